Source: an optimization exercise on an open RTL-to-GDS flow (aim: small area and few clock cycles per item). Production flows keep margins and buffers that such runs may drop. At most, simulation tests tie the RTL to the original design; equivalence was not proved. The runs stand in the order in which they began. Some may have run side by side, so a run need not build on the results above it, and the first need not be the original design. Not every run is shown, and edits may drop behaviour that the tests do not exercise. Function not checked in runs 2 to 5, 7 to 11 and 21 to 25: the RTL went through the layout flow alone. No activity file was given, so power comes from the tool's default toggle rates.

## flow/config.mk

```make
export PLATFORM = sky130hd
export DESIGN_NAME = hsv_adjust_pipe
export DESIGN_NICKNAME = hsv_adjust_pipe
export VERILOG_FILES = /design/flow/design.v
export SDC_FILE = /design/flow/constraint.sdc
export NUM_CORES = 4
export LEC_CHECK = 0
export CAP_MARGIN = 20
export CORE_MARGIN = 2
export CORE_UTILIZATION = 40
export SLEW_MARGIN = 20
```

## flow/constraint.sdc

```tcl
create_clock -name core_clock -period 10.0 [get_ports {CLK}]
set_input_delay 2.0000 -clock core_clock [delete_from_list [all_inputs] [get_ports {CLK}]]
set_output_delay 2.0000 -clock core_clock [all_outputs]
set_load 0.01 [all_outputs]
```

## flow/design.v

```verilog
module hsv_adjust_pipe #(
  parameter int          HW      = 25,
  parameter int          SW      = 18,
  parameter int          FRAC    = 16,
  parameter int unsigned HUE_MAX = 360 << FRAC
) (
  input  logic                 CLK,
  input  logic                 RST_N,
  input  logic                 IN_VALID,
  output logic                 IN_READY,
  input  logic                 IN_SOF,
  input  logic [HW-1:0]        H,
  input  logic [SW-1:0]        S,
  input  logic [SW-1:0]        V,
  input  logic                 CNTL_WR,
  input  logic signed [HW:0]   CNTL_HUE,
  input  logic signed [SW-1:0] CNTL_SAT,
  input  logic signed [SW-1:0] CNTL_VAL,
  input  logic                 CNTL_BYP,
  output logic                 OUT_VALID,
  input  logic                 OUT_READY,
  output logic                 OUT_SOF,
  output logic [HW-1:0]        HO,
  output logic [SW-1:0]        SO,
  output logic [SW-1:0]        VO
);
  localparam logic [HW:0]          HMAX    = HUE_MAX[HW:0];
  localparam int unsigned          HLAST_I = HUE_MAX - 1;
  localparam logic [HW-1:0]        HLAST   = HLAST_I[HW-1:0];
  localparam logic signed [SW+2:0] ONE_X   = (SW+3)'(1 << FRAC);
  typedef struct packed {
    logic [HW-1:0] hue;
    logic [SW-1:0] sat;
    logic [SW-1:0] val;
    logic          byp;
  } cntl_t;
  function automatic logic [SW-1:0] clamp_unit(input logic signed [SW+2:0] x);
    if (x < 0)
      clamp_unit = {SW{1'b0}};
    else if (x >= ONE_X)
      clamp_unit = ONE_X[SW-1:0];
    else
      clamp_unit = x[SW-1:0];
  endfunction
  logic  stall, accept, take, pend_flag;
  logic  [HW:0] hue_norm;
  cntl_t wr_set, pend, act, use_set;
  assign stall    = OUT_VALID & ~OUT_READY;
  assign IN_READY = ~stall;
  assign accept   = IN_VALID & ~stall;
  assign take     = accept & IN_SOF & (pend_flag | CNTL_WR);
  always_comb begin
    hue_norm = CNTL_HUE;
    if (CNTL_HUE[HW])
      hue_norm = CNTL_HUE + HMAX;
    wr_set = {hue_norm[HW-1:0], CNTL_SAT, CNTL_VAL, CNTL_BYP};
    use_set = act;
    if (take)
      use_set = CNTL_WR ? wr_set : pend;
  end
  always_ff @(posedge CLK or negedge RST_N) begin
    if (!RST_N) begin
      pend      <= '0;
      act       <= '0;
      pend_flag <= 1'b0;
    end else begin
      if (CNTL_WR)
        pend <= wr_set;
      if (take) begin
        act       <= use_set;
        pend_flag <= 1'b0;
      end else if (CNTL_WR) begin
        pend_flag <= 1'b1;
      end
    end
  end
  logic [HW-1:0]        h_cl;
  logic [HW:0]          hsum_d;
  logic signed [2*SW:0] s_ext, v_ext, gs_ext, gv_ext, ps_d, pv_d;
  always_comb begin
    h_cl   = ({1'b0, H} >= HMAX) ? HLAST : H;
    hsum_d = use_set.byp ? {1'b0, H} : ({1'b0, h_cl} + {1'b0, use_set.hue});
    s_ext  = {{SW{1'b0}}, S};
    v_ext  = {{SW{1'b0}}, V};
    gs_ext = {{(SW+1){use_set.sat[SW-1]}}, use_set.sat};
    gv_ext = {{(SW+1){use_set.val[SW-1]}}, use_set.val};
    ps_d   = s_ext * gs_ext;
    pv_d   = v_ext * gv_ext;
  end
  logic                 s1_vld, s1_sof, s1_byp;
  logic [HW:0]          s1_hsum;
  logic [SW-1:0]        s1_s, s1_v;
  logic signed [SW+1:0] s1_ps, s1_pv;
  logic                 s2_vld, s2_sof, s2_byp;
  logic [HW-1:0]        s2_hue;
  logic signed [SW+2:0] s2_s, s2_v;
  logic [HW:0]          hue2;
  logic signed [SW+2:0] sres, vres;
  always_comb begin
    hue2 = s1_hsum;
    if (!s1_byp && (s1_hsum >= HMAX))
      hue2 = s1_hsum - HMAX;
    sres = {3'b000, s1_s};
    vres = {3'b000, s1_v};
    if (!s1_byp) begin
      sres = $signed({3'b000, s1_s}) + s1_ps;
      vres = $signed({3'b000, s1_v}) + s1_pv;
    end
  end
  logic unused_bits;
  assign unused_bits = ^{hue_norm[HW], hue2[HW],
                         ps_d[2*SW:FRAC+SW+2], ps_d[FRAC-1:0],
                         pv_d[2*SW:FRAC+SW+2], pv_d[FRAC-1:0]};
  always_ff @(posedge CLK or negedge RST_N) begin
    if (!RST_N) begin
      s1_vld    <= 1'b0;
      s1_sof    <= 1'b0;
      s1_byp    <= 1'b0;
      s1_hsum   <= '0;
      s1_s      <= '0;
      s1_v      <= '0;
      s1_ps     <= '0;
      s1_pv     <= '0;
      s2_vld    <= 1'b0;
      s2_sof    <= 1'b0;
      s2_byp    <= 1'b0;
      s2_hue    <= '0;
      s2_s      <= '0;
      s2_v      <= '0;
      OUT_VALID <= 1'b0;
      OUT_SOF   <= 1'b0;
      HO        <= '0;
      SO        <= '0;
      VO        <= '0;
    end else if (!stall) begin
      s1_vld    <= accept;
      s1_sof    <= accept & IN_SOF;
      s1_byp    <= use_set.byp;
      s1_hsum   <= hsum_d;
      s1_s      <= S;
      s1_v      <= V;
      s1_ps     <= ps_d[FRAC+SW+1:FRAC];
      s1_pv     <= pv_d[FRAC+SW+1:FRAC];
      s2_vld    <= s1_vld;
      s2_sof    <= s1_sof;
      s2_byp    <= s1_byp;
      s2_hue    <= hue2[HW-1:0];
      s2_s      <= sres;
      s2_v      <= vres;
      OUT_VALID <= s2_vld;
      OUT_SOF   <= s2_sof;
      HO        <= s2_hue;
      SO        <= s2_byp ? s2_s[SW-1:0] : clamp_unit(s2_s);
      VO        <= s2_byp ? s2_v[SW-1:0] : clamp_unit(s2_v);
    end
  end
endmodule
```

## flow/run.sh

```bash
#!/bin/bash
# synth_recipe.tcl (not shown) runs the flow's synth.tcl, then flattens the netlist and writes it again
# the make line also repeats each setting of config.mk as NAME=value (left out here)
make -C /OpenROAD-flow-scripts/flow DESIGN_CONFIG=/design/flow/config.mk WORK_HOME=/design/flow/orfs CLKGATE_MAP_FILE= SYNTH_SCRIPT=/design/flow/synth_recipe.tcl finish
```

==> results.txt, run 1 <==
- DRC Markers: 0
- Nets: 5204
- # H-tree levels: 2
- Type of element capturing the critical path: flip-flop
- Worst-path fanout max: 13
- Worst hold path class: flip-flop to flip-flop
- CP required: 10.49 ns
- Drt wl/cell: 17.8 µm
- Area grow syn2layout: 14.2%
- Avg Synthesized Cell Area: 9.21 µm²
- Top-area cell type share of the netlist area: 27.4%
- Buffers on Ports: 193
- Final min period: 9.42 ns
- Clk sinks: 363
- Tcrit/Tclk final: 94.2%
- Final instance area: 42800 µm²
- Post-route ant nets: 0
- Number of buffers created by CTS: 43
- Critical Path Source Type: input pin
- Async set-reset flop share out of synthesis: 100%
- Vias after detailed routing: 27300
- Cell variety after synth: 71
- Outcome: no timing/DRC/antenna violations
- Final hold vios: 0
- Initial core utilization: 40.3%
- Root Buffer: clkbuf_16
- Die height: 310 µm
- Rows: 112
- CP Class: input pin to flip-flop
- Max stage delay cell, worst path: nor3_2
- Max-slew violations: 0
- Fraction of layout cells with a size suffix above 1: 6.89%
- Max cap viols: 0
- Actual slew at the worst max-slew pin: 0.976 ns
- Slew headroom: 34.6%
- Max Clk Rate: 106 MHz
- Hold-fix buffers at CTS: 0
- DP Area: 41400 µm²
- CORE AREA: 93200 µm²
- Sum of negative setup slack: 0 ns
- Synth warn: 1
- Worst-Skew Late Latency: 0.61 ns
- Synthesized netlist cell count: 4073
- WHS: 0.460 ns
- GRT overflow: 0
- Delay of the slowest critical-path stage: 0.82 ns
- CP Data Arrival Time: 9.91 ns
- First-pass GRT wire length: 157000 µm
- Number of global-route vias before repair: 28200
- Final setup fails: 0
- Post-synth EDFFs: 0
- Routed wire length: 98600 µm
- Clk slew on worst S/H paths: 0.07 ns
- Max Clock Skew: 0.0218 ns
- Initial DRC count: 1562
- Most common cell on crit path: fa_1
- Largest net degree at the start of global routing: 162
- Via density: 4.92
- Fillers: 8988
- Register area share after synthesis: 24.2%
- Initial antenna violation count: 2
- Total I/O pin count: 194
- Antenna diodes: 0
- Top FF cell, synth: dfrtp_1
- Routability-driven placement congestion ratio: 0.880
- Area leader, netlist: fa_1
- GRT Total Usage: 21.0%
- Cts repair resizes: 0
- Post-synth top cells: 830 x nand2_1, 633 x inv_1, 513 x fa_1
- Synth area leaders: fa_1 27%, dfrtp_1 24%, ha_1 10%
- Unrepaired setup endpoints after global routing: no
- #FFs+latches synth: 363
- Total setup buffers inserted after CTS: 0
- Dpl hpwl: 77500 µm
- Die area: 96200 µm²
- Die extent in x: 310 µm
- Clock tree buffer depth: 3
- Top-count cell post-synth: nand2_1
- Drt pass-1 iters: 5
- TritonCTS clock tree: done
- Cell area after synthesis: 37500 µm²
[cell usage in the layout (no fill, tap or decap), drive strengths merged, types with 15 or more instances in the layout]
master / n
nand2b: 37
nand2: 830
a31oi: 26
o21ai: 87
xnor2: 62
or3: 15
dfrtp: 363
inv: 635
a21o: 36
mux2: 61
fa: 513
or2: 21
a22o: 34
and2: 286
nor2: 134
nor3: 23
and3: 22
buf: 126
nor2b: 72
clkdlybuf4s50: 191
o21a: 17
a21oi: 139
ha: 309
clkbuf: 56
xor2: 30
[through the flow]
stage | util, % | setup WS, ns | instances
after floorplan | - | 0.347 | 4073
after global placement | 44.4 | 0.0000311 | 5461
after detailed placement | 44.4 | -0.0461 | 5461
after CTS | 46.0 | 0.575 | 5537
after global routing | 46.0 | 0.169 | 5537
final | 46.0 | 0.579 | 5537
[layout make-up]
class	count	area [µm²]	area share, %
Clock inverter	20	288	0.672
Inverter	633	2380	5.56
Timing Repair Buffer	317	2940	6.86
Tap cell	1254	1570	3.66
Sequential cell	363	9080	21.2
Clock buffer	56	1160	2.72
Multi-Input combinational cell	2894	25400	59.3
[routing by layer]
layer	vias up	GRT usage [%]	wire length, µm
met5	-	0	0
met4	0	6.49	3010
met3	140	3.05	5090
met2	575	34.2	45900
met1	13600	29.1	44600
li1	13000	-	-
[worst max-delay path: cells and delay by family]
kind,cells,cell delay (ns)
AND/OR/NAND/NOR,8,2.68
XOR/XNOR,1,0.07
buffers and inverters,4,0.82
adder cells (fa/ha/maj),7,3.03
multiplexers,1,0.25
AO/OA/AOI/OAI,5,1.04
[sequential cells by signal (all words and copies together) (netlist names), 18 cells and up]
name,flops
s1_v,18
s2_s,21
s1_hsum,26
s1_pv,20
pend,62
s1_ps,20
VO,18
s2_v,21
SO,18
s2_hue,25
act,62
HO,25
s1_s,18
[logic make-up after synthesis]
family	after synthesis	share of synthesized area [%]
DFF	363	24.2
adders and majority gates	822	37.7
AOI/OAI and AO/OA	420	7.23
and+or+nand+nor	1488	18.4
xor gates and xnor gates	92	2.15
muxes	72	2.13
buffers and inverters	816	8.17
[path summary, 6_finish.rpt]
kind / to / depth (start not counted) / from / slack (ns)
worst max register to register: s1_pv[18] / 29 / OUT_VALID / 2.12
worst min-delay path: HO[17] / 2 / HO[17] / 0.46
worst min register to register: HO[17] / 2 / HO[17] / 0.46
max in group asynchronous: OUT_SOF / 3 / RST_N / 6.52
min in group asynchronous: pend[39] / 1 / RST_N / 1.38
worst max-delay path: s1_ps[18] / 26 / IN_SOF / 0.58
Testbench counts, summed over its fixed seeds: cycles 16,024, items 16,000.
Power of run 1 is left out: the tool's default activity adds up to more than one toggle a clock period on the data nets, which glitch-free logic cannot reach.
==> run 2: changes to the inputs <==
==> flow/design.v (replaced) <==
module hsv_adjust_pipe #(
  parameter int          HW      = 25,
  parameter int          SW      = 18,
  parameter int          FRAC    = 16,
  parameter int unsigned HUE_MAX = 360 << FRAC
) (
  input  logic                 CLK,
  input  logic                 RST_N,
  input  logic                 IN_VALID,
  output logic                 IN_READY,
  input  logic                 IN_SOF,
  input  logic [HW-1:0]        H,
  input  logic [SW-1:0]        S,
  input  logic [SW-1:0]        V,
  input  logic                 CNTL_WR,
  input  logic signed [HW:0]   CNTL_HUE,
  input  logic signed [SW-1:0] CNTL_SAT,
  input  logic signed [SW-1:0] CNTL_VAL,
  input  logic                 CNTL_BYP,
  output logic                 OUT_VALID,
  input  logic                 OUT_READY,
  output logic                 OUT_SOF,
  output logic [HW-1:0]        HO,
  output logic [SW-1:0]        SO,
  output logic [SW-1:0]        VO
);
  localparam logic [HW:0]   HMAX  = HUE_MAX[HW:0];
  localparam int unsigned   HLAST_I = HUE_MAX - 1;
  localparam logic [HW-1:0] HLAST = HLAST_I[HW-1:0];
  typedef struct packed {
    logic [HW-1:0] hue;
    logic [SW-1:0] sat;
    logic [SW-1:0] val;
    logic          byp;
  } cntl_t;
  logic  accept, take, pend_flag;
  logic  [HW:0] hue_norm;
  cntl_t wr_set, pend, pend_nx, act;
  assign IN_READY = ~OUT_VALID | OUT_READY;
  assign accept   = IN_VALID & IN_READY;
  assign take     = accept & IN_SOF & (pend_flag | CNTL_WR);
  always_comb begin
    hue_norm = CNTL_HUE;
    if (CNTL_HUE[HW])
      hue_norm = CNTL_HUE + HMAX;
    wr_set  = {hue_norm[HW-1:0], CNTL_SAT, CNTL_VAL, CNTL_BYP};
    pend_nx = CNTL_WR ? wr_set : pend;
  end
  always_ff @(posedge CLK)
    pend <= pend_nx;
  always_ff @(posedge CLK or negedge RST_N) begin
    if (!RST_N) begin
      act       <= '0;
      pend_flag <= 1'b0;
    end else begin
      if (take) begin
        act       <= pend_nx;
        pend_flag <= 1'b0;
      end else if (CNTL_WR) begin
        pend_flag <= 1'b1;
      end
    end
  end
  logic          b_sof;
  logic [HW-1:0] b_h;
  logic [SW-1:0] b_s, b_v;
  always_ff @(posedge CLK or negedge RST_N) begin
    if (!RST_N)
      OUT_VALID <= 1'b0;
    else if (IN_READY)
      OUT_VALID <= IN_VALID;
  end
  always_ff @(posedge CLK) begin
    if (IN_READY) begin
      b_sof <= IN_SOF;
      b_h   <= H;
      b_s   <= S;
      b_v   <= V;
    end
  end
  function automatic logic [SW-1:0] gain(input logic [SW-1:0] x, input logic [SW-1:0] g);
    logic [SW+1:0]   m;
    logic [2*SW+1:0] p;
    m = {{2{g[SW-1]}}, g} + (SW+2)'(1 << FRAC);
    p = x * m[SW-1:0];
    if (m[SW+1])
      gain = '0;
    else if (|p[2*SW+1:FRAC+FRAC])
      gain = SW'(1 << FRAC);
    else
      gain = {2'b00, p[FRAC+FRAC-1:FRAC]};
  endfunction
  logic [HW-1:0] h_cl;
  logic [HW:0]   hs;
  always_comb begin
    h_cl = ({1'b0, b_h} >= HMAX) ? HLAST : b_h;
    hs   = {1'b0, h_cl} + {1'b0, act.hue};
    if (hs >= HMAX)
      hs = hs - HMAX;
    OUT_SOF = b_sof;
    HO = act.byp ? b_h : hs[HW-1:0];
    SO = act.byp ? b_s : gain(b_s, act.sat);
    VO = act.byp ? b_v : gain(b_v, act.val);
  end
endmodule
==> run 2 against run 1 <==
Critical path depth down 1. Register-to-register slack gained 5.7 ns. Flip-flop and latch count shrank 175. Clock skew rose by 0.0067 ns. Via count shrank 22%.
==> results.txt, run 2 <==
- Top-count cell post-synth: inv_1
- Critical Path Start: act[17]
- Top FF cell, synth: dfrtp_1
- Max Clock Skew: 0.0286 ns
- Worst-Skew Late Latency: 0.50 ns
- GRT overflow: 0
- Setup WS pre-CTS: 0.331 ns
- Max-slew violations: 0
- Vias after detailed routing: 21300
- Max cap viols: 0
- Highest Signal Layer: met4
- DP Area: 32300 µm²
- Worst-path fanout max: 15
- Number of buffers created by CTS: 17
- Final Util: 45.8%
- Outcome: no timing/DRC/antenna violations
- Nets: 4165
- TritonCTS clock tree: done
- Initial antenna violation count: 9
- Rows: 99
- Post-synth EDFFs: 62
- Clock tree buffer depth: 2
- FF-to-FF Start: OUT_VALID
- Largest net degree at the start of global routing: 66
- Avg Synthesized Cell Area: 9.31 µm²
- CP Class: flip-flop to primary output
- Top-area cell type share of the netlist area: 34.6%
- Synthesized netlist cell count: 3164
- Clk sinks: 188
- Fin worst setup slack: 0.339 ns
- Final min period: 9.66 ns
- Slew headroom: 31.1%
- Biggest regs: act (62), pend (62), b_h (25)
- Post-synth top cells: 650 x inv_1, 509 x fa_1, 465 x nand2_1
- Routability-driven placement congestion ratio: 0.915
- Register area share after synthesis: 16.0%
- Most frequent cells in the layout: 650 x inv_1, 509 x fa_1, 465 x nand2_1, 241 x ha_1, 208 x and2_1
- Post-route ant nets: 0
- Hold-fix buffers at CTS: 0
- Final instance area: 33400 µm²
- CP Data Arrival Time: 7.66 ns
- Via density: 4.99
- Worst Min Path Start: pend[6]
- Unrepaired setup endpoints after global routing: no
- Dpl hpwl: 62500 µm
- Total I/O pin count: 194
- Most common cell on crit path: fa_1
- Root Buffer: clkbuf_16
- Buffers on Ports: 193
- Tcrit/Tclk final: 96.6%
- Synth area leaders: fa_1 35%, ha_1 10%, inv_1 8.3%
- Routed wire length: 77700 µm
- # H-tree levels: 4
- CP required: 8.00 ns
- Max Clk Rate: 104 MHz
- Die area: 75800 µm²
- GRT Total Usage: 21.7%
- DR WL met2: 38200 µm
- First-pass GRT wire length: 127000 µm
- Die height: 275 µm
- Final setup fails: 0
- Delay of the slowest critical-path stage: 0.53 ns
- Number of global-route vias before repair: 23100
- Cell variety after synth: 78
- Met1 WL: 33800 µm
- Synth warn: 1
- Die extent in x: 275 µm
- Fraction of layout cells with a size suffix above 1: 8.77%
- Area leader, netlist: fa_1
- Critical Path Source Type: flip-flop
- Commonest non-fill, non-tap cell in the layout: inv_1
- CORE AREA: 73000 µm²
- Clk slew on worst S/H paths: 0.08 ns
- Area grow syn2layout: 13.3%
- Initial DRC count: 1143
- #FFs+latches synth: 188
- Drt pass-1 iters: 5
- DR WL met3: 3600 µm
- Cell area after synthesis: 29500 µm²
- DRC Markers: 0
- Worst hold path class: flip-flop to flip-flop
- Initial core utilization: 40.4%
- Drt wl/cell: 18.2 µm
- Max stage delay cell, worst path: clkdlybuf4s50_1
- Final hold vios: 0
- Actual slew at the worst max-slew pin: 1.03 ns
- Async set-reset flop share out of synthesis: 34.0%
- Sum of negative setup slack: 0 ns
- Type of element capturing the critical path: primary output
[run 2: changes by cell type in the layout (fill, tap and decap cells not counted), sizes merged, moves of 62 or more]
cell / previous run / this run
dfxtp: 0 / 62
and2: 286 / 208
edfxtp: 0 / 62
dfrtp: 363 / 64
ha: 309 / 243
nor2: 134 / 45
nand2: 830 / 466
[run 2: cell type report]
| type | instances | area [µm²] |
|---|---|---|
| antenna | 7 | 17.5 |
| clock buffer | 17 | 425 |
| fill | 7007 | 39600 |
| clock inverter | 15 | 193 |
| inverter | 652 | 2450 |
| sequential | 188 | 4730 |
| multi-input combinational | 2142 | 21700 |
| timing repair buffer | 282 | 2710 |
| tap | 959 | 1200 |
[run 2: per-stage QoR]
stage | cells | hold slack (ns)
6_report | 4262 | 0.473
3_3_place_gp | 4194 | 0.453
5_1_grt | 4262 | 0.487
4_1_cts | 4226 | 0.476
3_5_place_dp | 4194 | 0.457
2_1_floorplan | 3164 | 0.447
[run 2: repair_timing]
| action | 4_1_cts | 5_1_grt |
|---|---|---|
| setup buffers | 0 | 29 |
| pin swaps | 0 | 1 |
| gates resized for setup | 5 | 22 |
| endpoints found under the setup margin | 33 | 34 |
[run 2: routing by layer]
| metal | GRT usage [%] | up-vias |
|---|---|---|
| met5 | 0 | - |
| met4 | 7.62 | 0 |
| met2 | 37.0 | 461 |
| met3 | 3.61 | 99 |
| met1 | 27.9 | 10700 |
| li1 | - | 9963 |
[run 2: path summary, 6_finish.rpt]
check,to,slack [ns],cells after the start
worst min-delay path,pend[6],0.47,1
worst min register to register,pend[6],0.47,1
worst max register to register,act[11],7.81,5
max in group asynchronous,act[30],7.87,1
worst max-delay path,VO[2],0.34,25
min in group asynchronous,act[52],1.55,1
[run 2: cells by family (layout without fill, tap and decap cells)]
group	count (synthesis)	after routing	synth area share, %
buf+inv	834	966	10.7
flops	188	188	16.0
xor+xnor	65	65	1.93
other cells	0	7	0
simple gates	918	918	15.3
mux	119	119	4.54
compound gates	288	288	6.66
fa+ha+maj	752	752	44.9
[run 2: critical path, delay by kind of cell (launching register included)]
family          cells  cell delay [ns]
buf+inv             7             1.10
compound gates      4             1.06
simple gates        5             0.88
flops               1             0.36
fa+ha+maj           8             3.63
xor+xnor            1             0.14
Power of run 2 is left out for the same reason.
==> run 3: changes to the inputs <==
--- a/flow/design.v
+++ b/flow/design.v
@@ -78,18 +78,9 @@
       b_v   <= V;
     end
   end
-  function automatic logic [SW-1:0] gain(input logic [SW-1:0] x, input logic [SW-1:0] g);
-    logic [SW+1:0]   m;
-    logic [2*SW+1:0] p;
-    m = {{2{g[SW-1]}}, g} + (SW+2)'(1 << FRAC);
-    p = x * m[SW-1:0];
-    if (m[SW+1])
-      gain = '0;
-    else if (|p[2*SW+1:FRAC+FRAC])
-      gain = SW'(1 << FRAC);
-    else
-      gain = {2'b00, p[FRAC+FRAC-1:FRAC]};
-  endfunction
+  logic [SW-1:0] s_gain, v_gain;
+  hsv_adjust_gain u_sg (.x(b_s), .g(act.sat), .y(s_gain));
+  hsv_adjust_gain u_vg (.x(b_v), .g(act.val), .y(v_gain));
   logic [HW-1:0] h_cl;
   logic [HW:0]   hs;
   always_comb begin
@@ -99,7 +90,1425 @@
       hs = hs - HMAX;
     OUT_SOF = b_sof;
     HO = act.byp ? b_h : hs[HW-1:0];
-    SO = act.byp ? b_s : gain(b_s, act.sat);
-    VO = act.byp ? b_v : gain(b_v, act.val);
+    SO = act.byp ? b_s : s_gain;
+    VO = act.byp ? b_v : v_gain;
   end
 endmodule
+module hsv_adjust_gain (
+  input  logic [17:0] x,
+  input  logic [17:0] g,
+  output logic [17:0] y
+);
+  logic m16, m17, neg, ovf;
+  logic [31:0] ra, rb, sum;
+  logic cout;
+  logic pp1;
+  logic pp2;
+  logic pp3;
+  logic pp4;
+  logic pp5;
+  logic pp6;
+  logic pp7;
+  logic pp8;
+  logic pp9;
+  logic pp10;
+  logic pp11;
+  logic pp12;
+  logic pp13;
+  logic pp14;
+  logic pp15;
+  logic pp16;
+  logic pp17;
+  logic pp18;
+  logic pp19;
+  logic pp20;
+  logic pp21;
+  logic pp22;
+  logic pp23;
+  logic pp24;
+  logic pp25;
+  logic pp26;
+  logic pp27;
+  logic pp28;
+  logic pp29;
+  logic pp30;
+  logic pp31;
+  logic pp32;
+  logic pp33;
+  logic pp34;
+  logic pp35;
+  logic pp36;
+  logic pp37;
+  logic pp38;
+  logic pp39;
+  logic pp40;
+  logic pp41;
+  logic pp42;
+  logic pp43;
+  logic pp44;
+  logic pp45;
+  logic pp46;
+  logic pp47;
+  logic pp48;
+  logic pp49;
+  logic pp50;
+  logic pp51;
+  logic pp52;
+  logic pp53;
+  logic pp54;
+  logic pp55;
+  logic pp56;
+  logic pp57;
+  logic pp58;
+  logic pp59;
+  logic pp60;
+  logic pp61;
+  logic pp62;
+  logic pp63;
+  logic pp64;
+  logic pp65;
+  logic pp66;
+  logic pp67;
+  logic pp68;
+  logic pp69;
+  logic pp70;
+  logic pp71;
+  logic pp72;
+  logic pp73;
+  logic pp74;
+  logic pp75;
+  logic pp76;
+  logic pp77;
+  logic pp78;
+  logic pp79;
+  logic pp80;
+  logic pp81;
+  logic pp82;
+  logic pp83;
+  logic pp84;
+  logic pp85;
+  logic pp86;
+  logic pp87;
+  logic pp88;
+  logic pp89;
+  logic pp90;
+  logic pp91;
+  logic pp92;
+  logic pp93;
+  logic pp94;
+  logic pp95;
+  logic pp96;
+  logic pp97;
+  logic pp98;
+  logic pp99;
+  logic pp100;
+  logic pp101;
+  logic pp102;
+  logic pp103;
+  logic pp104;
+  logic pp105;
+  logic pp106;
+  logic pp107;
+  logic pp108;
+  logic pp109;
+  logic pp110;
+  logic pp111;
+  logic pp112;
+  logic pp113;
+  logic pp114;
+  logic pp115;
+  logic pp116;
+  logic pp117;
+  logic pp118;
+  logic pp119;
+  logic pp120;
+  logic pp121;
+  logic pp122;
+  logic pp123;
+  logic pp124;
+  logic pp125;
+  logic pp126;
+  logic pp127;
+  logic pp128;
+  logic pp129;
+  logic pp130;
+  logic pp131;
+  logic pp132;
+  logic pp133;
+  logic pp134;
+  logic pp135;
+  logic pp136;
+  logic pp137;
+  logic pp138;
+  logic pp139;
+  logic pp140;
+  logic pp141;
+  logic pp142;
+  logic pp143;
+  logic pp144;
+  logic pp145;
+  logic pp146;
+  logic pp147;
+  logic pp148;
+  logic pp149;
+  logic pp150;
+  logic pp151;
+  logic pp152;
+  logic pp153;
+  logic pp154;
+  logic pp155;
+  logic pp156;
+  logic pp157;
+  logic pp158;
+  logic pp159;
+  logic pp160;
+  logic pp161;
+  logic pp162;
+  logic pp163;
+  logic pp164;
+  logic pp165;
+  logic pp166;
+  logic pp167;
+  logic pp168;
+  logic pp169;
+  logic pp170;
+  logic pp171;
+  logic pp172;
+  logic pp173;
+  logic pp174;
+  logic pp175;
+  logic pp176;
+  logic pp177;
+  logic pp178;
+  logic pp179;
+  logic pp180;
+  logic pp181;
+  logic pp182;
+  logic pp183;
+  logic pp184;
+  logic pp185;
+  logic pp186;
+  logic pp187;
+  logic pp188;
+  logic pp189;
+  logic pp190;
+  logic pp191;
+  logic pp192;
+  logic pp193;
+  logic pp194;
+  logic pp195;
+  logic pp196;
+  logic pp197;
+  logic pp198;
+  logic pp199;
+  logic pp200;
+  logic pp201;
+  logic pp202;
+  logic pp203;
+  logic pp204;
+  logic pp205;
+  logic pp206;
+  logic pp207;
+  logic pp208;
+  logic pp209;
+  logic pp210;
+  logic pp211;
+  logic pp212;
+  logic pp213;
+  logic pp214;
+  logic pp215;
+  logic pp216;
+  logic pp217;
+  logic pp218;
+  logic pp219;
+  logic pp220;
+  logic pp221;
+  logic pp222;
+  logic pp223;
+  logic pp224;
+  logic pp225;
+  logic pp226;
+  logic pp227;
+  logic pp228;
+  logic pp229;
+  logic pp230;
+  logic pp231;
+  logic pp232;
+  logic pp233;
+  logic pp234;
+  logic pp235;
+  logic pp236;
+  logic pp237;
+  logic pp238;
+  logic pp239;
+  logic pp240;
+  logic pp241;
+  logic pp242;
+  logic pp243;
+  logic pp244;
+  logic pp245;
+  logic pp246;
+  logic pp247;
+  logic pp248;
+  logic pp249;
+  logic pp250;
+  logic pp251;
+  logic pp252;
+  logic pp253;
+  logic pp254;
+  logic pp255;
+  logic pp256;
+  logic pp257;
+  logic pp258;
+  logic pp259;
+  logic pp260;
+  logic pp261;
+  logic pp262;
+  logic pp263;
+  logic pp264;
+  logic pp265;
+  logic pp266;
+  logic pp267;
+  logic pp268;
+  logic pp269;
+  logic pp270;
+  logic pp271;
+  logic pp272;
+  logic pp273;
+  logic pp274;
+  logic pp275;
+  logic pp276;
+  logic pp277;
+  logic pp278;
+  logic pp279;
+  logic pp280;
+  logic pp281;
+  logic pp282;
+  logic pp283;
+  logic pp284;
+  logic pp285;
+  logic pp286;
+  logic pp287;
+  logic pp288;
+  logic pp289;
+  logic pp290;
+  logic pp291;
+  logic pp292;
+  logic pp293;
+  logic pp294;
+  logic pp295;
+  logic pp296;
+  logic pp297;
+  logic pp298;
+  logic pp299;
+  logic pp300;
+  logic pp301;
+  logic pp302;
+  logic pp303;
+  logic pp304;
+  logic pp305;
+  logic pp306;
+  logic pp307;
+  logic s308;
+  logic c309;
+  logic s310;
+  logic c311;
+  logic s312;
+  logic c313;
+  logic s314;
+  logic c315;
+  logic s316;
+  logic c317;
+  logic s318;
+  logic c319;
+  logic s320;
+  logic c321;
+  logic s322;
+  logic c323;
+  logic s324;
+  logic c325;
+  logic s326;
+  logic c327;
+  logic s328;
+  logic c329;
+  logic s330;
+  logic c331;
+  logic s332;
+  logic c333;
+  logic s334;
+  logic c335;
+  logic s336;
+  logic c337;
+  logic s338;
+  logic c339;
+  logic s340;
+  logic c341;
+  logic s342;
+  logic c343;
+  logic s344;
+  logic c345;
+  logic s346;
+  logic c347;
+  logic s348;
+  logic c349;
+  logic s350;
+  logic c351;
+  logic s352;
+  logic c353;
+  logic s354;
+  logic c355;
+  logic s356;
+  logic c357;
+  logic s358;
+  logic c359;
+  logic s360;
+  logic c361;
+  logic s362;
+  logic c363;
+  logic s364;
+  logic c365;
+  logic s366;
+  logic c367;
+  logic s368;
+  logic c369;
+  logic s370;
+  logic c371;
+  logic s372;
+  logic c373;
+  logic s374;
+  logic c375;
+  logic s376;
+  logic c377;
+  logic s378;
+  logic c379;
+  logic s380;
+  logic c381;
+  logic s382;
+  logic c383;
+  logic s384;
+  logic c385;
+  logic s386;
+  logic c387;
+  logic s388;
+  logic c389;
+  logic s390;
+  logic c391;
+  logic s392;
+  logic c393;
+  logic s394;
+  logic c395;
+  logic s396;
+  logic c397;
+  logic s398;
+  logic c399;
+  logic s400;
+  logic c401;
+  logic s402;
+  logic c403;
+  logic s404;
+  logic c405;
+  logic s406;
+  logic c407;
+  logic s408;
+  logic c409;
+  logic s410;
+  logic c411;
+  logic s412;
+  logic c413;
+  logic s414;
+  logic c415;
+  logic s416;
+  logic c417;
+  logic s418;
+  logic c419;
+  logic s420;
+  logic c421;
+  logic s422;
+  logic c423;
+  logic s424;
+  logic c425;
+  logic s426;
+  logic c427;
+  logic s428;
+  logic c429;
+  logic s430;
+  logic c431;
+  logic s432;
+  logic c433;
+  logic s434;
+  logic c435;
+  logic s436;
+  logic c437;
+  logic s438;
+  logic c439;
+  logic s440;
+  logic c441;
+  logic s442;
+  logic c443;
+  logic s444;
+  logic c445;
+  logic s446;
+  logic c447;
+  logic s448;
+  logic c449;
+  logic s450;
+  logic c451;
+  logic s452;
+  logic c453;
+  logic s454;
+  logic c455;
+  logic s456;
+  logic c457;
+  logic s458;
+  logic c459;
+  logic s460;
+  logic c461;
+  logic s462;
+  logic c463;
+  logic s464;
+  logic c465;
+  logic s466;
+  logic c467;
+  logic s468;
+  logic c469;
+  logic s470;
+  logic c471;
+  logic s472;
+  logic c473;
+  logic s474;
+  logic c475;
+  logic s476;
+  logic c477;
+  logic s478;
+  logic c479;
+  logic s480;
+  logic c481;
+  logic s482;
+  logic c483;
+  logic s484;
+  logic c485;
+  logic s486;
+  logic c487;
+  logic s488;
+  logic c489;
+  logic s490;
+  logic c491;
+  logic s492;
+  logic c493;
+  logic s494;
+  logic c495;
+  logic s496;
+  logic c497;
+  logic s498;
+  logic c499;
+  logic s500;
+  logic c501;
+  logic s502;
+  logic c503;
+  logic s504;
+  logic c505;
+  logic s506;
+  logic c507;
+  logic s508;
+  logic c509;
+  logic s510;
+  logic c511;
+  logic s512;
+  logic c513;
+  logic s514;
+  logic c515;
+  logic s516;
+  logic c517;
+  logic s518;
+  logic c519;
+  logic s520;
+  logic c521;
+  logic s522;
+  logic c523;
+  logic s524;
+  logic c525;
+  logic s526;
+  logic c527;
+  logic s528;
+  logic c529;
+  logic s530;
+  logic c531;
+  logic s532;
+  logic c533;
+  logic s534;
+  logic c535;
+  logic s536;
+  logic c537;
+  logic s538;
+  logic c539;
+  logic s540;
+  logic c541;
+  logic s542;
+  logic c543;
+  logic s544;
+  logic c545;
+  logic s546;
+  logic c547;
+  logic s548;
+  logic c549;
+  logic s550;
+  logic c551;
+  logic s552;
+  logic c553;
+  logic s554;
+  logic c555;
+  logic s556;
+  logic c557;
+  logic s558;
+  logic c559;
+  logic s560;
+  logic c561;
+  logic s562;
+  logic c563;
+  logic s564;
+  logic c565;
+  logic s566;
+  logic c567;
+  logic s568;
+  logic c569;
+  logic s570;
+  logic c571;
+  logic s572;
+  logic c573;
+  logic s574;
+  logic c575;
+  logic s576;
+  logic c577;
+  logic s578;
+  logic c579;
+  logic s580;
+  logic c581;
+  logic s582;
+  logic c583;
+  logic s584;
+  logic c585;
+  logic s586;
+  logic c587;
+  logic s588;
+  logic c589;
+  logic s590;
+  logic c591;
+  logic s592;
+  logic c593;
+  logic s594;
+  logic c595;
+  logic s596;
+  logic c597;
+  logic s598;
+  logic c599;
+  logic s600;
+  logic c601;
+  logic s602;
+  logic c603;
+  logic s604;
+  logic c605;
+  logic s606;
+  logic c607;
+  logic s608;
+  logic c609;
+  logic s610;
+  logic c611;
+  logic s612;
+  logic c613;
+  logic s614;
+  logic c615;
+  logic s616;
+  logic c617;
+  logic s618;
+  logic c619;
+  logic s620;
+  logic c621;
+  logic s622;
+  logic c623;
+  logic s624;
+  logic c625;
+  logic s626;
+  logic c627;
+  logic s628;
+  logic c629;
+  logic s630;
+  logic c631;
+  logic s632;
+  logic c633;
+  logic s634;
+  logic c635;
+  logic s636;
+  logic c637;
+  logic s638;
+  logic c639;
+  logic s640;
+  logic c641;
+  logic s642;
+  logic c643;
+  logic s644;
+  logic c645;
+  logic s646;
+  logic c647;
+  logic s648;
+  logic c649;
+  logic s650;
+  logic c651;
+  logic s652;
+  logic c653;
+  logic s654;
+  logic c655;
+  logic s656;
+  logic c657;
+  logic s658;
+  logic c659;
+  logic s660;
+  logic c661;
+  logic s662;
+  logic c663;
+  logic s664;
+  logic c665;
+  logic s666;
+  logic c667;
+  logic s668;
+  logic c669;
+  logic s670;
+  logic c671;
+  logic s672;
+  logic c673;
+  logic s674;
+  logic c675;
+  logic s676;
+  logic c677;
+  logic s678;
+  logic c679;
+  logic s680;
+  logic c681;
+  logic s682;
+  logic c683;
+  logic s684;
+  logic c685;
+  logic s686;
+  logic c687;
+  logic s688;
+  logic c689;
+  logic s690;
+  logic c691;
+  logic s692;
+  logic c693;
+  logic s694;
+  logic c695;
+  logic s696;
+  logic c697;
+  logic s698;
+  logic c699;
+  logic s700;
+  logic c701;
+  logic s702;
+  logic c703;
+  logic s704;
+  logic c705;
+  logic s706;
+  logic c707;
+  logic s708;
+  logic c709;
+  logic s710;
+  logic c711;
+  logic s712;
+  logic c713;
+  logic s714;
+  logic c715;
+  logic s716;
+  logic c717;
+  logic s718;
+  logic c719;
+  logic s720;
+  logic c721;
+  logic s722;
+  logic c723;
+  logic s724;
+  logic c725;
+  logic s726;
+  logic c727;
+  logic s728;
+  logic c729;
+  logic s730;
+  logic c731;
+  logic s732;
+  logic c733;
+  logic s734;
+  logic c735;
+  logic s736;
+  logic c737;
+  logic s738;
+  logic c739;
+  logic s740;
+  logic c741;
+  logic s742;
+  logic c743;
+  logic s744;
+  logic c745;
+  logic s746;
+  logic c747;
+  logic s748;
+  logic c749;
+  logic s750;
+  logic c751;
+  logic s752;
+  logic c753;
+  logic s754;
+  logic c755;
+  logic s756;
+  logic c757;
+  logic s758;
+  logic c759;
+  logic s760;
+  logic c761;
+  logic s762;
+  logic c763;
+  logic s764;
+  logic c765;
+  logic s766;
+  logic c767;
+  logic s768;
+  logic c769;
+  logic s770;
+  logic c771;
+  logic s772;
+  logic c773;
+  logic s774;
+  logic c775;
+  logic s776;
+  logic c777;
+  logic s778;
+  logic c779;
+  logic s780;
+  logic c781;
+  logic s782;
+  logic c783;
+  logic s784;
+  logic c785;
+  logic s786;
+  logic c787;
+  logic s788;
+  logic c789;
+  logic s790;
+  logic c791;
+  logic s792;
+  logic c793;
+  logic s794;
+  logic c795;
+  logic s796;
+  logic c797;
+  logic s798;
+  logic c799;
+  logic s800;
+  logic c801;
+  logic s802;
+  logic c803;
+  logic s804;
+  logic c805;
+  logic s806;
+  logic c807;
+  logic s808;
+  logic c809;
+  logic s810;
+  logic c811;
+  logic s812;
+  logic c813;
+  logic s814;
+  logic c815;
+  assign m16 = g[17:16] == 2'b00;
+  assign m17 = g[17:16] == 2'b01;
+  assign neg = g[17:16] == 2'b10;
+  assign pp1 = x[0] & g[0];
+  assign pp2 = x[1] & g[0];
+  assign pp3 = x[2] & g[0];
+  assign pp4 = x[3] & g[0];
+  assign pp5 = x[4] & g[0];
+  assign pp6 = x[5] & g[0];
+  assign pp7 = x[6] & g[0];
+  assign pp8 = x[7] & g[0];
+  assign pp9 = x[8] & g[0];
+  assign pp10 = x[9] & g[0];
+  assign pp11 = x[10] & g[0];
+  assign pp12 = x[11] & g[0];
+  assign pp13 = x[12] & g[0];
+  assign pp14 = x[13] & g[0];
+  assign pp15 = x[14] & g[0];
+  assign pp16 = x[15] & g[0];
+  assign pp17 = x[16] & g[0];
+  assign pp18 = x[17] & g[0];
+  assign pp19 = x[0] & g[1];
+  assign pp20 = x[1] & g[1];
+  assign pp21 = x[2] & g[1];
+  assign pp22 = x[3] & g[1];
+  assign pp23 = x[4] & g[1];
+  assign pp24 = x[5] & g[1];
+  assign pp25 = x[6] & g[1];
+  assign pp26 = x[7] & g[1];
+  assign pp27 = x[8] & g[1];
+  assign pp28 = x[9] & g[1];
+  assign pp29 = x[10] & g[1];
+  assign pp30 = x[11] & g[1];
+  assign pp31 = x[12] & g[1];
+  assign pp32 = x[13] & g[1];
+  assign pp33 = x[14] & g[1];
+  assign pp34 = x[15] & g[1];
+  assign pp35 = x[16] & g[1];
+  assign pp36 = x[17] & g[1];
+  assign pp37 = x[0] & g[2];
+  assign pp38 = x[1] & g[2];
+  assign pp39 = x[2] & g[2];
+  assign pp40 = x[3] & g[2];
+  assign pp41 = x[4] & g[2];
+  assign pp42 = x[5] & g[2];
+  assign pp43 = x[6] & g[2];
+  assign pp44 = x[7] & g[2];
+  assign pp45 = x[8] & g[2];
+  assign pp46 = x[9] & g[2];
+  assign pp47 = x[10] & g[2];
+  assign pp48 = x[11] & g[2];
+  assign pp49 = x[12] & g[2];
+  assign pp50 = x[13] & g[2];
+  assign pp51 = x[14] & g[2];
+  assign pp52 = x[15] & g[2];
+  assign pp53 = x[16] & g[2];
+  assign pp54 = x[17] & g[2];
+  assign pp55 = x[0] & g[3];
+  assign pp56 = x[1] & g[3];
+  assign pp57 = x[2] & g[3];
+  assign pp58 = x[3] & g[3];
+  assign pp59 = x[4] & g[3];
+  assign pp60 = x[5] & g[3];
+  assign pp61 = x[6] & g[3];
+  assign pp62 = x[7] & g[3];
+  assign pp63 = x[8] & g[3];
+  assign pp64 = x[9] & g[3];
+  assign pp65 = x[10] & g[3];
+  assign pp66 = x[11] & g[3];
+  assign pp67 = x[12] & g[3];
+  assign pp68 = x[13] & g[3];
+  assign pp69 = x[14] & g[3];
+  assign pp70 = x[15] & g[3];
+  assign pp71 = x[16] & g[3];
+  assign pp72 = x[17] & g[3];
+  assign pp73 = x[0] & g[4];
+  assign pp74 = x[1] & g[4];
+  assign pp75 = x[2] & g[4];
+  assign pp76 = x[3] & g[4];
+  assign pp77 = x[4] & g[4];
+  assign pp78 = x[5] & g[4];
+  assign pp79 = x[6] & g[4];
+  assign pp80 = x[7] & g[4];
+  assign pp81 = x[8] & g[4];
+  assign pp82 = x[9] & g[4];
+  assign pp83 = x[10] & g[4];
+  assign pp84 = x[11] & g[4];
+  assign pp85 = x[12] & g[4];
+  assign pp86 = x[13] & g[4];
+  assign pp87 = x[14] & g[4];
+  assign pp88 = x[15] & g[4];
+  assign pp89 = x[16] & g[4];
+  assign pp90 = x[17] & g[4];
+  assign pp91 = x[0] & g[5];
+  assign pp92 = x[1] & g[5];
+  assign pp93 = x[2] & g[5];
+  assign pp94 = x[3] & g[5];
+  assign pp95 = x[4] & g[5];
+  assign pp96 = x[5] & g[5];
+  assign pp97 = x[6] & g[5];
+  assign pp98 = x[7] & g[5];
+  assign pp99 = x[8] & g[5];
+  assign pp100 = x[9] & g[5];
+  assign pp101 = x[10] & g[5];
+  assign pp102 = x[11] & g[5];
+  assign pp103 = x[12] & g[5];
+  assign pp104 = x[13] & g[5];
+  assign pp105 = x[14] & g[5];
+  assign pp106 = x[15] & g[5];
+  assign pp107 = x[16] & g[5];
+  assign pp108 = x[17] & g[5];
+  assign pp109 = x[0] & g[6];
+  assign pp110 = x[1] & g[6];
+  assign pp111 = x[2] & g[6];
+  assign pp112 = x[3] & g[6];
+  assign pp113 = x[4] & g[6];
+  assign pp114 = x[5] & g[6];
+  assign pp115 = x[6] & g[6];
+  assign pp116 = x[7] & g[6];
+  assign pp117 = x[8] & g[6];
+  assign pp118 = x[9] & g[6];
+  assign pp119 = x[10] & g[6];
+  assign pp120 = x[11] & g[6];
+  assign pp121 = x[12] & g[6];
+  assign pp122 = x[13] & g[6];
+  assign pp123 = x[14] & g[6];
+  assign pp124 = x[15] & g[6];
+  assign pp125 = x[16] & g[6];
+  assign pp126 = x[17] & g[6];
+  assign pp127 = x[0] & g[7];
+  assign pp128 = x[1] & g[7];
+  assign pp129 = x[2] & g[7];
+  assign pp130 = x[3] & g[7];
+  assign pp131 = x[4] & g[7];
+  assign pp132 = x[5] & g[7];
+  assign pp133 = x[6] & g[7];
+  assign pp134 = x[7] & g[7];
+  assign pp135 = x[8] & g[7];
+  assign pp136 = x[9] & g[7];
+  assign pp137 = x[10] & g[7];
+  assign pp138 = x[11] & g[7];
+  assign pp139 = x[12] & g[7];
+  assign pp140 = x[13] & g[7];
+  assign pp141 = x[14] & g[7];
+  assign pp142 = x[15] & g[7];
+  assign pp143 = x[16] & g[7];
+  assign pp144 = x[17] & g[7];
+  assign pp145 = x[0] & g[8];
+  assign pp146 = x[1] & g[8];
+  assign pp147 = x[2] & g[8];
+  assign pp148 = x[3] & g[8];
+  assign pp149 = x[4] & g[8];
+  assign pp150 = x[5] & g[8];
+  assign pp151 = x[6] & g[8];
+  assign pp152 = x[7] & g[8];
+  assign pp153 = x[8] & g[8];
+  assign pp154 = x[9] & g[8];
+  assign pp155 = x[10] & g[8];
+  assign pp156 = x[11] & g[8];
+  assign pp157 = x[12] & g[8];
+  assign pp158 = x[13] & g[8];
+  assign pp159 = x[14] & g[8];
+  assign pp160 = x[15] & g[8];
+  assign pp161 = x[16] & g[8];
+  assign pp162 = x[17] & g[8];
+  assign pp163 = x[0] & g[9];
+  assign pp164 = x[1] & g[9];
+  assign pp165 = x[2] & g[9];
+  assign pp166 = x[3] & g[9];
+  assign pp167 = x[4] & g[9];
+  assign pp168 = x[5] & g[9];
+  assign pp169 = x[6] & g[9];
+  assign pp170 = x[7] & g[9];
+  assign pp171 = x[8] & g[9];
+  assign pp172 = x[9] & g[9];
+  assign pp173 = x[10] & g[9];
+  assign pp174 = x[11] & g[9];
+  assign pp175 = x[12] & g[9];
+  assign pp176 = x[13] & g[9];
+  assign pp177 = x[14] & g[9];
+  assign pp178 = x[15] & g[9];
+  assign pp179 = x[16] & g[9];
+  assign pp180 = x[17] & g[9];
+  assign pp181 = x[0] & g[10];
+  assign pp182 = x[1] & g[10];
+  assign pp183 = x[2] & g[10];
+  assign pp184 = x[3] & g[10];
+  assign pp185 = x[4] & g[10];
+  assign pp186 = x[5] & g[10];
+  assign pp187 = x[6] & g[10];
+  assign pp188 = x[7] & g[10];
+  assign pp189 = x[8] & g[10];
+  assign pp190 = x[9] & g[10];
+  assign pp191 = x[10] & g[10];
+  assign pp192 = x[11] & g[10];
+  assign pp193 = x[12] & g[10];
+  assign pp194 = x[13] & g[10];
+  assign pp195 = x[14] & g[10];
+  assign pp196 = x[15] & g[10];
+  assign pp197 = x[16] & g[10];
+  assign pp198 = x[17] & g[10];
+  assign pp199 = x[0] & g[11];
+  assign pp200 = x[1] & g[11];
+  assign pp201 = x[2] & g[11];
+  assign pp202 = x[3] & g[11];
+  assign pp203 = x[4] & g[11];
+  assign pp204 = x[5] & g[11];
+  assign pp205 = x[6] & g[11];
+  assign pp206 = x[7] & g[11];
+  assign pp207 = x[8] & g[11];
+  assign pp208 = x[9] & g[11];
+  assign pp209 = x[10] & g[11];
+  assign pp210 = x[11] & g[11];
+  assign pp211 = x[12] & g[11];
+  assign pp212 = x[13] & g[11];
+  assign pp213 = x[14] & g[11];
+  assign pp214 = x[15] & g[11];
+  assign pp215 = x[16] & g[11];
+  assign pp216 = x[17] & g[11];
+  assign pp217 = x[0] & g[12];
+  assign pp218 = x[1] & g[12];
+  assign pp219 = x[2] & g[12];
+  assign pp220 = x[3] & g[12];
+  assign pp221 = x[4] & g[12];
+  assign pp222 = x[5] & g[12];
+  assign pp223 = x[6] & g[12];
+  assign pp224 = x[7] & g[12];
+  assign pp225 = x[8] & g[12];
+  assign pp226 = x[9] & g[12];
+  assign pp227 = x[10] & g[12];
+  assign pp228 = x[11] & g[12];
+  assign pp229 = x[12] & g[12];
+  assign pp230 = x[13] & g[12];
+  assign pp231 = x[14] & g[12];
+  assign pp232 = x[15] & g[12];
+  assign pp233 = x[16] & g[12];
+  assign pp234 = x[17] & g[12];
+  assign pp235 = x[0] & g[13];
+  assign pp236 = x[1] & g[13];
+  assign pp237 = x[2] & g[13];
+  assign pp238 = x[3] & g[13];
+  assign pp239 = x[4] & g[13];
+  assign pp240 = x[5] & g[13];
+  assign pp241 = x[6] & g[13];
+  assign pp242 = x[7] & g[13];
+  assign pp243 = x[8] & g[13];
+  assign pp244 = x[9] & g[13];
+  assign pp245 = x[10] & g[13];
+  assign pp246 = x[11] & g[13];
+  assign pp247 = x[12] & g[13];
+  assign pp248 = x[13] & g[13];
+  assign pp249 = x[14] & g[13];
+  assign pp250 = x[15] & g[13];
+  assign pp251 = x[16] & g[13];
+  assign pp252 = x[17] & g[13];
+  assign pp253 = x[0] & g[14];
+  assign pp254 = x[1] & g[14];
+  assign pp255 = x[2] & g[14];
+  assign pp256 = x[3] & g[14];
+  assign pp257 = x[4] & g[14];
+  assign pp258 = x[5] & g[14];
+  assign pp259 = x[6] & g[14];
+  assign pp260 = x[7] & g[14];
+  assign pp261 = x[8] & g[14];
+  assign pp262 = x[9] & g[14];
+  assign pp263 = x[10] & g[14];
+  assign pp264 = x[11] & g[14];
+  assign pp265 = x[12] & g[14];
+  assign pp266 = x[13] & g[14];
+  assign pp267 = x[14] & g[14];
+  assign pp268 = x[15] & g[14];
+  assign pp269 = x[16] & g[14];
+  assign pp270 = x[17] & g[14];
+  assign pp271 = x[0] & g[15];
+  assign pp272 = x[1] & g[15];
+  assign pp273 = x[2] & g[15];
+  assign pp274 = x[3] & g[15];
+  assign pp275 = x[4] & g[15];
+  assign pp276 = x[5] & g[15];
+  assign pp277 = x[6] & g[15];
+  assign pp278 = x[7] & g[15];
+  assign pp279 = x[8] & g[15];
+  assign pp280 = x[9] & g[15];
+  assign pp281 = x[10] & g[15];
+  assign pp282 = x[11] & g[15];
+  assign pp283 = x[12] & g[15];
+  assign pp284 = x[13] & g[15];
+  assign pp285 = x[14] & g[15];
+  assign pp286 = x[15] & g[15];
+  assign pp287 = x[16] & g[15];
+  assign pp288 = x[17] & g[15];
+  assign pp289 = (x[0] & m16);
+  assign pp290 = (x[1] & m16) | (x[0] & m17);
+  assign pp291 = (x[2] & m16) | (x[1] & m17);
+  assign pp292 = (x[3] & m16) | (x[2] & m17);
+  assign pp293 = (x[4] & m16) | (x[3] & m17);
+  assign pp294 = (x[5] & m16) | (x[4] & m17);
+  assign pp295 = (x[6] & m16) | (x[5] & m17);
+  assign pp296 = (x[7] & m16) | (x[6] & m17);
+  assign pp297 = (x[8] & m16) | (x[7] & m17);
+  assign pp298 = (x[9] & m16) | (x[8] & m17);
+  assign pp299 = (x[10] & m16) | (x[9] & m17);
+  assign pp300 = (x[11] & m16) | (x[10] & m17);
+  assign pp301 = (x[12] & m16) | (x[11] & m17);
+  assign pp302 = (x[13] & m16) | (x[12] & m17);
+  assign pp303 = (x[14] & m16) | (x[13] & m17);
+  assign pp304 = (x[15] & m16) | (x[14] & m17);
+  assign pp305 = (x[16] & m16) | (x[15] & m17);
+  assign pp306 = (x[17] & m16) | (x[16] & m17);
+  assign pp307 = (x[17] & m17);
+  assign s308 = pp14 ^ pp31;
+  assign c309 = pp14 & pp31;
+  hsv_adjust_fa u_s310 (.a(pp15), .b(pp32), .c(pp49), .s(s310), .co(c311));
+  assign s312 = pp66 ^ pp83;
+  assign c313 = pp66 & pp83;
+  hsv_adjust_fa u_s314 (.a(pp16), .b(pp33), .c(pp50), .s(s314), .co(c315));
+  hsv_adjust_fa u_s316 (.a(pp67), .b(pp84), .c(pp101), .s(s316), .co(c317));
+  assign s318 = pp118 ^ pp135;
+  assign c319 = pp118 & pp135;
+  hsv_adjust_fa u_s320 (.a(pp17), .b(pp34), .c(pp51), .s(s320), .co(c321));
+  hsv_adjust_fa u_s322 (.a(pp68), .b(pp85), .c(pp102), .s(s322), .co(c323));
+  hsv_adjust_fa u_s324 (.a(pp119), .b(pp136), .c(pp153), .s(s324), .co(c325));
+  assign s326 = pp170 ^ pp187;
+  assign c327 = pp170 & pp187;
+  hsv_adjust_fa u_s328 (.a(pp18), .b(pp35), .c(pp52), .s(s328), .co(c329));
+  hsv_adjust_fa u_s330 (.a(pp69), .b(pp86), .c(pp103), .s(s330), .co(c331));
+  hsv_adjust_fa u_s332 (.a(pp120), .b(pp137), .c(pp154), .s(s332), .co(c333));
+  hsv_adjust_fa u_s334 (.a(pp171), .b(pp188), .c(pp205), .s(s334), .co(c335));
+  hsv_adjust_fa u_s336 (.a(pp36), .b(pp53), .c(pp70), .s(s336), .co(c337));
+  hsv_adjust_fa u_s338 (.a(pp87), .b(pp104), .c(pp121), .s(s338), .co(c339));
+  hsv_adjust_fa u_s340 (.a(pp138), .b(pp155), .c(pp172), .s(s340), .co(c341));
+  assign s342 = pp189 ^ pp206;
+  assign c343 = pp189 & pp206;
+  hsv_adjust_fa u_s344 (.a(pp54), .b(pp71), .c(pp88), .s(s344), .co(c345));
+  hsv_adjust_fa u_s346 (.a(pp105), .b(pp122), .c(pp139), .s(s346), .co(c347));
+  hsv_adjust_fa u_s348 (.a(pp156), .b(pp173), .c(pp190), .s(s348), .co(c349));
+  hsv_adjust_fa u_s350 (.a(pp72), .b(pp89), .c(pp106), .s(s350), .co(c351));
+  hsv_adjust_fa u_s352 (.a(pp123), .b(pp140), .c(pp157), .s(s352), .co(c353));
+  hsv_adjust_fa u_s354 (.a(pp90), .b(pp107), .c(pp124), .s(s354), .co(c355));
+  assign s356 = pp10 ^ pp27;
+  assign c357 = pp10 & pp27;
+  hsv_adjust_fa u_s358 (.a(pp11), .b(pp28), .c(pp45), .s(s358), .co(c359));
+  assign s360 = pp62 ^ pp79;
+  assign c361 = pp62 & pp79;
+  hsv_adjust_fa u_s362 (.a(pp12), .b(pp29), .c(pp46), .s(s362), .co(c363));
+  hsv_adjust_fa u_s364 (.a(pp63), .b(pp80), .c(pp97), .s(s364), .co(c365));
+  assign s366 = pp114 ^ pp131;
+  assign c367 = pp114 & pp131;
+  hsv_adjust_fa u_s368 (.a(pp13), .b(pp30), .c(pp47), .s(s368), .co(c369));
+  hsv_adjust_fa u_s370 (.a(pp64), .b(pp81), .c(pp98), .s(s370), .co(c371));
+  hsv_adjust_fa u_s372 (.a(pp115), .b(pp132), .c(pp149), .s(s372), .co(c373));
+  assign s374 = pp166 ^ pp183;
+  assign c375 = pp166 & pp183;
+  hsv_adjust_fa u_s376 (.a(pp48), .b(pp65), .c(pp82), .s(s376), .co(c377));
+  hsv_adjust_fa u_s378 (.a(pp99), .b(pp116), .c(pp133), .s(s378), .co(c379));
+  hsv_adjust_fa u_s380 (.a(pp150), .b(pp167), .c(pp184), .s(s380), .co(c381));
+  hsv_adjust_fa u_s382 (.a(pp201), .b(pp218), .c(pp235), .s(s382), .co(c383));
+  hsv_adjust_fa u_s384 (.a(pp100), .b(pp117), .c(pp134), .s(s384), .co(c385));
+  hsv_adjust_fa u_s386 (.a(pp151), .b(pp168), .c(pp185), .s(s386), .co(c387));
+  hsv_adjust_fa u_s388 (.a(pp202), .b(pp219), .c(pp236), .s(s388), .co(c389));
+  hsv_adjust_fa u_s390 (.a(pp253), .b(s310), .c(s312), .s(s390), .co(c391));
+  hsv_adjust_fa u_s392 (.a(pp152), .b(pp169), .c(pp186), .s(s392), .co(c393));
+  hsv_adjust_fa u_s394 (.a(pp203), .b(pp220), .c(pp237), .s(s394), .co(c395));
+  hsv_adjust_fa u_s396 (.a(pp254), .b(pp271), .c(s314), .s(s396), .co(c397));
+  hsv_adjust_fa u_s398 (.a(s316), .b(s318), .c(c311), .s(s398), .co(c399));
+  hsv_adjust_fa u_s400 (.a(pp204), .b(pp221), .c(pp238), .s(s400), .co(c401));
+  hsv_adjust_fa u_s402 (.a(pp255), .b(pp272), .c(pp289), .s(s402), .co(c403));
+  hsv_adjust_fa u_s404 (.a(s320), .b(s322), .c(s324), .s(s404), .co(c405));
+  hsv_adjust_fa u_s406 (.a(s326), .b(c315), .c(c317), .s(s406), .co(c407));
+  hsv_adjust_fa u_s408 (.a(pp222), .b(pp239), .c(pp256), .s(s408), .co(c409));
+  hsv_adjust_fa u_s410 (.a(pp273), .b(pp290), .c(s328), .s(s410), .co(c411));
+  hsv_adjust_fa u_s412 (.a(s330), .b(s332), .c(s334), .s(s412), .co(c413));
+  hsv_adjust_fa u_s414 (.a(c321), .b(c323), .c(c325), .s(s414), .co(c415));
+  hsv_adjust_fa u_s416 (.a(pp223), .b(pp240), .c(pp257), .s(s416), .co(c417));
+  hsv_adjust_fa u_s418 (.a(pp274), .b(pp291), .c(s336), .s(s418), .co(c419));
+  hsv_adjust_fa u_s420 (.a(s338), .b(s340), .c(s342), .s(s420), .co(c421));
+  hsv_adjust_fa u_s422 (.a(c329), .b(c331), .c(c333), .s(s422), .co(c423));
+  hsv_adjust_fa u_s424 (.a(pp207), .b(pp224), .c(pp241), .s(s424), .co(c425));
+  hsv_adjust_fa u_s426 (.a(pp258), .b(pp275), .c(pp292), .s(s426), .co(c427));
+  hsv_adjust_fa u_s428 (.a(s344), .b(s346), .c(s348), .s(s428), .co(c429));
+  hsv_adjust_fa u_s430 (.a(c337), .b(c339), .c(c341), .s(s430), .co(c431));
+  hsv_adjust_fa u_s432 (.a(pp174), .b(pp191), .c(pp208), .s(s432), .co(c433));
+  hsv_adjust_fa u_s434 (.a(pp225), .b(pp242), .c(pp259), .s(s434), .co(c435));
+  hsv_adjust_fa u_s436 (.a(pp276), .b(pp293), .c(s350), .s(s436), .co(c437));
+  hsv_adjust_fa u_s438 (.a(s352), .b(c345), .c(c347), .s(s438), .co(c439));
+  hsv_adjust_fa u_s440 (.a(pp141), .b(pp158), .c(pp175), .s(s440), .co(c441));
+  hsv_adjust_fa u_s442 (.a(pp192), .b(pp209), .c(pp226), .s(s442), .co(c443));
+  hsv_adjust_fa u_s444 (.a(pp243), .b(pp260), .c(pp277), .s(s444), .co(c445));
+  hsv_adjust_fa u_s446 (.a(pp294), .b(s354), .c(c351), .s(s446), .co(c447));
+  hsv_adjust_fa u_s448 (.a(pp108), .b(pp125), .c(pp142), .s(s448), .co(c449));
+  hsv_adjust_fa u_s450 (.a(pp159), .b(pp176), .c(pp193), .s(s450), .co(c451));
+  hsv_adjust_fa u_s452 (.a(pp210), .b(pp227), .c(pp244), .s(s452), .co(c453));
+  hsv_adjust_fa u_s454 (.a(pp261), .b(pp278), .c(pp295), .s(s454), .co(c455));
+  hsv_adjust_fa u_s456 (.a(pp126), .b(pp143), .c(pp160), .s(s456), .co(c457));
+  hsv_adjust_fa u_s458 (.a(pp177), .b(pp194), .c(pp211), .s(s458), .co(c459));
+  hsv_adjust_fa u_s460 (.a(pp228), .b(pp245), .c(pp262), .s(s460), .co(c461));
+  hsv_adjust_fa u_s462 (.a(pp144), .b(pp161), .c(pp178), .s(s462), .co(c463));
+  hsv_adjust_fa u_s464 (.a(pp195), .b(pp212), .c(pp229), .s(s464), .co(c465));
+  hsv_adjust_fa u_s466 (.a(pp162), .b(pp179), .c(pp196), .s(s466), .co(c467));
+  assign s468 = pp7 ^ pp24;
+  assign c469 = pp7 & pp24;
+  hsv_adjust_fa u_s470 (.a(pp8), .b(pp25), .c(pp42), .s(s470), .co(c471));
+  assign s472 = pp59 ^ pp76;
+  assign c473 = pp59 & pp76;
+  hsv_adjust_fa u_s474 (.a(pp9), .b(pp26), .c(pp43), .s(s474), .co(c475));
+  hsv_adjust_fa u_s476 (.a(pp60), .b(pp77), .c(pp94), .s(s476), .co(c477));
+  assign s478 = pp111 ^ pp128;
+  assign c479 = pp111 & pp128;
+  hsv_adjust_fa u_s480 (.a(pp44), .b(pp61), .c(pp78), .s(s480), .co(c481));
+  hsv_adjust_fa u_s482 (.a(pp95), .b(pp112), .c(pp129), .s(s482), .co(c483));
+  hsv_adjust_fa u_s484 (.a(pp146), .b(pp163), .c(s356), .s(s484), .co(c485));
+  hsv_adjust_fa u_s486 (.a(pp96), .b(pp113), .c(pp130), .s(s486), .co(c487));
+  hsv_adjust_fa u_s488 (.a(pp147), .b(pp164), .c(pp181), .s(s488), .co(c489));
+  hsv_adjust_fa u_s490 (.a(s358), .b(s360), .c(c357), .s(s490), .co(c491));
+  hsv_adjust_fa u_s492 (.a(pp148), .b(pp165), .c(pp182), .s(s492), .co(c493));
+  hsv_adjust_fa u_s494 (.a(pp199), .b(s362), .c(s364), .s(s494), .co(c495));
+  hsv_adjust_fa u_s496 (.a(s366), .b(c359), .c(c361), .s(s496), .co(c497));
+  hsv_adjust_fa u_s498 (.a(pp200), .b(pp217), .c(s368), .s(s498), .co(c499));
+  hsv_adjust_fa u_s500 (.a(s370), .b(s372), .c(s374), .s(s500), .co(c501));
+  hsv_adjust_fa u_s502 (.a(c363), .b(c365), .c(c367), .s(s502), .co(c503));
+  hsv_adjust_fa u_s504 (.a(s308), .b(s376), .c(s378), .s(s504), .co(c505));
+  hsv_adjust_fa u_s506 (.a(s380), .b(s382), .c(c369), .s(s506), .co(c507));
+  hsv_adjust_fa u_s508 (.a(c371), .b(c373), .c(c375), .s(s508), .co(c509));
+  hsv_adjust_fa u_s510 (.a(c309), .b(s384), .c(s386), .s(s510), .co(c511));
+  hsv_adjust_fa u_s512 (.a(s388), .b(s390), .c(c377), .s(s512), .co(c513));
+  hsv_adjust_fa u_s514 (.a(c379), .b(c381), .c(c383), .s(s514), .co(c515));
+  hsv_adjust_fa u_s516 (.a(c313), .b(s392), .c(s394), .s(s516), .co(c517));
+  hsv_adjust_fa u_s518 (.a(s396), .b(s398), .c(c385), .s(s518), .co(c519));
+  hsv_adjust_fa u_s520 (.a(c387), .b(c389), .c(c391), .s(s520), .co(c521));
+  hsv_adjust_fa u_s522 (.a(c319), .b(s400), .c(s402), .s(s522), .co(c523));
+  hsv_adjust_fa u_s524 (.a(s404), .b(s406), .c(c393), .s(s524), .co(c525));
+  hsv_adjust_fa u_s526 (.a(c395), .b(c397), .c(c399), .s(s526), .co(c527));
+  hsv_adjust_fa u_s528 (.a(c327), .b(s408), .c(s410), .s(s528), .co(c529));
+  hsv_adjust_fa u_s530 (.a(s412), .b(s414), .c(c401), .s(s530), .co(c531));
+  hsv_adjust_fa u_s532 (.a(c403), .b(c405), .c(c407), .s(s532), .co(c533));
+  hsv_adjust_fa u_s534 (.a(c335), .b(s416), .c(s418), .s(s534), .co(c535));
+  hsv_adjust_fa u_s536 (.a(s420), .b(s422), .c(c409), .s(s536), .co(c537));
+  hsv_adjust_fa u_s538 (.a(c411), .b(c413), .c(c415), .s(s538), .co(c539));
+  hsv_adjust_fa u_s540 (.a(c343), .b(s424), .c(s426), .s(s540), .co(c541));
+  hsv_adjust_fa u_s542 (.a(s428), .b(s430), .c(c417), .s(s542), .co(c543));
+  hsv_adjust_fa u_s544 (.a(c419), .b(c421), .c(c423), .s(s544), .co(c545));
+  hsv_adjust_fa u_s546 (.a(c349), .b(s432), .c(s434), .s(s546), .co(c547));
+  hsv_adjust_fa u_s548 (.a(s436), .b(s438), .c(c425), .s(s548), .co(c549));
+  hsv_adjust_fa u_s550 (.a(c427), .b(c429), .c(c431), .s(s550), .co(c551));
+  hsv_adjust_fa u_s552 (.a(c353), .b(s440), .c(s442), .s(s552), .co(c553));
+  hsv_adjust_fa u_s554 (.a(s444), .b(s446), .c(c433), .s(s554), .co(c555));
+  hsv_adjust_fa u_s556 (.a(c435), .b(c437), .c(c439), .s(s556), .co(c557));
+  hsv_adjust_fa u_s558 (.a(c355), .b(s448), .c(s450), .s(s558), .co(c559));
+  hsv_adjust_fa u_s560 (.a(s452), .b(s454), .c(c441), .s(s560), .co(c561));
+  hsv_adjust_fa u_s562 (.a(c443), .b(c445), .c(c447), .s(s562), .co(c563));
+  hsv_adjust_fa u_s564 (.a(pp279), .b(pp296), .c(s456), .s(s564), .co(c565));
+  hsv_adjust_fa u_s566 (.a(s458), .b(s460), .c(c449), .s(s566), .co(c567));
+  hsv_adjust_fa u_s568 (.a(c451), .b(c453), .c(c455), .s(s568), .co(c569));
+  hsv_adjust_fa u_s570 (.a(pp246), .b(pp263), .c(pp280), .s(s570), .co(c571));
+  hsv_adjust_fa u_s572 (.a(pp297), .b(s462), .c(s464), .s(s572), .co(c573));
+  hsv_adjust_fa u_s574 (.a(c457), .b(c459), .c(c461), .s(s574), .co(c575));
+  hsv_adjust_fa u_s576 (.a(pp213), .b(pp230), .c(pp247), .s(s576), .co(c577));
+  hsv_adjust_fa u_s578 (.a(pp264), .b(pp281), .c(pp298), .s(s578), .co(c579));
+  hsv_adjust_fa u_s580 (.a(s466), .b(c463), .c(c465), .s(s580), .co(c581));
+  hsv_adjust_fa u_s582 (.a(pp180), .b(pp197), .c(pp214), .s(s582), .co(c583));
+  hsv_adjust_fa u_s584 (.a(pp231), .b(pp248), .c(pp265), .s(s584), .co(c585));
+  hsv_adjust_fa u_s586 (.a(pp282), .b(pp299), .c(c467), .s(s586), .co(c587));
+  hsv_adjust_fa u_s588 (.a(pp198), .b(pp215), .c(pp232), .s(s588), .co(c589));
+  hsv_adjust_fa u_s590 (.a(pp249), .b(pp266), .c(pp283), .s(s590), .co(c591));
+  hsv_adjust_fa u_s592 (.a(pp216), .b(pp233), .c(pp250), .s(s592), .co(c593));
+  assign s594 = pp5 ^ pp22;
+  assign c595 = pp5 & pp22;
+  hsv_adjust_fa u_s596 (.a(pp6), .b(pp23), .c(pp40), .s(s596), .co(c597));
+  assign s598 = pp57 ^ pp74;
+  assign c599 = pp57 & pp74;
+  hsv_adjust_fa u_s600 (.a(pp41), .b(pp58), .c(pp75), .s(s600), .co(c601));
+  hsv_adjust_fa u_s602 (.a(pp92), .b(pp109), .c(s468), .s(s602), .co(c603));
+  hsv_adjust_fa u_s604 (.a(pp93), .b(pp110), .c(pp127), .s(s604), .co(c605));
+  hsv_adjust_fa u_s606 (.a(s470), .b(s472), .c(c469), .s(s606), .co(c607));
+  hsv_adjust_fa u_s608 (.a(pp145), .b(s474), .c(s476), .s(s608), .co(c609));
+  hsv_adjust_fa u_s610 (.a(s478), .b(c471), .c(c473), .s(s610), .co(c611));
+  hsv_adjust_fa u_s612 (.a(s480), .b(s482), .c(s484), .s(s612), .co(c613));
+  hsv_adjust_fa u_s614 (.a(c475), .b(c477), .c(c479), .s(s614), .co(c615));
+  hsv_adjust_fa u_s616 (.a(s486), .b(s488), .c(s490), .s(s616), .co(c617));
+  hsv_adjust_fa u_s618 (.a(c481), .b(c483), .c(c485), .s(s618), .co(c619));
+  hsv_adjust_fa u_s620 (.a(s492), .b(s494), .c(s496), .s(s620), .co(c621));
+  hsv_adjust_fa u_s622 (.a(c487), .b(c489), .c(c491), .s(s622), .co(c623));
+  hsv_adjust_fa u_s624 (.a(s498), .b(s500), .c(s502), .s(s624), .co(c625));
+  hsv_adjust_fa u_s626 (.a(c493), .b(c495), .c(c497), .s(s626), .co(c627));
+  hsv_adjust_fa u_s628 (.a(s504), .b(s506), .c(s508), .s(s628), .co(c629));
+  hsv_adjust_fa u_s630 (.a(c499), .b(c501), .c(c503), .s(s630), .co(c631));
+  hsv_adjust_fa u_s632 (.a(s510), .b(s512), .c(s514), .s(s632), .co(c633));
+  hsv_adjust_fa u_s634 (.a(c505), .b(c507), .c(c509), .s(s634), .co(c635));
+  hsv_adjust_fa u_s636 (.a(s516), .b(s518), .c(s520), .s(s636), .co(c637));
+  hsv_adjust_fa u_s638 (.a(c511), .b(c513), .c(c515), .s(s638), .co(c639));
+  hsv_adjust_fa u_s640 (.a(s522), .b(s524), .c(s526), .s(s640), .co(c641));
+  hsv_adjust_fa u_s642 (.a(c517), .b(c519), .c(c521), .s(s642), .co(c643));
+  hsv_adjust_fa u_s644 (.a(s528), .b(s530), .c(s532), .s(s644), .co(c645));
+  hsv_adjust_fa u_s646 (.a(c523), .b(c525), .c(c527), .s(s646), .co(c647));
+  hsv_adjust_fa u_s648 (.a(s534), .b(s536), .c(s538), .s(s648), .co(c649));
+  hsv_adjust_fa u_s650 (.a(c529), .b(c531), .c(c533), .s(s650), .co(c651));
+  hsv_adjust_fa u_s652 (.a(s540), .b(s542), .c(s544), .s(s652), .co(c653));
+  hsv_adjust_fa u_s654 (.a(c535), .b(c537), .c(c539), .s(s654), .co(c655));
+  hsv_adjust_fa u_s656 (.a(s546), .b(s548), .c(s550), .s(s656), .co(c657));
+  hsv_adjust_fa u_s658 (.a(c541), .b(c543), .c(c545), .s(s658), .co(c659));
+  hsv_adjust_fa u_s660 (.a(s552), .b(s554), .c(s556), .s(s660), .co(c661));
+  hsv_adjust_fa u_s662 (.a(c547), .b(c549), .c(c551), .s(s662), .co(c663));
+  hsv_adjust_fa u_s664 (.a(s558), .b(s560), .c(s562), .s(s664), .co(c665));
+  hsv_adjust_fa u_s666 (.a(c553), .b(c555), .c(c557), .s(s666), .co(c667));
+  hsv_adjust_fa u_s668 (.a(s564), .b(s566), .c(s568), .s(s668), .co(c669));
+  hsv_adjust_fa u_s670 (.a(c559), .b(c561), .c(c563), .s(s670), .co(c671));
+  hsv_adjust_fa u_s672 (.a(s570), .b(s572), .c(s574), .s(s672), .co(c673));
+  hsv_adjust_fa u_s674 (.a(c565), .b(c567), .c(c569), .s(s674), .co(c675));
+  hsv_adjust_fa u_s676 (.a(s576), .b(s578), .c(s580), .s(s676), .co(c677));
+  hsv_adjust_fa u_s678 (.a(c571), .b(c573), .c(c575), .s(s678), .co(c679));
+  hsv_adjust_fa u_s680 (.a(s582), .b(s584), .c(s586), .s(s680), .co(c681));
+  hsv_adjust_fa u_s682 (.a(c577), .b(c579), .c(c581), .s(s682), .co(c683));
+  hsv_adjust_fa u_s684 (.a(pp300), .b(s588), .c(s590), .s(s684), .co(c685));
+  hsv_adjust_fa u_s686 (.a(c583), .b(c585), .c(c587), .s(s686), .co(c687));
+  hsv_adjust_fa u_s688 (.a(pp267), .b(pp284), .c(pp301), .s(s688), .co(c689));
+  hsv_adjust_fa u_s690 (.a(s592), .b(c589), .c(c591), .s(s690), .co(c691));
+  hsv_adjust_fa u_s692 (.a(pp234), .b(pp251), .c(pp268), .s(s692), .co(c693));
+  hsv_adjust_fa u_s694 (.a(pp285), .b(pp302), .c(c593), .s(s694), .co(c695));
+  hsv_adjust_fa u_s696 (.a(pp252), .b(pp269), .c(pp286), .s(s696), .co(c697));
+  assign s698 = pp4 ^ pp21;
+  assign c699 = pp4 & pp21;
+  hsv_adjust_fa u_s700 (.a(pp39), .b(pp56), .c(pp73), .s(s700), .co(c701));
+  hsv_adjust_fa u_s702 (.a(pp91), .b(s596), .c(s598), .s(s702), .co(c703));
+  hsv_adjust_fa u_s704 (.a(s600), .b(s602), .c(c597), .s(s704), .co(c705));
+  hsv_adjust_fa u_s706 (.a(s604), .b(s606), .c(c601), .s(s706), .co(c707));
+  hsv_adjust_fa u_s708 (.a(s608), .b(s610), .c(c605), .s(s708), .co(c709));
+  hsv_adjust_fa u_s710 (.a(s612), .b(s614), .c(c609), .s(s710), .co(c711));
+  hsv_adjust_fa u_s712 (.a(s616), .b(s618), .c(c613), .s(s712), .co(c713));
+  hsv_adjust_fa u_s714 (.a(s620), .b(s622), .c(c617), .s(s714), .co(c715));
+  hsv_adjust_fa u_s716 (.a(s624), .b(s626), .c(c621), .s(s716), .co(c717));
+  hsv_adjust_fa u_s718 (.a(s628), .b(s630), .c(c625), .s(s718), .co(c719));
+  hsv_adjust_fa u_s720 (.a(s632), .b(s634), .c(c629), .s(s720), .co(c721));
+  hsv_adjust_fa u_s722 (.a(s636), .b(s638), .c(c633), .s(s722), .co(c723));
+  hsv_adjust_fa u_s724 (.a(s640), .b(s642), .c(c637), .s(s724), .co(c725));
+  hsv_adjust_fa u_s726 (.a(s644), .b(s646), .c(c641), .s(s726), .co(c727));
+  hsv_adjust_fa u_s728 (.a(s648), .b(s650), .c(c645), .s(s728), .co(c729));
+  hsv_adjust_fa u_s730 (.a(s652), .b(s654), .c(c649), .s(s730), .co(c731));
+  hsv_adjust_fa u_s732 (.a(s656), .b(s658), .c(c653), .s(s732), .co(c733));
+  hsv_adjust_fa u_s734 (.a(s660), .b(s662), .c(c657), .s(s734), .co(c735));
+  hsv_adjust_fa u_s736 (.a(s664), .b(s666), .c(c661), .s(s736), .co(c737));
+  hsv_adjust_fa u_s738 (.a(s668), .b(s670), .c(c665), .s(s738), .co(c739));
+  hsv_adjust_fa u_s740 (.a(s672), .b(s674), .c(c669), .s(s740), .co(c741));
+  hsv_adjust_fa u_s742 (.a(s676), .b(s678), .c(c673), .s(s742), .co(c743));
+  hsv_adjust_fa u_s744 (.a(s680), .b(s682), .c(c677), .s(s744), .co(c745));
+  hsv_adjust_fa u_s746 (.a(s684), .b(s686), .c(c681), .s(s746), .co(c747));
+  hsv_adjust_fa u_s748 (.a(s688), .b(s690), .c(c685), .s(s748), .co(c749));
+  hsv_adjust_fa u_s750 (.a(s692), .b(s694), .c(c689), .s(s750), .co(c751));
+  hsv_adjust_fa u_s752 (.a(pp303), .b(s696), .c(c693), .s(s752), .co(c753));
+  hsv_adjust_fa u_s754 (.a(pp270), .b(pp287), .c(pp304), .s(s754), .co(c755));
+  assign s756 = pp3 ^ pp20;
+  assign c757 = pp3 & pp20;
+  hsv_adjust_fa u_s758 (.a(pp38), .b(pp55), .c(s698), .s(s758), .co(c759));
+  hsv_adjust_fa u_s760 (.a(s594), .b(s700), .c(c699), .s(s760), .co(c761));
+  hsv_adjust_fa u_s762 (.a(c595), .b(s702), .c(c701), .s(s762), .co(c763));
+  hsv_adjust_fa u_s764 (.a(c599), .b(s704), .c(c703), .s(s764), .co(c765));
+  hsv_adjust_fa u_s766 (.a(c603), .b(s706), .c(c705), .s(s766), .co(c767));
+  hsv_adjust_fa u_s768 (.a(c607), .b(s708), .c(c707), .s(s768), .co(c769));
+  hsv_adjust_fa u_s770 (.a(c611), .b(s710), .c(c709), .s(s770), .co(c771));
+  hsv_adjust_fa u_s772 (.a(c615), .b(s712), .c(c711), .s(s772), .co(c773));
+  hsv_adjust_fa u_s774 (.a(c619), .b(s714), .c(c713), .s(s774), .co(c775));
+  hsv_adjust_fa u_s776 (.a(c623), .b(s716), .c(c715), .s(s776), .co(c777));
+  hsv_adjust_fa u_s778 (.a(c627), .b(s718), .c(c717), .s(s778), .co(c779));
+  hsv_adjust_fa u_s780 (.a(c631), .b(s720), .c(c719), .s(s780), .co(c781));
+  hsv_adjust_fa u_s782 (.a(c635), .b(s722), .c(c721), .s(s782), .co(c783));
+  hsv_adjust_fa u_s784 (.a(c639), .b(s724), .c(c723), .s(s784), .co(c785));
+  hsv_adjust_fa u_s786 (.a(c643), .b(s726), .c(c725), .s(s786), .co(c787));
+  hsv_adjust_fa u_s788 (.a(c647), .b(s728), .c(c727), .s(s788), .co(c789));
+  hsv_adjust_fa u_s790 (.a(c651), .b(s730), .c(c729), .s(s790), .co(c791));
+  hsv_adjust_fa u_s792 (.a(c655), .b(s732), .c(c731), .s(s792), .co(c793));
+  hsv_adjust_fa u_s794 (.a(c659), .b(s734), .c(c733), .s(s794), .co(c795));
+  hsv_adjust_fa u_s796 (.a(c663), .b(s736), .c(c735), .s(s796), .co(c797));
+  hsv_adjust_fa u_s798 (.a(c667), .b(s738), .c(c737), .s(s798), .co(c799));
+  hsv_adjust_fa u_s800 (.a(c671), .b(s740), .c(c739), .s(s800), .co(c801));
+  hsv_adjust_fa u_s802 (.a(c675), .b(s742), .c(c741), .s(s802), .co(c803));
+  hsv_adjust_fa u_s804 (.a(c679), .b(s744), .c(c743), .s(s804), .co(c805));
+  hsv_adjust_fa u_s806 (.a(c683), .b(s746), .c(c745), .s(s806), .co(c807));
+  hsv_adjust_fa u_s808 (.a(c687), .b(s748), .c(c747), .s(s808), .co(c809));
+  hsv_adjust_fa u_s810 (.a(c691), .b(s750), .c(c749), .s(s810), .co(c811));
+  hsv_adjust_fa u_s812 (.a(c695), .b(s752), .c(c751), .s(s812), .co(c813));
+  hsv_adjust_fa u_s814 (.a(c697), .b(s754), .c(c753), .s(s814), .co(c815));
+  assign ra = {s814, s812, s810, s808, s806, s804, s802, s800, s798, s796, s794, s792, s790, s788, s786, s784, s782, s780, s778, s776, s774, s772, s770, s768, s766, s764, s762, s760, s758, pp37, pp2, pp1};
+  assign rb = {c813, c811, c809, c807, c805, c803, c801, c799, c797, c795, c793, c791, c789, c787, c785, c783, c781, c779, c777, c775, c773, c771, c769, c767, c765, c763, c761, c759, c757, s756, pp19, 1'b0};
+  logic [32:0] rc;
+  assign rc[0] = 1'b0;
+  for (genvar k = 0; k < 32; k++) begin : g_rip
+    hsv_adjust_fa u_fa (.a(ra[k]), .b(rb[k]), .c(rc[k]), .s(sum[k]), .co(rc[k+1]));
+  end
+  assign cout = rc[32];
+  assign ovf = cout | pp288 | pp305 | pp306 | pp307 | c755 | c815;
+  assign y = neg ? 18'd0 : ovf ? 18'h10000 : {2'b00, sum[31:16]};
+endmodule
+module hsv_adjust_fa (input logic a, b, c, output logic s, co);
+  assign s  = a ^ b ^ c;
+  assign co = (a & b) | (a & c) | (b & c);
+endmodule
--- a/flow/config.mk
+++ b/flow/config.mk
@@ -9,3 +9,5 @@
 export CORE_MARGIN = 2
 export CORE_UTILIZATION = 40
 export SLEW_MARGIN = 20
+export SYNTH_HIERARCHICAL = 1
+export SYNTH_MINIMUM_KEEP_SIZE = 0
==> run 3 against run 2 <==
Now fails the layout checks on setup timing. Sequential share of layout area grew 1.9 points. Critical path depth grew 13. Core utilization grew 2.7 points. Register-to-register slack lost 0.35 ns. Die area shrank 16%. Via count shrank 23%. First-iteration DRC count shrank 21%. Flip-flop and latch count is the same.
==> results.txt, run 3 <==
- Outcome: failed layout checks
- Fail Reasons: setup timing
- Fillers: 5424
- Critical Path Start: act[19]
- Nets: 3003
- Critical Path Source Type: flip-flop
- Hold EP: pend[39]
- Rows: 90
- Die height: 252 µm
- CP Class: flip-flop to primary output
- Non-filler cells, final: 3074
- DRC Markers: 0
- Worst Min Path Start: pend[39]
- GRT overflow: 0
- Initial core utilization: 40.6%
- Tcrit/Tclk final: 153%
- R2R depth: 5
- Type of element capturing the critical path: primary output
- Max cap viols: 0
- # H-tree levels: 4
- Slew headroom: 34.9%
- Sum of negative setup slack: -175.00 ns
- Vias after detailed routing: 16300
- Synth area leaders: fa_1 44%, and2_1 14%, edfxtp_1 7.6%
- Worst Hold Depth: 1
- Clock tree buffer depth: 2
- Register Area: 4720 µm²
- Area leader, netlist: fa_1
- Via density: 5.31
- Final hold vios: 0
- Area grow syn2layout: 19.5%
- Worst-Skew Late Latency: 0.50 ns
- Root Buffer: clkbuf_16
- Max Clk Rate: 65.3 MHz
- GRT Total Usage: 23.7%
- Synthesized netlist cell count: 2013
- Reg2Reg Setup Slack: 7.46 ns
- Delay of the slowest critical-path stage: 0.56 ns
- CORE AREA: 60600 µm²
- Final min period: 15.32 ns
- Final Util: 48.5%
- Commonest non-fill, non-tap cell in the layout: and2_1
- Drt wl/cell: 23.5 µm
- Die extent in x: 252 µm
- Avg Synthesized Cell Area: 12.2 µm²
- Biggest regs: act (62), pend (62), b_h (25)
- Max stage delay cell, worst path: fa_1
- Post-route ant nets: 0
- CP Data Arrival Time: 13.32 ns
- Multi-input logic area: 19800 µm²
- Clk sinks: 188
- Initial antenna violation count: 9
- Routed wire length: 72300 µm
- Placed Cells: 3005
- WP buf/inv: 3
- Hold-fix buffers at CTS: 0
- Buffers on Ports: 193
- FF-to-FF Start: OUT_VALID
- Initial DRC count: 901
- Dpl hpwl: 54600 µm
- Most frequent cells in the layout: 552 x and2_1, 479 x fa_1, 157 x clkdlybuf4s50_1, 136 x buf_4, 122 x mux2_2
- Largest net degree at the start of global routing: 64
- Reg-to-reg endpoint: act[1]
- CP top delay family: adder cells
- Number of global-route vias before repair: 18500
- Top-count cell post-synth: and2_1
- Max-slew violations: 0
- Total I/O pin count: 194
- #FFs+latches synth: 188
- Drt pass-1 iters: 5
- Cell variety after synth: 66
- Worst hold path class: flip-flop to flip-flop
- Final setup fails: 34
- Die area: 63500 µm²
- Actual slew at the worst max-slew pin: 0.977 ns
- Fin worst setup slack: -5.32 ns
- Unrepaired setup endpoints after global routing: yes
- Async set-reset flop share out of synthesis: 34.0%
- Post-synth top cells: 564 x and2_1, 541 x fa_1, 155 x mux2_2
- Fraction of layout cells with a size suffix above 1: 22.4%
- Cell area after synthesis: 24600 µm²
- CP required: 8.00 ns
- Clk slew on worst S/H paths: 0.07 ns
- Post-synth EDFFs: 62
- Most common cell on crit path: fa_2
- Register area share after synthesis: 19.1%
- Number of buffers created by CTS: 17
- Top-area cell type share of the netlist area: 44.1%
- Synth warn: 7
- Max Clock Skew: 0.0205 ns
- TritonCTS clock tree: done
- Routability-driven placement congestion ratio: 0.907
- Worst-path fanout max: 6
- First-pass GRT wire length: 111000 µm
- Top FF cell, synth: dfrtp_1
[run 3: changes by cell type in the layout (fill, tap and decap cells not counted), sizes merged, moves of 25 or more]
cell	previous run	this run
inv	657	14
nand2	466	42
and2	208	578
ha	243	59
buf	91	188
a21oi	84	34
nor2b	51	4
mux2	118	155
clkdlybuf4s50	191	157
fa	509	541
mux2i	1	32
a22o	30	0
and3	12	37
[run 3: worst max path at each step]
stage,end,slack (ns),depth (start not counted)
after floorplan,SO[16],-4.20,37
after global placement,SO[0],-4.94,36
after detailed placement,SO[0],-5.02,36
after CTS,SO[6],-5.42,38
after global routing,SO[0],-5.62,38
final,SO[0],-5.32,38
[run 3: kinds of logic after synthesis]
logic type	synth area share, %
xor+xnor	1.06
buf+inv	2.07
other cells	0.0305
compound gates	3.75
flops	19.1
simple gates	18.5
fa+ha+maj	47.1
mux	8.40
[run 3: final cells by class]
| class | instances | share of cell area, % |
|---|---|---|
| tap | 782 | 3.33 |
| clock buffer | 20 | 1.49 |
| clock inverter | 12 | 0.537 |
| timing repair buffer | 346 | 10.9 |
| multi-input combinational | 1712 | 67.6 |
| antenna | 6 | 0.0511 |
| sequential | 188 | 16.1 |
| inverter | 8 | 0.102 |
[run 3: metal layers]
layer | track usage [%] | vias up | part of all wire, %
li1 | - | 7016 | -
met1 | 31.4 | 8635 | 43
met5 | 0 | - | 0.071
met4 | 8.40 | 8 | 3.0
met3 | 6.72 | 112 | 7.3
met2 | 37.3 | 548 | 47
[run 3: per-module statistics from Yosys (local to each module, per instance)]
module / cells inside / times used / cell area [µm²]
hsv_adjust_fa: 1 / 540 / 20.0
hsv_adjust_gain: 398 / 2 / 2580
hsv_adjust_pipe: 677 / 1 / 8620
[run 3: what timing repair did]
action | in CTS | in global routing
gates resized for setup | 201 | 23
pin swaps | 5 | 11
endpoints found under the setup margin | 34 | 34
cloned | 2 | 0
setup buffers | 20 | 9
[run 3: stage by stage]
stage	setup WS (ns)	area [µm²]	hold slack (ns)
floorplan	-4.20	24900	0.447
global placement	-4.94	28300	0.456
detailed placement	-5.02	28300	0.460
CTS	-5.42	29200	0.478
global route	-5.62	29400	0.490
finish	-5.32	29400	0.478
Power of run 3 is left out for the same reason.
==> run 4: changes to the inputs <==
==> flow/design.v (replaced) <==
module hsv_adjust_pipe #(
  parameter int          HW      = 25,
  parameter int          SW      = 18,
  parameter int          FRAC    = 16,
  parameter int unsigned HUE_MAX = 360 << FRAC
) (
  input  logic                 CLK,
  input  logic                 RST_N,
  input  logic                 IN_VALID,
  output logic                 IN_READY,
  input  logic                 IN_SOF,
  input  logic [HW-1:0]        H,
  input  logic [SW-1:0]        S,
  input  logic [SW-1:0]        V,
  input  logic                 CNTL_WR,
  input  logic signed [HW:0]   CNTL_HUE,
  input  logic signed [SW-1:0] CNTL_SAT,
  input  logic signed [SW-1:0] CNTL_VAL,
  input  logic                 CNTL_BYP,
  output logic                 OUT_VALID,
  input  logic                 OUT_READY,
  output logic                 OUT_SOF,
  output logic [HW-1:0]        HO,
  output logic [SW-1:0]        SO,
  output logic [SW-1:0]        VO
);
  localparam logic [HW:0]   HMAX    = HUE_MAX[HW:0];
  localparam int unsigned   HLAST_I = HUE_MAX - 1;
  localparam logic [HW-1:0] HLAST   = HLAST_I[HW-1:0];
  typedef struct packed {
    logic [HW-1:0] hue;
    logic [SW-1:0] sat;
    logic [SW-1:0] val;
    logic          byp;
  } cntl_t;
  logic  accept, take, pend_flag, act_vld;
  logic  [HW:0] hue_norm;
  cntl_t wr_set, pend, pend_nx, act;
  assign IN_READY = ~OUT_VALID | OUT_READY;
  assign accept   = IN_VALID & IN_READY;
  assign take     = accept & IN_SOF & (pend_flag | CNTL_WR);
  always_comb begin
    hue_norm = CNTL_HUE;
    if (CNTL_HUE[HW])
      hue_norm = CNTL_HUE + HMAX;
    wr_set  = {hue_norm[HW-1:0], CNTL_SAT, CNTL_VAL, CNTL_BYP};
    pend_nx = CNTL_WR ? wr_set : pend;
  end
  always_ff @(posedge CLK)
    pend <= pend_nx;
  always_ff @(posedge CLK)
    if (take)
      act <= pend_nx;
  always_ff @(posedge CLK or negedge RST_N) begin
    if (!RST_N) begin
      act_vld   <= 1'b0;
      pend_flag <= 1'b0;
    end else begin
      if (take) begin
        act_vld   <= 1'b1;
        pend_flag <= 1'b0;
      end else if (CNTL_WR) begin
        pend_flag <= 1'b1;
      end
    end
  end
  logic          b_sof;
  logic [HW-1:0] b_h;
  logic [SW-1:0] b_s, b_v;
  always_ff @(posedge CLK or negedge RST_N) begin
    if (!RST_N)
      OUT_VALID <= 1'b0;
    else if (IN_READY)
      OUT_VALID <= IN_VALID;
  end
  always_ff @(posedge CLK) begin
    if (IN_READY) begin
      b_sof <= IN_SOF;
      b_h   <= H;
      b_s   <= S;
      b_v   <= V;
    end
  end
  logic zero, byp;
  assign zero = act.byp | ~act_vld;
  assign byp  = act.byp & act_vld;
  hsv_adjust_gain u_sg (.x(b_s), .g(act.sat), .z(zero), .byp(byp), .y(SO));
  hsv_adjust_gain u_vg (.x(b_v), .g(act.val), .z(zero), .byp(byp), .y(VO));
  logic [HW-1:0] h_cl, off;
  logic [HW:0]   hs;
  always_comb begin
    off  = act.hue & {HW{~zero}};
    h_cl = (!byp && {1'b0, b_h} >= HMAX) ? HLAST : b_h;
    hs   = {1'b0, h_cl} + {1'b0, off};
    if (!byp && hs >= HMAX)
      hs = hs - HMAX;
    OUT_SOF = b_sof;
    HO = hs[HW-1:0];
  end
endmodule
module hsv_adjust_gain (
  input  logic [17:0] x,
  input  logic [17:0] g,
  input  logic        z,      
  input  logic        byp,    
  output logic [17:0] y
);
  logic [15:0] ge;
  logic m16, m17, neg, ovf, kill;
  logic [15:0] sn;
  logic pp1;
  logic pp2;
  logic pp3;
  logic pp4;
  logic pp5;
  logic pp6;
  logic pp7;
  logic pp8;
  logic pp9;
  logic pp10;
  logic pp11;
  logic pp12;
  logic pp13;
  logic pp14;
  logic pp15;
  logic pp16;
  logic pp17;
  logic pp18;
  logic pp19;
  logic pp20;
  logic pp21;
  logic pp22;
  logic pp23;
  logic pp24;
  logic pp25;
  logic pp26;
  logic pp27;
  logic pp28;
  logic pp29;
  logic pp30;
  logic pp31;
  logic pp32;
  logic pp33;
  logic pp34;
  logic pp35;
  logic pp36;
  logic pp37;
  logic pp38;
  logic pp39;
  logic pp40;
  logic pp41;
  logic pp42;
  logic pp43;
  logic pp44;
  logic pp45;
  logic pp46;
  logic pp47;
  logic pp48;
  logic pp49;
  logic pp50;
  logic pp51;
  logic pp52;
  logic pp53;
  logic pp54;
  logic pp55;
  logic pp56;
  logic pp57;
  logic pp58;
  logic pp59;
  logic pp60;
  logic pp61;
  logic pp62;
  logic pp63;
  logic pp64;
  logic pp65;
  logic pp66;
  logic pp67;
  logic pp68;
  logic pp69;
  logic pp70;
  logic pp71;
  logic pp72;
  logic pp73;
  logic pp74;
  logic pp75;
  logic pp76;
  logic pp77;
  logic pp78;
  logic pp79;
  logic pp80;
  logic pp81;
  logic pp82;
  logic pp83;
  logic pp84;
  logic pp85;
  logic pp86;
  logic pp87;
  logic pp88;
  logic pp89;
  logic pp90;
  logic pp91;
  logic pp92;
  logic pp93;
  logic pp94;
  logic pp95;
  logic pp96;
  logic pp97;
  logic pp98;
  logic pp99;
  logic pp100;
  logic pp101;
  logic pp102;
  logic pp103;
  logic pp104;
  logic pp105;
  logic pp106;
  logic pp107;
  logic pp108;
  logic pp109;
  logic pp110;
  logic pp111;
  logic pp112;
  logic pp113;
  logic pp114;
  logic pp115;
  logic pp116;
  logic pp117;
  logic pp118;
  logic pp119;
  logic pp120;
  logic pp121;
  logic pp122;
  logic pp123;
  logic pp124;
  logic pp125;
  logic pp126;
  logic pp127;
  logic pp128;
  logic pp129;
  logic pp130;
  logic pp131;
  logic pp132;
  logic pp133;
  logic pp134;
  logic pp135;
  logic pp136;
  logic pp137;
  logic pp138;
  logic pp139;
  logic pp140;
  logic pp141;
  logic pp142;
  logic pp143;
  logic pp144;
  logic pp145;
  logic pp146;
  logic pp147;
  logic pp148;
  logic pp149;
  logic pp150;
  logic pp151;
  logic pp152;
  logic pp153;
  logic pp154;
  logic pp155;
  logic pp156;
  logic pp157;
  logic pp158;
  logic pp159;
  logic pp160;
  logic pp161;
  logic pp162;
  logic pp163;
  logic pp164;
  logic pp165;
  logic pp166;
  logic pp167;
  logic pp168;
  logic pp169;
  logic pp170;
  logic pp171;
  logic pp172;
  logic pp173;
  logic pp174;
  logic pp175;
  logic pp176;
  logic pp177;
  logic pp178;
  logic pp179;
  logic pp180;
  logic pp181;
  logic pp182;
  logic pp183;
  logic pp184;
  logic pp185;
  logic pp186;
  logic pp187;
  logic pp188;
  logic pp189;
  logic pp190;
  logic pp191;
  logic pp192;
  logic pp193;
  logic pp194;
  logic pp195;
  logic pp196;
  logic pp197;
  logic pp198;
  logic pp199;
  logic pp200;
  logic pp201;
  logic pp202;
  logic pp203;
  logic pp204;
  logic pp205;
  logic pp206;
  logic pp207;
  logic pp208;
  logic pp209;
  logic pp210;
  logic pp211;
  logic pp212;
  logic pp213;
  logic pp214;
  logic pp215;
  logic pp216;
  logic pp217;
  logic pp218;
  logic pp219;
  logic pp220;
  logic pp221;
  logic pp222;
  logic pp223;
  logic pp224;
  logic pp225;
  logic pp226;
  logic pp227;
  logic pp228;
  logic pp229;
  logic pp230;
  logic pp231;
  logic pp232;
  logic pp233;
  logic pp234;
  logic pp235;
  logic pp236;
  logic pp237;
  logic pp238;
  logic pp239;
  logic pp240;
  logic pp241;
  logic pp242;
  logic pp243;
  logic pp244;
  logic pp245;
  logic pp246;
  logic pp247;
  logic pp248;
  logic pp249;
  logic pp250;
  logic pp251;
  logic pp252;
  logic pp253;
  logic pp254;
  logic pp255;
  logic pp256;
  logic pp257;
  logic pp258;
  logic pp259;
  logic pp260;
  logic pp261;
  logic pp262;
  logic pp263;
  logic pp264;
  logic pp265;
  logic pp266;
  logic pp267;
  logic pp268;
  logic pp269;
  logic pp270;
  logic pp271;
  logic pp272;
  logic pp273;
  logic pp274;
  logic pp275;
  logic pp276;
  logic pp277;
  logic pp278;
  logic pp279;
  logic pp280;
  logic pp281;
  logic pp282;
  logic pp283;
  logic pp284;
  logic pp285;
  logic pp286;
  logic pp287;
  logic pp288;
  logic pp289;
  logic pp290;
  logic pp291;
  logic pp292;
  logic pp293;
  logic pp294;
  logic pp295;
  logic pp296;
  logic pp297;
  logic pp298;
  logic pp299;
  logic pp300;
  logic pp301;
  logic pp302;
  logic pp303;
  logic s304;
  logic c305;
  logic s306;
  logic c307;
  logic s308;
  logic c309;
  logic s310;
  logic c311;
  logic s312;
  logic c313;
  logic s314;
  logic c315;
  logic s316;
  logic c317;
  logic s318;
  logic c319;
  logic s320;
  logic c321;
  logic s322;
  logic c323;
  logic s324;
  logic c325;
  logic s326;
  logic c327;
  logic s328;
  logic c329;
  logic s330;
  logic c331;
  logic s332;
  logic c333;
  logic s334;
  logic c335;
  logic s336;
  logic c337;
  logic s338;
  logic c339;
  logic s340;
  logic c341;
  logic s342;
  logic c343;
  logic s344;
  logic c345;
  logic s346;
  logic c347;
  logic s348;
  logic c349;
  logic s350;
  logic c351;
  logic s352;
  logic c353;
  logic s354;
  logic c355;
  logic s356;
  logic c357;
  logic s358;
  logic c359;
  logic s360;
  logic c361;
  logic s362;
  logic c363;
  logic s364;
  logic c365;
  logic s366;
  logic c367;
  logic s368;
  logic c369;
  logic s370;
  logic c371;
  logic s372;
  logic c373;
  logic s374;
  logic c375;
  logic s376;
  logic c377;
  logic s378;
  logic c379;
  logic s380;
  logic c381;
  logic s382;
  logic c383;
  logic s384;
  logic c385;
  logic s386;
  logic c387;
  logic s388;
  logic c389;
  logic s390;
  logic c391;
  logic s392;
  logic c393;
  logic s394;
  logic c395;
  logic s396;
  logic c397;
  logic s398;
  logic c399;
  logic s400;
  logic c401;
  logic s402;
  logic c403;
  logic s404;
  logic c405;
  logic s406;
  logic c407;
  logic s408;
  logic c409;
  logic s410;
  logic c411;
  logic s412;
  logic c413;
  logic s414;
  logic c415;
  logic s416;
  logic c417;
  logic s418;
  logic c419;
  logic s420;
  logic c421;
  logic s422;
  logic c423;
  logic s424;
  logic c425;
  logic s426;
  logic c427;
  logic s428;
  logic c429;
  logic s430;
  logic c431;
  logic s432;
  logic c433;
  logic s434;
  logic c435;
  logic s436;
  logic c437;
  logic s438;
  logic c439;
  logic s440;
  logic c441;
  logic s442;
  logic c443;
  logic s444;
  logic c445;
  logic s446;
  logic c447;
  logic s448;
  logic c449;
  logic s450;
  logic c451;
  logic s452;
  logic c453;
  logic s454;
  logic c455;
  logic s456;
  logic c457;
  logic s458;
  logic c459;
  logic s460;
  logic c461;
  logic s462;
  logic c463;
  logic s464;
  logic c465;
  logic s466;
  logic c467;
  logic s468;
  logic c469;
  logic s470;
  logic c471;
  logic s472;
  logic c473;
  logic s474;
  logic c475;
  logic s476;
  logic c477;
  logic s478;
  logic c479;
  logic s480;
  logic c481;
  logic s482;
  logic c483;
  logic s484;
  logic c485;
  logic s486;
  logic c487;
  logic s488;
  logic c489;
  logic s490;
  logic c491;
  logic s492;
  logic c493;
  logic s494;
  logic c495;
  logic s496;
  logic c497;
  logic s498;
  logic c499;
  logic s500;
  logic c501;
  logic s502;
  logic c503;
  logic s504;
  logic c505;
  logic s506;
  logic c507;
  logic s508;
  logic c509;
  logic s510;
  logic c511;
  logic s512;
  logic c513;
  logic s514;
  logic c515;
  logic s516;
  logic c517;
  logic s518;
  logic c519;
  logic s520;
  logic c521;
  logic s522;
  logic c523;
  logic s524;
  logic c525;
  logic s526;
  logic c527;
  logic s528;
  logic c529;
  logic s530;
  logic c531;
  logic s532;
  logic c533;
  logic s534;
  logic c535;
  logic s536;
  logic c537;
  logic s538;
  logic c539;
  logic s540;
  logic c541;
  logic s542;
  logic c543;
  logic s544;
  logic c545;
  logic s546;
  logic c547;
  logic s548;
  logic c549;
  logic s550;
  logic c551;
  logic s552;
  logic c553;
  logic s554;
  logic c555;
  logic s556;
  logic c557;
  logic s558;
  logic c559;
  logic s560;
  logic c561;
  logic s562;
  logic c563;
  logic s564;
  logic c565;
  logic s566;
  logic c567;
  logic s568;
  logic c569;
  logic s570;
  logic c571;
  logic s572;
  logic c573;
  logic s574;
  logic c575;
  logic s576;
  logic c577;
  logic s578;
  logic c579;
  logic s580;
  logic c581;
  logic s582;
  logic c583;
  logic s584;
  logic c585;
  logic s586;
  logic c587;
  logic s588;
  logic c589;
  logic s590;
  logic c591;
  logic s592;
  logic c593;
  logic s594;
  logic c595;
  logic s596;
  logic c597;
  logic s598;
  logic c599;
  logic s600;
  logic c601;
  logic s602;
  logic c603;
  logic s604;
  logic c605;
  logic s606;
  logic c607;
  logic s608;
  logic c609;
  logic s610;
  logic c611;
  logic s612;
  logic c613;
  logic s614;
  logic c615;
  logic s616;
  logic c617;
  logic s618;
  logic c619;
  logic s620;
  logic c621;
  logic s622;
  logic c623;
  logic s624;
  logic c625;
  logic s626;
  logic c627;
  logic s628;
  logic c629;
  logic s630;
  logic c631;
  logic s632;
  logic c633;
  logic s634;
  logic c635;
  logic s636;
  logic c637;
  logic s638;
  logic c639;
  logic s640;
  logic c641;
  logic s642;
  logic c643;
  logic s644;
  logic c645;
  logic s646;
  logic c647;
  logic s648;
  logic c649;
  logic s650;
  logic c651;
  logic s652;
  logic c653;
  logic s654;
  logic c655;
  logic s656;
  logic c657;
  logic s658;
  logic c659;
  logic s660;
  logic c661;
  logic s662;
  logic c663;
  logic s664;
  logic c665;
  logic s666;
  logic c667;
  logic s668;
  logic c669;
  logic s670;
  logic c671;
  logic s672;
  logic c673;
  logic s674;
  logic c675;
  logic s676;
  logic c677;
  logic s678;
  logic c679;
  logic s680;
  logic c681;
  logic s682;
  logic c683;
  logic s684;
  logic c685;
  logic s686;
  logic c687;
  logic s688;
  logic c689;
  logic s690;
  logic c691;
  logic s692;
  logic c693;
  logic s694;
  logic c695;
  logic s696;
  logic c697;
  logic s698;
  logic c699;
  logic s700;
  logic c701;
  logic s702;
  logic c703;
  logic s704;
  logic c705;
  logic s706;
  logic c707;
  logic s708;
  logic c709;
  logic s710;
  logic c711;
  logic s712;
  logic c713;
  logic s714;
  logic c715;
  logic s716;
  logic c717;
  logic s718;
  logic c719;
  logic s720;
  logic c721;
  logic s722;
  logic c723;
  logic s724;
  logic c725;
  logic s726;
  logic c727;
  logic s728;
  logic c729;
  logic s730;
  logic c731;
  logic s732;
  logic c733;
  logic s734;
  logic c735;
  logic s736;
  logic c737;
  logic s738;
  logic c739;
  logic s740;
  logic c741;
  logic s742;
  logic c743;
  logic s744;
  logic c745;
  logic s746;
  logic c747;
  logic s748;
  logic c749;
  logic s750;
  logic c751;
  logic s752;
  logic c753;
  logic s754;
  logic c755;
  logic s756;
  logic c757;
  logic s758;
  logic c759;
  logic s760;
  logic c761;
  logic s762;
  logic c763;
  logic s764;
  logic c765;
  logic s766;
  logic c767;
  logic s768;
  logic c769;
  logic s770;
  logic c771;
  logic s772;
  logic c773;
  logic s774;
  logic c775;
  logic s776;
  logic c777;
  logic s778;
  logic c779;
  logic s780;
  logic c781;
  logic s782;
  logic c783;
  logic s784;
  logic c785;
  logic s786;
  logic c787;
  logic s788;
  logic c789;
  logic s790;
  logic c791;
  logic s792;
  logic c793;
  logic s794;
  logic c795;
  logic s796;
  logic c797;
  logic s798;
  logic c799;
  logic s800;
  logic c801;
  logic s802;
  logic c803;
  logic s804;
  logic c805;
  logic s806;
  logic c807;
  logic s808;
  logic c809;
  logic s810;
  logic c811;
  logic p812;
  logic g813;
  logic p814;
  logic g815;
  logic p816;
  logic g817;
  logic p818;
  logic g819;
  logic p820;
  logic g821;
  logic p822;
  logic g823;
  logic p824;
  logic g825;
  logic p826;
  logic g827;
  logic p828;
  logic g829;
  logic p830;
  logic g831;
  logic p832;
  logic g833;
  logic p834;
  logic g835;
  logic p836;
  logic g837;
  logic p838;
  logic g839;
  logic p840;
  logic g841;
  logic p842;
  logic g843;
  logic p844;
  logic g845;
  logic p846;
  logic g847;
  logic p848;
  logic g849;
  logic p850;
  logic g851;
  logic p852;
  logic g853;
  logic p854;
  logic g855;
  logic p856;
  logic g857;
  logic p858;
  logic g859;
  logic p860;
  logic g861;
  logic p862;
  logic g863;
  logic p864;
  logic g865;
  logic p866;
  logic g867;
  logic p868;
  logic g869;
  logic p870;
  logic g871;
  logic p872;
  logic g873;
  logic p874;
  logic g875;
  logic p876;
  logic g877;
  logic p878;
  logic g879;
  logic p880;
  logic g881;
  logic p882;
  logic g883;
  logic p884;
  logic g885;
  logic p886;
  logic g887;
  logic p888;
  logic g889;
  logic p890;
  logic g891;
  logic p892;
  logic g893;
  logic p894;
  logic g895;
  logic p896;
  logic g897;
  logic p898;
  logic g899;
  logic p900;
  logic g901;
  logic p902;
  logic g903;
  logic p904;
  logic g905;
  logic p906;
  logic g907;
  logic p908;
  logic g909;
  logic p910;
  logic g911;
  logic p912;
  logic g913;
  logic p914;
  logic g915;
  logic p916;
  logic g917;
  logic p918;
  logic g919;
  logic p920;
  logic g921;
  logic p922;
  logic g923;
  logic p924;
  logic g925;
  logic p926;
  logic g927;
  logic p928;
  logic g929;
  logic p930;
  logic g931;
  logic p932;
  logic g933;
  logic p934;
  logic g935;
  logic p936;
  logic g937;
  logic p938;
  logic g939;
  logic p940;
  logic g941;
  logic p942;
  logic g943;
  logic p944;
  logic g945;
  logic p946;
  logic g947;
  logic p948;
  logic g949;
  logic p950;
  logic g951;
  logic p952;
  logic g953;
  logic p954;
  logic g955;
  logic p956;
  logic g957;
  logic p958;
  logic g959;
  logic p960;
  logic g961;
  logic p962;
  logic g963;
  logic p964;
  logic g965;
  logic p966;
  logic g967;
  logic p968;
  logic g969;
  logic p970;
  logic g971;
  logic p972;
  logic g973;
  logic p974;
  logic g975;
  logic p976;
  logic g977;
  logic p978;
  logic g979;
  logic p980;
  logic sum981;
  logic sum982;
  logic sum983;
  logic sum984;
  logic sum985;
  logic sum986;
  logic sum987;
  logic sum988;
  logic sum989;
  logic sum990;
  logic sum991;
  logic sum992;
  logic sum993;
  logic sum994;
  logic sum995;
  logic sum996;
  assign ge  = g[15:0] & {16{~z}};
  assign m16 = (g[17:16] == 2'b00) | z;
  assign m17 = (g[17:16] == 2'b01) & ~z;
  assign neg = (g[17:16] == 2'b10) & ~z;
  assign pp1 = ~(x[0] & ge[0]);
  assign pp2 = ~(x[1] & ge[0]);
  assign pp3 = ~(x[2] & ge[0]);
  assign pp4 = ~(x[3] & ge[0]);
  assign pp5 = ~(x[4] & ge[0]);
  assign pp6 = ~(x[5] & ge[0]);
  assign pp7 = ~(x[6] & ge[0]);
  assign pp8 = ~(x[7] & ge[0]);
  assign pp9 = ~(x[8] & ge[0]);
  assign pp10 = ~(x[9] & ge[0]);
  assign pp11 = ~(x[10] & ge[0]);
  assign pp12 = ~(x[11] & ge[0]);
  assign pp13 = ~(x[12] & ge[0]);
  assign pp14 = ~(x[13] & ge[0]);
  assign pp15 = ~(x[14] & ge[0]);
  assign pp16 = ~(x[15] & ge[0]);
  assign pp17 = ~(x[16] & ge[0]);
  assign pp18 = ~(x[17] & ge[0]);
  assign pp19 = ~(x[0] & ge[1]);
  assign pp20 = ~(x[1] & ge[1]);
  assign pp21 = ~(x[2] & ge[1]);
  assign pp22 = ~(x[3] & ge[1]);
  assign pp23 = ~(x[4] & ge[1]);
  assign pp24 = ~(x[5] & ge[1]);
  assign pp25 = ~(x[6] & ge[1]);
  assign pp26 = ~(x[7] & ge[1]);
  assign pp27 = ~(x[8] & ge[1]);
  assign pp28 = ~(x[9] & ge[1]);
  assign pp29 = ~(x[10] & ge[1]);
  assign pp30 = ~(x[11] & ge[1]);
  assign pp31 = ~(x[12] & ge[1]);
  assign pp32 = ~(x[13] & ge[1]);
  assign pp33 = ~(x[14] & ge[1]);
  assign pp34 = ~(x[15] & ge[1]);
  assign pp35 = ~(x[16] & ge[1]);
  assign pp36 = ~(x[17] & ge[1]);
  assign pp37 = ~(x[0] & ge[2]);
  assign pp38 = ~(x[1] & ge[2]);
  assign pp39 = ~(x[2] & ge[2]);
  assign pp40 = ~(x[3] & ge[2]);
  assign pp41 = ~(x[4] & ge[2]);
  assign pp42 = ~(x[5] & ge[2]);
  assign pp43 = ~(x[6] & ge[2]);
  assign pp44 = ~(x[7] & ge[2]);
  assign pp45 = ~(x[8] & ge[2]);
  assign pp46 = ~(x[9] & ge[2]);
  assign pp47 = ~(x[10] & ge[2]);
  assign pp48 = ~(x[11] & ge[2]);
  assign pp49 = ~(x[12] & ge[2]);
  assign pp50 = ~(x[13] & ge[2]);
  assign pp51 = ~(x[14] & ge[2]);
  assign pp52 = ~(x[15] & ge[2]);
  assign pp53 = ~(x[16] & ge[2]);
  assign pp54 = ~(x[17] & ge[2]);
  assign pp55 = ~(x[0] & ge[3]);
  assign pp56 = ~(x[1] & ge[3]);
  assign pp57 = ~(x[2] & ge[3]);
  assign pp58 = ~(x[3] & ge[3]);
  assign pp59 = ~(x[4] & ge[3]);
  assign pp60 = ~(x[5] & ge[3]);
  assign pp61 = ~(x[6] & ge[3]);
  assign pp62 = ~(x[7] & ge[3]);
  assign pp63 = ~(x[8] & ge[3]);
  assign pp64 = ~(x[9] & ge[3]);
  assign pp65 = ~(x[10] & ge[3]);
  assign pp66 = ~(x[11] & ge[3]);
  assign pp67 = ~(x[12] & ge[3]);
  assign pp68 = ~(x[13] & ge[3]);
  assign pp69 = ~(x[14] & ge[3]);
  assign pp70 = ~(x[15] & ge[3]);
  assign pp71 = ~(x[16] & ge[3]);
  assign pp72 = ~(x[17] & ge[3]);
  assign pp73 = ~(x[0] & ge[4]);
  assign pp74 = ~(x[1] & ge[4]);
  assign pp75 = ~(x[2] & ge[4]);
  assign pp76 = ~(x[3] & ge[4]);
  assign pp77 = ~(x[4] & ge[4]);
  assign pp78 = ~(x[5] & ge[4]);
  assign pp79 = ~(x[6] & ge[4]);
  assign pp80 = ~(x[7] & ge[4]);
  assign pp81 = ~(x[8] & ge[4]);
  assign pp82 = ~(x[9] & ge[4]);
  assign pp83 = ~(x[10] & ge[4]);
  assign pp84 = ~(x[11] & ge[4]);
  assign pp85 = ~(x[12] & ge[4]);
  assign pp86 = ~(x[13] & ge[4]);
  assign pp87 = ~(x[14] & ge[4]);
  assign pp88 = ~(x[15] & ge[4]);
  assign pp89 = ~(x[16] & ge[4]);
  assign pp90 = ~(x[17] & ge[4]);
  assign pp91 = ~(x[0] & ge[5]);
  assign pp92 = ~(x[1] & ge[5]);
  assign pp93 = ~(x[2] & ge[5]);
  assign pp94 = ~(x[3] & ge[5]);
  assign pp95 = ~(x[4] & ge[5]);
  assign pp96 = ~(x[5] & ge[5]);
  assign pp97 = ~(x[6] & ge[5]);
  assign pp98 = ~(x[7] & ge[5]);
  assign pp99 = ~(x[8] & ge[5]);
  assign pp100 = ~(x[9] & ge[5]);
  assign pp101 = ~(x[10] & ge[5]);
  assign pp102 = ~(x[11] & ge[5]);
  assign pp103 = ~(x[12] & ge[5]);
  assign pp104 = ~(x[13] & ge[5]);
  assign pp105 = ~(x[14] & ge[5]);
  assign pp106 = ~(x[15] & ge[5]);
  assign pp107 = ~(x[16] & ge[5]);
  assign pp108 = ~(x[17] & ge[5]);
  assign pp109 = ~(x[0] & ge[6]);
  assign pp110 = ~(x[1] & ge[6]);
  assign pp111 = ~(x[2] & ge[6]);
  assign pp112 = ~(x[3] & ge[6]);
  assign pp113 = ~(x[4] & ge[6]);
  assign pp114 = ~(x[5] & ge[6]);
  assign pp115 = ~(x[6] & ge[6]);
  assign pp116 = ~(x[7] & ge[6]);
  assign pp117 = ~(x[8] & ge[6]);
  assign pp118 = ~(x[9] & ge[6]);
  assign pp119 = ~(x[10] & ge[6]);
  assign pp120 = ~(x[11] & ge[6]);
  assign pp121 = ~(x[12] & ge[6]);
  assign pp122 = ~(x[13] & ge[6]);
  assign pp123 = ~(x[14] & ge[6]);
  assign pp124 = ~(x[15] & ge[6]);
  assign pp125 = ~(x[16] & ge[6]);
  assign pp126 = ~(x[17] & ge[6]);
  assign pp127 = ~(x[0] & ge[7]);
  assign pp128 = ~(x[1] & ge[7]);
  assign pp129 = ~(x[2] & ge[7]);
  assign pp130 = ~(x[3] & ge[7]);
  assign pp131 = ~(x[4] & ge[7]);
  assign pp132 = ~(x[5] & ge[7]);
  assign pp133 = ~(x[6] & ge[7]);
  assign pp134 = ~(x[7] & ge[7]);
  assign pp135 = ~(x[8] & ge[7]);
  assign pp136 = ~(x[9] & ge[7]);
  assign pp137 = ~(x[10] & ge[7]);
  assign pp138 = ~(x[11] & ge[7]);
  assign pp139 = ~(x[12] & ge[7]);
  assign pp140 = ~(x[13] & ge[7]);
  assign pp141 = ~(x[14] & ge[7]);
  assign pp142 = ~(x[15] & ge[7]);
  assign pp143 = ~(x[16] & ge[7]);
  assign pp144 = ~(x[17] & ge[7]);
  assign pp145 = ~(x[0] & ge[8]);
  assign pp146 = ~(x[1] & ge[8]);
  assign pp147 = ~(x[2] & ge[8]);
  assign pp148 = ~(x[3] & ge[8]);
  assign pp149 = ~(x[4] & ge[8]);
  assign pp150 = ~(x[5] & ge[8]);
  assign pp151 = ~(x[6] & ge[8]);
  assign pp152 = ~(x[7] & ge[8]);
  assign pp153 = ~(x[8] & ge[8]);
  assign pp154 = ~(x[9] & ge[8]);
  assign pp155 = ~(x[10] & ge[8]);
  assign pp156 = ~(x[11] & ge[8]);
  assign pp157 = ~(x[12] & ge[8]);
  assign pp158 = ~(x[13] & ge[8]);
  assign pp159 = ~(x[14] & ge[8]);
  assign pp160 = ~(x[15] & ge[8]);
  assign pp161 = ~(x[16] & ge[8]);
  assign pp162 = ~(x[17] & ge[8]);
  assign pp163 = ~(x[0] & ge[9]);
  assign pp164 = ~(x[1] & ge[9]);
  assign pp165 = ~(x[2] & ge[9]);
  assign pp166 = ~(x[3] & ge[9]);
  assign pp167 = ~(x[4] & ge[9]);
  assign pp168 = ~(x[5] & ge[9]);
  assign pp169 = ~(x[6] & ge[9]);
  assign pp170 = ~(x[7] & ge[9]);
  assign pp171 = ~(x[8] & ge[9]);
  assign pp172 = ~(x[9] & ge[9]);
  assign pp173 = ~(x[10] & ge[9]);
  assign pp174 = ~(x[11] & ge[9]);
  assign pp175 = ~(x[12] & ge[9]);
  assign pp176 = ~(x[13] & ge[9]);
  assign pp177 = ~(x[14] & ge[9]);
  assign pp178 = ~(x[15] & ge[9]);
  assign pp179 = ~(x[16] & ge[9]);
  assign pp180 = ~(x[17] & ge[9]);
  assign pp181 = ~(x[0] & ge[10]);
  assign pp182 = ~(x[1] & ge[10]);
  assign pp183 = ~(x[2] & ge[10]);
  assign pp184 = ~(x[3] & ge[10]);
  assign pp185 = ~(x[4] & ge[10]);
  assign pp186 = ~(x[5] & ge[10]);
  assign pp187 = ~(x[6] & ge[10]);
  assign pp188 = ~(x[7] & ge[10]);
  assign pp189 = ~(x[8] & ge[10]);
  assign pp190 = ~(x[9] & ge[10]);
  assign pp191 = ~(x[10] & ge[10]);
  assign pp192 = ~(x[11] & ge[10]);
  assign pp193 = ~(x[12] & ge[10]);
  assign pp194 = ~(x[13] & ge[10]);
  assign pp195 = ~(x[14] & ge[10]);
  assign pp196 = ~(x[15] & ge[10]);
  assign pp197 = ~(x[16] & ge[10]);
  assign pp198 = ~(x[17] & ge[10]);
  assign pp199 = ~(x[0] & ge[11]);
  assign pp200 = ~(x[1] & ge[11]);
  assign pp201 = ~(x[2] & ge[11]);
  assign pp202 = ~(x[3] & ge[11]);
  assign pp203 = ~(x[4] & ge[11]);
  assign pp204 = ~(x[5] & ge[11]);
  assign pp205 = ~(x[6] & ge[11]);
  assign pp206 = ~(x[7] & ge[11]);
  assign pp207 = ~(x[8] & ge[11]);
  assign pp208 = ~(x[9] & ge[11]);
  assign pp209 = ~(x[10] & ge[11]);
  assign pp210 = ~(x[11] & ge[11]);
  assign pp211 = ~(x[12] & ge[11]);
  assign pp212 = ~(x[13] & ge[11]);
  assign pp213 = ~(x[14] & ge[11]);
  assign pp214 = ~(x[15] & ge[11]);
  assign pp215 = ~(x[16] & ge[11]);
  assign pp216 = ~(x[17] & ge[11]);
  assign pp217 = ~(x[0] & ge[12]);
  assign pp218 = ~(x[1] & ge[12]);
  assign pp219 = ~(x[2] & ge[12]);
  assign pp220 = ~(x[3] & ge[12]);
  assign pp221 = ~(x[4] & ge[12]);
  assign pp222 = ~(x[5] & ge[12]);
  assign pp223 = ~(x[6] & ge[12]);
  assign pp224 = ~(x[7] & ge[12]);
  assign pp225 = ~(x[8] & ge[12]);
  assign pp226 = ~(x[9] & ge[12]);
  assign pp227 = ~(x[10] & ge[12]);
  assign pp228 = ~(x[11] & ge[12]);
  assign pp229 = ~(x[12] & ge[12]);
  assign pp230 = ~(x[13] & ge[12]);
  assign pp231 = ~(x[14] & ge[12]);
  assign pp232 = ~(x[15] & ge[12]);
  assign pp233 = ~(x[16] & ge[12]);
  assign pp234 = ~(x[17] & ge[12]);
  assign pp235 = ~(x[0] & ge[13]);
  assign pp236 = ~(x[1] & ge[13]);
  assign pp237 = ~(x[2] & ge[13]);
  assign pp238 = ~(x[3] & ge[13]);
  assign pp239 = ~(x[4] & ge[13]);
  assign pp240 = ~(x[5] & ge[13]);
  assign pp241 = ~(x[6] & ge[13]);
  assign pp242 = ~(x[7] & ge[13]);
  assign pp243 = ~(x[8] & ge[13]);
  assign pp244 = ~(x[9] & ge[13]);
  assign pp245 = ~(x[10] & ge[13]);
  assign pp246 = ~(x[11] & ge[13]);
  assign pp247 = ~(x[12] & ge[13]);
  assign pp248 = ~(x[13] & ge[13]);
  assign pp249 = ~(x[14] & ge[13]);
  assign pp250 = ~(x[15] & ge[13]);
  assign pp251 = ~(x[16] & ge[13]);
  assign pp252 = ~(x[17] & ge[13]);
  assign pp253 = ~(x[0] & ge[14]);
  assign pp254 = ~(x[1] & ge[14]);
  assign pp255 = ~(x[2] & ge[14]);
  assign pp256 = ~(x[3] & ge[14]);
  assign pp257 = ~(x[4] & ge[14]);
  assign pp258 = ~(x[5] & ge[14]);
  assign pp259 = ~(x[6] & ge[14]);
  assign pp260 = ~(x[7] & ge[14]);
  assign pp261 = ~(x[8] & ge[14]);
  assign pp262 = ~(x[9] & ge[14]);
  assign pp263 = ~(x[10] & ge[14]);
  assign pp264 = ~(x[11] & ge[14]);
  assign pp265 = ~(x[12] & ge[14]);
  assign pp266 = ~(x[13] & ge[14]);
  assign pp267 = ~(x[14] & ge[14]);
  assign pp268 = ~(x[15] & ge[14]);
  assign pp269 = ~(x[16] & ge[14]);
  assign pp270 = ~(x[17] & ge[14]);
  assign pp271 = ~(x[0] & ge[15]);
  assign pp272 = ~(x[1] & ge[15]);
  assign pp273 = ~(x[2] & ge[15]);
  assign pp274 = ~(x[3] & ge[15]);
  assign pp275 = ~(x[4] & ge[15]);
  assign pp276 = ~(x[5] & ge[15]);
  assign pp277 = ~(x[6] & ge[15]);
  assign pp278 = ~(x[7] & ge[15]);
  assign pp279 = ~(x[8] & ge[15]);
  assign pp280 = ~(x[9] & ge[15]);
  assign pp281 = ~(x[10] & ge[15]);
  assign pp282 = ~(x[11] & ge[15]);
  assign pp283 = ~(x[12] & ge[15]);
  assign pp284 = ~(x[13] & ge[15]);
  assign pp285 = ~(x[14] & ge[15]);
  assign pp286 = ~(x[15] & ge[15]);
  assign pp287 = ~(x[16] & ge[15]);
  assign pp288 = ~((x[0] & m16));
  assign pp289 = ~((x[1] & m16) | (x[0] & m17));
  assign pp290 = ~((x[2] & m16) | (x[1] & m17));
  assign pp291 = ~((x[3] & m16) | (x[2] & m17));
  assign pp292 = ~((x[4] & m16) | (x[3] & m17));
  assign pp293 = ~((x[5] & m16) | (x[4] & m17));
  assign pp294 = ~((x[6] & m16) | (x[5] & m17));
  assign pp295 = ~((x[7] & m16) | (x[6] & m17));
  assign pp296 = ~((x[8] & m16) | (x[7] & m17));
  assign pp297 = ~((x[9] & m16) | (x[8] & m17));
  assign pp298 = ~((x[10] & m16) | (x[9] & m17));
  assign pp299 = ~((x[11] & m16) | (x[10] & m17));
  assign pp300 = ~((x[12] & m16) | (x[11] & m17));
  assign pp301 = ~((x[13] & m16) | (x[12] & m17));
  assign pp302 = ~((x[14] & m16) | (x[13] & m17));
  assign pp303 = ~((x[15] & m16) | (x[14] & m17));
  assign s304 = ~(pp14 ^ pp31);
  assign c305 = pp14 | pp31;
  hsv_adjust_fa u_s306 (.a(pp15), .b(pp32), .c(pp49), .s(s306), .co(c307));
  assign s308 = ~(pp66 ^ pp83);
  assign c309 = pp66 | pp83;
  hsv_adjust_fa u_s310 (.a(pp16), .b(pp33), .c(pp50), .s(s310), .co(c311));
  hsv_adjust_fa u_s312 (.a(pp67), .b(pp84), .c(pp101), .s(s312), .co(c313));
  assign s314 = ~(pp118 ^ pp135);
  assign c315 = pp118 | pp135;
  hsv_adjust_fa u_s316 (.a(pp17), .b(pp34), .c(pp51), .s(s316), .co(c317));
  hsv_adjust_fa u_s318 (.a(pp68), .b(pp85), .c(pp102), .s(s318), .co(c319));
  hsv_adjust_fa u_s320 (.a(pp119), .b(pp136), .c(pp153), .s(s320), .co(c321));
  assign s322 = ~(pp170 ^ pp187);
  assign c323 = pp170 | pp187;
  hsv_adjust_fa u_s324 (.a(pp18), .b(pp35), .c(pp52), .s(s324), .co(c325));
  hsv_adjust_fa u_s326 (.a(pp69), .b(pp86), .c(pp103), .s(s326), .co(c327));
  hsv_adjust_fa u_s328 (.a(pp120), .b(pp137), .c(pp154), .s(s328), .co(c329));
  hsv_adjust_fa u_s330 (.a(pp171), .b(pp188), .c(pp205), .s(s330), .co(c331));
  hsv_adjust_fa u_s332 (.a(pp36), .b(pp53), .c(pp70), .s(s332), .co(c333));
  hsv_adjust_fa u_s334 (.a(pp87), .b(pp104), .c(pp121), .s(s334), .co(c335));
  hsv_adjust_fa u_s336 (.a(pp138), .b(pp155), .c(pp172), .s(s336), .co(c337));
  assign s338 = ~(pp189 ^ pp206);
  assign c339 = pp189 | pp206;
  hsv_adjust_fa u_s340 (.a(pp54), .b(pp71), .c(pp88), .s(s340), .co(c341));
  hsv_adjust_fa u_s342 (.a(pp105), .b(pp122), .c(pp139), .s(s342), .co(c343));
  hsv_adjust_fa u_s344 (.a(pp156), .b(pp173), .c(pp190), .s(s344), .co(c345));
  hsv_adjust_fa u_s346 (.a(pp72), .b(pp89), .c(pp106), .s(s346), .co(c347));
  hsv_adjust_fa u_s348 (.a(pp123), .b(pp140), .c(pp157), .s(s348), .co(c349));
  hsv_adjust_fa u_s350 (.a(pp90), .b(pp107), .c(pp124), .s(s350), .co(c351));
  assign s352 = ~(pp10 ^ pp27);
  assign c353 = pp10 | pp27;
  hsv_adjust_fa u_s354 (.a(pp11), .b(pp28), .c(pp45), .s(s354), .co(c355));
  assign s356 = ~(pp62 ^ pp79);
  assign c357 = pp62 | pp79;
  hsv_adjust_fa u_s358 (.a(pp12), .b(pp29), .c(pp46), .s(s358), .co(c359));
  hsv_adjust_fa u_s360 (.a(pp63), .b(pp80), .c(pp97), .s(s360), .co(c361));
  assign s362 = ~(pp114 ^ pp131);
  assign c363 = pp114 | pp131;
  hsv_adjust_fa u_s364 (.a(pp13), .b(pp30), .c(pp47), .s(s364), .co(c365));
  hsv_adjust_fa u_s366 (.a(pp64), .b(pp81), .c(pp98), .s(s366), .co(c367));
  hsv_adjust_fa u_s368 (.a(pp115), .b(pp132), .c(pp149), .s(s368), .co(c369));
  assign s370 = ~(pp166 ^ pp183);
  assign c371 = pp166 | pp183;
  hsv_adjust_fa u_s372 (.a(pp48), .b(pp65), .c(pp82), .s(s372), .co(c373));
  hsv_adjust_fa u_s374 (.a(pp99), .b(pp116), .c(pp133), .s(s374), .co(c375));
  hsv_adjust_fa u_s376 (.a(pp150), .b(pp167), .c(pp184), .s(s376), .co(c377));
  hsv_adjust_fa u_s378 (.a(pp201), .b(pp218), .c(pp235), .s(s378), .co(c379));
  hsv_adjust_fa u_s380 (.a(pp100), .b(pp117), .c(pp134), .s(s380), .co(c381));
  hsv_adjust_fa u_s382 (.a(pp151), .b(pp168), .c(pp185), .s(s382), .co(c383));
  hsv_adjust_fa u_s384 (.a(pp202), .b(pp219), .c(pp236), .s(s384), .co(c385));
  hsv_adjust_fa u_s386 (.a(pp253), .b(s308), .c(c305), .s(s386), .co(c387));
  hsv_adjust_fa u_s388 (.a(pp152), .b(pp169), .c(pp186), .s(s388), .co(c389));
  hsv_adjust_fa u_s390 (.a(pp203), .b(pp220), .c(pp237), .s(s390), .co(c391));
  hsv_adjust_fa u_s392 (.a(pp254), .b(pp271), .c(s314), .s(s392), .co(c393));
  hsv_adjust_fa u_s394 (.a(c309), .b(c307), .c(s310), .s(s394), .co(c395));
  hsv_adjust_fa u_s396 (.a(pp204), .b(pp221), .c(pp238), .s(s396), .co(c397));
  hsv_adjust_fa u_s398 (.a(pp255), .b(pp272), .c(pp288), .s(s398), .co(c399));
  hsv_adjust_fa u_s400 (.a(s322), .b(c315), .c(c311), .s(s400), .co(c401));
  hsv_adjust_fa u_s402 (.a(c313), .b(s316), .c(s318), .s(s402), .co(c403));
  hsv_adjust_fa u_s404 (.a(pp222), .b(pp239), .c(pp256), .s(s404), .co(c405));
  hsv_adjust_fa u_s406 (.a(pp273), .b(pp289), .c(c323), .s(s406), .co(c407));
  hsv_adjust_fa u_s408 (.a(c317), .b(c319), .c(c321), .s(s408), .co(c409));
  hsv_adjust_fa u_s410 (.a(s324), .b(s326), .c(s328), .s(s410), .co(c411));
  hsv_adjust_fa u_s412 (.a(pp223), .b(pp240), .c(pp257), .s(s412), .co(c413));
  hsv_adjust_fa u_s414 (.a(pp274), .b(pp290), .c(s338), .s(s414), .co(c415));
  hsv_adjust_fa u_s416 (.a(c325), .b(c327), .c(c329), .s(s416), .co(c417));
  hsv_adjust_fa u_s418 (.a(c331), .b(s332), .c(s334), .s(s418), .co(c419));
  hsv_adjust_fa u_s420 (.a(pp207), .b(pp224), .c(pp241), .s(s420), .co(c421));
  hsv_adjust_fa u_s422 (.a(pp258), .b(pp275), .c(pp291), .s(s422), .co(c423));
  hsv_adjust_fa u_s424 (.a(c339), .b(c333), .c(c335), .s(s424), .co(c425));
  hsv_adjust_fa u_s426 (.a(c337), .b(s340), .c(s342), .s(s426), .co(c427));
  hsv_adjust_fa u_s428 (.a(pp174), .b(pp191), .c(pp208), .s(s428), .co(c429));
  hsv_adjust_fa u_s430 (.a(pp225), .b(pp242), .c(pp259), .s(s430), .co(c431));
  hsv_adjust_fa u_s432 (.a(pp276), .b(pp292), .c(c341), .s(s432), .co(c433));
  hsv_adjust_fa u_s434 (.a(c343), .b(c345), .c(s346), .s(s434), .co(c435));
  hsv_adjust_fa u_s436 (.a(pp141), .b(pp158), .c(pp175), .s(s436), .co(c437));
  hsv_adjust_fa u_s438 (.a(pp192), .b(pp209), .c(pp226), .s(s438), .co(c439));
  hsv_adjust_fa u_s440 (.a(pp243), .b(pp260), .c(pp277), .s(s440), .co(c441));
  hsv_adjust_fa u_s442 (.a(pp293), .b(c347), .c(c349), .s(s442), .co(c443));
  hsv_adjust_fa u_s444 (.a(pp108), .b(pp125), .c(pp142), .s(s444), .co(c445));
  hsv_adjust_fa u_s446 (.a(pp159), .b(pp176), .c(pp193), .s(s446), .co(c447));
  hsv_adjust_fa u_s448 (.a(pp210), .b(pp227), .c(pp244), .s(s448), .co(c449));
  hsv_adjust_fa u_s450 (.a(pp261), .b(pp278), .c(pp294), .s(s450), .co(c451));
  hsv_adjust_fa u_s452 (.a(pp126), .b(pp143), .c(pp160), .s(s452), .co(c453));
  hsv_adjust_fa u_s454 (.a(pp177), .b(pp194), .c(pp211), .s(s454), .co(c455));
  hsv_adjust_fa u_s456 (.a(pp228), .b(pp245), .c(pp262), .s(s456), .co(c457));
  hsv_adjust_fa u_s458 (.a(pp144), .b(pp161), .c(pp178), .s(s458), .co(c459));
  hsv_adjust_fa u_s460 (.a(pp195), .b(pp212), .c(pp229), .s(s460), .co(c461));
  hsv_adjust_fa u_s462 (.a(pp162), .b(pp179), .c(pp196), .s(s462), .co(c463));
  assign s464 = ~(pp7 ^ pp24);
  assign c465 = pp7 | pp24;
  hsv_adjust_fa u_s466 (.a(pp8), .b(pp25), .c(pp42), .s(s466), .co(c467));
  assign s468 = ~(pp59 ^ pp76);
  assign c469 = pp59 | pp76;
  hsv_adjust_fa u_s470 (.a(pp9), .b(pp26), .c(pp43), .s(s470), .co(c471));
  hsv_adjust_fa u_s472 (.a(pp60), .b(pp77), .c(pp94), .s(s472), .co(c473));
  assign s474 = ~(pp111 ^ pp128);
  assign c475 = pp111 | pp128;
  hsv_adjust_fa u_s476 (.a(pp44), .b(pp61), .c(pp78), .s(s476), .co(c477));
  hsv_adjust_fa u_s478 (.a(pp95), .b(pp112), .c(pp129), .s(s478), .co(c479));
  hsv_adjust_fa u_s480 (.a(pp146), .b(pp163), .c(s352), .s(s480), .co(c481));
  hsv_adjust_fa u_s482 (.a(pp96), .b(pp113), .c(pp130), .s(s482), .co(c483));
  hsv_adjust_fa u_s484 (.a(pp147), .b(pp164), .c(pp181), .s(s484), .co(c485));
  hsv_adjust_fa u_s486 (.a(s356), .b(c353), .c(s354), .s(s486), .co(c487));
  hsv_adjust_fa u_s488 (.a(pp148), .b(pp165), .c(pp182), .s(s488), .co(c489));
  hsv_adjust_fa u_s490 (.a(pp199), .b(s362), .c(c357), .s(s490), .co(c491));
  hsv_adjust_fa u_s492 (.a(c355), .b(s358), .c(s360), .s(s492), .co(c493));
  hsv_adjust_fa u_s494 (.a(pp200), .b(pp217), .c(s370), .s(s494), .co(c495));
  hsv_adjust_fa u_s496 (.a(c363), .b(c359), .c(c361), .s(s496), .co(c497));
  hsv_adjust_fa u_s498 (.a(s364), .b(s366), .c(s368), .s(s498), .co(c499));
  hsv_adjust_fa u_s500 (.a(s304), .b(c371), .c(c365), .s(s500), .co(c501));
  hsv_adjust_fa u_s502 (.a(c367), .b(c369), .c(s372), .s(s502), .co(c503));
  hsv_adjust_fa u_s504 (.a(s374), .b(s376), .c(s378), .s(s504), .co(c505));
  hsv_adjust_fa u_s506 (.a(c373), .b(c375), .c(c377), .s(s506), .co(c507));
  hsv_adjust_fa u_s508 (.a(c379), .b(s380), .c(s382), .s(s508), .co(c509));
  hsv_adjust_fa u_s510 (.a(s384), .b(s306), .c(s386), .s(s510), .co(c511));
  hsv_adjust_fa u_s512 (.a(c381), .b(c383), .c(c385), .s(s512), .co(c513));
  hsv_adjust_fa u_s514 (.a(s388), .b(s390), .c(s312), .s(s514), .co(c515));
  hsv_adjust_fa u_s516 (.a(s392), .b(c387), .c(s394), .s(s516), .co(c517));
  hsv_adjust_fa u_s518 (.a(c389), .b(c391), .c(s396), .s(s518), .co(c519));
  hsv_adjust_fa u_s520 (.a(s320), .b(s398), .c(c393), .s(s520), .co(c521));
  hsv_adjust_fa u_s522 (.a(s400), .b(c395), .c(s402), .s(s522), .co(c523));
  hsv_adjust_fa u_s524 (.a(c397), .b(c399), .c(s404), .s(s524), .co(c525));
  hsv_adjust_fa u_s526 (.a(s330), .b(s406), .c(c401), .s(s526), .co(c527));
  hsv_adjust_fa u_s528 (.a(c403), .b(s408), .c(s410), .s(s528), .co(c529));
  hsv_adjust_fa u_s530 (.a(c405), .b(s412), .c(s336), .s(s530), .co(c531));
  hsv_adjust_fa u_s532 (.a(c407), .b(s414), .c(c409), .s(s532), .co(c533));
  hsv_adjust_fa u_s534 (.a(c411), .b(s416), .c(s418), .s(s534), .co(c535));
  hsv_adjust_fa u_s536 (.a(c413), .b(s420), .c(s344), .s(s536), .co(c537));
  hsv_adjust_fa u_s538 (.a(s422), .b(c415), .c(c417), .s(s538), .co(c539));
  hsv_adjust_fa u_s540 (.a(c419), .b(s424), .c(s426), .s(s540), .co(c541));
  hsv_adjust_fa u_s542 (.a(c421), .b(c423), .c(s428), .s(s542), .co(c543));
  hsv_adjust_fa u_s544 (.a(s430), .b(s348), .c(s432), .s(s544), .co(c545));
  hsv_adjust_fa u_s546 (.a(c425), .b(c427), .c(s434), .s(s546), .co(c547));
  hsv_adjust_fa u_s548 (.a(c429), .b(c431), .c(s436), .s(s548), .co(c549));
  hsv_adjust_fa u_s550 (.a(s438), .b(s440), .c(s350), .s(s550), .co(c551));
  hsv_adjust_fa u_s552 (.a(c433), .b(c435), .c(s442), .s(s552), .co(c553));
  hsv_adjust_fa u_s554 (.a(c351), .b(c437), .c(c439), .s(s554), .co(c555));
  hsv_adjust_fa u_s556 (.a(c441), .b(s444), .c(s446), .s(s556), .co(c557));
  hsv_adjust_fa u_s558 (.a(s448), .b(s450), .c(c443), .s(s558), .co(c559));
  hsv_adjust_fa u_s560 (.a(pp279), .b(pp295), .c(c445), .s(s560), .co(c561));
  hsv_adjust_fa u_s562 (.a(c447), .b(c449), .c(c451), .s(s562), .co(c563));
  hsv_adjust_fa u_s564 (.a(s452), .b(s454), .c(s456), .s(s564), .co(c565));
  hsv_adjust_fa u_s566 (.a(pp246), .b(pp263), .c(pp280), .s(s566), .co(c567));
  hsv_adjust_fa u_s568 (.a(pp296), .b(c453), .c(c455), .s(s568), .co(c569));
  hsv_adjust_fa u_s570 (.a(c457), .b(s458), .c(s460), .s(s570), .co(c571));
  hsv_adjust_fa u_s572 (.a(pp213), .b(pp230), .c(pp247), .s(s572), .co(c573));
  hsv_adjust_fa u_s574 (.a(pp264), .b(pp281), .c(pp297), .s(s574), .co(c575));
  hsv_adjust_fa u_s576 (.a(c459), .b(c461), .c(s462), .s(s576), .co(c577));
  hsv_adjust_fa u_s578 (.a(pp180), .b(pp197), .c(pp214), .s(s578), .co(c579));
  hsv_adjust_fa u_s580 (.a(pp231), .b(pp248), .c(pp265), .s(s580), .co(c581));
  hsv_adjust_fa u_s582 (.a(pp282), .b(pp298), .c(c463), .s(s582), .co(c583));
  hsv_adjust_fa u_s584 (.a(pp198), .b(pp215), .c(pp232), .s(s584), .co(c585));
  hsv_adjust_fa u_s586 (.a(pp249), .b(pp266), .c(pp283), .s(s586), .co(c587));
  hsv_adjust_fa u_s588 (.a(pp216), .b(pp233), .c(pp250), .s(s588), .co(c589));
  assign s590 = ~(pp5 ^ pp22);
  assign c591 = pp5 | pp22;
  hsv_adjust_fa u_s592 (.a(pp6), .b(pp23), .c(pp40), .s(s592), .co(c593));
  assign s594 = ~(pp57 ^ pp74);
  assign c595 = pp57 | pp74;
  hsv_adjust_fa u_s596 (.a(pp41), .b(pp58), .c(pp75), .s(s596), .co(c597));
  hsv_adjust_fa u_s598 (.a(pp92), .b(pp109), .c(s464), .s(s598), .co(c599));
  hsv_adjust_fa u_s600 (.a(pp93), .b(pp110), .c(pp127), .s(s600), .co(c601));
  hsv_adjust_fa u_s602 (.a(s468), .b(c465), .c(s466), .s(s602), .co(c603));
  hsv_adjust_fa u_s604 (.a(pp145), .b(s474), .c(c469), .s(s604), .co(c605));
  hsv_adjust_fa u_s606 (.a(c467), .b(s470), .c(s472), .s(s606), .co(c607));
  hsv_adjust_fa u_s608 (.a(c475), .b(c471), .c(c473), .s(s608), .co(c609));
  hsv_adjust_fa u_s610 (.a(s476), .b(s478), .c(s480), .s(s610), .co(c611));
  hsv_adjust_fa u_s612 (.a(c477), .b(c479), .c(s482), .s(s612), .co(c613));
  hsv_adjust_fa u_s614 (.a(s484), .b(c481), .c(s486), .s(s614), .co(c615));
  hsv_adjust_fa u_s616 (.a(c483), .b(c485), .c(s488), .s(s616), .co(c617));
  hsv_adjust_fa u_s618 (.a(s490), .b(c487), .c(s492), .s(s618), .co(c619));
  hsv_adjust_fa u_s620 (.a(c489), .b(s494), .c(c491), .s(s620), .co(c621));
  hsv_adjust_fa u_s622 (.a(c493), .b(s496), .c(s498), .s(s622), .co(c623));
  hsv_adjust_fa u_s624 (.a(c495), .b(s500), .c(c497), .s(s624), .co(c625));
  hsv_adjust_fa u_s626 (.a(c499), .b(s502), .c(s504), .s(s626), .co(c627));
  hsv_adjust_fa u_s628 (.a(c501), .b(c503), .c(c505), .s(s628), .co(c629));
  hsv_adjust_fa u_s630 (.a(s506), .b(s508), .c(s510), .s(s630), .co(c631));
  hsv_adjust_fa u_s632 (.a(c507), .b(c509), .c(s512), .s(s632), .co(c633));
  hsv_adjust_fa u_s634 (.a(s514), .b(c511), .c(s516), .s(s634), .co(c635));
  hsv_adjust_fa u_s636 (.a(c513), .b(c515), .c(s518), .s(s636), .co(c637));
  hsv_adjust_fa u_s638 (.a(s520), .b(c517), .c(s522), .s(s638), .co(c639));
  hsv_adjust_fa u_s640 (.a(c519), .b(s524), .c(c521), .s(s640), .co(c641));
  hsv_adjust_fa u_s642 (.a(s526), .b(c523), .c(s528), .s(s642), .co(c643));
  hsv_adjust_fa u_s644 (.a(c525), .b(s530), .c(c527), .s(s644), .co(c645));
  hsv_adjust_fa u_s646 (.a(s532), .b(c529), .c(s534), .s(s646), .co(c647));
  hsv_adjust_fa u_s648 (.a(c531), .b(s536), .c(c533), .s(s648), .co(c649));
  hsv_adjust_fa u_s650 (.a(s538), .b(c535), .c(s540), .s(s650), .co(c651));
  hsv_adjust_fa u_s652 (.a(c537), .b(s542), .c(c539), .s(s652), .co(c653));
  hsv_adjust_fa u_s654 (.a(s544), .b(c541), .c(s546), .s(s654), .co(c655));
  hsv_adjust_fa u_s656 (.a(c543), .b(s548), .c(s550), .s(s656), .co(c657));
  hsv_adjust_fa u_s658 (.a(c545), .b(c547), .c(s552), .s(s658), .co(c659));
  hsv_adjust_fa u_s660 (.a(c549), .b(c551), .c(s554), .s(s660), .co(c661));
  hsv_adjust_fa u_s662 (.a(s556), .b(s558), .c(c553), .s(s662), .co(c663));
  hsv_adjust_fa u_s664 (.a(s560), .b(c555), .c(c557), .s(s664), .co(c665));
  hsv_adjust_fa u_s666 (.a(s562), .b(s564), .c(c559), .s(s666), .co(c667));
  hsv_adjust_fa u_s668 (.a(s566), .b(c561), .c(c563), .s(s668), .co(c669));
  hsv_adjust_fa u_s670 (.a(c565), .b(s568), .c(s570), .s(s670), .co(c671));
  hsv_adjust_fa u_s672 (.a(c567), .b(s572), .c(s574), .s(s672), .co(c673));
  hsv_adjust_fa u_s674 (.a(c569), .b(c571), .c(s576), .s(s674), .co(c675));
  hsv_adjust_fa u_s676 (.a(c573), .b(c575), .c(s578), .s(s676), .co(c677));
  hsv_adjust_fa u_s678 (.a(s580), .b(s582), .c(c577), .s(s678), .co(c679));
  hsv_adjust_fa u_s680 (.a(pp299), .b(c579), .c(c581), .s(s680), .co(c681));
  hsv_adjust_fa u_s682 (.a(s584), .b(s586), .c(c583), .s(s682), .co(c683));
  hsv_adjust_fa u_s684 (.a(pp267), .b(pp284), .c(pp300), .s(s684), .co(c685));
  hsv_adjust_fa u_s686 (.a(c585), .b(c587), .c(s588), .s(s686), .co(c687));
  hsv_adjust_fa u_s688 (.a(pp234), .b(pp251), .c(pp268), .s(s688), .co(c689));
  hsv_adjust_fa u_s690 (.a(pp285), .b(pp301), .c(c589), .s(s690), .co(c691));
  hsv_adjust_fa u_s692 (.a(pp252), .b(pp269), .c(pp286), .s(s692), .co(c693));
  assign s694 = ~(pp4 ^ pp21);
  assign c695 = pp4 | pp21;
  hsv_adjust_fa u_s696 (.a(pp39), .b(pp56), .c(pp73), .s(s696), .co(c697));
  hsv_adjust_fa u_s698 (.a(pp91), .b(s594), .c(c591), .s(s698), .co(c699));
  hsv_adjust_fa u_s700 (.a(c595), .b(c593), .c(s596), .s(s700), .co(c701));
  hsv_adjust_fa u_s702 (.a(c597), .b(s600), .c(c599), .s(s702), .co(c703));
  hsv_adjust_fa u_s704 (.a(c601), .b(s604), .c(c603), .s(s704), .co(c705));
  hsv_adjust_fa u_s706 (.a(c605), .b(c607), .c(s608), .s(s706), .co(c707));
  hsv_adjust_fa u_s708 (.a(c609), .b(s612), .c(c611), .s(s708), .co(c709));
  hsv_adjust_fa u_s710 (.a(c613), .b(s616), .c(c615), .s(s710), .co(c711));
  hsv_adjust_fa u_s712 (.a(c617), .b(s620), .c(c619), .s(s712), .co(c713));
  hsv_adjust_fa u_s714 (.a(c621), .b(s624), .c(c623), .s(s714), .co(c715));
  hsv_adjust_fa u_s716 (.a(c625), .b(s628), .c(c627), .s(s716), .co(c717));
  hsv_adjust_fa u_s718 (.a(c629), .b(s632), .c(c631), .s(s718), .co(c719));
  hsv_adjust_fa u_s720 (.a(c633), .b(s636), .c(c635), .s(s720), .co(c721));
  hsv_adjust_fa u_s722 (.a(c637), .b(s640), .c(c639), .s(s722), .co(c723));
  hsv_adjust_fa u_s724 (.a(c641), .b(s644), .c(c643), .s(s724), .co(c725));
  hsv_adjust_fa u_s726 (.a(c645), .b(s648), .c(c647), .s(s726), .co(c727));
  hsv_adjust_fa u_s728 (.a(c649), .b(s652), .c(c651), .s(s728), .co(c729));
  hsv_adjust_fa u_s730 (.a(s656), .b(c653), .c(c655), .s(s730), .co(c731));
  hsv_adjust_fa u_s732 (.a(c657), .b(s660), .c(s662), .s(s732), .co(c733));
  hsv_adjust_fa u_s734 (.a(c661), .b(s664), .c(s666), .s(s734), .co(c735));
  hsv_adjust_fa u_s736 (.a(s668), .b(c665), .c(s670), .s(s736), .co(c737));
  hsv_adjust_fa u_s738 (.a(s672), .b(c669), .c(c671), .s(s738), .co(c739));
  hsv_adjust_fa u_s740 (.a(c673), .b(s676), .c(c675), .s(s740), .co(c741));
  hsv_adjust_fa u_s742 (.a(c677), .b(s680), .c(s682), .s(s742), .co(c743));
  hsv_adjust_fa u_s744 (.a(s684), .b(c681), .c(s686), .s(s744), .co(c745));
  hsv_adjust_fa u_s746 (.a(c685), .b(s688), .c(s690), .s(s746), .co(c747));
  hsv_adjust_fa u_s748 (.a(pp302), .b(c689), .c(s692), .s(s748), .co(c749));
  hsv_adjust_fa u_s750 (.a(pp270), .b(pp287), .c(pp303), .s(s750), .co(c751));
  assign s752 = ~(pp3 ^ pp20);
  assign c753 = pp3 | pp20;
  hsv_adjust_fa u_s754 (.a(pp38), .b(pp55), .c(s694), .s(s754), .co(c755));
  hsv_adjust_fa u_s756 (.a(s590), .b(c695), .c(s696), .s(s756), .co(c757));
  hsv_adjust_fa u_s758 (.a(c697), .b(s592), .c(s698), .s(s758), .co(c759));
  hsv_adjust_fa u_s760 (.a(s598), .b(c699), .c(s700), .s(s760), .co(c761));
  hsv_adjust_fa u_s762 (.a(c701), .b(s602), .c(s702), .s(s762), .co(c763));
  hsv_adjust_fa u_s764 (.a(c703), .b(s606), .c(s704), .s(s764), .co(c765));
  hsv_adjust_fa u_s766 (.a(s610), .b(c705), .c(s706), .s(s766), .co(c767));
  hsv_adjust_fa u_s768 (.a(s614), .b(c707), .c(s708), .s(s768), .co(c769));
  hsv_adjust_fa u_s770 (.a(c709), .b(s618), .c(s710), .s(s770), .co(c771));
  hsv_adjust_fa u_s772 (.a(s622), .b(c711), .c(s712), .s(s772), .co(c773));
  hsv_adjust_fa u_s774 (.a(s626), .b(c713), .c(s714), .s(s774), .co(c775));
  hsv_adjust_fa u_s776 (.a(s630), .b(c715), .c(s716), .s(s776), .co(c777));
  hsv_adjust_fa u_s778 (.a(s634), .b(c717), .c(s718), .s(s778), .co(c779));
  hsv_adjust_fa u_s780 (.a(s638), .b(c719), .c(s720), .s(s780), .co(c781));
  hsv_adjust_fa u_s782 (.a(s642), .b(c721), .c(s722), .s(s782), .co(c783));
  hsv_adjust_fa u_s784 (.a(s646), .b(c723), .c(s724), .s(s784), .co(c785));
  hsv_adjust_fa u_s786 (.a(s650), .b(c725), .c(s726), .s(s786), .co(c787));
  hsv_adjust_fa u_s788 (.a(s654), .b(c727), .c(s728), .s(s788), .co(c789));
  hsv_adjust_fa u_s790 (.a(s658), .b(c729), .c(s730), .s(s790), .co(c791));
  hsv_adjust_fa u_s792 (.a(c659), .b(c731), .c(s732), .s(s792), .co(c793));
  hsv_adjust_fa u_s794 (.a(c663), .b(s734), .c(c733), .s(s794), .co(c795));
  hsv_adjust_fa u_s796 (.a(c667), .b(s736), .c(c735), .s(s796), .co(c797));
  hsv_adjust_fa u_s798 (.a(s674), .b(s738), .c(c737), .s(s798), .co(c799));
  hsv_adjust_fa u_s800 (.a(s678), .b(c739), .c(s740), .s(s800), .co(c801));
  hsv_adjust_fa u_s802 (.a(c679), .b(s742), .c(c741), .s(s802), .co(c803));
  hsv_adjust_fa u_s804 (.a(c683), .b(s744), .c(c743), .s(s804), .co(c805));
  hsv_adjust_fa u_s806 (.a(c687), .b(s746), .c(c745), .s(s806), .co(c807));
  hsv_adjust_fa u_s808 (.a(c691), .b(s748), .c(c747), .s(s808), .co(c809));
  hsv_adjust_fa u_s810 (.a(c693), .b(s750), .c(c749), .s(s810), .co(c811));
  assign p812 = ~pp1;
  assign g813 = ~(pp2 | pp19);
  assign p814 = pp2 ^ pp19;
  assign g815 = ~(pp37 | s752);
  assign p816 = pp37 ^ s752;
  assign g817 = ~(c753 | s754);
  assign p818 = c753 ^ s754;
  assign g819 = ~(c755 | s756);
  assign p820 = c755 ^ s756;
  assign g821 = ~(c757 | s758);
  assign p822 = c757 ^ s758;
  assign g823 = ~(c759 | s760);
  assign p824 = c759 ^ s760;
  assign g825 = ~(c761 | s762);
  assign p826 = c761 ^ s762;
  assign g827 = ~(c763 | s764);
  assign p828 = c763 ^ s764;
  assign g829 = ~(c765 | s766);
  assign p830 = c765 ^ s766;
  assign g831 = ~(c767 | s768);
  assign p832 = c767 ^ s768;
  assign g833 = ~(c769 | s770);
  assign p834 = c769 ^ s770;
  assign g835 = ~(c771 | s772);
  assign p836 = c771 ^ s772;
  assign g837 = ~(c773 | s774);
  assign p838 = c773 ^ s774;
  assign g839 = ~(c775 | s776);
  assign p840 = c775 ^ s776;
  assign g841 = ~(c777 | s778);
  assign p842 = c777 ^ s778;
  assign g843 = ~(c779 | s780);
  assign p844 = c779 ^ s780;
  assign g845 = ~(c781 | s782);
  assign p846 = c781 ^ s782;
  assign g847 = ~(c783 | s784);
  assign p848 = c783 ^ s784;
  assign g849 = ~(c785 | s786);
  assign p850 = c785 ^ s786;
  assign g851 = ~(c787 | s788);
  assign p852 = c787 ^ s788;
  assign g853 = ~(c789 | s790);
  assign p854 = c789 ^ s790;
  assign g855 = ~(c791 | s792);
  assign p856 = c791 ^ s792;
  assign g857 = ~(s794 | c793);
  assign p858 = s794 ^ c793;
  assign g859 = ~(s796 | c795);
  assign p860 = s796 ^ c795;
  assign g861 = ~(s798 | c797);
  assign p862 = s798 ^ c797;
  assign g863 = ~(s800 | c799);
  assign p864 = s800 ^ c799;
  assign g865 = ~(s802 | c801);
  assign p866 = s802 ^ c801;
  assign g867 = ~(s804 | c803);
  assign p868 = s804 ^ c803;
  assign g869 = ~(s806 | c805);
  assign p870 = s806 ^ c805;
  assign g871 = ~(s808 | c807);
  assign p872 = s808 ^ c807;
  assign g873 = ~(s810 | c809);
  assign p874 = s810 ^ c809;
  assign g875 = g813 | (p814 & 1'b0);
  assign p876 = 1'b0;
  assign g877 = g815 | (p816 & g875);
  assign p878 = 1'b0;
  assign g879 = g817 | (p818 & g877);
  assign p880 = 1'b0;
  assign g881 = g819 | (p820 & g879);
  assign p882 = 1'b0;
  assign g883 = g821 | (p822 & g881);
  assign p884 = 1'b0;
  assign g885 = g823 | (p824 & g883);
  assign p886 = 1'b0;
  assign g887 = g825 | (p826 & g885);
  assign p888 = 1'b0;
  assign g889 = g827 | (p828 & g887);
  assign p890 = 1'b0;
  assign g891 = g829 | (p830 & g889);
  assign p892 = 1'b0;
  assign g893 = g831 | (p832 & g891);
  assign p894 = 1'b0;
  assign g895 = g833 | (p834 & g893);
  assign p896 = 1'b0;
  assign g897 = g835 | (p836 & g895);
  assign p898 = 1'b0;
  assign g899 = g839 | (p840 & g837);
  assign p900 = p840 & p838;
  assign g901 = g843 | (p844 & g841);
  assign p902 = p844 & p842;
  assign g903 = g847 | (p848 & g845);
  assign p904 = p848 & p846;
  assign g905 = g851 | (p852 & g849);
  assign p906 = p852 & p850;
  assign g907 = g855 | (p856 & g853);
  assign p908 = p856 & p854;
  assign g909 = g859 | (p860 & g857);
  assign p910 = p860 & p858;
  assign g911 = g863 | (p864 & g861);
  assign p912 = p864 & p862;
  assign g913 = g867 | (p868 & g865);
  assign p914 = p868 & p866;
  assign g915 = g871 | (p872 & g869);
  assign p916 = p872 & p870;
  assign g917 = g837 | (p838 & g897);
  assign p918 = 1'b0;
  assign g919 = g899 | (p900 & g897);
  assign p920 = 1'b0;
  assign g921 = g845 | (p846 & g901);
  assign p922 = p846 & p902;
  assign g923 = g903 | (p904 & g901);
  assign p924 = p904 & p902;
  assign g925 = g853 | (p854 & g905);
  assign p926 = p854 & p906;
  assign g927 = g907 | (p908 & g905);
  assign p928 = p908 & p906;
  assign g929 = g861 | (p862 & g909);
  assign p930 = p862 & p910;
  assign g931 = g911 | (p912 & g909);
  assign p932 = p912 & p910;
  assign g933 = g869 | (p870 & g913);
  assign p934 = p870 & p914;
  assign g935 = g915 | (p916 & g913);
  assign p936 = p916 & p914;
  assign g937 = g841 | (p842 & g919);
  assign p938 = 1'b0;
  assign g939 = g901 | (p902 & g919);
  assign p940 = 1'b0;
  assign g941 = g921 | (p922 & g919);
  assign p942 = 1'b0;
  assign g943 = g923 | (p924 & g919);
  assign p944 = 1'b0;
  assign g945 = g857 | (p858 & g927);
  assign p946 = p858 & p928;
  assign g947 = g909 | (p910 & g927);
  assign p948 = p910 & p928;
  assign g949 = g929 | (p930 & g927);
  assign p950 = p930 & p928;
  assign g951 = g931 | (p932 & g927);
  assign p952 = p932 & p928;
  assign g953 = g873 | (p874 & g935);
  assign p954 = p874 & p936;
  assign g955 = g849 | (p850 & g943);
  assign p956 = 1'b0;
  assign g957 = g905 | (p906 & g943);
  assign p958 = 1'b0;
  assign g959 = g925 | (p926 & g943);
  assign p960 = 1'b0;
  assign g961 = g927 | (p928 & g943);
  assign p962 = 1'b0;
  assign g963 = g945 | (p946 & g943);
  assign p964 = 1'b0;
  assign g965 = g947 | (p948 & g943);
  assign p966 = 1'b0;
  assign g967 = g949 | (p950 & g943);
  assign p968 = 1'b0;
  assign g969 = g951 | (p952 & g943);
  assign p970 = 1'b0;
  assign g971 = g865 | (p866 & g969);
  assign p972 = 1'b0;
  assign g973 = g913 | (p914 & g969);
  assign p974 = 1'b0;
  assign g975 = g933 | (p934 & g969);
  assign p976 = 1'b0;
  assign g977 = g935 | (p936 & g969);
  assign p978 = 1'b0;
  assign g979 = g953 | (p954 & g969);
  assign p980 = 1'b0;
  assign sum981 = ~(p844 ^ g937);
  assign sum982 = ~(p846 ^ g939);
  assign sum983 = ~(p848 ^ g941);
  assign sum984 = ~(p850 ^ g943);
  assign sum985 = ~(p852 ^ g955);
  assign sum986 = ~(p854 ^ g957);
  assign sum987 = ~(p856 ^ g959);
  assign sum988 = ~(p858 ^ g961);
  assign sum989 = ~(p860 ^ g963);
  assign sum990 = ~(p862 ^ g965);
  assign sum991 = ~(p864 ^ g967);
  assign sum992 = ~(p866 ^ g969);
  assign sum993 = ~(p868 ^ g971);
  assign sum994 = ~(p870 ^ g973);
  assign sum995 = ~(p872 ^ g975);
  assign sum996 = ~(p874 ^ g977);
  assign sn = {sum996, sum995, sum994, sum993, sum992, sum991, sum990, sum989, sum988, sum987, sum986, sum985, sum984, sum983, sum982, sum981};
  assign ovf = (x[17] & ge[15]) | (x[16] & m16) | (x[15] & m17) | (x[17] & m16) | (x[16] & m17) | (x[17] & m17) | ~c751 | ~c811 | g979;
  assign kill = ~byp & (neg | ovf);
  assign y[15:0] = ~sn & {16{~kill}};
  assign y[16] = byp ? x[16] : (ovf & ~neg);
  assign y[17] = byp & x[17];
endmodule
module hsv_adjust_fa (input logic a, b, c, output logic s, co);
  assign s  = a ^ b ^ c;
  assign co = (a & b) | (a & c) | (b & c);
endmodule
==> run 4 against run 3 <==
The run now finishes clean. Sequential share of layout area up 1.8 points. Register-to-register slack improved by 0.06 ns. Worst hold slack got worse by 0.0047 ns. Core utilization decreased by 2.5 points. Critical path depth down 16. Count of clock-buffer cells in the layout is 3 lower. Critical path type unchanged. Fmax increased by 59%. Critical endpoint is now SO[6]. Setup slack better by 5.7 ns. Highest routed layer unchanged. First-iteration DRC count up 36%. Synthesized area increased by 0.68%. Clock skew increased by 0.012 ns.
==> results.txt, run 4 <==
- DRC Markers: 0
- Gate power share: 74.1%
- Routed wire length: 68700 µm
- Post-synthesis mux area share: 2.67%
- Vias after detailed routing: 18300
- Most frequent cells in the layout: 536 x nand2_1, 481 x fa_1, 207 x inv_1, 192 x clkdlybuf4s50_1, 124 x edfxtp_1
- Buffers on Ports: 193
- CP Class: flip-flop to primary output
- Power Dens Cells: 234 nW/µm²
- Max-slew violations: 0
- Top-area cell type share of the netlist area: 38.9%
- Type of element capturing the critical path: primary output
- Most common cell on crit path: fa_1
- Reg2Reg Setup Slack: 7.52 ns
- Clk pwr share: 11.3%
- Hold EP: pend[25]
- Slew headroom: 34.9%
- Rows: 91
- Reg-to-reg endpoint: act[26]
- Sequential Power Share: 14.6%
- Clock tree buffer depth: 2
- Post-synth top cells: 536 x nand2_1, 481 x fa_1, 208 x inv_1
- Async set-reset flop share out of synthesis: 1.59%
- Routability-driven placement congestion ratio: 0.916
- Number of global-route vias before repair: 19600
- Non-filler cells, final: 3350
- Post-route ant nets: 0
- Commonest non-fill, non-tap cell in the layout: nand2_1
- Top FF cell, synth: edfxtp_1
- Max VDD drop: 0.223 mV
- Fraction of layout cells with a size suffix above 1: 8.05%
- FF-to-FF Start: OUT_VALID
- Drt wl/cell: 20.5 µm
- Setup WS pre-CTS: 0.475 ns
- Area leader, netlist: fa_1
- Fillers: 5700
- Die extent in x: 253 µm
- Area grow syn2layout: 14.1%
- Worst-path fanout max: 30
- Compound-cell area share of the yosys netlist: 8.99%
- Die height: 253 µm
- Leakage power: 9.76 nW
- GRT overflow: 0
- Max stage delay cell, worst path: clkdlybuf4s50_1
- Max Clk Rate: 104 MHz
- Top-count cell post-synth: nand2_1
- Largest family of logic cells by synthesized area: adder cells
- Die area: 63900 µm²
- Initial antenna violation count: 9
- Biggest regs: act (62), pend (62), b_h (25)
- Max cap viols: 0
- Largest net degree at the start of global routing: 70
- Clk slew on worst S/H paths: 0.07 ns
- Synth warn: 7
- CP top delay family: adder cells
- Worst-Skew Late Latency: 0.50 ns
- Psw: 3.16 mW
- Max Clock Skew: 0.0330 ns
- Synthesized netlist cell count: 2435
- Total setup buffers inserted after CTS: 0
- WP buf/inv: 5
- Dpl hpwl: 54100 µm
- Post-synthesis xor/xnor area fraction: 1.41%
- Root Buffer: clkbuf_16
- Register area share after synthesis: 20.4%
- CORE AREA: 61500 µm²
- Number of buffers created by CTS: 17
- Total I/O pin count: 194
- Sum of negative setup slack: 0 ns
- Tcrit/Tclk final: 96.6%
- Simple-Gate Fraction of Synth Area: 15.7%
- Placed Cells: 3315
- Outcome: no timing/DRC/antenna violations
- # H-tree levels: 4
- Final setup fails: 0
- Final hold vios: 0
- Worst Min Path Start: pend[25]
- Int Pwr: 3.44 mW
- Worst hold path class: flip-flop to flip-flop
- GRT Total Usage: 22.0%
- CP required: 8.00 ns
- TritonCTS clock tree: done
- Worst Hold Depth: 1
- Post-synth EDFFs: 124
- Post-synthesis adder-cell area fraction: 44.9%
- Nets: 3275
- Avg Synthesized Cell Area: 10.2 µm²
- Final min period: 9.66 ns
- Delay of the slowest critical-path stage: 0.62 ns
- First-pass GRT wire length: 108000 µm
- Initial DRC count: 1222
- R2R depth: 5
- Unrepaired setup endpoints after global routing: no
- CP Data Arrival Time: 7.66 ns
- Cell area after synthesis: 24700 µm²
- Actual slew at the worst max-slew pin: 0.977 ns
- Drt pass-1 iters: 5
- Fin worst setup slack: 0.339 ns
- Critical Path Source Type: flip-flop
- Critical path, cell by cell: nor2b_2 > inv_4 > nor2b_1 > buf_4 > nand2_1 > fa_1 > fa_1 > fa_1 > fa_1 > fa_1 > fa_1 > inv_1 > ha_1 > a21oi_1 > o21ai_1 > a41oi_2 > nor3b_1 > o21a_2 > o311ai_4 > buf_4 > a211oi_1 > clkdlybuf4s50_1
- #FFs+latches synth: 189
- Cell variety after synth: 83
- Initial core utilization: 40.3%
- Sw Ratio: 47.8%
- Via density: 5.46
- Synth area leaders: fa_1 39%, edfxtp_1 15%, nand2_1 8.1%
- Clk sinks: 189
-- run 4: changes by cell type after synthesis, sizes merged, moves of 33 or more --
cell / before / now
mux2: 155 / 57
clkbuf: 98 / 141
ha: 59 / 119
edfxtp: 62 / 124
nand2: 42 / 537
dfrtp: 64 / 3
a22oi: 0 / 35
nor2b: 4 / 37
inv: 8 / 212
fa: 541 / 481
a21oi: 34 / 91
and2: 578 / 102
-- run 4: worst max-delay path by stage --
| stage | from | end | cells after the start |
|---|---|---|---|
| floorplan | act[0] | SO[12] | 24 |
| global placement | act[0] | VO[12] | 22 |
| detailed placement | act[0] | SO[6] | 22 |
| CTS | act[0] | SO[6] | 21 |
| global route | act[0] | SO[6] | 23 |
| finish | act[0] | SO[6] | 22 |
-- run 4: area by class of cell --
class	count	area (µm²)	area share [%]
inverter	214	806	2.85
multi-input combinational	1862	18300	64.8
sequential	189	5040	17.8
tap	790	988	3.50
antenna	2	5.00	0.0177
clock buffer	17	425	1.51
timing repair buffer	261	2460	8.70
clock inverter	15	215	0.762
-- run 4: cell families after synthesis --
group / after synthesis
xor gates and xnor gates: 39
muxes: 59
DFF: 189
AOI/OAI and AO/OA: 308
buffers and inverters: 384
and+or+nand+nor: 856
adders and majority gates: 600
-- run 4: Yosys stat by module (local to each module, per instance) --
module           cells  flops+latches  times used
hsv_adjust_fa        1              0         476
hsv_adjust_pipe    593            189           1
hsv_adjust_gain    683              0           2
-- run 4: power by group through the flow --
stage               registers, mW  logic [mW]  clock network (mW)
finish                      0.966        4.89               0.745
global route                0.973        5.45               0.793
CTS                         0.966        4.87               0.761
detailed placement          0.983        4.84                   0
global placement            0.982        4.77                   0
floorplan                   0.927        3.16                   0
-- run 4: timing repair --
| item | CTS | global route |
|---|---|---|
| pin swaps | 0 | 1 |
| resized for setup | 2 | 13 |
| endpoints found under the setup margin | 3 | 34 |
| hold buffers | 0 | 0 |
-- run 4: through the flow --
stage	util [%]	total power, mW	hold WS (ns)	area (µm²)
after floorplan	-	4.08	0.447	24800
after global placement	44.8	5.76	0.453	27500
after detailed placement	44.8	5.82	0.461	27500
after CTS	45.8	6.59	0.478	28200
after global routing	45.9	7.21	0.492	28200
final	45.9	6.60	0.473	28200
-- run 4: layer usage --
| metal | vias up | part of all wire, % | track usage [%] |
|---|---|---|---|
| li1 | 8107 | - | - |
| met1 | 9279 | 43 | 29.9 |
| met2 | 776 | 45 | 33.7 |
| met3 | 128 | 8.3 | 5.62 |
| met4 | 14 | 3.4 | 8.62 |
| met5 | - | 0.13 | 0 |
==> run 5: changes to the inputs <==
--- a/flow/design.v
+++ b/flow/design.v
@@ -1072,38 +1072,22 @@
   logic p962;
   logic g963;
   logic p964;
-  logic g965;
-  logic p966;
-  logic g967;
-  logic p968;
-  logic g969;
-  logic p970;
-  logic g971;
-  logic p972;
-  logic g973;
-  logic p974;
-  logic g975;
-  logic p976;
-  logic g977;
-  logic p978;
-  logic g979;
-  logic p980;
-  logic sum981;
-  logic sum982;
-  logic sum983;
-  logic sum984;
-  logic sum985;
-  logic sum986;
-  logic sum987;
-  logic sum988;
-  logic sum989;
-  logic sum990;
-  logic sum991;
-  logic sum992;
-  logic sum993;
-  logic sum994;
-  logic sum995;
-  logic sum996;
+  logic sum965;
+  logic sum966;
+  logic sum967;
+  logic sum968;
+  logic sum969;
+  logic sum970;
+  logic sum971;
+  logic sum972;
+  logic sum973;
+  logic sum974;
+  logic sum975;
+  logic sum976;
+  logic sum977;
+  logic sum978;
+  logic sum979;
+  logic sum980;
   assign ge  = g[15:0] & {16{~z}};
   assign m16 = (g[17:16] == 2'b00) | z;
   assign m17 = (g[17:16] == 2'b01) & ~z;
@@ -1786,88 +1770,72 @@
   assign p914 = p868 & p866;
   assign g915 = g871 | (p872 & g869);
   assign p916 = p872 & p870;
-  assign g917 = g837 | (p838 & g897);
+  assign g917 = g899 | (p900 & g897);
   assign p918 = 1'b0;
-  assign g919 = g899 | (p900 & g897);
-  assign p920 = 1'b0;
-  assign g921 = g845 | (p846 & g901);
-  assign p922 = p846 & p902;
-  assign g923 = g903 | (p904 & g901);
-  assign p924 = p904 & p902;
-  assign g925 = g853 | (p854 & g905);
-  assign p926 = p854 & p906;
-  assign g927 = g907 | (p908 & g905);
-  assign p928 = p908 & p906;
-  assign g929 = g861 | (p862 & g909);
-  assign p930 = p862 & p910;
-  assign g931 = g911 | (p912 & g909);
-  assign p932 = p912 & p910;
-  assign g933 = g869 | (p870 & g913);
-  assign p934 = p870 & p914;
-  assign g935 = g915 | (p916 & g913);
-  assign p936 = p916 & p914;
-  assign g937 = g841 | (p842 & g919);
+  assign g919 = g903 | (p904 & g901);
+  assign p920 = p904 & p902;
+  assign g921 = g907 | (p908 & g905);
+  assign p922 = p908 & p906;
+  assign g923 = g911 | (p912 & g909);
+  assign p924 = p912 & p910;
+  assign g925 = g915 | (p916 & g913);
+  assign p926 = p916 & p914;
+  assign g927 = g919 | (p920 & g917);
+  assign p928 = 1'b0;
+  assign g929 = g923 | (p924 & g921);
+  assign p930 = p924 & p922;
+  assign g931 = g929 | (p930 & g927);
+  assign p932 = 1'b0;
+  assign g933 = g921 | (p922 & g927);
+  assign p934 = 1'b0;
+  assign g935 = g925 | (p926 & g931);
+  assign p936 = 1'b0;
+  assign g937 = g901 | (p902 & g917);
   assign p938 = 1'b0;
-  assign g939 = g901 | (p902 & g919);
+  assign g939 = g905 | (p906 & g927);
   assign p940 = 1'b0;
-  assign g941 = g921 | (p922 & g919);
+  assign g941 = g909 | (p910 & g933);
   assign p942 = 1'b0;
-  assign g943 = g923 | (p924 & g919);
+  assign g943 = g913 | (p914 & g931);
   assign p944 = 1'b0;
-  assign g945 = g857 | (p858 & g927);
-  assign p946 = p858 & p928;
-  assign g947 = g909 | (p910 & g927);
-  assign p948 = p910 & p928;
-  assign g949 = g929 | (p930 & g927);
-  assign p950 = p930 & p928;
-  assign g951 = g931 | (p932 & g927);
-  assign p952 = p932 & p928;
-  assign g953 = g873 | (p874 & g935);
-  assign p954 = p874 & p936;
-  assign g955 = g849 | (p850 & g943);
+  assign g945 = g837 | (p838 & g897);
+  assign p946 = 1'b0;
+  assign g947 = g841 | (p842 & g917);
+  assign p948 = 1'b0;
+  assign g949 = g845 | (p846 & g937);
+  assign p950 = 1'b0;
+  assign g951 = g849 | (p850 & g927);
+  assign p952 = 1'b0;
+  assign g953 = g853 | (p854 & g939);
+  assign p954 = 1'b0;
+  assign g955 = g857 | (p858 & g933);
   assign p956 = 1'b0;
-  assign g957 = g905 | (p906 & g943);
+  assign g957 = g861 | (p862 & g941);
   assign p958 = 1'b0;
-  assign g959 = g925 | (p926 & g943);
+  assign g959 = g865 | (p866 & g931);
   assign p960 = 1'b0;
-  assign g961 = g927 | (p928 & g943);
+  assign g961 = g869 | (p870 & g943);
   assign p962 = 1'b0;
-  assign g963 = g945 | (p946 & g943);
+  assign g963 = g873 | (p874 & g935);
   assign p964 = 1'b0;
-  assign g965 = g947 | (p948 & g943);
-  assign p966 = 1'b0;
-  assign g967 = g949 | (p950 & g943);
-  assign p968 = 1'b0;
-  assign g969 = g951 | (p952 & g943);
-  assign p970 = 1'b0;
-  assign g971 = g865 | (p866 & g969);
-  assign p972 = 1'b0;
-  assign g973 = g913 | (p914 & g969);
-  assign p974 = 1'b0;
-  assign g975 = g933 | (p934 & g969);
-  assign p976 = 1'b0;
-  assign g977 = g935 | (p936 & g969);
-  assign p978 = 1'b0;
-  assign g979 = g953 | (p954 & g969);
-  assign p980 = 1'b0;
-  assign sum981 = ~(p844 ^ g937);
-  assign sum982 = ~(p846 ^ g939);
-  assign sum983 = ~(p848 ^ g941);
-  assign sum984 = ~(p850 ^ g943);
-  assign sum985 = ~(p852 ^ g955);
-  assign sum986 = ~(p854 ^ g957);
-  assign sum987 = ~(p856 ^ g959);
-  assign sum988 = ~(p858 ^ g961);
-  assign sum989 = ~(p860 ^ g963);
-  assign sum990 = ~(p862 ^ g965);
-  assign sum991 = ~(p864 ^ g967);
-  assign sum992 = ~(p866 ^ g969);
-  assign sum993 = ~(p868 ^ g971);
-  assign sum994 = ~(p870 ^ g973);
-  assign sum995 = ~(p872 ^ g975);
-  assign sum996 = ~(p874 ^ g977);
-  assign sn = {sum996, sum995, sum994, sum993, sum992, sum991, sum990, sum989, sum988, sum987, sum986, sum985, sum984, sum983, sum982, sum981};
-  assign ovf = (x[17] & ge[15]) | (x[16] & m16) | (x[15] & m17) | (x[17] & m16) | (x[16] & m17) | (x[17] & m17) | ~c751 | ~c811 | g979;
+  assign sum965 = ~(p844 ^ g947);
+  assign sum966 = ~(p846 ^ g937);
+  assign sum967 = ~(p848 ^ g949);
+  assign sum968 = ~(p850 ^ g927);
+  assign sum969 = ~(p852 ^ g951);
+  assign sum970 = ~(p854 ^ g939);
+  assign sum971 = ~(p856 ^ g953);
+  assign sum972 = ~(p858 ^ g933);
+  assign sum973 = ~(p860 ^ g955);
+  assign sum974 = ~(p862 ^ g941);
+  assign sum975 = ~(p864 ^ g957);
+  assign sum976 = ~(p866 ^ g931);
+  assign sum977 = ~(p868 ^ g959);
+  assign sum978 = ~(p870 ^ g943);
+  assign sum979 = ~(p872 ^ g961);
+  assign sum980 = ~(p874 ^ g935);
+  assign sn = {sum980, sum979, sum978, sum977, sum976, sum975, sum974, sum973, sum972, sum971, sum970, sum969, sum968, sum967, sum966, sum965};
+  assign ovf = (x[17] & ge[15]) | (x[16] & m16) | (x[15] & m17) | (x[17] & m16) | (x[16] & m17) | (x[17] & m17) | ~c751 | ~c811 | g963;
   assign kill = ~byp & (neg | ovf);
   assign y[15:0] = ~sn & {16{~kill}};
   assign y[16] = byp ? x[16] : (ovf & ~neg);
==> run 5 against run 4 <==
Still clean on timing, DRC and antenna. Synthesized cell count shrank 2.2%. Fmax shrank 0.39%. Clock power shrank 5.0%. Highest routed layer unchanged. Cell area grew 0.12%. Critical endpoint is now SO[13].
==> results.txt, run 5 <==
- Outcome: no timing/DRC/antenna violations
- CP Class: flip-flop to primary output
- WHS: 0.475 ns
- Largest net degree at the start of global routing: 70
- Die area: 62800 µm²
- Clk sinks: 189
- Tcrit/Tclk final: 97.0%
- CP required: 8.00 ns
- Nets: 3264
- Total power: 5.95 mW
- Type of element capturing the critical path: primary output
- Area grow syn2layout: 16.2%
- Clk pwr share: 11.9%
- Final Util: 46.9%
- Dpl hpwl: 52500 µm
- Max-slew violations: 0
- Worst-Skew Late Latency: 0.51 ns
- Top-area cell type share of the netlist area: 40.6%
- Initial antenna violation count: 9
- Gate power share: 71.9%
- First-pass GRT wire length: 106000 µm
- Initial DRC count: 1122
- Synth warn: 7
- Leakage power: 10.2 nW
- Biggest regs: act (62), pend (62), b_h (25)
- Synth area leaders: fa_1 41%, edfxtp_1 15%, nand2_1 8.4%
- Clk slew on worst S/H paths: 0.07 ns
- Register Area: 5040 µm²
- Worst-path fanout max: 22
- Register area share after synthesis: 20.7%
- DRC Markers: 0
- GRT Total Usage: 21.9%
- Vias after detailed routing: 17900
- Routability-driven placement congestion ratio: 0.901
- #FFs+latches synth: 189
- Max Clock Skew: 0.0196 ns
- Buffers on Ports: 193
- Cell area after synthesis: 24300 µm²
- Async set-reset flop share out of synthesis: 1.59%
- Critical Path Source Type: flip-flop
- Post-route ant nets: 0
- Max stage delay cell, worst path: fa_1
- Final instance area: 28300 µm²
- Final hold vios: 0
- CORE AREA: 60200 µm²
- Multi-input logic area: 18100 µm²
- Root Buffer: clkbuf_16
- CP Data Arrival Time: 7.70 ns
- Fillers: 5488
- Delay of the slowest critical-path stage: 0.58 ns
- Top-count cell post-synth: nand2_1
- DP Area: 27300 µm²
- Actual slew at the worst max-slew pin: 1.01 ns
- # H-tree levels: 4
- Most common cell on crit path: fa_1
- Worst hold path class: flip-flop to flip-flop
- Drt wl/cell: 20.1 µm
- Synthesized netlist cell count: 2381
- Max Clk Rate: 103 MHz
- Die height: 251 µm
- Initial core utilization: 40.4%
- Via density: 5.39
- Area leader, netlist: fa_1
- Cell variety after synth: 73
- Post-synth top cells: 544 x nand2_1, 493 x fa_1, 192 x inv_1
- Sum of negative setup slack: 0 ns
- Die extent in x: 251 µm
- Fraction of layout cells with a size suffix above 1: 9.89%
- Final setup fails: 0
- Routed wire length: 66900 µm
- Drt pass-1 iters: 5
- Max VDD drop: 0.185 mV
- Number of buffers created by CTS: 17
- Top FF cell, synth: edfxtp_1
- Max cap viols: 0
- Commonest non-fill, non-tap cell in the layout: nand2_1
- TritonCTS clock tree: done
- Post-synth EDFFs: 124
- Int Pwr: 3.29 mW
- Sw Ratio: 44.7%
- Number of global-route vias before repair: 19300
- Final min period: 9.70 ns
- Total I/O pin count: 194
- Psw: 2.66 mW
- Power Dens Cells: 211 nW/µm²
- Avg Synthesized Cell Area: 10.2 µm²
- Rows: 90
- GRT overflow: 0
- Most frequent cells in the layout: 544 x nand2_1, 488 x fa_1, 191 x inv_1, 162 x clkdlybuf4s50_1, 124 x edfxtp_1
- Slew headroom: 32.4%
- Clock tree buffer depth: 2
- Sequential Power Share: 16.3%
## run 5: logic make-up (layout without fill, tap and decap cells)
| group | count (synthesis) | in the layout | share of synthesized area, % |
|---|---|---|---|
| and+or+nand+nor | 886 | 886 | 16.4 |
| adders and majority gates | 610 | 610 | 46.6 |
| buffers and inverters | 364 | 520 | 5.67 |
| AOI/OAI and AO/OA | 234 | 234 | 6.48 |
| DFF | 189 | 189 | 20.7 |
| muxes | 59 | 59 | 2.72 |
| xor gates and xnor gates | 39 | 39 | 1.43 |
| other | 0 | 1 | 0 |
## run 5: power groups by stage
| stage | registers (mW) | clock network, mW | logic [mW] |
|---|---|---|---|
| after detailed placement | 0.984 | 0 | 4.32 |
| after global routing | 0.976 | 0.755 | 4.84 |
| after global placement | 0.983 | 0 | 4.28 |
| after CTS | 0.967 | 0.731 | 4.31 |
| after floorplan | 0.927 | 0 | 2.79 |
| final | 0.968 | 0.708 | 4.28 |
## run 5: timing repair
item | 4_1_cts | 5_1_grt
setup buffers | 6 | 10
setup endpoints to repair | 32 | 34
hold buffers | 0 | 0
pin swaps | 2 | 7
resized for setup | 26 | 54
## run 5: stage by stage
step	setup slack (ns)	std cells
finish	0.301	3320
global route	-0.00943	3319
CTS	0.00251	3309
detailed placement	0.263	3271
global placement	0.413	3271
floorplan	0.645	2381
## run 5: routing by layer
layer	track usage, %	share of wire [%]
met1	29.0	42
met2	36.0	48
met3	4.29	7.1
met4	7.36	2.8
met5	0	0.17
## run 5: layout make-up
| type | count | area share, % |
|---|---|---|
| sequential | 189 | 17.8 |
| tap | 782 | 3.46 |
| clock inverter | 13 | 0.527 |
| multi-input combinational | 1828 | 64.0 |
| antenna | 1 | 0.00885 |
| clock buffer | 19 | 1.53 |
| timing repair buffer | 292 | 10.0 |
| inverter | 196 | 2.61 |
## run 5: final timing paths
path | endpoint | startpoint | slack, ns | cells after the start
hold / removal | pend[23] | pend[23] | 0.48 | 1
hold reg to reg | pend[23] | pend[23] | 0.48 | 1
setup reg to reg | act[29] | OUT_VALID | 8.12 | 4
max in group asynchronous | act_vld | RST_N | 8.06 | 1
setup / recovery | SO[13] | act[0] | 0.30 | 28
min in group asynchronous | OUT_VALID | RST_N | 1.73 | 1
## run 5: worst max-delay path, delay by kind of cell, from the launching register on
kind / cells / cell delay [ns]
flops: 1 / 0.43
compound gates: 8 / 1.26
buf+inv: 7 / 1.33
simple gates: 5 / 0.58
fa+ha+maj: 8 / 3.56
## run 5: Yosys stat by module, one instance, submodules excluded
module,area [µm²],times used
hsv_adjust_fa,20.0,476
hsv_adjust_pipe,8050,1
hsv_adjust_gain,3380,2
==> run 6: changes to the inputs <==
--- a/flow/design.v
+++ b/flow/design.v
@@ -920,67 +920,67 @@
   logic s810;
   logic c811;
   logic p812;
-  logic g813;
+  logic k813;
   logic p814;
-  logic g815;
+  logic k815;
   logic p816;
-  logic g817;
+  logic k817;
   logic p818;
-  logic g819;
+  logic k819;
   logic p820;
-  logic g821;
+  logic k821;
   logic p822;
-  logic g823;
+  logic k823;
   logic p824;
-  logic g825;
+  logic k825;
   logic p826;
-  logic g827;
+  logic k827;
   logic p828;
-  logic g829;
+  logic k829;
   logic p830;
-  logic g831;
+  logic k831;
   logic p832;
-  logic g833;
+  logic k833;
   logic p834;
-  logic g835;
+  logic k835;
   logic p836;
-  logic g837;
+  logic k837;
   logic p838;
-  logic g839;
+  logic k839;
   logic p840;
-  logic g841;
+  logic k841;
   logic p842;
-  logic g843;
+  logic k843;
   logic p844;
-  logic g845;
+  logic k845;
   logic p846;
-  logic g847;
+  logic k847;
   logic p848;
-  logic g849;
+  logic k849;
   logic p850;
-  logic g851;
+  logic k851;
   logic p852;
-  logic g853;
+  logic k853;
   logic p854;
-  logic g855;
+  logic k855;
   logic p856;
-  logic g857;
+  logic k857;
   logic p858;
-  logic g859;
+  logic k859;
   logic p860;
-  logic g861;
+  logic k861;
   logic p862;
-  logic g863;
+  logic k863;
   logic p864;
-  logic g865;
+  logic k865;
   logic p866;
-  logic g867;
+  logic k867;
   logic p868;
-  logic g869;
+  logic k869;
   logic p870;
-  logic g871;
+  logic k871;
   logic p872;
-  logic g873;
+  logic k873;
   logic p874;
   logic g875;
   logic p876;
@@ -1395,20 +1395,16 @@
   assign pp301 = ~((x[13] & m16) | (x[12] & m17));
   assign pp302 = ~((x[14] & m16) | (x[13] & m17));
   assign pp303 = ~((x[15] & m16) | (x[14] & m17));
-  assign s304 = ~(pp14 ^ pp31);
-  assign c305 = pp14 | pp31;
+  hsv_adjust_fa u_s304 (.a(pp14), .b(pp31), .c(1'b1), .s(s304), .co(c305));
   hsv_adjust_fa u_s306 (.a(pp15), .b(pp32), .c(pp49), .s(s306), .co(c307));
-  assign s308 = ~(pp66 ^ pp83);
-  assign c309 = pp66 | pp83;
+  hsv_adjust_fa u_s308 (.a(pp66), .b(pp83), .c(1'b1), .s(s308), .co(c309));
   hsv_adjust_fa u_s310 (.a(pp16), .b(pp33), .c(pp50), .s(s310), .co(c311));
   hsv_adjust_fa u_s312 (.a(pp67), .b(pp84), .c(pp101), .s(s312), .co(c313));
-  assign s314 = ~(pp118 ^ pp135);
-  assign c315 = pp118 | pp135;
+  hsv_adjust_fa u_s314 (.a(pp118), .b(pp135), .c(1'b1), .s(s314), .co(c315));
   hsv_adjust_fa u_s316 (.a(pp17), .b(pp34), .c(pp51), .s(s316), .co(c317));
   hsv_adjust_fa u_s318 (.a(pp68), .b(pp85), .c(pp102), .s(s318), .co(c319));
   hsv_adjust_fa u_s320 (.a(pp119), .b(pp136), .c(pp153), .s(s320), .co(c321));
-  assign s322 = ~(pp170 ^ pp187);
-  assign c323 = pp170 | pp187;
+  hsv_adjust_fa u_s322 (.a(pp170), .b(pp187), .c(1'b1), .s(s322), .co(c323));
   hsv_adjust_fa u_s324 (.a(pp18), .b(pp35), .c(pp52), .s(s324), .co(c325));
   hsv_adjust_fa u_s326 (.a(pp69), .b(pp86), .c(pp103), .s(s326), .co(c327));
   hsv_adjust_fa u_s328 (.a(pp120), .b(pp137), .c(pp154), .s(s328), .co(c329));
@@ -1416,28 +1412,23 @@
   hsv_adjust_fa u_s332 (.a(pp36), .b(pp53), .c(pp70), .s(s332), .co(c333));
   hsv_adjust_fa u_s334 (.a(pp87), .b(pp104), .c(pp121), .s(s334), .co(c335));
   hsv_adjust_fa u_s336 (.a(pp138), .b(pp155), .c(pp172), .s(s336), .co(c337));
-  assign s338 = ~(pp189 ^ pp206);
-  assign c339 = pp189 | pp206;
+  hsv_adjust_fa u_s338 (.a(pp189), .b(pp206), .c(1'b1), .s(s338), .co(c339));
   hsv_adjust_fa u_s340 (.a(pp54), .b(pp71), .c(pp88), .s(s340), .co(c341));
   hsv_adjust_fa u_s342 (.a(pp105), .b(pp122), .c(pp139), .s(s342), .co(c343));
   hsv_adjust_fa u_s344 (.a(pp156), .b(pp173), .c(pp190), .s(s344), .co(c345));
   hsv_adjust_fa u_s346 (.a(pp72), .b(pp89), .c(pp106), .s(s346), .co(c347));
   hsv_adjust_fa u_s348 (.a(pp123), .b(pp140), .c(pp157), .s(s348), .co(c349));
   hsv_adjust_fa u_s350 (.a(pp90), .b(pp107), .c(pp124), .s(s350), .co(c351));
-  assign s352 = ~(pp10 ^ pp27);
-  assign c353 = pp10 | pp27;
+  hsv_adjust_fa u_s352 (.a(pp10), .b(pp27), .c(1'b1), .s(s352), .co(c353));
   hsv_adjust_fa u_s354 (.a(pp11), .b(pp28), .c(pp45), .s(s354), .co(c355));
-  assign s356 = ~(pp62 ^ pp79);
-  assign c357 = pp62 | pp79;
+  hsv_adjust_fa u_s356 (.a(pp62), .b(pp79), .c(1'b1), .s(s356), .co(c357));
   hsv_adjust_fa u_s358 (.a(pp12), .b(pp29), .c(pp46), .s(s358), .co(c359));
   hsv_adjust_fa u_s360 (.a(pp63), .b(pp80), .c(pp97), .s(s360), .co(c361));
-  assign s362 = ~(pp114 ^ pp131);
-  assign c363 = pp114 | pp131;
+  hsv_adjust_fa u_s362 (.a(pp114), .b(pp131), .c(1'b1), .s(s362), .co(c363));
   hsv_adjust_fa u_s364 (.a(pp13), .b(pp30), .c(pp47), .s(s364), .co(c365));
   hsv_adjust_fa u_s366 (.a(pp64), .b(pp81), .c(pp98), .s(s366), .co(c367));
   hsv_adjust_fa u_s368 (.a(pp115), .b(pp132), .c(pp149), .s(s368), .co(c369));
-  assign s370 = ~(pp166 ^ pp183);
-  assign c371 = pp166 | pp183;
+  hsv_adjust_fa u_s370 (.a(pp166), .b(pp183), .c(1'b1), .s(s370), .co(c371));
   hsv_adjust_fa u_s372 (.a(pp48), .b(pp65), .c(pp82), .s(s372), .co(c373));
   hsv_adjust_fa u_s374 (.a(pp99), .b(pp116), .c(pp133), .s(s374), .co(c375));
   hsv_adjust_fa u_s376 (.a(pp150), .b(pp167), .c(pp184), .s(s376), .co(c377));
@@ -1445,27 +1436,27 @@
   hsv_adjust_fa u_s380 (.a(pp100), .b(pp117), .c(pp134), .s(s380), .co(c381));
   hsv_adjust_fa u_s382 (.a(pp151), .b(pp168), .c(pp185), .s(s382), .co(c383));
   hsv_adjust_fa u_s384 (.a(pp202), .b(pp219), .c(pp236), .s(s384), .co(c385));
-  hsv_adjust_fa u_s386 (.a(pp253), .b(s308), .c(c305), .s(s386), .co(c387));
+  hsv_adjust_fa u_s386 (.a(pp253), .b(s306), .c(s308), .s(s386), .co(c387));
   hsv_adjust_fa u_s388 (.a(pp152), .b(pp169), .c(pp186), .s(s388), .co(c389));
   hsv_adjust_fa u_s390 (.a(pp203), .b(pp220), .c(pp237), .s(s390), .co(c391));
-  hsv_adjust_fa u_s392 (.a(pp254), .b(pp271), .c(s314), .s(s392), .co(c393));
-  hsv_adjust_fa u_s394 (.a(c309), .b(c307), .c(s310), .s(s394), .co(c395));
+  hsv_adjust_fa u_s392 (.a(pp254), .b(pp271), .c(c307), .s(s392), .co(c393));
+  hsv_adjust_fa u_s394 (.a(s310), .b(s312), .c(s314), .s(s394), .co(c395));
   hsv_adjust_fa u_s396 (.a(pp204), .b(pp221), .c(pp238), .s(s396), .co(c397));
   hsv_adjust_fa u_s398 (.a(pp255), .b(pp272), .c(pp288), .s(s398), .co(c399));
-  hsv_adjust_fa u_s400 (.a(s322), .b(c315), .c(c311), .s(s400), .co(c401));
-  hsv_adjust_fa u_s402 (.a(c313), .b(s316), .c(s318), .s(s402), .co(c403));
+  hsv_adjust_fa u_s400 (.a(c311), .b(c313), .c(s316), .s(s400), .co(c401));
+  hsv_adjust_fa u_s402 (.a(s318), .b(s320), .c(s322), .s(s402), .co(c403));
   hsv_adjust_fa u_s404 (.a(pp222), .b(pp239), .c(pp256), .s(s404), .co(c405));
-  hsv_adjust_fa u_s406 (.a(pp273), .b(pp289), .c(c323), .s(s406), .co(c407));
-  hsv_adjust_fa u_s408 (.a(c317), .b(c319), .c(c321), .s(s408), .co(c409));
-  hsv_adjust_fa u_s410 (.a(s324), .b(s326), .c(s328), .s(s410), .co(c411));
+  hsv_adjust_fa u_s406 (.a(pp273), .b(pp289), .c(c317), .s(s406), .co(c407));
+  hsv_adjust_fa u_s408 (.a(c319), .b(c321), .c(s324), .s(s408), .co(c409));
+  hsv_adjust_fa u_s410 (.a(s326), .b(s328), .c(s330), .s(s410), .co(c411));
   hsv_adjust_fa u_s412 (.a(pp223), .b(pp240), .c(pp257), .s(s412), .co(c413));
-  hsv_adjust_fa u_s414 (.a(pp274), .b(pp290), .c(s338), .s(s414), .co(c415));
-  hsv_adjust_fa u_s416 (.a(c325), .b(c327), .c(c329), .s(s416), .co(c417));
-  hsv_adjust_fa u_s418 (.a(c331), .b(s332), .c(s334), .s(s418), .co(c419));
+  hsv_adjust_fa u_s414 (.a(pp274), .b(pp290), .c(c325), .s(s414), .co(c415));
+  hsv_adjust_fa u_s416 (.a(c327), .b(c329), .c(c331), .s(s416), .co(c417));
+  hsv_adjust_fa u_s418 (.a(s332), .b(s334), .c(s336), .s(s418), .co(c419));
   hsv_adjust_fa u_s420 (.a(pp207), .b(pp224), .c(pp241), .s(s420), .co(c421));
   hsv_adjust_fa u_s422 (.a(pp258), .b(pp275), .c(pp291), .s(s422), .co(c423));
-  hsv_adjust_fa u_s424 (.a(c339), .b(c333), .c(c335), .s(s424), .co(c425));
-  hsv_adjust_fa u_s426 (.a(c337), .b(s340), .c(s342), .s(s426), .co(c427));
+  hsv_adjust_fa u_s424 (.a(c333), .b(c335), .c(c337), .s(s424), .co(c425));
+  hsv_adjust_fa u_s426 (.a(s340), .b(s342), .c(s344), .s(s426), .co(c427));
   hsv_adjust_fa u_s428 (.a(pp174), .b(pp191), .c(pp208), .s(s428), .co(c429));
   hsv_adjust_fa u_s430 (.a(pp225), .b(pp242), .c(pp259), .s(s430), .co(c431));
   hsv_adjust_fa u_s432 (.a(pp276), .b(pp292), .c(c341), .s(s432), .co(c433));
@@ -1484,46 +1475,43 @@
   hsv_adjust_fa u_s458 (.a(pp144), .b(pp161), .c(pp178), .s(s458), .co(c459));
   hsv_adjust_fa u_s460 (.a(pp195), .b(pp212), .c(pp229), .s(s460), .co(c461));
   hsv_adjust_fa u_s462 (.a(pp162), .b(pp179), .c(pp196), .s(s462), .co(c463));
-  assign s464 = ~(pp7 ^ pp24);
-  assign c465 = pp7 | pp24;
+  hsv_adjust_fa u_s464 (.a(pp7), .b(pp24), .c(1'b1), .s(s464), .co(c465));
   hsv_adjust_fa u_s466 (.a(pp8), .b(pp25), .c(pp42), .s(s466), .co(c467));
-  assign s468 = ~(pp59 ^ pp76);
-  assign c469 = pp59 | pp76;
+  hsv_adjust_fa u_s468 (.a(pp59), .b(pp76), .c(1'b1), .s(s468), .co(c469));
   hsv_adjust_fa u_s470 (.a(pp9), .b(pp26), .c(pp43), .s(s470), .co(c471));
   hsv_adjust_fa u_s472 (.a(pp60), .b(pp77), .c(pp94), .s(s472), .co(c473));
-  assign s474 = ~(pp111 ^ pp128);
-  assign c475 = pp111 | pp128;
+  hsv_adjust_fa u_s474 (.a(pp111), .b(pp128), .c(1'b1), .s(s474), .co(c475));
   hsv_adjust_fa u_s476 (.a(pp44), .b(pp61), .c(pp78), .s(s476), .co(c477));
   hsv_adjust_fa u_s478 (.a(pp95), .b(pp112), .c(pp129), .s(s478), .co(c479));
   hsv_adjust_fa u_s480 (.a(pp146), .b(pp163), .c(s352), .s(s480), .co(c481));
   hsv_adjust_fa u_s482 (.a(pp96), .b(pp113), .c(pp130), .s(s482), .co(c483));
   hsv_adjust_fa u_s484 (.a(pp147), .b(pp164), .c(pp181), .s(s484), .co(c485));
-  hsv_adjust_fa u_s486 (.a(s356), .b(c353), .c(s354), .s(s486), .co(c487));
+  hsv_adjust_fa u_s486 (.a(s354), .b(s356), .c(c353), .s(s486), .co(c487));
   hsv_adjust_fa u_s488 (.a(pp148), .b(pp165), .c(pp182), .s(s488), .co(c489));
-  hsv_adjust_fa u_s490 (.a(pp199), .b(s362), .c(c357), .s(s490), .co(c491));
-  hsv_adjust_fa u_s492 (.a(c355), .b(s358), .c(s360), .s(s492), .co(c493));
-  hsv_adjust_fa u_s494 (.a(pp200), .b(pp217), .c(s370), .s(s494), .co(c495));
-  hsv_adjust_fa u_s496 (.a(c363), .b(c359), .c(c361), .s(s496), .co(c497));
-  hsv_adjust_fa u_s498 (.a(s364), .b(s366), .c(s368), .s(s498), .co(c499));
-  hsv_adjust_fa u_s500 (.a(s304), .b(c371), .c(c365), .s(s500), .co(c501));
-  hsv_adjust_fa u_s502 (.a(c367), .b(c369), .c(s372), .s(s502), .co(c503));
-  hsv_adjust_fa u_s504 (.a(s374), .b(s376), .c(s378), .s(s504), .co(c505));
+  hsv_adjust_fa u_s490 (.a(pp199), .b(c355), .c(s358), .s(s490), .co(c491));
+  hsv_adjust_fa u_s492 (.a(s360), .b(s362), .c(c357), .s(s492), .co(c493));
+  hsv_adjust_fa u_s494 (.a(pp200), .b(pp217), .c(c359), .s(s494), .co(c495));
+  hsv_adjust_fa u_s496 (.a(c361), .b(s364), .c(s366), .s(s496), .co(c497));
+  hsv_adjust_fa u_s498 (.a(s368), .b(s370), .c(c363), .s(s498), .co(c499));
+  hsv_adjust_fa u_s500 (.a(c365), .b(c367), .c(c369), .s(s500), .co(c501));
+  hsv_adjust_fa u_s502 (.a(s372), .b(s374), .c(s376), .s(s502), .co(c503));
+  hsv_adjust_fa u_s504 (.a(s378), .b(s304), .c(c371), .s(s504), .co(c505));
   hsv_adjust_fa u_s506 (.a(c373), .b(c375), .c(c377), .s(s506), .co(c507));
   hsv_adjust_fa u_s508 (.a(c379), .b(s380), .c(s382), .s(s508), .co(c509));
-  hsv_adjust_fa u_s510 (.a(s384), .b(s306), .c(s386), .s(s510), .co(c511));
+  hsv_adjust_fa u_s510 (.a(s384), .b(c305), .c(s386), .s(s510), .co(c511));
   hsv_adjust_fa u_s512 (.a(c381), .b(c383), .c(c385), .s(s512), .co(c513));
-  hsv_adjust_fa u_s514 (.a(s388), .b(s390), .c(s312), .s(s514), .co(c515));
+  hsv_adjust_fa u_s514 (.a(s388), .b(s390), .c(c309), .s(s514), .co(c515));
   hsv_adjust_fa u_s516 (.a(s392), .b(c387), .c(s394), .s(s516), .co(c517));
   hsv_adjust_fa u_s518 (.a(c389), .b(c391), .c(s396), .s(s518), .co(c519));
-  hsv_adjust_fa u_s520 (.a(s320), .b(s398), .c(c393), .s(s520), .co(c521));
-  hsv_adjust_fa u_s522 (.a(s400), .b(c395), .c(s402), .s(s522), .co(c523));
+  hsv_adjust_fa u_s520 (.a(c315), .b(s398), .c(c393), .s(s520), .co(c521));
+  hsv_adjust_fa u_s522 (.a(c395), .b(s400), .c(s402), .s(s522), .co(c523));
   hsv_adjust_fa u_s524 (.a(c397), .b(c399), .c(s404), .s(s524), .co(c525));
-  hsv_adjust_fa u_s526 (.a(s330), .b(s406), .c(c401), .s(s526), .co(c527));
+  hsv_adjust_fa u_s526 (.a(c323), .b(s406), .c(c401), .s(s526), .co(c527));
   hsv_adjust_fa u_s528 (.a(c403), .b(s408), .c(s410), .s(s528), .co(c529));
-  hsv_adjust_fa u_s530 (.a(c405), .b(s412), .c(s336), .s(s530), .co(c531));
+  hsv_adjust_fa u_s530 (.a(c405), .b(s412), .c(s338), .s(s530), .co(c531));
   hsv_adjust_fa u_s532 (.a(c407), .b(s414), .c(c409), .s(s532), .co(c533));
   hsv_adjust_fa u_s534 (.a(c411), .b(s416), .c(s418), .s(s534), .co(c535));
-  hsv_adjust_fa u_s536 (.a(c413), .b(s420), .c(s344), .s(s536), .co(c537));
+  hsv_adjust_fa u_s536 (.a(c413), .b(s420), .c(c339), .s(s536), .co(c537));
   hsv_adjust_fa u_s538 (.a(s422), .b(c415), .c(c417), .s(s538), .co(c539));
   hsv_adjust_fa u_s540 (.a(c419), .b(s424), .c(s426), .s(s540), .co(c541));
   hsv_adjust_fa u_s542 (.a(c421), .b(c423), .c(s428), .s(s542), .co(c543));
@@ -1550,27 +1538,25 @@
   hsv_adjust_fa u_s584 (.a(pp198), .b(pp215), .c(pp232), .s(s584), .co(c585));
   hsv_adjust_fa u_s586 (.a(pp249), .b(pp266), .c(pp283), .s(s586), .co(c587));
   hsv_adjust_fa u_s588 (.a(pp216), .b(pp233), .c(pp250), .s(s588), .co(c589));
-  assign s590 = ~(pp5 ^ pp22);
-  assign c591 = pp5 | pp22;
+  hsv_adjust_fa u_s590 (.a(pp5), .b(pp22), .c(1'b1), .s(s590), .co(c591));
   hsv_adjust_fa u_s592 (.a(pp6), .b(pp23), .c(pp40), .s(s592), .co(c593));
-  assign s594 = ~(pp57 ^ pp74);
-  assign c595 = pp57 | pp74;
+  hsv_adjust_fa u_s594 (.a(pp57), .b(pp74), .c(1'b1), .s(s594), .co(c595));
   hsv_adjust_fa u_s596 (.a(pp41), .b(pp58), .c(pp75), .s(s596), .co(c597));
   hsv_adjust_fa u_s598 (.a(pp92), .b(pp109), .c(s464), .s(s598), .co(c599));
   hsv_adjust_fa u_s600 (.a(pp93), .b(pp110), .c(pp127), .s(s600), .co(c601));
-  hsv_adjust_fa u_s602 (.a(s468), .b(c465), .c(s466), .s(s602), .co(c603));
-  hsv_adjust_fa u_s604 (.a(pp145), .b(s474), .c(c469), .s(s604), .co(c605));
-  hsv_adjust_fa u_s606 (.a(c467), .b(s470), .c(s472), .s(s606), .co(c607));
-  hsv_adjust_fa u_s608 (.a(c475), .b(c471), .c(c473), .s(s608), .co(c609));
-  hsv_adjust_fa u_s610 (.a(s476), .b(s478), .c(s480), .s(s610), .co(c611));
+  hsv_adjust_fa u_s602 (.a(s466), .b(s468), .c(c465), .s(s602), .co(c603));
+  hsv_adjust_fa u_s604 (.a(pp145), .b(c467), .c(s470), .s(s604), .co(c605));
+  hsv_adjust_fa u_s606 (.a(s472), .b(s474), .c(c469), .s(s606), .co(c607));
+  hsv_adjust_fa u_s608 (.a(c471), .b(c473), .c(s476), .s(s608), .co(c609));
+  hsv_adjust_fa u_s610 (.a(s478), .b(c475), .c(s480), .s(s610), .co(c611));
   hsv_adjust_fa u_s612 (.a(c477), .b(c479), .c(s482), .s(s612), .co(c613));
   hsv_adjust_fa u_s614 (.a(s484), .b(c481), .c(s486), .s(s614), .co(c615));
   hsv_adjust_fa u_s616 (.a(c483), .b(c485), .c(s488), .s(s616), .co(c617));
-  hsv_adjust_fa u_s618 (.a(s490), .b(c487), .c(s492), .s(s618), .co(c619));
+  hsv_adjust_fa u_s618 (.a(c487), .b(s490), .c(s492), .s(s618), .co(c619));
   hsv_adjust_fa u_s620 (.a(c489), .b(s494), .c(c491), .s(s620), .co(c621));
   hsv_adjust_fa u_s622 (.a(c493), .b(s496), .c(s498), .s(s622), .co(c623));
-  hsv_adjust_fa u_s624 (.a(c495), .b(s500), .c(c497), .s(s624), .co(c625));
-  hsv_adjust_fa u_s626 (.a(c499), .b(s502), .c(s504), .s(s626), .co(c627));
+  hsv_adjust_fa u_s624 (.a(c495), .b(c497), .c(c499), .s(s624), .co(c625));
+  hsv_adjust_fa u_s626 (.a(s500), .b(s502), .c(s504), .s(s626), .co(c627));
   hsv_adjust_fa u_s628 (.a(c501), .b(c503), .c(c505), .s(s628), .co(c629));
   hsv_adjust_fa u_s630 (.a(s506), .b(s508), .c(s510), .s(s630), .co(c631));
   hsv_adjust_fa u_s632 (.a(c507), .b(c509), .c(s512), .s(s632), .co(c633));
@@ -1581,8 +1567,8 @@
   hsv_adjust_fa u_s642 (.a(s526), .b(c523), .c(s528), .s(s642), .co(c643));
   hsv_adjust_fa u_s644 (.a(c525), .b(s530), .c(c527), .s(s644), .co(c645));
   hsv_adjust_fa u_s646 (.a(s532), .b(c529), .c(s534), .s(s646), .co(c647));
-  hsv_adjust_fa u_s648 (.a(c531), .b(s536), .c(c533), .s(s648), .co(c649));
-  hsv_adjust_fa u_s650 (.a(s538), .b(c535), .c(s540), .s(s650), .co(c651));
+  hsv_adjust_fa u_s648 (.a(c531), .b(s536), .c(s538), .s(s648), .co(c649));
+  hsv_adjust_fa u_s650 (.a(c533), .b(c535), .c(s540), .s(s650), .co(c651));
   hsv_adjust_fa u_s652 (.a(c537), .b(s542), .c(c539), .s(s652), .co(c653));
   hsv_adjust_fa u_s654 (.a(s544), .b(c541), .c(s546), .s(s654), .co(c655));
   hsv_adjust_fa u_s656 (.a(c543), .b(s548), .c(s550), .s(s656), .co(c657));
@@ -1604,13 +1590,12 @@
   hsv_adjust_fa u_s688 (.a(pp234), .b(pp251), .c(pp268), .s(s688), .co(c689));
   hsv_adjust_fa u_s690 (.a(pp285), .b(pp301), .c(c589), .s(s690), .co(c691));
   hsv_adjust_fa u_s692 (.a(pp252), .b(pp269), .c(pp286), .s(s692), .co(c693));
-  assign s694 = ~(pp4 ^ pp21);
-  assign c695 = pp4 | pp21;
+  hsv_adjust_fa u_s694 (.a(pp4), .b(pp21), .c(1'b1), .s(s694), .co(c695));
   hsv_adjust_fa u_s696 (.a(pp39), .b(pp56), .c(pp73), .s(s696), .co(c697));
-  hsv_adjust_fa u_s698 (.a(pp91), .b(s594), .c(c591), .s(s698), .co(c699));
-  hsv_adjust_fa u_s700 (.a(c595), .b(c593), .c(s596), .s(s700), .co(c701));
+  hsv_adjust_fa u_s698 (.a(pp91), .b(s592), .c(s594), .s(s698), .co(c699));
+  hsv_adjust_fa u_s700 (.a(c593), .b(s596), .c(c595), .s(s700), .co(c701));
   hsv_adjust_fa u_s702 (.a(c597), .b(s600), .c(c599), .s(s702), .co(c703));
-  hsv_adjust_fa u_s704 (.a(c601), .b(s604), .c(c603), .s(s704), .co(c705));
+  hsv_adjust_fa u_s704 (.a(c601), .b(c603), .c(s604), .s(s704), .co(c705));
   hsv_adjust_fa u_s706 (.a(c605), .b(c607), .c(s608), .s(s706), .co(c707));
   hsv_adjust_fa u_s708 (.a(c609), .b(s612), .c(c611), .s(s708), .co(c709));
   hsv_adjust_fa u_s710 (.a(c613), .b(s616), .c(c615), .s(s710), .co(c711));
@@ -1634,17 +1619,16 @@
   hsv_adjust_fa u_s746 (.a(c685), .b(s688), .c(s690), .s(s746), .co(c747));
   hsv_adjust_fa u_s748 (.a(pp302), .b(c689), .c(s692), .s(s748), .co(c749));
   hsv_adjust_fa u_s750 (.a(pp270), .b(pp287), .c(pp303), .s(s750), .co(c751));
-  assign s752 = ~(pp3 ^ pp20);
-  assign c753 = pp3 | pp20;
+  hsv_adjust_fa u_s752 (.a(pp3), .b(pp20), .c(1'b1), .s(s752), .co(c753));
   hsv_adjust_fa u_s754 (.a(pp38), .b(pp55), .c(s694), .s(s754), .co(c755));
-  hsv_adjust_fa u_s756 (.a(s590), .b(c695), .c(s696), .s(s756), .co(c757));
-  hsv_adjust_fa u_s758 (.a(c697), .b(s592), .c(s698), .s(s758), .co(c759));
+  hsv_adjust_fa u_s756 (.a(s696), .b(s590), .c(c695), .s(s756), .co(c757));
+  hsv_adjust_fa u_s758 (.a(c697), .b(c591), .c(s698), .s(s758), .co(c759));
   hsv_adjust_fa u_s760 (.a(s598), .b(c699), .c(s700), .s(s760), .co(c761));
   hsv_adjust_fa u_s762 (.a(c701), .b(s602), .c(s702), .s(s762), .co(c763));
-  hsv_adjust_fa u_s764 (.a(c703), .b(s606), .c(s704), .s(s764), .co(c765));
+  hsv_adjust_fa u_s764 (.a(s606), .b(c703), .c(s704), .s(s764), .co(c765));
   hsv_adjust_fa u_s766 (.a(s610), .b(c705), .c(s706), .s(s766), .co(c767));
-  hsv_adjust_fa u_s768 (.a(s614), .b(c707), .c(s708), .s(s768), .co(c769));
-  hsv_adjust_fa u_s770 (.a(c709), .b(s618), .c(s710), .s(s770), .co(c771));
+  hsv_adjust_fa u_s768 (.a(c707), .b(s614), .c(s708), .s(s768), .co(c769));
+  hsv_adjust_fa u_s770 (.a(s618), .b(c709), .c(s710), .s(s770), .co(c771));
   hsv_adjust_fa u_s772 (.a(s622), .b(c711), .c(s712), .s(s772), .co(c773));
   hsv_adjust_fa u_s774 (.a(s626), .b(c713), .c(s714), .s(s774), .co(c775));
   hsv_adjust_fa u_s776 (.a(s630), .b(c715), .c(s716), .s(s776), .co(c777));
@@ -1666,109 +1650,78 @@
   hsv_adjust_fa u_s808 (.a(c691), .b(s748), .c(c747), .s(s808), .co(c809));
   hsv_adjust_fa u_s810 (.a(c693), .b(s750), .c(c749), .s(s810), .co(c811));
   assign p812 = ~pp1;
-  assign g813 = ~(pp2 | pp19);
-  assign p814 = pp2 ^ pp19;
-  assign g815 = ~(pp37 | s752);
-  assign p816 = pp37 ^ s752;
-  assign g817 = ~(c753 | s754);
-  assign p818 = c753 ^ s754;
-  assign g819 = ~(c755 | s756);
-  assign p820 = c755 ^ s756;
-  assign g821 = ~(c757 | s758);
-  assign p822 = c757 ^ s758;
-  assign g823 = ~(c759 | s760);
-  assign p824 = c759 ^ s760;
-  assign g825 = ~(c761 | s762);
-  assign p826 = c761 ^ s762;
-  assign g827 = ~(c763 | s764);
-  assign p828 = c763 ^ s764;
-  assign g829 = ~(c765 | s766);
-  assign p830 = c765 ^ s766;
-  assign g831 = ~(c767 | s768);
-  assign p832 = c767 ^ s768;
-  assign g833 = ~(c769 | s770);
-  assign p834 = c769 ^ s770;
-  assign g835 = ~(c771 | s772);
-  assign p836 = c771 ^ s772;
-  assign g837 = ~(c773 | s774);
-  assign p838 = c773 ^ s774;
-  assign g839 = ~(c775 | s776);
-  assign p840 = c775 ^ s776;
-  assign g841 = ~(c777 | s778);
-  assign p842 = c777 ^ s778;
-  assign g843 = ~(c779 | s780);
-  assign p844 = c779 ^ s780;
-  assign g845 = ~(c781 | s782);
-  assign p846 = c781 ^ s782;
-  assign g847 = ~(c783 | s784);
-  assign p848 = c783 ^ s784;
-  assign g849 = ~(c785 | s786);
-  assign p850 = c785 ^ s786;
-  assign g851 = ~(c787 | s788);
-  assign p852 = c787 ^ s788;
-  assign g853 = ~(c789 | s790);
-  assign p854 = c789 ^ s790;
-  assign g855 = ~(c791 | s792);
-  assign p856 = c791 ^ s792;
-  assign g857 = ~(s794 | c793);
-  assign p858 = s794 ^ c793;
-  assign g859 = ~(s796 | c795);
-  assign p860 = s796 ^ c795;
-  assign g861 = ~(s798 | c797);
-  assign p862 = s798 ^ c797;
-  assign g863 = ~(s800 | c799);
-  assign p864 = s800 ^ c799;
-  assign g865 = ~(s802 | c801);
-  assign p866 = s802 ^ c801;
-  assign g867 = ~(s804 | c803);
-  assign p868 = s804 ^ c803;
-  assign g869 = ~(s806 | c805);
-  assign p870 = s806 ^ c805;
-  assign g871 = ~(s808 | c807);
-  assign p872 = s808 ^ c807;
-  assign g873 = ~(s810 | c809);
-  assign p874 = s810 ^ c809;
-  assign g875 = g813 | (p814 & 1'b0);
+  hsv_adjust_ha u_p814 (.a(pp2), .b(pp19), .s(p814), .c(k813));
+  hsv_adjust_ha u_p816 (.a(pp37), .b(s752), .s(p816), .c(k815));
+  hsv_adjust_ha u_p818 (.a(c753), .b(s754), .s(p818), .c(k817));
+  hsv_adjust_ha u_p820 (.a(c755), .b(s756), .s(p820), .c(k819));
+  hsv_adjust_ha u_p822 (.a(c757), .b(s758), .s(p822), .c(k821));
+  hsv_adjust_ha u_p824 (.a(c759), .b(s760), .s(p824), .c(k823));
+  hsv_adjust_ha u_p826 (.a(c761), .b(s762), .s(p826), .c(k825));
+  hsv_adjust_ha u_p828 (.a(c763), .b(s764), .s(p828), .c(k827));
+  hsv_adjust_ha u_p830 (.a(c765), .b(s766), .s(p830), .c(k829));
+  hsv_adjust_ha u_p832 (.a(c767), .b(s768), .s(p832), .c(k831));
+  hsv_adjust_ha u_p834 (.a(c769), .b(s770), .s(p834), .c(k833));
+  hsv_adjust_ha u_p836 (.a(c771), .b(s772), .s(p836), .c(k835));
+  hsv_adjust_ha u_p838 (.a(c773), .b(s774), .s(p838), .c(k837));
+  hsv_adjust_ha u_p840 (.a(c775), .b(s776), .s(p840), .c(k839));
+  hsv_adjust_ha u_p842 (.a(c777), .b(s778), .s(p842), .c(k841));
+  hsv_adjust_ha u_p844 (.a(c779), .b(s780), .s(p844), .c(k843));
+  hsv_adjust_ha u_p846 (.a(c781), .b(s782), .s(p846), .c(k845));
+  hsv_adjust_ha u_p848 (.a(c783), .b(s784), .s(p848), .c(k847));
+  hsv_adjust_ha u_p850 (.a(c785), .b(s786), .s(p850), .c(k849));
+  hsv_adjust_ha u_p852 (.a(c787), .b(s788), .s(p852), .c(k851));
+  hsv_adjust_ha u_p854 (.a(c789), .b(s790), .s(p854), .c(k853));
+  hsv_adjust_ha u_p856 (.a(c791), .b(s792), .s(p856), .c(k855));
+  hsv_adjust_ha u_p858 (.a(s794), .b(c793), .s(p858), .c(k857));
+  hsv_adjust_ha u_p860 (.a(s796), .b(c795), .s(p860), .c(k859));
+  hsv_adjust_ha u_p862 (.a(s798), .b(c797), .s(p862), .c(k861));
+  hsv_adjust_ha u_p864 (.a(s800), .b(c799), .s(p864), .c(k863));
+  hsv_adjust_ha u_p866 (.a(s802), .b(c801), .s(p866), .c(k865));
+  hsv_adjust_ha u_p868 (.a(s804), .b(c803), .s(p868), .c(k867));
+  hsv_adjust_ha u_p870 (.a(s806), .b(c805), .s(p870), .c(k869));
+  hsv_adjust_ha u_p872 (.a(s808), .b(c807), .s(p872), .c(k871));
+  hsv_adjust_ha u_p874 (.a(s810), .b(c809), .s(p874), .c(k873));
+  assign g875 = k813 | (p814 & 1'b1);
   assign p876 = 1'b0;
-  assign g877 = g815 | (p816 & g875);
+  assign g877 = k815 | (p816 & g875);
   assign p878 = 1'b0;
-  assign g879 = g817 | (p818 & g877);
+  assign g879 = k817 | (p818 & g877);
   assign p880 = 1'b0;
-  assign g881 = g819 | (p820 & g879);
+  assign g881 = k819 | (p820 & g879);
   assign p882 = 1'b0;
-  assign g883 = g821 | (p822 & g881);
+  assign g883 = k821 | (p822 & g881);
   assign p884 = 1'b0;
-  assign g885 = g823 | (p824 & g883);
+  assign g885 = k823 | (p824 & g883);
   assign p886 = 1'b0;
-  assign g887 = g825 | (p826 & g885);
+  assign g887 = k825 | (p826 & g885);
   assign p888 = 1'b0;
-  assign g889 = g827 | (p828 & g887);
+  assign g889 = k827 | (p828 & g887);
   assign p890 = 1'b0;
-  assign g891 = g829 | (p830 & g889);
+  assign g891 = k829 | (p830 & g889);
   assign p892 = 1'b0;
-  assign g893 = g831 | (p832 & g891);
+  assign g893 = k831 | (p832 & g891);
   assign p894 = 1'b0;
-  assign g895 = g833 | (p834 & g893);
+  assign g895 = k833 | (p834 & g893);
   assign p896 = 1'b0;
-  assign g897 = g835 | (p836 & g895);
+  assign g897 = k835 | (p836 & g895);
   assign p898 = 1'b0;
-  assign g899 = g839 | (p840 & g837);
+  assign g899 = k839 | (p840 & k837);
   assign p900 = p840 & p838;
-  assign g901 = g843 | (p844 & g841);
+  assign g901 = k843 | (p844 & k841);
   assign p902 = p844 & p842;
-  assign g903 = g847 | (p848 & g845);
+  assign g903 = k847 | (p848 & k845);
   assign p904 = p848 & p846;
-  assign g905 = g851 | (p852 & g849);
+  assign g905 = k851 | (p852 & k849);
   assign p906 = p852 & p850;
-  assign g907 = g855 | (p856 & g853);
+  assign g907 = k855 | (p856 & k853);
   assign p908 = p856 & p854;
-  assign g909 = g859 | (p860 & g857);
+  assign g909 = k859 | (p860 & k857);
   assign p910 = p860 & p858;
-  assign g911 = g863 | (p864 & g861);
+  assign g911 = k863 | (p864 & k861);
   assign p912 = p864 & p862;
-  assign g913 = g867 | (p868 & g865);
+  assign g913 = k867 | (p868 & k865);
   assign p914 = p868 & p866;
-  assign g915 = g871 | (p872 & g869);
+  assign g915 = k871 | (p872 & k869);
   assign p916 = p872 & p870;
   assign g917 = g899 | (p900 & g897);
   assign p918 = 1'b0;
@@ -1798,49 +1751,53 @@
   assign p942 = 1'b0;
   assign g943 = g913 | (p914 & g931);
   assign p944 = 1'b0;
-  assign g945 = g837 | (p838 & g897);
+  assign g945 = k837 | (p838 & g897);
   assign p946 = 1'b0;
-  assign g947 = g841 | (p842 & g917);
+  assign g947 = k841 | (p842 & g917);
   assign p948 = 1'b0;
-  assign g949 = g845 | (p846 & g937);
+  assign g949 = k845 | (p846 & g937);
   assign p950 = 1'b0;
-  assign g951 = g849 | (p850 & g927);
+  assign g951 = k849 | (p850 & g927);
   assign p952 = 1'b0;
-  assign g953 = g853 | (p854 & g939);
+  assign g953 = k853 | (p854 & g939);
   assign p954 = 1'b0;
-  assign g955 = g857 | (p858 & g933);
+  assign g955 = k857 | (p858 & g933);
   assign p956 = 1'b0;
-  assign g957 = g861 | (p862 & g941);
+  assign g957 = k861 | (p862 & g941);
   assign p958 = 1'b0;
-  assign g959 = g865 | (p866 & g931);
+  assign g959 = k865 | (p866 & g931);
   assign p960 = 1'b0;
-  assign g961 = g869 | (p870 & g943);
+  assign g961 = k869 | (p870 & g943);
   assign p962 = 1'b0;
-  assign g963 = g873 | (p874 & g935);
+  assign g963 = k873 | (p874 & g935);
   assign p964 = 1'b0;
-  assign sum965 = ~(p844 ^ g947);
-  assign sum966 = ~(p846 ^ g937);
-  assign sum967 = ~(p848 ^ g949);
-  assign sum968 = ~(p850 ^ g927);
-  assign sum969 = ~(p852 ^ g951);
-  assign sum970 = ~(p854 ^ g939);
-  assign sum971 = ~(p856 ^ g953);
-  assign sum972 = ~(p858 ^ g933);
-  assign sum973 = ~(p860 ^ g955);
-  assign sum974 = ~(p862 ^ g941);
-  assign sum975 = ~(p864 ^ g957);
-  assign sum976 = ~(p866 ^ g931);
-  assign sum977 = ~(p868 ^ g959);
-  assign sum978 = ~(p870 ^ g943);
-  assign sum979 = ~(p872 ^ g961);
-  assign sum980 = ~(p874 ^ g935);
+  assign sum965 = p844 ^ g947;
+  assign sum966 = p846 ^ g937;
+  assign sum967 = p848 ^ g949;
+  assign sum968 = p850 ^ g927;
+  assign sum969 = p852 ^ g951;
+  assign sum970 = p854 ^ g939;
+  assign sum971 = p856 ^ g953;
+  assign sum972 = p858 ^ g933;
+  assign sum973 = p860 ^ g955;
+  assign sum974 = p862 ^ g941;
+  assign sum975 = p864 ^ g957;
+  assign sum976 = p866 ^ g931;
+  assign sum977 = p868 ^ g959;
+  assign sum978 = p870 ^ g943;
+  assign sum979 = p872 ^ g961;
+  assign sum980 = p874 ^ g935;
   assign sn = {sum980, sum979, sum978, sum977, sum976, sum975, sum974, sum973, sum972, sum971, sum970, sum969, sum968, sum967, sum966, sum965};
-  assign ovf = (x[17] & ge[15]) | (x[16] & m16) | (x[15] & m17) | (x[17] & m16) | (x[16] & m17) | (x[17] & m17) | ~c751 | ~c811 | g963;
+  assign ovf = (x[17] & ge[15]) | (x[16] & m16) | (x[15] & m17) | (x[17] & m16) | (x[16] & m17) | (x[17] & m17) | ~c751 | ~c811 | ~g963;
   assign kill = ~byp & (neg | ovf);
   assign y[15:0] = ~sn & {16{~kill}};
   assign y[16] = byp ? x[16] : (ovf & ~neg);
   assign y[17] = byp & x[17];
 endmodule
+module hsv_adjust_ha (input logic a, b, output logic s, c);
+  assign s = a ^ b;
+  assign c = a & b;
+endmodule
 module hsv_adjust_fa (input logic a, b, c, output logic s, co);
   assign s  = a ^ b ^ c;
   assign co = (a & b) | (a & c) | (b & c);
==> flow/flow/run.sh (new file) <==
#!/bin/bash
# Standard ORFS layout, with the port buffers made from the smallest buffer
# (every input and output port still gets its own buffer).
set -o pipefail
export BUFFER_PORTS_ARGS="-buffer_cell sky130_fd_sc_hd__buf_1"
bash standard.sh synth > synth.log 2>&1 || exit 1
bash standard.sh finish > layout.log 2>&1 || exit 1
==> flow/standard.sh (new file) <==
#!/bin/bash
# synth_recipe.tcl (not shown) runs the flow's synth.tcl, then flattens the netlist and writes it again
# the make line also repeats each setting of config.mk as NAME=value (left out here)
make -C /OpenROAD-flow-scripts/flow DESIGN_CONFIG=/design/flow/config.mk WORK_HOME=/design/flow/orfs CLKGATE_MAP_FILE= SYNTH_SCRIPT=/design/flow/synth_recipe.tcl "${@:-finish}"
removed: flow/run.sh
==> run 6 against run 5 <==
Core utilization down 2.6 points. First-iteration DRC count down 1.2%. Synthesized area decreased by 1.5%. Fmax grew 1.1%. Cell area shrank 7.2%. Largest cell class unchanged. Largest power group unchanged. Sequential share of layout area up 1.4 points. Combinational power rose by about 20%.
==> results.txt, run 6 <==
- Sum of negative setup slack: 0 ns
- Top-count cell post-synth: nand2_1
- Unrepaired setup endpoints after global routing: no
- Initial core utilization: 40.5%
- DRC Markers: 0
- CP Class: flip-flop to primary output
- Synthesized netlist cell count: 2267
- Routability-driven placement congestion ratio: 0.881
- Buffers on Ports: 193
- GRT Total Usage: 22.1%
- Type of element capturing the critical path: primary output
- Most common cell on crit path: fa_1
- Area leader, netlist: fa_1
- Post-route ant nets: 0
- Die extent in x: 249 µm
- Number of global-route vias before repair: 19500
- Nets: 3146
- Root Buffer: clkbuf_16
- Clk sinks: 189
- R2R depth: 4
- GRT overflow: 0
- Fraction of layout cells with a size suffix above 1: 8.16%
- Worst Min Path Start: pend[3]
- Most frequent cells in the layout: 608 x nand2_1, 509 x fa_1, 192 x buf_1, 124 x edfxtp_1, 118 x nor2_1
- Tcrit/Tclk final: 96.0%
- # H-tree levels: 4
- Final min period: 9.60 ns
- CP Data Arrival Time: 7.60 ns
- Final setup fails: 0
- Multi-input logic area: 18300 µm²
- TritonCTS clock tree: done
- Delay of the slowest critical-path stage: 0.60 ns
- Drt pass-1 iters: 5
- Biggest regs: act (62), pend (62), b_h (25)
- Async set-reset flop share out of synthesis: 1.59%
- #FFs+latches synth: 189
- Synth area leaders: fa_1 43%, edfxtp_1 16%, nand2_1 9.5%
- Final hold vios: 0
- First-pass GRT wire length: 106000 µm
- Reg-to-reg endpoint: act[26]
- Register Area: 5040 µm²
- Cell variety after synth: 75
- Worst Hold Depth: 1
- Synth warn: 7
- Post-synth EDFFs: 124
- Top FF cell, synth: edfxtp_1
- Max Clk Rate: 104 MHz
- Dpl hpwl: 50800 µm
- Antenna diodes: 0
- Total power: 6.78 mW
- Final instance area: 26200 µm²
- Initial DRC count: 1109
- Routed wire length: 66700 µm
- CP required: 8.00 ns
- Area grow syn2layout: 9.48%
- Drt wl/cell: 20.9 µm
- Actual slew at the worst max-slew pin: 1.00 ns
- Commonest non-fill, non-tap cell in the layout: nand2_1
- Power Dens Cells: 258 nW/µm²
- Reg2Reg Setup Slack: 8.09 ns
- Max Clock Skew: 0.00785 ns
- CORE AREA: 59100 µm²
- Largest net degree at the start of global routing: 65
- Worst-Skew Late Latency: 0.48 ns
- Die height: 249 µm
- Clk slew on worst S/H paths: 0.08 ns
- Max-slew violations: 0
- Max VDD drop: 0.269 mV
- Initial antenna violation count: 3
- Clock tree buffer depth: 2
- Avg Synthesized Cell Area: 10.6 µm²
- Top-area cell type share of the netlist area: 42.5%
- Worst-path fanout max: 23
- Rows: 89
- Worst hold path class: flip-flop to flip-flop
- DP Area: 25600 µm²
- Max cap viols: 0
- Fillers: 5487
- Outcome: no timing/DRC/antenna violations
- Register area share after synthesis: 21.0%
- Critical Path Source Type: flip-flop
- Hold EP: pend[3]
- Leakage power: 8.16 nW
- Vias after detailed routing: 17500
- FF-to-FF Start: OUT_VALID
- Slew headroom: 33.3%
- Post-synth top cells: 608 x nand2_1, 509 x fa_1, 147 x clkbuf_1
- Via density: 5.49
- Number of buffers created by CTS: 17
- Max stage delay cell, worst path: fa_1
- Cell area after synthesis: 24000 µm²
- Total I/O pin count: 194
- Die area: 61900 µm²
-- run 6: cell count changes in the layout (fill, tap and decap cells not counted), moves of 29 or more --
cell	change
buf_1	+192
conb_1	+32
inv_1	-178
and2_1	-64
nor2b_1	+29
a22oi_1	-31
nor2_1	+37
clkdlybuf4s50_1	-162
nand2_1	+64
-- run 6: repair_timing --
action | in CTS | in global routing
setup buffers | 0 | 1
resized for setup | 1 | 9
hold buffers | 0 | 0
endpoints found under the setup margin | 16 | 33
pin swaps | 0 | 1
-- run 6: per-module statistics from Yosys, one instance, submodules excluded --
module           flip-flops and latches  area (µm²)
hsv_adjust_pipe                     189        8050
hsv_adjust_gain                       0        2490
hsv_adjust_fa                         0        20.0
hsv_adjust_ha                         0        12.5
-- run 6: power breakdown --
part	switching [mW]	internal [mW]
Clock	0.343	0.352
Sequential	0.0728	0.900
Combinational	2.94	2.18
-- run 6: cells by family (layout without fill, tap and decap cells) --
| family | Yosys count | after routing | share of synthesized area [%] |
|---|---|---|---|
| xor gates and xnor gates | 37 | 37 | 1.38 |
| and+or+nand+nor | 930 | 930 | 16.8 |
| adders and majority gates | 614 | 614 | 48.0 |
| DFF | 189 | 189 | 21.0 |
| other | 2 | 32 | 0.0313 |
| muxes | 59 | 59 | 2.76 |
| buffers and inverters | 190 | 308 | 3.11 |
| AOI/OAI and AO/OA | 246 | 246 | 6.94 |
-- run 6: worst max-delay path, delay by kind of cell (launching register included) --
family	cells	cell delay, ns
flops	1	0.39
compound gates	9	1.67
buf+inv	5	1.04
fa+ha+maj	8	3.37
simple gates	4	0.63
-- run 6: layout make-up --
class / instances / area share (%)
clock inverter: 15 / 0.596
multi-input combinational: 1918 / 69.9
tap: 773 / 3.69
timing repair buffer: 260 / 4.77
clock buffer: 17 / 1.62
inverter: 16 / 0.238
sequential: 189 / 19.2
-- run 6: through the flow --
stage	setup slack (ns)	utilization, %	instances	hold slack [ns]
floorplan	0.963	-	2297	0.447
global placement	0.631	43.3	3155	0.453
detailed placement	0.419	43.3	3155	0.461
CTS	0.0587	44.3	3187	0.478
global route	0.0148	44.4	3188	0.491
finish	0.404	44.4	3188	0.475
-- run 6: worst max path at each step --
stage	from	to	slack (ns)	cells past startpoint
6_report	act[0]	SO[0]	0.40	26
4_1_cts	act[0]	VO[2]	0.06	23
2_1_floorplan	act[0]	SO[12]	0.96	27
3_3_place_gp	act[0]	VO[6]	0.63	24
5_1_grt	act[0]	SO[0]	0.01	26
3_5_place_dp	act[0]	VO[2]	0.42	24
-- run 6: routing by layer --
layer,vias up,track usage [%],wire length [µm],part of all wire [%]
met2,698,36.7,32300,48
met5,-,0,28,0.042
li1,7609,-,-,-
met3,141,4.05,4370,6.6
met4,4,11.0,2910,4.4
met1,9037,27.8,27000,41
Testbench counts for the RTL of run 6, summed over its fixed seeds: cycles 16,008, items 16,000.
==> run 7: changes to the inputs <==
--- a/flow/design.v
+++ b/flow/design.v
@@ -86,17 +86,108 @@
   assign byp  = act.byp & act_vld;
   hsv_adjust_gain u_sg (.x(b_s), .g(act.sat), .z(zero), .byp(byp), .y(SO));
   hsv_adjust_gain u_vg (.x(b_v), .g(act.val), .z(zero), .byp(byp), .y(VO));
-  logic [HW-1:0] h_cl, off;
-  logic [HW:0]   hs;
-  always_comb begin
-    off  = act.hue & {HW{~zero}};
-    h_cl = (!byp && {1'b0, b_h} >= HMAX) ? HLAST : b_h;
-    hs   = {1'b0, h_cl} + {1'b0, off};
-    if (!byp && hs >= HMAX)
-      hs = hs - HMAX;
-    OUT_SOF = b_sof;
-    HO = hs[HW-1:0];
-  end
+  logic [HW-1:0] off;
+  assign off     = act.hue & {HW{~zero}};
+  assign OUT_SOF = b_sof;
+  hsv_adjust_hue u_hue (.h(b_h), .off(off), .byp(byp), .y(HO));
+endmodule
+module hsv_adjust_hue (
+  input  logic [24:0] h,
+  input  logic [24:0] off,
+  input  logic        byp,
+  output logic [24:0] y
+);
+  logic clamp, c19;
+  logic [18:0] hc;
+  logic [5:0] hc_hi;
+  logic [6:0] t0, t1;
+  logic [5:0] r0, r1;
+  logic hs1;
+  logic hc2;
+  logic hs3;
+  logic hc4;
+  logic hs5;
+  logic hc6;
+  logic hs7;
+  logic hc8;
+  logic hs9;
+  logic hc10;
+  logic hs11;
+  logic hc12;
+  logic hs13;
+  logic hc14;
+  logic hs15;
+  logic hc16;
+  logic hs17;
+  logic hc18;
+  logic hs19;
+  logic hc20;
+  logic hs21;
+  logic hc22;
+  logic hs23;
+  logic hc24;
+  logic hs25;
+  logic hc26;
+  logic hs27;
+  logic hc28;
+  logic hs29;
+  logic hc30;
+  logic hs31;
+  logic hc32;
+  logic hp33;
+  logic hg34;
+  logic hp35;
+  logic hg36;
+  logic hp37;
+  logic hg38;
+  logic hg39;
+  logic hp40;
+  logic hg41;
+  logic hp42;
+  logic hg43;
+  logic hp44;
+  logic hg45;
+  logic hp46;
+  logic hs47;
+  logic hs48;
+  logic hs49;
+  assign clamp = ~byp & (h[24:19] >= 6'd45);
+  assign hc = h[18:0] | {19{clamp}};
+  assign hc_hi = clamp ? 6'd44 : h[24:19];
+  hsv_adjust_ha u_hs1 (.a(hc[0]), .b(off[0]), .s(hs1), .c(hc2));
+  hsv_adjust_fa u_hs3 (.a(hc[1]), .b(off[1]), .c(hc2), .s(hs3), .co(hc4));
+  hsv_adjust_fa u_hs5 (.a(hc[2]), .b(off[2]), .c(hc4), .s(hs5), .co(hc6));
+  hsv_adjust_fa u_hs7 (.a(hc[3]), .b(off[3]), .c(hc6), .s(hs7), .co(hc8));
+  hsv_adjust_fa u_hs9 (.a(hc[4]), .b(off[4]), .c(hc8), .s(hs9), .co(hc10));
+  hsv_adjust_fa u_hs11 (.a(hc[5]), .b(off[5]), .c(hc10), .s(hs11), .co(hc12));
+  hsv_adjust_fa u_hs13 (.a(hc[6]), .b(off[6]), .c(hc12), .s(hs13), .co(hc14));
+  hsv_adjust_fa u_hs15 (.a(hc[7]), .b(off[7]), .c(hc14), .s(hs15), .co(hc16));
+  hsv_adjust_fa u_hs17 (.a(hc[8]), .b(off[8]), .c(hc16), .s(hs17), .co(hc18));
+  hsv_adjust_fa u_hs19 (.a(hc[9]), .b(off[9]), .c(hc18), .s(hs19), .co(hc20));
+  hsv_adjust_fa u_hs21 (.a(hc[10]), .b(off[10]), .c(hc20), .s(hs21), .co(hc22));
+  hsv_adjust_fa u_hs23 (.a(hc[11]), .b(off[11]), .c(hc22), .s(hs23), .co(hc24));
+  hsv_adjust_fa u_hs25 (.a(hc[12]), .b(off[12]), .c(hc24), .s(hs25), .co(hc26));
+  hsv_adjust_fa u_hs27 (.a(hc[13]), .b(off[13]), .c(hc26), .s(hs27), .co(hc28));
+  hsv_adjust_fa u_hs29 (.a(hc[14]), .b(off[14]), .c(hc28), .s(hs29), .co(hc30));
+  hsv_adjust_fa u_hs31 (.a(hc[15]), .b(off[15]), .c(hc30), .s(hs31), .co(hc32));
+  hsv_adjust_ha u_hp33 (.a(hc[16]), .b(off[16]), .s(hp33), .c(hg34));
+  hsv_adjust_ha u_hp35 (.a(hc[17]), .b(off[17]), .s(hp35), .c(hg36));
+  hsv_adjust_ha u_hp37 (.a(hc[18]), .b(off[18]), .s(hp37), .c(hg38));
+  assign hg39 = hg34 | (hp33 & hc32);
+  assign hg41 = hg38 | (hp37 & hg36);
+  assign hp42 = hp37 & hp35;
+  assign hg43 = hg36 | (hp35 & hg39);
+  assign hg45 = hg41 | (hp42 & hg39);
+  assign hs47 = hp33 ^ hc32;
+  assign hs48 = hp35 ^ hg39;
+  assign hs49 = hp37 ^ hg43;
+  assign c19 = hg45;
+  assign y[18:0] = {hs49, hs48, hs47, hs31, hs29, hs27, hs25, hs23, hs21, hs19, hs17, hs15, hs13, hs11, hs9, hs7, hs5, hs3, hs1};
+  assign t0 = {1'b0, hc_hi} + {1'b0, off[24:19]} + {6'd0, c19};
+  assign r0 = (~byp & (t0 >= 7'd45)) ? 6'(t0 - 7'd45) : t0[5:0];
+  assign t1 = '0;
+  assign r1 = '0;
+  assign y[24:19] = r0;
 endmodule
 module hsv_adjust_gain (
   input  logic [17:0] x,
==> run 7 against run 6 <==
The layout now fails its checks (setup timing). Setup slack got worse by 1.9 ns. Total power is 1.4% higher. Core utilization rose by 0.63 points. Critical endpoint is now HO[20].
==> results.txt, run 7 <==
- Die area: 60100 µm²
- Reg2Reg Setup Slack: 8.13 ns
- CP Data Arrival Time: 9.53 ns
- Top-area cell type share of the netlist area: 45.2%
- Post-synth top cells: 595 x nand2_1, 525 x fa_1, 139 x clkbuf_1
- Reg-to-reg endpoint: act[22]
- Type of element capturing the critical path: primary output
- GRT Total Usage: 22.6%
- Max VDD drop: 0.230 mV
- Register Area: 5040 µm²
- Drt pass-1 iters: 5
- Register area share after synthesis: 21.7%
- Post-route ant nets: 0
- Nets: 3030
- CP top delay family: adder cells
- Worst Hold Depth: 1
- GRT overflow: 0
- CORE AREA: 57600 µm²
- Multi-input logic area: 17700 µm²
- WHS: 0.475 ns
- Final hold vios: 0
- FF-to-FF Start: pend_flag
- Sum of negative setup slack: -8.80 ns
- Initial core utilization: 40.4%
- Highest Signal Layer: met5
- Leakage power: 8.09 nW
- Via density: 5.41
- Synth warn: 7
- Area grow syn2layout: 11.4%
- Clk slew on worst S/H paths: 0.08 ns
- Unrepaired setup endpoints after global routing: yes
- Max Clk Rate: 86.8 MHz
- Drt wl/cell: 21.4 µm
- CP Class: flip-flop to primary output
- Routed wire length: 65600 µm
- Dpl hpwl: 47500 µm
- Sequential Power Share: 14.2%
- Die height: 245 µm
- Setup WS pre-CTS: -1.16 ns
- DR WL met3: 5380 µm
- Final setup fails: 6
- Final instance area: 25900 µm²
- Total power: 6.88 mW
- Fin worst setup slack: -1.53 ns
- Final Util: 45.0%
- Most frequent cells in the layout: 595 x nand2_1, 508 x fa_1, 186 x buf_1, 124 x edfxtp_1, 98 x nor2_1
- Post-synth EDFFs: 124
- Biggest regs: act (62), pend (62), b_h (25)
- Gate power share: 75.6%
- Final min period: 11.53 ns
- Buffers on Ports: 193
- Cell area after synthesis: 23300 µm²
- Power Dens Cells: 265 nW/µm²
- Delay of the slowest critical-path stage: 0.49 ns
- Die extent in x: 245 µm
- Commonest non-fill, non-tap cell in the layout: nand2_1
- DRC Markers: 0
- Largest net degree at the start of global routing: 74
- CP required: 8.00 ns
- # H-tree levels: 4
- TritonCTS clock tree: done
- First-pass GRT wire length: 103000 µm
- Total I/O pin count: 194
- Initial antenna violation count: 6
- Max Clock Skew: 0.0150 ns
- Fail Reasons: setup timing
- Critical Path Source Type: flip-flop
- Clk sinks: 189
- Top-count cell post-synth: nand2_1
- Placed Cells: 3010
- Cell variety after synth: 62
- Outcome: failed layout checks
- Synth area leaders: fa_1 45%, edfxtp_1 16%, nand2_1 9.6%
- Max stage delay cell, worst path: fa_2
- Synthesized netlist cell count: 2124
- Async set-reset flop share out of synthesis: 1.59%
- Root Buffer: clkbuf_16
- Clk pwr share: 10.2%
- Clock tree buffer depth: 2
- Max-slew violations: 0
- #FFs+latches synth: 189
- Avg Synthesized Cell Area: 11.0 µm²
- Most common cell on crit path: fa_2
- WP buf/inv: 1
- Worst-Skew Late Latency: 0.49 ns
- Fraction of layout cells with a size suffix above 1: 11.8%
- Met1 WL: 25300 µm
- Worst Min Path Start: pend[19]
- DP Area: 24900 µm²
- Max cap viols: 0
- Number of global-route vias before repair: 18800
- Number of buffers created by CTS: 17
- Actual slew at the worst max-slew pin: 1.03 ns
- Hold EP: pend[19]
- Routability-driven placement congestion ratio: 0.865
- Initial DRC count: 1162
- Slew headroom: 31.1%
- Fillers: 5316
- DR WL met2: 32800 µm
- Worst hold path class: flip-flop to flip-flop
- Rows: 88
- Vias after detailed routing: 16600
- R2R depth: 3
- Psw: 3.39 mW
- Non-filler cells, final: 3063
- Int Pwr: 3.49 mW
- Area leader, netlist: fa_1
- Tcrit/Tclk final: 115%
- Worst-path fanout max: 4
- Top FF cell, synth: edfxtp_1
- Sw Ratio: 49.3%
run 7: cell count changes after synthesis, moves of 13 or more:
cell and delta:
a21oi_1 -22, buf_4 +23, fa_1 +16, nand2_1 -13, o21ai_0 -16, nor2_1 -20
ha_1 -13
run 7: cells by family (layout without fill, tap and decap cells):
family	count (synthesis)	in the layout	synth area share, %
buffers and inverters	198	340	3.80
adder cells (fa/ha/maj)	617	617	50.1
multiplexers	59	59	2.84
XOR/XNOR	24	24	0.904
other	2	34	0.0323
AND/OR/NAND/NOR	869	869	16.0
flip-flops	189	189	21.7
AO/OA/AOI/OAI	166	166	4.64
run 7: area by class of cell:
| class | instances | share of cell area, % |
|---|---|---|
| timing repair buffer | 297 | 6.10 |
| clock inverter | 13 | 0.550 |
| clock buffer | 19 | 1.75 |
| sequential | 189 | 19.4 |
| inverter | 11 | 0.179 |
| tap | 765 | 3.69 |
| multi-input combinational | 1767 | 68.3 |
| antenna | 2 | 0.0193 |
run 7: how the worst max path moves through the flow:
stage | cells past startpoint | to | slack [ns] | start
floorplan | 31 | HO[20] | -0.54 | b_h[20]
global placement | 32 | HO[20] | -0.93 | b_h[20]
detailed placement | 33 | HO[20] | -1.16 | b_h[20]
CTS | 32 | HO[20] | -1.58 | b_h[19]
global route | 32 | HO[20] | -1.76 | b_h[19]
finish | 32 | HO[20] | -1.53 | b_h[19]
run 7: power groups by stage:
stage / registers (mW) / logic (mW) / clock network [mW]
after detailed placement: 0.992 / 5.05 / 0
after floorplan: 0.926 / 3.56 / 0
after CTS: 0.974 / 5.11 / 0.726
after global routing: 0.981 / 5.83 / 0.745
final: 0.976 / 5.20 / 0.701
after global placement: 0.990 / 4.99 / 0
run 7: timing repair:
item                       in CTS  in global routing
resized for setup              17                 33
setup endpoints to repair      41                 41
setup buffers                   2                 17
hold buffers                    0                  0
pin swaps                       9                  6
run 7: Yosys stat by module, one instance, submodules excluded:
module	cells inside	cell area, µm²	times used
hsv_adjust_pipe	320	6180	1
hsv_adjust_gain	552	2490	2
hsv_adjust_hue	111	807	1
hsv_adjust_fa	1	20.0	523
hsv_adjust_ha	1	12.5	66
run 7: worst reg2reg max path, cell delays in order (launching register included):
cell	delay, ns
dfrtp_1	0.34
nor2_2	0.04
and4b_4	0.35
buf_4	0.72
run 7: metal layers:
layer	vias to the layer above	global-route usage, %
met1	8664	27.4
met3	145	6.22
met2	717	38.3
li1	7034	-
met4	8	8.75
met5	-	0
==> run 8: changes to the inputs <==
--- a/flow/design.v
+++ b/flow/design.v
@@ -122,18 +122,18 @@
   logic hc18;
   logic hs19;
   logic hc20;
-  logic hs21;
-  logic hc22;
-  logic hs23;
-  logic hc24;
-  logic hs25;
-  logic hc26;
-  logic hs27;
-  logic hc28;
-  logic hs29;
-  logic hc30;
-  logic hs31;
-  logic hc32;
+  logic hp21;
+  logic hg22;
+  logic hp23;
+  logic hg24;
+  logic hp25;
+  logic hg26;
+  logic hp27;
+  logic hg28;
+  logic hp29;
+  logic hg30;
+  logic hp31;
+  logic hg32;
   logic hp33;
   logic hg34;
   logic hp35;
@@ -148,9 +148,37 @@
   logic hp44;
   logic hg45;
   logic hp46;
-  logic hs47;
-  logic hs48;
-  logic hs49;
+  logic hg47;
+  logic hp48;
+  logic hg49;
+  logic hp50;
+  logic hg51;
+  logic hp52;
+  logic hg53;
+  logic hp54;
+  logic hg55;
+  logic hp56;
+  logic hg57;
+  logic hp58;
+  logic hg59;
+  logic hp60;
+  logic hg61;
+  logic hp62;
+  logic hg63;
+  logic hp64;
+  logic hg65;
+  logic hp66;
+  logic hg67;
+  logic hp68;
+  logic hs69;
+  logic hs70;
+  logic hs71;
+  logic hs72;
+  logic hs73;
+  logic hs74;
+  logic hs75;
+  logic hs76;
+  logic hs77;
   assign clamp = ~byp & (h[24:19] >= 6'd45);
   assign hc = h[18:0] | {19{clamp}};
   assign hc_hi = clamp ? 6'd44 : h[24:19];
@@ -164,25 +192,47 @@
   hsv_adjust_fa u_hs15 (.a(hc[7]), .b(off[7]), .c(hc14), .s(hs15), .co(hc16));
   hsv_adjust_fa u_hs17 (.a(hc[8]), .b(off[8]), .c(hc16), .s(hs17), .co(hc18));
   hsv_adjust_fa u_hs19 (.a(hc[9]), .b(off[9]), .c(hc18), .s(hs19), .co(hc20));
-  hsv_adjust_fa u_hs21 (.a(hc[10]), .b(off[10]), .c(hc20), .s(hs21), .co(hc22));
-  hsv_adjust_fa u_hs23 (.a(hc[11]), .b(off[11]), .c(hc22), .s(hs23), .co(hc24));
-  hsv_adjust_fa u_hs25 (.a(hc[12]), .b(off[12]), .c(hc24), .s(hs25), .co(hc26));
-  hsv_adjust_fa u_hs27 (.a(hc[13]), .b(off[13]), .c(hc26), .s(hs27), .co(hc28));
-  hsv_adjust_fa u_hs29 (.a(hc[14]), .b(off[14]), .c(hc28), .s(hs29), .co(hc30));
-  hsv_adjust_fa u_hs31 (.a(hc[15]), .b(off[15]), .c(hc30), .s(hs31), .co(hc32));
+  hsv_adjust_ha u_hp21 (.a(hc[10]), .b(off[10]), .s(hp21), .c(hg22));
+  hsv_adjust_ha u_hp23 (.a(hc[11]), .b(off[11]), .s(hp23), .c(hg24));
+  hsv_adjust_ha u_hp25 (.a(hc[12]), .b(off[12]), .s(hp25), .c(hg26));
+  hsv_adjust_ha u_hp27 (.a(hc[13]), .b(off[13]), .s(hp27), .c(hg28));
+  hsv_adjust_ha u_hp29 (.a(hc[14]), .b(off[14]), .s(hp29), .c(hg30));
+  hsv_adjust_ha u_hp31 (.a(hc[15]), .b(off[15]), .s(hp31), .c(hg32));
   hsv_adjust_ha u_hp33 (.a(hc[16]), .b(off[16]), .s(hp33), .c(hg34));
   hsv_adjust_ha u_hp35 (.a(hc[17]), .b(off[17]), .s(hp35), .c(hg36));
   hsv_adjust_ha u_hp37 (.a(hc[18]), .b(off[18]), .s(hp37), .c(hg38));
-  assign hg39 = hg34 | (hp33 & hc32);
-  assign hg41 = hg38 | (hp37 & hg36);
-  assign hp42 = hp37 & hp35;
-  assign hg43 = hg36 | (hp35 & hg39);
-  assign hg45 = hg41 | (hp42 & hg39);
-  assign hs47 = hp33 ^ hc32;
-  assign hs48 = hp35 ^ hg39;
-  assign hs49 = hp37 ^ hg43;
-  assign c19 = hg45;
-  assign y[18:0] = {hs49, hs48, hs47, hs31, hs29, hs27, hs25, hs23, hs21, hs19, hs17, hs15, hs13, hs11, hs9, hs7, hs5, hs3, hs1};
+  assign hg39 = hg22 | (hp21 & hc20);
+  assign hg41 = hg26 | (hp25 & hg24);
+  assign hp42 = hp25 & hp23;
+  assign hg43 = hg30 | (hp29 & hg28);
+  assign hp44 = hp29 & hp27;
+  assign hg45 = hg34 | (hp33 & hg32);
+  assign hp46 = hp33 & hp31;
+  assign hg47 = hg38 | (hp37 & hg36);
+  assign hp48 = hp37 & hp35;
+  assign hg49 = hg24 | (hp23 & hg39);
+  assign hg51 = hg41 | (hp42 & hg39);
+  assign hg53 = hg32 | (hp31 & hg43);
+  assign hp54 = hp31 & hp44;
+  assign hg55 = hg45 | (hp46 & hg43);
+  assign hp56 = hp46 & hp44;
+  assign hg57 = hg28 | (hp27 & hg51);
+  assign hg59 = hg43 | (hp44 & hg51);
+  assign hg61 = hg53 | (hp54 & hg51);
+  assign hg63 = hg55 | (hp56 & hg51);
+  assign hg65 = hg36 | (hp35 & hg63);
+  assign hg67 = hg47 | (hp48 & hg63);
+  assign hs69 = hp21 ^ hc20;
+  assign hs70 = hp23 ^ hg39;
+  assign hs71 = hp25 ^ hg49;
+  assign hs72 = hp27 ^ hg51;
+  assign hs73 = hp29 ^ hg57;
+  assign hs74 = hp31 ^ hg59;
+  assign hs75 = hp33 ^ hg61;
+  assign hs76 = hp35 ^ hg63;
+  assign hs77 = hp37 ^ hg65;
+  assign c19 = hg67;
+  assign y[18:0] = {hs77, hs76, hs75, hs74, hs73, hs72, hs71, hs70, hs69, hs19, hs17, hs15, hs13, hs11, hs9, hs7, hs5, hs3, hs1};
   assign t0 = {1'b0, hc_hi} + {1'b0, off[24:19]} + {6'd0, c19};
   assign r0 = (~byp & (t0 >= 7'd45)) ? 6'(t0 - 7'd45) : t0[5:0];
   assign t1 = '0;
--- a/flow/config.mk
+++ b/flow/config.mk
@@ -7,7 +7,7 @@
 export LEC_CHECK = 0
 export CAP_MARGIN = 20
 export CORE_MARGIN = 2
-export CORE_UTILIZATION = 40
+export CORE_UTILIZATION = 60
 export SLEW_MARGIN = 20
 export SYNTH_HIERARCHICAL = 1
 export SYNTH_MINIMUM_KEEP_SIZE = 0
==> run 8 against run 7 <==
Now clean on timing, DRC and antenna. Cell count down 6.7%. Largest cell class unchanged. Highest routed layer unchanged. Via count up 0.47%. Combinational power decreased by 6.2%. Fmax grew 16%. Worst hold slack about the same.
==> results.txt, run 8 <==
- Outcome: no timing/DRC/antenna violations
- Max Clock Skew: 0.0221 ns
- Area leader, netlist: fa_1
- Vias after detailed routing: 16600
- Fin worst setup slack: 0.0708 ns
- First-pass GRT wire length: 98900 µm
- Routability-driven placement congestion ratio: 0.870
- Drt wl/cell: 21.7 µm
- Delay of the slowest critical-path stage: 0.46 ns
- Register area share after synthesis: 21.6%
- Async set-reset flop share out of synthesis: 1.59%
- Via density: 5.83
- Biggest regs: act (62), pend (62), b_h (25)
- Max-slew violations: 0
- Critical Path Source Type: flip-flop
- Placed Cells: 2773
- Max VDD drop: 0.241 mV
- Routed wire length: 62000 µm
- Area grow syn2layout: 10.4%
- Final setup fails: 0
- Avg Synthesized Cell Area: 10.9 µm²
- Buffers on Ports: 193
- Fillers: 3096
- Clock tree buffer depth: 2
- Die area: 40500 µm²
- Nets: 3072
- Initial core utilization: 60.6%
- Die extent in x: 201 µm
- DRC Markers: 0
- Commonest non-fill, non-tap cell in the layout: nand2_1
- Top-count cell post-synth: nand2_1
- CP required: 8.00 ns
- CP Class: flip-flop to primary output
- Die height: 201 µm
- GRT overflow: 0
- Clk sinks: 189
- CP Data Arrival Time: 7.93 ns
- Max cap viols: 0
- Drt pass-1 iters: 5
- Top FF cell, synth: edfxtp_1
- #FFs+latches synth: 189
- Rows: 72
- Cell area after synthesis: 23400 µm²
- Final hold vios: 0
- Post-route ant nets: 0
- Final min period: 9.93 ns
- Leakage power: 8.21 nW
- Number of global-route vias before repair: 18700
- Max stage delay cell, worst path: fa_1
- Worst-Skew Late Latency: 0.49 ns
- Clk slew on worst S/H paths: 0.07 ns
- Worst-path fanout max: 4
- Total power: 6.54 mW
- Most frequent cells in the layout: 595 x nand2_1, 509 x fa_1, 188 x buf_1, 124 x edfxtp_1, 105 x nor2_1
- TritonCTS clock tree: done
- Actual slew at the worst max-slew pin: 1.04 ns
- Largest net degree at the start of global routing: 74
- # H-tree levels: 4
- Slew headroom: 30.7%
- Max Clk Rate: 101 MHz
- Tcrit/Tclk final: 99.3%
- Final Util: 66.9%
- Post-synth EDFFs: 124
- Worst hold path class: flip-flop to flip-flop
- Synth warn: 7
- Non-filler cells, final: 2857
- Most common cell on crit path: fa_2
- Number of buffers created by CTS: 17
- Synth area leaders: fa_1 44%, edfxtp_1 16%, nand2_1 9.6%
- Root Buffer: clkbuf_16
- Unrepaired setup endpoints after global routing: yes
- Total I/O pin count: 194
- Cell variety after synth: 65
- Sum of negative setup slack: 0 ns
- Dpl hpwl: 44400 µm
- Power Dens Cells: 253 nW/µm²
- Initial DRC count: 1306
- CORE AREA: 38600 µm²
- Type of element capturing the critical path: primary output
- Top-area cell type share of the netlist area: 44.5%
- Fraction of layout cells with a size suffix above 1: 11.6%
- GRT Total Usage: 32.1%
- Initial antenna violation count: 8
- Post-synth top cells: 596 x nand2_1, 519 x fa_1, 141 x clkbuf_1
- Setup WS pre-CTS: -0.0797 ns
- Synthesized netlist cell count: 2144
## run 8: metal layers
metal	share of wire, %	vias to the layer above	GRT usage (%)
li1	-	7158	-
met2	49	797	52.3
met3	9.1	153	8.97
met4	3.2	10	13.7
met5	0.10	-	0
met1	39	8528	40.7
## run 8: layout make-up
class                   instances  area, µm²  share of cell area [%]
flip-flops and latches        189       5040                    19.5
repair buffers                317       1810                    7.02
clock inverters                13        128                   0.495
inverters                      11       43.8                   0.170
diodes                          3       7.51                  0.0291
clock buffers                  19        433                    1.68
multi-input cells            1787      17700                    68.6
well taps                     518        648                    2.51
## run 8: power by group
part / internal [mW] / switching, mW / leakage (nW)
clock network: 0.330 / 0.353 / 0.265
registers: 0.899 / 0.0767 / 1.75
logic: 2.16 / 2.72 / 6.20
total: 3.38 / 3.15 / 8.21
## run 8: worst max-delay path: cells and delay by family, from the launching register on
kind,cells,cell delay (ns)
compound gates,12,1.95
fa+ha+maj,14,4.44
buf+inv,2,0.30
flops,1,0.39
simple gates,3,0.38
## run 8: repair_timing
action,CTS,global route
cloned,0,0
hold buffers,0,0
setup endpoints to repair,9,40
pin swaps,12,10
resized for setup,23,30
setup buffers,9,39
## run 8: worst paths after layout
path / startpoint / to / slack [ns] / depth (start not counted)
max: b_h[20] / HO[21] / 0.07 / 31
min: pend[34] / pend[34] / 0.48 / 1
max reg2reg: OUT_VALID / act[27] / 7.87 / 3
min reg2reg: pend[34] / pend[34] / 0.48 / 1
max in group asynchronous: RST_N / act_vld / 8.49 / 1
min in group asynchronous: RST_N / pend_flag / 1.33 / 1
## run 8: modules after synthesis (local to each module, per instance)
module,area (µm²),times used,cells
hsv_adjust_fa,20.0,517,1
hsv_adjust_hue,953,1,131
hsv_adjust_gain,2490,2,552
hsv_adjust_pipe,6180,1,320
hsv_adjust_ha,12.5,72,1
## run 8: cell families after synthesis
logic type      Yosys count  synth area share (%)
compound gates          176                  4.98
xor+xnor                 27                  1.01
fa+ha+maj               619                  49.8
buf+inv                 198                  3.78
flops                   189                  21.6
mux                      58                  2.78
other cells               2                0.0321
simple gates            875                  16.0
## run 8: stage by stage
stage	cell area [µm²]	hold WS (ns)
after floorplan	23500	0.442
after global placement	24600	0.454
after detailed placement	24600	0.458
after CTS	25300	0.477
after global routing	25800	0.483
final	25800	0.475
==> run 9: changes to the inputs <==
--- a/flow/design.v
+++ b/flow/design.v
@@ -33,7 +33,7 @@
     logic [SW-1:0] val;
     logic          byp;
   } cntl_t;
-  logic  accept, take, pend_flag, act_vld;
+  logic  accept, take, pend_flag;
   logic  [HW:0] hue_norm;
   cntl_t wr_set, pend, pend_nx, act;
   assign IN_READY = ~OUT_VALID | OUT_READY;
@@ -51,13 +51,16 @@
   always_ff @(posedge CLK)
     if (take)
       act <= pend_nx;
+  logic zero, byp;
   always_ff @(posedge CLK or negedge RST_N) begin
     if (!RST_N) begin
-      act_vld   <= 1'b0;
+      zero      <= 1'b1;
+      byp       <= 1'b0;
       pend_flag <= 1'b0;
     end else begin
       if (take) begin
-        act_vld   <= 1'b1;
+        zero      <= pend_nx.byp;
+        byp       <= pend_nx.byp;
         pend_flag <= 1'b0;
       end else if (CNTL_WR) begin
         pend_flag <= 1'b1;
@@ -81,9 +84,6 @@
       b_v   <= V;
     end
   end
-  logic zero, byp;
-  assign zero = act.byp | ~act_vld;
-  assign byp  = act.byp & act_vld;
   hsv_adjust_gain u_sg (.x(b_s), .g(act.sat), .z(zero), .byp(byp), .y(SO));
   hsv_adjust_gain u_vg (.x(b_v), .g(act.val), .z(zero), .byp(byp), .y(VO));
   logic [HW-1:0] off;
@@ -118,10 +118,10 @@
   logic hc14;
   logic hs15;
   logic hc16;
-  logic hs17;
-  logic hc18;
-  logic hs19;
-  logic hc20;
+  logic hp17;
+  logic hg18;
+  logic hp19;
+  logic hg20;
   logic hp21;
   logic hg22;
   logic hp23;
@@ -170,15 +170,27 @@
   logic hp66;
   logic hg67;
   logic hp68;
-  logic hs69;
-  logic hs70;
-  logic hs71;
-  logic hs72;
-  logic hs73;
-  logic hs74;
-  logic hs75;
-  logic hs76;
-  logic hs77;
+  logic hg69;
+  logic hp70;
+  logic hg71;
+  logic hp72;
+  logic hg73;
+  logic hp74;
+  logic hg75;
+  logic hp76;
+  logic hg77;
+  logic hp78;
+  logic hs79;
+  logic hs80;
+  logic hs81;
+  logic hs82;
+  logic hs83;
+  logic hs84;
+  logic hs85;
+  logic hs86;
+  logic hs87;
+  logic hs88;
+  logic hs89;
   assign clamp = ~byp & (h[24:19] >= 6'd45);
   assign hc = h[18:0] | {19{clamp}};
   assign hc_hi = clamp ? 6'd44 : h[24:19];
@@ -190,8 +202,8 @@
   hsv_adjust_fa u_hs11 (.a(hc[5]), .b(off[5]), .c(hc10), .s(hs11), .co(hc12));
   hsv_adjust_fa u_hs13 (.a(hc[6]), .b(off[6]), .c(hc12), .s(hs13), .co(hc14));
   hsv_adjust_fa u_hs15 (.a(hc[7]), .b(off[7]), .c(hc14), .s(hs15), .co(hc16));
-  hsv_adjust_fa u_hs17 (.a(hc[8]), .b(off[8]), .c(hc16), .s(hs17), .co(hc18));
-  hsv_adjust_fa u_hs19 (.a(hc[9]), .b(off[9]), .c(hc18), .s(hs19), .co(hc20));
+  hsv_adjust_ha u_hp17 (.a(hc[8]), .b(off[8]), .s(hp17), .c(hg18));
+  hsv_adjust_ha u_hp19 (.a(hc[9]), .b(off[9]), .s(hp19), .c(hg20));
   hsv_adjust_ha u_hp21 (.a(hc[10]), .b(off[10]), .s(hp21), .c(hg22));
   hsv_adjust_ha u_hp23 (.a(hc[11]), .b(off[11]), .s(hp23), .c(hg24));
   hsv_adjust_ha u_hp25 (.a(hc[12]), .b(off[12]), .s(hp25), .c(hg26));
@@ -201,38 +213,48 @@
   hsv_adjust_ha u_hp33 (.a(hc[16]), .b(off[16]), .s(hp33), .c(hg34));
   hsv_adjust_ha u_hp35 (.a(hc[17]), .b(off[17]), .s(hp35), .c(hg36));
   hsv_adjust_ha u_hp37 (.a(hc[18]), .b(off[18]), .s(hp37), .c(hg38));
-  assign hg39 = hg22 | (hp21 & hc20);
-  assign hg41 = hg26 | (hp25 & hg24);
-  assign hp42 = hp25 & hp23;
-  assign hg43 = hg30 | (hp29 & hg28);
-  assign hp44 = hp29 & hp27;
-  assign hg45 = hg34 | (hp33 & hg32);
-  assign hp46 = hp33 & hp31;
-  assign hg47 = hg38 | (hp37 & hg36);
-  assign hp48 = hp37 & hp35;
-  assign hg49 = hg24 | (hp23 & hg39);
-  assign hg51 = hg41 | (hp42 & hg39);
-  assign hg53 = hg32 | (hp31 & hg43);
-  assign hp54 = hp31 & hp44;
-  assign hg55 = hg45 | (hp46 & hg43);
-  assign hp56 = hp46 & hp44;
-  assign hg57 = hg28 | (hp27 & hg51);
-  assign hg59 = hg43 | (hp44 & hg51);
-  assign hg61 = hg53 | (hp54 & hg51);
-  assign hg63 = hg55 | (hp56 & hg51);
-  assign hg65 = hg36 | (hp35 & hg63);
-  assign hg67 = hg47 | (hp48 & hg63);
-  assign hs69 = hp21 ^ hc20;
-  assign hs70 = hp23 ^ hg39;
-  assign hs71 = hp25 ^ hg49;
-  assign hs72 = hp27 ^ hg51;
-  assign hs73 = hp29 ^ hg57;
-  assign hs74 = hp31 ^ hg59;
-  assign hs75 = hp33 ^ hg61;
-  assign hs76 = hp35 ^ hg63;
-  assign hs77 = hp37 ^ hg65;
-  assign c19 = hg67;
-  assign y[18:0] = {hs77, hs76, hs75, hs74, hs73, hs72, hs71, hs70, hs69, hs19, hs17, hs15, hs13, hs11, hs9, hs7, hs5, hs3, hs1};
+  assign hg39 = hg18 | (hp17 & hc16);
+  assign hg41 = hg22 | (hp21 & hg20);
+  assign hp42 = hp21 & hp19;
+  assign hg43 = hg26 | (hp25 & hg24);
+  assign hp44 = hp25 & hp23;
+  assign hg45 = hg30 | (hp29 & hg28);
+  assign hp46 = hp29 & hp27;
+  assign hg47 = hg34 | (hp33 & hg32);
+  assign hp48 = hp33 & hp31;
+  assign hg49 = hg38 | (hp37 & hg36);
+  assign hp50 = hp37 & hp35;
+  assign hg51 = hg20 | (hp19 & hg39);
+  assign hg53 = hg41 | (hp42 & hg39);
+  assign hg55 = hg28 | (hp27 & hg43);
+  assign hp56 = hp27 & hp44;
+  assign hg57 = hg45 | (hp46 & hg43);
+  assign hp58 = hp46 & hp44;
+  assign hg59 = hg36 | (hp35 & hg47);
+  assign hp60 = hp35 & hp48;
+  assign hg61 = hg49 | (hp50 & hg47);
+  assign hp62 = hp50 & hp48;
+  assign hg63 = hg24 | (hp23 & hg53);
+  assign hg65 = hg43 | (hp44 & hg53);
+  assign hg67 = hg55 | (hp56 & hg53);
+  assign hg69 = hg57 | (hp58 & hg53);
+  assign hg71 = hg32 | (hp31 & hg69);
+  assign hg73 = hg47 | (hp48 & hg69);
+  assign hg75 = hg59 | (hp60 & hg69);
+  assign hg77 = hg61 | (hp62 & hg69);
+  assign hs79 = hp17 ^ hc16;
+  assign hs80 = hp19 ^ hg39;
+  assign hs81 = hp21 ^ hg51;
+  assign hs82 = hp23 ^ hg53;
+  assign hs83 = hp25 ^ hg63;
+  assign hs84 = hp27 ^ hg65;
+  assign hs85 = hp29 ^ hg67;
+  assign hs86 = hp31 ^ hg69;
+  assign hs87 = hp33 ^ hg71;
+  assign hs88 = hp35 ^ hg73;
+  assign hs89 = hp37 ^ hg75;
+  assign c19 = hg77;
+  assign y[18:0] = {hs89, hs88, hs87, hs86, hs85, hs84, hs83, hs82, hs81, hs80, hs79, hs15, hs13, hs11, hs9, hs7, hs5, hs3, hs1};
   assign t0 = {1'b0, hc_hi} + {1'b0, off[24:19]} + {6'd0, c19};
   assign r0 = (~byp & (t0 >= 7'd45)) ? 6'(t0 - 7'd45) : t0[5:0];
   assign t1 = '0;
--- a/flow/config.mk
+++ b/flow/config.mk
@@ -7,7 +7,7 @@
 export LEC_CHECK = 0
 export CAP_MARGIN = 20
 export CORE_MARGIN = 2
-export CORE_UTILIZATION = 60
+export CORE_UTILIZATION = 40
 export SLEW_MARGIN = 20
 export SYNTH_HIERARCHICAL = 1
 export SYNTH_MINIMUM_KEEP_SIZE = 0
==> run 9 against run 8 <==
Die area up 49%. Sequential share of layout area grew 0.13 points. Count of clock-buffer cells in the layout stayed put. Routed wire length is 4.3% higher. Fmax increased by 2.7%. Core utilization decreased by 22 points. Critical path depth fell by 3. Critical path type unchanged. Critical endpoint is now HO[19]. Highest routed layer unchanged.
==> results.txt, run 9 <==
- Number of global-route vias before repair: 19000
- Die height: 246 µm
- Via density: 5.38
- Max Clk Rate: 103 MHz
- Area grow syn2layout: 9.65%
- Clk sinks: 189
- Worst-path fanout max: 8
- Critical Path Source Type: flip-flop
- Placed Cells: 3027
- Max-slew violations: 0
- Worst hold path class: flip-flop to flip-flop
- Final setup fails: 0
- CP top delay family: adder cells
- First-pass GRT wire length: 103000 µm
- Total I/O pin count: 194
- CP Data Arrival Time: 7.67 ns
- Final hold vios: 0
- CP required: 8.00 ns
- Non-filler cells, final: 3061
- Area leader, netlist: fa_1
- GRT overflow: 0
- Cell area after synthesis: 23400 µm²
- Rows: 88
- Dpl hpwl: 48300 µm
- Largest register by flop count: pend
- Initial antenna violation count: 2
- TritonCTS clock tree: done
- Commonest non-fill, non-tap cell in the layout: nand2_1
- Type of element capturing the critical path: primary output
- Max cap viols: 0
- Vias after detailed routing: 16500
- Slew headroom: 32.4%
- Sum of negative setup slack: 0 ns
- Initial core utilization: 40.5%
- Fraction of layout cells with a size suffix above 1: 8.84%
- Initial DRC count: 1107
- Routed wire length: 64700 µm
- Post-synth EDFFs: 123
- Routability-driven placement congestion ratio: 0.878
- Register area share after synthesis: 21.5%
- Buffers on Ports: 193
- Fillers: 5438
- DRC Markers: 0
- Avg Synthesized Cell Area: 10.9 µm²
- Max reg flops: 62
- Unrepaired setup endpoints after global routing: no
- Outcome: no timing/DRC/antenna violations
- Root Buffer: clkbuf_16
- # H-tree levels: 4
- Delay of the slowest critical-path stage: 0.47 ns
- CORE AREA: 57700 µm²
- Post-route ant nets: 0
- Number of buffers created by CTS: 17
- Most frequent cells in the layout: 595 x nand2_1, 513 x fa_1, 190 x buf_1, 123 x edfxtp_1, 102 x ha_1
- Final Util: 44.4%
- Final min period: 9.67 ns
- Max Clock Skew: 0.0120 ns
- Worst-Skew Late Latency: 0.48 ns
- GRT Total Usage: 22.4%
- Top-count cell post-synth: nand2_1
- Die area: 60400 µm²
- WP buf/inv: 2
- Drt pass-1 iters: 6
- Largest net degree at the start of global routing: 66
- Biggest regs: pend (62), act (61), b_h (25)
- Tcrit/Tclk final: 96.7%
- Actual slew at the worst max-slew pin: 1.01 ns
- Top-area cell type share of the netlist area: 44.3%
- Synth area leaders: fa_1 44%, edfxtp_1 16%, nand2_1 9.6%
- CP Class: flip-flop to primary output
- Synthesized netlist cell count: 2151
- Nets: 3032
- Final instance area: 25600 µm²
- Max stage delay cell, worst path: fa_2
- Die extent in x: 246 µm
- Top FF cell, synth: edfxtp_1
- Drt wl/cell: 21.1 µm
- Synth warn: 7
- #FFs+latches synth: 189
- Clk slew on worst S/H paths: 0.08 ns
- Most common cell on crit path: fa_1
- Clock tree buffer depth: 2
- Async set-reset flop share out of synthesis: 2.12%
- Post-synth top cells: 595 x nand2_1, 517 x fa_1, 142 x clkbuf_1
- Hold-fix buffers at CTS: 0
- DP Area: 24900 µm²
- Cell variety after synth: 64
- Antenna diodes: 0
## run 9: layout make-up
class,instances,area [µm²],area share (%)
inverter,11,41.3,0.161
sequential,189,5040,19.7
tap,765,957,3.73
clock buffer,19,464,1.81
clock inverter,13,140,0.547
timing repair buffer,271,1320,5.16
multi-input combinational,1793,17700,68.9
## run 9: timing repair
item | CTS | global route
gates resized for setup | 5 | 17
pin swaps | 1 | 7
cloned | 0 | 0
setup buffers | 0 | 2
setup endpoints to repair | 5 | 22
## run 9: per-module statistics from Yosys (local to each module, per instance)
module,times used,area (µm²)
hsv_adjust_fa,515,20.0
hsv_adjust_gain,2,2490
hsv_adjust_ha,74,12.5
hsv_adjust_hue,1,998
hsv_adjust_pipe,1,6170
## run 9: final timing paths
check	cells after the start	from	slack (ns)	end
worst min-delay path	1	pend[47]	0.46	pend[47]
max in group asynchronous	1	RST_N	8.32	zero
worst max-delay path	28	b_h[19]	0.33	HO[19]
worst max register to register	5	OUT_VALID	7.13	byp
min in group asynchronous	1	RST_N	1.38	OUT_VALID
worst min register to register	1	pend[47]	0.46	pend[47]
## run 9: worst register-to-register path: cells and delay by family, from the launching register on
| kind | cells | cell delay [ns] |
|---|---|---|
| simple gates | 2 | 0.48 |
| buf+inv | 2 | 1.48 |
| mux | 1 | 0.39 |
| flops | 1 | 0.41 |
## run 9: logic make-up (layout without fill, tap and decap cells)
logic type      after synthesis  after routing  share of synthesized area (%)
compound gates              181            181                           5.04
xor+xnor                     30             30                           1.12
fa+ha+maj                   619            619                           49.7
buf+inv                     199            314                           3.70
flops                       189            189                           21.5
mux                          61             61                           2.97
other cells                   2             32                         0.0321
simple gates                870            870                           15.9
## run 9: metrics by stage
stage | hold WS, ns | setup WS (ns)
floorplan | 0.429 | 0.892
global placement | 0.439 | 0.557
detailed placement | 0.448 | 0.279
CTS | 0.467 | 0.00275
global route | 0.489 | 0.0356
finish | 0.459 | 0.333
## run 9: layer usage
layer	vias up	wire length [µm]	global-route usage, %
met1	8530	26600	29.0
met2	716	31300	36.8
li1	7096	-	-
met4	4	1880	7.84
met5	-	25	0
met3	134	4970	5.13
Power of run 9 is not shown: default switching activity piles up to over one toggle a cycle in this logic, so the estimate is an artifact.
==> run 10: changes to the inputs <==
--- a/flow/config.mk
+++ b/flow/config.mk
@@ -8,6 +8,7 @@
 export CAP_MARGIN = 20
 export CORE_MARGIN = 2
 export CORE_UTILIZATION = 40
+export CTS_BUF_LIST = sky130_fd_sc_hd__clkbuf_8
 export SLEW_MARGIN = 20
 export SYNTH_HIERARCHICAL = 1
 export SYNTH_MINIMUM_KEEP_SIZE = 0
==> run 10 against run 9 <==
Still clean on timing, DRC and antenna. Clock skew up 0.0054 ns. Global-route usage about the same. Synthesized area unchanged.
==> results.txt, run 10 <==
- Outcome: no timing/DRC/antenna violations
- GRT Total Usage: 22.4%
- Number of global-route vias before repair: 18900
- Root Buffer: clkbuf_8
- Post-synth top cells: 595 x nand2_1, 517 x fa_1, 142 x clkbuf_1
- Fraction of layout cells with a size suffix above 1: 9.19%
- CP top delay family: adder cells
- Largest register by flop count: pend
- Routed wire length: 64700 µm
- Area grow syn2layout: 9.02%
- TritonCTS clock tree: done
- Max-slew violations: 0
- Clk sinks: 189
- Commonest non-fill, non-tap cell in the layout: nand2_1
- WP buf/inv: 2
- Delay of the slowest critical-path stage: 0.48 ns
- Dpl hpwl: 48300 µm
- Avg Synthesized Cell Area: 10.9 µm²
- # H-tree levels: 4
- Final instance area: 25500 µm²
- Critical Path Source Type: flip-flop
- Vias after detailed routing: 16600
- Synth area leaders: fa_1 44%, edfxtp_1 16%, nand2_1 9.6%
- #FFs+latches synth: 189
- Critical Path Start: b_h[20]
- Top-count cell post-synth: nand2_1
- Cell area after synthesis: 23400 µm²
- Die height: 246 µm
- Worst Min Path Start: pend[47]
- Initial antenna violation count: 2
- Post-synth EDFFs: 123
- Top FF cell, synth: edfxtp_1
- Synth warn: 7
- Non-filler cells, final: 3062
- Max cap viols: 0
- Cell variety after synth: 64
- Worst-Skew Late Latency: 0.56 ns
- Most common cell on crit path: fa_2
- Async set-reset flop share out of synthesis: 2.12%
- Routability-driven placement congestion ratio: 0.878
- Max reg flops: 62
- DP Area: 24900 µm²
- Die area: 60400 µm²
- Actual slew at the worst max-slew pin: 1.02 ns
- WHS: 0.467 ns
- Max Clk Rate: 103 MHz
- Placed Cells: 3027
- CP Class: flip-flop to primary output
- Final min period: 9.73 ns
- Initial DRC count: 1038
- FF-to-FF Start: OUT_VALID
- Worst-path fanout max: 8
- Tcrit/Tclk final: 97.3%
- Sum of negative setup slack: 0 ns
- DRC Markers: 0
- Rows: 88
- Area leader, netlist: fa_1
- CP required: 8.00 ns
- Number of buffers created by CTS: 17
- Most frequent cells in the layout: 595 x nand2_1, 512 x fa_1, 188 x buf_1, 123 x edfxtp_1, 102 x ha_1
- Total I/O pin count: 194
- Biggest regs: pend (62), act (61), b_h (25)
- Final setup fails: 0
- Top-area cell type share of the netlist area: 44.3%
- CORE AREA: 57700 µm²
- Drt pass-1 iters: 6
- Max stage delay cell, worst path: fa_2
- Largest net degree at the start of global routing: 66
- GRT overflow: 0
- Drt wl/cell: 21.1 µm
- Worst hold path class: flip-flop to flip-flop
- Post-route ant nets: 0
- Slew headroom: 31.8%
- Initial core utilization: 40.5%
- Synthesized netlist cell count: 2151
- First-pass GRT wire length: 103000 µm
- Hold-fix buffers at CTS: 0
- Buffers on Ports: 193
- Register area share after synthesis: 21.5%
- Die extent in x: 246 µm
- Clk slew on worst S/H paths: 0.11 ns
- Max Clock Skew: 0.0174 ns
- Antenna diodes: 0
- Unrepaired setup endpoints after global routing: yes
- Type of element capturing the critical path: primary output
- Final hold vios: 0
- Clock tree buffer depth: 2
- Nets: 3033
- Via density: 5.42
- CP Data Arrival Time: 7.73 ns
==> run 10: cell counts after synthesis <==
Identical to the previous run, type by type.
==> run 10: path summary, 6_finish.rpt <==
| check | slack, ns | endpoint | depth (start not counted) |
|---|---|---|---|
| worst max-delay path | 0.27 | HO[23] | 28 |
| worst min-delay path | 0.47 | pend[47] | 1 |
| worst max register to register | 7.13 | byp | 5 |
| worst min register to register | 0.47 | pend[47] | 1 |
| max in group asynchronous | 8.40 | zero | 1 |
| min in group asynchronous | 1.30 | OUT_VALID | 1 |
==> run 10: cells by family after synthesis <==
family / after synthesis / synth area share, %
xor gates and xnor gates: 30 / 1.12
other: 2 / 0.0321
buffers and inverters: 199 / 3.70
muxes: 61 / 2.97
and+or+nand+nor: 870 / 15.9
adders and majority gates: 619 / 49.7
AOI/OAI and AO/OA: 181 / 5.04
DFF: 189 / 21.5
==> run 10: through the flow <==
step,utilization [%],setup WS [ns]
after global placement,43.2,0.557
after CTS,44.0,0.00764
after global routing,44.2,-0.0409
final,44.2,0.265
after floorplan,-,0.892
after detailed placement,43.2,0.279
==> run 10: layer usage <==
metal	GRT usage, %	vias up	wire length [µm]
met5	0	-	25
met4	7.81	4	1850
met3	5.41	135	5070
met2	36.7	760	31400
met1	28.9	8584	26300
li1	-	7098	-
==> run 10: layout make-up <==
cell class | instances | area, µm²
flip-flops and latches | 189 | 5040
well taps | 765 | 957
repair buffers | 272 | 1340
clock buffers | 18 | 248
clock inverters | 14 | 170
fillers | 5462 | 32200
multi-input cells | 1793 | 17700
inverters | 11 | 41.3
==> run 10: per-module statistics from Yosys (local to each module, per instance) <==
module	copies in the design	area [µm²]	cells inside	flops+latches
hsv_adjust_pipe	1	6170	318	189
hsv_adjust_gain	2	2490	552	0
hsv_adjust_hue	1	998	140	0
hsv_adjust_fa	515	20.0	1	0
hsv_adjust_ha	74	12.5	1	0
==> run 10: worst reg2reg max path: stages (launching register included) <==
cell and delay [ns]:
dfrtp_1 0.43, nand2b_4 0.08, buf_4 0.74, and4b_4 0.39
buf_4 0.72, mux2_4 0.40
==> run 10: timing repair <==
action                     4_1_cts  5_1_grt
resized for setup               11       19
pin swaps                        6        6
setup endpoints to repair        6       38
setup buffers                    1        2
Power of run 10 is left out for the same reason.
==> run 11: changes to the inputs <==
==> flow/config.mk (replaced) <==
export PLATFORM = sky130hd
export DESIGN_NAME = hsv_adjust_pipe
export DESIGN_NICKNAME = hsv_adjust_pipe
export VERILOG_FILES = /design/flow/design.v
export SDC_FILE = /design/flow/constraint.sdc
export NUM_CORES = 4
export LEC_CHECK = 0
export CAP_MARGIN = 0
export CORE_MARGIN = 2
export CORE_UTILIZATION = 40
export SLEW_MARGIN = 0
export SYNTH_HIERARCHICAL = 1
export SYNTH_MINIMUM_KEEP_SIZE = 0
==> run 11 against run 10 <==
Synthesized area unchanged. First-iteration DRC count rose by 6.6%. Cell area up 0.58%. Fmax up 0.70%. Largest cell class unchanged.
==> results.txt, run 11 <==
- FF-to-FF Start: OUT_VALID
- Unrepaired setup endpoints after global routing: no
- Clock tree buffer depth: 2
- Synth warn: 7
- Slew headroom: 32.4%
- Most common cell on crit path: fa_1
- Commonest non-fill, non-tap cell in the layout: nand2_1
- Multi-input logic area: 17700 µm²
- Reg-to-reg endpoint: byp
- Top FF cell, synth: edfxtp_1
- CORE AREA: 57700 µm²
- First-pass GRT wire length: 103000 µm
- Area leader, netlist: fa_1
- Critical Path Source Type: flip-flop
- Reg2Reg Setup Slack: 7.13 ns
- GRT overflow: 0
- Type of element capturing the critical path: primary output
- Drt pass-1 iters: 6
- Routed wire length: 64700 µm
- Critical Path Start: b_h[19]
- Rows: 88
- R2R depth: 5
- Met1 global-route usage: 29.0%
- Cell area after synthesis: 23400 µm²
- Number of buffers created by CTS: 17
- Initial antenna violation count: 2
- Tcrit/Tclk final: 96.7%
- DRC Markers: 0
- Sum of negative setup slack: 0 ns
- #FFs+latches synth: 189
- Max stage delay cell, worst path: fa_2
- Root Buffer: clkbuf_16
- Nets: 3032
- Fillers: 5438
- CP Data Arrival Time: 7.67 ns
- Drt wl/cell: 21.1 µm
- Vias after detailed routing: 16500
- CP Capture Point: HO[19]
- Delay of the slowest critical-path stage: 0.47 ns
- Avg Synthesized Cell Area: 10.9 µm²
- Register area share after synthesis: 21.5%
- Outcome: no timing/DRC/antenna violations
- Die area: 60400 µm²
- Die extent in x: 246 µm
- Clk sinks: 189
- Clk slew on worst S/H paths: 0.08 ns
- Async set-reset flop share out of synthesis: 2.12%
- Max-slew violations: 0
- Busiest grt layer: met2
- GRT Total Usage: 22.4%
- Final setup fails: 0
- Largest net degree at the start of global routing: 66
- CP required: 8.00 ns
- Worst hold path class: flip-flop to flip-flop
- Final min period: 9.67 ns
- Grt met2 use: 36.8%
- Largest register by flop count: pend
- Dpl hpwl: 48300 µm
- Die height: 246 µm
- Worst-path fanout max: 8
- Final hold vios: 0
- Post-synth top cells: 595 x nand2_1, 517 x fa_1, 142 x clkbuf_1
- Max Clock Skew: 0.0120 ns
- Met3 Use GR: 5.13%
- Initial DRC count: 1107
- Max reg flops: 62
- Hold-fix buffers at CTS: 0
- Top-count cell post-synth: nand2_1
- Initial core utilization: 40.5%
- Antenna diodes: 0
- Synth area leaders: fa_1 44%, edfxtp_1 16%, nand2_1 9.6%
- Buffers on Ports: 193
- Area grow syn2layout: 9.65%
- CP Class: flip-flop to primary output
- Max cap viols: 0
- Synthesized netlist cell count: 2151
- Via density: 5.38
- Post-route ant nets: 0
- Cell variety after synth: 64
- Actual slew at the worst max-slew pin: 1.01 ns
- Max Clk Rate: 103 MHz
- Number of global-route vias before repair: 19000
- Fraction of layout cells with a size suffix above 1: 8.84%
- Post-synth EDFFs: 123
- # H-tree levels: 4
- Most frequent cells in the layout: 595 x nand2_1, 513 x fa_1, 190 x buf_1, 123 x edfxtp_1, 102 x ha_1
- Routability-driven placement congestion ratio: 0.878
- Register Area: 5040 µm²
- Biggest regs: pend (62), act (61), b_h (25)
- Total I/O pin count: 194
- Top-area cell type share of the netlist area: 44.3%
- Worst-Skew Late Latency: 0.48 ns
- TritonCTS clock tree: done
run 11: per-stage QoR:
step / setup WS [ns] / instances / area [µm²] / utilization, % / hold slack (ns)
floorplan: 0.892 / 2181 / 23500 / - / 0.429
global placement: 0.557 / 3027 / 24900 / 43.2 / 0.439
detailed placement: 0.279 / 3027 / 24900 / 43.2 / 0.448
CTS: 0.00275 / 3059 / 25600 / 44.3 / 0.467
global route: 0.0356 / 3061 / 25600 / 44.4 / 0.489
finish: 0.333 / 3061 / 25600 / 44.4 / 0.459
run 11: critical path, delay by kind of cell (launching register included):
| kind | cells | cell delay [ns] |
|---|---|---|
| adder cells (fa/ha/maj) | 11 | 3.86 |
| XOR/XNOR | 1 | 0.18 |
| AND/OR/NAND/NOR | 4 | 0.43 |
| AO/OA/AOI/OAI | 10 | 2.02 |
| buffers and inverters | 2 | 0.31 |
| flip-flops | 1 | 0.40 |
run 11: cell type report:
class,instances,area share [%]
multi-input cells,1793,68.9
inverters,11,0.161
clock buffers,19,1.81
repair buffers,271,5.16
clock inverters,13,0.547
flip-flops and latches,189,19.7
well taps,765,3.73
run 11: how the worst min path moves through the flow:
stage | startpoint | endpoint | slack [ns] | cells past startpoint
floorplan | pend[47] | pend[47] | 0.43 | 1
CTS | pend[47] | pend[47] | 0.47 | 1
detailed placement | pend[47] | pend[47] | 0.45 | 1
global placement | pend[55] | pend[55] | 0.44 | 1
global route | pend[45] | pend[45] | 0.49 | 1
finish | pend[47] | pend[47] | 0.46 | 1
run 11: modules after synthesis (local to each module, per instance):
| module | times used | cell area [µm²] |
|---|---|---|
| hsv_adjust_ha | 74 | 12.5 |
| hsv_adjust_gain | 2 | 2490 |
| hsv_adjust_hue | 1 | 998 |
| hsv_adjust_fa | 515 | 20.0 |
| hsv_adjust_pipe | 1 | 6170 |
run 11: per-layer routing:
metal,vias up,routed length [µm],part of all wire [%]
li1,7096,-,-
met1,8530,26600,41
met2,716,31300,48
met3,134,4970,7.7
met4,4,1880,2.9
met5,-,25,0.039
run 11: cell families after synthesis:
family | Yosys count | synth area share, %
muxes | 61 | 2.97
and+or+nand+nor | 870 | 15.9
DFF | 189 | 21.5
xor gates and xnor gates | 30 | 1.12
other | 2 | 0.0321
buffers and inverters | 199 | 3.70
adders and majority gates | 619 | 49.7
AOI/OAI and AO/OA | 181 | 5.04
run 11: timing repair:
| action | in CTS | in global routing |
|---|---|---|
| setup buffers | 0 | 2 |
| setup endpoints to repair | 5 | 22 |
| resized for setup | 5 | 17 |
| pin swaps | 1 | 7 |
Power of run 11 is left out for the same reason.
## Run 12: large edit since run 11, in outline
flow/design.v: 1967 -> 1815 lines; modules unchanged: 4
  hsv_adjust_gain: edited, 1696 -> 1544 lines, shown in part
==> module hsv_adjust_gain as of run 12, first 121 of 1544 lines <==
module hsv_adjust_gain (
  input  logic [17:0] x,
  input  logic [17:0] g,
  input  logic        z,      
  input  logic        byp,    
  output logic [17:0] y
);
  logic [15:0] ge;
  logic m16, m17, neg, ovf, kill;
  logic [15:0] sn;
  logic pp1;
  logic pp2;
  logic pp3;
  logic pp4;
  logic pp5;
  logic pp6;
  logic pp7;
  logic pp8;
  logic pp9;
  logic pp10;
  logic pp11;
  logic pp12;
  logic pp13;
  logic pp14;
  logic pp15;
  logic pp16;
  logic pp17;
  logic pp18;
  logic pp19;
  logic pp20;
  logic pp21;
  logic pp22;
  logic pp23;
  logic pp24;
  logic pp25;
  logic pp26;
  logic pp27;
  logic pp28;
  logic pp29;
  logic pp30;
  logic pp31;
  logic pp32;
  logic pp33;
  logic pp34;
  logic pp35;
  logic pp36;
  logic pp37;
  logic pp38;
  logic pp39;
  logic pp40;
  logic pp41;
  logic pp42;
  logic pp43;
  logic pp44;
  logic pp45;
  logic pp46;
  logic pp47;
  logic pp48;
  logic pp49;
  logic pp50;
  logic pp51;
  logic pp52;
  logic pp53;
  logic pp54;
  logic pp55;
  logic pp56;
  logic pp57;
  logic pp58;
  logic pp59;
  logic pp60;
  logic pp61;
  logic pp62;
  logic pp63;
  logic pp64;
  logic pp65;
  logic pp66;
  logic pp67;
  logic pp68;
  logic pp69;
  logic pp70;
  logic pp71;
  logic pp72;
  logic pp73;
  logic pp74;
  logic pp75;
  logic pp76;
  logic pp77;
  logic pp78;
  logic pp79;
  logic pp80;
  logic pp81;
  logic pp82;
  logic pp83;
  logic pp84;
  logic pp85;
  logic pp86;
  logic pp87;
  logic pp88;
  logic pp89;
  logic pp90;
  logic pp91;
  logic pp92;
  logic pp93;
  logic pp94;
  logic pp95;
  logic pp96;
  logic pp97;
  logic pp98;
  logic pp99;
  logic pp100;
  logic pp101;
  logic pp102;
  logic pp103;
  logic pp104;
  logic pp105;
  logic pp106;
  logic pp107;
  logic pp108;
  logic pp109;
  logic pp110;
  logic pp111;
==> flow/flow/run.sh (replaced) <==
#!/bin/bash
# Standard ORFS layout (standard.sh) with three changes in how the
# layout is made: the port buffers use the smallest buffer (every input and
# output port still gets its own buffer), the buffers ABC put in are removed at
# floorplan, and global placement is not timing-driven (so it does not keep the
# buffers of its trial repair; repair_design and repair_timing run as usual).
set -o pipefail
export BUFFER_PORTS_ARGS="-buffer_cell sky130_fd_sc_hd__buf_1"
export REMOVE_ABC_BUFFERS=1
export GPL_TIMING_DRIVEN=0
bash standard.sh synth > synth.log 2>&1 || exit 1
bash standard.sh finish > layout.log 2>&1 || exit 1
--- a/flow/config.mk
+++ b/flow/config.mk
@@ -5,9 +5,9 @@
 export SDC_FILE = /design/flow/constraint.sdc
 export NUM_CORES = 4
 export LEC_CHECK = 0
-export CAP_MARGIN = 0
+export CAP_MARGIN = 20
 export CORE_MARGIN = 2
 export CORE_UTILIZATION = 40
-export SLEW_MARGIN = 0
+export SLEW_MARGIN = 20
 export SYNTH_HIERARCHICAL = 1
 export SYNTH_MINIMUM_KEEP_SIZE = 0
==> run 12 against run 11 <==
Cell area down 5.7%. Highest routed layer unchanged. Critical path type unchanged. Largest cell class unchanged. Clock skew up 0.0053 ns. Cell count down 10%. Still clean.
==> results.txt, run 12 <==
- Routability-driven placement congestion ratio: 0.816
- Worst-Skew Late Latency: 0.50 ns
- Tcrit/Tclk final: 96.9%
- Critical Path Source Type: flip-flop
- Synth area leaders: fa_1 42%, edfxtp_1 17%, nand2_1 8.8%
- Drt pass-1 iters: 7
- Unrepaired setup endpoints after global routing: no
- Fin worst setup slack: 0.313 ns
- First-pass GRT wire length: 92200 µm
- Max Clock Skew: 0.0173 ns
- Max reg flops: 62
- Final setup fails: 0
- GRT overflow: 0
- Critical Path Start: zero
- GRT Total Usage: 21.3%
- Post-synth top cells: 507 x nand2_1, 457 x fa_1, 123 x edfxtp_1
- R2R depth: 5
- Compound-cell area share of the yosys netlist: 6.41%
- Die area: 56200 µm²
- Setup WS pre-CTS: -0.173 ns
- FF-to-FF Start: OUT_VALID
- Rows: 85
- DP Area: 23300 µm²
- Clk slew on worst S/H paths: 0.08 ns
- Worst hold path class: flip-flop to flip-flop
- Number of global-route vias before repair: 16900
- Routed wire length: 58200 µm
- Cell area after synthesis: 21700 µm²
- CP Class: flip-flop to primary output
- Actual slew at the worst max-slew pin: 0.991 ns
- Die extent in x: 237 µm
- Area leader, netlist: fa_1
- Clk sinks: 189
- Outcome: no timing/DRC/antenna violations
- Largest family of logic cells by synthesized area: adder cells
- Buffers on Ports: 193
- Fillers: 4919
- Max cap viols: 0
- CP Data Arrival Time: 7.69 ns
- Die height: 237 µm
- Initial core utilization: 40.4%
- Cell variety after synth: 66
- Number of buffers created by CTS: 17
- Synthesized netlist cell count: 1935
- Fraction of layout cells with a size suffix above 1: 9.69%
- Synth warn: 7
- CP Capture Point: VO[12]
- Delay of the slowest critical-path stage: 0.55 ns
- TritonCTS clock tree: done
- Top-count cell post-synth: nand2_1
- Post-route ant nets: 0
- Largest net degree at the start of global routing: 64
- # H-tree levels: 4
- CORE AREA: 53700 µm²
- Most frequent cells in the layout: 507 x nand2_1, 452 x fa_1, 187 x buf_1, 123 x edfxtp_1, 102 x ha_1
- Type of element capturing the critical path: primary output
- Commonest non-fill, non-tap cell in the layout: nand2_1
- Simple-Gate Fraction of Synth Area: 14.1%
- Biggest regs: pend (62), act (61), b_h (25)
- Clock tree buffer depth: 2
- Post-synthesis adder-cell area fraction: 48.0%
- Slew headroom: 33.9%
- Final hold vios: 0
- Nets: 2730
- Dpl hpwl: 43000 µm
- CP required: 8.00 ns
- Avg Synthesized Cell Area: 11.2 µm²
- Total I/O pin count: 194
- Final min period: 9.69 ns
- Reg2Reg Setup Slack: 7.57 ns
- Final instance area: 24200 µm²
- Initial antenna violation count: 11
- Largest register by flop count: pend
- Post-synthesis mux area share: 3.20%
- #FFs+latches synth: 189
- Worst-path fanout max: 23
- Top FF cell, synth: edfxtp_1
- Max-slew violations: 0
- Most common cell on crit path: fa_1
- Async set-reset flop share out of synthesis: 2.12%
- Drt wl/cell: 21.2 µm
- WHS: 0.463 ns
- Post-synth EDFFs: 123
- Root Buffer: clkbuf_16
- Max Clk Rate: 103 MHz
- Critical path, cell by cell: buf_16 > nor2b_2 > buf_8 > nand2_1 > fa_1 > fa_1 > fa_1 > fa_1 > fa_1 > fa_1 > ha_1 > a21o_1 > a21o_1 > a21oi_1 > nand3_2 > a31o_1 > a221o_1 > ha_1 > o211ai_1 > a21oi_1 > a21oi_4 > buf_8 > nor2_1 > buf_1
- Vias after detailed routing: 15200
- Register area share after synthesis: 23.2%
- Via density: 5.51
- Area grow syn2layout: 11.3%
- Post-synthesis xor/xnor area fraction: 1.21%
- Reg-to-reg endpoint: byp
- Top-area cell type share of the netlist area: 42.1%
- DRC Markers: 0
- Max stage delay cell, worst path: dfstp_4
- Initial DRC count: 1094
## run 12: changes by cell type in the layout (fill, tap and decap cells not counted), moves of 32 or more
cell,change
nor2b_1,-56
fa_1,-61
a21oi_1,-57
nor2_1,-32
buf_4,-68
nand2_1,-88
## run 12: kinds of logic after synthesis
family                     count (synthesis)
and+or+nand+nor                          718
buffers and inverters                    193
adders and majority gates                559
AOI/OAI and AO/OA                        183
muxes                                     61
xor gates and xnor gates                  30
DFF                                      189
other                                      2
## run 12: layout make-up
class                      instances  area (µm²)  area share, %
multi-input combinational       1581       16200           67.0
clock inverter                    15         218          0.901
clock buffer                      17         425           1.76
tap                              696         871           3.60
timing repair buffer             239        1380           5.69
sequential                       189        5040           20.9
inverter                          13        48.8          0.202
antenna                            1        2.50         0.0104
## run 12: worst min-delay path by stage
stage	startpoint	endpoint	slack, ns	depth (start not counted)
global route	pend[51]	pend[51]	0.48	1
CTS	pend[51]	pend[51]	0.47	1
global placement	pend[49]	pend[49]	0.44	1
floorplan	pend[47]	pend[47]	0.43	1
finish	pend[50]	pend[50]	0.46	1
detailed placement	pend[47]	pend[47]	0.45	1
## run 12: Yosys stat by module (local to each module, per instance)
module	flip-flops and latches	cells inside	cell area, µm²
hsv_adjust_pipe	189	318	6170
hsv_adjust_hue	0	140	998
hsv_adjust_ha	0	1	12.5
hsv_adjust_fa	0	1	20.0
hsv_adjust_gain	0	474	2260
## run 12: routing by layer
metal	vias up	GRT usage [%]	routed length [µm]
li1	6533	-	-
met1	7807	27.1	23200
met2	679	35.1	28500
met3	120	6.19	5070
met4	20	6.58	1290
met5	-	0	129
## run 12: through the flow
step / std cells / setup TNS [ns] / util (%)
floorplan: 1783 / -0.213 / -
CTS: 2743 / 0 / 44.7
detailed placement: 2708 / -0.707 / 43.3
global route: 2750 / 0 / 45.0
finish: 2751 / 0 / 45.0
global placement: 2672 / -42.07 / 42.1
## run 12: critical path, delay by kind of cell (launching register included)
kind            cells  cell delay [ns]
compound gates      8             1.70
fa+ha+maj           8             3.37
buf+inv             4             0.76
flops               1             0.55
simple gates        4             0.74
## run 12: timing repair
item / 4_1_cts / 5_1_grt
endpoints found under the setup margin: 38 / 39
resized for setup: 15 / 17
cloned: 0 / 1
hold buffers: 0 / 0
pin swaps: 1 / 6
setup buffers: 3 / 5
Testbench counts for the RTL of run 12, summed over its fixed seeds: cycles 16,008, items 16,000.
Power of run 12 is left out for the same reason.
==> run 13: changes to the inputs <==
==> flow/flow/run.sh (replaced) <==
#!/bin/bash
# Standard ORFS layout, with the port buffers made from the smallest buffer
# (every input and output port still gets its own buffer).
set -o pipefail
export BUFFER_PORTS_ARGS="-buffer_cell sky130_fd_sc_hd__buf_1"
bash standard.sh synth > synth.log 2>&1 || exit 1
bash standard.sh finish > layout.log 2>&1 || exit 1
==> run 13 against run 12 <==
Still clean. Critical path depth is 4 higher. Register-to-register slack better by 0.09 ns. Clock skew is 0.0081 ns lower. Core utilization is 0.82 points lower. Synthesized cell count stayed put. Sequential share of layout area is 0.36 points higher. Cell count is 0.29% higher. Cell area is 1.8% lower. Critical endpoint is now HO[23].
==> results.txt, run 13 <==
- Final hold vios: 0
- Actual slew at the worst max-slew pin: 1.02 ns
- Final setup fails: 0
- Dpl hpwl: 43000 µm
- Die area: 56200 µm²
- Async set-reset flop share out of synthesis: 2.12%
- Die extent in x: 237 µm
- Clk sinks: 189
- DRC Markers: 0
- Number of global-route vias before repair: 17400
- Reg2Reg Setup Slack: 7.66 ns
- Register area share after synthesis: 23.2%
- Hold-fix buffers at CTS: 0
- Largest register by flop count: pend
- Type of element capturing the critical path: primary output
- GRT Total Usage: 22.1%
- Tcrit/Tclk final: 96.3%
- Area grow syn2layout: 9.28%
- Drt pass-1 iters: 8
- CP top delay family: adder cells
- Number of buffers created by CTS: 17
- Area leader, netlist: fa_1
- Cell area after synthesis: 21700 µm²
- Fillers: 4969
- Largest net degree at the start of global routing: 64
- CP Class: flip-flop to primary output
- TritonCTS clock tree: done
- #FFs+latches synth: 189
- Most common cell on crit path: fa_2
- Most frequent cells in the layout: 507 x nand2_1, 452 x fa_1, 190 x buf_1, 123 x edfxtp_1, 102 x ha_1
- GRT overflow: 0
- Synth area leaders: fa_1 42%, edfxtp_1 17%, nand2_1 8.8%
- Sum of negative setup slack: 0 ns
- Clock tree buffer depth: 2
- Die height: 237 µm
- Unrepaired setup endpoints after global routing: no
- # H-tree levels: 4
- Fraction of layout cells with a size suffix above 1: 8.29%
- Post-synth EDFFs: 123
- Total I/O pin count: 194
- Worst-Skew Late Latency: 0.49 ns
- CP required: 8.00 ns
- Max-slew violations: 0
- Biggest regs: pend (62), act (61), b_h (25)
- Max Clock Skew: 0.00919 ns
- Post-route ant nets: 0
- Clk slew on worst S/H paths: 0.08 ns
- Final min period: 9.63 ns
- Initial core utilization: 40.4%
- Post-synth top cells: 507 x nand2_1, 457 x fa_1, 123 x edfxtp_1
- Nets: 2738
- R2R depth: 4
- Critical Path Source Type: flip-flop
- Max reg flops: 62
- Rows: 85
- Initial antenna violation count: 4
- Root Buffer: clkbuf_16
- Worst hold path class: flip-flop to flip-flop
- Worst-path fanout max: 5
- Synthesized netlist cell count: 1935
- Synth warn: 7
- CORE AREA: 53700 µm²
- Avg Synthesized Cell Area: 11.2 µm²
- Via density: 5.57
- CP Data Arrival Time: 7.63 ns
- Max cap viols: 0
- First-pass GRT wire length: 95100 µm
- Delay of the slowest critical-path stage: 0.48 ns
- WP buf/inv: 1
- Worst Hold Depth: 1
- Cell variety after synth: 66
- Top FF cell, synth: edfxtp_1
- Vias after detailed routing: 15400
- Top-count cell post-synth: nand2_1
- Buffers on Ports: 193
- Routed wire length: 59600 µm
- Max Clk Rate: 104 MHz
- Initial DRC count: 1277
- Slew headroom: 31.8%
- Cell depth of the worst setup path: 28
- Top-area cell type share of the netlist area: 42.1%
- Outcome: no timing/DRC/antenna violations
- Routability-driven placement congestion ratio: 0.881
- Max stage delay cell, worst path: fa_2
- Drt wl/cell: 21.6 µm
- Commonest non-fill, non-tap cell in the layout: nand2_1
## run 13: metal layers
layer	wire, µm	track usage [%]	part of all wire [%]
met5	48	0	0.080
met4	1290	7.06	2.2
met3	4830	5.26	8.1
met2	29600	37.0	50
met1	23900	28.2	40
## run 13: metrics by stage
step                util, %  worst slack [ns]  std cells  instance area (µm²)  hold slack, ns
finish                 44.2             0.367       2759                23700           0.459
global placement       42.9             0.345       2724                23100           0.436
global route           44.2          0.000556       2758                23700           0.478
floorplan                 -             0.915       1963                21800           0.429
CTS                    44.1            0.0537       2756                23700           0.462
detailed placement     42.9             0.238       2724                23100           0.445
## run 13: final timing paths
check                          start        to
setup / recovery             b_h[20]    HO[23]
hold / removal              pend[47]  pend[47]
setup reg to reg           OUT_VALID       byp
hold reg to reg             pend[47]  pend[47]
max in group asynchronous      RST_N      zero
min in group asynchronous      RST_N       byp
## run 13: modules after synthesis, one instance, submodules excluded
module           flops+latches  cells inside
hsv_adjust_fa                0             1
hsv_adjust_pipe            189           318
hsv_adjust_gain              0           474
hsv_adjust_ha                0             1
hsv_adjust_hue               0           140
## run 13: logic make-up after synthesis
family	synth area share, %
AOI/OAI and AO/OA	6.41
xor gates and xnor gates	1.21
adders and majority gates	48.0
buffers and inverters	3.81
DFF	23.2
muxes	3.20
other	0.0346
and+or+nand+nor	14.1
## run 13: area by class of cell
type                       instances  area (µm²)  area share [%]
clock inverter                    15         170           0.717
multi-input combinational       1581       16000            67.5
clock buffer                      17         425            1.79
sequential                       189        5040            21.2
antenna                            1        2.50          0.0105
inverter                          13        48.8           0.206
timing repair buffer             247        1150            4.87
tap                              696         871            3.67
## run 13: what timing repair did
action	in CTS	in global routing
setup endpoints to repair	5	7
endpoints found under the hold margin	0	0
pin swaps	1	7
setup buffers	0	2
gates resized for setup	5	13
Power of run 13 is left out for the same reason.
==> run 14: changes to the inputs <==
--- a/flow/config.mk
+++ b/flow/config.mk
@@ -7,7 +7,7 @@
 export LEC_CHECK = 0
 export CAP_MARGIN = 20
 export CORE_MARGIN = 2
-export CORE_UTILIZATION = 40
+export CORE_UTILIZATION = 50
 export SLEW_MARGIN = 20
 export SYNTH_HIERARCHICAL = 1
 export SYNTH_MINIMUM_KEEP_SIZE = 0
==> run 14 against run 13 <==
Sequential share of layout area about the same. Cell area up 0.14%. Routed wire length down 2.1%. Critical path type unchanged. Register-to-register slack better by 0.03 ns. Core utilization up 11 points. Synthesized cell count unchanged. Count of clock-buffer cells in the layout up 1. Cell count down 3.6%.
==> results.txt, run 14 <==
- Worst-path fanout max: 5
- Synthesized netlist cell count: 1935
- Max-slew violations: 0
- Biggest regs: pend (62), act (61), b_h (25)
- First-pass GRT wire length: 91900 µm
- Buffers on Ports: 193
- Critical Path Source Type: flip-flop
- DRC Markers: 0
- Worst hold path class: flip-flop to flip-flop
- Type of element capturing the critical path: primary output
- Actual slew at the worst max-slew pin: 1.13 ns
- Clk slew on worst S/H paths: 0.08 ns
- Top FF cell, synth: edfxtp_1
- Root Buffer: clkbuf_16
- Tcrit/Tclk final: 96.3%
- TritonCTS clock tree: done
- Nets: 2752
- Rows: 76
- Number of buffers created by CTS: 17
- Avg Synthesized Cell Area: 11.2 µm²
- Dpl hpwl: 42600 µm
- Largest register by flop count: pend
- #FFs+latches synth: 189
- Max stage delay cell, worst path: fa_2
- GRT overflow: 0
- CORE AREA: 43000 µm²
- Total I/O pin count: 194
- Die height: 212 µm
- Final setup fails: 0
- Largest family of logic cells by synthesized area: adder cells
- Most common cell on crit path: fa_2
- Via density: 5.75
- Clock tree buffer depth: 2
- Final hold vios: 0
- Post-synthesis adder-cell area fraction: 48.0%
- Clk sinks: 189
- Antenna diodes: 0
- Drt pass-1 iters: 6
- Initial core utilization: 50.5%
- CP Class: flip-flop to primary output
- Die extent in x: 212 µm
- Cell area after synthesis: 21700 µm²
- Max reg flops: 62
- Slew headroom: 24.4%
- Area leader, netlist: fa_1
- Register Area: 5040 µm²
- # H-tree levels: 4
- Die area: 45100 µm²
- Max Clock Skew: 0.0144 ns
- Area grow syn2layout: 9.43%
- Unrepaired setup endpoints after global routing: no
- Post-synthesis xor/xnor area fraction: 1.21%
- Routed wire length: 58400 µm
- Initial antenna violation count: 1
- Fillers: 3754
- Delay of the slowest critical-path stage: 0.43 ns
- Top-count cell post-synth: nand2_1
- CP Data Arrival Time: 7.63 ns
- Post-synth top cells: 507 x nand2_1, 457 x fa_1, 123 x edfxtp_1
- Register area share after synthesis: 23.2%
- Post-synthesis mux area share: 3.20%
- Synth warn: 7
- GRT Total Usage: 27.3%
- Post-route ant nets: 0
- Multi-input logic area: 16100 µm²
- Top-area cell type share of the netlist area: 42.1%
- Fraction of layout cells with a size suffix above 1: 9.39%
- Async set-reset flop share out of synthesis: 2.12%
- CP required: 8.00 ns
- Max Clk Rate: 104 MHz
- Drt wl/cell: 21.9 µm
- Most frequent cells in the layout: 507 x nand2_1, 451 x fa_1, 190 x buf_1, 123 x edfxtp_1, 102 x ha_1
- Worst-Skew Late Latency: 0.49 ns
- Sum of negative setup slack: 0 ns
- Synth area leaders: fa_1 42%, edfxtp_1 17%, nand2_1 8.8%
- Post-synth EDFFs: 123
- Vias after detailed routing: 15300
- Number of global-route vias before repair: 16600
- Max cap viols: 0
- Commonest non-fill, non-tap cell in the layout: nand2_1
- Initial DRC count: 1363
- Routability-driven placement congestion ratio: 0.865
- Outcome: no timing/DRC/antenna violations
- Simple-Gate Fraction of Synth Area: 14.1%
- Largest net degree at the start of global routing: 64
- Cell variety after synth: 66
- Final min period: 9.63 ns
- Compound-cell area share of the yosys netlist: 6.41%
==> run 14: cell type report <==
class | instances | share of cell area (%)
well taps | 585 | 3.08
flip-flops and latches | 189 | 21.2
clock inverters | 14 | 0.785
repair buffers | 261 | 5.22
inverters | 13 | 0.205
clock buffers | 18 | 1.90
multi-input cells | 1581 | 67.6
==> run 14: worst paths after layout <==
| path | slack [ns] | to | from | cells past startpoint |
|---|---|---|---|---|
| worst max-delay path | 0.37 | HO[20] | b_h[19] | 28 |
| worst min register to register | 0.46 | pend[51] | pend[51] | 1 |
| max in group asynchronous | 8.28 | zero | RST_N | 1 |
| worst min-delay path | 0.46 | pend[51] | pend[51] | 1 |
| min in group asynchronous | 1.41 | byp | RST_N | 1 |
| worst max register to register | 7.69 | byp | OUT_VALID | 4 |
==> run 14: per-stage QoR <==
step	cells	setup slack (ns)	utilization [%]	instance area [µm²]	hold slack [ns]
6_report	2661	0.365	55.3	23800	0.460
5_1_grt	2661	0.000481	55.3	23800	0.488
4_1_cts	2657	0.00960	55.1	23700	0.462
3_5_place_dp	2619	0.00767	53.4	22900	0.444
3_3_place_gp	2619	0.123	53.4	22900	0.438
2_1_floorplan	1963	0.915	-	21800	0.429
==> run 14: timing repair <==
action	CTS	global route
setup buffers	6	4
pin swaps	11	9
hold buffers	0	0
gates cloned	0	0
endpoints found under the setup margin	6	29
gates resized for setup	12	13
==> run 14: cell families after synthesis <==
group,count (synthesis)
XOR/XNOR,30
buffers and inverters,193
flip-flops,189
AND/OR/NAND/NOR,718
multiplexers,61
adder cells (fa/ha/maj),559
other,2
AO/OA/AOI/OAI,183
==> run 14: critical path, delay by kind of cell (launching register included) <==
kind	cells	cell delay (ns)
fa+ha+maj	12	3.83
mux	1	0.28
simple gates	4	0.42
compound gates	10	2.03
flops	1	0.39
buf+inv	1	0.19
==> run 14: per-module statistics from Yosys (local to each module, per instance) <==
module,cell area (µm²),copies in the design,flops+latches
hsv_adjust_gain,2260,2,0
hsv_adjust_hue,998,1,0
hsv_adjust_pipe,6170,1,189
hsv_adjust_fa,20.0,455,0
hsv_adjust_ha,12.5,74,0
==> run 14: metal layers <==
layer	GRT usage, %	wire length [µm]
met5	0	13
met4	10.2	1700
met3	6.03	4670
met2	43.0	27600
met1	37.2	24400
Power of run 14 is left out for the same reason.
==> run 15: changes to the inputs <==
--- a/flow/config.mk
+++ b/flow/config.mk
@@ -7,7 +7,8 @@
 export LEC_CHECK = 0
 export CAP_MARGIN = 20
 export CORE_MARGIN = 2
-export CORE_UTILIZATION = 50
+export CORE_UTILIZATION = 40
+export CTS_BUF_LIST = sky130_fd_sc_hd__clkbuf_8
 export SLEW_MARGIN = 20
 export SYNTH_HIERARCHICAL = 1
 export SYNTH_MINIMUM_KEEP_SIZE = 0
==> run 15 against run 14 <==
Flip-flop and latch count unchanged. Count of clock-buffer cells in the layout shrank 1. Cell count increased by 3.7%. Sequential share of layout area increased by 0.17 points. Die area up 25%. Clock skew rose by 0.0055 ns. Synthesized cell count is the same. Setup slack better by 0.034 ns. Cell area shrank 0.77%. Worst hold slack better by 0.0060 ns. Core utilization is 11 points lower. Non-clock buffer count down 13. Largest cell class unchanged.
==> results.txt, run 15 <==
- Outcome: no timing/DRC/antenna violations
- # H-tree levels: 4
- Max stage delay cell, worst path: fa_2
- DRC Markers: 0
- Routability-driven placement congestion ratio: 0.881
- Buffers on Ports: 193
- CP Class: flip-flop to primary output
- Met1 global-route usage: 28.2%
- Synth area leaders: fa_1 42%, edfxtp_1 17%, nand2_1 8.8%
- Root Buffer: clkbuf_8
- Most common cell on crit path: fa_2
- Biggest regs: pend (62), act (61), b_h (25)
- Hold-fix buffers at CTS: 0
- Worst-Skew Late Latency: 0.57 ns
- Initial core utilization: 40.4%
- Async set-reset flop share out of synthesis: 2.12%
- Area leader, netlist: fa_1
- Number of buffers created by CTS: 17
- GRT overflow: 0
- Die extent in x: 237 µm
- Die area: 56200 µm²
- Drt pass-1 iters: 8
- Reg-to-reg endpoint: byp
- Fraction of layout cells with a size suffix above 1: 8.63%
- Clk slew on worst S/H paths: 0.11 ns
- Busiest grt layer: met2
- #FFs+latches synth: 189
- Max Clk Rate: 104 MHz
- Dpl hpwl: 43000 µm
- Register Area: 5040 µm²
- Top-area cell type share of the netlist area: 42.1%
- CP Data Arrival Time: 7.60 ns
- Clk sinks: 189
- Type of element capturing the critical path: primary output
- Post-synth top cells: 507 x nand2_1, 457 x fa_1, 123 x edfxtp_1
- Post-route ant nets: 0
- Total I/O pin count: 194
- Worst-path fanout max: 5
- Max Clock Skew: 0.0199 ns
- R2R depth: 4
- Clock tree buffer depth: 2
- Final setup fails: 0
- Max-slew violations: 0
- TritonCTS clock tree: done
- Cell variety after synth: 66
- Post-synth EDFFs: 123
- First-pass GRT wire length: 94800 µm
- Worst Min Path Start: pend[47]
- FF-to-FF Start: OUT_VALID
- Rows: 85
- Initial DRC count: 1257
- Multi-input logic area: 16000 µm²
- Fillers: 4992
- Delay of the slowest critical-path stage: 0.47 ns
- CP required: 8.00 ns
- Initial antenna violation count: 4
- Die height: 237 µm
- Critical Path Source Type: flip-flop
- Largest net degree at the start of global routing: 64
- Hold EP: pend[47]
- Tcrit/Tclk final: 96.0%
- Worst hold path class: flip-flop to flip-flop
- GRT Total Usage: 22.0%
- Register area share after synthesis: 23.2%
- Slew headroom: 29.6%
- Most frequent cells in the layout: 507 x nand2_1, 451 x fa_1, 190 x buf_1, 123 x edfxtp_1, 101 x ha_1
- Met3 Use GR: 5.28%
- Actual slew at the worst max-slew pin: 1.05 ns
- Final min period: 9.60 ns
- Drt wl/cell: 21.7 µm
- Max reg flops: 62
- Cell area after synthesis: 21700 µm²
- Commonest non-fill, non-tap cell in the layout: nand2_1
- Top FF cell, synth: edfxtp_1
- Top-count cell post-synth: nand2_1
- Final hold vios: 0
- Avg Synthesized Cell Area: 11.2 µm²
- CORE AREA: 53700 µm²
- Area grow syn2layout: 8.58%
- Nets: 2739
- Synth warn: 7
- Synthesized netlist cell count: 1935
- Sum of negative setup slack: 0 ns
- Reg2Reg Setup Slack: 7.68 ns
- Vias after detailed routing: 15400
- Largest register by flop count: pend
- Via density: 5.57
- Number of global-route vias before repair: 17400
- Grt met2 use: 36.9%
- Unrepaired setup endpoints after global routing: no
- Routed wire length: 59900 µm
- Worst Hold Depth: 1
- Max cap viols: 0
-- run 15: cell counts after synthesis --
Identical to the previous run, type by type.
-- run 15: worst max-delay path by stage --
| stage | startpoint | cells past startpoint | slack, ns | endpoint |
|---|---|---|---|---|
| after floorplan | b_h[20] | 27 | 0.92 | HO[23] |
| after global placement | b_h[20] | 28 | 0.35 | HO[20] |
| after detailed placement | b_h[20] | 28 | 0.24 | HO[20] |
| after CTS | b_h[20] | 28 | 0.01 | HO[19] |
| after global routing | zero | 23 | 0.02 | SO[0] |
| final | b_h[20] | 28 | 0.40 | HO[23] |
-- run 15: cell families after synthesis --
group | after synthesis | synth area share [%]
multiplexers | 61 | 3.20
AO/OA/AOI/OAI | 183 | 6.41
flip-flops | 189 | 23.2
AND/OR/NAND/NOR | 718 | 14.1
XOR/XNOR | 30 | 1.21
buffers and inverters | 193 | 3.81
other | 2 | 0.0346
adder cells (fa/ha/maj) | 559 | 48.0
-- run 15: final cells by class --
cell class                      count  area share (%)
Tap cell                          696            3.69
Clock inverter                     15           0.722
Inverter                           13           0.207
Multi-Input combinational cell   1581            68.0
Timing Repair Buffer              248            5.00
Antenna cell                        1          0.0106
Clock buffer                       17           0.992
Sequential cell                   189            21.4
-- run 15: stage by stage --
stage	worst slack [ns]	instance area (µm²)	util [%]	hold slack [ns]	std cells
6_report	0.399	23600	43.9	0.466	2760
5_1_grt	0.0165	23600	43.9	0.487	2759
4_1_cts	0.0137	23500	43.7	0.470	2756
3_3_place_gp	0.345	23100	42.9	0.436	2724
2_1_floorplan	0.915	21800	-	0.429	1963
3_5_place_dp	0.238	23100	42.9	0.445	2724
-- run 15: repair_timing --
action | 4_1_cts | 5_1_grt
endpoints found under the setup margin | 6 | 38
gates cloned | 0 | 1
resized for setup | 7 | 17
setup buffers | 0 | 2
pin swaps | 1 | 10
-- run 15: worst max-delay path: cells and delay by family, from the launching register on --
family	cells	cell delay, ns
flip-flops	1	0.41
adder cells (fa/ha/maj)	12	3.85
AO/OA/AOI/OAI	10	1.95
buffers and inverters	1	0.17
AND/OR/NAND/NOR	5	0.66
-- run 15: per-module statistics from Yosys (local to each module, per instance) --
module,cells inside,times used,flops+latches,cell area [µm²]
hsv_adjust_fa,1,455,0,20.0
hsv_adjust_gain,474,2,0,2260
hsv_adjust_ha,1,74,0,12.5
hsv_adjust_hue,140,1,0,998
hsv_adjust_pipe,318,1,189,6170
-- run 15: per-layer routing --
metal / part of all wire [%] / wire length [µm]
met4: 2.2 / 1310
met1: 40 / 24000
met5: 0.085 / 51
met3: 8.3 / 4980
met2: 49 / 29600
Power of run 15 is left out for the same reason.
==> run 16: changes to the inputs <==
--- a/flow/design.v
+++ b/flow/design.v
@@ -991,175 +991,142 @@
   logic c718;
   logic s719;
   logic c720;
-  logic p721;
+  logic k721;
   logic k722;
-  logic p723;
+  logic k723;
   logic k724;
-  logic p725;
+  logic k725;
   logic k726;
-  logic p727;
+  logic k727;
   logic k728;
-  logic p729;
+  logic k729;
   logic k730;
-  logic p731;
+  logic k731;
   logic k732;
-  logic p733;
-  logic k734;
-  logic p735;
-  logic k736;
-  logic p737;
-  logic k738;
-  logic p739;
-  logic k740;
-  logic p741;
-  logic k742;
-  logic p743;
-  logic k744;
-  logic p745;
-  logic k746;
-  logic p747;
-  logic k748;
-  logic p749;
-  logic k750;
-  logic p751;
-  logic k752;
-  logic p753;
-  logic k754;
-  logic p755;
-  logic k756;
-  logic p757;
-  logic k758;
-  logic p759;
-  logic k760;
-  logic p761;
-  logic k762;
-  logic p763;
-  logic k764;
-  logic p765;
-  logic k766;
-  logic p767;
-  logic k768;
-  logic p769;
-  logic k770;
-  logic p771;
-  logic k772;
-  logic p773;
-  logic k774;
-  logic p775;
-  logic k776;
-  logic p777;
-  logic k778;
-  logic p779;
-  logic k780;
-  logic p781;
-  logic k782;
-  logic p783;
-  logic g784;
-  logic p785;
-  logic g786;
-  logic p787;
-  logic g788;
-  logic p789;
-  logic g790;
-  logic p791;
-  logic g792;
-  logic p793;
-  logic g794;
-  logic p795;
-  logic g796;
-  logic p797;
-  logic g798;
-  logic p799;
-  logic g800;
-  logic p801;
-  logic g802;
-  logic p803;
-  logic g804;
-  logic p805;
-  logic g806;
-  logic p807;
-  logic g808;
-  logic p809;
-  logic g810;
-  logic p811;
-  logic g812;
-  logic p813;
-  logic g814;
-  logic p815;
-  logic g816;
-  logic p817;
-  logic g818;
-  logic p819;
-  logic g820;
-  logic p821;
-  logic g822;
-  logic p823;
-  logic g824;
-  logic p825;
-  logic g826;
-  logic p827;
-  logic g828;
-  logic p829;
-  logic g830;
-  logic p831;
-  logic g832;
-  logic p833;
-  logic g834;
-  logic p835;
-  logic g836;
-  logic p837;
-  logic g838;
-  logic p839;
-  logic g840;
-  logic p841;
-  logic g842;
-  logic p843;
-  logic g844;
-  logic p845;
-  logic g846;
-  logic p847;
-  logic g848;
-  logic p849;
-  logic g850;
-  logic p851;
-  logic g852;
-  logic p853;
-  logic g854;
-  logic p855;
-  logic g856;
-  logic p857;
-  logic g858;
-  logic p859;
-  logic g860;
-  logic p861;
-  logic g862;
-  logic p863;
-  logic g864;
-  logic p865;
-  logic g866;
-  logic p867;
-  logic g868;
-  logic p869;
-  logic g870;
-  logic p871;
-  logic g872;
-  logic p873;
-  logic sum874;
-  logic sum875;
-  logic sum876;
-  logic sum877;
-  logic sum878;
-  logic sum879;
-  logic sum880;
-  logic sum881;
-  logic sum882;
-  logic sum883;
-  logic sum884;
-  logic sum885;
-  logic sum886;
-  logic sum887;
-  logic sum888;
-  logic sum889;
+  logic k733;
+  logic p734;
+  logic k735;
+  logic p736;
+  logic k737;
+  logic p738;
+  logic k739;
+  logic p740;
+  logic k741;
+  logic p742;
+  logic k743;
+  logic p744;
+  logic k745;
+  logic p746;
+  logic k747;
+  logic p748;
+  logic k749;
+  logic p750;
+  logic k751;
+  logic p752;
+  logic k753;
+  logic p754;
+  logic k755;
+  logic p756;
+  logic k757;
+  logic p758;
+  logic k759;
+  logic p760;
+  logic k761;
+  logic p762;
+  logic k763;
+  logic p764;
+  logic k765;
+  logic p766;
+  logic k767;
+  logic p768;
+  logic k769;
+  logic p770;
+  logic k771;
+  logic p772;
+  logic g773;
+  logic p774;
+  logic g775;
+  logic p776;
+  logic g777;
+  logic p778;
+  logic g779;
+  logic p780;
+  logic g781;
+  logic p782;
+  logic g783;
+  logic p784;
+  logic g785;
+  logic p786;
+  logic g787;
+  logic p788;
+  logic g789;
+  logic p790;
+  logic g791;
+  logic p792;
+  logic g793;
+  logic p794;
+  logic g795;
+  logic p796;
+  logic g797;
+  logic p798;
+  logic g799;
+  logic p800;
+  logic g801;
+  logic p802;
+  logic g803;
+  logic p804;
+  logic g805;
+  logic p806;
+  logic g807;
+  logic p808;
+  logic g809;
+  logic p810;
+  logic g811;
+  logic p812;
+  logic g813;
+  logic p814;
+  logic g815;
+  logic p816;
+  logic g817;
+  logic p818;
+  logic g819;
+  logic p820;
+  logic g821;
+  logic p822;
+  logic g823;
+  logic p824;
+  logic g825;
+  logic p826;
+  logic g827;
+  logic p828;
+  logic g829;
+  logic p830;
+  logic g831;
+  logic p832;
+  logic g833;
+  logic p834;
+  logic g835;
+  logic p836;
+  logic g837;
+  logic p838;
+  logic g839;
+  logic p840;
+  logic sum841;
+  logic sum842;
+  logic sum843;
+  logic sum844;
+  logic sum845;
+  logic sum846;
+  logic sum847;
+  logic sum848;
+  logic sum849;
+  logic sum850;
+  logic sum851;
+  logic sum852;
+  logic sum853;
+  logic sum854;
+  logic sum855;
+  logic sum856;
   assign ge  = g[15:0] & {16{~z}};
   assign m16 = (g[17:16] == 2'b00) | z;
   assign m17 = (g[17:16] == 2'b01) & ~z;
@@ -1660,146 +1627,124 @@
   hsv_adjust_fa u_s715 (.a(c606), .b(s659), .c(c658), .s(s715), .co(c716));
   hsv_adjust_fa u_s717 (.a(c608), .b(s661), .c(c660), .s(s717), .co(c718));
   hsv_adjust_fa u_s719 (.a(pp270), .b(pp271), .c(c662), .s(s719), .co(c720));
-  assign p721 = ~pp1;
-  hsv_adjust_ha u_p723 (.a(pp2), .b(pp3), .s(p723), .c(k722));
-  hsv_adjust_ha u_p725 (.a(pp6), .b(s663), .s(p725), .c(k724));
-  hsv_adjust_ha u_p727 (.a(c664), .b(s665), .s(p727), .c(k726));
-  hsv_adjust_ha u_p729 (.a(c666), .b(s667), .s(p729), .c(k728));
-  hsv_adjust_ha u_p731 (.a(c668), .b(s669), .s(p731), .c(k730));
-  hsv_adjust_ha u_p733 (.a(c670), .b(s671), .s(p733), .c(k732));
-  hsv_adjust_ha u_p735 (.a(c672), .b(s673), .s(p735), .c(k734));
-  hsv_adjust_ha u_p737 (.a(c674), .b(s675), .s(p737), .c(k736));
-  hsv_adjust_ha u_p739 (.a(c676), .b(s677), .s(p739), .c(k738));
-  hsv_adjust_ha u_p741 (.a(c678), .b(s679), .s(p741), .c(k740));
-  hsv_adjust_ha u_p743 (.a(c680), .b(s681), .s(p743), .c(k742));
-  hsv_adjust_ha u_p745 (.a(c682), .b(s683), .s(p745), .c(k744));
-  hsv_adjust_ha u_p747 (.a(c684), .b(s685), .s(p747), .c(k746));
-  hsv_adjust_ha u_p749 (.a(c686), .b(s687), .s(p749), .c(k748));
-  hsv_adjust_ha u_p751 (.a(c688), .b(s689), .s(p751), .c(k750));
-  hsv_adjust_ha u_p753 (.a(c690), .b(s691), .s(p753), .c(k752));
-  hsv_adjust_ha u_p755 (.a(c692), .b(s693), .s(p755), .c(k754));
-  hsv_adjust_ha u_p757 (.a(c694), .b(s695), .s(p757), .c(k756));
-  hsv_adjust_ha u_p759 (.a(c696), .b(s697), .s(p759), .c(k758));
-  hsv_adjust_ha u_p761 (.a(c698), .b(s699), .s(p761), .c(k760));
-  hsv_adjust_ha u_p763 (.a(s701), .b(c700), .s(p763), .c(k762));
-  hsv_adjust_ha u_p765 (.a(s703), .b(c702), .s(p765), .c(k764));
-  hsv_adjust_ha u_p767 (.a(s705), .b(c704), .s(p767), .c(k766));
-  hsv_adjust_ha u_p769 (.a(s707), .b(c706), .s(p769), .c(k768));
-  hsv_adjust_ha u_p771 (.a(s709), .b(c708), .s(p771), .c(k770));
-  hsv_adjust_ha u_p773 (.a(s711), .b(c710), .s(p773), .c(k772));
-  hsv_adjust_ha u_p775 (.a(s713), .b(c712), .s(p775), .c(k774));
-  hsv_adjust_ha u_p777 (.a(s715), .b(c714), .s(p777), .c(k776));
-  hsv_adjust_ha u_p779 (.a(s717), .b(c716), .s(p779), .c(k778));
-  hsv_adjust_ha u_p781 (.a(s719), .b(c718), .s(p781), .c(k780));
-  hsv_adjust_ha u_p783 (.a(pp272), .b(c720), .s(p783), .c(k782));
-  assign g784 = k722 | (p723 & 1'b1);
-  assign p785 = 1'b0;
-  assign g786 = k724 | (p725 & g784);
-  assign p787 = 1'b0;
-  assign g788 = k726 | (p727 & g786);
-  assign p789 = 1'b0;
-  assign g790 = k728 | (p729 & g788);
-  assign p791 = 1'b0;
-  assign g792 = k730 | (p731 & g790);
-  assign p793 = 1'b0;
-  assign g794 = k732 | (p733 & g792);
-  assign p795 = 1'b0;
-  assign g796 = k734 | (p735 & g794);
-  assign p797 = 1'b0;
-  assign g798 = k736 | (p737 & g796);
-  assign p799 = 1'b0;
-  assign g800 = k738 | (p739 & g798);
-  assign p801 = 1'b0;
-  assign g802 = k740 | (p741 & g800);
-  assign p803 = 1'b0;
-  assign g804 = k742 | (p743 & g802);
-  assign p805 = 1'b0;
-  assign g806 = k744 | (p745 & g804);
-  assign p807 = 1'b0;
-  assign g808 = k748 | (p749 & k746);
-  assign p809 = p749 & p747;
-  assign g810 = k752 | (p753 & k750);
-  assign p811 = p753 & p751;
-  assign g812 = k756 | (p757 & k754);
-  assign p813 = p757 & p755;
-  assign g814 = k760 | (p761 & k758);
-  assign p815 = p761 & p759;
-  assign g816 = k764 | (p765 & k762);
-  assign p817 = p765 & p763;
-  assign g818 = k768 | (p769 & k766);
-  assign p819 = p769 & p767;
-  assign g820 = k772 | (p773 & k770);
-  assign p821 = p773 & p771;
-  assign g822 = k776 | (p777 & k774);
-  assign p823 = p777 & p775;
-  assign g824 = k780 | (p781 & k778);
-  assign p825 = p781 & p779;
-  assign g826 = g808 | (p809 & g806);
-  assign p827 = 1'b0;
-  assign g828 = g812 | (p813 & g810);
-  assign p829 = p813 & p811;
-  assign g830 = g816 | (p817 & g814);
-  assign p831 = p817 & p815;
-  assign g832 = g820 | (p821 & g818);
-  assign p833 = p821 & p819;
-  assign g834 = g824 | (p825 & g822);
-  assign p835 = p825 & p823;
-  assign g836 = g828 | (p829 & g826);
-  assign p837 = 1'b0;
-  assign g838 = g832 | (p833 & g830);
-  assign p839 = p833 & p831;
-  assign g840 = g838 | (p839 & g836);
-  assign p841 = 1'b0;
-  assign g842 = g830 | (p831 & g836);
-  assign p843 = 1'b0;
-  assign g844 = g834 | (p835 & g840);
-  assign p845 = 1'b0;
-  assign g846 = g810 | (p811 & g826);
-  assign p847 = 1'b0;
-  assign g848 = g814 | (p815 & g836);
-  assign p849 = 1'b0;
-  assign g850 = g818 | (p819 & g842);
-  assign p851 = 1'b0;
-  assign g852 = g822 | (p823 & g840);
-  assign p853 = 1'b0;
-  assign g854 = k746 | (p747 & g806);
-  assign p855 = 1'b0;
-  assign g856 = k750 | (p751 & g826);
-  assign p857 = 1'b0;
-  assign g858 = k754 | (p755 & g846);
-  assign p859 = 1'b0;
-  assign g860 = k758 | (p759 & g836);
-  assign p861 = 1'b0;
-  assign g862 = k762 | (p763 & g848);
-  assign p863 = 1'b0;
-  assign g864 = k766 | (p767 & g842);
-  assign p865 = 1'b0;
-  assign g866 = k770 | (p771 & g850);
-  assign p867 = 1'b0;
-  assign g868 = k774 | (p775 & g840);
-  assign p869 = 1'b0;
-  assign g870 = k778 | (p779 & g852);
-  assign p871 = 1'b0;
-  assign g872 = k782 | (p783 & g844);
-  assign p873 = 1'b0;
-  assign sum874 = p753 ^ g856;
-  assign sum875 = p755 ^ g846;
-  assign sum876 = p757 ^ g858;
-  assign sum877 = p759 ^ g836;
-  assign sum878 = p761 ^ g860;
-  assign sum879 = p763 ^ g848;
-  assign sum880 = p765 ^ g862;
-  assign sum881 = p767 ^ g842;
-  assign sum882 = p769 ^ g864;
-  assign sum883 = p771 ^ g850;
-  assign sum884 = p773 ^ g866;
-  assign sum885 = p775 ^ g840;
-  assign sum886 = p777 ^ g868;
-  assign sum887 = p779 ^ g852;
-  assign sum888 = p781 ^ g870;
-  assign sum889 = p783 ^ g844;
-  assign sn = {sum889, sum888, sum887, sum886, sum885, sum884, sum883, sum882, sum881, sum880, sum879, sum878, sum877, sum876, sum875, sum874};
-  assign ovf = (x[15] & m17) | (x[16] & m16) | (x[17] & ge[15]) | (x[16] & m17) | (x[17] & m16) | (x[17] & m17) | ~g872;
+  assign k721 = pp1 | 1'b1;
+  assign k722 = (pp2 & pp3) | (pp2 & k721) | (pp3 & k721);
+  assign k723 = (pp6 & s663) | (pp6 & k722) | (s663 & k722);
+  assign k724 = (c664 & s665) | (c664 & k723) | (s665 & k723);
+  assign k725 = (c666 & s667) | (c666 & k724) | (s667 & k724);
+  assign k726 = (c668 & s669) | (c668 & k725) | (s669 & k725);
+  assign k727 = (c670 & s671) | (c670 & k726) | (s671 & k726);
+  assign k728 = (c672 & s673) | (c672 & k727) | (s673 & k727);
+  assign k729 = (c674 & s675) | (c674 & k728) | (s675 & k728);
+  assign k730 = (c676 & s677) | (c676 & k729) | (s677 & k729);
+  assign k731 = (c678 & s679) | (c678 & k730) | (s679 & k730);
+  assign k732 = (c680 & s681) | (c680 & k731) | (s681 & k731);
+  hsv_adjust_ha u_p734 (.a(c682), .b(s683), .s(p734), .c(k733));
+  hsv_adjust_ha u_p736 (.a(c684), .b(s685), .s(p736), .c(k735));
+  hsv_adjust_ha u_p738 (.a(c686), .b(s687), .s(p738), .c(k737));
+  hsv_adjust_ha u_p740 (.a(c688), .b(s689), .s(p740), .c(k739));
+  hsv_adjust_ha u_p742 (.a(c690), .b(s691), .s(p742), .c(k741));
+  hsv_adjust_ha u_p744 (.a(c692), .b(s693), .s(p744), .c(k743));
+  hsv_adjust_ha u_p746 (.a(c694), .b(s695), .s(p746), .c(k745));
+  hsv_adjust_ha u_p748 (.a(c696), .b(s697), .s(p748), .c(k747));
+  hsv_adjust_ha u_p750 (.a(c698), .b(s699), .s(p750), .c(k749));
+  hsv_adjust_ha u_p752 (.a(s701), .b(c700), .s(p752), .c(k751));
+  hsv_adjust_ha u_p754 (.a(s703), .b(c702), .s(p754), .c(k753));
+  hsv_adjust_ha u_p756 (.a(s705), .b(c704), .s(p756), .c(k755));
+  hsv_adjust_ha u_p758 (.a(s707), .b(c706), .s(p758), .c(k757));
+  hsv_adjust_ha u_p760 (.a(s709), .b(c708), .s(p760), .c(k759));
+  hsv_adjust_ha u_p762 (.a(s711), .b(c710), .s(p762), .c(k761));
+  hsv_adjust_ha u_p764 (.a(s713), .b(c712), .s(p764), .c(k763));
+  hsv_adjust_ha u_p766 (.a(s715), .b(c714), .s(p766), .c(k765));
+  hsv_adjust_ha u_p768 (.a(s717), .b(c716), .s(p768), .c(k767));
+  hsv_adjust_ha u_p770 (.a(s719), .b(c718), .s(p770), .c(k769));
+  hsv_adjust_ha u_p772 (.a(pp272), .b(c720), .s(p772), .c(k771));
+  assign g773 = k733 | (p734 & k732);
+  assign p774 = 1'b0;
+  assign g775 = k737 | (p738 & k735);
+  assign p776 = p738 & p736;
+  assign g777 = k741 | (p742 & k739);
+  assign p778 = p742 & p740;
+  assign g779 = k745 | (p746 & k743);
+  assign p780 = p746 & p744;
+  assign g781 = k749 | (p750 & k747);
+  assign p782 = p750 & p748;
+  assign g783 = k753 | (p754 & k751);
+  assign p784 = p754 & p752;
+  assign g785 = k757 | (p758 & k755);
+  assign p786 = p758 & p756;
+  assign g787 = k761 | (p762 & k759);
+  assign p788 = p762 & p760;
+  assign g789 = k765 | (p766 & k763);
+  assign p790 = p766 & p764;
+  assign g791 = k769 | (p770 & k767);
+  assign p792 = p770 & p768;
+  assign g793 = g775 | (p776 & g773);
+  assign p794 = 1'b0;
+  assign g795 = g779 | (p780 & g777);
+  assign p796 = p780 & p778;
+  assign g797 = g783 | (p784 & g781);
+  assign p798 = p784 & p782;
+  assign g799 = g787 | (p788 & g785);
+  assign p800 = p788 & p786;
+  assign g801 = g791 | (p792 & g789);
+  assign p802 = p792 & p790;
+  assign g803 = g795 | (p796 & g793);
+  assign p804 = 1'b0;
+  assign g805 = g799 | (p800 & g797);
+  assign p806 = p800 & p798;
+  assign g807 = g805 | (p806 & g803);
+  assign p808 = 1'b0;
+  assign g809 = g797 | (p798 & g803);
+  assign p810 = 1'b0;
+  assign g811 = g801 | (p802 & g807);
+  assign p812 = 1'b0;
+  assign g813 = g777 | (p778 & g793);
+  assign p814 = 1'b0;
+  assign g815 = g781 | (p782 & g803);
+  assign p816 = 1'b0;
+  assign g817 = g785 | (p786 & g809);
+  assign p818 = 1'b0;
+  assign g819 = g789 | (p790 & g807);
+  assign p820 = 1'b0;
+  assign g821 = k735 | (p736 & g773);
+  assign p822 = 1'b0;
+  assign g823 = k739 | (p740 & g793);
+  assign p824 = 1'b0;
+  assign g825 = k743 | (p744 & g813);
+  assign p826 = 1'b0;
+  assign g827 = k747 | (p748 & g803);
+  assign p828 = 1'b0;
+  assign g829 = k751 | (p752 & g815);
+  assign p830 = 1'b0;
+  assign g831 = k755 | (p756 & g809);
+  assign p832 = 1'b0;
+  assign g833 = k759 | (p760 & g817);
+  assign p834 = 1'b0;
+  assign g835 = k763 | (p764 & g807);
+  assign p836 = 1'b0;
+  assign g837 = k767 | (p768 & g819);
+  assign p838 = 1'b0;
+  assign g839 = k771 | (p772 & g811);
+  assign p840 = 1'b0;
+  assign sum841 = p742 ^ g823;
+  assign sum842 = p744 ^ g813;
+  assign sum843 = p746 ^ g825;
+  assign sum844 = p748 ^ g803;
+  assign sum845 = p750 ^ g827;
+  assign sum846 = p752 ^ g815;
+  assign sum847 = p754 ^ g829;
+  assign sum848 = p756 ^ g809;
+  assign sum849 = p758 ^ g831;
+  assign sum850 = p760 ^ g817;
+  assign sum851 = p762 ^ g833;
+  assign sum852 = p764 ^ g807;
+  assign sum853 = p766 ^ g835;
+  assign sum854 = p768 ^ g819;
+  assign sum855 = p770 ^ g837;
+  assign sum856 = p772 ^ g811;
+  assign sn = {sum856, sum855, sum854, sum853, sum852, sum851, sum850, sum849, sum848, sum847, sum846, sum845, sum844, sum843, sum842, sum841};
+  assign ovf = (x[15] & m17) | (x[16] & m16) | (x[17] & ge[15]) | (x[16] & m17) | (x[17] & m16) | (x[17] & m17) | ~g839;
   assign kill = ~byp & (neg | ovf);
   assign y[15:0] = ~sn & {16{~kill}};
   assign y[16] = byp ? x[16] : (ovf & ~neg);
--- a/flow/config.mk
+++ b/flow/config.mk
@@ -8,7 +8,6 @@
 export CAP_MARGIN = 20
 export CORE_MARGIN = 2
 export CORE_UTILIZATION = 40
-export CTS_BUF_LIST = sky130_fd_sc_hd__clkbuf_8
 export SLEW_MARGIN = 20
 export SYNTH_HIERARCHICAL = 1
 export SYNTH_MINIMUM_KEEP_SIZE = 0
==> run 16 against run 15 <==
Die area is 0.82% lower. Largest cell class unchanged. Flip-flop and latch count stayed put. Clock skew is 0.0052 ns lower. Still clean. Core utilization is 0.36 points higher. Register-to-register slack worse by 0.57 ns. Non-clock buffer count is 15 higher. Synthesized cell count is 1.1% lower. Sequential share of layout area is 0.073 points lower. Worst hold slack worse by 0.0063 ns.
==> results.txt, run 16 <==
- Routed wire length: 60500 µm
- Clk slew on worst S/H paths: 0.08 ns
- Root Buffer: clkbuf_16
- Biggest regs: pend (62), act (61), b_h (25)
- Cell variety after synth: 68
- Hold-fix buffers at CTS: 0
- Top-area cell type share of the netlist area: 42.5%
- Max Clk Rate: 102 MHz
- Rows: 85
- #FFs+latches synth: 189
- Die extent in x: 236 µm
- Largest register by flop count: pend
- GRT overflow: 0
- Drt wl/cell: 22.0 µm
- Outcome: no timing/DRC/antenna violations
- Post-synth top cells: 501 x nand2_1, 457 x fa_1, 123 x edfxtp_1
- Clock tree buffer depth: 2
- Max stage delay cell, worst path: fa_2
- Synth warn: 7
- # H-tree levels: 4
- Max reg flops: 62
- Die height: 236 µm
- Most common cell on crit path: fa_1
- Cell area after synthesis: 21500 µm²
- DP Area: 22900 µm²
- Routability-driven placement congestion ratio: 0.884
- Post-route ant nets: 0
- Hold EP: pend[55]
- Drt pass-1 iters: 8
- Commonest non-fill, non-tap cell in the layout: nand2_1
- Sum of negative setup slack: 0 ns
- GRT Total Usage: 22.3%
- Post-synth EDFFs: 123
- Fillers: 5008
- Async set-reset flop share out of synthesis: 2.12%
- Largest net degree at the start of global routing: 66
- Final setup fails: 0
- Area leader, netlist: fa_1
- Vias after detailed routing: 15400
- Area grow syn2layout: 9.95%
- CP Data Arrival Time: 7.76 ns
- Via density: 5.60
- Number of global-route vias before repair: 17200
- Type of element capturing the critical path: primary output
- Slew headroom: 32.0%
- Actual slew at the worst max-slew pin: 1.02 ns
- Top FF cell, synth: edfxtp_1
- Reg-to-reg endpoint: byp
- Critical Path Source Type: flip-flop
- Worst-path fanout max: 5
- CORE AREA: 53500 µm²
- CP Class: flip-flop to primary output
- FF-to-FF Start: OUT_VALID
- Delay of the slowest critical-path stage: 0.47 ns
- Max Clock Skew: 0.0147 ns
- DRC Markers: 0
- Total I/O pin count: 194
- Worst-Skew Late Latency: 0.50 ns
- Register area share after synthesis: 23.4%
- WP buf/inv: 1
- Worst Min Path Start: pend[55]
- Nets: 2710
- R2R depth: 5
- TritonCTS clock tree: done
- Top-count cell post-synth: nand2_1
- Max-slew violations: 0
- Number of buffers created by CTS: 17
- CP top delay family: adder cells
- CP required: 8.00 ns
- Synth area leaders: fa_1 42%, edfxtp_1 17%, nand2_1 8.7%
- Initial antenna violation count: 7
- Final min period: 9.76 ns
- Final instance area: 23700 µm²
- Final hold vios: 0
- Clk sinks: 189
- Tcrit/Tclk final: 97.6%
- Die area: 55700 µm²
- Worst hold path class: flip-flop to flip-flop
- Fraction of layout cells with a size suffix above 1: 9.39%
- Max cap viols: 0
- Synthesized netlist cell count: 1913
- Avg Synthesized Cell Area: 11.3 µm²
- Initial DRC count: 1194
- Worst Hold Depth: 1
- Reg2Reg Setup Slack: 7.11 ns
- Buffers on Ports: 193
- Dpl hpwl: 44600 µm
- Most frequent cells in the layout: 501 x nand2_1, 453 x fa_1, 190 x buf_1, 123 x edfxtp_1, 80 x ha_1
- Initial core utilization: 40.3%
- First-pass GRT wire length: 94600 µm
==> run 16: area by class of cell <==
| class | instances | area (µm²) | share of cell area [%] |
|---|---|---|---|
| Multi-Input combinational cell | 1561 | 15900 | 67.0 |
| Sequential cell | 189 | 5040 | 21.3 |
| Timing Repair Buffer | 263 | 1270 | 5.35 |
| Tap cell | 696 | 871 | 3.68 |
| Clock buffer | 19 | 453 | 1.91 |
| Clock inverter | 13 | 144 | 0.608 |
| Inverter | 11 | 41.3 | 0.174 |
| Antenna cell | 1 | 2.50 | 0.0106 |
==> run 16: what timing repair did <==
item	4_1_cts	5_1_grt
setup buffers	0	6
setup endpoints to repair	5	39
pin swaps	0	10
resized for setup	3	23
==> run 16: kinds of logic after synthesis <==
family,share of synthesized area (%)
other cells,0.0349
flops,23.4
compound gates,6.91
simple gates,14.2
buf+inv,3.83
xor+xnor,1.30
fa+ha+maj,47.1
mux,3.22
==> run 16: worst reg2reg max path, delay by kind of cell (launching register included) <==
family | cells | cell delay [ns]
mux | 1 | 0.36
buf+inv | 2 | 1.53
simple gates | 2 | 0.48
flops | 1 | 0.42
==> run 16: how the worst max path moves through the flow <==
| stage | start | cells past startpoint | to | slack [ns] |
|---|---|---|---|---|
| detailed placement | b_h[20] | 28 | HO[23] | 0.36 |
| finish | b_h[20] | 28 | HO[23] | 0.24 |
| CTS | b_h[20] | 28 | HO[23] | 0.007 |
| floorplan | b_h[20] | 27 | HO[23] | 0.92 |
| global route | b_h[20] | 28 | HO[23] | -0.04 |
| global placement | b_h[20] | 28 | HO[23] | 0.55 |
==> run 16: modules after synthesis, one instance, submodules excluded <==
module | cell area [µm²] | flip-flops and latches
hsv_adjust_ha | 12.5 | 0
hsv_adjust_hue | 998 | 0
hsv_adjust_pipe | 6170 | 189
hsv_adjust_fa | 20.0 | 0
hsv_adjust_gain | 2300 | 0
==> run 16: stage by stage <==
step	worst slack, ns	utilization [%]	hold WS [ns]	instances
final	0.239	44.3	0.460	2753
after global routing	-0.0421	44.3	0.488	2752
after CTS	0.00720	44.0	0.464	2746
after detailed placement	0.360	42.9	0.448	2714
after global placement	0.549	42.9	0.436	2714
after floorplan	0.915	-	0.429	1941
==> run 16: layer usage <==
metal  GRT usage [%]  share of wire [%]  vias up
li1                -                  -     6505
met1            28.6                 41     8007
met2            36.3                 48      754
met3            6.02                8.7      128
met4            8.07                2.8       12
met5               0               0.14        -
Testbench counts for the RTL of run 16, summed over its fixed seeds: cycles 16,008, items 16,000.
Power of run 16 is left out for the same reason.
==> run 17: changes to the inputs <==
--- a/flow/config.mk
+++ b/flow/config.mk
@@ -8,6 +8,7 @@
 export CAP_MARGIN = 20
 export CORE_MARGIN = 2
 export CORE_UTILIZATION = 40
+export CTS_BUF_LIST = sky130_fd_sc_hd__clkbuf_8 sky130_fd_sc_hd__clkbuf_16
 export SLEW_MARGIN = 20
 export SYNTH_HIERARCHICAL = 1
 export SYNTH_MINIMUM_KEEP_SIZE = 0
==> run 17 against run 16 <==
Synthesized cell count stayed put. Die area stayed put. Core utilization stayed put.
==> results.txt, run 17 <==
- Max-slew violations: 0
- Root Buffer: clkbuf_16
- Nets: 2710
- Reg-to-reg endpoint: byp
- Final setup fails: 0
- Routed wire length: 60500 µm
- Most common cell on crit path: fa_1
- Number of buffers created by CTS: 17
- Delay of the slowest critical-path stage: 0.47 ns
- Clock tree buffer depth: 2
- Actual slew at the worst max-slew pin: 1.02 ns
- Buffers on Ports: 193
- Area grow syn2layout: 9.95%
- Clk slew on worst S/H paths: 0.08 ns
- Initial core utilization: 40.3%
- GRT Total Usage: 22.3%
- Placed Cells: 2714
- CP Data Arrival Time: 7.76 ns
- Post-synth EDFFs: 123
- Max Clk Rate: 102 MHz
- Hold EP: pend[55]
- Non-filler cells, final: 2753
- Max reg flops: 62
- Slew headroom: 32.0%
- Die area: 55700 µm²
- Top FF cell, synth: edfxtp_1
- Worst Min Path Start: pend[55]
- Register area share after synthesis: 23.4%
- R2R depth: 5
- Async set-reset flop share out of synthesis: 2.12%
- Worst hold path class: flip-flop to flip-flop
- Type of element capturing the critical path: primary output
- FF-to-FF Start: OUT_VALID
- Outcome: no timing/DRC/antenna violations
- Max stage delay cell, worst path: fa_2
- Worst-Skew Late Latency: 0.50 ns
- Routability-driven placement congestion ratio: 0.884
- Reg2Reg Setup Slack: 7.11 ns
- Largest net degree at the start of global routing: 66
- Area leader, netlist: fa_1
- #FFs+latches synth: 189
- Vias after detailed routing: 15400
- Top-count cell post-synth: nand2_1
- Number of global-route vias before repair: 17200
- Drt wl/cell: 22.0 µm
- WHS: 0.460 ns
- Post-route ant nets: 0
- Post-synth top cells: 501 x nand2_1, 457 x fa_1, 123 x edfxtp_1
- Dpl hpwl: 44600 µm
- Synth warn: 7
- CP required: 8.00 ns
- Largest register by flop count: pend
- Biggest regs: pend (62), act (61), b_h (25)
- Final min period: 9.76 ns
- Tcrit/Tclk final: 97.6%
- Critical Path Source Type: flip-flop
- Drt pass-1 iters: 8
- Worst Hold Depth: 1
- WP buf/inv: 1
- Synthesized netlist cell count: 1913
- Cell area after synthesis: 21500 µm²
- # H-tree levels: 4
- Max Clock Skew: 0.0147 ns
- Top-area cell type share of the netlist area: 42.5%
- DRC Markers: 0
- CP top delay family: adder cells
- First-pass GRT wire length: 94600 µm
- Initial DRC count: 1194
- Commonest non-fill, non-tap cell in the layout: nand2_1
- Worst-path fanout max: 5
- TritonCTS clock tree: done
- Final hold vios: 0
- Total I/O pin count: 194
- Most frequent cells in the layout: 501 x nand2_1, 453 x fa_1, 190 x buf_1, 123 x edfxtp_1, 80 x ha_1
- CP Class: flip-flop to primary output
- Cell variety after synth: 68
- Rows: 85
- CORE AREA: 53500 µm²
- Fraction of layout cells with a size suffix above 1: 9.39%
- Initial antenna violation count: 7
- GRT overflow: 0
- Clk sinks: 189
- Die height: 236 µm
- Synth area leaders: fa_1 42%, edfxtp_1 17%, nand2_1 8.7%
- Die extent in x: 236 µm
- Avg Synthesized Cell Area: 11.3 µm²
- Via density: 5.60
- Max cap viols: 0
==> run 17: cell counts in the layout (fill, tap and decap cells not counted) <==
Identical to the previous run, type by type.
==> run 17: Yosys stat by module, one instance, submodules excluded <==
module,cells inside,flip-flops and latches
hsv_adjust_ha,1,0
hsv_adjust_fa,1,0
hsv_adjust_gain,474,0
hsv_adjust_pipe,318,189
hsv_adjust_hue,140,0
==> run 17: kinds of logic after synthesis <==
kind of cell	Yosys count	share of synthesized area (%)
xor gates and xnor gates	32	1.30
muxes	61	3.22
and+or+nand+nor	708	14.2
DFF	189	23.4
other	2	0.0349
buffers and inverters	191	3.83
AOI/OAI and AO/OA	193	6.91
adders and majority gates	537	47.1
==> run 17: worst reg2reg max path, stage by stage (launching register included) <==
cell and delay (ns):
dfrtp_1 0.42, nand2b_4 0.08, buf_4 0.75, and4b_4 0.40, buf_4 0.78, mux2_4 0.36
==> run 17: final cells by class <==
class	instances	area, µm²
Antenna cell	1	2.50
Sequential cell	189	5040
Multi-Input combinational cell	1561	15900
Timing Repair Buffer	263	1270
Tap cell	696	871
Clock buffer	19	453
Clock inverter	13	144
Inverter	11	41.3
Fill cell	5008	29800
==> run 17: how the worst max path moves through the flow <==
stage / from / end / slack, ns / depth (start not counted)
finish: b_h[20] / HO[23] / 0.24 / 28
global route: b_h[20] / HO[23] / -0.04 / 28
CTS: b_h[20] / HO[23] / 0.007 / 28
global placement: b_h[20] / HO[23] / 0.55 / 28
floorplan: b_h[20] / HO[23] / 0.92 / 27
detailed placement: b_h[20] / HO[23] / 0.36 / 28
==> run 17: repair_timing <==
action                                  4_1_cts  5_1_grt
hold buffers                                  0        0
pin swaps                                     0       10
setup buffers                                 0        6
endpoints found under the setup margin        5       39
resized for setup                             3       23
==> run 17: layer usage <==
metal  track usage (%)  share of wire, %
met5                 0              0.14
met1              28.6                41
met3              6.02               8.7
met4              8.07               2.8
met2              36.3                48
==> run 17: metrics by stage <==
stage | utilization (%) | TNS, ns | setup WS [ns] | instance area (µm²)
after global routing | 44.3 | -0.212 | -0.0421 | 23700
final | 44.3 | 0 | 0.239 | 23700
after CTS | 44.0 | 0 | 0.00720 | 23600
after floorplan | - | 0 | 0.915 | 21600
after detailed placement | 42.9 | 0 | 0.360 | 22900
after global placement | 42.9 | 0 | 0.549 | 22900
Power of run 17 is left out for the same reason.
==> run 18: changes to the inputs <==
--- a/flow/config.mk
+++ b/flow/config.mk
@@ -8,7 +8,8 @@
 export CAP_MARGIN = 20
 export CORE_MARGIN = 2
 export CORE_UTILIZATION = 40
-export CTS_BUF_LIST = sky130_fd_sc_hd__clkbuf_8 sky130_fd_sc_hd__clkbuf_16
+export CTS_CLUSTER_DIAMETER = 150
+export CTS_CLUSTER_SIZE = 30
 export SLEW_MARGIN = 20
 export SYNTH_HIERARCHICAL = 1
 export SYNTH_MINIMUM_KEEP_SIZE = 0
==> run 18 against run 17 <==
Still clean on timing, DRC and antenna. Synthesized cell count is the same. Core utilization is the same. Sequential share of layout area is the same. First-iteration DRC count is the same. Clock skew is the same. Synthesized area is the same. Critical path depth is the same. Routed wire length is the same. Global-route usage is the same. Critical path type unchanged.
==> results.txt, run 18 <==
- GRT Total Usage: 22.3%
- Initial core utilization: 40.3%
- Actual slew at the worst max-slew pin: 1.02 ns
- Cell variety after synth: 68
- Area leader, netlist: fa_1
- Worst hold path class: flip-flop to flip-flop
- Delay of the slowest critical-path stage: 0.47 ns
- Worst Hold Depth: 1
- CP required: 8.00 ns
- Slew headroom: 32.0%
- Number of buffers created by CTS: 17
- Max-slew violations: 0
- R2R depth: 5
- Register area share after synthesis: 23.4%
- Rows: 85
- Die extent in x: 236 µm
- Biggest regs: pend (62), act (61), b_h (25)
- Setup WS pre-CTS: 0.360 ns
- Tcrit/Tclk final: 97.6%
- Worst-path fanout max: 5
- WP buf/inv: 1
- Root Buffer: clkbuf_16
- Register Area: 5040 µm²
- Post-synth top cells: 501 x nand2_1, 457 x fa_1, 123 x edfxtp_1
- CP top delay family: adder cells
- Final hold vios: 0
- Drt wl/cell: 22.0 µm
- Commonest non-fill, non-tap cell in the layout: nand2_1
- Fraction of layout cells with a size suffix above 1: 9.39%
- # H-tree levels: 4
- Async set-reset flop share out of synthesis: 2.12%
- Drt pass-1 iters: 8
- Synth area leaders: fa_1 42%, edfxtp_1 17%, nand2_1 8.7%
- Post-route ant nets: 0
- Max stage delay cell, worst path: fa_2
- CP Class: flip-flop to primary output
- Initial DRC count: 1194
- Die area: 55700 µm²
- #FFs+latches synth: 189
- Synth warn: 7
- First-pass GRT wire length: 94600 µm
- Clock tree buffer depth: 2
- Area grow syn2layout: 9.95%
- Largest net degree at the start of global routing: 66
- Clk sinks: 189
- Non-filler cells, final: 2753
- Reg2Reg Setup Slack: 7.11 ns
- WHS: 0.460 ns
- Max Clock Skew: 0.0147 ns
- Largest register by flop count: pend
- Max cap viols: 0
- Hold-fix buffers at CTS: 0
- Avg Synthesized Cell Area: 11.3 µm²
- Fillers: 5008
- Max Clk Rate: 102 MHz
- Critical Path Source Type: flip-flop
- Top-count cell post-synth: nand2_1
- Cell area after synthesis: 21500 µm²
- Total I/O pin count: 194
- Final instance area: 23700 µm²
- Fin worst setup slack: 0.239 ns
- Final min period: 9.76 ns
- Multi-input logic area: 15900 µm²
- Most frequent cells in the layout: 501 x nand2_1, 453 x fa_1, 190 x buf_1, 123 x edfxtp_1, 80 x ha_1
- Initial antenna violation count: 7
- Die height: 236 µm
- Post-synth EDFFs: 123
- Placed Cells: 2714
- DP Area: 22900 µm²
- CORE AREA: 53500 µm²
- TritonCTS clock tree: done
- Most common cell on crit path: fa_1
- CP Data Arrival Time: 7.76 ns
- Final setup fails: 0
- Max reg flops: 62
- Synthesized netlist cell count: 1913
- Via density: 5.60
- GRT overflow: 0
- Outcome: no timing/DRC/antenna violations
- Buffers on Ports: 193
- Clk slew on worst S/H paths: 0.08 ns
- Vias after detailed routing: 15400
- Type of element capturing the critical path: primary output
- Number of global-route vias before repair: 17200
- Worst-Skew Late Latency: 0.50 ns
- Nets: 2710
- Top FF cell, synth: edfxtp_1
- Top-area cell type share of the netlist area: 42.5%
- Routed wire length: 60500 µm
- DRC Markers: 0
- Dpl hpwl: 44600 µm
- Routability-driven placement congestion ratio: 0.884
- Cell depth of the worst setup path: 28
run 18: stage by stage:
step	setup TNS [ns]	util (%)
6_report	0	44.3
3_3_place_gp	0	42.9
3_5_place_dp	0	42.9
5_1_grt	-0.212	44.3
4_1_cts	0	44.0
2_1_floorplan	0	-
run 18: cells by family after synthesis:
| logic type | after synthesis | share of synthesized area [%] |
|---|---|---|
| simple gates | 708 | 14.2 |
| fa+ha+maj | 537 | 47.1 |
| compound gates | 193 | 6.91 |
| buf+inv | 191 | 3.83 |
| flops | 189 | 23.4 |
| mux | 61 | 3.22 |
| xor+xnor | 32 | 1.30 |
| other cells | 2 | 0.0349 |
run 18: area by class of cell:
cell class	instances	share of cell area, %
well taps	696	3.68
diodes	1	0.0106
flip-flops and latches	189	21.3
clock inverters	13	0.608
clock buffers	19	1.91
inverters	11	0.174
multi-input cells	1561	67.0
repair buffers	263	5.35
run 18: modules after synthesis (local to each module, per instance):
module           times used  cells  cell area [µm²]  flops+latches
hsv_adjust_fa           455      1             20.0              0
hsv_adjust_gain           2    474             2300              0
hsv_adjust_ha            52      1             12.5              0
hsv_adjust_hue            1    140              998              0
hsv_adjust_pipe           1    318             6170            189
run 18: routing by layer:
layer / global-route usage (%) / share of wire, %
met1: 28.6 / 41
met2: 36.3 / 48
met4: 8.07 / 2.8
met3: 6.02 / 8.7
met5: 0 / 0.14
run 18: final timing paths:
check,start,end
max,b_h[20],HO[23]
min,pend[55],pend[55]
max reg2reg,OUT_VALID,byp
min reg2reg,pend[55],pend[55]
max in group asynchronous,RST_N,zero
min in group asynchronous,RST_N,byp
run 18: repair_timing:
action                     CTS  global route
setup buffers                0             6
cloned                       0             0
resized for setup            3            23
setup endpoints to repair    5            39
pin swaps                    0            10
Power of run 18 is left out for the same reason.
==> run 19: changes to the inputs <==
--- a/flow/design.v
+++ b/flow/design.v
@@ -43,7 +43,8 @@
     hue_norm = CNTL_HUE;
     if (CNTL_HUE[HW])
       hue_norm = CNTL_HUE + HMAX;
-    wr_set  = {hue_norm[HW-1:0], CNTL_SAT, CNTL_VAL, CNTL_BYP};
+    wr_set  = {hue_norm[HW-1:0] & {HW{~CNTL_BYP}}, CNTL_SAT & {SW{~CNTL_BYP}},
+               CNTL_VAL & {SW{~CNTL_BYP}}, CNTL_BYP};
     pend_nx = CNTL_WR ? wr_set : pend;
   end
   always_ff @(posedge CLK)
@@ -59,7 +60,7 @@
       pend_flag <= 1'b0;
     end else begin
       if (take) begin
-        zero      <= pend_nx.byp;
+        zero      <= 1'b0;
         byp       <= pend_nx.byp;
         pend_flag <= 1'b0;
       end else if (CNTL_WR) begin
--- a/flow/config.mk
+++ b/flow/config.mk
@@ -8,8 +8,6 @@
 export CAP_MARGIN = 20
 export CORE_MARGIN = 2
 export CORE_UTILIZATION = 40
-export CTS_CLUSTER_DIAMETER = 150
-export CTS_CLUSTER_SIZE = 30
 export SLEW_MARGIN = 20
 export SYNTH_HIERARCHICAL = 1
 export SYNTH_MINIMUM_KEEP_SIZE = 0
==> run 19 against run 18 <==
Flip-flop and latch count is the same. Clock skew shrank 0.0038 ns. Worst hold slack gained 0.0088 ns. Routed wire length grew 1.8%. Largest cell class unchanged. Synthesized area shrank 0.67%. Critical path type unchanged. Non-clock buffer count grew 8. Synthesized cell count is essentially flat. Global-route usage grew 0.52 points. Setup slack gained 0.011 ns. Die area shrank 0.66%.
==> results.txt, run 19 <==
- Outcome: no timing/DRC/antenna violations
- Most common cell on crit path: fa_1
- Compound-cell area share of the yosys netlist: 9.31%
- Power Dens Cells: 336 nW/µm²
- Delay of the slowest critical-path stage: 0.44 ns
- Largest register by flop count: pend
- Worst Hold Depth: 2
- Final hold vios: 0
- Register area share after synthesis: 23.5%
- Top-area cell type share of the netlist area: 42.8%
- Routability-driven placement congestion ratio: 0.884
- Synth warn: 7
- Drt pass-1 iters: 8
- TritonCTS clock tree: done
- CP Data Arrival Time: 7.75 ns
- Max reg flops: 62
- GRT overflow: 0
- Buffers on Ports: 193
- Biggest regs: pend (62), act (61), b_h (25)
- Hold-fix buffers at CTS: 0
- Top FF cell, synth: edfxtp_1
- Type of element capturing the critical path: primary output
- Post-synthesis xor/xnor area fraction: 1.39%
- Die extent in x: 235 µm
- Reg2Reg Setup Slack: 7.11 ns
- Initial core utilization: 40.5%
- Max-slew violations: 0
- Rows: 84
- Synthesized netlist cell count: 1912
- Final setup fails: 0
- Max stage delay cell, worst path: fa_2
- Number of global-route vias before repair: 17100
- Post-route ant nets: 0
- Max Clk Rate: 103 MHz
- Post-synthesis adder-cell area fraction: 47.4%
- Most frequent cells in the layout: 501 x nand2_1, 453 x fa_1, 190 x buf_1, 123 x edfxtp_1, 80 x ha_1
- Clock tree buffer depth: 2
- Final Util: 44.8%
- Worst-path fanout max: 5
- Leakage power: 8.38 nW
- Die height: 235 µm
- Clk sinks: 189
- Routed wire length: 61600 µm
- Critical Path Source Type: flip-flop
- Cell variety after synth: 65
- Unrepaired setup endpoints after global routing: yes
- GRT Total Usage: 22.8%
- Largest family of logic cells by synthesized area: adder cells
- Area leader, netlist: fa_1
- Top-count cell post-synth: nand2_1
- Setup WS pre-CTS: 0.216 ns
- Initial antenna violation count: 12
- Met1 WL: 24700 µm
- Clk slew on worst S/H paths: 0.08 ns
- First-pass GRT wire length: 96900 µm
- Synth area leaders: fa_1 43%, edfxtp_1 17%, nand2_1 8.8%
- Simple-Gate Fraction of Synth Area: 14.0%
- Commonest non-fill, non-tap cell in the layout: nand2_1
- Nets: 2714
- Die area: 55300 µm²
- R2R depth: 5
- Fin worst setup slack: 0.250 ns
- Post-synth top cells: 501 x nand2_1, 457 x fa_1, 123 x edfxtp_1
- Via density: 5.68
- Dpl hpwl: 45500 µm
- Tcrit/Tclk final: 97.5%
- CORE AREA: 52800 µm²
- CP Class: flip-flop to primary output
- Post-synth EDFFs: 123
- Sum of negative setup slack: 0 ns
- Max Clock Skew: 0.0109 ns
- Fillers: 4966
- CP required: 8.00 ns
- DRC Markers: 0
- # H-tree levels: 4
- Initial DRC count: 1261
- Final min period: 9.75 ns
- Max cap viols: 0
- Antenna diodes: 0
- Actual slew at the worst max-slew pin: 1.05 ns
- Async set-reset flop share out of synthesis: 2.12%
- Max VDD drop: 0.326 mV
- Area grow syn2layout: 10.5%
- Cell area after synthesis: 21400 µm²
- Avg Synthesized Cell Area: 11.2 µm²
- DR WL met3: 5580 µm
- Total I/O pin count: 194
- Worst hold path class: flip-flop to flip-flop
- WHS: 0.469 ns
- DR WL met2: 29900 µm
- Root Buffer: clkbuf_16
- Post-synthesis mux area share: 0.246%
- Worst-Skew Late Latency: 0.50 ns
- Vias after detailed routing: 15600
- Number of buffers created by CTS: 17
- Fraction of layout cells with a size suffix above 1: 7.86%
- Largest net degree at the start of global routing: 67
- Highest Signal Layer: met5
- #FFs+latches synth: 189
- Drt wl/cell: 22.4 µm
- Slew headroom: 29.9%
==> run 19: changes by cell type after synthesis, moves of 3 or more <==
| cell | previous run | this run |
|---|---|---|
| mux2_1 | 9 | 0 |
| a21oi_1 | 28 | 23 |
| nor2_1 | 65 | 62 |
| a22o_1 | 0 | 57 |
| nor2b_1 | 66 | 63 |
| mux2_2 | 46 | 2 |
| xnor2_1 | 24 | 27 |
| mux2_4 | 3 | 0 |
==> run 19: path summary, 6_finish.rpt <==
| kind | startpoint | endpoint |
|---|---|---|
| worst max-delay path | b_h[19] | HO[20] |
| worst min-delay path | pend[60] | pend[60] |
| worst max register to register | OUT_VALID | byp |
| worst min register to register | pend[60] | pend[60] |
| max in group asynchronous | RST_N | zero |
| min in group asynchronous | RST_N | byp |
==> run 19: power by group <==
| group | switching (mW) | total (mW) | internal (mW) |
|---|---|---|---|
| Sequential | 0.0788 | 0.970 | 0.891 |
| Combinational | 3.54 | 6.20 | 2.66 |
| Clock | 0.379 | 0.765 | 0.386 |
| Total | 4.00 | 7.93 | 3.94 |
==> run 19: critical path: cells and delay by family, from the launching register on <==
kind / cells / cell delay (ns)
simple gates: 4 / 0.44
compound gates: 10 / 2.01
fa+ha+maj: 12 / 3.99
flops: 1 / 0.41
buf+inv: 1 / 0.17
mux: 1 / 0.22
==> run 19: logic make-up (layout without fill, tap and decap cells) <==
group                    after synthesis  count (layout)
AND/OR/NAND/NOR                      701             701
adder cells (fa/ha/maj)              537             537
AO/OA/AOI/OAI                        248             248
buffers and inverters                196             316
flip-flops                           189             189
XOR/XNOR                              34              34
multiplexers                           5               5
other                                  2              30
==> run 19: final cells by class <==
class                           count  area [µm²]  area share (%)
Clock buffer                       17         425            1.80
Clock inverter                     15         223           0.942
Inverter                           13        48.8           0.206
Multi-Input combinational cell   1555       15700            66.4
Sequential cell                   189        5040            21.3
Tap cell                          688         861            3.64
Timing Repair Buffer              271        1350            5.69
==> run 19: repair_timing <==
item,4_1_cts,5_1_grt
endpoints found under the setup margin,6,40
setup buffers,2,11
hold endpoints to repair,0,0
pin swaps,6,13
resized for setup,10,20
==> run 19: stage by stage <==
step                cells  total power [mW]  cell area, µm²
finish               2748              7.93           23600
floorplan            1940              5.32           21500
CTS                  2737              8.00           23500
detailed placement   2703              7.16           22800
global placement     2703              7.11           22800
global route         2748              8.72           23600
==> run 19: per-module statistics from Yosys, one instance, submodules excluded <==
module	cells	area, µm²	flops+latches
hsv_adjust_pipe	317	6030	189
hsv_adjust_gain	474	2300	0
hsv_adjust_hue	140	998	0
hsv_adjust_fa	1	20.0	0
hsv_adjust_ha	1	12.5	0
==> run 19: metal layers <==
| metal | up-vias | global-route usage, % |
|---|---|---|
| met1 | 8087 | 29.2 |
| met4 | 24 | 7.45 |
| met2 | 798 | 37.8 |
| met5 | - | 0 |
| met3 | 132 | 6.02 |
| li1 | 6571 | - |
Testbench counts for the RTL of run 19, summed over its fixed seeds: cycles 16,008, items 16,000.
==> run 20: changes to the inputs <==
--- a/flow/config.mk
+++ b/flow/config.mk
@@ -7,7 +7,7 @@
 export LEC_CHECK = 0
 export CAP_MARGIN = 20
 export CORE_MARGIN = 2
-export CORE_UTILIZATION = 40
+export CORE_UTILIZATION = 45
 export SLEW_MARGIN = 20
 export SYNTH_HIERARCHICAL = 1
 export SYNTH_MINIMUM_KEEP_SIZE = 0
==> run 20 against run 19 <==
Still clean on timing, DRC and antenna. Synthesized cell count is the same. Highest routed layer unchanged. Core utilization is 5.3 points higher. Global-route usage increased by 2.4 points. Die area down 11%. Cell count decreased by 3.1%. Routed wire length is 2.5% lower. Clock power decreased by 5.5%. Count of clock-buffer cells in the layout unchanged. Cell area decreased by 0.89%.
==> results.txt, run 20 <==
- Top FF cell, synth: edfxtp_1
- Vias after detailed routing: 15500
- Final hold vios: 0
- Final instance area: 23400 µm²
- FF-to-FF Start: OUT_VALID
- CORE AREA: 46800 µm²
- Placed Cells: 2623
- Post-synth EDFFs: 123
- Clk slew on worst S/H paths: 0.08 ns
- Fin worst setup slack: 0.258 ns
- Unrepaired setup endpoints after global routing: no
- Max cap viols: 0
- CP Class: flip-flop to primary output
- Synth warn: 7
- Area leader, netlist: fa_1
- Tcrit/Tclk final: 97.4%
- Setup WS pre-CTS: 0.206 ns
- Die extent in x: 222 µm
- Max Clk Rate: 103 MHz
- Initial antenna violation count: 8
- CP top delay family: adder cells
- Initial core utilization: 45.8%
- Final setup fails: 0
- Cell area after synthesis: 21400 µm²
- Total power: 7.63 mW
- Hold-fix buffers at CTS: 0
- Int Pwr: 3.86 mW
- Worst hold path class: flip-flop to flip-flop
- Worst-Skew Late Latency: 0.49 ns
- Register area share after synthesis: 23.5%
- Fraction of layout cells with a size suffix above 1: 7.49%
- DP Area: 22700 µm²
- Leakage power: 8.33 nW
- Async set-reset flop share out of synthesis: 2.12%
- Max VDD drop: 0.355 mV
- Total I/O pin count: 194
- # H-tree levels: 4
- Reg2Reg Setup Slack: 7.08 ns
- GRT Total Usage: 25.3%
- #FFs+latches synth: 189
- Avg Synthesized Cell Area: 11.2 µm²
- Initial DRC count: 1311
- Commonest non-fill, non-tap cell in the layout: nand2_1
- GRT overflow: 0
- Sequential Power Share: 12.6%
- Cell depth of the worst setup path: 28
- Post-synth top cells: 501 x nand2_1, 457 x fa_1, 123 x edfxtp_1
- Reg-to-reg endpoint: byp
- Type of element capturing the critical path: primary output
- Final Util: 50.1%
- Number of global-route vias before repair: 17200
- Root Buffer: clkbuf_16
- Most frequent cells in the layout: 501 x nand2_1, 452 x fa_1, 191 x buf_1, 123 x edfxtp_1, 80 x ha_1
- Worst-path fanout max: 5
- Post-route ant nets: 0
- Largest register by flop count: pend
- Sum of negative setup slack: 0 ns
- Final min period: 9.74 ns
- Drt wl/cell: 22.6 µm
- Clock tree buffer depth: 2
- Area grow syn2layout: 9.56%
- First-pass GRT wire length: 95200 µm
- Nets: 2709
- Slew headroom: 31.1%
- Rows: 79
- CP Data Arrival Time: 7.74 ns
- Max Clock Skew: 0.0188 ns
- Synth area leaders: fa_1 43%, edfxtp_1 17%, nand2_1 8.8%
- Non-filler cells, final: 2662
- CP required: 8.00 ns
- Die height: 222 µm
- Worst Hold Depth: 2
- TritonCTS clock tree: done
- Hold EP: pend[60]
- Synthesized netlist cell count: 1912
- Outcome: no timing/DRC/antenna violations
- Gate power share: 77.9%
- Top-area cell type share of the netlist area: 42.8%
- Actual slew at the worst max-slew pin: 1.03 ns
- Routability-driven placement congestion ratio: 0.859
- Die area: 49300 µm²
- Largest net degree at the start of global routing: 66
- Worst Min Path Start: pend[60]
- WP buf/inv: 1
- Antenna diodes: 0
- Max stage delay cell, worst path: fa_2
- Dpl hpwl: 44100 µm
- Psw: 3.77 mW
- Drt pass-1 iters: 8
- R2R depth: 6
- Sw Ratio: 49.4%
- Most common cell on crit path: fa_2
- Clk pwr share: 9.5%
- Critical Path Source Type: flip-flop
- Max reg flops: 62
- Via density: 5.81
- Power Dens Cells: 326 nW/µm²
- Delay of the slowest critical-path stage: 0.45 ns
- Number of buffers created by CTS: 17
- Buffers on Ports: 193
- Clk sinks: 189
- WHS: 0.464 ns
- DRC Markers: 0
- Routed wire length: 60000 µm
- Cell variety after synth: 65
- Top-count cell post-synth: nand2_1
- Max-slew violations: 0
- Biggest regs: pend (62), act (61), b_h (25)
run 20: cell types whose count changed in the layout (fill, tap and decap cells not counted), sizes merged:
cell      delta
clkbuf       +1
buf          -6
clkinvlp     +1
clkinv       -2
inv          +2
bufinv       -1
run 20: worst reg2reg max path, cell delays in order (launching register included):
cell and delay, ns:
dfrtp_1 0.41, nand2b_4 0.09, buf_4 0.76, nand3_1 0.25
nor2_4 0.12, buf_4 0.73, mux2_2 0.45
run 20: power by group through the flow:
| stage | Sequential [mW] | Combinational (mW) | Clock [mW] |
|---|---|---|---|
| after floorplan | 0.920 | 4.40 | 0 |
| after global placement | 0.978 | 5.87 | 0 |
| after detailed placement | 0.978 | 5.93 | 0 |
| after CTS | 0.962 | 5.98 | 0.744 |
| after global routing | 0.970 | 6.71 | 0.768 |
| final | 0.963 | 5.94 | 0.723 |
run 20: logic make-up after synthesis:
family                   share of synthesized area (%)
flip-flops                                        23.5
other                                           0.0351
buffers and inverters                             3.98
multiplexers                                     0.246
AO/OA/AOI/OAI                                     9.31
adder cells (fa/ha/maj)                           47.4
AND/OR/NAND/NOR                                   14.0
XOR/XNOR                                          1.39
run 20: final cells by class:
| cell class | instances | area (µm²) |
|---|---|---|
| Fill cell | 4216 | 23300 |
| Multi-Input combinational cell | 1555 | 15700 |
| Sequential cell | 189 | 5040 |
| Timing Repair Buffer | 266 | 1280 |
| Tap cell | 607 | 759 |
| Clock buffer | 17 | 425 |
| Clock inverter | 15 | 194 |
| Inverter | 13 | 48.8 |
run 20: repair_timing:
item | CTS | global route
endpoints found under the setup margin | 6 | 39
setup buffers | 0 | 7
resized for setup | 7 | 18
pin swaps | 1 | 12
run 20: Yosys stat by module, one instance, submodules excluded:
module | flip-flops and latches | area [µm²]
hsv_adjust_fa | 0 | 20.0
hsv_adjust_gain | 0 | 2300
hsv_adjust_ha | 0 | 12.5
hsv_adjust_hue | 0 | 998
hsv_adjust_pipe | 189 | 6030
run 20: worst max path at each step:
stage,start,end,slack (ns)
final,b_h[20],HO[20],0.26
after detailed placement,b_h[20],HO[20],0.21
after global routing,b_h[20],HO[20],0.007
after global placement,b_h[20],HO[20],0.36
after CTS,b_h[20],HO[20],0.001
after floorplan,b_h[20],HO[23],0.92
run 20: per-layer routing:
layer,GRT usage (%),wire length (µm),vias up
met1,32.7,24200,8033
met5,0,103,-
met3,6.69,5030,140
met2,41.2,29000,707
li1,-,-,6564
met4,8.94,1730,16
==> run 21: changes to the inputs <==
--- a/flow/design.v
+++ b/flow/design.v
@@ -33,7 +33,7 @@
     logic [SW-1:0] val;
     logic          byp;
   } cntl_t;
-  logic  accept, take, pend_flag;
+  logic  accept, take, pend_flag, zero, byp;
   logic  [HW:0] hue_norm;
   cntl_t wr_set, pend, pend_nx, act;
   assign IN_READY = ~OUT_VALID | OUT_READY;
@@ -50,9 +50,8 @@
   always_ff @(posedge CLK)
     pend <= pend_nx;
   always_ff @(posedge CLK)
-    if (take)
-      act <= pend_nx;
-  logic zero, byp;
+    if (take || zero)
+      act <= take ? pend_nx : '0;
   always_ff @(posedge CLK or negedge RST_N) begin
     if (!RST_N) begin
       zero      <= 1'b1;
@@ -85,10 +84,10 @@
       b_v   <= V;
     end
   end
-  hsv_adjust_gain u_sg (.x(b_s), .g(act.sat), .z(zero), .byp(byp), .y(SO));
-  hsv_adjust_gain u_vg (.x(b_v), .g(act.val), .z(zero), .byp(byp), .y(VO));
+  hsv_adjust_gain u_sg (.x(b_s), .g(act.sat), .byp(byp), .y(SO));
+  hsv_adjust_gain u_vg (.x(b_v), .g(act.val), .byp(byp), .y(VO));
   logic [HW-1:0] off;
-  assign off     = act.hue & {HW{~zero}};
+  assign off     = act.hue;
   assign OUT_SOF = b_sof;
   hsv_adjust_hue u_hue (.h(b_h), .off(off), .byp(byp), .y(HO));
 endmodule
@@ -265,7 +264,6 @@
 module hsv_adjust_gain (
   input  logic [17:0] x,
   input  logic [17:0] g,
-  input  logic        z,      
   input  logic        byp,    
   output logic [17:0] y
 );
@@ -1128,10 +1126,10 @@
   logic sum854;
   logic sum855;
   logic sum856;
-  assign ge  = g[15:0] & {16{~z}};
-  assign m16 = (g[17:16] == 2'b00) | z;
-  assign m17 = (g[17:16] == 2'b01) & ~z;
-  assign neg = (g[17:16] == 2'b10) & ~z;
+  assign ge  = g[15:0];
+  assign m16 = g[17:16] == 2'b00;
+  assign m17 = g[17:16] == 2'b01;
+  assign neg = g[17:16] == 2'b10;
   assign pp1 = ~((x[0] & ge[0]));
   assign pp2 = ~((x[0] & ge[1]));
   assign pp3 = ~((x[1] & ge[0]));
==> run 21 against run 20 <==
Combinational power down 37%. Highest routed layer unchanged. Synthesized area increased by 1.2%. Synthesized cell count increased by 3.9%.
==> results.txt, run 21 <==
- Outcome: no timing/DRC/antenna violations
- Clock tree buffer depth: 2
- Compound-cell area share of the yosys netlist: 8.38%
- Largest family of logic cells by synthesized area: adder cells
- Register Area: 5040 µm²
- Post-synthesis xor/xnor area fraction: 1.21%
- Worst-Skew Late Latency: 0.49 ns
- R2R depth: 4
- Largest register by flop count: pend
- Rows: 80
- Sum of negative setup slack: 0 ns
- Post-synthesis mux area share: 1.63%
- Max Clk Rate: 105 MHz
- Gate power share: 69.0%
- Number of buffers created by CTS: 17
- Sequential Power Share: 17.5%
- CP Data Arrival Time: 7.56 ns
- Initial antenna violation count: 4
- Async set-reset flop share out of synthesis: 2.12%
- Top-area cell type share of the netlist area: 42.2%
- Multi-input logic area: 15900 µm²
- Die height: 223 µm
- Worst Min Path Start: pend[59]
- Cell variety after synth: 69
- CORE AREA: 47600 µm²
- Int Pwr: 2.89 mW
- Drt pass-1 iters: 5
- CP Class: flip-flop to primary output
- Leakage power: 7.84 nW
- Worst hold path class: flip-flop to flip-flop
- Buffers on Ports: 193
- Top FF cell, synth: edfxtp_1
- Register area share after synthesis: 23.3%
- Clk slew on worst S/H paths: 0.08 ns
- Final Util: 49.5%
- Avg Synthesized Cell Area: 10.9 µm²
- Delay of the slowest critical-path stage: 0.45 ns
- Psw: 2.57 mW
- Simple-Gate Fraction of Synth Area: 14.6%
- Routability-driven placement congestion ratio: 0.856
- Most frequent cells in the layout: 507 x nand2_1, 452 x fa_1, 192 x buf_1, 123 x edfxtp_1, 93 x nor2_1
- Final min period: 9.56 ns
- Commonest non-fill, non-tap cell in the layout: nand2_1
- Initial DRC count: 959
- GRT overflow: 0
- Die area: 49900 µm²
- Reg-to-reg endpoint: act[1]
- Die extent in x: 223 µm
- Actual slew at the worst max-slew pin: 0.961 ns
- Clk sinks: 189
- Type of element capturing the critical path: primary output
- Tcrit/Tclk final: 95.6%
- FF-to-FF Start: OUT_VALID
- Total power: 5.46 mW
- Max cap viols: 0
- Vias after detailed routing: 15600
- Hold-fix buffers at CTS: 0
- Most common cell on crit path: fa_2
- Dpl hpwl: 43600 µm
- Power Dens Cells: 231 nW/µm²
- Max reg flops: 62
- Synth warn: 7
- Worst-path fanout max: 5
- Via density: 5.69
- DP Area: 22900 µm²
- Total I/O pin count: 194
- WHS: 0.458 ns
- Biggest regs: pend (62), act (61), b_h (25)
- Post-synth EDFFs: 123
- Top-count cell post-synth: nand2_1
- First-pass GRT wire length: 93600 µm
- Nets: 2771
- Worst Hold Depth: 2
- Critical Path Source Type: flip-flop
- Max stage delay cell, worst path: fa_2
- Post-synthesis adder-cell area fraction: 46.9%
- Clk pwr share: 13.5%
- Number of global-route vias before repair: 16900
- CP required: 8.00 ns
- # H-tree levels: 4
- Drt wl/cell: 21.5 µm
- Max VDD drop: 0.214 mV
- Post-synth top cells: 507 x nand2_1, 457 x fa_1, 130 x clkbuf_1
- Reg2Reg Setup Slack: 7.94 ns
- #FFs+latches synth: 189
- Fillers: 4412
- Fraction of layout cells with a size suffix above 1: 6.05%
- Sw Ratio: 47.1%
- Slew headroom: 36.0%
- GRT Total Usage: 24.7%
- Initial core utilization: 45.5%
- Area grow syn2layout: 9.01%
- TritonCTS clock tree: done
- Root Buffer: clkbuf_16
- Synthesized netlist cell count: 1987
- Area leader, netlist: fa_1
- Final instance area: 23600 µm²
- Post-route ant nets: 0
- Final setup fails: 0
- Final hold vios: 0
- Routed wire length: 58800 µm
- Synth area leaders: fa_1 42%, edfxtp_1 17%, nand2_1 8.8%
- Max Clock Skew: 0.0223 ns
- Largest net degree at the start of global routing: 64
- Cell area after synthesis: 21700 µm²
- Max-slew violations: 0
- Hold EP: pend[59]
- DRC Markers: 0
-- run 21: cell types whose count changed in the layout (fill, tap and decap cells not counted), sizes merged, moves of 6 or more --
cell / change
a21o: -10
a21oi: +31
a222oi: -30
a31o: +6
and3: +6
buf: -7
mux2i: +30
nand2: +6
nand3: -10
nor2: +31
-- run 21: what timing repair did --
item,4_1_cts,5_1_grt
resized for setup,4,11
setup endpoints to repair,5,6
pin swaps,0,9
setup buffers,0,3
-- run 21: power groups by stage --
| stage | sequential [mW] | clock [mW] | combinational [mW] |
|---|---|---|---|
| 6_report | 0.954 | 0.740 | 3.77 |
| 2_1_floorplan | 0.911 | 0 | 2.76 |
| 4_1_cts | 0.953 | 0.754 | 3.82 |
| 3_5_place_dp | 0.970 | 0 | 3.79 |
| 3_3_place_gp | 0.969 | 0 | 3.73 |
| 5_1_grt | 0.960 | 0.780 | 4.31 |
-- run 21: worst max-delay path by stage --
stage	from	cells past startpoint	end
6_report	b_h[20]	29	HO[23]
3_5_place_dp	b_h[20]	29	HO[23]
2_1_floorplan	b_h[20]	27	HO[23]
5_1_grt	b_h[20]	29	HO[23]
4_1_cts	b_h[20]	29	HO[23]
3_3_place_gp	b_h[20]	29	HO[23]
-- run 21: kinds of logic (layout without fill, tap and decap cells) --
logic type      after synthesis  in the layout
other cells                   2             32
flops                       189            189
fa+ha+maj                   537            537
simple gates                744            744
compound gates              250            250
mux                          35             35
buf+inv                     200            302
xor+xnor                     30             30
-- run 21: metal layers --
layer	up-vias	wire [µm]	global-route usage [%]
met1	8077	23800	32.2
met2	677	28200	40.0
li1	6700	-	-
met5	-	41	0
met3	99	5440	7.72
met4	6	1360	6.82
-- run 21: per-module statistics from Yosys (local to each module, per instance) --
module	copies in the design	area, µm²
hsv_adjust_gain	2	2310
hsv_adjust_fa	455	20.0
hsv_adjust_hue	1	1000
hsv_adjust_ha	52	12.5
hsv_adjust_pipe	1	6270
-- run 21: through the flow --
step           cells  setup slack, ns
6_report        2734            0.442
5_1_grt         2732         -0.00203
4_1_cts         2729           0.0442
3_5_place_dp    2697            0.280
3_3_place_gp    2697            0.499
2_1_floorplan   2015             1.11
-- run 21: cell type report --
type,instances,share of cell area [%]
flip-flops and latches,189,21.3
repair buffers,258,5.16
clock inverters,14,0.821
well taps,615,3.26
clock buffers,18,1.82
diodes,2,0.0212
multi-input cells,1626,67.4
inverters,12,0.191
-- run 21: critical path, delay by kind of cell, from the launching register on --
family	cells	cell delay, ns
compound gates	9	1.61
flops	1	0.41
fa+ha+maj	12	3.89
simple gates	6	0.86
buf+inv	2	0.29
==> run 22: changes to the inputs <==
--- a/flow/design.v
+++ b/flow/design.v
@@ -50,8 +50,8 @@
   always_ff @(posedge CLK)
     pend <= pend_nx;
   always_ff @(posedge CLK)
-    if (take || zero)
-      act <= take ? pend_nx : '0;
+    if (take)
+      act <= pend_nx;
   always_ff @(posedge CLK or negedge RST_N) begin
     if (!RST_N) begin
       zero      <= 1'b1;
@@ -76,18 +76,22 @@
     else if (IN_READY)
       OUT_VALID <= IN_VALID;
   end
+  logic          byp_use;
+  logic [HW-1:0] h_in;
+  assign byp_use = take ? pend_nx.byp : byp;
+  assign h_in    = (!byp_use && {1'b0, H} >= HMAX) ? HLAST : H;
   always_ff @(posedge CLK) begin
     if (IN_READY) begin
       b_sof <= IN_SOF;
-      b_h   <= H;
+      b_h   <= h_in;
       b_s   <= S;
       b_v   <= V;
     end
   end
-  hsv_adjust_gain u_sg (.x(b_s), .g(act.sat), .byp(byp), .y(SO));
-  hsv_adjust_gain u_vg (.x(b_v), .g(act.val), .byp(byp), .y(VO));
+  hsv_adjust_gain u_sg (.x(b_s), .g(act.sat), .z(zero), .byp(byp), .y(SO));
+  hsv_adjust_gain u_vg (.x(b_v), .g(act.val), .z(zero), .byp(byp), .y(VO));
   logic [HW-1:0] off;
-  assign off     = act.hue;
+  assign off     = act.hue & {HW{~zero}};
   assign OUT_SOF = b_sof;
   hsv_adjust_hue u_hue (.h(b_h), .off(off), .byp(byp), .y(HO));
 endmodule
@@ -118,12 +122,12 @@
   logic hc14;
   logic hs15;
   logic hc16;
-  logic hp17;
-  logic hg18;
-  logic hp19;
-  logic hg20;
-  logic hp21;
-  logic hg22;
+  logic hs17;
+  logic hc18;
+  logic hs19;
+  logic hc20;
+  logic hs21;
+  logic hc22;
   logic hp23;
   logic hg24;
   logic hp25;
@@ -166,32 +170,15 @@
   logic hp62;
   logic hg63;
   logic hp64;
-  logic hg65;
-  logic hp66;
-  logic hg67;
-  logic hp68;
-  logic hg69;
-  logic hp70;
-  logic hg71;
-  logic hp72;
-  logic hg73;
-  logic hp74;
-  logic hg75;
-  logic hp76;
-  logic hg77;
-  logic hp78;
-  logic hs79;
-  logic hs80;
-  logic hs81;
-  logic hs82;
-  logic hs83;
-  logic hs84;
-  logic hs85;
-  logic hs86;
-  logic hs87;
-  logic hs88;
-  logic hs89;
-  assign clamp = ~byp & (h[24:19] >= 6'd45);
+  logic hs65;
+  logic hs66;
+  logic hs67;
+  logic hs68;
+  logic hs69;
+  logic hs70;
+  logic hs71;
+  logic hs72;
+  assign clamp = 1'b0;
   assign hc = h[18:0] | {19{clamp}};
   assign hc_hi = clamp ? 6'd44 : h[24:19];
   hsv_adjust_ha u_hs1 (.a(hc[0]), .b(off[0]), .s(hs1), .c(hc2));
@@ -202,9 +189,9 @@
   hsv_adjust_fa u_hs11 (.a(hc[5]), .b(off[5]), .c(hc10), .s(hs11), .co(hc12));
   hsv_adjust_fa u_hs13 (.a(hc[6]), .b(off[6]), .c(hc12), .s(hs13), .co(hc14));
   hsv_adjust_fa u_hs15 (.a(hc[7]), .b(off[7]), .c(hc14), .s(hs15), .co(hc16));
-  hsv_adjust_ha u_hp17 (.a(hc[8]), .b(off[8]), .s(hp17), .c(hg18));
-  hsv_adjust_ha u_hp19 (.a(hc[9]), .b(off[9]), .s(hp19), .c(hg20));
-  hsv_adjust_ha u_hp21 (.a(hc[10]), .b(off[10]), .s(hp21), .c(hg22));
+  hsv_adjust_fa u_hs17 (.a(hc[8]), .b(off[8]), .c(hc16), .s(hs17), .co(hc18));
+  hsv_adjust_fa u_hs19 (.a(hc[9]), .b(off[9]), .c(hc18), .s(hs19), .co(hc20));
+  hsv_adjust_fa u_hs21 (.a(hc[10]), .b(off[10]), .c(hc20), .s(hs21), .co(hc22));
   hsv_adjust_ha u_hp23 (.a(hc[11]), .b(off[11]), .s(hp23), .c(hg24));
   hsv_adjust_ha u_hp25 (.a(hc[12]), .b(off[12]), .s(hp25), .c(hg26));
   hsv_adjust_ha u_hp27 (.a(hc[13]), .b(off[13]), .s(hp27), .c(hg28));
@@ -213,48 +200,34 @@
   hsv_adjust_ha u_hp33 (.a(hc[16]), .b(off[16]), .s(hp33), .c(hg34));
   hsv_adjust_ha u_hp35 (.a(hc[17]), .b(off[17]), .s(hp35), .c(hg36));
   hsv_adjust_ha u_hp37 (.a(hc[18]), .b(off[18]), .s(hp37), .c(hg38));
-  assign hg39 = hg18 | (hp17 & hc16);
-  assign hg41 = hg22 | (hp21 & hg20);
-  assign hp42 = hp21 & hp19;
-  assign hg43 = hg26 | (hp25 & hg24);
-  assign hp44 = hp25 & hp23;
-  assign hg45 = hg30 | (hp29 & hg28);
-  assign hp46 = hp29 & hp27;
-  assign hg47 = hg34 | (hp33 & hg32);
-  assign hp48 = hp33 & hp31;
-  assign hg49 = hg38 | (hp37 & hg36);
-  assign hp50 = hp37 & hp35;
-  assign hg51 = hg20 | (hp19 & hg39);
-  assign hg53 = hg41 | (hp42 & hg39);
-  assign hg55 = hg28 | (hp27 & hg43);
-  assign hp56 = hp27 & hp44;
-  assign hg57 = hg45 | (hp46 & hg43);
-  assign hp58 = hp46 & hp44;
-  assign hg59 = hg36 | (hp35 & hg47);
-  assign hp60 = hp35 & hp48;
-  assign hg61 = hg49 | (hp50 & hg47);
-  assign hp62 = hp50 & hp48;
-  assign hg63 = hg24 | (hp23 & hg53);
-  assign hg65 = hg43 | (hp44 & hg53);
-  assign hg67 = hg55 | (hp56 & hg53);
-  assign hg69 = hg57 | (hp58 & hg53);
-  assign hg71 = hg32 | (hp31 & hg69);
-  assign hg73 = hg47 | (hp48 & hg69);
-  assign hg75 = hg59 | (hp60 & hg69);
-  assign hg77 = hg61 | (hp62 & hg69);
-  assign hs79 = hp17 ^ hc16;
-  assign hs80 = hp19 ^ hg39;
-  assign hs81 = hp21 ^ hg51;
-  assign hs82 = hp23 ^ hg53;
-  assign hs83 = hp25 ^ hg63;
-  assign hs84 = hp27 ^ hg65;
-  assign hs85 = hp29 ^ hg67;
-  assign hs86 = hp31 ^ hg69;
-  assign hs87 = hp33 ^ hg71;
-  assign hs88 = hp35 ^ hg73;
-  assign hs89 = hp37 ^ hg75;
-  assign c19 = hg77;
-  assign y[18:0] = {hs89, hs88, hs87, hs86, hs85, hs84, hs83, hs82, hs81, hs80, hs79, hs15, hs13, hs11, hs9, hs7, hs5, hs3, hs1};
+  assign hg39 = hg24 | (hp23 & hc22);
+  assign hg41 = hg28 | (hp27 & hg26);
+  assign hp42 = hp27 & hp25;
+  assign hg43 = hg32 | (hp31 & hg30);
+  assign hp44 = hp31 & hp29;
+  assign hg45 = hg36 | (hp35 & hg34);
+  assign hp46 = hp35 & hp33;
+  assign hg47 = hg26 | (hp25 & hg39);
+  assign hg49 = hg41 | (hp42 & hg39);
+  assign hg51 = hg34 | (hp33 & hg43);
+  assign hp52 = hp33 & hp44;
+  assign hg53 = hg45 | (hp46 & hg43);
+  assign hp54 = hp46 & hp44;
+  assign hg55 = hg30 | (hp29 & hg49);
+  assign hg57 = hg43 | (hp44 & hg49);
+  assign hg59 = hg51 | (hp52 & hg49);
+  assign hg61 = hg53 | (hp54 & hg49);
+  assign hg63 = hg38 | (hp37 & hg61);
+  assign hs65 = hp23 ^ hc22;
+  assign hs66 = hp25 ^ hg39;
+  assign hs67 = hp27 ^ hg47;
+  assign hs68 = hp29 ^ hg49;
+  assign hs69 = hp31 ^ hg55;
+  assign hs70 = hp33 ^ hg57;
+  assign hs71 = hp35 ^ hg59;
+  assign hs72 = hp37 ^ hg61;
+  assign c19 = hg63;
+  assign y[18:0] = {hs72, hs71, hs70, hs69, hs68, hs67, hs66, hs65, hs21, hs19, hs17, hs15, hs13, hs11, hs9, hs7, hs5, hs3, hs1};
   assign t0 = {1'b0, hc_hi} + {1'b0, off[24:19]} + {6'd0, c19};
   assign r0 = (~byp & (t0 >= 7'd45)) ? 6'(t0 - 7'd45) : t0[5:0];
   assign t1 = '0;
@@ -264,6 +237,7 @@
 module hsv_adjust_gain (
   input  logic [17:0] x,
   input  logic [17:0] g,
+  input  logic        z,      
   input  logic        byp,    
   output logic [17:0] y
 );
@@ -1126,10 +1100,10 @@
   logic sum854;
   logic sum855;
   logic sum856;
-  assign ge  = g[15:0];
-  assign m16 = g[17:16] == 2'b00;
-  assign m17 = g[17:16] == 2'b01;
-  assign neg = g[17:16] == 2'b10;
+  assign ge  = g[15:0] & {16{~z}};
+  assign m16 = (g[17:16] == 2'b00) | z;
+  assign m17 = (g[17:16] == 2'b01) & ~z;
+  assign neg = (g[17:16] == 2'b10) & ~z;
   assign pp1 = ~((x[0] & ge[0]));
   assign pp2 = ~((x[0] & ge[1]));
   assign pp3 = ~((x[1] & ge[0]));
==> run 22 against run 21 <==
Now fails the layout checks on setup timing. Routed wire length is 1.5% higher. Global-route usage is 0.39 points higher. Register-to-register slack worse by 0.21 ns. Die area is 1.0% lower. Largest cell class unchanged.
==> results.txt, run 22 <==
- Critical Path Start: zero
- Number of buffers created by CTS: 17
- Final setup fails: 6
- Nets: 2733
- Die area: 49400 µm²
- DRC Markers: 0
- Power Dens Cells: 327 nW/µm²
- Biggest regs: pend (62), act (61), b_h (25)
- Sequential Power Share: 12.5%
- CP Data Arrival Time: 8.43 ns
- Top FF cell, synth: edfxtp_1
- Max stage delay cell, worst path: dfstp_2
- Via density: 5.75
- Synthesized netlist cell count: 1905
- Delay of the slowest critical-path stage: 0.54 ns
- R2R depth: 3
- FF-to-FF Start: OUT_VALID
- Routed wire length: 59600 µm
- First-pass GRT wire length: 95000 µm
- Synth area leaders: fa_1 43%, edfxtp_1 17%, nand2_1 8.7%
- Drt wl/cell: 22.2 µm
- Max Clk Rate: 95.9 MHz
- TritonCTS clock tree: done
- Top-area cell type share of the netlist area: 43.0%
- CP top delay family: adder cells
- Die height: 222 µm
- Max VDD drop: 0.338 mV
- Buffers on Ports: 193
- Cell variety after synth: 67
- Routability-driven placement congestion ratio: 0.865
- Max Clock Skew: 0.0271 ns
- Largest net degree at the start of global routing: 65
- Cell depth of the worst setup path: 46
- Type of element capturing the critical path: primary output
- Reg-to-reg endpoint: act[15]
- Drt pass-1 iters: 8
- Initial core utilization: 45.8%
- Most common cell on crit path: buf_4
- Clk pwr share: 9.1%
- Avg Synthesized Cell Area: 11.3 µm²
- Max cap viols: 0
- Initial DRC count: 1279
- Worst hold path class: flip-flop to flip-flop
- Max-slew violations: 0
- Fin worst setup slack: -0.432 ns
- Fraction of layout cells with a size suffix above 1: 10.9%
- Die extent in x: 222 µm
- # H-tree levels: 4
- Post-synth EDFFs: 123
- Int Pwr: 3.93 mW
- Sw Ratio: 49.7%
- GRT overflow: 0
- Leakage power: 8.51 nW
- Setup WS pre-CTS: -0.462 ns
- Root Buffer: clkbuf_16
- Synth warn: 7
- Area grow syn2layout: 11.4%
- Final min period: 10.43 ns
- Final hold vios: 0
- Register area share after synthesis: 23.5%
- Async set-reset flop share out of synthesis: 2.12%
- Final Util: 51.1%
- CP required: 8.00 ns
- Max reg flops: 62
- Gate power share: 78.4%
- CORE AREA: 46800 µm²
- Reg2Reg Setup Slack: 7.73 ns
- CP Class: flip-flop to primary output
- DP Area: 22800 µm²
- Top-count cell post-synth: nand2_1
- Vias after detailed routing: 15400
- Clock tree buffer depth: 2
- Largest register by flop count: pend
- Outcome: failed layout checks
- Post-route ant nets: 0
- Slew headroom: 35.3%
- WP buf/inv: 28
- Number of global-route vias before repair: 17200
- Final instance area: 23900 µm²
- Psw: 3.88 mW
- Worst Min Path Start: pend[59]
- Placed Cells: 2624
- Actual slew at the worst max-slew pin: 0.970 ns
- Total I/O pin count: 194
- Clk sinks: 189
- Post-synth top cells: 499 x nand2_1, 460 x fa_1, 148 x clkbuf_1
- Rows: 79
- Unrepaired setup endpoints after global routing: yes
- GRT Total Usage: 25.1%
- Commonest non-fill, non-tap cell in the layout: nand2_1
- Dpl hpwl: 43500 µm
- Area leader, netlist: fa_1
- Worst-Skew Late Latency: 0.48 ns
- Critical Path Source Type: flip-flop
- #FFs+latches synth: 189
- Fail Reasons: setup timing
- Worst-path fanout max: 3
- Clk slew on worst S/H paths: 0.08 ns
- Non-filler cells, final: 2687
- Initial antenna violation count: 12
- Cell area after synthesis: 21400 µm²
- Most frequent cells in the layout: 498 x nand2_1, 449 x fa_1, 186 x buf_1, 123 x edfxtp_1, 96 x buf_4
- Tcrit/Tclk final: 104%
- CP Capture Point: HO[16]
==> run 22: cell types whose count changed after synthesis, moves of 20 or more <==
cell | before | now
nand2b_1 | 35 | 12
nor2_1 | 94 | 64
a21oi_1 | 56 | 26
buf_1 | 24 | 2
a222oi_1 | 0 | 30
o21bai_2 | 0 | 20
mux2i_1 | 33 | 4
==> run 22: power groups by stage <==
stage | Sequential, mW | Clock [mW] | Combinational [mW]
global placement | 0.990 | 0 | 6.03
detailed placement | 0.991 | 0 | 6.09
CTS | 0.974 | 0.722 | 6.18
floorplan | 0.925 | 0 | 4.48
global route | 0.983 | 0.753 | 6.93
finish | 0.976 | 0.710 | 6.12
==> run 22: timing repair <==
action	CTS	global route
setup buffers	28	3
pin swaps	10	8
gates resized for setup	41	15
hold buffers	0	0
setup endpoints to repair	18	41
==> run 22: tightest hold or removal path, stage by stage (launching register included) <==
cell	delay, ns
dfxtp_1	0.31
nand2_1	0.04
o31ai_1	0.08
==> run 22: Yosys stat by module, one instance, submodules excluded <==
module           cell area [µm²]  cells  copies in the design
hsv_adjust_fa               20.0      1                   458
hsv_adjust_pipe             6320    354                     1
hsv_adjust_ha               12.5      1                    49
hsv_adjust_hue               731     96                     1
hsv_adjust_gain             2300    474                     2
==> run 22: through the flow <==
| stage | hold WS (ns) | power (mW) | setup TNS [ns] |
|---|---|---|---|
| floorplan | 0.418 | 5.40 | -0.00508 |
| global placement | 0.433 | 7.02 | -0.955 |
| detailed placement | 0.438 | 7.08 | -1.82 |
| CTS | 0.460 | 7.88 | -0.807 |
| global route | 0.483 | 8.66 | -12.68 |
| finish | 0.470 | 7.81 | -1.18 |
==> run 22: area by class of cell <==
cell class	count	area (µm²)
Multi-Input combinational cell	1543	15800
Tap cell	607	759
Sequential cell	189	5040
Clock buffer	17	425
Inverter	16	60.1
Clock inverter	15	195
Antenna cell	1	2.50
Fill cell	4134	22900
Timing Repair Buffer	299	1580
==> run 22: worst min-delay path by stage <==
stage	to	cells past startpoint
final	pend[59]	2
after global routing	pend[60]	2
after CTS	pend[59]	2
after detailed placement	pend[60]	2
after global placement	pend[59]	2
after floorplan	pend[60]	2
==> run 22: per-layer routing <==
layer / track usage (%) / up-vias / part of all wire (%) / routed length (µm)
met5: 0 / - / 0.23 / 137
met4: 7.72 / 20 / 2.5 / 1490
met3: 6.24 / 140 / 8.2 / 4900
met2: 40.5 / 683 / 48 / 28900
met1: 33.5 / 7993 / 41 / 24200
li1: - / 6605 / - / -
==> run 22: kinds of logic after synthesis <==
group | Yosys count | synth area share, %
AOI/OAI and AO/OA | 263 | 10.1
xor gates and xnor gates | 30 | 1.23
adders and majority gates | 537 | 47.5
buffers and inverters | 201 | 4.03
DFF | 189 | 23.5
muxes | 5 | 0.257
other | 2 | 0.0350
and+or+nand+nor | 678 | 13.4
==> run 23: changes to the inputs <==
--- a/flow/design.v
+++ b/flow/design.v
@@ -128,10 +128,10 @@
   logic hc20;
   logic hs21;
   logic hc22;
-  logic hp23;
-  logic hg24;
-  logic hp25;
-  logic hg26;
+  logic hs23;
+  logic hc24;
+  logic hs25;
+  logic hc26;
   logic hp27;
   logic hg28;
   logic hp29;
@@ -162,22 +162,12 @@
   logic hp54;
   logic hg55;
   logic hp56;
-  logic hg57;
-  logic hp58;
-  logic hg59;
-  logic hp60;
-  logic hg61;
-  logic hp62;
-  logic hg63;
-  logic hp64;
-  logic hs65;
-  logic hs66;
-  logic hs67;
-  logic hs68;
-  logic hs69;
-  logic hs70;
-  logic hs71;
-  logic hs72;
+  logic hs57;
+  logic hs58;
+  logic hs59;
+  logic hs60;
+  logic hs61;
+  logic hs62;
   assign clamp = 1'b0;
   assign hc = h[18:0] | {19{clamp}};
   assign hc_hi = clamp ? 6'd44 : h[24:19];
@@ -192,42 +182,34 @@
   hsv_adjust_fa u_hs17 (.a(hc[8]), .b(off[8]), .c(hc16), .s(hs17), .co(hc18));
   hsv_adjust_fa u_hs19 (.a(hc[9]), .b(off[9]), .c(hc18), .s(hs19), .co(hc20));
   hsv_adjust_fa u_hs21 (.a(hc[10]), .b(off[10]), .c(hc20), .s(hs21), .co(hc22));
-  hsv_adjust_ha u_hp23 (.a(hc[11]), .b(off[11]), .s(hp23), .c(hg24));
-  hsv_adjust_ha u_hp25 (.a(hc[12]), .b(off[12]), .s(hp25), .c(hg26));
+  hsv_adjust_fa u_hs23 (.a(hc[11]), .b(off[11]), .c(hc22), .s(hs23), .co(hc24));
+  hsv_adjust_fa u_hs25 (.a(hc[12]), .b(off[12]), .c(hc24), .s(hs25), .co(hc26));
   hsv_adjust_ha u_hp27 (.a(hc[13]), .b(off[13]), .s(hp27), .c(hg28));
   hsv_adjust_ha u_hp29 (.a(hc[14]), .b(off[14]), .s(hp29), .c(hg30));
   hsv_adjust_ha u_hp31 (.a(hc[15]), .b(off[15]), .s(hp31), .c(hg32));
   hsv_adjust_ha u_hp33 (.a(hc[16]), .b(off[16]), .s(hp33), .c(hg34));
   hsv_adjust_ha u_hp35 (.a(hc[17]), .b(off[17]), .s(hp35), .c(hg36));
   hsv_adjust_ha u_hp37 (.a(hc[18]), .b(off[18]), .s(hp37), .c(hg38));
-  assign hg39 = hg24 | (hp23 & hc22);
-  assign hg41 = hg28 | (hp27 & hg26);
-  assign hp42 = hp27 & hp25;
-  assign hg43 = hg32 | (hp31 & hg30);
-  assign hp44 = hp31 & hp29;
-  assign hg45 = hg36 | (hp35 & hg34);
-  assign hp46 = hp35 & hp33;
-  assign hg47 = hg26 | (hp25 & hg39);
-  assign hg49 = hg41 | (hp42 & hg39);
-  assign hg51 = hg34 | (hp33 & hg43);
-  assign hp52 = hp33 & hp44;
-  assign hg53 = hg45 | (hp46 & hg43);
-  assign hp54 = hp46 & hp44;
-  assign hg55 = hg30 | (hp29 & hg49);
-  assign hg57 = hg43 | (hp44 & hg49);
-  assign hg59 = hg51 | (hp52 & hg49);
-  assign hg61 = hg53 | (hp54 & hg49);
-  assign hg63 = hg38 | (hp37 & hg61);
-  assign hs65 = hp23 ^ hc22;
-  assign hs66 = hp25 ^ hg39;
-  assign hs67 = hp27 ^ hg47;
-  assign hs68 = hp29 ^ hg49;
-  assign hs69 = hp31 ^ hg55;
-  assign hs70 = hp33 ^ hg57;
-  assign hs71 = hp35 ^ hg59;
-  assign hs72 = hp37 ^ hg61;
-  assign c19 = hg63;
-  assign y[18:0] = {hs72, hs71, hs70, hs69, hs68, hs67, hs66, hs65, hs21, hs19, hs17, hs15, hs13, hs11, hs9, hs7, hs5, hs3, hs1};
+  assign hg39 = hg28 | (hp27 & hc26);
+  assign hg41 = hg32 | (hp31 & hg30);
+  assign hp42 = hp31 & hp29;
+  assign hg43 = hg36 | (hp35 & hg34);
+  assign hp44 = hp35 & hp33;
+  assign hg45 = hg30 | (hp29 & hg39);
+  assign hg47 = hg41 | (hp42 & hg39);
+  assign hg49 = hg38 | (hp37 & hg43);
+  assign hp50 = hp37 & hp44;
+  assign hg51 = hg34 | (hp33 & hg47);
+  assign hg53 = hg43 | (hp44 & hg47);
+  assign hg55 = hg49 | (hp50 & hg47);
+  assign hs57 = hp27 ^ hc26;
+  assign hs58 = hp29 ^ hg39;
+  assign hs59 = hp31 ^ hg45;
+  assign hs60 = hp33 ^ hg47;
+  assign hs61 = hp35 ^ hg51;
+  assign hs62 = hp37 ^ hg53;
+  assign c19 = hg55;
+  assign y[18:0] = {hs62, hs61, hs60, hs59, hs58, hs57, hs25, hs23, hs21, hs19, hs17, hs15, hs13, hs11, hs9, hs7, hs5, hs3, hs1};
   assign t0 = {1'b0, hc_hi} + {1'b0, off[24:19]} + {6'd0, c19};
   assign r0 = (~byp & (t0 >= 7'd45)) ? 6'(t0 - 7'd45) : t0[5:0];
   assign t1 = '0;
==> run 23 against run 22 <==
The layout still fails its checks (setup timing). Die area barely moved. Flip-flop and latch count did not move. Critical path depth fell by 14. Sequential share of layout area rose by 0.14 points. Setup slack got worse by 0.026 ns. Register-to-register slack got worse by 1.0 ns.
==> results.txt, run 23 <==
- Fail Reasons: setup timing
- Die height: 222 µm
- Post-route ant nets: 0
- Worst-Skew Late Latency: 0.48 ns
- Synthesized netlist cell count: 1902
- Outcome: failed layout checks
- Buffers on Ports: 193
- Max cap viols: 0
- Dpl hpwl: 43100 µm
- #FFs+latches synth: 189
- Root Buffer: clkbuf_16
- Largest net degree at the start of global routing: 67
- Unrepaired setup endpoints after global routing: yes
- Final min period: 10.46 ns
- Sw Ratio: 48.9%
- Register area share after synthesis: 23.5%
- # H-tree levels: 4
- Slew headroom: 29.8%
- Cell variety after synth: 65
- Top-count cell post-synth: nand2_1
- Fillers: 4167
- Number of global-route vias before repair: 17200
- Drt pass-1 iters: 7
- Final setup fails: 6
- Nets: 2704
- Worst-path fanout max: 3
- Tcrit/Tclk final: 105%
- Post-synth EDFFs: 123
- Multi-input logic area: 15900 µm²
- TritonCTS clock tree: done
- Max Clock Skew: 0.0103 ns
- CORE AREA: 46800 µm²
- Area leader, netlist: fa_1
- Routability-driven placement congestion ratio: 0.847
- Max VDD drop: 0.384 mV
- Total I/O pin count: 194
- Avg Synthesized Cell Area: 11.3 µm²
- Total power: 7.79 mW
- Async set-reset flop share out of synthesis: 2.12%
- Initial core utilization: 45.8%
- Drt wl/cell: 22.4 µm
- Delay of the slowest critical-path stage: 0.54 ns
- Placed Cells: 2609
- Commonest non-fill, non-tap cell in the layout: nand2_1
- Sequential Power Share: 12.6%
- Area grow syn2layout: 10.7%
- Max-slew violations: 0
- Top FF cell, synth: edfxtp_1
- Max reg flops: 62
- Gate power share: 78.4%
- DRC Markers: 0
- Number of buffers created by CTS: 17
- Clk pwr share: 9.0%
- Clk slew on worst S/H paths: 0.07 ns
- Top-area cell type share of the netlist area: 43.2%
- Psw: 3.81 mW
- Critical Path Source Type: flip-flop
- Final hold vios: 0
- Vias after detailed routing: 15500
- Fraction of layout cells with a size suffix above 1: 10.1%
- Rows: 79
- Clk sinks: 189
- CP Data Arrival Time: 8.46 ns
- Sum of negative setup slack: -2.27 ns
- Post-synth top cells: 500 x nand2_1, 462 x fa_1, 148 x clkbuf_1
- Die extent in x: 222 µm
- Register Area: 5040 µm²
- Via density: 5.83
- Type of element capturing the critical path: primary output
- Final Util: 50.7%
- Power Dens Cells: 328 nW/µm²
- Int Pwr: 3.98 mW
- Max Clk Rate: 95.6 MHz
- Initial DRC count: 1427
- GRT Total Usage: 25.1%
- Routed wire length: 59600 µm
- Actual slew at the worst max-slew pin: 1.05 ns
- Leakage power: 8.42 nW
- Most frequent cells in the layout: 498 x nand2_1, 448 x fa_1, 187 x buf_1, 123 x edfxtp_1, 71 x ha_1
- Clock tree buffer depth: 2
- CP Class: flip-flop to primary output
- Initial antenna violation count: 7
- Cell area after synthesis: 21400 µm²
- First-pass GRT wire length: 95200 µm
- Synth warn: 7
- CP required: 8.00 ns
- Max stage delay cell, worst path: dfstp_2
- Setup WS pre-CTS: -0.209 ns
- Hold-fix buffers at CTS: 0
- Biggest regs: pend (62), act (61), b_h (25)
- Antenna diodes: 0
- GRT overflow: 0
- Die area: 49400 µm²
- Most common cell on crit path: fa_2
- Non-filler cells, final: 2658
- Synth area leaders: fa_1 43%, edfxtp_1 17%, nand2_1 8.8%
- Fin worst setup slack: -0.458 ns
- Largest register by flop count: pend
- Worst hold path class: flip-flop to flip-flop
-- run 23: path summary, 6_finish.rpt --
| kind | from | end | slack, ns | cells past startpoint |
|---|---|---|---|---|
| setup / recovery | zero | HO[22] | -0.46 | 32 |
| hold / removal | pend[60] | pend[60] | 0.47 | 2 |
| setup reg to reg | OUT_VALID | b_h[20] | 6.71 | 5 |
| hold reg to reg | pend[60] | pend[60] | 0.47 | 2 |
| max in group asynchronous | RST_N | zero | 8.31 | 1 |
| min in group asynchronous | RST_N | pend_flag | 1.39 | 1 |
-- run 23: area by class of cell --
cell class | instances | area share (%)
clock buffers | 24 | 2.03
clock inverters | 8 | 0.454
inverters | 17 | 0.269
multi-input cells | 1539 | 66.9
flip-flops and latches | 189 | 21.2
well taps | 607 | 3.20
repair buffers | 274 | 5.86
-- run 23: through the flow --
step                instance area (µm²)  hold WS, ns
detailed placement                22800        0.450
floorplan                         21600        0.418
CTS                               23600        0.466
global placement                  22800        0.442
finish                            23700        0.469
global route                      23700        0.487
-- run 23: logic make-up (layout without fill, tap and decap cells) --
logic type,count (synthesis),in the layout,synth area share (%)
buf+inv,202,323,4.05
other cells,2,30,0.0351
fa+ha+maj,536,536,47.5
flops,189,189,23.5
simple gates,680,680,13.5
xor+xnor,29,29,1.19
mux,5,5,0.257
compound gates,259,259,9.95
-- run 23: repair_timing --
action,in CTS,in global routing
pin swaps,13,9
setup buffers,10,8
resized for setup,35,25
endpoints found under the setup margin,22,40
-- run 23: worst max-delay path, delay by kind of cell (launching register included) --
| family | cells | cell delay (ns) |
|---|---|---|
| compound gates | 6 | 0.75 |
| buf+inv | 2 | 0.29 |
| flops | 1 | 0.54 |
| simple gates | 6 | 0.83 |
| fa+ha+maj | 17 | 5.44 |
| xor+xnor | 1 | 0.13 |
-- run 23: per-module statistics from Yosys, one instance, submodules excluded --
module           copies in the design  flip-flops and latches  area [µm²]
hsv_adjust_pipe                     1                     189        6320
hsv_adjust_gain                     2                       0        2300
hsv_adjust_hue                      1                       0         704
hsv_adjust_fa                     460                       0        20.0
hsv_adjust_ha                      47                       0        12.5
-- run 23: metal layers --
metal  vias up  global-route usage (%)  share of wire, %  routed length [µm]
li1       6526                       -                 -                   -
met1      8089                    32.8                40               23800
met2       735                    41.2                49               29100
met3       134                    5.62               8.2                4880
met4        14                    9.29               2.8                1690
met5         -                       0              0.16                  95
-- run 23: power groups by stage --
stage                     registers [mW]  logic (mW)  clock network (mW)
after floorplan                    0.926        4.48                   0
after global placement             0.993        6.01                   0
after detailed placement           0.993        6.09                   0
after CTS                          0.977        6.16               0.718
after global routing               0.985        6.94               0.738
final                              0.978        6.11               0.702
==> run 24: changes to the inputs <==
--- a/flow/design.v
+++ b/flow/design.v
@@ -50,8 +50,8 @@
   always_ff @(posedge CLK)
     pend <= pend_nx;
   always_ff @(posedge CLK)
-    if (take)
-      act <= pend_nx;
+    if (take || zero)
+      act <= take ? pend_nx : '0;
   always_ff @(posedge CLK or negedge RST_N) begin
     if (!RST_N) begin
       zero      <= 1'b1;
@@ -88,10 +88,10 @@
       b_v   <= V;
     end
   end
-  hsv_adjust_gain u_sg (.x(b_s), .g(act.sat), .z(zero), .byp(byp), .y(SO));
-  hsv_adjust_gain u_vg (.x(b_v), .g(act.val), .z(zero), .byp(byp), .y(VO));
+  hsv_adjust_gain u_sg (.x(b_s), .g(act.sat), .byp(byp), .y(SO));
+  hsv_adjust_gain u_vg (.x(b_v), .g(act.val), .byp(byp), .y(VO));
   logic [HW-1:0] off;
-  assign off     = act.hue & {HW{~zero}};
+  assign off     = act.hue;
   assign OUT_SOF = b_sof;
   hsv_adjust_hue u_hue (.h(b_h), .off(off), .byp(byp), .y(HO));
 endmodule
@@ -130,8 +130,8 @@
   logic hc22;
   logic hs23;
   logic hc24;
-  logic hs25;
-  logic hc26;
+  logic hp25;
+  logic hg26;
   logic hp27;
   logic hg28;
   logic hp29;
@@ -162,12 +162,19 @@
   logic hp54;
   logic hg55;
   logic hp56;
-  logic hs57;
-  logic hs58;
-  logic hs59;
-  logic hs60;
-  logic hs61;
-  logic hs62;
+  logic hg57;
+  logic hp58;
+  logic hg59;
+  logic hp60;
+  logic hg61;
+  logic hp62;
+  logic hs63;
+  logic hs64;
+  logic hs65;
+  logic hs66;
+  logic hs67;
+  logic hs68;
+  logic hs69;
   assign clamp = 1'b0;
   assign hc = h[18:0] | {19{clamp}};
   assign hc_hi = clamp ? 6'd44 : h[24:19];
@@ -183,33 +190,39 @@
   hsv_adjust_fa u_hs19 (.a(hc[9]), .b(off[9]), .c(hc18), .s(hs19), .co(hc20));
   hsv_adjust_fa u_hs21 (.a(hc[10]), .b(off[10]), .c(hc20), .s(hs21), .co(hc22));
   hsv_adjust_fa u_hs23 (.a(hc[11]), .b(off[11]), .c(hc22), .s(hs23), .co(hc24));
-  hsv_adjust_fa u_hs25 (.a(hc[12]), .b(off[12]), .c(hc24), .s(hs25), .co(hc26));
+  hsv_adjust_ha u_hp25 (.a(hc[12]), .b(off[12]), .s(hp25), .c(hg26));
   hsv_adjust_ha u_hp27 (.a(hc[13]), .b(off[13]), .s(hp27), .c(hg28));
   hsv_adjust_ha u_hp29 (.a(hc[14]), .b(off[14]), .s(hp29), .c(hg30));
   hsv_adjust_ha u_hp31 (.a(hc[15]), .b(off[15]), .s(hp31), .c(hg32));
   hsv_adjust_ha u_hp33 (.a(hc[16]), .b(off[16]), .s(hp33), .c(hg34));
   hsv_adjust_ha u_hp35 (.a(hc[17]), .b(off[17]), .s(hp35), .c(hg36));
   hsv_adjust_ha u_hp37 (.a(hc[18]), .b(off[18]), .s(hp37), .c(hg38));
-  assign hg39 = hg28 | (hp27 & hc26);
-  assign hg41 = hg32 | (hp31 & hg30);
-  assign hp42 = hp31 & hp29;
-  assign hg43 = hg36 | (hp35 & hg34);
-  assign hp44 = hp35 & hp33;
-  assign hg45 = hg30 | (hp29 & hg39);
-  assign hg47 = hg41 | (hp42 & hg39);
-  assign hg49 = hg38 | (hp37 & hg43);
-  assign hp50 = hp37 & hp44;
-  assign hg51 = hg34 | (hp33 & hg47);
-  assign hg53 = hg43 | (hp44 & hg47);
-  assign hg55 = hg49 | (hp50 & hg47);
-  assign hs57 = hp27 ^ hc26;
-  assign hs58 = hp29 ^ hg39;
-  assign hs59 = hp31 ^ hg45;
-  assign hs60 = hp33 ^ hg47;
-  assign hs61 = hp35 ^ hg51;
-  assign hs62 = hp37 ^ hg53;
-  assign c19 = hg55;
-  assign y[18:0] = {hs62, hs61, hs60, hs59, hs58, hs57, hs25, hs23, hs21, hs19, hs17, hs15, hs13, hs11, hs9, hs7, hs5, hs3, hs1};
+  assign hg39 = hg26 | (hp25 & hc24);
+  assign hg41 = hg30 | (hp29 & hg28);
+  assign hp42 = hp29 & hp27;
+  assign hg43 = hg34 | (hp33 & hg32);
+  assign hp44 = hp33 & hp31;
+  assign hg45 = hg38 | (hp37 & hg36);
+  assign hp46 = hp37 & hp35;
+  assign hg47 = hg28 | (hp27 & hg39);
+  assign hg49 = hg41 | (hp42 & hg39);
+  assign hg51 = hg36 | (hp35 & hg43);
+  assign hp52 = hp35 & hp44;
+  assign hg53 = hg45 | (hp46 & hg43);
+  assign hp54 = hp46 & hp44;
+  assign hg55 = hg32 | (hp31 & hg49);
+  assign hg57 = hg43 | (hp44 & hg49);
+  assign hg59 = hg51 | (hp52 & hg49);
+  assign hg61 = hg53 | (hp54 & hg49);
+  assign hs63 = hp25 ^ hc24;
+  assign hs64 = hp27 ^ hg39;
+  assign hs65 = hp29 ^ hg47;
+  assign hs66 = hp31 ^ hg49;
+  assign hs67 = hp33 ^ hg55;
+  assign hs68 = hp35 ^ hg57;
+  assign hs69 = hp37 ^ hg59;
+  assign c19 = hg61;
+  assign y[18:0] = {hs69, hs68, hs67, hs66, hs65, hs64, hs63, hs23, hs21, hs19, hs17, hs15, hs13, hs11, hs9, hs7, hs5, hs3, hs1};
   assign t0 = {1'b0, hc_hi} + {1'b0, off[24:19]} + {6'd0, c19};
   assign r0 = (~byp & (t0 >= 7'd45)) ? 6'(t0 - 7'd45) : t0[5:0];
   assign t1 = '0;
@@ -219,7 +232,6 @@
 module hsv_adjust_gain (
   input  logic [17:0] x,
   input  logic [17:0] g,
-  input  logic        z,      
   input  logic        byp,    
   output logic [17:0] y
 );
@@ -1082,10 +1094,10 @@
   logic sum854;
   logic sum855;
   logic sum856;
-  assign ge  = g[15:0] & {16{~z}};
-  assign m16 = (g[17:16] == 2'b00) | z;
-  assign m17 = (g[17:16] == 2'b01) & ~z;
-  assign neg = (g[17:16] == 2'b10) & ~z;
+  assign ge  = g[15:0];
+  assign m16 = g[17:16] == 2'b00;
+  assign m17 = g[17:16] == 2'b01;
+  assign neg = g[17:16] == 2'b10;
   assign pp1 = ~((x[0] & ge[0]));
   assign pp2 = ~((x[0] & ge[1]));
   assign pp3 = ~((x[1] & ge[0]));
==> run 24 against run 23 <==
The layout still fails its checks (setup timing). Global-route usage down 0.60 points. Critical path depth is 2 lower. Cell count up 2.5%. Sequential share of layout area up 0.061 points. Cell area shrank 0.28%.
==> results.txt, run 24 <==
- Outcome: failed layout checks
- Fail Reasons: setup timing
- Multi-input logic area: 15900 µm²
- Hold-fix buffers at CTS: 0
- CP required: 8.00 ns
- Final setup fails: 1
- Synth warn: 7
- Die height: 223 µm
- Fin worst setup slack: -0.0208 ns
- Most frequent cells in the layout: 504 x nand2_1, 449 x fa_1, 188 x buf_1, 123 x edfxtp_1, 92 x nor2_1
- Initial DRC count: 1063
- Fraction of layout cells with a size suffix above 1: 7.30%
- Register area share after synthesis: 23.3%
- Unrepaired setup endpoints after global routing: yes
- Worst hold path class: flip-flop to flip-flop
- Cell variety after synth: 68
- Top-area cell type share of the netlist area: 42.7%
- Top FF cell, synth: edfxtp_1
- Total I/O pin count: 194
- Final Util: 49.7%
- GRT Total Usage: 24.5%
- CORE AREA: 47500 µm²
- First-pass GRT wire length: 93800 µm
- Dpl hpwl: 43100 µm
- Max stage delay cell, worst path: fa_1
- Cell area after synthesis: 21600 µm²
- Actual slew at the worst max-slew pin: 0.974 ns
- Drt pass-1 iters: 5
- Die extent in x: 223 µm
- Initial antenna violation count: 9
- Biggest regs: pend (62), act (61), b_h (25)
- CP Data Arrival Time: 8.02 ns
- Final hold vios: 0
- Non-filler cells, final: 2725
- Slew headroom: 35.1%
- Clk slew on worst S/H paths: 0.08 ns
- Clk sinks: 189
- Post-synth EDFFs: 123
- Register Area: 5040 µm²
- Max VDD drop: 0.174 mV
- Delay of the slowest critical-path stage: 0.45 ns
- CP Class: flip-flop to primary output
- Worst-Skew Late Latency: 0.47 ns
- DP Area: 22900 µm²
- Number of buffers created by CTS: 17
- Routed wire length: 58800 µm
- Via density: 5.72
- Largest net degree at the start of global routing: 63
- Buffers on Ports: 193
- Root Buffer: clkbuf_16
- Max-slew violations: 0
- Commonest non-fill, non-tap cell in the layout: nand2_1
- Initial core utilization: 45.4%
- Area grow syn2layout: 9.53%
- Vias after detailed routing: 15600
- DRC Markers: 0
- GRT overflow: 0
- Most common cell on crit path: fa_2
- Number of global-route vias before repair: 17100
- Power Dens Cells: 224 nW/µm²
- Post-synth top cells: 505 x nand2_1, 461 x fa_1, 133 x clkbuf_1
- Max Clk Rate: 99.8 MHz
- Max Clock Skew: 0.0227 ns
- Async set-reset flop share out of synthesis: 2.12%
- # H-tree levels: 4
- Post-route ant nets: 0
- Avg Synthesized Cell Area: 10.9 µm²
- Max cap viols: 0
- Final instance area: 23600 µm²
- Type of element capturing the critical path: primary output
- TritonCTS clock tree: done
- Synthesized netlist cell count: 1974
- Synth area leaders: fa_1 43%, edfxtp_1 17%, nand2_1 8.8%
- Max reg flops: 62
- #FFs+latches synth: 189
- Worst-path fanout max: 3
- Placed Cells: 2689
- Tcrit/Tclk final: 100%
- Leakage power: 7.83 nW
- Fillers: 4294
- Clock tree buffer depth: 2
- Drt wl/cell: 21.6 µm
- Top-count cell post-synth: nand2_1
- Routability-driven placement congestion ratio: 0.843
- Rows: 80
- Area leader, netlist: fa_1
- Nets: 2762
- Largest register by flop count: pend
- Final min period: 10.02 ns
- Die area: 49700 µm²
- Critical Path Source Type: flip-flop
-- run 24: cell count changes in the layout (fill, tap and decap cells not counted), sizes merged, moves of 6 or more --
cell	change
a222oi	-30
clkbuf	-7
buf	-10
nor2	+29
a31o	+6
and3	+6
a21oi	+31
nand2b	+18
o21bai	-23
nand3	-8
mux2i	+30
nor2b	+6
-- run 24: area by class of cell --
class	count	share of cell area, %
Sequential cell	189	21.3
Multi-Input combinational cell	1611	67.3
Inverter	14	0.228
Tap cell	615	3.25
Timing Repair Buffer	263	5.35
Clock buffer	18	1.86
Clock inverter	14	0.677
Antenna cell	1	0.0106
-- run 24: critical path, delay by kind of cell (launching register included) --
kind / cells / cell delay (ns)
mux: 1 / 0.28
simple gates: 5 / 0.71
fa+ha+maj: 15 / 4.90
flops: 1 / 0.39
buf+inv: 2 / 0.33
compound gates: 7 / 0.95
-- run 24: worst paths after layout --
check | slack, ns | depth (start not counted) | start | endpoint
hold / removal | 0.46 | 2 | pend[59] | pend[59]
max in group asynchronous | 8.34 | 1 | RST_N | zero
hold reg to reg | 0.46 | 2 | pend[59] | pend[59]
setup / recovery | -0.02 | 30 | b_h[0] | HO[20]
min in group asynchronous | 1.38 | 1 | RST_N | OUT_VALID
setup reg to reg | 7.06 | 5 | OUT_VALID | b_h[21]
-- run 24: Yosys stat by module, one instance, submodules excluded --
module           copies in the design  cells
hsv_adjust_hue                      1     96
hsv_adjust_fa                     459      1
hsv_adjust_gain                     2    486
hsv_adjust_ha                      48      1
hsv_adjust_pipe                     1    399
-- run 24: report_power, final --
part	internal, mW	total (mW)	switching (mW)
combinational	1.62	3.62	2.00
sequential	0.886	0.969	0.0834
clock	0.344	0.708	0.364
total	2.85	5.30	2.45
-- run 24: cells by family (layout without fill, tap and decap cells) --
logic type | after synthesis | count (layout) | share of synthesized area [%]
other | 2 | 31 | 0.0348
muxes | 34 | 34 | 1.58
buffers and inverters | 202 | 309 | 4.02
adders and majority gates | 536 | 536 | 47.1
AOI/OAI and AO/OA | 246 | 246 | 8.30
DFF | 189 | 189 | 23.3
and+or+nand+nor | 738 | 738 | 14.6
xor gates and xnor gates | 27 | 27 | 1.10
-- run 24: repair_timing --
| action | CTS | global route |
|---|---|---|
| cloned | 0 | 0 |
| setup buffers | 2 | 1 |
| hold endpoints to repair | 0 | 0 |
| pin swaps | 8 | 7 |
| gates resized for setup | 25 | 8 |
| endpoints found under the setup margin | 6 | 6 |
-- run 24: metrics by stage --
stage / worst slack, ns / total power [mW] / hold slack (ns) / setup TNS (ns)
2_1_floorplan: 0.277 / 3.59 / 0.422 / 0
3_3_place_gp: -0.199 / 4.54 / 0.434 / -0.863
3_5_place_dp: -0.299 / 4.61 / 0.445 / -1.14
4_1_cts: -0.190 / 5.35 / 0.464 / -0.694
5_1_grt: -0.409 / 5.82 / 0.485 / -2.07
6_report: -0.0208 / 5.30 / 0.457 / -0.0208
-- run 24: per-layer routing --
layer  wire [µm]  global-route usage (%)
met3        4940                    6.16
met5         110                       0
met4        1160                    6.78
met2       28100                    39.9
met1       24500                    32.8
==> run 25: changes to the inputs <==
--- a/flow/design.v
+++ b/flow/design.v
@@ -126,10 +126,10 @@
   logic hc18;
   logic hs19;
   logic hc20;
-  logic hs21;
-  logic hc22;
-  logic hs23;
-  logic hc24;
+  logic hp21;
+  logic hg22;
+  logic hp23;
+  logic hg24;
   logic hp25;
   logic hg26;
   logic hp27;
@@ -168,13 +168,21 @@
   logic hp60;
   logic hg61;
   logic hp62;
-  logic hs63;
-  logic hs64;
-  logic hs65;
-  logic hs66;
-  logic hs67;
-  logic hs68;
+  logic hg63;
+  logic hp64;
+  logic hg65;
+  logic hp66;
+  logic hg67;
+  logic hp68;
   logic hs69;
+  logic hs70;
+  logic hs71;
+  logic hs72;
+  logic hs73;
+  logic hs74;
+  logic hs75;
+  logic hs76;
+  logic hs77;
   assign clamp = 1'b0;
   assign hc = h[18:0] | {19{clamp}};
   assign hc_hi = clamp ? 6'd44 : h[24:19];
@@ -188,8 +196,8 @@
   hsv_adjust_fa u_hs15 (.a(hc[7]), .b(off[7]), .c(hc14), .s(hs15), .co(hc16));
   hsv_adjust_fa u_hs17 (.a(hc[8]), .b(off[8]), .c(hc16), .s(hs17), .co(hc18));
   hsv_adjust_fa u_hs19 (.a(hc[9]), .b(off[9]), .c(hc18), .s(hs19), .co(hc20));
-  hsv_adjust_fa u_hs21 (.a(hc[10]), .b(off[10]), .c(hc20), .s(hs21), .co(hc22));
-  hsv_adjust_fa u_hs23 (.a(hc[11]), .b(off[11]), .c(hc22), .s(hs23), .co(hc24));
+  hsv_adjust_ha u_hp21 (.a(hc[10]), .b(off[10]), .s(hp21), .c(hg22));
+  hsv_adjust_ha u_hp23 (.a(hc[11]), .b(off[11]), .s(hp23), .c(hg24));
   hsv_adjust_ha u_hp25 (.a(hc[12]), .b(off[12]), .s(hp25), .c(hg26));
   hsv_adjust_ha u_hp27 (.a(hc[13]), .b(off[13]), .s(hp27), .c(hg28));
   hsv_adjust_ha u_hp29 (.a(hc[14]), .b(off[14]), .s(hp29), .c(hg30));
@@ -197,32 +205,38 @@
   hsv_adjust_ha u_hp33 (.a(hc[16]), .b(off[16]), .s(hp33), .c(hg34));
   hsv_adjust_ha u_hp35 (.a(hc[17]), .b(off[17]), .s(hp35), .c(hg36));
   hsv_adjust_ha u_hp37 (.a(hc[18]), .b(off[18]), .s(hp37), .c(hg38));
-  assign hg39 = hg26 | (hp25 & hc24);
-  assign hg41 = hg30 | (hp29 & hg28);
-  assign hp42 = hp29 & hp27;
-  assign hg43 = hg34 | (hp33 & hg32);
-  assign hp44 = hp33 & hp31;
-  assign hg45 = hg38 | (hp37 & hg36);
-  assign hp46 = hp37 & hp35;
-  assign hg47 = hg28 | (hp27 & hg39);
-  assign hg49 = hg41 | (hp42 & hg39);
-  assign hg51 = hg36 | (hp35 & hg43);
-  assign hp52 = hp35 & hp44;
-  assign hg53 = hg45 | (hp46 & hg43);
-  assign hp54 = hp46 & hp44;
-  assign hg55 = hg32 | (hp31 & hg49);
-  assign hg57 = hg43 | (hp44 & hg49);
-  assign hg59 = hg51 | (hp52 & hg49);
-  assign hg61 = hg53 | (hp54 & hg49);
-  assign hs63 = hp25 ^ hc24;
-  assign hs64 = hp27 ^ hg39;
-  assign hs65 = hp29 ^ hg47;
-  assign hs66 = hp31 ^ hg49;
-  assign hs67 = hp33 ^ hg55;
-  assign hs68 = hp35 ^ hg57;
-  assign hs69 = hp37 ^ hg59;
-  assign c19 = hg61;
-  assign y[18:0] = {hs69, hs68, hs67, hs66, hs65, hs64, hs63, hs23, hs21, hs19, hs17, hs15, hs13, hs11, hs9, hs7, hs5, hs3, hs1};
+  assign hg39 = hg22 | (hp21 & hc20);
+  assign hg41 = hg26 | (hp25 & hg24);
+  assign hp42 = hp25 & hp23;
+  assign hg43 = hg30 | (hp29 & hg28);
+  assign hp44 = hp29 & hp27;
+  assign hg45 = hg34 | (hp33 & hg32);
+  assign hp46 = hp33 & hp31;
+  assign hg47 = hg38 | (hp37 & hg36);
+  assign hp48 = hp37 & hp35;
+  assign hg49 = hg24 | (hp23 & hg39);
+  assign hg51 = hg41 | (hp42 & hg39);
+  assign hg53 = hg32 | (hp31 & hg43);
+  assign hp54 = hp31 & hp44;
+  assign hg55 = hg45 | (hp46 & hg43);
+  assign hp56 = hp46 & hp44;
+  assign hg57 = hg28 | (hp27 & hg51);
+  assign hg59 = hg43 | (hp44 & hg51);
+  assign hg61 = hg53 | (hp54 & hg51);
+  assign hg63 = hg55 | (hp56 & hg51);
+  assign hg65 = hg36 | (hp35 & hg63);
+  assign hg67 = hg47 | (hp48 & hg63);
+  assign hs69 = hp21 ^ hc20;
+  assign hs70 = hp23 ^ hg39;
+  assign hs71 = hp25 ^ hg49;
+  assign hs72 = hp27 ^ hg51;
+  assign hs73 = hp29 ^ hg57;
+  assign hs74 = hp31 ^ hg59;
+  assign hs75 = hp33 ^ hg61;
+  assign hs76 = hp35 ^ hg63;
+  assign hs77 = hp37 ^ hg65;
+  assign c19 = hg67;
+  assign y[18:0] = {hs77, hs76, hs75, hs74, hs73, hs72, hs71, hs70, hs69, hs19, hs17, hs15, hs13, hs11, hs9, hs7, hs5, hs3, hs1};
   assign t0 = {1'b0, hc_hi} + {1'b0, off[24:19]} + {6'd0, c19};
   assign r0 = (~byp & (t0 >= 7'd45)) ? 6'(t0 - 7'd45) : t0[5:0];
   assign t1 = '0;
==> run 25 against run 24 <==
The run now finishes clean. Critical endpoint is now HO[22]. Sequential power barely moved. Largest power group unchanged. Total power increased by 0.34%. Global-route usage grew 0.090 points. Die area increased by 0.43%. Setup slack improved by 0.27 ns. Highest routed layer unchanged. Synthesized area increased by 0.43%.
==> results.txt, run 25 <==
- Hold EP: pend[59]
- Final Util: 49.4%
- Post-synth EDFFs: 123
- Clk slew on worst S/H paths: 0.08 ns
- Nets: 2758
- Commonest non-fill, non-tap cell in the layout: nand2_1
- Unrepaired setup endpoints after global routing: no
- CP required: 8.00 ns
- Final min period: 9.75 ns
- R2R depth: 4
- Die extent in x: 224 µm
- Fraction of layout cells with a size suffix above 1: 6.18%
- Area grow syn2layout: 8.63%
- Cell variety after synth: 75
- Worst Hold Depth: 2
- #FFs+latches synth: 189
- DRC Markers: 0
- Max Clk Rate: 103 MHz
- First-pass GRT wire length: 93900 µm
- Synth warn: 7
- Synth area leaders: fa_1 42%, edfxtp_1 17%, nand2_1 8.8%
- Leakage power: 7.79 nW
- Type of element capturing the critical path: primary output
- Max reg flops: 62
- Die height: 224 µm
- Die area: 50000 µm²
- Antenna diodes: 0
- DP Area: 22900 µm²
- Via density: 5.72
- Root Buffer: clkbuf_16
- Initial DRC count: 1092
- Max-slew violations: 0
- Vias after detailed routing: 15500
- Reg2Reg Setup Slack: 7.11 ns
- Async set-reset flop share out of synthesis: 2.12%
- Worst hold path class: flip-flop to flip-flop
- Top-area cell type share of the netlist area: 42.4%
- Buffers on Ports: 193
- Clk pwr share: 13.4%
- Worst-Skew Late Latency: 0.49 ns
- Sum of negative setup slack: 0 ns
- GRT overflow: 0
- Post-synth top cells: 509 x nand2_1, 459 x fa_1, 133 x clkbuf_1
- CORE AREA: 47600 µm²
- Sequential Power Share: 18.2%
- Top-count cell post-synth: nand2_1
- Slew headroom: 31.3%
- Biggest regs: pend (62), act (61), b_h (25)
- Routed wire length: 59300 µm
- Max Clock Skew: 0.0164 ns
- Clk sinks: 189
- Drt wl/cell: 21.8 µm
- Register area share after synthesis: 23.2%
- # H-tree levels: 4
- Avg Synthesized Cell Area: 10.9 µm²
- Routability-driven placement congestion ratio: 0.860
- Non-filler cells, final: 2719
- CP Data Arrival Time: 7.75 ns
- GRT Total Usage: 24.6%
- Final setup fails: 0
- Final hold vios: 0
- Most frequent cells in the layout: 508 x nand2_1, 449 x fa_1, 192 x buf_1, 123 x edfxtp_1, 92 x nor2_1
- Final instance area: 23600 µm²
- Area leader, netlist: fa_1
- Worst Min Path Start: pend[59]
- Max cap viols: 0
- Clock tree buffer depth: 2
- Number of buffers created by CTS: 17
- Int Pwr: 2.84 mW
- Reg-to-reg endpoint: act[17]
- TritonCTS clock tree: done
- Placed Cells: 2685
- Power Dens Cells: 226 nW/µm²
- Rows: 80
- Gate power share: 68.4%
- CP Class: flip-flop to primary output
- Synthesized netlist cell count: 1984
- Largest register by flop count: pend
- Initial antenna violation count: 5
- Sw Ratio: 46.6%
- Drt pass-1 iters: 7
- Top FF cell, synth: edfxtp_1
- Initial core utilization: 45.5%
- Psw: 2.48 mW
- Critical Path Source Type: flip-flop
- WHS: 0.461 ns
- Tcrit/Tclk final: 97.5%
- Actual slew at the worst max-slew pin: 1.03 ns
- Worst-path fanout max: 5
- Dpl hpwl: 43000 µm
- Post-route ant nets: 0
- Hold-fix buffers at CTS: 0
- Cell area after synthesis: 21700 µm²
- Total I/O pin count: 194
- Outcome: no timing/DRC/antenna violations
- Number of global-route vias before repair: 17000
- Largest net degree at the start of global routing: 64
- Max VDD drop: 0.214 mV
- FF-to-FF Start: OUT_VALID
## run 25: cell count changes in the layout (fill, tap and decap cells not counted), moves of 3 or more
cell / change
a31oi_1: -3
buf_1: +4
buf_4: -14
inv_6: -3
buf_2: -3
nand2_1: +4
ha_1: +6
ha_2: -3
## run 25: critical path, stage by stage, from the launching register on
cell and delay, ns:
edfxtp_1 0.38, ha_1 0.22, fa_2 0.34, fa_2 0.35, fa_2 0.35, fa_2 0.37
fa_2 0.35, fa_2 0.35, fa_2 0.34, fa_2 0.35, fa_1 0.38, ha_1 0.20
or2_1 0.22, a21oi_1 0.15, o21bai_1 0.11, a31oi_2 0.21, nor2_1 0.07, a211o_1 0.31
a31oi_4 0.23, fa_2 0.26, fa_2 0.49, nand2_2 0.11, nor2_1 0.05, o31ai_2 0.35
a21oi_2 0.17, nor4b_2 0.26, xnor2_1 0.15, buf_2 0.15
## run 25: how the worst max path moves through the flow
stage / start / endpoint / slack [ns] / depth (start not counted)
2_1_floorplan: b_h[0] / HO[22] / 1.01 / 26
4_1_cts: b_h[0] / HO[22] / 0.02 / 27
5_1_grt: b_h[0] / HO[22] / 0.004 / 27
3_5_place_dp: b_h[0] / HO[22] / 0.23 / 27
6_report: b_h[0] / HO[22] / 0.25 / 27
3_3_place_gp: b_h[0] / HO[22] / 0.31 / 27
## run 25: routing by layer
layer / track usage (%) / vias to the layer above / wire, µm
li1: - / 6658 / -
met1: 32.2 / 8094 / 24700
met2: 40.4 / 678 / 28400
met3: 7.02 / 109 / 4980
met4: 6.47 / 10 / 1140
met5: 0 / - / 67
## run 25: cell families after synthesis
kind of cell / Yosys count / synth area share, %
buf+inv: 202 / 4.00
fa+ha+maj: 537 / 46.9
xor+xnor: 30 / 1.28
flops: 189 / 23.2
simple gates: 742 / 14.5
compound gates: 249 / 8.52
other cells: 2 / 0.0346
mux: 33 / 1.52
## run 25: cell type report
| type | count | area [µm²] |
|---|---|---|
| tap | 615 | 769 |
| clock buffer | 19 | 454 |
| timing repair buffer | 248 | 1140 |
| inverter | 14 | 53.8 |
| sequential | 189 | 5040 |
| clock inverter | 13 | 141 |
| multi-input combinational | 1621 | 16000 |
| fill | 4354 | 24100 |
## run 25: timing repair
action,4_1_cts,5_1_grt
gates resized for setup,8,7
setup buffers,2,0
pin swaps,7,9
setup endpoints to repair,5,5
## run 25: modules after synthesis (local to each module, per instance)
module,area [µm²],flops+latches,times used,cells inside
hsv_adjust_fa,20.0,0,457,1
hsv_adjust_ha,12.5,0,50,1
hsv_adjust_pipe,6470,189,1,399
hsv_adjust_gain,2310,0,2,486
hsv_adjust_hue,823,0,1,106
## run 25: power by group through the flow
stage	Clock [mW]	Sequential, mW	Combinational (mW)
after floorplan	0	0.917	2.68
after global placement	0	0.981	3.60
after detailed placement	0	0.981	3.65
after CTS	0.730	0.964	3.68
after global routing	0.758	0.973	4.14
final	0.715	0.966	3.64
## run 25: through the flow
stage | power (mW) | setup slack, ns
final | 5.32 | 0.249
after global routing | 5.87 | 0.00399
after CTS | 5.38 | 0.0161
after detailed placement | 4.64 | 0.232
after global placement | 4.58 | 0.315
after floorplan | 3.60 | 1.01

-- static timing again, ports no longer ideal --
In the flow no input, the clock included, has a driving cell. The finished layouts below were timed again as built, in two steps. Step 1 sets driving cells, clkbuf_16 on the clock port and buf_2 on the other inputs (assumed; they add their load-dependent delay and slew). Step 2 also shifts input and output timing later by t, the mid clock arrival at the registers, as if the neighbouring blocks saw the same clock. Three values: ideal ports, drivers, drivers and shift; two values: the first two.
| run | shift t [ns] | setup WS [ns] | clock arrival spread, ns |
|---|---|---|---|
| run 1 | 0.653 | 0.579 / 0.615 / -0.038 | 0.023 / 0.023 |
| run 2 | 0.548 | 0.339 / 0.281 / 0.830 | 0.031 / 0.031 |
| run 3 | 0.546 | -5.321 / -5.373 / -4.827 | 0.022 / 0.022 |
| run 4 | 0.537 | 0.339 / 0.280 / 0.817 | 0.033 / 0.034 |
| run 5 | 0.550 | 0.301 / 0.246 / 0.796 | 0.025 / 0.025 |
| run 6 | 0.532 | 0.404 / 0.351 / 0.884 | 0.011 / 0.011 |
| run 7 | 0.538 | -1.527 / -1.579 / -1.042 | 0.019 / 0.019 |
| run 8 | 0.538 | 0.071 / 0.012 / 0.550 | 0.025 / 0.024 |
| run 9 | 0.536 | 0.333 / 0.279 / 0.815 | 0.020 / 0.020 |
| run 10 | 0.605 | 0.265 / 0.216 / 0.821 | 0.033 / 0.033 |
| run 11 | 0.536 | 0.333 / 0.279 / 0.815 | 0.020 / 0.020 |
| run 12 | 0.540 | 0.313 / 0.260 / 0.800 | 0.020 / 0.019 |
| run 13 | 0.534 | 0.367 / 0.316 / 0.850 | 0.017 / 0.017 |
| run 14 | 0.534 | 0.365 / 0.313 / 0.847 | 0.016 / 0.016 |
| run 15 | 0.606 | 0.399 / 0.351 / 0.957 | 0.023 / 0.024 |
| run 16 | 0.549 | 0.239 / 0.185 / 0.734 | 0.017 / 0.018 |
| run 17 | 0.549 | 0.239 / 0.185 / 0.734 | 0.017 / 0.018 |
| run 18 | 0.549 | 0.239 / 0.185 / 0.734 | 0.017 / 0.018 |
| run 19 | 0.541 | 0.250 / 0.198 / 0.739 | 0.014 / 0.014 |
| run 20 | 0.540 | 0.258 / 0.204 / 0.744 | 0.025 / 0.025 |
| run 21 | 0.538 | 0.442 / 0.386 / 0.923 | 0.024 / 0.023 |
| run 22 | 0.520 | -0.432 / -0.488 / 0.032 | 0.033 / 0.032 |
| run 23 | 0.528 | -0.458 / -0.515 / 0.013 | 0.014 / 0.014 |
| run 24 | 0.518 | -0.021 / -0.073 / 0.445 | 0.027 / 0.027 |
| run 25 | 0.528 | 0.249 / 0.197 / 0.725 | 0.022 / 0.022 |
With both steps, setup timing fails in run 1, where it was met with ideal ports. For run 1, which loses most, drivers alone change the setup slack by +0.036 ns; drivers and shift together by -0.617 ns.
